This design comes from an exercise in tuning for small area and a short achievable clock period on the open sky130 flow, not from production work.
RTL that was checked went through simulation tests only; none was proved equivalent to the original.
Runs are listed by start time; runs that overlapped did not see each other's results, and the first one shown may already differ from the original design.
Not every run is shown, and edits may drop behaviour that the tests do not exercise.
Function not checked in runs 1 to 6 and 17: the RTL went through the layout flow alone.

--- run.sh ---
#!/bin/bash
# synth_recipe.tcl (not shown) runs the flow's synth.tcl, then flattens the netlist and writes it again
# the make line also repeats each setting of config.mk as NAME=value (left out here)
make -C /OpenROAD-flow-scripts/flow DESIGN_CONFIG=/design/flow/config.mk WORK_HOME=/design/flow/orfs CLKGATE_MAP_FILE= SYNTH_SCRIPT=/design/flow/synth_recipe.tcl finish
--- config.mk ---
export PLATFORM = sky130hd
export DESIGN_NAME = ex_stage
export DESIGN_NICKNAME = ex_stage
export VERILOG_FILES = /design/flow/design.v
export SDC_FILE = /design/flow/constraint.sdc
export NUM_CORES = 4
export LEC_CHECK = 0
export ABC_AREA = 1
export CAP_MARGIN = 20
export CORE_MARGIN = 2
export CORE_UTILIZATION = 40
export SLEW_MARGIN = 20
--- design.v ---
package ex_pkg;
  typedef logic [32-1:0] word_t;
  typedef logic [6-1:0] reg_addr_t;
  typedef enum logic [4-1:0] {
    ALU_ADD  = 4'h0,
    ALU_SUB  = 4'h1,
    ALU_AND  = 4'h2,
    ALU_OR   = 4'h3,
    ALU_XOR  = 4'h4,
    ALU_SLL  = 4'h5,
    ALU_SRL  = 4'h6,
    ALU_SRA  = 4'h7,
    ALU_SLT  = 4'h8,
    ALU_SLTU = 4'h9,
    ALU_EQ   = 4'ha,
    ALU_NE   = 4'hb,
    ALU_LT   = 4'hc,
    ALU_GE   = 4'hd,
    ALU_LTU  = 4'he,
    ALU_GEU  = 4'hf
  } alu_op_e;
  typedef enum logic [3-1:0] {
    MUL_MUL    = 3'd0,
    MUL_MAC    = 3'd1,
    MUL_MULH   = 3'd2,
    MUL_MULHSU = 3'd3,
    MUL_MULHU  = 3'd4
  } mul_op_e;
endpackage
`timescale 1ns/100ps
module ex_alu (
  input  ex_pkg::alu_op_e operator_i,
  input  ex_pkg::word_t   operand_a_i,
  input  ex_pkg::word_t   operand_b_i,
  output ex_pkg::word_t   result_o,
  output logic            cmp_result_o
);
  logic                    adder_sub;
  ex_pkg::word_t                   adder_op_b;
  logic [32:0]       adder_full;
  ex_pkg::word_t                   adder_result;
  logic                    adder_carry;
  logic                    is_equal;
  logic                    is_less_s;
  logic                    is_less_u;
  logic                    shift_left;
  logic                    shift_fill;
  logic [5-1:0]  shift_amt;
  ex_pkg::word_t                   shift_op;
  logic [32:0]       shift_ext;
  ex_pkg::word_t                   shift_right_res;
  ex_pkg::word_t                   shift_result;
  function automatic ex_pkg::word_t bit_reverse(input ex_pkg::word_t value);
    ex_pkg::word_t rev;
    for (int i = 0; i < 32; i++) begin
      rev[i] = value[32-1-i];
    end
    bit_reverse = rev;
  endfunction
  assign adder_sub    = (operator_i != ex_pkg::ALU_ADD);
  assign adder_op_b   = adder_sub ? ~operand_b_i : operand_b_i;
  assign adder_full   = {1'b0, operand_a_i} + {1'b0, adder_op_b}
                      + {{32{1'b0}}, adder_sub};
  assign adder_result = adder_full[32-1:0];
  assign adder_carry  = adder_full[32];
  assign is_equal  = (adder_result == '0);
  assign is_less_u = ~adder_carry;
  assign is_less_s = (operand_a_i[32-1] ^ operand_b_i[32-1]) ?
                     operand_a_i[32-1] : adder_result[32-1];
  assign shift_left      = (operator_i == ex_pkg::ALU_SLL);
  assign shift_amt       = operand_b_i[5-1:0];
  assign shift_fill      = (operator_i == ex_pkg::ALU_SRA) & operand_a_i[32-1];
  assign shift_op        = shift_left ? bit_reverse(operand_a_i) : operand_a_i;
  assign shift_ext       = $signed({shift_fill, shift_op}) >>> shift_amt;
  assign shift_right_res = shift_ext[32-1:0];
  assign shift_result    = shift_left ? bit_reverse(shift_right_res) : shift_right_res;
  always_comb begin
    cmp_result_o = 1'b0;
    case (operator_i)
      ex_pkg::ALU_EQ:           cmp_result_o = is_equal;
      ex_pkg::ALU_NE:           cmp_result_o = ~is_equal;
      ex_pkg::ALU_LT, ex_pkg::ALU_SLT:  cmp_result_o = is_less_s;
      ex_pkg::ALU_GE:           cmp_result_o = ~is_less_s;
      ex_pkg::ALU_LTU, ex_pkg::ALU_SLTU: cmp_result_o = is_less_u;
      ex_pkg::ALU_GEU:          cmp_result_o = ~is_less_u;
      default:          cmp_result_o = 1'b0;
    endcase
  end
  always_comb begin
    result_o = '0;
    case (operator_i)
      ex_pkg::ALU_ADD, ex_pkg::ALU_SUB:          result_o = adder_result;
      ex_pkg::ALU_AND:                   result_o = operand_a_i & operand_b_i;
      ex_pkg::ALU_OR:                    result_o = operand_a_i | operand_b_i;
      ex_pkg::ALU_XOR:                   result_o = operand_a_i ^ operand_b_i;
      ex_pkg::ALU_SLL, ex_pkg::ALU_SRL, ex_pkg::ALU_SRA: result_o = shift_result;
      default:                   result_o = {{(32-1){1'b0}}, cmp_result_o};
    endcase
  end
endmodule
`timescale 1ns/100ps
module ex_mult (
  input  logic            clk,
  input  logic            rst_n,
  input  logic            enable_i,
  input  ex_pkg::mul_op_e operator_i,
  input  ex_pkg::word_t   op_a_i,
  input  ex_pkg::word_t   op_b_i,
  input  ex_pkg::word_t   op_c_i,
  input  logic            ex_ready_i,
  output ex_pkg::word_t   result_o,
  output logic            multicycle_o,
  output logic            ready_o
);
  logic        state_q;
  logic        is_high;
  logic        start_high;
  logic [32:0] a_x;
  logic [33:0] b_x;
  logic [31:0] c_mac;
  logic [63:0] sum_x, sum_y, prod;
  logic [31:0] prod_q;
  logic [16:0] bd_one, bd_two, bd_neg;
  logic pp0_0;
  logic pp0_1;
  logic pp0_2;
  logic pp0_3;
  logic pp0_4;
  logic pp0_5;
  logic pp0_6;
  logic pp0_7;
  logic pp0_8;
  logic pp0_9;
  logic pp0_10;
  logic pp0_11;
  logic pp0_12;
  logic pp0_13;
  logic pp0_14;
  logic pp0_15;
  logic pp0_16;
  logic pp0_17;
  logic pp0_18;
  logic pp0_19;
  logic pp0_20;
  logic pp0_21;
  logic pp0_22;
  logic pp0_23;
  logic pp0_24;
  logic pp0_25;
  logic pp0_26;
  logic pp0_27;
  logic pp0_28;
  logic pp0_29;
  logic pp0_30;
  logic pp0_31;
  logic pp0_32;
  logic pp0_33;
  logic pp1_0;
  logic pp1_1;
  logic pp1_2;
  logic pp1_3;
  logic pp1_4;
  logic pp1_5;
  logic pp1_6;
  logic pp1_7;
  logic pp1_8;
  logic pp1_9;
  logic pp1_10;
  logic pp1_11;
  logic pp1_12;
  logic pp1_13;
  logic pp1_14;
  logic pp1_15;
  logic pp1_16;
  logic pp1_17;
  logic pp1_18;
  logic pp1_19;
  logic pp1_20;
  logic pp1_21;
  logic pp1_22;
  logic pp1_23;
  logic pp1_24;
  logic pp1_25;
  logic pp1_26;
  logic pp1_27;
  logic pp1_28;
  logic pp1_29;
  logic pp1_30;
  logic pp1_31;
  logic pp1_32;
  logic pp1_33;
  logic pp2_0;
  logic pp2_1;
  logic pp2_2;
  logic pp2_3;
  logic pp2_4;
  logic pp2_5;
  logic pp2_6;
  logic pp2_7;
  logic pp2_8;
  logic pp2_9;
  logic pp2_10;
  logic pp2_11;
  logic pp2_12;
  logic pp2_13;
  logic pp2_14;
  logic pp2_15;
  logic pp2_16;
  logic pp2_17;
  logic pp2_18;
  logic pp2_19;
  logic pp2_20;
  logic pp2_21;
  logic pp2_22;
  logic pp2_23;
  logic pp2_24;
  logic pp2_25;
  logic pp2_26;
  logic pp2_27;
  logic pp2_28;
  logic pp2_29;
  logic pp2_30;
  logic pp2_31;
  logic pp2_32;
  logic pp2_33;
  logic pp3_0;
  logic pp3_1;
  logic pp3_2;
  logic pp3_3;
  logic pp3_4;
  logic pp3_5;
  logic pp3_6;
  logic pp3_7;
  logic pp3_8;
  logic pp3_9;
  logic pp3_10;
  logic pp3_11;
  logic pp3_12;
  logic pp3_13;
  logic pp3_14;
  logic pp3_15;
  logic pp3_16;
  logic pp3_17;
  logic pp3_18;
  logic pp3_19;
  logic pp3_20;
  logic pp3_21;
  logic pp3_22;
  logic pp3_23;
  logic pp3_24;
  logic pp3_25;
  logic pp3_26;
  logic pp3_27;
  logic pp3_28;
  logic pp3_29;
  logic pp3_30;
  logic pp3_31;
  logic pp3_32;
  logic pp3_33;
  logic pp4_0;
  logic pp4_1;
  logic pp4_2;
  logic pp4_3;
  logic pp4_4;
  logic pp4_5;
  logic pp4_6;
  logic pp4_7;
  logic pp4_8;
  logic pp4_9;
  logic pp4_10;
  logic pp4_11;
  logic pp4_12;
  logic pp4_13;
  logic pp4_14;
  logic pp4_15;
  logic pp4_16;
  logic pp4_17;
  logic pp4_18;
  logic pp4_19;
  logic pp4_20;
  logic pp4_21;
  logic pp4_22;
  logic pp4_23;
  logic pp4_24;
  logic pp4_25;
  logic pp4_26;
  logic pp4_27;
  logic pp4_28;
  logic pp4_29;
  logic pp4_30;
  logic pp4_31;
  logic pp4_32;
  logic pp4_33;
  logic pp5_0;
  logic pp5_1;
  logic pp5_2;
  logic pp5_3;
  logic pp5_4;
  logic pp5_5;
  logic pp5_6;
  logic pp5_7;
  logic pp5_8;
  logic pp5_9;
  logic pp5_10;
  logic pp5_11;
  logic pp5_12;
  logic pp5_13;
  logic pp5_14;
  logic pp5_15;
  logic pp5_16;
  logic pp5_17;
  logic pp5_18;
  logic pp5_19;
  logic pp5_20;
  logic pp5_21;
  logic pp5_22;
  logic pp5_23;
  logic pp5_24;
  logic pp5_25;
  logic pp5_26;
  logic pp5_27;
  logic pp5_28;
  logic pp5_29;
  logic pp5_30;
  logic pp5_31;
  logic pp5_32;
  logic pp5_33;
  logic pp6_0;
  logic pp6_1;
  logic pp6_2;
  logic pp6_3;
  logic pp6_4;
  logic pp6_5;
  logic pp6_6;
  logic pp6_7;
  logic pp6_8;
  logic pp6_9;
  logic pp6_10;
  logic pp6_11;
  logic pp6_12;
  logic pp6_13;
  logic pp6_14;
  logic pp6_15;
  logic pp6_16;
  logic pp6_17;
  logic pp6_18;
  logic pp6_19;
  logic pp6_20;
  logic pp6_21;
  logic pp6_22;
  logic pp6_23;
  logic pp6_24;
  logic pp6_25;
  logic pp6_26;
  logic pp6_27;
  logic pp6_28;
  logic pp6_29;
  logic pp6_30;
  logic pp6_31;
  logic pp6_32;
  logic pp6_33;
  logic pp7_0;
  logic pp7_1;
  logic pp7_2;
  logic pp7_3;
  logic pp7_4;
  logic pp7_5;
  logic pp7_6;
  logic pp7_7;
  logic pp7_8;
  logic pp7_9;
  logic pp7_10;
  logic pp7_11;
  logic pp7_12;
  logic pp7_13;
  logic pp7_14;
  logic pp7_15;
  logic pp7_16;
  logic pp7_17;
  logic pp7_18;
  logic pp7_19;
  logic pp7_20;
  logic pp7_21;
  logic pp7_22;
  logic pp7_23;
  logic pp7_24;
  logic pp7_25;
  logic pp7_26;
  logic pp7_27;
  logic pp7_28;
  logic pp7_29;
  logic pp7_30;
  logic pp7_31;
  logic pp7_32;
  logic pp7_33;
  logic pp8_0;
  logic pp8_1;
  logic pp8_2;
  logic pp8_3;
  logic pp8_4;
  logic pp8_5;
  logic pp8_6;
  logic pp8_7;
  logic pp8_8;
  logic pp8_9;
  logic pp8_10;
  logic pp8_11;
  logic pp8_12;
  logic pp8_13;
  logic pp8_14;
  logic pp8_15;
  logic pp8_16;
  logic pp8_17;
  logic pp8_18;
  logic pp8_19;
  logic pp8_20;
  logic pp8_21;
  logic pp8_22;
  logic pp8_23;
  logic pp8_24;
  logic pp8_25;
  logic pp8_26;
  logic pp8_27;
  logic pp8_28;
  logic pp8_29;
  logic pp8_30;
  logic pp8_31;
  logic pp8_32;
  logic pp8_33;
  logic pp9_0;
  logic pp9_1;
  logic pp9_2;
  logic pp9_3;
  logic pp9_4;
  logic pp9_5;
  logic pp9_6;
  logic pp9_7;
  logic pp9_8;
  logic pp9_9;
  logic pp9_10;
  logic pp9_11;
  logic pp9_12;
  logic pp9_13;
  logic pp9_14;
  logic pp9_15;
  logic pp9_16;
  logic pp9_17;
  logic pp9_18;
  logic pp9_19;
  logic pp9_20;
  logic pp9_21;
  logic pp9_22;
  logic pp9_23;
  logic pp9_24;
  logic pp9_25;
  logic pp9_26;
  logic pp9_27;
  logic pp9_28;
  logic pp9_29;
  logic pp9_30;
  logic pp9_31;
  logic pp9_32;
  logic pp9_33;
  logic pp10_0;
  logic pp10_1;
  logic pp10_2;
  logic pp10_3;
  logic pp10_4;
  logic pp10_5;
  logic pp10_6;
  logic pp10_7;
  logic pp10_8;
  logic pp10_9;
  logic pp10_10;
  logic pp10_11;
  logic pp10_12;
  logic pp10_13;
  logic pp10_14;
  logic pp10_15;
  logic pp10_16;
  logic pp10_17;
  logic pp10_18;
  logic pp10_19;
  logic pp10_20;
  logic pp10_21;
  logic pp10_22;
  logic pp10_23;
  logic pp10_24;
  logic pp10_25;
  logic pp10_26;
  logic pp10_27;
  logic pp10_28;
  logic pp10_29;
  logic pp10_30;
  logic pp10_31;
  logic pp10_32;
  logic pp10_33;
  logic pp11_0;
  logic pp11_1;
  logic pp11_2;
  logic pp11_3;
  logic pp11_4;
  logic pp11_5;
  logic pp11_6;
  logic pp11_7;
  logic pp11_8;
  logic pp11_9;
  logic pp11_10;
  logic pp11_11;
  logic pp11_12;
  logic pp11_13;
  logic pp11_14;
  logic pp11_15;
  logic pp11_16;
  logic pp11_17;
  logic pp11_18;
  logic pp11_19;
  logic pp11_20;
  logic pp11_21;
  logic pp11_22;
  logic pp11_23;
  logic pp11_24;
  logic pp11_25;
  logic pp11_26;
  logic pp11_27;
  logic pp11_28;
  logic pp11_29;
  logic pp11_30;
  logic pp11_31;
  logic pp11_32;
  logic pp11_33;
  logic pp12_0;
  logic pp12_1;
  logic pp12_2;
  logic pp12_3;
  logic pp12_4;
  logic pp12_5;
  logic pp12_6;
  logic pp12_7;
  logic pp12_8;
  logic pp12_9;
  logic pp12_10;
  logic pp12_11;
  logic pp12_12;
  logic pp12_13;
  logic pp12_14;
  logic pp12_15;
  logic pp12_16;
  logic pp12_17;
  logic pp12_18;
  logic pp12_19;
  logic pp12_20;
  logic pp12_21;
  logic pp12_22;
  logic pp12_23;
  logic pp12_24;
  logic pp12_25;
  logic pp12_26;
  logic pp12_27;
  logic pp12_28;
  logic pp12_29;
  logic pp12_30;
  logic pp12_31;
  logic pp12_32;
  logic pp12_33;
  logic pp13_0;
  logic pp13_1;
  logic pp13_2;
  logic pp13_3;
  logic pp13_4;
  logic pp13_5;
  logic pp13_6;
  logic pp13_7;
  logic pp13_8;
  logic pp13_9;
  logic pp13_10;
  logic pp13_11;
  logic pp13_12;
  logic pp13_13;
  logic pp13_14;
  logic pp13_15;
  logic pp13_16;
  logic pp13_17;
  logic pp13_18;
  logic pp13_19;
  logic pp13_20;
  logic pp13_21;
  logic pp13_22;
  logic pp13_23;
  logic pp13_24;
  logic pp13_25;
  logic pp13_26;
  logic pp13_27;
  logic pp13_28;
  logic pp13_29;
  logic pp13_30;
  logic pp13_31;
  logic pp13_32;
  logic pp13_33;
  logic pp14_0;
  logic pp14_1;
  logic pp14_2;
  logic pp14_3;
  logic pp14_4;
  logic pp14_5;
  logic pp14_6;
  logic pp14_7;
  logic pp14_8;
  logic pp14_9;
  logic pp14_10;
  logic pp14_11;
  logic pp14_12;
  logic pp14_13;
  logic pp14_14;
  logic pp14_15;
  logic pp14_16;
  logic pp14_17;
  logic pp14_18;
  logic pp14_19;
  logic pp14_20;
  logic pp14_21;
  logic pp14_22;
  logic pp14_23;
  logic pp14_24;
  logic pp14_25;
  logic pp14_26;
  logic pp14_27;
  logic pp14_28;
  logic pp14_29;
  logic pp14_30;
  logic pp14_31;
  logic pp14_32;
  logic pp14_33;
  logic pp15_0;
  logic pp15_1;
  logic pp15_2;
  logic pp15_3;
  logic pp15_4;
  logic pp15_5;
  logic pp15_6;
  logic pp15_7;
  logic pp15_8;
  logic pp15_9;
  logic pp15_10;
  logic pp15_11;
  logic pp15_12;
  logic pp15_13;
  logic pp15_14;
  logic pp15_15;
  logic pp15_16;
  logic pp15_17;
  logic pp15_18;
  logic pp15_19;
  logic pp15_20;
  logic pp15_21;
  logic pp15_22;
  logic pp15_23;
  logic pp15_24;
  logic pp15_25;
  logic pp15_26;
  logic pp15_27;
  logic pp15_28;
  logic pp15_29;
  logic pp15_30;
  logic pp15_31;
  logic pp15_32;
  logic pp15_33;
  logic pp16_0;
  logic pp16_1;
  logic pp16_2;
  logic pp16_3;
  logic pp16_4;
  logic pp16_5;
  logic pp16_6;
  logic pp16_7;
  logic pp16_8;
  logic pp16_9;
  logic pp16_10;
  logic pp16_11;
  logic pp16_12;
  logic pp16_13;
  logic pp16_14;
  logic pp16_15;
  logic pp16_16;
  logic pp16_17;
  logic pp16_18;
  logic pp16_19;
  logic pp16_20;
  logic pp16_21;
  logic pp16_22;
  logic pp16_23;
  logic pp16_24;
  logic pp16_25;
  logic pp16_26;
  logic pp16_27;
  logic pp16_28;
  logic pp16_29;
  logic pp16_30;
  logic pp16_31;
  logic hs0;
  logic hc0;
  logic hs1;
  logic hc1;
  logic fs0;
  logic fc0;
  logic hs2;
  logic hc2;
  logic fs1;
  logic fc1;
  logic hs3;
  logic hc3;
  logic fs2;
  logic fc2;
  logic fs3;
  logic fc3;
  logic hs4;
  logic hc4;
  logic fs4;
  logic fc4;
  logic fs5;
  logic fc5;
  logic hs5;
  logic hc5;
  logic fs6;
  logic fc6;
  logic fs7;
  logic fc7;
  logic fs8;
  logic fc8;
  logic hs6;
  logic hc6;
  logic fs9;
  logic fc9;
  logic fs10;
  logic fc10;
  logic fs11;
  logic fc11;
  logic hs7;
  logic hc7;
  logic fs12;
  logic fc12;
  logic fs13;
  logic fc13;
  logic fs14;
  logic fc14;
  logic fs15;
  logic fc15;
  logic hs8;
  logic hc8;
  logic fs16;
  logic fc16;
  logic fs17;
  logic fc17;
  logic fs18;
  logic fc18;
  logic fs19;
  logic fc19;
  logic hs9;
  logic hc9;
  logic fs20;
  logic fc20;
  logic fs21;
  logic fc21;
  logic fs22;
  logic fc22;
  logic fs23;
  logic fc23;
  logic fs24;
  logic fc24;
  logic fs25;
  logic fc25;
  logic fs26;
  logic fc26;
  logic fs27;
  logic fc27;
  logic fs28;
  logic fc28;
  logic fs29;
  logic fc29;
  logic fs30;
  logic fc30;
  logic fs31;
  logic fc31;
  logic fs32;
  logic fc32;
  logic fs33;
  logic fc33;
  logic hs10;
  logic hc10;
  logic fs34;
  logic fc34;
  logic fs35;
  logic fc35;
  logic fs36;
  logic fc36;
  logic fs37;
  logic fc37;
  logic fs38;
  logic fc38;
  logic fs39;
  logic fc39;
  logic fs40;
  logic fc40;
  logic hs11;
  logic hc11;
  logic fs41;
  logic fc41;
  logic fs42;
  logic fc42;
  logic fs43;
  logic fc43;
  logic fs44;
  logic fc44;
  logic fs45;
  logic fc45;
  logic hs12;
  logic hc12;
  logic fs46;
  logic fc46;
  logic fs47;
  logic fc47;
  logic fs48;
  logic fc48;
  logic hs13;
  logic hc13;
  logic fs49;
  logic fc49;
  logic hs14;
  logic hc14;
  logic hs15;
  logic hc15;
  logic hs16;
  logic hc16;
  logic fs50;
  logic fc50;
  logic hs17;
  logic hc17;
  logic fs51;
  logic fc51;
  logic hs18;
  logic hc18;
  logic fs52;
  logic fc52;
  logic fs53;
  logic fc53;
  logic hs19;
  logic hc19;
  logic fs54;
  logic fc54;
  logic fs55;
  logic fc55;
  logic hs20;
  logic hc20;
  logic fs56;
  logic fc56;
  logic fs57;
  logic fc57;
  logic fs58;
  logic fc58;
  logic hs21;
  logic hc21;
  logic fs59;
  logic fc59;
  logic fs60;
  logic fc60;
  logic fs61;
  logic fc61;
  logic hs22;
  logic hc22;
  logic fs62;
  logic fc62;
  logic fs63;
  logic fc63;
  logic fs64;
  logic fc64;
  logic fs65;
  logic fc65;
  logic fs66;
  logic fc66;
  logic fs67;
  logic fc67;
  logic fs68;
  logic fc68;
  logic fs69;
  logic fc69;
  logic fs70;
  logic fc70;
  logic fs71;
  logic fc71;
  logic fs72;
  logic fc72;
  logic fs73;
  logic fc73;
  logic fs74;
  logic fc74;
  logic fs75;
  logic fc75;
  logic fs76;
  logic fc76;
  logic fs77;
  logic fc77;
  logic fs78;
  logic fc78;
  logic fs79;
  logic fc79;
  logic fs80;
  logic fc80;
  logic fs81;
  logic fc81;
  logic fs82;
  logic fc82;
  logic fs83;
  logic fc83;
  logic fs84;
  logic fc84;
  logic fs85;
  logic fc85;
  logic fs86;
  logic fc86;
  logic fs87;
  logic fc87;
  logic fs88;
  logic fc88;
  logic fs89;
  logic fc89;
  logic fs90;
  logic fc90;
  logic fs91;
  logic fc91;
  logic fs92;
  logic fc92;
  logic fs93;
  logic fc93;
  logic fs94;
  logic fc94;
  logic fs95;
  logic fc95;
  logic fs96;
  logic fc96;
  logic fs97;
  logic fc97;
  logic fs98;
  logic fc98;
  logic fs99;
  logic fc99;
  logic fs100;
  logic fc100;
  logic fs101;
  logic fc101;
  logic fs102;
  logic fc102;
  logic fs103;
  logic fc103;
  logic fs104;
  logic fc104;
  logic fs105;
  logic fc105;
  logic fs106;
  logic fc106;
  logic fs107;
  logic fc107;
  logic fs108;
  logic fc108;
  logic fs109;
  logic fc109;
  logic fs110;
  logic fc110;
  logic fs111;
  logic fc111;
  logic fs112;
  logic fc112;
  logic fs113;
  logic fc113;
  logic fs114;
  logic fc114;
  logic fs115;
  logic fc115;
  logic fs116;
  logic fc116;
  logic fs117;
  logic fc117;
  logic fs118;
  logic fc118;
  logic fs119;
  logic fc119;
  logic fs120;
  logic fc120;
  logic fs121;
  logic fc121;
  logic fs122;
  logic fc122;
  logic fs123;
  logic fc123;
  logic fs124;
  logic fc124;
  logic fs125;
  logic fc125;
  logic fs126;
  logic fc126;
  logic fs127;
  logic fc127;
  logic fs128;
  logic fc128;
  logic fs129;
  logic fc129;
  logic fs130;
  logic fc130;
  logic fs131;
  logic fc131;
  logic fs132;
  logic fc132;
  logic fs133;
  logic fc133;
  logic fs134;
  logic fc134;
  logic fs135;
  logic fc135;
  logic fs136;
  logic fc136;
  logic fs137;
  logic fc137;
  logic fs138;
  logic fc138;
  logic fs139;
  logic fc139;
  logic fs140;
  logic fc140;
  logic fs141;
  logic fc141;
  logic fs142;
  logic fc142;
  logic fs143;
  logic fc143;
  logic fs144;
  logic fc144;
  logic fs145;
  logic fc145;
  logic fs146;
  logic fc146;
  logic fs147;
  logic fc147;
  logic fs148;
  logic fc148;
  logic fs149;
  logic fc149;
  logic fs150;
  logic fc150;
  logic fs151;
  logic fc151;
  logic fs152;
  logic fc152;
  logic hs23;
  logic hc23;
  logic fs153;
  logic fc153;
  logic fs154;
  logic fc154;
  logic fs155;
  logic fc155;
  logic fs156;
  logic fc156;
  logic fs157;
  logic fc157;
  logic hs24;
  logic hc24;
  logic fs158;
  logic fc158;
  logic fs159;
  logic fc159;
  logic fs160;
  logic fc160;
  logic hs25;
  logic hc25;
  logic fs161;
  logic fc161;
  logic hs26;
  logic hc26;
  logic hs27;
  logic hc27;
  logic hs28;
  logic hc28;
  logic fs162;
  logic fc162;
  logic hs29;
  logic hc29;
  logic fs163;
  logic fc163;
  logic hs30;
  logic hc30;
  logic fs164;
  logic fc164;
  logic fs165;
  logic fc165;
  logic hs31;
  logic hc31;
  logic fs166;
  logic fc166;
  logic fs167;
  logic fc167;
  logic hs32;
  logic hc32;
  logic fs168;
  logic fc168;
  logic fs169;
  logic fc169;
  logic fs170;
  logic fc170;
  logic fs171;
  logic fc171;
  logic fs172;
  logic fc172;
  logic fs173;
  logic fc173;
  logic fs174;
  logic fc174;
  logic fs175;
  logic fc175;
  logic fs176;
  logic fc176;
  logic fs177;
  logic fc177;
  logic fs178;
  logic fc178;
  logic fs179;
  logic fc179;
  logic fs180;
  logic fc180;
  logic fs181;
  logic fc181;
  logic fs182;
  logic fc182;
  logic fs183;
  logic fc183;
  logic fs184;
  logic fc184;
  logic fs185;
  logic fc185;
  logic fs186;
  logic fc186;
  logic fs187;
  logic fc187;
  logic fs188;
  logic fc188;
  logic fs189;
  logic fc189;
  logic fs190;
  logic fc190;
  logic fs191;
  logic fc191;
  logic fs192;
  logic fc192;
  logic fs193;
  logic fc193;
  logic fs194;
  logic fc194;
  logic fs195;
  logic fc195;
  logic fs196;
  logic fc196;
  logic fs197;
  logic fc197;
  logic fs198;
  logic fc198;
  logic fs199;
  logic fc199;
  logic fs200;
  logic fc200;
  logic fs201;
  logic fc201;
  logic fs202;
  logic fc202;
  logic fs203;
  logic fc203;
  logic fs204;
  logic fc204;
  logic fs205;
  logic fc205;
  logic fs206;
  logic fc206;
  logic fs207;
  logic fc207;
  logic fs208;
  logic fc208;
  logic fs209;
  logic fc209;
  logic fs210;
  logic fc210;
  logic fs211;
  logic fc211;
  logic fs212;
  logic fc212;
  logic fs213;
  logic fc213;
  logic fs214;
  logic fc214;
  logic fs215;
  logic fc215;
  logic fs216;
  logic fc216;
  logic fs217;
  logic fc217;
  logic fs218;
  logic fc218;
  logic fs219;
  logic fc219;
  logic fs220;
  logic fc220;
  logic fs221;
  logic fc221;
  logic fs222;
  logic fc222;
  logic fs223;
  logic fc223;
  logic fs224;
  logic fc224;
  logic fs225;
  logic fc225;
  logic fs226;
  logic fc226;
  logic fs227;
  logic fc227;
  logic fs228;
  logic fc228;
  logic fs229;
  logic fc229;
  logic fs230;
  logic fc230;
  logic fs231;
  logic fc231;
  logic fs232;
  logic fc232;
  logic fs233;
  logic fc233;
  logic fs234;
  logic fc234;
  logic fs235;
  logic fc235;
  logic fs236;
  logic fc236;
  logic fs237;
  logic fc237;
  logic fs238;
  logic fc238;
  logic fs239;
  logic fc239;
  logic fs240;
  logic fc240;
  logic fs241;
  logic fc241;
  logic fs242;
  logic fc242;
  logic fs243;
  logic fc243;
  logic fs244;
  logic fc244;
  logic fs245;
  logic fc245;
  logic fs246;
  logic fc246;
  logic fs247;
  logic fc247;
  logic fs248;
  logic fc248;
  logic fs249;
  logic fc249;
  logic fs250;
  logic fc250;
  logic fs251;
  logic fc251;
  logic fs252;
  logic fc252;
  logic fs253;
  logic fc253;
  logic fs254;
  logic fc254;
  logic fs255;
  logic fc255;
  logic fs256;
  logic fc256;
  logic fs257;
  logic fc257;
  logic fs258;
  logic fc258;
  logic fs259;
  logic fc259;
  logic fs260;
  logic fc260;
  logic fs261;
  logic fc261;
  logic fs262;
  logic fc262;
  logic fs263;
  logic fc263;
  logic fs264;
  logic fc264;
  logic fs265;
  logic fc265;
  logic fs266;
  logic fc266;
  logic fs267;
  logic fc267;
  logic fs268;
  logic fc268;
  logic fs269;
  logic fc269;
  logic fs270;
  logic fc270;
  logic fs271;
  logic fc271;
  logic fs272;
  logic fc272;
  logic fs273;
  logic fc273;
  logic fs274;
  logic fc274;
  logic fs275;
  logic fc275;
  logic fs276;
  logic fc276;
  logic fs277;
  logic fc277;
  logic fs278;
  logic fc278;
  logic fs279;
  logic fc279;
  logic fs280;
  logic fc280;
  logic fs281;
  logic fc281;
  logic fs282;
  logic fc282;
  logic fs283;
  logic fc283;
  logic hs33;
  logic hc33;
  logic fs284;
  logic fc284;
  logic fs285;
  logic fc285;
  logic fs286;
  logic fc286;
  logic hs34;
  logic hc34;
  logic fs287;
  logic fc287;
  logic hs35;
  logic hc35;
  logic hs36;
  logic hc36;
  logic hs37;
  logic hc37;
  logic fs288;
  logic fc288;
  logic hs38;
  logic hc38;
  logic fs289;
  logic fc289;
  logic hs39;
  logic hc39;
  logic fs290;
  logic fc290;
  logic fs291;
  logic fc291;
  logic fs292;
  logic fc292;
  logic fs293;
  logic fc293;
  logic fs294;
  logic fc294;
  logic fs295;
  logic fc295;
  logic fs296;
  logic fc296;
  logic fs297;
  logic fc297;
  logic fs298;
  logic fc298;
  logic fs299;
  logic fc299;
  logic fs300;
  logic fc300;
  logic fs301;
  logic fc301;
  logic fs302;
  logic fc302;
  logic fs303;
  logic fc303;
  logic fs304;
  logic fc304;
  logic fs305;
  logic fc305;
  logic fs306;
  logic fc306;
  logic fs307;
  logic fc307;
  logic fs308;
  logic fc308;
  logic fs309;
  logic fc309;
  logic fs310;
  logic fc310;
  logic fs311;
  logic fc311;
  logic fs312;
  logic fc312;
  logic fs313;
  logic fc313;
  logic fs314;
  logic fc314;
  logic fs315;
  logic fc315;
  logic fs316;
  logic fc316;
  logic fs317;
  logic fc317;
  logic fs318;
  logic fc318;
  logic fs319;
  logic fc319;
  logic fs320;
  logic fc320;
  logic fs321;
  logic fc321;
  logic fs322;
  logic fc322;
  logic fs323;
  logic fc323;
  logic fs324;
  logic fc324;
  logic fs325;
  logic fc325;
  logic fs326;
  logic fc326;
  logic fs327;
  logic fc327;
  logic fs328;
  logic fc328;
  logic fs329;
  logic fc329;
  logic fs330;
  logic fc330;
  logic fs331;
  logic fc331;
  logic fs332;
  logic fc332;
  logic fs333;
  logic fc333;
  logic fs334;
  logic fc334;
  logic fs335;
  logic fc335;
  logic fs336;
  logic fc336;
  logic fs337;
  logic fc337;
  logic fs338;
  logic fc338;
  logic fs339;
  logic fc339;
  logic fs340;
  logic fc340;
  logic fs341;
  logic fc341;
  logic fs342;
  logic fc342;
  logic fs343;
  logic fc343;
  logic fs344;
  logic fc344;
  logic fs345;
  logic fc345;
  logic fs346;
  logic fc346;
  logic fs347;
  logic fc347;
  logic fs348;
  logic fc348;
  logic fs349;
  logic fc349;
  logic fs350;
  logic fc350;
  logic fs351;
  logic fc351;
  logic fs352;
  logic fc352;
  logic fs353;
  logic fc353;
  logic fs354;
  logic fc354;
  logic fs355;
  logic fc355;
  logic fs356;
  logic fc356;
  logic fs357;
  logic fc357;
  logic fs358;
  logic fc358;
  logic fs359;
  logic fc359;
  logic fs360;
  logic fc360;
  logic fs361;
  logic fc361;
  logic fs362;
  logic fc362;
  logic fs363;
  logic fc363;
  logic fs364;
  logic fc364;
  logic fs365;
  logic fc365;
  logic fs366;
  logic fc366;
  logic fs367;
  logic fc367;
  logic fs368;
  logic fc368;
  logic fs369;
  logic fc369;
  logic fs370;
  logic fc370;
  logic fs371;
  logic fc371;
  logic fs372;
  logic fc372;
  logic fs373;
  logic fc373;
  logic fs374;
  logic fc374;
  logic fs375;
  logic fc375;
  logic fs376;
  logic fc376;
  logic fs377;
  logic fc377;
  logic fs378;
  logic fc378;
  logic fs379;
  logic fc379;
  logic fs380;
  logic fc380;
  logic fs381;
  logic fc381;
  logic fs382;
  logic fc382;
  logic fs383;
  logic fc383;
  logic fs384;
  logic fc384;
  logic fs385;
  logic fc385;
  logic fs386;
  logic fc386;
  logic fs387;
  logic fc387;
  logic fs388;
  logic fc388;
  logic fs389;
  logic fc389;
  logic fs390;
  logic fc390;
  logic hs40;
  logic hc40;
  logic fs391;
  logic fc391;
  logic hs41;
  logic hc41;
  logic hs42;
  logic hc42;
  logic hs43;
  logic hc43;
  logic fs392;
  logic fc392;
  logic fs393;
  logic fc393;
  logic fs394;
  logic fc394;
  logic fs395;
  logic fc395;
  logic fs396;
  logic fc396;
  logic fs397;
  logic fc397;
  logic fs398;
  logic fc398;
  logic fs399;
  logic fc399;
  logic fs400;
  logic fc400;
  logic fs401;
  logic fc401;
  logic fs402;
  logic fc402;
  logic fs403;
  logic fc403;
  logic fs404;
  logic fc404;
  logic fs405;
  logic fc405;
  logic fs406;
  logic fc406;
  logic fs407;
  logic fc407;
  logic fs408;
  logic fc408;
  logic fs409;
  logic fc409;
  logic fs410;
  logic fc410;
  logic fs411;
  logic fc411;
  logic fs412;
  logic fc412;
  logic fs413;
  logic fc413;
  logic fs414;
  logic fc414;
  logic fs415;
  logic fc415;
  logic fs416;
  logic fc416;
  logic fs417;
  logic fc417;
  logic fs418;
  logic fc418;
  logic fs419;
  logic fc419;
  logic fs420;
  logic fc420;
  logic fs421;
  logic fc421;
  logic fs422;
  logic fc422;
  logic fs423;
  logic fc423;
  logic fs424;
  logic fc424;
  logic fs425;
  logic fc425;
  logic fs426;
  logic fc426;
  logic fs427;
  logic fc427;
  logic fs428;
  logic fc428;
  logic fs429;
  logic fc429;
  logic fs430;
  logic fc430;
  logic fs431;
  logic fc431;
  logic fs432;
  logic fc432;
  logic fs433;
  logic fc433;
  logic fs434;
  logic fc434;
  logic fs435;
  logic fc435;
  logic fs436;
  logic fc436;
  logic fs437;
  logic fc437;
  logic fs438;
  logic fc438;
  logic fs439;
  logic fc439;
  logic fs440;
  logic fc440;
  logic fs441;
  logic fc441;
  logic fs442;
  logic fc442;
  logic fs443;
  logic fc443;
  logic fs444;
  logic fc444;
  logic fs445;
  logic fc445;
  logic fs446;
  logic fc446;
  logic fs447;
  logic fc447;
  logic fs448;
  logic fc448;
  logic fs449;
  logic fc449;
  logic hs44;
  logic hc44;
  logic hs45;
  logic hc45;
  logic hs46;
  logic hc46;
  logic fs450;
  logic fc450;
  logic fs451;
  logic fc451;
  logic fs452;
  logic fc452;
  logic fs453;
  logic fc453;
  logic fs454;
  logic fc454;
  logic fs455;
  logic fc455;
  logic fs456;
  logic fc456;
  logic fs457;
  logic fc457;
  logic fs458;
  logic fc458;
  logic fs459;
  logic fc459;
  logic fs460;
  logic fc460;
  logic fs461;
  logic fc461;
  logic fs462;
  logic fc462;
  logic fs463;
  logic fc463;
  logic fs464;
  logic fc464;
  logic fs465;
  logic fc465;
  logic fs466;
  logic fc466;
  logic fs467;
  logic fc467;
  logic fs468;
  logic fc468;
  logic fs469;
  logic fc469;
  logic fs470;
  logic fc470;
  logic fs471;
  logic fc471;
  logic fs472;
  logic fc472;
  logic fs473;
  logic fc473;
  logic fs474;
  logic fc474;
  logic fs475;
  logic fc475;
  logic fs476;
  logic fc476;
  logic fs477;
  logic fc477;
  logic fs478;
  logic fc478;
  logic fs479;
  logic fc479;
  logic fs480;
  logic fc480;
  logic fs481;
  logic fc481;
  logic fs482;
  logic fc482;
  logic fs483;
  logic fc483;
  logic fs484;
  logic fc484;
  logic fs485;
  logic fc485;
  logic fs486;
  logic fc486;
  logic fs487;
  logic fc487;
  logic fs488;
  logic fc488;
  logic fs489;
  logic fc489;
  logic fs490;
  logic fc490;
  logic fs491;
  logic fc491;
  logic fs492;
  logic fc492;
  logic fs493;
  logic fc493;
  logic fs494;
  logic fc494;
  logic fs495;
  logic fc495;
  logic fs496;
  logic fc496;
  logic fs497;
  logic fc497;
  logic fs498;
  logic fc498;
  logic fs499;
  logic fc499;
  logic fs500;
  logic fc500;
  logic fs501;
  logic fc501;
  logic fs502;
  logic fc502;
  logic fs503;
  logic fc503;
  logic fs504;
  logic fc504;
  logic fs505;
  logic fc505;
  logic fs506;
  logic fc506;
  logic fs507;
  logic fc507;
  logic fs508;
  logic fc508;
  logic fs509;
  logic fc509;
  logic fs510;
  logic fc510;
  logic fs511;
  logic fc511;
  assign is_high = (operator_i == ex_pkg::MUL_MULH) || (operator_i == ex_pkg::MUL_MULHSU) ||
                   (operator_i == ex_pkg::MUL_MULHU);
  assign a_x = {((operator_i == ex_pkg::MUL_MULH) || (operator_i == ex_pkg::MUL_MULHSU))
                & op_a_i[31], op_a_i};
  assign b_x = {{2{(operator_i == ex_pkg::MUL_MULH) & op_b_i[31]}}, op_b_i};
  assign c_mac = (operator_i == ex_pkg::MUL_MAC) ? op_c_i : 32'b0;
  assign bd_one[0] = b_x[0] ^ 1'b0;
  assign bd_two[0] = (b_x[1] & ~b_x[0] & ~1'b0) | (~b_x[1] & b_x[0] & 1'b0);
  assign bd_neg[0] = b_x[1];
  assign bd_one[1] = b_x[2] ^ b_x[1];
  assign bd_two[1] = (b_x[3] & ~b_x[2] & ~b_x[1]) | (~b_x[3] & b_x[2] & b_x[1]);
  assign bd_neg[1] = b_x[3];
  assign bd_one[2] = b_x[4] ^ b_x[3];
  assign bd_two[2] = (b_x[5] & ~b_x[4] & ~b_x[3]) | (~b_x[5] & b_x[4] & b_x[3]);
  assign bd_neg[2] = b_x[5];
  assign bd_one[3] = b_x[6] ^ b_x[5];
  assign bd_two[3] = (b_x[7] & ~b_x[6] & ~b_x[5]) | (~b_x[7] & b_x[6] & b_x[5]);
  assign bd_neg[3] = b_x[7];
  assign bd_one[4] = b_x[8] ^ b_x[7];
  assign bd_two[4] = (b_x[9] & ~b_x[8] & ~b_x[7]) | (~b_x[9] & b_x[8] & b_x[7]);
  assign bd_neg[4] = b_x[9];
  assign bd_one[5] = b_x[10] ^ b_x[9];
  assign bd_two[5] = (b_x[11] & ~b_x[10] & ~b_x[9]) | (~b_x[11] & b_x[10] & b_x[9]);
  assign bd_neg[5] = b_x[11];
  assign bd_one[6] = b_x[12] ^ b_x[11];
  assign bd_two[6] = (b_x[13] & ~b_x[12] & ~b_x[11]) | (~b_x[13] & b_x[12] & b_x[11]);
  assign bd_neg[6] = b_x[13];
  assign bd_one[7] = b_x[14] ^ b_x[13];
  assign bd_two[7] = (b_x[15] & ~b_x[14] & ~b_x[13]) | (~b_x[15] & b_x[14] & b_x[13]);
  assign bd_neg[7] = b_x[15];
  assign bd_one[8] = b_x[16] ^ b_x[15];
  assign bd_two[8] = (b_x[17] & ~b_x[16] & ~b_x[15]) | (~b_x[17] & b_x[16] & b_x[15]);
  assign bd_neg[8] = b_x[17];
  assign bd_one[9] = b_x[18] ^ b_x[17];
  assign bd_two[9] = (b_x[19] & ~b_x[18] & ~b_x[17]) | (~b_x[19] & b_x[18] & b_x[17]);
  assign bd_neg[9] = b_x[19];
  assign bd_one[10] = b_x[20] ^ b_x[19];
  assign bd_two[10] = (b_x[21] & ~b_x[20] & ~b_x[19]) | (~b_x[21] & b_x[20] & b_x[19]);
  assign bd_neg[10] = b_x[21];
  assign bd_one[11] = b_x[22] ^ b_x[21];
  assign bd_two[11] = (b_x[23] & ~b_x[22] & ~b_x[21]) | (~b_x[23] & b_x[22] & b_x[21]);
  assign bd_neg[11] = b_x[23];
  assign bd_one[12] = b_x[24] ^ b_x[23];
  assign bd_two[12] = (b_x[25] & ~b_x[24] & ~b_x[23]) | (~b_x[25] & b_x[24] & b_x[23]);
  assign bd_neg[12] = b_x[25];
  assign bd_one[13] = b_x[26] ^ b_x[25];
  assign bd_two[13] = (b_x[27] & ~b_x[26] & ~b_x[25]) | (~b_x[27] & b_x[26] & b_x[25]);
  assign bd_neg[13] = b_x[27];
  assign bd_one[14] = b_x[28] ^ b_x[27];
  assign bd_two[14] = (b_x[29] & ~b_x[28] & ~b_x[27]) | (~b_x[29] & b_x[28] & b_x[27]);
  assign bd_neg[14] = b_x[29];
  assign bd_one[15] = b_x[30] ^ b_x[29];
  assign bd_two[15] = (b_x[31] & ~b_x[30] & ~b_x[29]) | (~b_x[31] & b_x[30] & b_x[29]);
  assign bd_neg[15] = b_x[31];
  assign bd_one[16] = b_x[32] ^ b_x[31];
  assign bd_two[16] = (b_x[33] & ~b_x[32] & ~b_x[31]) | (~b_x[33] & b_x[32] & b_x[31]);
  assign bd_neg[16] = b_x[33];
  assign pp0_0 = (bd_one[0] & a_x[0]) ^ bd_neg[0];
  assign pp0_1 = ((bd_one[0] & a_x[1]) | (bd_two[0] & a_x[0])) ^ bd_neg[0];
  assign pp0_2 = ((bd_one[0] & a_x[2]) | (bd_two[0] & a_x[1])) ^ bd_neg[0];
  assign pp0_3 = ((bd_one[0] & a_x[3]) | (bd_two[0] & a_x[2])) ^ bd_neg[0];
  assign pp0_4 = ((bd_one[0] & a_x[4]) | (bd_two[0] & a_x[3])) ^ bd_neg[0];
  assign pp0_5 = ((bd_one[0] & a_x[5]) | (bd_two[0] & a_x[4])) ^ bd_neg[0];
  assign pp0_6 = ((bd_one[0] & a_x[6]) | (bd_two[0] & a_x[5])) ^ bd_neg[0];
  assign pp0_7 = ((bd_one[0] & a_x[7]) | (bd_two[0] & a_x[6])) ^ bd_neg[0];
  assign pp0_8 = ((bd_one[0] & a_x[8]) | (bd_two[0] & a_x[7])) ^ bd_neg[0];
  assign pp0_9 = ((bd_one[0] & a_x[9]) | (bd_two[0] & a_x[8])) ^ bd_neg[0];
  assign pp0_10 = ((bd_one[0] & a_x[10]) | (bd_two[0] & a_x[9])) ^ bd_neg[0];
  assign pp0_11 = ((bd_one[0] & a_x[11]) | (bd_two[0] & a_x[10])) ^ bd_neg[0];
  assign pp0_12 = ((bd_one[0] & a_x[12]) | (bd_two[0] & a_x[11])) ^ bd_neg[0];
  assign pp0_13 = ((bd_one[0] & a_x[13]) | (bd_two[0] & a_x[12])) ^ bd_neg[0];
  assign pp0_14 = ((bd_one[0] & a_x[14]) | (bd_two[0] & a_x[13])) ^ bd_neg[0];
  assign pp0_15 = ((bd_one[0] & a_x[15]) | (bd_two[0] & a_x[14])) ^ bd_neg[0];
  assign pp0_16 = ((bd_one[0] & a_x[16]) | (bd_two[0] & a_x[15])) ^ bd_neg[0];
  assign pp0_17 = ((bd_one[0] & a_x[17]) | (bd_two[0] & a_x[16])) ^ bd_neg[0];
  assign pp0_18 = ((bd_one[0] & a_x[18]) | (bd_two[0] & a_x[17])) ^ bd_neg[0];
  assign pp0_19 = ((bd_one[0] & a_x[19]) | (bd_two[0] & a_x[18])) ^ bd_neg[0];
  assign pp0_20 = ((bd_one[0] & a_x[20]) | (bd_two[0] & a_x[19])) ^ bd_neg[0];
  assign pp0_21 = ((bd_one[0] & a_x[21]) | (bd_two[0] & a_x[20])) ^ bd_neg[0];
  assign pp0_22 = ((bd_one[0] & a_x[22]) | (bd_two[0] & a_x[21])) ^ bd_neg[0];
  assign pp0_23 = ((bd_one[0] & a_x[23]) | (bd_two[0] & a_x[22])) ^ bd_neg[0];
  assign pp0_24 = ((bd_one[0] & a_x[24]) | (bd_two[0] & a_x[23])) ^ bd_neg[0];
  assign pp0_25 = ((bd_one[0] & a_x[25]) | (bd_two[0] & a_x[24])) ^ bd_neg[0];
  assign pp0_26 = ((bd_one[0] & a_x[26]) | (bd_two[0] & a_x[25])) ^ bd_neg[0];
  assign pp0_27 = ((bd_one[0] & a_x[27]) | (bd_two[0] & a_x[26])) ^ bd_neg[0];
  assign pp0_28 = ((bd_one[0] & a_x[28]) | (bd_two[0] & a_x[27])) ^ bd_neg[0];
  assign pp0_29 = ((bd_one[0] & a_x[29]) | (bd_two[0] & a_x[28])) ^ bd_neg[0];
  assign pp0_30 = ((bd_one[0] & a_x[30]) | (bd_two[0] & a_x[29])) ^ bd_neg[0];
  assign pp0_31 = ((bd_one[0] & a_x[31]) | (bd_two[0] & a_x[30])) ^ bd_neg[0];
  assign pp0_32 = ((bd_one[0] & a_x[32]) | (bd_two[0] & a_x[31])) ^ bd_neg[0];
  assign pp0_33 = ~(((bd_one[0] & a_x[32]) | (bd_two[0] & a_x[32])) ^ bd_neg[0]);
  assign pp1_0 = (bd_one[1] & a_x[0]) ^ bd_neg[1];
  assign pp1_1 = ((bd_one[1] & a_x[1]) | (bd_two[1] & a_x[0])) ^ bd_neg[1];
  assign pp1_2 = ((bd_one[1] & a_x[2]) | (bd_two[1] & a_x[1])) ^ bd_neg[1];
  assign pp1_3 = ((bd_one[1] & a_x[3]) | (bd_two[1] & a_x[2])) ^ bd_neg[1];
  assign pp1_4 = ((bd_one[1] & a_x[4]) | (bd_two[1] & a_x[3])) ^ bd_neg[1];
  assign pp1_5 = ((bd_one[1] & a_x[5]) | (bd_two[1] & a_x[4])) ^ bd_neg[1];
  assign pp1_6 = ((bd_one[1] & a_x[6]) | (bd_two[1] & a_x[5])) ^ bd_neg[1];
  assign pp1_7 = ((bd_one[1] & a_x[7]) | (bd_two[1] & a_x[6])) ^ bd_neg[1];
  assign pp1_8 = ((bd_one[1] & a_x[8]) | (bd_two[1] & a_x[7])) ^ bd_neg[1];
  assign pp1_9 = ((bd_one[1] & a_x[9]) | (bd_two[1] & a_x[8])) ^ bd_neg[1];
  assign pp1_10 = ((bd_one[1] & a_x[10]) | (bd_two[1] & a_x[9])) ^ bd_neg[1];
  assign pp1_11 = ((bd_one[1] & a_x[11]) | (bd_two[1] & a_x[10])) ^ bd_neg[1];
  assign pp1_12 = ((bd_one[1] & a_x[12]) | (bd_two[1] & a_x[11])) ^ bd_neg[1];
  assign pp1_13 = ((bd_one[1] & a_x[13]) | (bd_two[1] & a_x[12])) ^ bd_neg[1];
  assign pp1_14 = ((bd_one[1] & a_x[14]) | (bd_two[1] & a_x[13])) ^ bd_neg[1];
  assign pp1_15 = ((bd_one[1] & a_x[15]) | (bd_two[1] & a_x[14])) ^ bd_neg[1];
  assign pp1_16 = ((bd_one[1] & a_x[16]) | (bd_two[1] & a_x[15])) ^ bd_neg[1];
  assign pp1_17 = ((bd_one[1] & a_x[17]) | (bd_two[1] & a_x[16])) ^ bd_neg[1];
  assign pp1_18 = ((bd_one[1] & a_x[18]) | (bd_two[1] & a_x[17])) ^ bd_neg[1];
  assign pp1_19 = ((bd_one[1] & a_x[19]) | (bd_two[1] & a_x[18])) ^ bd_neg[1];
  assign pp1_20 = ((bd_one[1] & a_x[20]) | (bd_two[1] & a_x[19])) ^ bd_neg[1];
  assign pp1_21 = ((bd_one[1] & a_x[21]) | (bd_two[1] & a_x[20])) ^ bd_neg[1];
  assign pp1_22 = ((bd_one[1] & a_x[22]) | (bd_two[1] & a_x[21])) ^ bd_neg[1];
  assign pp1_23 = ((bd_one[1] & a_x[23]) | (bd_two[1] & a_x[22])) ^ bd_neg[1];
  assign pp1_24 = ((bd_one[1] & a_x[24]) | (bd_two[1] & a_x[23])) ^ bd_neg[1];
  assign pp1_25 = ((bd_one[1] & a_x[25]) | (bd_two[1] & a_x[24])) ^ bd_neg[1];
  assign pp1_26 = ((bd_one[1] & a_x[26]) | (bd_two[1] & a_x[25])) ^ bd_neg[1];
  assign pp1_27 = ((bd_one[1] & a_x[27]) | (bd_two[1] & a_x[26])) ^ bd_neg[1];
  assign pp1_28 = ((bd_one[1] & a_x[28]) | (bd_two[1] & a_x[27])) ^ bd_neg[1];
  assign pp1_29 = ((bd_one[1] & a_x[29]) | (bd_two[1] & a_x[28])) ^ bd_neg[1];
  assign pp1_30 = ((bd_one[1] & a_x[30]) | (bd_two[1] & a_x[29])) ^ bd_neg[1];
  assign pp1_31 = ((bd_one[1] & a_x[31]) | (bd_two[1] & a_x[30])) ^ bd_neg[1];
  assign pp1_32 = ((bd_one[1] & a_x[32]) | (bd_two[1] & a_x[31])) ^ bd_neg[1];
  assign pp1_33 = ~(((bd_one[1] & a_x[32]) | (bd_two[1] & a_x[32])) ^ bd_neg[1]);
  assign pp2_0 = (bd_one[2] & a_x[0]) ^ bd_neg[2];
  assign pp2_1 = ((bd_one[2] & a_x[1]) | (bd_two[2] & a_x[0])) ^ bd_neg[2];
  assign pp2_2 = ((bd_one[2] & a_x[2]) | (bd_two[2] & a_x[1])) ^ bd_neg[2];
  assign pp2_3 = ((bd_one[2] & a_x[3]) | (bd_two[2] & a_x[2])) ^ bd_neg[2];
  assign pp2_4 = ((bd_one[2] & a_x[4]) | (bd_two[2] & a_x[3])) ^ bd_neg[2];
  assign pp2_5 = ((bd_one[2] & a_x[5]) | (bd_two[2] & a_x[4])) ^ bd_neg[2];
  assign pp2_6 = ((bd_one[2] & a_x[6]) | (bd_two[2] & a_x[5])) ^ bd_neg[2];
  assign pp2_7 = ((bd_one[2] & a_x[7]) | (bd_two[2] & a_x[6])) ^ bd_neg[2];
  assign pp2_8 = ((bd_one[2] & a_x[8]) | (bd_two[2] & a_x[7])) ^ bd_neg[2];
  assign pp2_9 = ((bd_one[2] & a_x[9]) | (bd_two[2] & a_x[8])) ^ bd_neg[2];
  assign pp2_10 = ((bd_one[2] & a_x[10]) | (bd_two[2] & a_x[9])) ^ bd_neg[2];
  assign pp2_11 = ((bd_one[2] & a_x[11]) | (bd_two[2] & a_x[10])) ^ bd_neg[2];
  assign pp2_12 = ((bd_one[2] & a_x[12]) | (bd_two[2] & a_x[11])) ^ bd_neg[2];
  assign pp2_13 = ((bd_one[2] & a_x[13]) | (bd_two[2] & a_x[12])) ^ bd_neg[2];
  assign pp2_14 = ((bd_one[2] & a_x[14]) | (bd_two[2] & a_x[13])) ^ bd_neg[2];
  assign pp2_15 = ((bd_one[2] & a_x[15]) | (bd_two[2] & a_x[14])) ^ bd_neg[2];
  assign pp2_16 = ((bd_one[2] & a_x[16]) | (bd_two[2] & a_x[15])) ^ bd_neg[2];
  assign pp2_17 = ((bd_one[2] & a_x[17]) | (bd_two[2] & a_x[16])) ^ bd_neg[2];
  assign pp2_18 = ((bd_one[2] & a_x[18]) | (bd_two[2] & a_x[17])) ^ bd_neg[2];
  assign pp2_19 = ((bd_one[2] & a_x[19]) | (bd_two[2] & a_x[18])) ^ bd_neg[2];
  assign pp2_20 = ((bd_one[2] & a_x[20]) | (bd_two[2] & a_x[19])) ^ bd_neg[2];
  assign pp2_21 = ((bd_one[2] & a_x[21]) | (bd_two[2] & a_x[20])) ^ bd_neg[2];
  assign pp2_22 = ((bd_one[2] & a_x[22]) | (bd_two[2] & a_x[21])) ^ bd_neg[2];
  assign pp2_23 = ((bd_one[2] & a_x[23]) | (bd_two[2] & a_x[22])) ^ bd_neg[2];
  assign pp2_24 = ((bd_one[2] & a_x[24]) | (bd_two[2] & a_x[23])) ^ bd_neg[2];
  assign pp2_25 = ((bd_one[2] & a_x[25]) | (bd_two[2] & a_x[24])) ^ bd_neg[2];
  assign pp2_26 = ((bd_one[2] & a_x[26]) | (bd_two[2] & a_x[25])) ^ bd_neg[2];
  assign pp2_27 = ((bd_one[2] & a_x[27]) | (bd_two[2] & a_x[26])) ^ bd_neg[2];
  assign pp2_28 = ((bd_one[2] & a_x[28]) | (bd_two[2] & a_x[27])) ^ bd_neg[2];
  assign pp2_29 = ((bd_one[2] & a_x[29]) | (bd_two[2] & a_x[28])) ^ bd_neg[2];
  assign pp2_30 = ((bd_one[2] & a_x[30]) | (bd_two[2] & a_x[29])) ^ bd_neg[2];
  assign pp2_31 = ((bd_one[2] & a_x[31]) | (bd_two[2] & a_x[30])) ^ bd_neg[2];
  assign pp2_32 = ((bd_one[2] & a_x[32]) | (bd_two[2] & a_x[31])) ^ bd_neg[2];
  assign pp2_33 = ~(((bd_one[2] & a_x[32]) | (bd_two[2] & a_x[32])) ^ bd_neg[2]);
  assign pp3_0 = (bd_one[3] & a_x[0]) ^ bd_neg[3];
  assign pp3_1 = ((bd_one[3] & a_x[1]) | (bd_two[3] & a_x[0])) ^ bd_neg[3];
  assign pp3_2 = ((bd_one[3] & a_x[2]) | (bd_two[3] & a_x[1])) ^ bd_neg[3];
  assign pp3_3 = ((bd_one[3] & a_x[3]) | (bd_two[3] & a_x[2])) ^ bd_neg[3];
  assign pp3_4 = ((bd_one[3] & a_x[4]) | (bd_two[3] & a_x[3])) ^ bd_neg[3];
  assign pp3_5 = ((bd_one[3] & a_x[5]) | (bd_two[3] & a_x[4])) ^ bd_neg[3];
  assign pp3_6 = ((bd_one[3] & a_x[6]) | (bd_two[3] & a_x[5])) ^ bd_neg[3];
  assign pp3_7 = ((bd_one[3] & a_x[7]) | (bd_two[3] & a_x[6])) ^ bd_neg[3];
  assign pp3_8 = ((bd_one[3] & a_x[8]) | (bd_two[3] & a_x[7])) ^ bd_neg[3];
  assign pp3_9 = ((bd_one[3] & a_x[9]) | (bd_two[3] & a_x[8])) ^ bd_neg[3];
  assign pp3_10 = ((bd_one[3] & a_x[10]) | (bd_two[3] & a_x[9])) ^ bd_neg[3];
  assign pp3_11 = ((bd_one[3] & a_x[11]) | (bd_two[3] & a_x[10])) ^ bd_neg[3];
  assign pp3_12 = ((bd_one[3] & a_x[12]) | (bd_two[3] & a_x[11])) ^ bd_neg[3];
  assign pp3_13 = ((bd_one[3] & a_x[13]) | (bd_two[3] & a_x[12])) ^ bd_neg[3];
  assign pp3_14 = ((bd_one[3] & a_x[14]) | (bd_two[3] & a_x[13])) ^ bd_neg[3];
  assign pp3_15 = ((bd_one[3] & a_x[15]) | (bd_two[3] & a_x[14])) ^ bd_neg[3];
  assign pp3_16 = ((bd_one[3] & a_x[16]) | (bd_two[3] & a_x[15])) ^ bd_neg[3];
  assign pp3_17 = ((bd_one[3] & a_x[17]) | (bd_two[3] & a_x[16])) ^ bd_neg[3];
  assign pp3_18 = ((bd_one[3] & a_x[18]) | (bd_two[3] & a_x[17])) ^ bd_neg[3];
  assign pp3_19 = ((bd_one[3] & a_x[19]) | (bd_two[3] & a_x[18])) ^ bd_neg[3];
  assign pp3_20 = ((bd_one[3] & a_x[20]) | (bd_two[3] & a_x[19])) ^ bd_neg[3];
  assign pp3_21 = ((bd_one[3] & a_x[21]) | (bd_two[3] & a_x[20])) ^ bd_neg[3];
  assign pp3_22 = ((bd_one[3] & a_x[22]) | (bd_two[3] & a_x[21])) ^ bd_neg[3];
  assign pp3_23 = ((bd_one[3] & a_x[23]) | (bd_two[3] & a_x[22])) ^ bd_neg[3];
  assign pp3_24 = ((bd_one[3] & a_x[24]) | (bd_two[3] & a_x[23])) ^ bd_neg[3];
  assign pp3_25 = ((bd_one[3] & a_x[25]) | (bd_two[3] & a_x[24])) ^ bd_neg[3];
  assign pp3_26 = ((bd_one[3] & a_x[26]) | (bd_two[3] & a_x[25])) ^ bd_neg[3];
  assign pp3_27 = ((bd_one[3] & a_x[27]) | (bd_two[3] & a_x[26])) ^ bd_neg[3];
  assign pp3_28 = ((bd_one[3] & a_x[28]) | (bd_two[3] & a_x[27])) ^ bd_neg[3];
  assign pp3_29 = ((bd_one[3] & a_x[29]) | (bd_two[3] & a_x[28])) ^ bd_neg[3];
  assign pp3_30 = ((bd_one[3] & a_x[30]) | (bd_two[3] & a_x[29])) ^ bd_neg[3];
  assign pp3_31 = ((bd_one[3] & a_x[31]) | (bd_two[3] & a_x[30])) ^ bd_neg[3];
  assign pp3_32 = ((bd_one[3] & a_x[32]) | (bd_two[3] & a_x[31])) ^ bd_neg[3];
  assign pp3_33 = ~(((bd_one[3] & a_x[32]) | (bd_two[3] & a_x[32])) ^ bd_neg[3]);
  assign pp4_0 = (bd_one[4] & a_x[0]) ^ bd_neg[4];
  assign pp4_1 = ((bd_one[4] & a_x[1]) | (bd_two[4] & a_x[0])) ^ bd_neg[4];
  assign pp4_2 = ((bd_one[4] & a_x[2]) | (bd_two[4] & a_x[1])) ^ bd_neg[4];
  assign pp4_3 = ((bd_one[4] & a_x[3]) | (bd_two[4] & a_x[2])) ^ bd_neg[4];
  assign pp4_4 = ((bd_one[4] & a_x[4]) | (bd_two[4] & a_x[3])) ^ bd_neg[4];
  assign pp4_5 = ((bd_one[4] & a_x[5]) | (bd_two[4] & a_x[4])) ^ bd_neg[4];
  assign pp4_6 = ((bd_one[4] & a_x[6]) | (bd_two[4] & a_x[5])) ^ bd_neg[4];
  assign pp4_7 = ((bd_one[4] & a_x[7]) | (bd_two[4] & a_x[6])) ^ bd_neg[4];
  assign pp4_8 = ((bd_one[4] & a_x[8]) | (bd_two[4] & a_x[7])) ^ bd_neg[4];
  assign pp4_9 = ((bd_one[4] & a_x[9]) | (bd_two[4] & a_x[8])) ^ bd_neg[4];
  assign pp4_10 = ((bd_one[4] & a_x[10]) | (bd_two[4] & a_x[9])) ^ bd_neg[4];
  assign pp4_11 = ((bd_one[4] & a_x[11]) | (bd_two[4] & a_x[10])) ^ bd_neg[4];
  assign pp4_12 = ((bd_one[4] & a_x[12]) | (bd_two[4] & a_x[11])) ^ bd_neg[4];
  assign pp4_13 = ((bd_one[4] & a_x[13]) | (bd_two[4] & a_x[12])) ^ bd_neg[4];
  assign pp4_14 = ((bd_one[4] & a_x[14]) | (bd_two[4] & a_x[13])) ^ bd_neg[4];
  assign pp4_15 = ((bd_one[4] & a_x[15]) | (bd_two[4] & a_x[14])) ^ bd_neg[4];
  assign pp4_16 = ((bd_one[4] & a_x[16]) | (bd_two[4] & a_x[15])) ^ bd_neg[4];
  assign pp4_17 = ((bd_one[4] & a_x[17]) | (bd_two[4] & a_x[16])) ^ bd_neg[4];
  assign pp4_18 = ((bd_one[4] & a_x[18]) | (bd_two[4] & a_x[17])) ^ bd_neg[4];
  assign pp4_19 = ((bd_one[4] & a_x[19]) | (bd_two[4] & a_x[18])) ^ bd_neg[4];
  assign pp4_20 = ((bd_one[4] & a_x[20]) | (bd_two[4] & a_x[19])) ^ bd_neg[4];
  assign pp4_21 = ((bd_one[4] & a_x[21]) | (bd_two[4] & a_x[20])) ^ bd_neg[4];
  assign pp4_22 = ((bd_one[4] & a_x[22]) | (bd_two[4] & a_x[21])) ^ bd_neg[4];
  assign pp4_23 = ((bd_one[4] & a_x[23]) | (bd_two[4] & a_x[22])) ^ bd_neg[4];
  assign pp4_24 = ((bd_one[4] & a_x[24]) | (bd_two[4] & a_x[23])) ^ bd_neg[4];
  assign pp4_25 = ((bd_one[4] & a_x[25]) | (bd_two[4] & a_x[24])) ^ bd_neg[4];
  assign pp4_26 = ((bd_one[4] & a_x[26]) | (bd_two[4] & a_x[25])) ^ bd_neg[4];
  assign pp4_27 = ((bd_one[4] & a_x[27]) | (bd_two[4] & a_x[26])) ^ bd_neg[4];
  assign pp4_28 = ((bd_one[4] & a_x[28]) | (bd_two[4] & a_x[27])) ^ bd_neg[4];
  assign pp4_29 = ((bd_one[4] & a_x[29]) | (bd_two[4] & a_x[28])) ^ bd_neg[4];
  assign pp4_30 = ((bd_one[4] & a_x[30]) | (bd_two[4] & a_x[29])) ^ bd_neg[4];
  assign pp4_31 = ((bd_one[4] & a_x[31]) | (bd_two[4] & a_x[30])) ^ bd_neg[4];
  assign pp4_32 = ((bd_one[4] & a_x[32]) | (bd_two[4] & a_x[31])) ^ bd_neg[4];
  assign pp4_33 = ~(((bd_one[4] & a_x[32]) | (bd_two[4] & a_x[32])) ^ bd_neg[4]);
  assign pp5_0 = (bd_one[5] & a_x[0]) ^ bd_neg[5];
  assign pp5_1 = ((bd_one[5] & a_x[1]) | (bd_two[5] & a_x[0])) ^ bd_neg[5];
  assign pp5_2 = ((bd_one[5] & a_x[2]) | (bd_two[5] & a_x[1])) ^ bd_neg[5];
  assign pp5_3 = ((bd_one[5] & a_x[3]) | (bd_two[5] & a_x[2])) ^ bd_neg[5];
  assign pp5_4 = ((bd_one[5] & a_x[4]) | (bd_two[5] & a_x[3])) ^ bd_neg[5];
  assign pp5_5 = ((bd_one[5] & a_x[5]) | (bd_two[5] & a_x[4])) ^ bd_neg[5];
  assign pp5_6 = ((bd_one[5] & a_x[6]) | (bd_two[5] & a_x[5])) ^ bd_neg[5];
  assign pp5_7 = ((bd_one[5] & a_x[7]) | (bd_two[5] & a_x[6])) ^ bd_neg[5];
  assign pp5_8 = ((bd_one[5] & a_x[8]) | (bd_two[5] & a_x[7])) ^ bd_neg[5];
  assign pp5_9 = ((bd_one[5] & a_x[9]) | (bd_two[5] & a_x[8])) ^ bd_neg[5];
  assign pp5_10 = ((bd_one[5] & a_x[10]) | (bd_two[5] & a_x[9])) ^ bd_neg[5];
  assign pp5_11 = ((bd_one[5] & a_x[11]) | (bd_two[5] & a_x[10])) ^ bd_neg[5];
  assign pp5_12 = ((bd_one[5] & a_x[12]) | (bd_two[5] & a_x[11])) ^ bd_neg[5];
  assign pp5_13 = ((bd_one[5] & a_x[13]) | (bd_two[5] & a_x[12])) ^ bd_neg[5];
  assign pp5_14 = ((bd_one[5] & a_x[14]) | (bd_two[5] & a_x[13])) ^ bd_neg[5];
  assign pp5_15 = ((bd_one[5] & a_x[15]) | (bd_two[5] & a_x[14])) ^ bd_neg[5];
  assign pp5_16 = ((bd_one[5] & a_x[16]) | (bd_two[5] & a_x[15])) ^ bd_neg[5];
  assign pp5_17 = ((bd_one[5] & a_x[17]) | (bd_two[5] & a_x[16])) ^ bd_neg[5];
  assign pp5_18 = ((bd_one[5] & a_x[18]) | (bd_two[5] & a_x[17])) ^ bd_neg[5];
  assign pp5_19 = ((bd_one[5] & a_x[19]) | (bd_two[5] & a_x[18])) ^ bd_neg[5];
  assign pp5_20 = ((bd_one[5] & a_x[20]) | (bd_two[5] & a_x[19])) ^ bd_neg[5];
  assign pp5_21 = ((bd_one[5] & a_x[21]) | (bd_two[5] & a_x[20])) ^ bd_neg[5];
  assign pp5_22 = ((bd_one[5] & a_x[22]) | (bd_two[5] & a_x[21])) ^ bd_neg[5];
  assign pp5_23 = ((bd_one[5] & a_x[23]) | (bd_two[5] & a_x[22])) ^ bd_neg[5];
  assign pp5_24 = ((bd_one[5] & a_x[24]) | (bd_two[5] & a_x[23])) ^ bd_neg[5];
  assign pp5_25 = ((bd_one[5] & a_x[25]) | (bd_two[5] & a_x[24])) ^ bd_neg[5];
  assign pp5_26 = ((bd_one[5] & a_x[26]) | (bd_two[5] & a_x[25])) ^ bd_neg[5];
  assign pp5_27 = ((bd_one[5] & a_x[27]) | (bd_two[5] & a_x[26])) ^ bd_neg[5];
  assign pp5_28 = ((bd_one[5] & a_x[28]) | (bd_two[5] & a_x[27])) ^ bd_neg[5];
  assign pp5_29 = ((bd_one[5] & a_x[29]) | (bd_two[5] & a_x[28])) ^ bd_neg[5];
  assign pp5_30 = ((bd_one[5] & a_x[30]) | (bd_two[5] & a_x[29])) ^ bd_neg[5];
  assign pp5_31 = ((bd_one[5] & a_x[31]) | (bd_two[5] & a_x[30])) ^ bd_neg[5];
  assign pp5_32 = ((bd_one[5] & a_x[32]) | (bd_two[5] & a_x[31])) ^ bd_neg[5];
  assign pp5_33 = ~(((bd_one[5] & a_x[32]) | (bd_two[5] & a_x[32])) ^ bd_neg[5]);
  assign pp6_0 = (bd_one[6] & a_x[0]) ^ bd_neg[6];
  assign pp6_1 = ((bd_one[6] & a_x[1]) | (bd_two[6] & a_x[0])) ^ bd_neg[6];
  assign pp6_2 = ((bd_one[6] & a_x[2]) | (bd_two[6] & a_x[1])) ^ bd_neg[6];
  assign pp6_3 = ((bd_one[6] & a_x[3]) | (bd_two[6] & a_x[2])) ^ bd_neg[6];
  assign pp6_4 = ((bd_one[6] & a_x[4]) | (bd_two[6] & a_x[3])) ^ bd_neg[6];
  assign pp6_5 = ((bd_one[6] & a_x[5]) | (bd_two[6] & a_x[4])) ^ bd_neg[6];
  assign pp6_6 = ((bd_one[6] & a_x[6]) | (bd_two[6] & a_x[5])) ^ bd_neg[6];
  assign pp6_7 = ((bd_one[6] & a_x[7]) | (bd_two[6] & a_x[6])) ^ bd_neg[6];
  assign pp6_8 = ((bd_one[6] & a_x[8]) | (bd_two[6] & a_x[7])) ^ bd_neg[6];
  assign pp6_9 = ((bd_one[6] & a_x[9]) | (bd_two[6] & a_x[8])) ^ bd_neg[6];
  assign pp6_10 = ((bd_one[6] & a_x[10]) | (bd_two[6] & a_x[9])) ^ bd_neg[6];
  assign pp6_11 = ((bd_one[6] & a_x[11]) | (bd_two[6] & a_x[10])) ^ bd_neg[6];
  assign pp6_12 = ((bd_one[6] & a_x[12]) | (bd_two[6] & a_x[11])) ^ bd_neg[6];
  assign pp6_13 = ((bd_one[6] & a_x[13]) | (bd_two[6] & a_x[12])) ^ bd_neg[6];
  assign pp6_14 = ((bd_one[6] & a_x[14]) | (bd_two[6] & a_x[13])) ^ bd_neg[6];
  assign pp6_15 = ((bd_one[6] & a_x[15]) | (bd_two[6] & a_x[14])) ^ bd_neg[6];
  assign pp6_16 = ((bd_one[6] & a_x[16]) | (bd_two[6] & a_x[15])) ^ bd_neg[6];
  assign pp6_17 = ((bd_one[6] & a_x[17]) | (bd_two[6] & a_x[16])) ^ bd_neg[6];
  assign pp6_18 = ((bd_one[6] & a_x[18]) | (bd_two[6] & a_x[17])) ^ bd_neg[6];
  assign pp6_19 = ((bd_one[6] & a_x[19]) | (bd_two[6] & a_x[18])) ^ bd_neg[6];
  assign pp6_20 = ((bd_one[6] & a_x[20]) | (bd_two[6] & a_x[19])) ^ bd_neg[6];
  assign pp6_21 = ((bd_one[6] & a_x[21]) | (bd_two[6] & a_x[20])) ^ bd_neg[6];
  assign pp6_22 = ((bd_one[6] & a_x[22]) | (bd_two[6] & a_x[21])) ^ bd_neg[6];
  assign pp6_23 = ((bd_one[6] & a_x[23]) | (bd_two[6] & a_x[22])) ^ bd_neg[6];
  assign pp6_24 = ((bd_one[6] & a_x[24]) | (bd_two[6] & a_x[23])) ^ bd_neg[6];
  assign pp6_25 = ((bd_one[6] & a_x[25]) | (bd_two[6] & a_x[24])) ^ bd_neg[6];
  assign pp6_26 = ((bd_one[6] & a_x[26]) | (bd_two[6] & a_x[25])) ^ bd_neg[6];
  assign pp6_27 = ((bd_one[6] & a_x[27]) | (bd_two[6] & a_x[26])) ^ bd_neg[6];
  assign pp6_28 = ((bd_one[6] & a_x[28]) | (bd_two[6] & a_x[27])) ^ bd_neg[6];
  assign pp6_29 = ((bd_one[6] & a_x[29]) | (bd_two[6] & a_x[28])) ^ bd_neg[6];
  assign pp6_30 = ((bd_one[6] & a_x[30]) | (bd_two[6] & a_x[29])) ^ bd_neg[6];
  assign pp6_31 = ((bd_one[6] & a_x[31]) | (bd_two[6] & a_x[30])) ^ bd_neg[6];
  assign pp6_32 = ((bd_one[6] & a_x[32]) | (bd_two[6] & a_x[31])) ^ bd_neg[6];
  assign pp6_33 = ~(((bd_one[6] & a_x[32]) | (bd_two[6] & a_x[32])) ^ bd_neg[6]);
  assign pp7_0 = (bd_one[7] & a_x[0]) ^ bd_neg[7];
  assign pp7_1 = ((bd_one[7] & a_x[1]) | (bd_two[7] & a_x[0])) ^ bd_neg[7];
  assign pp7_2 = ((bd_one[7] & a_x[2]) | (bd_two[7] & a_x[1])) ^ bd_neg[7];
  assign pp7_3 = ((bd_one[7] & a_x[3]) | (bd_two[7] & a_x[2])) ^ bd_neg[7];
  assign pp7_4 = ((bd_one[7] & a_x[4]) | (bd_two[7] & a_x[3])) ^ bd_neg[7];
  assign pp7_5 = ((bd_one[7] & a_x[5]) | (bd_two[7] & a_x[4])) ^ bd_neg[7];
  assign pp7_6 = ((bd_one[7] & a_x[6]) | (bd_two[7] & a_x[5])) ^ bd_neg[7];
  assign pp7_7 = ((bd_one[7] & a_x[7]) | (bd_two[7] & a_x[6])) ^ bd_neg[7];
  assign pp7_8 = ((bd_one[7] & a_x[8]) | (bd_two[7] & a_x[7])) ^ bd_neg[7];
  assign pp7_9 = ((bd_one[7] & a_x[9]) | (bd_two[7] & a_x[8])) ^ bd_neg[7];
  assign pp7_10 = ((bd_one[7] & a_x[10]) | (bd_two[7] & a_x[9])) ^ bd_neg[7];
  assign pp7_11 = ((bd_one[7] & a_x[11]) | (bd_two[7] & a_x[10])) ^ bd_neg[7];
  assign pp7_12 = ((bd_one[7] & a_x[12]) | (bd_two[7] & a_x[11])) ^ bd_neg[7];
  assign pp7_13 = ((bd_one[7] & a_x[13]) | (bd_two[7] & a_x[12])) ^ bd_neg[7];
  assign pp7_14 = ((bd_one[7] & a_x[14]) | (bd_two[7] & a_x[13])) ^ bd_neg[7];
  assign pp7_15 = ((bd_one[7] & a_x[15]) | (bd_two[7] & a_x[14])) ^ bd_neg[7];
  assign pp7_16 = ((bd_one[7] & a_x[16]) | (bd_two[7] & a_x[15])) ^ bd_neg[7];
  assign pp7_17 = ((bd_one[7] & a_x[17]) | (bd_two[7] & a_x[16])) ^ bd_neg[7];
  assign pp7_18 = ((bd_one[7] & a_x[18]) | (bd_two[7] & a_x[17])) ^ bd_neg[7];
  assign pp7_19 = ((bd_one[7] & a_x[19]) | (bd_two[7] & a_x[18])) ^ bd_neg[7];
  assign pp7_20 = ((bd_one[7] & a_x[20]) | (bd_two[7] & a_x[19])) ^ bd_neg[7];
  assign pp7_21 = ((bd_one[7] & a_x[21]) | (bd_two[7] & a_x[20])) ^ bd_neg[7];
  assign pp7_22 = ((bd_one[7] & a_x[22]) | (bd_two[7] & a_x[21])) ^ bd_neg[7];
  assign pp7_23 = ((bd_one[7] & a_x[23]) | (bd_two[7] & a_x[22])) ^ bd_neg[7];
  assign pp7_24 = ((bd_one[7] & a_x[24]) | (bd_two[7] & a_x[23])) ^ bd_neg[7];
  assign pp7_25 = ((bd_one[7] & a_x[25]) | (bd_two[7] & a_x[24])) ^ bd_neg[7];
  assign pp7_26 = ((bd_one[7] & a_x[26]) | (bd_two[7] & a_x[25])) ^ bd_neg[7];
  assign pp7_27 = ((bd_one[7] & a_x[27]) | (bd_two[7] & a_x[26])) ^ bd_neg[7];
  assign pp7_28 = ((bd_one[7] & a_x[28]) | (bd_two[7] & a_x[27])) ^ bd_neg[7];
  assign pp7_29 = ((bd_one[7] & a_x[29]) | (bd_two[7] & a_x[28])) ^ bd_neg[7];
  assign pp7_30 = ((bd_one[7] & a_x[30]) | (bd_two[7] & a_x[29])) ^ bd_neg[7];
  assign pp7_31 = ((bd_one[7] & a_x[31]) | (bd_two[7] & a_x[30])) ^ bd_neg[7];
  assign pp7_32 = ((bd_one[7] & a_x[32]) | (bd_two[7] & a_x[31])) ^ bd_neg[7];
  assign pp7_33 = ~(((bd_one[7] & a_x[32]) | (bd_two[7] & a_x[32])) ^ bd_neg[7]);
  assign pp8_0 = (bd_one[8] & a_x[0]) ^ bd_neg[8];
  assign pp8_1 = ((bd_one[8] & a_x[1]) | (bd_two[8] & a_x[0])) ^ bd_neg[8];
  assign pp8_2 = ((bd_one[8] & a_x[2]) | (bd_two[8] & a_x[1])) ^ bd_neg[8];
  assign pp8_3 = ((bd_one[8] & a_x[3]) | (bd_two[8] & a_x[2])) ^ bd_neg[8];
  assign pp8_4 = ((bd_one[8] & a_x[4]) | (bd_two[8] & a_x[3])) ^ bd_neg[8];
  assign pp8_5 = ((bd_one[8] & a_x[5]) | (bd_two[8] & a_x[4])) ^ bd_neg[8];
  assign pp8_6 = ((bd_one[8] & a_x[6]) | (bd_two[8] & a_x[5])) ^ bd_neg[8];
  assign pp8_7 = ((bd_one[8] & a_x[7]) | (bd_two[8] & a_x[6])) ^ bd_neg[8];
  assign pp8_8 = ((bd_one[8] & a_x[8]) | (bd_two[8] & a_x[7])) ^ bd_neg[8];
  assign pp8_9 = ((bd_one[8] & a_x[9]) | (bd_two[8] & a_x[8])) ^ bd_neg[8];
  assign pp8_10 = ((bd_one[8] & a_x[10]) | (bd_two[8] & a_x[9])) ^ bd_neg[8];
  assign pp8_11 = ((bd_one[8] & a_x[11]) | (bd_two[8] & a_x[10])) ^ bd_neg[8];
  assign pp8_12 = ((bd_one[8] & a_x[12]) | (bd_two[8] & a_x[11])) ^ bd_neg[8];
  assign pp8_13 = ((bd_one[8] & a_x[13]) | (bd_two[8] & a_x[12])) ^ bd_neg[8];
  assign pp8_14 = ((bd_one[8] & a_x[14]) | (bd_two[8] & a_x[13])) ^ bd_neg[8];
  assign pp8_15 = ((bd_one[8] & a_x[15]) | (bd_two[8] & a_x[14])) ^ bd_neg[8];
  assign pp8_16 = ((bd_one[8] & a_x[16]) | (bd_two[8] & a_x[15])) ^ bd_neg[8];
  assign pp8_17 = ((bd_one[8] & a_x[17]) | (bd_two[8] & a_x[16])) ^ bd_neg[8];
  assign pp8_18 = ((bd_one[8] & a_x[18]) | (bd_two[8] & a_x[17])) ^ bd_neg[8];
  assign pp8_19 = ((bd_one[8] & a_x[19]) | (bd_two[8] & a_x[18])) ^ bd_neg[8];
  assign pp8_20 = ((bd_one[8] & a_x[20]) | (bd_two[8] & a_x[19])) ^ bd_neg[8];
  assign pp8_21 = ((bd_one[8] & a_x[21]) | (bd_two[8] & a_x[20])) ^ bd_neg[8];
  assign pp8_22 = ((bd_one[8] & a_x[22]) | (bd_two[8] & a_x[21])) ^ bd_neg[8];
  assign pp8_23 = ((bd_one[8] & a_x[23]) | (bd_two[8] & a_x[22])) ^ bd_neg[8];
  assign pp8_24 = ((bd_one[8] & a_x[24]) | (bd_two[8] & a_x[23])) ^ bd_neg[8];
  assign pp8_25 = ((bd_one[8] & a_x[25]) | (bd_two[8] & a_x[24])) ^ bd_neg[8];
  assign pp8_26 = ((bd_one[8] & a_x[26]) | (bd_two[8] & a_x[25])) ^ bd_neg[8];
  assign pp8_27 = ((bd_one[8] & a_x[27]) | (bd_two[8] & a_x[26])) ^ bd_neg[8];
  assign pp8_28 = ((bd_one[8] & a_x[28]) | (bd_two[8] & a_x[27])) ^ bd_neg[8];
  assign pp8_29 = ((bd_one[8] & a_x[29]) | (bd_two[8] & a_x[28])) ^ bd_neg[8];
  assign pp8_30 = ((bd_one[8] & a_x[30]) | (bd_two[8] & a_x[29])) ^ bd_neg[8];
  assign pp8_31 = ((bd_one[8] & a_x[31]) | (bd_two[8] & a_x[30])) ^ bd_neg[8];
  assign pp8_32 = ((bd_one[8] & a_x[32]) | (bd_two[8] & a_x[31])) ^ bd_neg[8];
  assign pp8_33 = ~(((bd_one[8] & a_x[32]) | (bd_two[8] & a_x[32])) ^ bd_neg[8]);
  assign pp9_0 = (bd_one[9] & a_x[0]) ^ bd_neg[9];
  assign pp9_1 = ((bd_one[9] & a_x[1]) | (bd_two[9] & a_x[0])) ^ bd_neg[9];
  assign pp9_2 = ((bd_one[9] & a_x[2]) | (bd_two[9] & a_x[1])) ^ bd_neg[9];
  assign pp9_3 = ((bd_one[9] & a_x[3]) | (bd_two[9] & a_x[2])) ^ bd_neg[9];
  assign pp9_4 = ((bd_one[9] & a_x[4]) | (bd_two[9] & a_x[3])) ^ bd_neg[9];
  assign pp9_5 = ((bd_one[9] & a_x[5]) | (bd_two[9] & a_x[4])) ^ bd_neg[9];
  assign pp9_6 = ((bd_one[9] & a_x[6]) | (bd_two[9] & a_x[5])) ^ bd_neg[9];
  assign pp9_7 = ((bd_one[9] & a_x[7]) | (bd_two[9] & a_x[6])) ^ bd_neg[9];
  assign pp9_8 = ((bd_one[9] & a_x[8]) | (bd_two[9] & a_x[7])) ^ bd_neg[9];
  assign pp9_9 = ((bd_one[9] & a_x[9]) | (bd_two[9] & a_x[8])) ^ bd_neg[9];
  assign pp9_10 = ((bd_one[9] & a_x[10]) | (bd_two[9] & a_x[9])) ^ bd_neg[9];
  assign pp9_11 = ((bd_one[9] & a_x[11]) | (bd_two[9] & a_x[10])) ^ bd_neg[9];
  assign pp9_12 = ((bd_one[9] & a_x[12]) | (bd_two[9] & a_x[11])) ^ bd_neg[9];
  assign pp9_13 = ((bd_one[9] & a_x[13]) | (bd_two[9] & a_x[12])) ^ bd_neg[9];
  assign pp9_14 = ((bd_one[9] & a_x[14]) | (bd_two[9] & a_x[13])) ^ bd_neg[9];
  assign pp9_15 = ((bd_one[9] & a_x[15]) | (bd_two[9] & a_x[14])) ^ bd_neg[9];
  assign pp9_16 = ((bd_one[9] & a_x[16]) | (bd_two[9] & a_x[15])) ^ bd_neg[9];
  assign pp9_17 = ((bd_one[9] & a_x[17]) | (bd_two[9] & a_x[16])) ^ bd_neg[9];
  assign pp9_18 = ((bd_one[9] & a_x[18]) | (bd_two[9] & a_x[17])) ^ bd_neg[9];
  assign pp9_19 = ((bd_one[9] & a_x[19]) | (bd_two[9] & a_x[18])) ^ bd_neg[9];
  assign pp9_20 = ((bd_one[9] & a_x[20]) | (bd_two[9] & a_x[19])) ^ bd_neg[9];
  assign pp9_21 = ((bd_one[9] & a_x[21]) | (bd_two[9] & a_x[20])) ^ bd_neg[9];
  assign pp9_22 = ((bd_one[9] & a_x[22]) | (bd_two[9] & a_x[21])) ^ bd_neg[9];
  assign pp9_23 = ((bd_one[9] & a_x[23]) | (bd_two[9] & a_x[22])) ^ bd_neg[9];
  assign pp9_24 = ((bd_one[9] & a_x[24]) | (bd_two[9] & a_x[23])) ^ bd_neg[9];
  assign pp9_25 = ((bd_one[9] & a_x[25]) | (bd_two[9] & a_x[24])) ^ bd_neg[9];
  assign pp9_26 = ((bd_one[9] & a_x[26]) | (bd_two[9] & a_x[25])) ^ bd_neg[9];
  assign pp9_27 = ((bd_one[9] & a_x[27]) | (bd_two[9] & a_x[26])) ^ bd_neg[9];
  assign pp9_28 = ((bd_one[9] & a_x[28]) | (bd_two[9] & a_x[27])) ^ bd_neg[9];
  assign pp9_29 = ((bd_one[9] & a_x[29]) | (bd_two[9] & a_x[28])) ^ bd_neg[9];
  assign pp9_30 = ((bd_one[9] & a_x[30]) | (bd_two[9] & a_x[29])) ^ bd_neg[9];
  assign pp9_31 = ((bd_one[9] & a_x[31]) | (bd_two[9] & a_x[30])) ^ bd_neg[9];
  assign pp9_32 = ((bd_one[9] & a_x[32]) | (bd_two[9] & a_x[31])) ^ bd_neg[9];
  assign pp9_33 = ~(((bd_one[9] & a_x[32]) | (bd_two[9] & a_x[32])) ^ bd_neg[9]);
  assign pp10_0 = (bd_one[10] & a_x[0]) ^ bd_neg[10];
  assign pp10_1 = ((bd_one[10] & a_x[1]) | (bd_two[10] & a_x[0])) ^ bd_neg[10];
  assign pp10_2 = ((bd_one[10] & a_x[2]) | (bd_two[10] & a_x[1])) ^ bd_neg[10];
  assign pp10_3 = ((bd_one[10] & a_x[3]) | (bd_two[10] & a_x[2])) ^ bd_neg[10];
  assign pp10_4 = ((bd_one[10] & a_x[4]) | (bd_two[10] & a_x[3])) ^ bd_neg[10];
  assign pp10_5 = ((bd_one[10] & a_x[5]) | (bd_two[10] & a_x[4])) ^ bd_neg[10];
  assign pp10_6 = ((bd_one[10] & a_x[6]) | (bd_two[10] & a_x[5])) ^ bd_neg[10];
  assign pp10_7 = ((bd_one[10] & a_x[7]) | (bd_two[10] & a_x[6])) ^ bd_neg[10];
  assign pp10_8 = ((bd_one[10] & a_x[8]) | (bd_two[10] & a_x[7])) ^ bd_neg[10];
  assign pp10_9 = ((bd_one[10] & a_x[9]) | (bd_two[10] & a_x[8])) ^ bd_neg[10];
  assign pp10_10 = ((bd_one[10] & a_x[10]) | (bd_two[10] & a_x[9])) ^ bd_neg[10];
  assign pp10_11 = ((bd_one[10] & a_x[11]) | (bd_two[10] & a_x[10])) ^ bd_neg[10];
  assign pp10_12 = ((bd_one[10] & a_x[12]) | (bd_two[10] & a_x[11])) ^ bd_neg[10];
  assign pp10_13 = ((bd_one[10] & a_x[13]) | (bd_two[10] & a_x[12])) ^ bd_neg[10];
  assign pp10_14 = ((bd_one[10] & a_x[14]) | (bd_two[10] & a_x[13])) ^ bd_neg[10];
  assign pp10_15 = ((bd_one[10] & a_x[15]) | (bd_two[10] & a_x[14])) ^ bd_neg[10];
  assign pp10_16 = ((bd_one[10] & a_x[16]) | (bd_two[10] & a_x[15])) ^ bd_neg[10];
  assign pp10_17 = ((bd_one[10] & a_x[17]) | (bd_two[10] & a_x[16])) ^ bd_neg[10];
  assign pp10_18 = ((bd_one[10] & a_x[18]) | (bd_two[10] & a_x[17])) ^ bd_neg[10];
  assign pp10_19 = ((bd_one[10] & a_x[19]) | (bd_two[10] & a_x[18])) ^ bd_neg[10];
  assign pp10_20 = ((bd_one[10] & a_x[20]) | (bd_two[10] & a_x[19])) ^ bd_neg[10];
  assign pp10_21 = ((bd_one[10] & a_x[21]) | (bd_two[10] & a_x[20])) ^ bd_neg[10];
  assign pp10_22 = ((bd_one[10] & a_x[22]) | (bd_two[10] & a_x[21])) ^ bd_neg[10];
  assign pp10_23 = ((bd_one[10] & a_x[23]) | (bd_two[10] & a_x[22])) ^ bd_neg[10];
  assign pp10_24 = ((bd_one[10] & a_x[24]) | (bd_two[10] & a_x[23])) ^ bd_neg[10];
  assign pp10_25 = ((bd_one[10] & a_x[25]) | (bd_two[10] & a_x[24])) ^ bd_neg[10];
  assign pp10_26 = ((bd_one[10] & a_x[26]) | (bd_two[10] & a_x[25])) ^ bd_neg[10];
  assign pp10_27 = ((bd_one[10] & a_x[27]) | (bd_two[10] & a_x[26])) ^ bd_neg[10];
  assign pp10_28 = ((bd_one[10] & a_x[28]) | (bd_two[10] & a_x[27])) ^ bd_neg[10];
  assign pp10_29 = ((bd_one[10] & a_x[29]) | (bd_two[10] & a_x[28])) ^ bd_neg[10];
  assign pp10_30 = ((bd_one[10] & a_x[30]) | (bd_two[10] & a_x[29])) ^ bd_neg[10];
  assign pp10_31 = ((bd_one[10] & a_x[31]) | (bd_two[10] & a_x[30])) ^ bd_neg[10];
  assign pp10_32 = ((bd_one[10] & a_x[32]) | (bd_two[10] & a_x[31])) ^ bd_neg[10];
  assign pp10_33 = ~(((bd_one[10] & a_x[32]) | (bd_two[10] & a_x[32])) ^ bd_neg[10]);
  assign pp11_0 = (bd_one[11] & a_x[0]) ^ bd_neg[11];
  assign pp11_1 = ((bd_one[11] & a_x[1]) | (bd_two[11] & a_x[0])) ^ bd_neg[11];
  assign pp11_2 = ((bd_one[11] & a_x[2]) | (bd_two[11] & a_x[1])) ^ bd_neg[11];
  assign pp11_3 = ((bd_one[11] & a_x[3]) | (bd_two[11] & a_x[2])) ^ bd_neg[11];
  assign pp11_4 = ((bd_one[11] & a_x[4]) | (bd_two[11] & a_x[3])) ^ bd_neg[11];
  assign pp11_5 = ((bd_one[11] & a_x[5]) | (bd_two[11] & a_x[4])) ^ bd_neg[11];
  assign pp11_6 = ((bd_one[11] & a_x[6]) | (bd_two[11] & a_x[5])) ^ bd_neg[11];
  assign pp11_7 = ((bd_one[11] & a_x[7]) | (bd_two[11] & a_x[6])) ^ bd_neg[11];
  assign pp11_8 = ((bd_one[11] & a_x[8]) | (bd_two[11] & a_x[7])) ^ bd_neg[11];
  assign pp11_9 = ((bd_one[11] & a_x[9]) | (bd_two[11] & a_x[8])) ^ bd_neg[11];
  assign pp11_10 = ((bd_one[11] & a_x[10]) | (bd_two[11] & a_x[9])) ^ bd_neg[11];
  assign pp11_11 = ((bd_one[11] & a_x[11]) | (bd_two[11] & a_x[10])) ^ bd_neg[11];
  assign pp11_12 = ((bd_one[11] & a_x[12]) | (bd_two[11] & a_x[11])) ^ bd_neg[11];
  assign pp11_13 = ((bd_one[11] & a_x[13]) | (bd_two[11] & a_x[12])) ^ bd_neg[11];
  assign pp11_14 = ((bd_one[11] & a_x[14]) | (bd_two[11] & a_x[13])) ^ bd_neg[11];
  assign pp11_15 = ((bd_one[11] & a_x[15]) | (bd_two[11] & a_x[14])) ^ bd_neg[11];
  assign pp11_16 = ((bd_one[11] & a_x[16]) | (bd_two[11] & a_x[15])) ^ bd_neg[11];
  assign pp11_17 = ((bd_one[11] & a_x[17]) | (bd_two[11] & a_x[16])) ^ bd_neg[11];
  assign pp11_18 = ((bd_one[11] & a_x[18]) | (bd_two[11] & a_x[17])) ^ bd_neg[11];
  assign pp11_19 = ((bd_one[11] & a_x[19]) | (bd_two[11] & a_x[18])) ^ bd_neg[11];
  assign pp11_20 = ((bd_one[11] & a_x[20]) | (bd_two[11] & a_x[19])) ^ bd_neg[11];
  assign pp11_21 = ((bd_one[11] & a_x[21]) | (bd_two[11] & a_x[20])) ^ bd_neg[11];
  assign pp11_22 = ((bd_one[11] & a_x[22]) | (bd_two[11] & a_x[21])) ^ bd_neg[11];
  assign pp11_23 = ((bd_one[11] & a_x[23]) | (bd_two[11] & a_x[22])) ^ bd_neg[11];
  assign pp11_24 = ((bd_one[11] & a_x[24]) | (bd_two[11] & a_x[23])) ^ bd_neg[11];
  assign pp11_25 = ((bd_one[11] & a_x[25]) | (bd_two[11] & a_x[24])) ^ bd_neg[11];
  assign pp11_26 = ((bd_one[11] & a_x[26]) | (bd_two[11] & a_x[25])) ^ bd_neg[11];
  assign pp11_27 = ((bd_one[11] & a_x[27]) | (bd_two[11] & a_x[26])) ^ bd_neg[11];
  assign pp11_28 = ((bd_one[11] & a_x[28]) | (bd_two[11] & a_x[27])) ^ bd_neg[11];
  assign pp11_29 = ((bd_one[11] & a_x[29]) | (bd_two[11] & a_x[28])) ^ bd_neg[11];
  assign pp11_30 = ((bd_one[11] & a_x[30]) | (bd_two[11] & a_x[29])) ^ bd_neg[11];
  assign pp11_31 = ((bd_one[11] & a_x[31]) | (bd_two[11] & a_x[30])) ^ bd_neg[11];
  assign pp11_32 = ((bd_one[11] & a_x[32]) | (bd_two[11] & a_x[31])) ^ bd_neg[11];
  assign pp11_33 = ~(((bd_one[11] & a_x[32]) | (bd_two[11] & a_x[32])) ^ bd_neg[11]);
  assign pp12_0 = (bd_one[12] & a_x[0]) ^ bd_neg[12];
  assign pp12_1 = ((bd_one[12] & a_x[1]) | (bd_two[12] & a_x[0])) ^ bd_neg[12];
  assign pp12_2 = ((bd_one[12] & a_x[2]) | (bd_two[12] & a_x[1])) ^ bd_neg[12];
  assign pp12_3 = ((bd_one[12] & a_x[3]) | (bd_two[12] & a_x[2])) ^ bd_neg[12];
  assign pp12_4 = ((bd_one[12] & a_x[4]) | (bd_two[12] & a_x[3])) ^ bd_neg[12];
  assign pp12_5 = ((bd_one[12] & a_x[5]) | (bd_two[12] & a_x[4])) ^ bd_neg[12];
  assign pp12_6 = ((bd_one[12] & a_x[6]) | (bd_two[12] & a_x[5])) ^ bd_neg[12];
  assign pp12_7 = ((bd_one[12] & a_x[7]) | (bd_two[12] & a_x[6])) ^ bd_neg[12];
  assign pp12_8 = ((bd_one[12] & a_x[8]) | (bd_two[12] & a_x[7])) ^ bd_neg[12];
  assign pp12_9 = ((bd_one[12] & a_x[9]) | (bd_two[12] & a_x[8])) ^ bd_neg[12];
  assign pp12_10 = ((bd_one[12] & a_x[10]) | (bd_two[12] & a_x[9])) ^ bd_neg[12];
  assign pp12_11 = ((bd_one[12] & a_x[11]) | (bd_two[12] & a_x[10])) ^ bd_neg[12];
  assign pp12_12 = ((bd_one[12] & a_x[12]) | (bd_two[12] & a_x[11])) ^ bd_neg[12];
  assign pp12_13 = ((bd_one[12] & a_x[13]) | (bd_two[12] & a_x[12])) ^ bd_neg[12];
  assign pp12_14 = ((bd_one[12] & a_x[14]) | (bd_two[12] & a_x[13])) ^ bd_neg[12];
  assign pp12_15 = ((bd_one[12] & a_x[15]) | (bd_two[12] & a_x[14])) ^ bd_neg[12];
  assign pp12_16 = ((bd_one[12] & a_x[16]) | (bd_two[12] & a_x[15])) ^ bd_neg[12];
  assign pp12_17 = ((bd_one[12] & a_x[17]) | (bd_two[12] & a_x[16])) ^ bd_neg[12];
  assign pp12_18 = ((bd_one[12] & a_x[18]) | (bd_two[12] & a_x[17])) ^ bd_neg[12];
  assign pp12_19 = ((bd_one[12] & a_x[19]) | (bd_two[12] & a_x[18])) ^ bd_neg[12];
  assign pp12_20 = ((bd_one[12] & a_x[20]) | (bd_two[12] & a_x[19])) ^ bd_neg[12];
  assign pp12_21 = ((bd_one[12] & a_x[21]) | (bd_two[12] & a_x[20])) ^ bd_neg[12];
  assign pp12_22 = ((bd_one[12] & a_x[22]) | (bd_two[12] & a_x[21])) ^ bd_neg[12];
  assign pp12_23 = ((bd_one[12] & a_x[23]) | (bd_two[12] & a_x[22])) ^ bd_neg[12];
  assign pp12_24 = ((bd_one[12] & a_x[24]) | (bd_two[12] & a_x[23])) ^ bd_neg[12];
  assign pp12_25 = ((bd_one[12] & a_x[25]) | (bd_two[12] & a_x[24])) ^ bd_neg[12];
  assign pp12_26 = ((bd_one[12] & a_x[26]) | (bd_two[12] & a_x[25])) ^ bd_neg[12];
  assign pp12_27 = ((bd_one[12] & a_x[27]) | (bd_two[12] & a_x[26])) ^ bd_neg[12];
  assign pp12_28 = ((bd_one[12] & a_x[28]) | (bd_two[12] & a_x[27])) ^ bd_neg[12];
  assign pp12_29 = ((bd_one[12] & a_x[29]) | (bd_two[12] & a_x[28])) ^ bd_neg[12];
  assign pp12_30 = ((bd_one[12] & a_x[30]) | (bd_two[12] & a_x[29])) ^ bd_neg[12];
  assign pp12_31 = ((bd_one[12] & a_x[31]) | (bd_two[12] & a_x[30])) ^ bd_neg[12];
  assign pp12_32 = ((bd_one[12] & a_x[32]) | (bd_two[12] & a_x[31])) ^ bd_neg[12];
  assign pp12_33 = ~(((bd_one[12] & a_x[32]) | (bd_two[12] & a_x[32])) ^ bd_neg[12]);
  assign pp13_0 = (bd_one[13] & a_x[0]) ^ bd_neg[13];
  assign pp13_1 = ((bd_one[13] & a_x[1]) | (bd_two[13] & a_x[0])) ^ bd_neg[13];
  assign pp13_2 = ((bd_one[13] & a_x[2]) | (bd_two[13] & a_x[1])) ^ bd_neg[13];
  assign pp13_3 = ((bd_one[13] & a_x[3]) | (bd_two[13] & a_x[2])) ^ bd_neg[13];
  assign pp13_4 = ((bd_one[13] & a_x[4]) | (bd_two[13] & a_x[3])) ^ bd_neg[13];
  assign pp13_5 = ((bd_one[13] & a_x[5]) | (bd_two[13] & a_x[4])) ^ bd_neg[13];
  assign pp13_6 = ((bd_one[13] & a_x[6]) | (bd_two[13] & a_x[5])) ^ bd_neg[13];
  assign pp13_7 = ((bd_one[13] & a_x[7]) | (bd_two[13] & a_x[6])) ^ bd_neg[13];
  assign pp13_8 = ((bd_one[13] & a_x[8]) | (bd_two[13] & a_x[7])) ^ bd_neg[13];
  assign pp13_9 = ((bd_one[13] & a_x[9]) | (bd_two[13] & a_x[8])) ^ bd_neg[13];
  assign pp13_10 = ((bd_one[13] & a_x[10]) | (bd_two[13] & a_x[9])) ^ bd_neg[13];
  assign pp13_11 = ((bd_one[13] & a_x[11]) | (bd_two[13] & a_x[10])) ^ bd_neg[13];
  assign pp13_12 = ((bd_one[13] & a_x[12]) | (bd_two[13] & a_x[11])) ^ bd_neg[13];
  assign pp13_13 = ((bd_one[13] & a_x[13]) | (bd_two[13] & a_x[12])) ^ bd_neg[13];
  assign pp13_14 = ((bd_one[13] & a_x[14]) | (bd_two[13] & a_x[13])) ^ bd_neg[13];
  assign pp13_15 = ((bd_one[13] & a_x[15]) | (bd_two[13] & a_x[14])) ^ bd_neg[13];
  assign pp13_16 = ((bd_one[13] & a_x[16]) | (bd_two[13] & a_x[15])) ^ bd_neg[13];
  assign pp13_17 = ((bd_one[13] & a_x[17]) | (bd_two[13] & a_x[16])) ^ bd_neg[13];
  assign pp13_18 = ((bd_one[13] & a_x[18]) | (bd_two[13] & a_x[17])) ^ bd_neg[13];
  assign pp13_19 = ((bd_one[13] & a_x[19]) | (bd_two[13] & a_x[18])) ^ bd_neg[13];
  assign pp13_20 = ((bd_one[13] & a_x[20]) | (bd_two[13] & a_x[19])) ^ bd_neg[13];
  assign pp13_21 = ((bd_one[13] & a_x[21]) | (bd_two[13] & a_x[20])) ^ bd_neg[13];
  assign pp13_22 = ((bd_one[13] & a_x[22]) | (bd_two[13] & a_x[21])) ^ bd_neg[13];
  assign pp13_23 = ((bd_one[13] & a_x[23]) | (bd_two[13] & a_x[22])) ^ bd_neg[13];
  assign pp13_24 = ((bd_one[13] & a_x[24]) | (bd_two[13] & a_x[23])) ^ bd_neg[13];
  assign pp13_25 = ((bd_one[13] & a_x[25]) | (bd_two[13] & a_x[24])) ^ bd_neg[13];
  assign pp13_26 = ((bd_one[13] & a_x[26]) | (bd_two[13] & a_x[25])) ^ bd_neg[13];
  assign pp13_27 = ((bd_one[13] & a_x[27]) | (bd_two[13] & a_x[26])) ^ bd_neg[13];
  assign pp13_28 = ((bd_one[13] & a_x[28]) | (bd_two[13] & a_x[27])) ^ bd_neg[13];
  assign pp13_29 = ((bd_one[13] & a_x[29]) | (bd_two[13] & a_x[28])) ^ bd_neg[13];
  assign pp13_30 = ((bd_one[13] & a_x[30]) | (bd_two[13] & a_x[29])) ^ bd_neg[13];
  assign pp13_31 = ((bd_one[13] & a_x[31]) | (bd_two[13] & a_x[30])) ^ bd_neg[13];
  assign pp13_32 = ((bd_one[13] & a_x[32]) | (bd_two[13] & a_x[31])) ^ bd_neg[13];
  assign pp13_33 = ~(((bd_one[13] & a_x[32]) | (bd_two[13] & a_x[32])) ^ bd_neg[13]);
  assign pp14_0 = (bd_one[14] & a_x[0]) ^ bd_neg[14];
  assign pp14_1 = ((bd_one[14] & a_x[1]) | (bd_two[14] & a_x[0])) ^ bd_neg[14];
  assign pp14_2 = ((bd_one[14] & a_x[2]) | (bd_two[14] & a_x[1])) ^ bd_neg[14];
  assign pp14_3 = ((bd_one[14] & a_x[3]) | (bd_two[14] & a_x[2])) ^ bd_neg[14];
  assign pp14_4 = ((bd_one[14] & a_x[4]) | (bd_two[14] & a_x[3])) ^ bd_neg[14];
  assign pp14_5 = ((bd_one[14] & a_x[5]) | (bd_two[14] & a_x[4])) ^ bd_neg[14];
  assign pp14_6 = ((bd_one[14] & a_x[6]) | (bd_two[14] & a_x[5])) ^ bd_neg[14];
  assign pp14_7 = ((bd_one[14] & a_x[7]) | (bd_two[14] & a_x[6])) ^ bd_neg[14];
  assign pp14_8 = ((bd_one[14] & a_x[8]) | (bd_two[14] & a_x[7])) ^ bd_neg[14];
  assign pp14_9 = ((bd_one[14] & a_x[9]) | (bd_two[14] & a_x[8])) ^ bd_neg[14];
  assign pp14_10 = ((bd_one[14] & a_x[10]) | (bd_two[14] & a_x[9])) ^ bd_neg[14];
  assign pp14_11 = ((bd_one[14] & a_x[11]) | (bd_two[14] & a_x[10])) ^ bd_neg[14];
  assign pp14_12 = ((bd_one[14] & a_x[12]) | (bd_two[14] & a_x[11])) ^ bd_neg[14];
  assign pp14_13 = ((bd_one[14] & a_x[13]) | (bd_two[14] & a_x[12])) ^ bd_neg[14];
  assign pp14_14 = ((bd_one[14] & a_x[14]) | (bd_two[14] & a_x[13])) ^ bd_neg[14];
  assign pp14_15 = ((bd_one[14] & a_x[15]) | (bd_two[14] & a_x[14])) ^ bd_neg[14];
  assign pp14_16 = ((bd_one[14] & a_x[16]) | (bd_two[14] & a_x[15])) ^ bd_neg[14];
  assign pp14_17 = ((bd_one[14] & a_x[17]) | (bd_two[14] & a_x[16])) ^ bd_neg[14];
  assign pp14_18 = ((bd_one[14] & a_x[18]) | (bd_two[14] & a_x[17])) ^ bd_neg[14];
  assign pp14_19 = ((bd_one[14] & a_x[19]) | (bd_two[14] & a_x[18])) ^ bd_neg[14];
  assign pp14_20 = ((bd_one[14] & a_x[20]) | (bd_two[14] & a_x[19])) ^ bd_neg[14];
  assign pp14_21 = ((bd_one[14] & a_x[21]) | (bd_two[14] & a_x[20])) ^ bd_neg[14];
  assign pp14_22 = ((bd_one[14] & a_x[22]) | (bd_two[14] & a_x[21])) ^ bd_neg[14];
  assign pp14_23 = ((bd_one[14] & a_x[23]) | (bd_two[14] & a_x[22])) ^ bd_neg[14];
  assign pp14_24 = ((bd_one[14] & a_x[24]) | (bd_two[14] & a_x[23])) ^ bd_neg[14];
  assign pp14_25 = ((bd_one[14] & a_x[25]) | (bd_two[14] & a_x[24])) ^ bd_neg[14];
  assign pp14_26 = ((bd_one[14] & a_x[26]) | (bd_two[14] & a_x[25])) ^ bd_neg[14];
  assign pp14_27 = ((bd_one[14] & a_x[27]) | (bd_two[14] & a_x[26])) ^ bd_neg[14];
  assign pp14_28 = ((bd_one[14] & a_x[28]) | (bd_two[14] & a_x[27])) ^ bd_neg[14];
  assign pp14_29 = ((bd_one[14] & a_x[29]) | (bd_two[14] & a_x[28])) ^ bd_neg[14];
  assign pp14_30 = ((bd_one[14] & a_x[30]) | (bd_two[14] & a_x[29])) ^ bd_neg[14];
  assign pp14_31 = ((bd_one[14] & a_x[31]) | (bd_two[14] & a_x[30])) ^ bd_neg[14];
  assign pp14_32 = ((bd_one[14] & a_x[32]) | (bd_two[14] & a_x[31])) ^ bd_neg[14];
  assign pp14_33 = ~(((bd_one[14] & a_x[32]) | (bd_two[14] & a_x[32])) ^ bd_neg[14]);
  assign pp15_0 = (bd_one[15] & a_x[0]) ^ bd_neg[15];
  assign pp15_1 = ((bd_one[15] & a_x[1]) | (bd_two[15] & a_x[0])) ^ bd_neg[15];
  assign pp15_2 = ((bd_one[15] & a_x[2]) | (bd_two[15] & a_x[1])) ^ bd_neg[15];
  assign pp15_3 = ((bd_one[15] & a_x[3]) | (bd_two[15] & a_x[2])) ^ bd_neg[15];
  assign pp15_4 = ((bd_one[15] & a_x[4]) | (bd_two[15] & a_x[3])) ^ bd_neg[15];
  assign pp15_5 = ((bd_one[15] & a_x[5]) | (bd_two[15] & a_x[4])) ^ bd_neg[15];
  assign pp15_6 = ((bd_one[15] & a_x[6]) | (bd_two[15] & a_x[5])) ^ bd_neg[15];
  assign pp15_7 = ((bd_one[15] & a_x[7]) | (bd_two[15] & a_x[6])) ^ bd_neg[15];
  assign pp15_8 = ((bd_one[15] & a_x[8]) | (bd_two[15] & a_x[7])) ^ bd_neg[15];
  assign pp15_9 = ((bd_one[15] & a_x[9]) | (bd_two[15] & a_x[8])) ^ bd_neg[15];
  assign pp15_10 = ((bd_one[15] & a_x[10]) | (bd_two[15] & a_x[9])) ^ bd_neg[15];
  assign pp15_11 = ((bd_one[15] & a_x[11]) | (bd_two[15] & a_x[10])) ^ bd_neg[15];
  assign pp15_12 = ((bd_one[15] & a_x[12]) | (bd_two[15] & a_x[11])) ^ bd_neg[15];
  assign pp15_13 = ((bd_one[15] & a_x[13]) | (bd_two[15] & a_x[12])) ^ bd_neg[15];
  assign pp15_14 = ((bd_one[15] & a_x[14]) | (bd_two[15] & a_x[13])) ^ bd_neg[15];
  assign pp15_15 = ((bd_one[15] & a_x[15]) | (bd_two[15] & a_x[14])) ^ bd_neg[15];
  assign pp15_16 = ((bd_one[15] & a_x[16]) | (bd_two[15] & a_x[15])) ^ bd_neg[15];
  assign pp15_17 = ((bd_one[15] & a_x[17]) | (bd_two[15] & a_x[16])) ^ bd_neg[15];
  assign pp15_18 = ((bd_one[15] & a_x[18]) | (bd_two[15] & a_x[17])) ^ bd_neg[15];
  assign pp15_19 = ((bd_one[15] & a_x[19]) | (bd_two[15] & a_x[18])) ^ bd_neg[15];
  assign pp15_20 = ((bd_one[15] & a_x[20]) | (bd_two[15] & a_x[19])) ^ bd_neg[15];
  assign pp15_21 = ((bd_one[15] & a_x[21]) | (bd_two[15] & a_x[20])) ^ bd_neg[15];
  assign pp15_22 = ((bd_one[15] & a_x[22]) | (bd_two[15] & a_x[21])) ^ bd_neg[15];
  assign pp15_23 = ((bd_one[15] & a_x[23]) | (bd_two[15] & a_x[22])) ^ bd_neg[15];
  assign pp15_24 = ((bd_one[15] & a_x[24]) | (bd_two[15] & a_x[23])) ^ bd_neg[15];
  assign pp15_25 = ((bd_one[15] & a_x[25]) | (bd_two[15] & a_x[24])) ^ bd_neg[15];
  assign pp15_26 = ((bd_one[15] & a_x[26]) | (bd_two[15] & a_x[25])) ^ bd_neg[15];
  assign pp15_27 = ((bd_one[15] & a_x[27]) | (bd_two[15] & a_x[26])) ^ bd_neg[15];
  assign pp15_28 = ((bd_one[15] & a_x[28]) | (bd_two[15] & a_x[27])) ^ bd_neg[15];
  assign pp15_29 = ((bd_one[15] & a_x[29]) | (bd_two[15] & a_x[28])) ^ bd_neg[15];
  assign pp15_30 = ((bd_one[15] & a_x[30]) | (bd_two[15] & a_x[29])) ^ bd_neg[15];
  assign pp15_31 = ((bd_one[15] & a_x[31]) | (bd_two[15] & a_x[30])) ^ bd_neg[15];
  assign pp15_32 = ((bd_one[15] & a_x[32]) | (bd_two[15] & a_x[31])) ^ bd_neg[15];
  assign pp15_33 = ~(((bd_one[15] & a_x[32]) | (bd_two[15] & a_x[32])) ^ bd_neg[15]);
  assign pp16_0 = (bd_one[16] & a_x[0]) ^ bd_neg[16];
  assign pp16_1 = ((bd_one[16] & a_x[1]) | (bd_two[16] & a_x[0])) ^ bd_neg[16];
  assign pp16_2 = ((bd_one[16] & a_x[2]) | (bd_two[16] & a_x[1])) ^ bd_neg[16];
  assign pp16_3 = ((bd_one[16] & a_x[3]) | (bd_two[16] & a_x[2])) ^ bd_neg[16];
  assign pp16_4 = ((bd_one[16] & a_x[4]) | (bd_two[16] & a_x[3])) ^ bd_neg[16];
  assign pp16_5 = ((bd_one[16] & a_x[5]) | (bd_two[16] & a_x[4])) ^ bd_neg[16];
  assign pp16_6 = ((bd_one[16] & a_x[6]) | (bd_two[16] & a_x[5])) ^ bd_neg[16];
  assign pp16_7 = ((bd_one[16] & a_x[7]) | (bd_two[16] & a_x[6])) ^ bd_neg[16];
  assign pp16_8 = ((bd_one[16] & a_x[8]) | (bd_two[16] & a_x[7])) ^ bd_neg[16];
  assign pp16_9 = ((bd_one[16] & a_x[9]) | (bd_two[16] & a_x[8])) ^ bd_neg[16];
  assign pp16_10 = ((bd_one[16] & a_x[10]) | (bd_two[16] & a_x[9])) ^ bd_neg[16];
  assign pp16_11 = ((bd_one[16] & a_x[11]) | (bd_two[16] & a_x[10])) ^ bd_neg[16];
  assign pp16_12 = ((bd_one[16] & a_x[12]) | (bd_two[16] & a_x[11])) ^ bd_neg[16];
  assign pp16_13 = ((bd_one[16] & a_x[13]) | (bd_two[16] & a_x[12])) ^ bd_neg[16];
  assign pp16_14 = ((bd_one[16] & a_x[14]) | (bd_two[16] & a_x[13])) ^ bd_neg[16];
  assign pp16_15 = ((bd_one[16] & a_x[15]) | (bd_two[16] & a_x[14])) ^ bd_neg[16];
  assign pp16_16 = ((bd_one[16] & a_x[16]) | (bd_two[16] & a_x[15])) ^ bd_neg[16];
  assign pp16_17 = ((bd_one[16] & a_x[17]) | (bd_two[16] & a_x[16])) ^ bd_neg[16];
  assign pp16_18 = ((bd_one[16] & a_x[18]) | (bd_two[16] & a_x[17])) ^ bd_neg[16];
  assign pp16_19 = ((bd_one[16] & a_x[19]) | (bd_two[16] & a_x[18])) ^ bd_neg[16];
  assign pp16_20 = ((bd_one[16] & a_x[20]) | (bd_two[16] & a_x[19])) ^ bd_neg[16];
  assign pp16_21 = ((bd_one[16] & a_x[21]) | (bd_two[16] & a_x[20])) ^ bd_neg[16];
  assign pp16_22 = ((bd_one[16] & a_x[22]) | (bd_two[16] & a_x[21])) ^ bd_neg[16];
  assign pp16_23 = ((bd_one[16] & a_x[23]) | (bd_two[16] & a_x[22])) ^ bd_neg[16];
  assign pp16_24 = ((bd_one[16] & a_x[24]) | (bd_two[16] & a_x[23])) ^ bd_neg[16];
  assign pp16_25 = ((bd_one[16] & a_x[25]) | (bd_two[16] & a_x[24])) ^ bd_neg[16];
  assign pp16_26 = ((bd_one[16] & a_x[26]) | (bd_two[16] & a_x[25])) ^ bd_neg[16];
  assign pp16_27 = ((bd_one[16] & a_x[27]) | (bd_two[16] & a_x[26])) ^ bd_neg[16];
  assign pp16_28 = ((bd_one[16] & a_x[28]) | (bd_two[16] & a_x[27])) ^ bd_neg[16];
  assign pp16_29 = ((bd_one[16] & a_x[29]) | (bd_two[16] & a_x[28])) ^ bd_neg[16];
  assign pp16_30 = ((bd_one[16] & a_x[30]) | (bd_two[16] & a_x[29])) ^ bd_neg[16];
  assign pp16_31 = ((bd_one[16] & a_x[31]) | (bd_two[16] & a_x[30])) ^ bd_neg[16];
  assign hs0 = bd_neg[11] ^ c_mac[22];
  assign hc0 = bd_neg[11] & c_mac[22];
  assign hs1 = c_mac[23] ^ pp0_23;
  assign hc1 = c_mac[23] & pp0_23;
  assign fs0 = bd_neg[12] ^ c_mac[24] ^ pp0_24;
  assign fc0 = (bd_neg[12] & c_mac[24]) | (bd_neg[12] & pp0_24) | (c_mac[24] & pp0_24);
  assign hs2 = pp1_22 ^ pp2_20;
  assign hc2 = pp1_22 & pp2_20;
  assign fs1 = c_mac[25] ^ pp0_25 ^ pp1_23;
  assign fc1 = (c_mac[25] & pp0_25) | (c_mac[25] & pp1_23) | (pp0_25 & pp1_23);
  assign hs3 = pp2_21 ^ pp3_19;
  assign hc3 = pp2_21 & pp3_19;
  assign fs2 = bd_neg[13] ^ c_mac[26] ^ pp0_26;
  assign fc2 = (bd_neg[13] & c_mac[26]) | (bd_neg[13] & pp0_26) | (c_mac[26] & pp0_26);
  assign fs3 = pp1_24 ^ pp2_22 ^ pp3_20;
  assign fc3 = (pp1_24 & pp2_22) | (pp1_24 & pp3_20) | (pp2_22 & pp3_20);
  assign hs4 = pp4_18 ^ pp5_16;
  assign hc4 = pp4_18 & pp5_16;
  assign fs4 = c_mac[27] ^ pp0_27 ^ pp1_25;
  assign fc4 = (c_mac[27] & pp0_27) | (c_mac[27] & pp1_25) | (pp0_27 & pp1_25);
  assign fs5 = pp2_23 ^ pp3_21 ^ pp4_19;
  assign fc5 = (pp2_23 & pp3_21) | (pp2_23 & pp4_19) | (pp3_21 & pp4_19);
  assign hs5 = pp5_17 ^ pp6_15;
  assign hc5 = pp5_17 & pp6_15;
  assign fs6 = bd_neg[14] ^ c_mac[28] ^ pp0_28;
  assign fc6 = (bd_neg[14] & c_mac[28]) | (bd_neg[14] & pp0_28) | (c_mac[28] & pp0_28);
  assign fs7 = pp1_26 ^ pp2_24 ^ pp3_22;
  assign fc7 = (pp1_26 & pp2_24) | (pp1_26 & pp3_22) | (pp2_24 & pp3_22);
  assign fs8 = pp4_20 ^ pp5_18 ^ pp6_16;
  assign fc8 = (pp4_20 & pp5_18) | (pp4_20 & pp6_16) | (pp5_18 & pp6_16);
  assign hs6 = pp7_14 ^ pp8_12;
  assign hc6 = pp7_14 & pp8_12;
  assign fs9 = c_mac[29] ^ pp0_29 ^ pp1_27;
  assign fc9 = (c_mac[29] & pp0_29) | (c_mac[29] & pp1_27) | (pp0_29 & pp1_27);
  assign fs10 = pp2_25 ^ pp3_23 ^ pp4_21;
  assign fc10 = (pp2_25 & pp3_23) | (pp2_25 & pp4_21) | (pp3_23 & pp4_21);
  assign fs11 = pp5_19 ^ pp6_17 ^ pp7_15;
  assign fc11 = (pp5_19 & pp6_17) | (pp5_19 & pp7_15) | (pp6_17 & pp7_15);
  assign hs7 = pp8_13 ^ pp9_11;
  assign hc7 = pp8_13 & pp9_11;
  assign fs12 = bd_neg[15] ^ c_mac[30] ^ pp0_30;
  assign fc12 = (bd_neg[15] & c_mac[30]) | (bd_neg[15] & pp0_30) | (c_mac[30] & pp0_30);
  assign fs13 = pp1_28 ^ pp2_26 ^ pp3_24;
  assign fc13 = (pp1_28 & pp2_26) | (pp1_28 & pp3_24) | (pp2_26 & pp3_24);
  assign fs14 = pp4_22 ^ pp5_20 ^ pp6_18;
  assign fc14 = (pp4_22 & pp5_20) | (pp4_22 & pp6_18) | (pp5_20 & pp6_18);
  assign fs15 = pp7_16 ^ pp8_14 ^ pp9_12;
  assign fc15 = (pp7_16 & pp8_14) | (pp7_16 & pp9_12) | (pp8_14 & pp9_12);
  assign hs8 = pp10_10 ^ pp11_8;
  assign hc8 = pp10_10 & pp11_8;
  assign fs16 = c_mac[31] ^ pp0_31 ^ pp1_29;
  assign fc16 = (c_mac[31] & pp0_31) | (c_mac[31] & pp1_29) | (pp0_31 & pp1_29);
  assign fs17 = pp2_27 ^ pp3_25 ^ pp4_23;
  assign fc17 = (pp2_27 & pp3_25) | (pp2_27 & pp4_23) | (pp3_25 & pp4_23);
  assign fs18 = pp5_21 ^ pp6_19 ^ pp7_17;
  assign fc18 = (pp5_21 & pp6_19) | (pp5_21 & pp7_17) | (pp6_19 & pp7_17);
  assign fs19 = pp8_15 ^ pp9_13 ^ pp10_11;
  assign fc19 = (pp8_15 & pp9_13) | (pp8_15 & pp10_11) | (pp9_13 & pp10_11);
  assign hs9 = pp11_9 ^ pp12_7;
  assign hc9 = pp11_9 & pp12_7;
  assign fs20 = bd_neg[16] ^ pp0_32 ^ pp1_30;
  assign fc20 = (bd_neg[16] & pp0_32) | (bd_neg[16] & pp1_30) | (pp0_32 & pp1_30);
  assign fs21 = pp2_28 ^ pp3_26 ^ pp4_24;
  assign fc21 = (pp2_28 & pp3_26) | (pp2_28 & pp4_24) | (pp3_26 & pp4_24);
  assign fs22 = pp5_22 ^ pp6_20 ^ pp7_18;
  assign fc22 = (pp5_22 & pp6_20) | (pp5_22 & pp7_18) | (pp6_20 & pp7_18);
  assign fs23 = pp8_16 ^ pp9_14 ^ pp10_12;
  assign fc23 = (pp8_16 & pp9_14) | (pp8_16 & pp10_12) | (pp9_14 & pp10_12);
  assign fs24 = pp11_10 ^ pp12_8 ^ pp13_6;
  assign fc24 = (pp11_10 & pp12_8) | (pp11_10 & pp13_6) | (pp12_8 & pp13_6);
  assign fs25 = 1'b1 ^ pp0_33 ^ pp1_31;
  assign fc25 = (1'b1 & pp0_33) | (1'b1 & pp1_31) | (pp0_33 & pp1_31);
  assign fs26 = pp2_29 ^ pp3_27 ^ pp4_25;
  assign fc26 = (pp2_29 & pp3_27) | (pp2_29 & pp4_25) | (pp3_27 & pp4_25);
  assign fs27 = pp5_23 ^ pp6_21 ^ pp7_19;
  assign fc27 = (pp5_23 & pp6_21) | (pp5_23 & pp7_19) | (pp6_21 & pp7_19);
  assign fs28 = pp8_17 ^ pp9_15 ^ pp10_13;
  assign fc28 = (pp8_17 & pp9_15) | (pp8_17 & pp10_13) | (pp9_15 & pp10_13);
  assign fs29 = pp11_11 ^ pp12_9 ^ pp13_7;
  assign fc29 = (pp11_11 & pp12_9) | (pp11_11 & pp13_7) | (pp12_9 & pp13_7);
  assign fs30 = 1'b1 ^ pp1_32 ^ pp2_30;
  assign fc30 = (1'b1 & pp1_32) | (1'b1 & pp2_30) | (pp1_32 & pp2_30);
  assign fs31 = pp3_28 ^ pp4_26 ^ pp5_24;
  assign fc31 = (pp3_28 & pp4_26) | (pp3_28 & pp5_24) | (pp4_26 & pp5_24);
  assign fs32 = pp6_22 ^ pp7_20 ^ pp8_18;
  assign fc32 = (pp6_22 & pp7_20) | (pp6_22 & pp8_18) | (pp7_20 & pp8_18);
  assign fs33 = pp9_16 ^ pp10_14 ^ pp11_12;
  assign fc33 = (pp9_16 & pp10_14) | (pp9_16 & pp11_12) | (pp10_14 & pp11_12);
  assign hs10 = pp12_10 ^ pp13_8;
  assign hc10 = pp12_10 & pp13_8;
  assign fs34 = pp1_33 ^ pp2_31 ^ pp3_29;
  assign fc34 = (pp1_33 & pp2_31) | (pp1_33 & pp3_29) | (pp2_31 & pp3_29);
  assign fs35 = pp4_27 ^ pp5_25 ^ pp6_23;
  assign fc35 = (pp4_27 & pp5_25) | (pp4_27 & pp6_23) | (pp5_25 & pp6_23);
  assign fs36 = pp7_21 ^ pp8_19 ^ pp9_17;
  assign fc36 = (pp7_21 & pp8_19) | (pp7_21 & pp9_17) | (pp8_19 & pp9_17);
  assign fs37 = pp10_15 ^ pp11_13 ^ pp12_11;
  assign fc37 = (pp10_15 & pp11_13) | (pp10_15 & pp12_11) | (pp11_13 & pp12_11);
  assign fs38 = 1'b1 ^ pp2_32 ^ pp3_30;
  assign fc38 = (1'b1 & pp2_32) | (1'b1 & pp3_30) | (pp2_32 & pp3_30);
  assign fs39 = pp4_28 ^ pp5_26 ^ pp6_24;
  assign fc39 = (pp4_28 & pp5_26) | (pp4_28 & pp6_24) | (pp5_26 & pp6_24);
  assign fs40 = pp7_22 ^ pp8_20 ^ pp9_18;
  assign fc40 = (pp7_22 & pp8_20) | (pp7_22 & pp9_18) | (pp8_20 & pp9_18);
  assign hs11 = pp10_16 ^ pp11_14;
  assign hc11 = pp10_16 & pp11_14;
  assign fs41 = pp2_33 ^ pp3_31 ^ pp4_29;
  assign fc41 = (pp2_33 & pp3_31) | (pp2_33 & pp4_29) | (pp3_31 & pp4_29);
  assign fs42 = pp5_27 ^ pp6_25 ^ pp7_23;
  assign fc42 = (pp5_27 & pp6_25) | (pp5_27 & pp7_23) | (pp6_25 & pp7_23);
  assign fs43 = pp8_21 ^ pp9_19 ^ pp10_17;
  assign fc43 = (pp8_21 & pp9_19) | (pp8_21 & pp10_17) | (pp9_19 & pp10_17);
  assign fs44 = 1'b1 ^ pp3_32 ^ pp4_30;
  assign fc44 = (1'b1 & pp3_32) | (1'b1 & pp4_30) | (pp3_32 & pp4_30);
  assign fs45 = pp5_28 ^ pp6_26 ^ pp7_24;
  assign fc45 = (pp5_28 & pp6_26) | (pp5_28 & pp7_24) | (pp6_26 & pp7_24);
  assign hs12 = pp8_22 ^ pp9_20;
  assign hc12 = pp8_22 & pp9_20;
  assign fs46 = pp3_33 ^ pp4_31 ^ pp5_29;
  assign fc46 = (pp3_33 & pp4_31) | (pp3_33 & pp5_29) | (pp4_31 & pp5_29);
  assign fs47 = pp6_27 ^ pp7_25 ^ pp8_23;
  assign fc47 = (pp6_27 & pp7_25) | (pp6_27 & pp8_23) | (pp7_25 & pp8_23);
  assign fs48 = 1'b1 ^ pp4_32 ^ pp5_30;
  assign fc48 = (1'b1 & pp4_32) | (1'b1 & pp5_30) | (pp4_32 & pp5_30);
  assign hs13 = pp6_28 ^ pp7_26;
  assign hc13 = pp6_28 & pp7_26;
  assign fs49 = pp4_33 ^ pp5_31 ^ pp6_29;
  assign fc49 = (pp4_33 & pp5_31) | (pp4_33 & pp6_29) | (pp5_31 & pp6_29);
  assign hs14 = 1'b1 ^ pp5_32;
  assign hc14 = 1'b1 & pp5_32;
  assign hs15 = bd_neg[7] ^ c_mac[14];
  assign hc15 = bd_neg[7] & c_mac[14];
  assign hs16 = c_mac[15] ^ pp0_15;
  assign hc16 = c_mac[15] & pp0_15;
  assign fs50 = bd_neg[8] ^ c_mac[16] ^ pp0_16;
  assign fc50 = (bd_neg[8] & c_mac[16]) | (bd_neg[8] & pp0_16) | (c_mac[16] & pp0_16);
  assign hs17 = pp1_14 ^ pp2_12;
  assign hc17 = pp1_14 & pp2_12;
  assign fs51 = c_mac[17] ^ pp0_17 ^ pp1_15;
  assign fc51 = (c_mac[17] & pp0_17) | (c_mac[17] & pp1_15) | (pp0_17 & pp1_15);
  assign hs18 = pp2_13 ^ pp3_11;
  assign hc18 = pp2_13 & pp3_11;
  assign fs52 = bd_neg[9] ^ c_mac[18] ^ pp0_18;
  assign fc52 = (bd_neg[9] & c_mac[18]) | (bd_neg[9] & pp0_18) | (c_mac[18] & pp0_18);
  assign fs53 = pp1_16 ^ pp2_14 ^ pp3_12;
  assign fc53 = (pp1_16 & pp2_14) | (pp1_16 & pp3_12) | (pp2_14 & pp3_12);
  assign hs19 = pp4_10 ^ pp5_8;
  assign hc19 = pp4_10 & pp5_8;
  assign fs54 = c_mac[19] ^ pp0_19 ^ pp1_17;
  assign fc54 = (c_mac[19] & pp0_19) | (c_mac[19] & pp1_17) | (pp0_19 & pp1_17);
  assign fs55 = pp2_15 ^ pp3_13 ^ pp4_11;
  assign fc55 = (pp2_15 & pp3_13) | (pp2_15 & pp4_11) | (pp3_13 & pp4_11);
  assign hs20 = pp5_9 ^ pp6_7;
  assign hc20 = pp5_9 & pp6_7;
  assign fs56 = bd_neg[10] ^ c_mac[20] ^ pp0_20;
  assign fc56 = (bd_neg[10] & c_mac[20]) | (bd_neg[10] & pp0_20) | (c_mac[20] & pp0_20);
  assign fs57 = pp1_18 ^ pp2_16 ^ pp3_14;
  assign fc57 = (pp1_18 & pp2_16) | (pp1_18 & pp3_14) | (pp2_16 & pp3_14);
  assign fs58 = pp4_12 ^ pp5_10 ^ pp6_8;
  assign fc58 = (pp4_12 & pp5_10) | (pp4_12 & pp6_8) | (pp5_10 & pp6_8);
  assign hs21 = pp7_6 ^ pp8_4;
  assign hc21 = pp7_6 & pp8_4;
  assign fs59 = c_mac[21] ^ pp0_21 ^ pp1_19;
  assign fc59 = (c_mac[21] & pp0_21) | (c_mac[21] & pp1_19) | (pp0_21 & pp1_19);
  assign fs60 = pp2_17 ^ pp3_15 ^ pp4_13;
  assign fc60 = (pp2_17 & pp3_15) | (pp2_17 & pp4_13) | (pp3_15 & pp4_13);
  assign fs61 = pp5_11 ^ pp6_9 ^ pp7_7;
  assign fc61 = (pp5_11 & pp6_9) | (pp5_11 & pp7_7) | (pp6_9 & pp7_7);
  assign hs22 = pp8_5 ^ pp9_3;
  assign hc22 = pp8_5 & pp9_3;
  assign fs62 = hs0 ^ pp0_22 ^ pp1_20;
  assign fc62 = (hs0 & pp0_22) | (hs0 & pp1_20) | (pp0_22 & pp1_20);
  assign fs63 = pp2_18 ^ pp3_16 ^ pp4_14;
  assign fc63 = (pp2_18 & pp3_16) | (pp2_18 & pp4_14) | (pp3_16 & pp4_14);
  assign fs64 = pp5_12 ^ pp6_10 ^ pp7_8;
  assign fc64 = (pp5_12 & pp6_10) | (pp5_12 & pp7_8) | (pp6_10 & pp7_8);
  assign fs65 = pp8_6 ^ pp9_4 ^ pp10_2;
  assign fc65 = (pp8_6 & pp9_4) | (pp8_6 & pp10_2) | (pp9_4 & pp10_2);
  assign fs66 = hc0 ^ pp1_21 ^ pp2_19;
  assign fc66 = (hc0 & pp1_21) | (hc0 & pp2_19) | (pp1_21 & pp2_19);
  assign fs67 = pp3_17 ^ pp4_15 ^ pp5_13;
  assign fc67 = (pp3_17 & pp4_15) | (pp3_17 & pp5_13) | (pp4_15 & pp5_13);
  assign fs68 = pp6_11 ^ pp7_9 ^ pp8_7;
  assign fc68 = (pp6_11 & pp7_9) | (pp6_11 & pp8_7) | (pp7_9 & pp8_7);
  assign fs69 = pp9_5 ^ pp10_3 ^ pp11_1;
  assign fc69 = (pp9_5 & pp10_3) | (pp9_5 & pp11_1) | (pp10_3 & pp11_1);
  assign fs70 = pp3_18 ^ pp4_16 ^ pp5_14;
  assign fc70 = (pp3_18 & pp4_16) | (pp3_18 & pp5_14) | (pp4_16 & pp5_14);
  assign fs71 = pp6_12 ^ pp7_10 ^ pp8_8;
  assign fc71 = (pp6_12 & pp7_10) | (pp6_12 & pp8_8) | (pp7_10 & pp8_8);
  assign fs72 = pp9_6 ^ pp10_4 ^ pp11_2;
  assign fc72 = (pp9_6 & pp10_4) | (pp9_6 & pp11_2) | (pp10_4 & pp11_2);
  assign fs73 = pp12_0 ^ hc1 ^ hs2;
  assign fc73 = (pp12_0 & hc1) | (pp12_0 & hs2) | (hc1 & hs2);
  assign fs74 = pp4_17 ^ pp5_15 ^ pp6_13;
  assign fc74 = (pp4_17 & pp5_15) | (pp4_17 & pp6_13) | (pp5_15 & pp6_13);
  assign fs75 = pp7_11 ^ pp8_9 ^ pp9_7;
  assign fc75 = (pp7_11 & pp8_9) | (pp7_11 & pp9_7) | (pp8_9 & pp9_7);
  assign fs76 = pp10_5 ^ pp11_3 ^ pp12_1;
  assign fc76 = (pp10_5 & pp11_3) | (pp10_5 & pp12_1) | (pp11_3 & pp12_1);
  assign fs77 = hc2 ^ hs3 ^ fc0;
  assign fc77 = (hc2 & hs3) | (hc2 & fc0) | (hs3 & fc0);
  assign fs78 = pp6_14 ^ pp7_12 ^ pp8_10;
  assign fc78 = (pp6_14 & pp7_12) | (pp6_14 & pp8_10) | (pp7_12 & pp8_10);
  assign fs79 = pp9_8 ^ pp10_6 ^ pp11_4;
  assign fc79 = (pp9_8 & pp10_6) | (pp9_8 & pp11_4) | (pp10_6 & pp11_4);
  assign fs80 = pp12_2 ^ pp13_0 ^ hc3;
  assign fc80 = (pp12_2 & pp13_0) | (pp12_2 & hc3) | (pp13_0 & hc3);
  assign fs81 = hs4 ^ fc1 ^ fs2;
  assign fc81 = (hs4 & fc1) | (hs4 & fs2) | (fc1 & fs2);
  assign fs82 = pp7_13 ^ pp8_11 ^ pp9_9;
  assign fc82 = (pp7_13 & pp8_11) | (pp7_13 & pp9_9) | (pp8_11 & pp9_9);
  assign fs83 = pp10_7 ^ pp11_5 ^ pp12_3;
  assign fc83 = (pp10_7 & pp11_5) | (pp10_7 & pp12_3) | (pp11_5 & pp12_3);
  assign fs84 = pp13_1 ^ hc4 ^ hs5;
  assign fc84 = (pp13_1 & hc4) | (pp13_1 & hs5) | (hc4 & hs5);
  assign fs85 = fc2 ^ fc3 ^ fs4;
  assign fc85 = (fc2 & fc3) | (fc2 & fs4) | (fc3 & fs4);
  assign fs86 = pp9_10 ^ pp10_8 ^ pp11_6;
  assign fc86 = (pp9_10 & pp10_8) | (pp9_10 & pp11_6) | (pp10_8 & pp11_6);
  assign fs87 = pp12_4 ^ pp13_2 ^ pp14_0;
  assign fc87 = (pp12_4 & pp13_2) | (pp12_4 & pp14_0) | (pp13_2 & pp14_0);
  assign fs88 = hc5 ^ hs6 ^ fc4;
  assign fc88 = (hc5 & hs6) | (hc5 & fc4) | (hs6 & fc4);
  assign fs89 = fc5 ^ fs6 ^ fs7;
  assign fc89 = (fc5 & fs6) | (fc5 & fs7) | (fs6 & fs7);
  assign fs90 = pp10_9 ^ pp11_7 ^ pp12_5;
  assign fc90 = (pp10_9 & pp11_7) | (pp10_9 & pp12_5) | (pp11_7 & pp12_5);
  assign fs91 = pp13_3 ^ pp14_1 ^ hc6;
  assign fc91 = (pp13_3 & pp14_1) | (pp13_3 & hc6) | (pp14_1 & hc6);
  assign fs92 = hs7 ^ fc6 ^ fc7;
  assign fc92 = (hs7 & fc6) | (hs7 & fc7) | (fc6 & fc7);
  assign fs93 = fc8 ^ fs9 ^ fs10;
  assign fc93 = (fc8 & fs9) | (fc8 & fs10) | (fs9 & fs10);
  assign fs94 = pp12_6 ^ pp13_4 ^ pp14_2;
  assign fc94 = (pp12_6 & pp13_4) | (pp12_6 & pp14_2) | (pp13_4 & pp14_2);
  assign fs95 = pp15_0 ^ hc7 ^ hs8;
  assign fc95 = (pp15_0 & hc7) | (pp15_0 & hs8) | (hc7 & hs8);
  assign fs96 = fc9 ^ fc10 ^ fc11;
  assign fc96 = (fc9 & fc10) | (fc9 & fc11) | (fc10 & fc11);
  assign fs97 = fs12 ^ fs13 ^ fs14;
  assign fc97 = (fs12 & fs13) | (fs12 & fs14) | (fs13 & fs14);
  assign fs98 = pp13_5 ^ pp14_3 ^ pp15_1;
  assign fc98 = (pp13_5 & pp14_3) | (pp13_5 & pp15_1) | (pp14_3 & pp15_1);
  assign fs99 = hc8 ^ hs9 ^ fc12;
  assign fc99 = (hc8 & hs9) | (hc8 & fc12) | (hs9 & fc12);
  assign fs100 = fc13 ^ fc14 ^ fc15;
  assign fc100 = (fc13 & fc14) | (fc13 & fc15) | (fc14 & fc15);
  assign fs101 = fs16 ^ fs17 ^ fs18;
  assign fc101 = (fs16 & fs17) | (fs16 & fs18) | (fs17 & fs18);
  assign fs102 = pp14_4 ^ pp15_2 ^ pp16_0;
  assign fc102 = (pp14_4 & pp15_2) | (pp14_4 & pp16_0) | (pp15_2 & pp16_0);
  assign fs103 = hc9 ^ fc16 ^ fc17;
  assign fc103 = (hc9 & fc16) | (hc9 & fc17) | (fc16 & fc17);
  assign fs104 = fc18 ^ fc19 ^ fs20;
  assign fc104 = (fc18 & fc19) | (fc18 & fs20) | (fc19 & fs20);
  assign fs105 = fs21 ^ fs22 ^ fs23;
  assign fc105 = (fs21 & fs22) | (fs21 & fs23) | (fs22 & fs23);
  assign fs106 = pp14_5 ^ pp15_3 ^ pp16_1;
  assign fc106 = (pp14_5 & pp15_3) | (pp14_5 & pp16_1) | (pp15_3 & pp16_1);
  assign fs107 = fc20 ^ fc21 ^ fc22;
  assign fc107 = (fc20 & fc21) | (fc20 & fc22) | (fc21 & fc22);
  assign fs108 = fc23 ^ fc24 ^ fs25;
  assign fc108 = (fc23 & fc24) | (fc23 & fs25) | (fc24 & fs25);
  assign fs109 = fs26 ^ fs27 ^ fs28;
  assign fc109 = (fs26 & fs27) | (fs26 & fs28) | (fs27 & fs28);
  assign fs110 = pp14_6 ^ pp15_4 ^ pp16_2;
  assign fc110 = (pp14_6 & pp15_4) | (pp14_6 & pp16_2) | (pp15_4 & pp16_2);
  assign fs111 = hs10 ^ fc25 ^ fc26;
  assign fc111 = (hs10 & fc25) | (hs10 & fc26) | (fc25 & fc26);
  assign fs112 = fc27 ^ fc28 ^ fc29;
  assign fc112 = (fc27 & fc28) | (fc27 & fc29) | (fc28 & fc29);
  assign fs113 = fs30 ^ fs31 ^ fs32;
  assign fc113 = (fs30 & fs31) | (fs30 & fs32) | (fs31 & fs32);
  assign fs114 = pp13_9 ^ pp14_7 ^ pp15_5;
  assign fc114 = (pp13_9 & pp14_7) | (pp13_9 & pp15_5) | (pp14_7 & pp15_5);
  assign fs115 = pp16_3 ^ hc10 ^ fc30;
  assign fc115 = (pp16_3 & hc10) | (pp16_3 & fc30) | (hc10 & fc30);
  assign fs116 = fc31 ^ fc32 ^ fc33;
  assign fc116 = (fc31 & fc32) | (fc31 & fc33) | (fc32 & fc33);
  assign fs117 = fs34 ^ fs35 ^ fs36;
  assign fc117 = (fs34 & fs35) | (fs34 & fs36) | (fs35 & fs36);
  assign fs118 = pp12_12 ^ pp13_10 ^ pp14_8;
  assign fc118 = (pp12_12 & pp13_10) | (pp12_12 & pp14_8) | (pp13_10 & pp14_8);
  assign fs119 = pp15_6 ^ pp16_4 ^ hs11;
  assign fc119 = (pp15_6 & pp16_4) | (pp15_6 & hs11) | (pp16_4 & hs11);
  assign fs120 = fc34 ^ fc35 ^ fc36;
  assign fc120 = (fc34 & fc35) | (fc34 & fc36) | (fc35 & fc36);
  assign fs121 = fc37 ^ fs38 ^ fs39;
  assign fc121 = (fc37 & fs38) | (fc37 & fs39) | (fs38 & fs39);
  assign fs122 = pp11_15 ^ pp12_13 ^ pp13_11;
  assign fc122 = (pp11_15 & pp12_13) | (pp11_15 & pp13_11) | (pp12_13 & pp13_11);
  assign fs123 = pp14_9 ^ pp15_7 ^ pp16_5;
  assign fc123 = (pp14_9 & pp15_7) | (pp14_9 & pp16_5) | (pp15_7 & pp16_5);
  assign fs124 = hc11 ^ fc38 ^ fc39;
  assign fc124 = (hc11 & fc38) | (hc11 & fc39) | (fc38 & fc39);
  assign fs125 = fc40 ^ fs41 ^ fs42;
  assign fc125 = (fc40 & fs41) | (fc40 & fs42) | (fs41 & fs42);
  assign fs126 = pp10_18 ^ pp11_16 ^ pp12_14;
  assign fc126 = (pp10_18 & pp11_16) | (pp10_18 & pp12_14) | (pp11_16 & pp12_14);
  assign fs127 = pp13_12 ^ pp14_10 ^ pp15_8;
  assign fc127 = (pp13_12 & pp14_10) | (pp13_12 & pp15_8) | (pp14_10 & pp15_8);
  assign fs128 = pp16_6 ^ hs12 ^ fc41;
  assign fc128 = (pp16_6 & hs12) | (pp16_6 & fc41) | (hs12 & fc41);
  assign fs129 = fc42 ^ fc43 ^ fs44;
  assign fc129 = (fc42 & fc43) | (fc42 & fs44) | (fc43 & fs44);
  assign fs130 = pp9_21 ^ pp10_19 ^ pp11_17;
  assign fc130 = (pp9_21 & pp10_19) | (pp9_21 & pp11_17) | (pp10_19 & pp11_17);
  assign fs131 = pp12_15 ^ pp13_13 ^ pp14_11;
  assign fc131 = (pp12_15 & pp13_13) | (pp12_15 & pp14_11) | (pp13_13 & pp14_11);
  assign fs132 = pp15_9 ^ pp16_7 ^ hc12;
  assign fc132 = (pp15_9 & pp16_7) | (pp15_9 & hc12) | (pp16_7 & hc12);
  assign fs133 = fc44 ^ fc45 ^ fs46;
  assign fc133 = (fc44 & fc45) | (fc44 & fs46) | (fc45 & fs46);
  assign fs134 = pp8_24 ^ pp9_22 ^ pp10_20;
  assign fc134 = (pp8_24 & pp9_22) | (pp8_24 & pp10_20) | (pp9_22 & pp10_20);
  assign fs135 = pp11_18 ^ pp12_16 ^ pp13_14;
  assign fc135 = (pp11_18 & pp12_16) | (pp11_18 & pp13_14) | (pp12_16 & pp13_14);
  assign fs136 = pp14_12 ^ pp15_10 ^ pp16_8;
  assign fc136 = (pp14_12 & pp15_10) | (pp14_12 & pp16_8) | (pp15_10 & pp16_8);
  assign fs137 = hs13 ^ fc46 ^ fc47;
  assign fc137 = (hs13 & fc46) | (hs13 & fc47) | (fc46 & fc47);
  assign fs138 = pp7_27 ^ pp8_25 ^ pp9_23;
  assign fc138 = (pp7_27 & pp8_25) | (pp7_27 & pp9_23) | (pp8_25 & pp9_23);
  assign fs139 = pp10_21 ^ pp11_19 ^ pp12_17;
  assign fc139 = (pp10_21 & pp11_19) | (pp10_21 & pp12_17) | (pp11_19 & pp12_17);
  assign fs140 = pp13_15 ^ pp14_13 ^ pp15_11;
  assign fc140 = (pp13_15 & pp14_13) | (pp13_15 & pp15_11) | (pp14_13 & pp15_11);
  assign fs141 = pp16_9 ^ hc13 ^ fc48;
  assign fc141 = (pp16_9 & hc13) | (pp16_9 & fc48) | (hc13 & fc48);
  assign fs142 = pp6_30 ^ pp7_28 ^ pp8_26;
  assign fc142 = (pp6_30 & pp7_28) | (pp6_30 & pp8_26) | (pp7_28 & pp8_26);
  assign fs143 = pp9_24 ^ pp10_22 ^ pp11_20;
  assign fc143 = (pp9_24 & pp10_22) | (pp9_24 & pp11_20) | (pp10_22 & pp11_20);
  assign fs144 = pp12_18 ^ pp13_16 ^ pp14_14;
  assign fc144 = (pp12_18 & pp13_16) | (pp12_18 & pp14_14) | (pp13_16 & pp14_14);
  assign fs145 = pp15_12 ^ pp16_10 ^ hs14;
  assign fc145 = (pp15_12 & pp16_10) | (pp15_12 & hs14) | (pp16_10 & hs14);
  assign fs146 = pp5_33 ^ pp6_31 ^ pp7_29;
  assign fc146 = (pp5_33 & pp6_31) | (pp5_33 & pp7_29) | (pp6_31 & pp7_29);
  assign fs147 = pp8_27 ^ pp9_25 ^ pp10_23;
  assign fc147 = (pp8_27 & pp9_25) | (pp8_27 & pp10_23) | (pp9_25 & pp10_23);
  assign fs148 = pp11_21 ^ pp12_19 ^ pp13_17;
  assign fc148 = (pp11_21 & pp12_19) | (pp11_21 & pp13_17) | (pp12_19 & pp13_17);
  assign fs149 = pp14_15 ^ pp15_13 ^ pp16_11;
  assign fc149 = (pp14_15 & pp15_13) | (pp14_15 & pp16_11) | (pp15_13 & pp16_11);
  assign fs150 = 1'b1 ^ pp6_32 ^ pp7_30;
  assign fc150 = (1'b1 & pp6_32) | (1'b1 & pp7_30) | (pp6_32 & pp7_30);
  assign fs151 = pp8_28 ^ pp9_26 ^ pp10_24;
  assign fc151 = (pp8_28 & pp9_26) | (pp8_28 & pp10_24) | (pp9_26 & pp10_24);
  assign fs152 = pp11_22 ^ pp12_20 ^ pp13_18;
  assign fc152 = (pp11_22 & pp12_20) | (pp11_22 & pp13_18) | (pp12_20 & pp13_18);
  assign hs23 = pp14_16 ^ pp15_14;
  assign hc23 = pp14_16 & pp15_14;
  assign fs153 = pp6_33 ^ pp7_31 ^ pp8_29;
  assign fc153 = (pp6_33 & pp7_31) | (pp6_33 & pp8_29) | (pp7_31 & pp8_29);
  assign fs154 = pp9_27 ^ pp10_25 ^ pp11_23;
  assign fc154 = (pp9_27 & pp10_25) | (pp9_27 & pp11_23) | (pp10_25 & pp11_23);
  assign fs155 = pp12_21 ^ pp13_19 ^ pp14_17;
  assign fc155 = (pp12_21 & pp13_19) | (pp12_21 & pp14_17) | (pp13_19 & pp14_17);
  assign fs156 = 1'b1 ^ pp7_32 ^ pp8_30;
  assign fc156 = (1'b1 & pp7_32) | (1'b1 & pp8_30) | (pp7_32 & pp8_30);
  assign fs157 = pp9_28 ^ pp10_26 ^ pp11_24;
  assign fc157 = (pp9_28 & pp10_26) | (pp9_28 & pp11_24) | (pp10_26 & pp11_24);
  assign hs24 = pp12_22 ^ pp13_20;
  assign hc24 = pp12_22 & pp13_20;
  assign fs158 = pp7_33 ^ pp8_31 ^ pp9_29;
  assign fc158 = (pp7_33 & pp8_31) | (pp7_33 & pp9_29) | (pp8_31 & pp9_29);
  assign fs159 = pp10_27 ^ pp11_25 ^ pp12_23;
  assign fc159 = (pp10_27 & pp11_25) | (pp10_27 & pp12_23) | (pp11_25 & pp12_23);
  assign fs160 = 1'b1 ^ pp8_32 ^ pp9_30;
  assign fc160 = (1'b1 & pp8_32) | (1'b1 & pp9_30) | (pp8_32 & pp9_30);
  assign hs25 = pp10_28 ^ pp11_26;
  assign hc25 = pp10_28 & pp11_26;
  assign fs161 = pp8_33 ^ pp9_31 ^ pp10_29;
  assign fc161 = (pp8_33 & pp9_31) | (pp8_33 & pp10_29) | (pp9_31 & pp10_29);
  assign hs26 = 1'b1 ^ pp9_32;
  assign hc26 = 1'b1 & pp9_32;
  assign hs27 = bd_neg[4] ^ c_mac[8];
  assign hc27 = bd_neg[4] & c_mac[8];
  assign hs28 = c_mac[9] ^ pp0_9;
  assign hc28 = c_mac[9] & pp0_9;
  assign fs162 = bd_neg[5] ^ c_mac[10] ^ pp0_10;
  assign fc162 = (bd_neg[5] & c_mac[10]) | (bd_neg[5] & pp0_10) | (c_mac[10] & pp0_10);
  assign hs29 = pp1_8 ^ pp2_6;
  assign hc29 = pp1_8 & pp2_6;
  assign fs163 = c_mac[11] ^ pp0_11 ^ pp1_9;
  assign fc163 = (c_mac[11] & pp0_11) | (c_mac[11] & pp1_9) | (pp0_11 & pp1_9);
  assign hs30 = pp2_7 ^ pp3_5;
  assign hc30 = pp2_7 & pp3_5;
  assign fs164 = bd_neg[6] ^ c_mac[12] ^ pp0_12;
  assign fc164 = (bd_neg[6] & c_mac[12]) | (bd_neg[6] & pp0_12) | (c_mac[12] & pp0_12);
  assign fs165 = pp1_10 ^ pp2_8 ^ pp3_6;
  assign fc165 = (pp1_10 & pp2_8) | (pp1_10 & pp3_6) | (pp2_8 & pp3_6);
  assign hs31 = pp4_4 ^ pp5_2;
  assign hc31 = pp4_4 & pp5_2;
  assign fs166 = c_mac[13] ^ pp0_13 ^ pp1_11;
  assign fc166 = (c_mac[13] & pp0_13) | (c_mac[13] & pp1_11) | (pp0_13 & pp1_11);
  assign fs167 = pp2_9 ^ pp3_7 ^ pp4_5;
  assign fc167 = (pp2_9 & pp3_7) | (pp2_9 & pp4_5) | (pp3_7 & pp4_5);
  assign hs32 = pp5_3 ^ pp6_1;
  assign hc32 = pp5_3 & pp6_1;
  assign fs168 = hs15 ^ pp0_14 ^ pp1_12;
  assign fc168 = (hs15 & pp0_14) | (hs15 & pp1_12) | (pp0_14 & pp1_12);
  assign fs169 = pp2_10 ^ pp3_8 ^ pp4_6;
  assign fc169 = (pp2_10 & pp3_8) | (pp2_10 & pp4_6) | (pp3_8 & pp4_6);
  assign fs170 = pp5_4 ^ pp6_2 ^ pp7_0;
  assign fc170 = (pp5_4 & pp6_2) | (pp5_4 & pp7_0) | (pp6_2 & pp7_0);
  assign fs171 = hc15 ^ pp1_13 ^ pp2_11;
  assign fc171 = (hc15 & pp1_13) | (hc15 & pp2_11) | (pp1_13 & pp2_11);
  assign fs172 = pp3_9 ^ pp4_7 ^ pp5_5;
  assign fc172 = (pp3_9 & pp4_7) | (pp3_9 & pp5_5) | (pp4_7 & pp5_5);
  assign fs173 = pp6_3 ^ pp7_1 ^ hs16;
  assign fc173 = (pp6_3 & pp7_1) | (pp6_3 & hs16) | (pp7_1 & hs16);
  assign fs174 = pp3_10 ^ pp4_8 ^ pp5_6;
  assign fc174 = (pp3_10 & pp4_8) | (pp3_10 & pp5_6) | (pp4_8 & pp5_6);
  assign fs175 = pp6_4 ^ pp7_2 ^ pp8_0;
  assign fc175 = (pp6_4 & pp7_2) | (pp6_4 & pp8_0) | (pp7_2 & pp8_0);
  assign fs176 = hc16 ^ hs17 ^ fs50;
  assign fc176 = (hc16 & hs17) | (hc16 & fs50) | (hs17 & fs50);
  assign fs177 = pp4_9 ^ pp5_7 ^ pp6_5;
  assign fc177 = (pp4_9 & pp5_7) | (pp4_9 & pp6_5) | (pp5_7 & pp6_5);
  assign fs178 = pp7_3 ^ pp8_1 ^ hc17;
  assign fc178 = (pp7_3 & pp8_1) | (pp7_3 & hc17) | (pp8_1 & hc17);
  assign fs179 = hs18 ^ fc50 ^ fs51;
  assign fc179 = (hs18 & fc50) | (hs18 & fs51) | (fc50 & fs51);
  assign fs180 = pp6_6 ^ pp7_4 ^ pp8_2;
  assign fc180 = (pp6_6 & pp7_4) | (pp6_6 & pp8_2) | (pp7_4 & pp8_2);
  assign fs181 = pp9_0 ^ hc18 ^ hs19;
  assign fc181 = (pp9_0 & hc18) | (pp9_0 & hs19) | (hc18 & hs19);
  assign fs182 = fc51 ^ fs52 ^ fs53;
  assign fc182 = (fc51 & fs52) | (fc51 & fs53) | (fs52 & fs53);
  assign fs183 = pp7_5 ^ pp8_3 ^ pp9_1;
  assign fc183 = (pp7_5 & pp8_3) | (pp7_5 & pp9_1) | (pp8_3 & pp9_1);
  assign fs184 = hc19 ^ hs20 ^ fc52;
  assign fc184 = (hc19 & hs20) | (hc19 & fc52) | (hs20 & fc52);
  assign fs185 = fc53 ^ fs54 ^ fs55;
  assign fc185 = (fc53 & fs54) | (fc53 & fs55) | (fs54 & fs55);
  assign fs186 = pp9_2 ^ pp10_0 ^ hc20;
  assign fc186 = (pp9_2 & pp10_0) | (pp9_2 & hc20) | (pp10_0 & hc20);
  assign fs187 = hs21 ^ fc54 ^ fc55;
  assign fc187 = (hs21 & fc54) | (hs21 & fc55) | (fc54 & fc55);
  assign fs188 = fs56 ^ fs57 ^ fs58;
  assign fc188 = (fs56 & fs57) | (fs56 & fs58) | (fs57 & fs58);
  assign fs189 = pp10_1 ^ hc21 ^ hs22;
  assign fc189 = (pp10_1 & hc21) | (pp10_1 & hs22) | (hc21 & hs22);
  assign fs190 = fc56 ^ fc57 ^ fc58;
  assign fc190 = (fc56 & fc57) | (fc56 & fc58) | (fc57 & fc58);
  assign fs191 = fs59 ^ fs60 ^ fs61;
  assign fc191 = (fs59 & fs60) | (fs59 & fs61) | (fs60 & fs61);
  assign fs192 = pp11_0 ^ hc22 ^ fc59;
  assign fc192 = (pp11_0 & hc22) | (pp11_0 & fc59) | (hc22 & fc59);
  assign fs193 = fc60 ^ fc61 ^ fs62;
  assign fc193 = (fc60 & fc61) | (fc60 & fs62) | (fc61 & fs62);
  assign fs194 = fs63 ^ fs64 ^ fs65;
  assign fc194 = (fs63 & fs64) | (fs63 & fs65) | (fs64 & fs65);
  assign fs195 = hs1 ^ fc62 ^ fc63;
  assign fc195 = (hs1 & fc62) | (hs1 & fc63) | (fc62 & fc63);
  assign fs196 = fc64 ^ fc65 ^ fs66;
  assign fc196 = (fc64 & fc65) | (fc64 & fs66) | (fc65 & fs66);
  assign fs197 = fs67 ^ fs68 ^ fs69;
  assign fc197 = (fs67 & fs68) | (fs67 & fs69) | (fs68 & fs69);
  assign fs198 = fc66 ^ fc67 ^ fc68;
  assign fc198 = (fc66 & fc67) | (fc66 & fc68) | (fc67 & fc68);
  assign fs199 = fc69 ^ fs70 ^ fs71;
  assign fc199 = (fc69 & fs70) | (fc69 & fs71) | (fs70 & fs71);
  assign fs200 = fs72 ^ fs0 ^ fs73;
  assign fc200 = (fs72 & fs0) | (fs72 & fs73) | (fs0 & fs73);
  assign fs201 = fc70 ^ fc71 ^ fc72;
  assign fc201 = (fc70 & fc71) | (fc70 & fc72) | (fc71 & fc72);
  assign fs202 = fs74 ^ fs75 ^ fs76;
  assign fc202 = (fs74 & fs75) | (fs74 & fs76) | (fs75 & fs76);
  assign fs203 = fs1 ^ fc73 ^ fs77;
  assign fc203 = (fs1 & fc73) | (fs1 & fs77) | (fc73 & fs77);
  assign fs204 = fc74 ^ fc75 ^ fc76;
  assign fc204 = (fc74 & fc75) | (fc74 & fc76) | (fc75 & fc76);
  assign fs205 = fs78 ^ fs79 ^ fs3;
  assign fc205 = (fs78 & fs79) | (fs78 & fs3) | (fs79 & fs3);
  assign fs206 = fs80 ^ fc77 ^ fs81;
  assign fc206 = (fs80 & fc77) | (fs80 & fs81) | (fc77 & fs81);
  assign fs207 = fc78 ^ fc79 ^ fs82;
  assign fc207 = (fc78 & fc79) | (fc78 & fs82) | (fc79 & fs82);
  assign fs208 = fs83 ^ fs5 ^ fc80;
  assign fc208 = (fs83 & fs5) | (fs83 & fc80) | (fs5 & fc80);
  assign fs209 = fs84 ^ fc81 ^ fs85;
  assign fc209 = (fs84 & fc81) | (fs84 & fs85) | (fc81 & fs85);
  assign fs210 = fc82 ^ fc83 ^ fs86;
  assign fc210 = (fc82 & fc83) | (fc82 & fs86) | (fc83 & fs86);
  assign fs211 = fs87 ^ fs8 ^ fc84;
  assign fc211 = (fs87 & fs8) | (fs87 & fc84) | (fs8 & fc84);
  assign fs212 = fc85 ^ fs88 ^ fs89;
  assign fc212 = (fc85 & fs88) | (fc85 & fs89) | (fs88 & fs89);
  assign fs213 = fc86 ^ fc87 ^ fs90;
  assign fc213 = (fc86 & fc87) | (fc86 & fs90) | (fc87 & fs90);
  assign fs214 = fs11 ^ fs91 ^ fc88;
  assign fc214 = (fs11 & fs91) | (fs11 & fc88) | (fs91 & fc88);
  assign fs215 = fc89 ^ fs92 ^ fs93;
  assign fc215 = (fc89 & fs92) | (fc89 & fs93) | (fs92 & fs93);
  assign fs216 = fc90 ^ fs94 ^ fs15;
  assign fc216 = (fc90 & fs94) | (fc90 & fs15) | (fs94 & fs15);
  assign fs217 = fc91 ^ fc92 ^ fs95;
  assign fc217 = (fc91 & fc92) | (fc91 & fs95) | (fc92 & fs95);
  assign fs218 = fc93 ^ fs96 ^ fs97;
  assign fc218 = (fc93 & fs96) | (fc93 & fs97) | (fs96 & fs97);
  assign fs219 = fc94 ^ fs98 ^ fs19;
  assign fc219 = (fc94 & fs98) | (fc94 & fs19) | (fs98 & fs19);
  assign fs220 = fc95 ^ fc96 ^ fc97;
  assign fc220 = (fc95 & fc96) | (fc95 & fc97) | (fc96 & fc97);
  assign fs221 = fs99 ^ fs100 ^ fs101;
  assign fc221 = (fs99 & fs100) | (fs99 & fs101) | (fs100 & fs101);
  assign fs222 = fc98 ^ fs102 ^ fs24;
  assign fc222 = (fc98 & fs102) | (fc98 & fs24) | (fs102 & fs24);
  assign fs223 = fc99 ^ fc100 ^ fc101;
  assign fc223 = (fc99 & fc100) | (fc99 & fc101) | (fc100 & fc101);
  assign fs224 = fs103 ^ fs104 ^ fs105;
  assign fc224 = (fs103 & fs104) | (fs103 & fs105) | (fs104 & fs105);
  assign fs225 = fc102 ^ fs106 ^ fs29;
  assign fc225 = (fc102 & fs106) | (fc102 & fs29) | (fs106 & fs29);
  assign fs226 = fc103 ^ fc104 ^ fc105;
  assign fc226 = (fc103 & fc104) | (fc103 & fc105) | (fc104 & fc105);
  assign fs227 = fs107 ^ fs108 ^ fs109;
  assign fc227 = (fs107 & fs108) | (fs107 & fs109) | (fs108 & fs109);
  assign fs228 = fc106 ^ fs110 ^ fs33;
  assign fc228 = (fc106 & fs110) | (fc106 & fs33) | (fs110 & fs33);
  assign fs229 = fc107 ^ fc108 ^ fc109;
  assign fc229 = (fc107 & fc108) | (fc107 & fc109) | (fc108 & fc109);
  assign fs230 = fs111 ^ fs112 ^ fs113;
  assign fc230 = (fs111 & fs112) | (fs111 & fs113) | (fs112 & fs113);
  assign fs231 = fc110 ^ fs114 ^ fs37;
  assign fc231 = (fc110 & fs114) | (fc110 & fs37) | (fs114 & fs37);
  assign fs232 = fc111 ^ fc112 ^ fc113;
  assign fc232 = (fc111 & fc112) | (fc111 & fc113) | (fc112 & fc113);
  assign fs233 = fs115 ^ fs116 ^ fs117;
  assign fc233 = (fs115 & fs116) | (fs115 & fs117) | (fs116 & fs117);
  assign fs234 = fc114 ^ fs118 ^ fs40;
  assign fc234 = (fc114 & fs118) | (fc114 & fs40) | (fs118 & fs40);
  assign fs235 = fc115 ^ fc116 ^ fs119;
  assign fc235 = (fc115 & fc116) | (fc115 & fs119) | (fc116 & fs119);
  assign fs236 = fc117 ^ fs120 ^ fs121;
  assign fc236 = (fc117 & fs120) | (fc117 & fs121) | (fs120 & fs121);
  assign fs237 = fc118 ^ fs122 ^ fs123;
  assign fc237 = (fc118 & fs122) | (fc118 & fs123) | (fs122 & fs123);
  assign fs238 = fs43 ^ fc119 ^ fc120;
  assign fc238 = (fs43 & fc119) | (fs43 & fc120) | (fc119 & fc120);
  assign fs239 = fc121 ^ fs124 ^ fs125;
  assign fc239 = (fc121 & fs124) | (fc121 & fs125) | (fs124 & fs125);
  assign fs240 = fc122 ^ fc123 ^ fs126;
  assign fc240 = (fc122 & fc123) | (fc122 & fs126) | (fc123 & fs126);
  assign fs241 = fs127 ^ fs45 ^ fc124;
  assign fc241 = (fs127 & fs45) | (fs127 & fc124) | (fs45 & fc124);
  assign fs242 = fc125 ^ fs128 ^ fs129;
  assign fc242 = (fc125 & fs128) | (fc125 & fs129) | (fs128 & fs129);
  assign fs243 = fc126 ^ fc127 ^ fs130;
  assign fc243 = (fc126 & fc127) | (fc126 & fs130) | (fc127 & fs130);
  assign fs244 = fs131 ^ fs47 ^ fs132;
  assign fc244 = (fs131 & fs47) | (fs131 & fs132) | (fs47 & fs132);
  assign fs245 = fc128 ^ fc129 ^ fs133;
  assign fc245 = (fc128 & fc129) | (fc128 & fs133) | (fc129 & fs133);
  assign fs246 = fc130 ^ fc131 ^ fs134;
  assign fc246 = (fc130 & fc131) | (fc130 & fs134) | (fc131 & fs134);
  assign fs247 = fs135 ^ fs136 ^ fs48;
  assign fc247 = (fs135 & fs136) | (fs135 & fs48) | (fs136 & fs48);
  assign fs248 = fc132 ^ fc133 ^ fs137;
  assign fc248 = (fc132 & fc133) | (fc132 & fs137) | (fc133 & fs137);
  assign fs249 = fc134 ^ fc135 ^ fc136;
  assign fc249 = (fc134 & fc135) | (fc134 & fc136) | (fc135 & fc136);
  assign fs250 = fs138 ^ fs139 ^ fs140;
  assign fc250 = (fs138 & fs139) | (fs138 & fs140) | (fs139 & fs140);
  assign fs251 = fs49 ^ fc137 ^ fs141;
  assign fc251 = (fs49 & fc137) | (fs49 & fs141) | (fc137 & fs141);
  assign fs252 = fc138 ^ fc139 ^ fc140;
  assign fc252 = (fc138 & fc139) | (fc138 & fc140) | (fc139 & fc140);
  assign fs253 = fc49 ^ fs142 ^ fs143;
  assign fc253 = (fc49 & fs142) | (fc49 & fs143) | (fs142 & fs143);
  assign fs254 = fs144 ^ fc141 ^ fs145;
  assign fc254 = (fs144 & fc141) | (fs144 & fs145) | (fc141 & fs145);
  assign fs255 = hc14 ^ fc142 ^ fc143;
  assign fc255 = (hc14 & fc142) | (hc14 & fc143) | (fc142 & fc143);
  assign fs256 = fc144 ^ fs146 ^ fs147;
  assign fc256 = (fc144 & fs146) | (fc144 & fs147) | (fs146 & fs147);
  assign fs257 = fs148 ^ fs149 ^ fc145;
  assign fc257 = (fs148 & fs149) | (fs148 & fc145) | (fs149 & fc145);
  assign fs258 = pp16_12 ^ hs23 ^ fc146;
  assign fc258 = (pp16_12 & hs23) | (pp16_12 & fc146) | (hs23 & fc146);
  assign fs259 = fc147 ^ fc148 ^ fc149;
  assign fc259 = (fc147 & fc148) | (fc147 & fc149) | (fc148 & fc149);
  assign fs260 = fs150 ^ fs151 ^ fs152;
  assign fc260 = (fs150 & fs151) | (fs150 & fs152) | (fs151 & fs152);
  assign fs261 = pp15_15 ^ pp16_13 ^ hc23;
  assign fc261 = (pp15_15 & pp16_13) | (pp15_15 & hc23) | (pp16_13 & hc23);
  assign fs262 = fc150 ^ fc151 ^ fc152;
  assign fc262 = (fc150 & fc151) | (fc150 & fc152) | (fc151 & fc152);
  assign fs263 = fs153 ^ fs154 ^ fs155;
  assign fc263 = (fs153 & fs154) | (fs153 & fs155) | (fs154 & fs155);
  assign fs264 = pp14_18 ^ pp15_16 ^ pp16_14;
  assign fc264 = (pp14_18 & pp15_16) | (pp14_18 & pp16_14) | (pp15_16 & pp16_14);
  assign fs265 = hs24 ^ fc153 ^ fc154;
  assign fc265 = (hs24 & fc153) | (hs24 & fc154) | (fc153 & fc154);
  assign fs266 = fc155 ^ fs156 ^ fs157;
  assign fc266 = (fc155 & fs156) | (fc155 & fs157) | (fs156 & fs157);
  assign fs267 = pp13_21 ^ pp14_19 ^ pp15_17;
  assign fc267 = (pp13_21 & pp14_19) | (pp13_21 & pp15_17) | (pp14_19 & pp15_17);
  assign fs268 = pp16_15 ^ hc24 ^ fc156;
  assign fc268 = (pp16_15 & hc24) | (pp16_15 & fc156) | (hc24 & fc156);
  assign fs269 = fc157 ^ fs158 ^ fs159;
  assign fc269 = (fc157 & fs158) | (fc157 & fs159) | (fs158 & fs159);
  assign fs270 = pp12_24 ^ pp13_22 ^ pp14_20;
  assign fc270 = (pp12_24 & pp13_22) | (pp12_24 & pp14_20) | (pp13_22 & pp14_20);
  assign fs271 = pp15_18 ^ pp16_16 ^ hs25;
  assign fc271 = (pp15_18 & pp16_16) | (pp15_18 & hs25) | (pp16_16 & hs25);
  assign fs272 = fc158 ^ fc159 ^ fs160;
  assign fc272 = (fc158 & fc159) | (fc158 & fs160) | (fc159 & fs160);
  assign fs273 = pp11_27 ^ pp12_25 ^ pp13_23;
  assign fc273 = (pp11_27 & pp12_25) | (pp11_27 & pp13_23) | (pp12_25 & pp13_23);
  assign fs274 = pp14_21 ^ pp15_19 ^ pp16_17;
  assign fc274 = (pp14_21 & pp15_19) | (pp14_21 & pp16_17) | (pp15_19 & pp16_17);
  assign fs275 = hc25 ^ fc160 ^ fs161;
  assign fc275 = (hc25 & fc160) | (hc25 & fs161) | (fc160 & fs161);
  assign fs276 = pp10_30 ^ pp11_28 ^ pp12_26;
  assign fc276 = (pp10_30 & pp11_28) | (pp10_30 & pp12_26) | (pp11_28 & pp12_26);
  assign fs277 = pp13_24 ^ pp14_22 ^ pp15_20;
  assign fc277 = (pp13_24 & pp14_22) | (pp13_24 & pp15_20) | (pp14_22 & pp15_20);
  assign fs278 = pp16_18 ^ hs26 ^ fc161;
  assign fc278 = (pp16_18 & hs26) | (pp16_18 & fc161) | (hs26 & fc161);
  assign fs279 = pp9_33 ^ pp10_31 ^ pp11_29;
  assign fc279 = (pp9_33 & pp10_31) | (pp9_33 & pp11_29) | (pp10_31 & pp11_29);
  assign fs280 = pp12_27 ^ pp13_25 ^ pp14_23;
  assign fc280 = (pp12_27 & pp13_25) | (pp12_27 & pp14_23) | (pp13_25 & pp14_23);
  assign fs281 = pp15_21 ^ pp16_19 ^ hc26;
  assign fc281 = (pp15_21 & pp16_19) | (pp15_21 & hc26) | (pp16_19 & hc26);
  assign fs282 = 1'b1 ^ pp10_32 ^ pp11_30;
  assign fc282 = (1'b1 & pp10_32) | (1'b1 & pp11_30) | (pp10_32 & pp11_30);
  assign fs283 = pp12_28 ^ pp13_26 ^ pp14_24;
  assign fc283 = (pp12_28 & pp13_26) | (pp12_28 & pp14_24) | (pp13_26 & pp14_24);
  assign hs33 = pp15_22 ^ pp16_20;
  assign hc33 = pp15_22 & pp16_20;
  assign fs284 = pp10_33 ^ pp11_31 ^ pp12_29;
  assign fc284 = (pp10_33 & pp11_31) | (pp10_33 & pp12_29) | (pp11_31 & pp12_29);
  assign fs285 = pp13_27 ^ pp14_25 ^ pp15_23;
  assign fc285 = (pp13_27 & pp14_25) | (pp13_27 & pp15_23) | (pp14_25 & pp15_23);
  assign fs286 = 1'b1 ^ pp11_32 ^ pp12_30;
  assign fc286 = (1'b1 & pp11_32) | (1'b1 & pp12_30) | (pp11_32 & pp12_30);
  assign hs34 = pp13_28 ^ pp14_26;
  assign hc34 = pp13_28 & pp14_26;
  assign fs287 = pp11_33 ^ pp12_31 ^ pp13_29;
  assign fc287 = (pp11_33 & pp12_31) | (pp11_33 & pp13_29) | (pp12_31 & pp13_29);
  assign hs35 = 1'b1 ^ pp12_32;
  assign hc35 = 1'b1 & pp12_32;
  assign hs36 = bd_neg[2] ^ c_mac[4];
  assign hc36 = bd_neg[2] & c_mac[4];
  assign hs37 = c_mac[5] ^ pp0_5;
  assign hc37 = c_mac[5] & pp0_5;
  assign fs288 = bd_neg[3] ^ c_mac[6] ^ pp0_6;
  assign fc288 = (bd_neg[3] & c_mac[6]) | (bd_neg[3] & pp0_6) | (c_mac[6] & pp0_6);
  assign hs38 = pp1_4 ^ pp2_2;
  assign hc38 = pp1_4 & pp2_2;
  assign fs289 = c_mac[7] ^ pp0_7 ^ pp1_5;
  assign fc289 = (c_mac[7] & pp0_7) | (c_mac[7] & pp1_5) | (pp0_7 & pp1_5);
  assign hs39 = pp2_3 ^ pp3_1;
  assign hc39 = pp2_3 & pp3_1;
  assign fs290 = hs27 ^ pp0_8 ^ pp1_6;
  assign fc290 = (hs27 & pp0_8) | (hs27 & pp1_6) | (pp0_8 & pp1_6);
  assign fs291 = pp2_4 ^ pp3_2 ^ pp4_0;
  assign fc291 = (pp2_4 & pp3_2) | (pp2_4 & pp4_0) | (pp3_2 & pp4_0);
  assign fs292 = hc27 ^ pp1_7 ^ pp2_5;
  assign fc292 = (hc27 & pp1_7) | (hc27 & pp2_5) | (pp1_7 & pp2_5);
  assign fs293 = pp3_3 ^ pp4_1 ^ hs28;
  assign fc293 = (pp3_3 & pp4_1) | (pp3_3 & hs28) | (pp4_1 & hs28);
  assign fs294 = pp3_4 ^ pp4_2 ^ pp5_0;
  assign fc294 = (pp3_4 & pp4_2) | (pp3_4 & pp5_0) | (pp4_2 & pp5_0);
  assign fs295 = hc28 ^ hs29 ^ fs162;
  assign fc295 = (hc28 & hs29) | (hc28 & fs162) | (hs29 & fs162);
  assign fs296 = pp4_3 ^ pp5_1 ^ hc29;
  assign fc296 = (pp4_3 & pp5_1) | (pp4_3 & hc29) | (pp5_1 & hc29);
  assign fs297 = hs30 ^ fc162 ^ fs163;
  assign fc297 = (hs30 & fc162) | (hs30 & fs163) | (fc162 & fs163);
  assign fs298 = pp6_0 ^ hc30 ^ hs31;
  assign fc298 = (pp6_0 & hc30) | (pp6_0 & hs31) | (hc30 & hs31);
  assign fs299 = fc163 ^ fs164 ^ fs165;
  assign fc299 = (fc163 & fs164) | (fc163 & fs165) | (fs164 & fs165);
  assign fs300 = hc31 ^ hs32 ^ fc164;
  assign fc300 = (hc31 & hs32) | (hc31 & fc164) | (hs32 & fc164);
  assign fs301 = fc165 ^ fs166 ^ fs167;
  assign fc301 = (fc165 & fs166) | (fc165 & fs167) | (fs166 & fs167);
  assign fs302 = hc32 ^ fc166 ^ fc167;
  assign fc302 = (hc32 & fc166) | (hc32 & fc167) | (fc166 & fc167);
  assign fs303 = fs168 ^ fs169 ^ fs170;
  assign fc303 = (fs168 & fs169) | (fs168 & fs170) | (fs169 & fs170);
  assign fs304 = fc168 ^ fc169 ^ fc170;
  assign fc304 = (fc168 & fc169) | (fc168 & fc170) | (fc169 & fc170);
  assign fs305 = fs171 ^ fs172 ^ fs173;
  assign fc305 = (fs171 & fs172) | (fs171 & fs173) | (fs172 & fs173);
  assign fs306 = fc171 ^ fc172 ^ fs174;
  assign fc306 = (fc171 & fc172) | (fc171 & fs174) | (fc172 & fs174);
  assign fs307 = fs175 ^ fc173 ^ fs176;
  assign fc307 = (fs175 & fc173) | (fs175 & fs176) | (fc173 & fs176);
  assign fs308 = fc174 ^ fc175 ^ fs177;
  assign fc308 = (fc174 & fc175) | (fc174 & fs177) | (fc175 & fs177);
  assign fs309 = fs178 ^ fc176 ^ fs179;
  assign fc309 = (fs178 & fc176) | (fs178 & fs179) | (fc176 & fs179);
  assign fs310 = fc177 ^ fs180 ^ fc178;
  assign fc310 = (fc177 & fs180) | (fc177 & fc178) | (fs180 & fc178);
  assign fs311 = fs181 ^ fc179 ^ fs182;
  assign fc311 = (fs181 & fc179) | (fs181 & fs182) | (fc179 & fs182);
  assign fs312 = fc180 ^ fs183 ^ fc181;
  assign fc312 = (fc180 & fs183) | (fc180 & fc181) | (fs183 & fc181);
  assign fs313 = fc182 ^ fs184 ^ fs185;
  assign fc313 = (fc182 & fs184) | (fc182 & fs185) | (fs184 & fs185);
  assign fs314 = fc183 ^ fs186 ^ fc184;
  assign fc314 = (fc183 & fs186) | (fc183 & fc184) | (fs186 & fc184);
  assign fs315 = fc185 ^ fs187 ^ fs188;
  assign fc315 = (fc185 & fs187) | (fc185 & fs188) | (fs187 & fs188);
  assign fs316 = fc186 ^ fc187 ^ fs189;
  assign fc316 = (fc186 & fc187) | (fc186 & fs189) | (fc187 & fs189);
  assign fs317 = fc188 ^ fs190 ^ fs191;
  assign fc317 = (fc188 & fs190) | (fc188 & fs191) | (fs190 & fs191);
  assign fs318 = fc189 ^ fc190 ^ fc191;
  assign fc318 = (fc189 & fc190) | (fc189 & fc191) | (fc190 & fc191);
  assign fs319 = fs192 ^ fs193 ^ fs194;
  assign fc319 = (fs192 & fs193) | (fs192 & fs194) | (fs193 & fs194);
  assign fs320 = fc192 ^ fc193 ^ fc194;
  assign fc320 = (fc192 & fc193) | (fc192 & fc194) | (fc193 & fc194);
  assign fs321 = fs195 ^ fs196 ^ fs197;
  assign fc321 = (fs195 & fs196) | (fs195 & fs197) | (fs196 & fs197);
  assign fs322 = fc195 ^ fc196 ^ fc197;
  assign fc322 = (fc195 & fc196) | (fc195 & fc197) | (fc196 & fc197);
  assign fs323 = fs198 ^ fs199 ^ fs200;
  assign fc323 = (fs198 & fs199) | (fs198 & fs200) | (fs199 & fs200);
  assign fs324 = fc198 ^ fc199 ^ fs201;
  assign fc324 = (fc198 & fc199) | (fc198 & fs201) | (fc199 & fs201);
  assign fs325 = fs202 ^ fc200 ^ fs203;
  assign fc325 = (fs202 & fc200) | (fs202 & fs203) | (fc200 & fs203);
  assign fs326 = fc201 ^ fc202 ^ fs204;
  assign fc326 = (fc201 & fc202) | (fc201 & fs204) | (fc202 & fs204);
  assign fs327 = fs205 ^ fc203 ^ fs206;
  assign fc327 = (fs205 & fc203) | (fs205 & fs206) | (fc203 & fs206);
  assign fs328 = fc204 ^ fc205 ^ fs207;
  assign fc328 = (fc204 & fc205) | (fc204 & fs207) | (fc205 & fs207);
  assign fs329 = fs208 ^ fc206 ^ fs209;
  assign fc329 = (fs208 & fc206) | (fs208 & fs209) | (fc206 & fs209);
  assign fs330 = fc207 ^ fs210 ^ fc208;
  assign fc330 = (fc207 & fs210) | (fc207 & fc208) | (fs210 & fc208);
  assign fs331 = fs211 ^ fc209 ^ fs212;
  assign fc331 = (fs211 & fc209) | (fs211 & fs212) | (fc209 & fs212);
  assign fs332 = fc210 ^ fs213 ^ fc211;
  assign fc332 = (fc210 & fs213) | (fc210 & fc211) | (fs213 & fc211);
  assign fs333 = fs214 ^ fc212 ^ fs215;
  assign fc333 = (fs214 & fc212) | (fs214 & fs215) | (fc212 & fs215);
  assign fs334 = fc213 ^ fs216 ^ fc214;
  assign fc334 = (fc213 & fs216) | (fc213 & fc214) | (fs216 & fc214);
  assign fs335 = fs217 ^ fc215 ^ fs218;
  assign fc335 = (fs217 & fc215) | (fs217 & fs218) | (fc215 & fs218);
  assign fs336 = fc216 ^ fs219 ^ fc217;
  assign fc336 = (fc216 & fs219) | (fc216 & fc217) | (fs219 & fc217);
  assign fs337 = fc218 ^ fs220 ^ fs221;
  assign fc337 = (fc218 & fs220) | (fc218 & fs221) | (fs220 & fs221);
  assign fs338 = fc219 ^ fs222 ^ fc220;
  assign fc338 = (fc219 & fs222) | (fc219 & fc220) | (fs222 & fc220);
  assign fs339 = fc221 ^ fs223 ^ fs224;
  assign fc339 = (fc221 & fs223) | (fc221 & fs224) | (fs223 & fs224);
  assign fs340 = fc222 ^ fs225 ^ fc223;
  assign fc340 = (fc222 & fs225) | (fc222 & fc223) | (fs225 & fc223);
  assign fs341 = fc224 ^ fs226 ^ fs227;
  assign fc341 = (fc224 & fs226) | (fc224 & fs227) | (fs226 & fs227);
  assign fs342 = fc225 ^ fs228 ^ fc226;
  assign fc342 = (fc225 & fs228) | (fc225 & fc226) | (fs228 & fc226);
  assign fs343 = fc227 ^ fs229 ^ fs230;
  assign fc343 = (fc227 & fs229) | (fc227 & fs230) | (fs229 & fs230);
  assign fs344 = fc228 ^ fs231 ^ fc229;
  assign fc344 = (fc228 & fs231) | (fc228 & fc229) | (fs231 & fc229);
  assign fs345 = fc230 ^ fs232 ^ fs233;
  assign fc345 = (fc230 & fs232) | (fc230 & fs233) | (fs232 & fs233);
  assign fs346 = fc231 ^ fs234 ^ fc232;
  assign fc346 = (fc231 & fs234) | (fc231 & fc232) | (fs234 & fc232);
  assign fs347 = fs235 ^ fc233 ^ fs236;
  assign fc347 = (fs235 & fc233) | (fs235 & fs236) | (fc233 & fs236);
  assign fs348 = fc234 ^ fs237 ^ fc235;
  assign fc348 = (fc234 & fs237) | (fc234 & fc235) | (fs237 & fc235);
  assign fs349 = fs238 ^ fc236 ^ fs239;
  assign fc349 = (fs238 & fc236) | (fs238 & fs239) | (fc236 & fs239);
  assign fs350 = fc237 ^ fs240 ^ fc238;
  assign fc350 = (fc237 & fs240) | (fc237 & fc238) | (fs240 & fc238);
  assign fs351 = fs241 ^ fc239 ^ fs242;
  assign fc351 = (fs241 & fc239) | (fs241 & fs242) | (fc239 & fs242);
  assign fs352 = fc240 ^ fs243 ^ fc241;
  assign fc352 = (fc240 & fs243) | (fc240 & fc241) | (fs243 & fc241);
  assign fs353 = fs244 ^ fc242 ^ fs245;
  assign fc353 = (fs244 & fc242) | (fs244 & fs245) | (fc242 & fs245);
  assign fs354 = fc243 ^ fs246 ^ fs247;
  assign fc354 = (fc243 & fs246) | (fc243 & fs247) | (fs246 & fs247);
  assign fs355 = fc244 ^ fc245 ^ fs248;
  assign fc355 = (fc244 & fc245) | (fc244 & fs248) | (fc245 & fs248);
  assign fs356 = fc246 ^ fc247 ^ fs249;
  assign fc356 = (fc246 & fc247) | (fc246 & fs249) | (fc247 & fs249);
  assign fs357 = fs250 ^ fc248 ^ fs251;
  assign fc357 = (fs250 & fc248) | (fs250 & fs251) | (fc248 & fs251);
  assign fs358 = fc249 ^ fc250 ^ fs252;
  assign fc358 = (fc249 & fc250) | (fc249 & fs252) | (fc250 & fs252);
  assign fs359 = fs253 ^ fc251 ^ fs254;
  assign fc359 = (fs253 & fc251) | (fs253 & fs254) | (fc251 & fs254);
  assign fs360 = fc252 ^ fc253 ^ fs255;
  assign fc360 = (fc252 & fc253) | (fc252 & fs255) | (fc253 & fs255);
  assign fs361 = fs256 ^ fc254 ^ fs257;
  assign fc361 = (fs256 & fc254) | (fs256 & fs257) | (fc254 & fs257);
  assign fs362 = fc255 ^ fc256 ^ fs258;
  assign fc362 = (fc255 & fc256) | (fc255 & fs258) | (fc256 & fs258);
  assign fs363 = fs259 ^ fs260 ^ fc257;
  assign fc363 = (fs259 & fs260) | (fs259 & fc257) | (fs260 & fc257);
  assign fs364 = fs261 ^ fc258 ^ fc259;
  assign fc364 = (fs261 & fc258) | (fs261 & fc259) | (fc258 & fc259);
  assign fs365 = fc260 ^ fs262 ^ fs263;
  assign fc365 = (fc260 & fs262) | (fc260 & fs263) | (fs262 & fs263);
  assign fs366 = fs264 ^ fc261 ^ fc262;
  assign fc366 = (fs264 & fc261) | (fs264 & fc262) | (fc261 & fc262);
  assign fs367 = fc263 ^ fs265 ^ fs266;
  assign fc367 = (fc263 & fs265) | (fc263 & fs266) | (fs265 & fs266);
  assign fs368 = fc264 ^ fs267 ^ fc265;
  assign fc368 = (fc264 & fs267) | (fc264 & fc265) | (fs267 & fc265);
  assign fs369 = fc266 ^ fs268 ^ fs269;
  assign fc369 = (fc266 & fs268) | (fc266 & fs269) | (fs268 & fs269);
  assign fs370 = fc267 ^ fs270 ^ fc268;
  assign fc370 = (fc267 & fs270) | (fc267 & fc268) | (fs270 & fc268);
  assign fs371 = fs271 ^ fc269 ^ fs272;
  assign fc371 = (fs271 & fc269) | (fs271 & fs272) | (fc269 & fs272);
  assign fs372 = fc270 ^ fs273 ^ fs274;
  assign fc372 = (fc270 & fs273) | (fc270 & fs274) | (fs273 & fs274);
  assign fs373 = fc271 ^ fc272 ^ fs275;
  assign fc373 = (fc271 & fc272) | (fc271 & fs275) | (fc272 & fs275);
  assign fs374 = fc273 ^ fc274 ^ fs276;
  assign fc374 = (fc273 & fc274) | (fc273 & fs276) | (fc274 & fs276);
  assign fs375 = fs277 ^ fc275 ^ fs278;
  assign fc375 = (fs277 & fc275) | (fs277 & fs278) | (fc275 & fs278);
  assign fs376 = fc276 ^ fc277 ^ fs279;
  assign fc376 = (fc276 & fc277) | (fc276 & fs279) | (fc277 & fs279);
  assign fs377 = fs280 ^ fs281 ^ fc278;
  assign fc377 = (fs280 & fs281) | (fs280 & fc278) | (fs281 & fc278);
  assign fs378 = hs33 ^ fc279 ^ fc280;
  assign fc378 = (hs33 & fc279) | (hs33 & fc280) | (fc279 & fc280);
  assign fs379 = fs282 ^ fs283 ^ fc281;
  assign fc379 = (fs282 & fs283) | (fs282 & fc281) | (fs283 & fc281);
  assign fs380 = pp16_21 ^ hc33 ^ fc282;
  assign fc380 = (pp16_21 & hc33) | (pp16_21 & fc282) | (hc33 & fc282);
  assign fs381 = fc283 ^ fs284 ^ fs285;
  assign fc381 = (fc283 & fs284) | (fc283 & fs285) | (fs284 & fs285);
  assign fs382 = pp15_24 ^ pp16_22 ^ hs34;
  assign fc382 = (pp15_24 & pp16_22) | (pp15_24 & hs34) | (pp16_22 & hs34);
  assign fs383 = fc284 ^ fc285 ^ fs286;
  assign fc383 = (fc284 & fc285) | (fc284 & fs286) | (fc285 & fs286);
  assign fs384 = pp14_27 ^ pp15_25 ^ pp16_23;
  assign fc384 = (pp14_27 & pp15_25) | (pp14_27 & pp16_23) | (pp15_25 & pp16_23);
  assign fs385 = hc34 ^ fc286 ^ fs287;
  assign fc385 = (hc34 & fc286) | (hc34 & fs287) | (fc286 & fs287);
  assign fs386 = pp13_30 ^ pp14_28 ^ pp15_26;
  assign fc386 = (pp13_30 & pp14_28) | (pp13_30 & pp15_26) | (pp14_28 & pp15_26);
  assign fs387 = pp16_24 ^ hs35 ^ fc287;
  assign fc387 = (pp16_24 & hs35) | (pp16_24 & fc287) | (hs35 & fc287);
  assign fs388 = pp12_33 ^ pp13_31 ^ pp14_29;
  assign fc388 = (pp12_33 & pp13_31) | (pp12_33 & pp14_29) | (pp13_31 & pp14_29);
  assign fs389 = pp15_27 ^ pp16_25 ^ hc35;
  assign fc389 = (pp15_27 & pp16_25) | (pp15_27 & hc35) | (pp16_25 & hc35);
  assign fs390 = 1'b1 ^ pp13_32 ^ pp14_30;
  assign fc390 = (1'b1 & pp13_32) | (1'b1 & pp14_30) | (pp13_32 & pp14_30);
  assign hs40 = pp15_28 ^ pp16_26;
  assign hc40 = pp15_28 & pp16_26;
  assign fs391 = pp13_33 ^ pp14_31 ^ pp15_29;
  assign fc391 = (pp13_33 & pp14_31) | (pp13_33 & pp15_29) | (pp14_31 & pp15_29);
  assign hs41 = 1'b1 ^ pp14_32;
  assign hc41 = 1'b1 & pp14_32;
  assign hs42 = bd_neg[1] ^ c_mac[2];
  assign hc42 = bd_neg[1] & c_mac[2];
  assign hs43 = c_mac[3] ^ pp0_3;
  assign hc43 = c_mac[3] & pp0_3;
  assign fs392 = hs36 ^ pp0_4 ^ pp1_2;
  assign fc392 = (hs36 & pp0_4) | (hs36 & pp1_2) | (pp0_4 & pp1_2);
  assign fs393 = hc36 ^ pp1_3 ^ pp2_1;
  assign fc393 = (hc36 & pp1_3) | (hc36 & pp2_1) | (pp1_3 & pp2_1);
  assign fs394 = pp3_0 ^ hc37 ^ hs38;
  assign fc394 = (pp3_0 & hc37) | (pp3_0 & hs38) | (hc37 & hs38);
  assign fs395 = hc38 ^ hs39 ^ fc288;
  assign fc395 = (hc38 & hs39) | (hc38 & fc288) | (hs39 & fc288);
  assign fs396 = hc39 ^ fc289 ^ fs290;
  assign fc396 = (hc39 & fc289) | (hc39 & fs290) | (fc289 & fs290);
  assign fs397 = fc290 ^ fc291 ^ fs292;
  assign fc397 = (fc290 & fc291) | (fc290 & fs292) | (fc291 & fs292);
  assign fs398 = fc292 ^ fs294 ^ fc293;
  assign fc398 = (fc292 & fs294) | (fc292 & fc293) | (fs294 & fc293);
  assign fs399 = fc294 ^ fs296 ^ fc295;
  assign fc399 = (fc294 & fs296) | (fc294 & fc295) | (fs296 & fc295);
  assign fs400 = fc296 ^ fs298 ^ fc297;
  assign fc400 = (fc296 & fs298) | (fc296 & fc297) | (fs298 & fc297);
  assign fs401 = fc298 ^ fc299 ^ fs300;
  assign fc401 = (fc298 & fc299) | (fc298 & fs300) | (fc299 & fs300);
  assign fs402 = fc300 ^ fc301 ^ fs302;
  assign fc402 = (fc300 & fc301) | (fc300 & fs302) | (fc301 & fs302);
  assign fs403 = fc302 ^ fc303 ^ fs304;
  assign fc403 = (fc302 & fc303) | (fc302 & fs304) | (fc303 & fs304);
  assign fs404 = fc304 ^ fs306 ^ fc305;
  assign fc404 = (fc304 & fs306) | (fc304 & fc305) | (fs306 & fc305);
  assign fs405 = fc306 ^ fs308 ^ fc307;
  assign fc405 = (fc306 & fs308) | (fc306 & fc307) | (fs308 & fc307);
  assign fs406 = fc308 ^ fs310 ^ fc309;
  assign fc406 = (fc308 & fs310) | (fc308 & fc309) | (fs310 & fc309);
  assign fs407 = fc310 ^ fs312 ^ fc311;
  assign fc407 = (fc310 & fs312) | (fc310 & fc311) | (fs312 & fc311);
  assign fs408 = fc312 ^ fs314 ^ fc313;
  assign fc408 = (fc312 & fs314) | (fc312 & fc313) | (fs314 & fc313);
  assign fs409 = fc314 ^ fs316 ^ fc315;
  assign fc409 = (fc314 & fs316) | (fc314 & fc315) | (fs316 & fc315);
  assign fs410 = fc316 ^ fc317 ^ fs318;
  assign fc410 = (fc316 & fc317) | (fc316 & fs318) | (fc317 & fs318);
  assign fs411 = fc318 ^ fc319 ^ fs320;
  assign fc411 = (fc318 & fc319) | (fc318 & fs320) | (fc319 & fs320);
  assign fs412 = fc320 ^ fc321 ^ fs322;
  assign fc412 = (fc320 & fc321) | (fc320 & fs322) | (fc321 & fs322);
  assign fs413 = fc322 ^ fs324 ^ fc323;
  assign fc413 = (fc322 & fs324) | (fc322 & fc323) | (fs324 & fc323);
  assign fs414 = fc324 ^ fs326 ^ fc325;
  assign fc414 = (fc324 & fs326) | (fc324 & fc325) | (fs326 & fc325);
  assign fs415 = fc326 ^ fs328 ^ fc327;
  assign fc415 = (fc326 & fs328) | (fc326 & fc327) | (fs328 & fc327);
  assign fs416 = fc328 ^ fs330 ^ fc329;
  assign fc416 = (fc328 & fs330) | (fc328 & fc329) | (fs330 & fc329);
  assign fs417 = fc330 ^ fs332 ^ fc331;
  assign fc417 = (fc330 & fs332) | (fc330 & fc331) | (fs332 & fc331);
  assign fs418 = fc332 ^ fs334 ^ fc333;
  assign fc418 = (fc332 & fs334) | (fc332 & fc333) | (fs334 & fc333);
  assign fs419 = fc334 ^ fs336 ^ fc335;
  assign fc419 = (fc334 & fs336) | (fc334 & fc335) | (fs336 & fc335);
  assign fs420 = fc336 ^ fs338 ^ fc337;
  assign fc420 = (fc336 & fs338) | (fc336 & fc337) | (fs338 & fc337);
  assign fs421 = fc338 ^ fs340 ^ fc339;
  assign fc421 = (fc338 & fs340) | (fc338 & fc339) | (fs340 & fc339);
  assign fs422 = fc340 ^ fs342 ^ fc341;
  assign fc422 = (fc340 & fs342) | (fc340 & fc341) | (fs342 & fc341);
  assign fs423 = fc342 ^ fs344 ^ fc343;
  assign fc423 = (fc342 & fs344) | (fc342 & fc343) | (fs344 & fc343);
  assign fs424 = fc344 ^ fs346 ^ fc345;
  assign fc424 = (fc344 & fs346) | (fc344 & fc345) | (fs346 & fc345);
  assign fs425 = fc346 ^ fs348 ^ fc347;
  assign fc425 = (fc346 & fs348) | (fc346 & fc347) | (fs348 & fc347);
  assign fs426 = fc348 ^ fs350 ^ fc349;
  assign fc426 = (fc348 & fs350) | (fc348 & fc349) | (fs350 & fc349);
  assign fs427 = fc350 ^ fs352 ^ fc351;
  assign fc427 = (fc350 & fs352) | (fc350 & fc351) | (fs352 & fc351);
  assign fs428 = fs354 ^ fc352 ^ fc353;
  assign fc428 = (fs354 & fc352) | (fs354 & fc353) | (fc352 & fc353);
  assign fs429 = fc354 ^ fs356 ^ fc355;
  assign fc429 = (fc354 & fs356) | (fc354 & fc355) | (fs356 & fc355);
  assign fs430 = fc356 ^ fs358 ^ fc357;
  assign fc430 = (fc356 & fs358) | (fc356 & fc357) | (fs358 & fc357);
  assign fs431 = fc358 ^ fs360 ^ fc359;
  assign fc431 = (fc358 & fs360) | (fc358 & fc359) | (fs360 & fc359);
  assign fs432 = fc360 ^ fs362 ^ fc361;
  assign fc432 = (fc360 & fs362) | (fc360 & fc361) | (fs362 & fc361);
  assign fs433 = fc362 ^ fs364 ^ fc363;
  assign fc433 = (fc362 & fs364) | (fc362 & fc363) | (fs364 & fc363);
  assign fs434 = fc364 ^ fs366 ^ fc365;
  assign fc434 = (fc364 & fs366) | (fc364 & fc365) | (fs366 & fc365);
  assign fs435 = fc366 ^ fs368 ^ fc367;
  assign fc435 = (fc366 & fs368) | (fc366 & fc367) | (fs368 & fc367);
  assign fs436 = fc368 ^ fs370 ^ fc369;
  assign fc436 = (fc368 & fs370) | (fc368 & fc369) | (fs370 & fc369);
  assign fs437 = fs372 ^ fc370 ^ fc371;
  assign fc437 = (fs372 & fc370) | (fs372 & fc371) | (fc370 & fc371);
  assign fs438 = fc372 ^ fs374 ^ fc373;
  assign fc438 = (fc372 & fs374) | (fc372 & fc373) | (fs374 & fc373);
  assign fs439 = fc374 ^ fs376 ^ fc375;
  assign fc439 = (fc374 & fs376) | (fc374 & fc375) | (fs376 & fc375);
  assign fs440 = fc376 ^ fs378 ^ fs379;
  assign fc440 = (fc376 & fs378) | (fc376 & fs379) | (fs378 & fs379);
  assign fs441 = fc378 ^ fs380 ^ fs381;
  assign fc441 = (fc378 & fs380) | (fc378 & fs381) | (fs380 & fs381);
  assign fs442 = fc380 ^ fs382 ^ fc381;
  assign fc442 = (fc380 & fs382) | (fc380 & fc381) | (fs382 & fc381);
  assign fs443 = fs384 ^ fc382 ^ fc383;
  assign fc443 = (fs384 & fc382) | (fs384 & fc383) | (fc382 & fc383);
  assign fs444 = fc384 ^ fs386 ^ fc385;
  assign fc444 = (fc384 & fs386) | (fc384 & fc385) | (fs386 & fc385);
  assign fs445 = fc386 ^ fs388 ^ fs389;
  assign fc445 = (fc386 & fs388) | (fc386 & fs389) | (fs388 & fs389);
  assign fs446 = hs40 ^ fc388 ^ fs390;
  assign fc446 = (hs40 & fc388) | (hs40 & fs390) | (fc388 & fs390);
  assign fs447 = pp16_27 ^ hc40 ^ fc390;
  assign fc447 = (pp16_27 & hc40) | (pp16_27 & fc390) | (hc40 & fc390);
  assign fs448 = pp15_30 ^ pp16_28 ^ hs41;
  assign fc448 = (pp15_30 & pp16_28) | (pp15_30 & hs41) | (pp16_28 & hs41);
  assign fs449 = pp14_33 ^ pp15_31 ^ pp16_29;
  assign fc449 = (pp14_33 & pp15_31) | (pp14_33 & pp16_29) | (pp15_31 & pp16_29);
  assign hs44 = 1'b1 ^ pp15_32;
  assign hc44 = 1'b1 & pp15_32;
  assign hs45 = bd_neg[0] ^ c_mac[0];
  assign hc45 = bd_neg[0] & c_mac[0];
  assign hs46 = c_mac[1] ^ pp0_1;
  assign hc46 = c_mac[1] & pp0_1;
  assign fs450 = hs42 ^ pp0_2 ^ pp1_0;
  assign fc450 = (hs42 & pp0_2) | (hs42 & pp1_0) | (pp0_2 & pp1_0);
  assign fs451 = hc42 ^ pp1_1 ^ hs43;
  assign fc451 = (hc42 & pp1_1) | (hc42 & hs43) | (pp1_1 & hs43);
  assign fs452 = pp2_0 ^ hc43 ^ fs392;
  assign fc452 = (pp2_0 & hc43) | (pp2_0 & fs392) | (hc43 & fs392);
  assign fs453 = hs37 ^ fc392 ^ fs393;
  assign fc453 = (hs37 & fc392) | (hs37 & fs393) | (fc392 & fs393);
  assign fs454 = fc393 ^ fs288 ^ fs394;
  assign fc454 = (fc393 & fs288) | (fc393 & fs394) | (fs288 & fs394);
  assign fs455 = fs289 ^ fc394 ^ fs395;
  assign fc455 = (fs289 & fc394) | (fs289 & fs395) | (fc394 & fs395);
  assign fs456 = fs291 ^ fc395 ^ fs396;
  assign fc456 = (fs291 & fc395) | (fs291 & fs396) | (fc395 & fs396);
  assign fs457 = fs293 ^ fc396 ^ fs397;
  assign fc457 = (fs293 & fc396) | (fs293 & fs397) | (fc396 & fs397);
  assign fs458 = fc397 ^ fs295 ^ fs398;
  assign fc458 = (fc397 & fs295) | (fc397 & fs398) | (fs295 & fs398);
  assign fs459 = fs297 ^ fc398 ^ fs399;
  assign fc459 = (fs297 & fc398) | (fs297 & fs399) | (fc398 & fs399);
  assign fs460 = fs299 ^ fc399 ^ fs400;
  assign fc460 = (fs299 & fc399) | (fs299 & fs400) | (fc399 & fs400);
  assign fs461 = fs301 ^ fc400 ^ fs401;
  assign fc461 = (fs301 & fc400) | (fs301 & fs401) | (fc400 & fs401);
  assign fs462 = fs303 ^ fc401 ^ fs402;
  assign fc462 = (fs303 & fc401) | (fs303 & fs402) | (fc401 & fs402);
  assign fs463 = fc402 ^ fs305 ^ fs403;
  assign fc463 = (fc402 & fs305) | (fc402 & fs403) | (fs305 & fs403);
  assign fs464 = fc403 ^ fs307 ^ fs404;
  assign fc464 = (fc403 & fs307) | (fc403 & fs404) | (fs307 & fs404);
  assign fs465 = fs309 ^ fc404 ^ fs405;
  assign fc465 = (fs309 & fc404) | (fs309 & fs405) | (fc404 & fs405);
  assign fs466 = fs311 ^ fc405 ^ fs406;
  assign fc466 = (fs311 & fc405) | (fs311 & fs406) | (fc405 & fs406);
  assign fs467 = fs313 ^ fc406 ^ fs407;
  assign fc467 = (fs313 & fc406) | (fs313 & fs407) | (fc406 & fs407);
  assign fs468 = fs315 ^ fc407 ^ fs408;
  assign fc468 = (fs315 & fc407) | (fs315 & fs408) | (fc407 & fs408);
  assign fs469 = fs317 ^ fc408 ^ fs409;
  assign fc469 = (fs317 & fc408) | (fs317 & fs409) | (fc408 & fs409);
  assign fs470 = fs319 ^ fc409 ^ fs410;
  assign fc470 = (fs319 & fc409) | (fs319 & fs410) | (fc409 & fs410);
  assign fs471 = fs321 ^ fc410 ^ fs411;
  assign fc471 = (fs321 & fc410) | (fs321 & fs411) | (fc410 & fs411);
  assign fs472 = fc411 ^ fs323 ^ fs412;
  assign fc472 = (fc411 & fs323) | (fc411 & fs412) | (fs323 & fs412);
  assign fs473 = fc412 ^ fs325 ^ fs413;
  assign fc473 = (fc412 & fs325) | (fc412 & fs413) | (fs325 & fs413);
  assign fs474 = fs327 ^ fc413 ^ fs414;
  assign fc474 = (fs327 & fc413) | (fs327 & fs414) | (fc413 & fs414);
  assign fs475 = fs329 ^ fc414 ^ fs415;
  assign fc475 = (fs329 & fc414) | (fs329 & fs415) | (fc414 & fs415);
  assign fs476 = fs331 ^ fc415 ^ fs416;
  assign fc476 = (fs331 & fc415) | (fs331 & fs416) | (fc415 & fs416);
  assign fs477 = fs333 ^ fc416 ^ fs417;
  assign fc477 = (fs333 & fc416) | (fs333 & fs417) | (fc416 & fs417);
  assign fs478 = fs335 ^ fc417 ^ fs418;
  assign fc478 = (fs335 & fc417) | (fs335 & fs418) | (fc417 & fs418);
  assign fs479 = fs337 ^ fc418 ^ fs419;
  assign fc479 = (fs337 & fc418) | (fs337 & fs419) | (fc418 & fs419);
  assign fs480 = fs339 ^ fc419 ^ fs420;
  assign fc480 = (fs339 & fc419) | (fs339 & fs420) | (fc419 & fs420);
  assign fs481 = fs341 ^ fc420 ^ fs421;
  assign fc481 = (fs341 & fc420) | (fs341 & fs421) | (fc420 & fs421);
  assign fs482 = fs343 ^ fc421 ^ fs422;
  assign fc482 = (fs343 & fc421) | (fs343 & fs422) | (fc421 & fs422);
  assign fs483 = fs345 ^ fc422 ^ fs423;
  assign fc483 = (fs345 & fc422) | (fs345 & fs423) | (fc422 & fs423);
  assign fs484 = fs347 ^ fc423 ^ fs424;
  assign fc484 = (fs347 & fc423) | (fs347 & fs424) | (fc423 & fs424);
  assign fs485 = fs349 ^ fc424 ^ fs425;
  assign fc485 = (fs349 & fc424) | (fs349 & fs425) | (fc424 & fs425);
  assign fs486 = fs351 ^ fc425 ^ fs426;
  assign fc486 = (fs351 & fc425) | (fs351 & fs426) | (fc425 & fs426);
  assign fs487 = fs353 ^ fc426 ^ fs427;
  assign fc487 = (fs353 & fc426) | (fs353 & fs427) | (fc426 & fs427);
  assign fs488 = fs355 ^ fc427 ^ fs428;
  assign fc488 = (fs355 & fc427) | (fs355 & fs428) | (fc427 & fs428);
  assign fs489 = fs357 ^ fc428 ^ fs429;
  assign fc489 = (fs357 & fc428) | (fs357 & fs429) | (fc428 & fs429);
  assign fs490 = fs359 ^ fc429 ^ fs430;
  assign fc490 = (fs359 & fc429) | (fs359 & fs430) | (fc429 & fs430);
  assign fs491 = fs361 ^ fc430 ^ fs431;
  assign fc491 = (fs361 & fc430) | (fs361 & fs431) | (fc430 & fs431);
  assign fs492 = fs363 ^ fc431 ^ fs432;
  assign fc492 = (fs363 & fc431) | (fs363 & fs432) | (fc431 & fs432);
  assign fs493 = fs365 ^ fc432 ^ fs433;
  assign fc493 = (fs365 & fc432) | (fs365 & fs433) | (fc432 & fs433);
  assign fs494 = fs367 ^ fc433 ^ fs434;
  assign fc494 = (fs367 & fc433) | (fs367 & fs434) | (fc433 & fs434);
  assign fs495 = fs369 ^ fc434 ^ fs435;
  assign fc495 = (fs369 & fc434) | (fs369 & fs435) | (fc434 & fs435);
  assign fs496 = fs371 ^ fc435 ^ fs436;
  assign fc496 = (fs371 & fc435) | (fs371 & fs436) | (fc435 & fs436);
  assign fs497 = fs373 ^ fc436 ^ fs437;
  assign fc497 = (fs373 & fc436) | (fs373 & fs437) | (fc436 & fs437);
  assign fs498 = fs375 ^ fc437 ^ fs438;
  assign fc498 = (fs375 & fc437) | (fs375 & fs438) | (fc437 & fs438);
  assign fs499 = fs377 ^ fc438 ^ fs439;
  assign fc499 = (fs377 & fc438) | (fs377 & fs439) | (fc438 & fs439);
  assign fs500 = fc377 ^ fs440 ^ fc439;
  assign fc500 = (fc377 & fs440) | (fc377 & fc439) | (fs440 & fc439);
  assign fs501 = fc379 ^ fs441 ^ fc440;
  assign fc501 = (fc379 & fs441) | (fc379 & fc440) | (fs441 & fc440);
  assign fs502 = fs383 ^ fc441 ^ fs442;
  assign fc502 = (fs383 & fc441) | (fs383 & fs442) | (fc441 & fs442);
  assign fs503 = fs385 ^ fc442 ^ fs443;
  assign fc503 = (fs385 & fc442) | (fs385 & fs443) | (fc442 & fs443);
  assign fs504 = fs387 ^ fc443 ^ fs444;
  assign fc504 = (fs387 & fc443) | (fs387 & fs444) | (fc443 & fs444);
  assign fs505 = fc387 ^ fs445 ^ fc444;
  assign fc505 = (fc387 & fs445) | (fc387 & fc444) | (fs445 & fc444);
  assign fs506 = fc389 ^ fs446 ^ fc445;
  assign fc506 = (fc389 & fs446) | (fc389 & fc445) | (fs446 & fc445);
  assign fs507 = fs391 ^ fc446 ^ fs447;
  assign fc507 = (fs391 & fc446) | (fs391 & fs447) | (fc446 & fs447);
  assign fs508 = fc391 ^ fc447 ^ fs448;
  assign fc508 = (fc391 & fc447) | (fc391 & fs448) | (fc447 & fs448);
  assign fs509 = hc41 ^ fs449 ^ fc448;
  assign fc509 = (hc41 & fs449) | (hc41 & fc448) | (fs449 & fc448);
  assign fs510 = pp16_30 ^ hs44 ^ fc449;
  assign fc510 = (pp16_30 & hs44) | (pp16_30 & fc449) | (hs44 & fc449);
  assign fs511 = pp15_33 ^ pp16_31 ^ hc44;
  assign fc511 = (pp15_33 & pp16_31) | (pp15_33 & hc44) | (pp16_31 & hc44);
  assign sum_x = {fc510, fc509, fc508, fc507, fc506, fc505, fc504, fc503, fc502, fc501, fc500, fc499, fc498, fc497, fc496, fc495, fc494, fc493, fc492, fc491, fc490, fc489, fc488, fc487, fc486, fc485, fc484, fc483, fc482, fc481, fc480, fc479, fc478, fc477, fc476, fc475, fc474, fc473, fc472, fc471, fc470, fc469, fc468, fc467, fc466, fc465, fc464, fc463, fc462, fc461, fc460, fc459, fc458, fc457, fc456, fc455, fc454, fc453, fc452, fc451, fc450, hc46, hc45, hs45};
  assign sum_y = {fs511, fs510, fs509, fs508, fs507, fs506, fs505, fs504, fs503, fs502, fs501, fs500, fs499, fs498, fs497, fs496, fs495, fs494, fs493, fs492, fs491, fs490, fs489, fs488, fs487, fs486, fs485, fs484, fs483, fs482, fs481, fs480, fs479, fs478, fs477, fs476, fs475, fs474, fs473, fs472, fs471, fs470, fs469, fs468, fs467, fs466, fs465, fs464, fs463, fs462, fs461, fs460, fs459, fs458, fs457, fs456, fs455, fs454, fs453, fs452, fs451, fs450, hs46, pp0_0};
  assign prod  = sum_x + sum_y;
  assign start_high = enable_i & is_high & ~state_q;
  always_ff @(posedge clk or negedge rst_n) begin
    if (!rst_n) begin
      state_q <= 1'b0;
    end else if (start_high) begin
      state_q <= 1'b1;
    end else if (ex_ready_i) begin
      state_q <= 1'b0;
    end
  end
  always_ff @(posedge clk) begin
    if (start_high) begin
      prod_q <= prod[63:32];
    end
  end
  assign multicycle_o = start_high;
  assign ready_o      = ~start_high;
  assign result_o     = state_q ? prod_q : prod[31:0];
endmodule
`timescale 1ns/100ps
module ex_writeback (
  input  logic              clk,
  input  logic              rst_n,
  input  logic              alu_en_i,
  input  logic              mult_en_i,
  input  logic              csr_access_i,
  input  ex_pkg::word_t     alu_result_i,
  input  ex_pkg::word_t     mult_result_i,
  input  ex_pkg::word_t     csr_rdata_i,
  input  logic              mult_ready_i,
  input  ex_pkg::reg_addr_t regfile_alu_waddr_i,
  input  logic              regfile_alu_we_i,
  input  ex_pkg::reg_addr_t regfile_waddr_i,
  input  logic              regfile_we_i,
  input  logic              lsu_en_i,
  input  ex_pkg::word_t     lsu_rdata_i,
  input  logic              lsu_ready_ex_i,
  input  logic              lsu_err_i,
  input  logic              branch_in_ex_i,
  input  logic              wb_ready_i,
  output ex_pkg::reg_addr_t regfile_alu_waddr_fw_o,
  output logic              regfile_alu_we_fw_o,
  output ex_pkg::word_t     regfile_alu_wdata_fw_o,
  output ex_pkg::reg_addr_t regfile_waddr_wb_o,
  output logic              regfile_we_wb_o,
  output ex_pkg::word_t     regfile_wdata_wb_o,
  output logic              ex_ready_o,
  output logic              ex_valid_o
);
  ex_pkg::reg_addr_t waddr_lsu_q;
  logic      we_lsu_q;
  logic      lsu_we_kept;
  logic      units_ready;
  always_comb begin
    if (csr_access_i) begin
      regfile_alu_wdata_fw_o = csr_rdata_i;
    end else if (mult_en_i) begin
      regfile_alu_wdata_fw_o = mult_result_i;
    end else if (alu_en_i) begin
      regfile_alu_wdata_fw_o = alu_result_i;
    end else begin
      regfile_alu_wdata_fw_o = {32{1'b0}};
    end
  end
  assign regfile_alu_waddr_fw_o = regfile_alu_waddr_i;
  assign regfile_alu_we_fw_o    = regfile_alu_we_i;
  assign lsu_we_kept = regfile_we_i & ~lsu_err_i;
  always_ff @(posedge clk or negedge rst_n) begin
    if (!rst_n) begin
      we_lsu_q    <= 1'b0;
      waddr_lsu_q <= 6'd0;
    end else if (ex_valid_o) begin
      we_lsu_q <= lsu_we_kept;
      if (lsu_we_kept) begin
        waddr_lsu_q <= regfile_waddr_i;
      end
    end else if (wb_ready_i) begin
      we_lsu_q <= 1'b0;
    end
  end
  assign regfile_waddr_wb_o = waddr_lsu_q;
  assign regfile_we_wb_o    = we_lsu_q;
  assign regfile_wdata_wb_o = lsu_rdata_i;
  assign units_ready = mult_ready_i & lsu_ready_ex_i & wb_ready_i;
  assign ex_ready_o = units_ready | branch_in_ex_i;
  assign ex_valid_o = (alu_en_i | mult_en_i | csr_access_i | lsu_en_i) & units_ready;
endmodule
`timescale 1ns/100ps
module ex_stage (
  input  logic              clk,
  input  logic              rst_n,
  input  ex_pkg::alu_op_e   alu_operator_i,
  input  ex_pkg::word_t     alu_operand_a_i,
  input  ex_pkg::word_t     alu_operand_b_i,
  input  ex_pkg::word_t     alu_operand_c_i,
  input  logic              alu_en_i,
  input  ex_pkg::mul_op_e   mult_operator_i,
  input  ex_pkg::word_t     mult_operand_a_i,
  input  ex_pkg::word_t     mult_operand_b_i,
  input  ex_pkg::word_t     mult_operand_c_i,
  input  logic              mult_en_i,
  input  logic              csr_access_i,
  input  ex_pkg::word_t     csr_rdata_i,
  input  logic              branch_in_ex_i,
  input  ex_pkg::reg_addr_t regfile_alu_waddr_i,
  input  logic              regfile_alu_we_i,
  input  ex_pkg::reg_addr_t regfile_waddr_i,
  input  logic              regfile_we_i,
  input  logic              lsu_en_i,
  input  ex_pkg::word_t     lsu_rdata_i,
  input  logic              lsu_ready_ex_i,
  input  logic              lsu_err_i,
  input  logic              wb_ready_i,
  output ex_pkg::reg_addr_t regfile_alu_waddr_fw_o,
  output logic              regfile_alu_we_fw_o,
  output ex_pkg::word_t     regfile_alu_wdata_fw_o,
  output ex_pkg::reg_addr_t regfile_waddr_wb_o,
  output logic              regfile_we_wb_o,
  output ex_pkg::word_t     regfile_wdata_wb_o,
  output ex_pkg::word_t     jump_target_o,
  output logic              branch_decision_o,
  output logic              mult_multicycle_o,
  output logic              ex_ready_o,
  output logic              ex_valid_o
);
  ex_pkg::word_t alu_result;
  logic  alu_cmp_result;
  ex_pkg::word_t mult_result;
  logic  mult_ready;
  assign branch_decision_o = alu_cmp_result;
  assign jump_target_o     = alu_operand_c_i;
  ex_alu alu0 (
    .operator_i   (alu_operator_i),
    .operand_a_i  (alu_operand_a_i),
    .operand_b_i  (alu_operand_b_i),
    .result_o     (alu_result),
    .cmp_result_o (alu_cmp_result)
  );
  ex_mult mult0 (
    .clk          (clk),
    .rst_n        (rst_n),
    .enable_i     (mult_en_i),
    .operator_i   (mult_operator_i),
    .op_a_i       (mult_operand_a_i),
    .op_b_i       (mult_operand_b_i),
    .op_c_i       (mult_operand_c_i),
    .ex_ready_i   (ex_ready_o),
    .result_o     (mult_result),
    .multicycle_o (mult_multicycle_o),
    .ready_o      (mult_ready)
  );
  ex_writeback wb0 (
    .clk                    (clk),
    .rst_n                  (rst_n),
    .alu_en_i               (alu_en_i),
    .mult_en_i              (mult_en_i),
    .csr_access_i           (csr_access_i),
    .alu_result_i           (alu_result),
    .mult_result_i          (mult_result),
    .csr_rdata_i            (csr_rdata_i),
    .mult_ready_i           (mult_ready),
    .regfile_alu_waddr_i    (regfile_alu_waddr_i),
    .regfile_alu_we_i       (regfile_alu_we_i),
    .regfile_waddr_i        (regfile_waddr_i),
    .regfile_we_i           (regfile_we_i),
    .lsu_en_i               (lsu_en_i),
    .lsu_rdata_i            (lsu_rdata_i),
    .lsu_ready_ex_i         (lsu_ready_ex_i),
    .lsu_err_i              (lsu_err_i),
    .branch_in_ex_i         (branch_in_ex_i),
    .wb_ready_i             (wb_ready_i),
    .regfile_alu_waddr_fw_o (regfile_alu_waddr_fw_o),
    .regfile_alu_we_fw_o    (regfile_alu_we_fw_o),
    .regfile_alu_wdata_fw_o (regfile_alu_wdata_fw_o),
    .regfile_waddr_wb_o     (regfile_waddr_wb_o),
    .regfile_we_wb_o        (regfile_we_wb_o),
    .regfile_wdata_wb_o     (regfile_wdata_wb_o),
    .ex_ready_o             (ex_ready_o),
    .ex_valid_o             (ex_valid_o)
  );
endmodule
--- constraint.sdc ---
create_clock -name core_clock -period 15.0 [get_ports {clk}]
set_input_delay 3.0000 -clock core_clock [delete_from_list [all_inputs] [get_ports {clk}]]
set_output_delay 3.0000 -clock core_clock [all_outputs]
set_load 0.01 [all_outputs]
==> impl_metrics.toml, run 1 <==
[synth]
ys_dominant_reg_cell = "sky130_fd_sc_hd__edfxtp_1"
ys_top_cells_by_area = "sky130_fd_sc_hd__fa_1 (27%), sky130_fd_sc_hd__xor2_1 (14%), sky130_fd_sc_hd__inv_1 (8.7%), sky130_fd_sc_hd__o22ai_1 (8.7%), sky130_fd_sc_hd__nand2_1 (7.3%)"
synth.mux.area_fraction = 0.00265
synth.yosys.seq_area_share = 0.0315
netlist_area_um2 = 36900
synth_compound_area_frac = 0.178
post-synth-top-area-cell = "sky130_fd_sc_hd__fa_1"
synth-seq-cells = 40
synth_area_per_cell_um2 = 7.19
synth_simple_gate_area_share = 0.156
async_reset_ff_frac = 0.200
ys.warnings.count = 3
synthAdderAreaFrac = 0.344
main_combinational_cell_family_by_area_after_synthesis = "adder cells"
synth.top_cells.by_count = "sky130_fd_sc_hd__inv_1 (859), sky130_fd_sc_hd__nand2_1 (718), sky130_fd_sc_hd__xor2_1 (590), sky130_fd_sc_hd__o22ai_1 (513), sky130_fd_sc_hd__fa_1 (502)"
synthCells = 5127
synth_edf_count = 32
synth-xor-area-share = 0.146
yosysTopAreaCellShare = 0.272
yosysUniqueCellTypes = 54
synthMostInstantiatedCell = "sky130_fd_sc_hd__inv_1"

[floorplanning]
floorplan.die.width_um = 308
initial_core_utilization = 0.403
placement_rows = 111
core_area_um2 = 91500
fp.dieH_um = 308
io_pins = 401
fp.dieArea_um2 = 94600

[worst_setup_path]
worstSetupStartpointType = "input pin"
cpMaxStageDelayCell = "sky130_fd_sc_hd__clkdlybuf4s50_1"
critical_path.max_fanout = 23
timing.reg2reg.setup_slack_ns = 12.85
crit_arrival_ns = 10.72
setup.worst_path.class = "input pin to primary output"
crit_top_cell = "sky130_fd_sc_hd__fa_1"
critical_path.endpoint_type = "primary output"
slowest_delay_ns = 0.95
worst-endpoint-required_ns = 12.00

[layout]
nets = 6107
drive_above_1_share = 0.0476
postLayoutCoreUtil = 0.440
flow.area_growth_from_synthesis_pct = 9.15
final_cells = 6294
antennaDiodeCount = 0

[drt]
detail_route.drc_violations = 0
postRouteAntennaNets = 0
wire_per_inst_um = 26.4
drt_pass1_iterations = 6
number_of_violations_reported_at_the_end_of_detailed_routing_iteration_0 = 4118
routed_wl_mm = 166
route.detailed.vias_per_inst = 5.94
dr_total_vias = 37367

[sta]
sum_of_negative_setup_slack_ns = 0
tightestPinTransition_ns = 1.22
hold_violations = 0
slew_headroom = 0.189
final-max-slew-violation-count = 0
finalCritPeriodShare = 0.915
post-route-min-period_ns = 13.72
timing.final.setup_violations = 0
worst_clock_skew_on_the_final_layout_ns = 0.00423
clock.fmax_mhz = 72.9
rsz0062_at_grt = "no"

[global_route]
grt_start_max_net_pins = 82
global_routing_s_busiest_layer = "met2"
wire_length_of_the_first_global_routing_pass_mm = 244
groute.layer.met1.usage = 0.416
first_global_vias = 37324
grt_overflow = 0
groute.usage.overall = 0.344
met2_usage = 0.559
grt_antenna_before_repair = 1
grt.met3_usage = 0.0678

[clock_tree]
clk_buf_depth = 2
cts_inserted_buffers = 5
htree_num_levels = 2
post_cts.repair.setup_buffers = 0
post_cts_resized = 0
clk_latency_ns = 0.29
clk_transition_reported_paths_ns = 0.06
cts.hold.buffers_added = 0
cts_root_buffer = "sky130_fd_sc_hd__clkbuf_16"
cts_tree = "built"
clkSinkCount = 40

[job]
cap_viol_max_count = 0

[placed_design]
detailed_place_hpwl_mm = 133
post-place-cells = 6285
place.gp.congestion = 1.07
port-buffer-count = 258

[min_path]
min_path_type = "register to register"

[run_status]
status = "no timing/DRC/antenna violations"
[layout make-up]
class / instances / area (um2)
Inverter: 878 / 3300
Clock inverter: 3 / 42.5
Fill cell: 9531 / 51300
Multi-Input combinational cell: 3788 / 30600
Clock buffer: 5 / 125
Tap cell: 1186 / 1480
Timing Repair Buffer: 394 / 3590
Sequential cell: 40 / 1160
[critical path, delay by kind of cell]
| kind | cells | cell delay (ns) |
|---|---|---|
| fa+ha+maj | 7 | 2.99 |
| buf+inv | 7 | 2.38 |
| compound gates | 8 | 1.87 |
| simple gates | 3 | 0.26 |
| xor+xnor | 1 | 0.20 |
[routing by layer]
metal | vias up | wire length, um
met2 | 2408 | 74800
met3 | 574 | 16500
met1 | 17889 | 61500
met5 | - | 0
li1 | 16496 | -
met4 | 0 | 13500
[logic make-up after synthesis]
kind of cell | Yosys count
mux | 9
fa+ha+maj | 713
flops | 40
buf+inv | 1299
compound gates | 1069
simple gates | 1384
xor+xnor | 613
[registers in the layout, indices dropped and copies added (netlist names)]
register	count
wb0.we_lsu_q	1
mult0.prod_q	32
mult0.state_q	1
wb0.waddr_lsu_q	6
[stage by stage]
step | hold WS (ns) | setup WS, ns | cell area, um2
final | 0.505 | 1.28 | 40300
after global routing | 0.528 | 0.877 | 40300
after CTS | 0.507 | 1.41 | 40200
after detailed placement | 0.494 | 1.42 | 40100
after global placement | 0.489 | 1.46 | 40100
after floorplan | 0.549 | 3.47 | 36900
[final timing paths]
kind                                           start                         end  cells after the start
worst max-delay path            mult_operand_b_i[17]  regfile_alu_wdata_fw_o[31]                     26
worst min-delay path              wb0.waddr_lsu_q[2]          wb0.waddr_lsu_q[2]                      1
worst max register to register         mult0.state_q          wb0.waddr_lsu_q[4]                      6
worst min register to register    wb0.waddr_lsu_q[2]          wb0.waddr_lsu_q[2]                      1
max in group asynchronous                      rst_n               mult0.state_q                      1
min in group asynchronous                      rst_n          wb0.waddr_lsu_q[5]                      1
[placed cells by master, fill, tap and decap left out, types with 5 or more instances in the layout]
master                            Yosys  routed
sky130_fd_sc_hd__o21a_1               6       6
sky130_fd_sc_hd__ha_1               211     211
sky130_fd_sc_hd__nand2_2              9       9
sky130_fd_sc_hd__a221oi_1            26      26
sky130_fd_sc_hd__nand2_1            718     718
sky130_fd_sc_hd__nand4_1             15      15
sky130_fd_sc_hd__nand3_1            286     286
sky130_fd_sc_hd__clkbuf_16            0       5
sky130_fd_sc_hd__clkdlybuf4s50_1      0     256
sky130_fd_sc_hd__xor2_1             590     590
sky130_fd_sc_hd__o2111ai_1            6       6
sky130_fd_sc_hd__o21ai_0             93      92
sky130_fd_sc_hd__o211ai_1            35      35
sky130_fd_sc_hd__inv_2               11      14
sky130_fd_sc_hd__inv_1              859     852
sky130_fd_sc_hd__dfrtp_1              8       8
sky130_fd_sc_hd__clkinv_1             8      12
sky130_fd_sc_hd__mux2_2               6       6
sky130_fd_sc_hd__xnor2_1             23      23
sky130_fd_sc_hd__nor2_2               2       5
sky130_fd_sc_hd__a31oi_1             30      30
sky130_fd_sc_hd__edfxtp_1            32      32
sky130_fd_sc_hd__o211ai_2            21      21
sky130_fd_sc_hd__o21bai_1            10      10
sky130_fd_sc_hd__o22ai_1            513     513
sky130_fd_sc_hd__buf_4               71     136
sky130_fd_sc_hd__o21ai_1             63      49
sky130_fd_sc_hd__a21oi_1            231     231
sky130_fd_sc_hd__nand3b_1            10      10
sky130_fd_sc_hd__o21ai_2             13      28
sky130_fd_sc_hd__fa_1               502     502
sky130_fd_sc_hd__nor3_1              24      21
sky130_fd_sc_hd__nor2_1             302     299
Power of run 1 is not shown: default switching activity piles up to over one toggle a cycle in this logic, so the estimate is an artifact.
--- run 2: outline of the changes from run 1 ---
design.v: 3752 -> 3827 lines; modules unchanged: 3
  ex_mult: edited, 3489 -> 3545 lines, shown in part
  ex_fa: new, 10 lines
  ex_ha: new, 9 lines
==> module ex_mult as of run 2, first 95 of 3545 lines <==
module ex_mult (
  input  logic            clk,
  input  logic            rst_n,
  input  logic            enable_i,
  input  ex_pkg::mul_op_e operator_i,
  input  ex_pkg::word_t   op_a_i,
  input  ex_pkg::word_t   op_b_i,
  input  ex_pkg::word_t   op_c_i,
  input  logic            ex_ready_i,
  output ex_pkg::word_t   result_o,
  output logic            multicycle_o,
  output logic            ready_o
);
  logic        state_q;
  logic        is_high;
  logic        start_high;
  logic [32:0] a_x;
  logic [33:0] b_x;
  logic [31:0] c_mac;
  logic [63:0] sum_x, sum_y, prod;
  logic [31:0] prod_q;
  logic [16:0] bd_one, bd_two, bd_neg;
  logic pp0_0;
  logic pp0_1;
  logic pp0_2;
  logic pp0_3;
  logic pp0_4;
  logic pp0_5;
  logic pp0_6;
  logic pp0_7;
  logic pp0_8;
  logic pp0_9;
  logic pp0_10;
  logic pp0_11;
  logic pp0_12;
  logic pp0_13;
  logic pp0_14;
  logic pp0_15;
  logic pp0_16;
  logic pp0_17;
  logic pp0_18;
  logic pp0_19;
  logic pp0_20;
  logic pp0_21;
  logic pp0_22;
  logic pp0_23;
  logic pp0_24;
  logic pp0_25;
  logic pp0_26;
  logic pp0_27;
  logic pp0_28;
  logic pp0_29;
  logic pp0_30;
  logic pp0_31;
  logic pp0_32;
  logic pp0_33;
  logic pp1_0;
  logic pp1_1;
  logic pp1_2;
  logic pp1_3;
  logic pp1_4;
  logic pp1_5;
  logic pp1_6;
  logic pp1_7;
  logic pp1_8;
  logic pp1_9;
  logic pp1_10;
  logic pp1_11;
  logic pp1_12;
  logic pp1_13;
  logic pp1_14;
  logic pp1_15;
  logic pp1_16;
  logic pp1_17;
  logic pp1_18;
  logic pp1_19;
  logic pp1_20;
  logic pp1_21;
  logic pp1_22;
  logic pp1_23;
  logic pp1_24;
  logic pp1_25;
  logic pp1_26;
  logic pp1_27;
  logic pp1_28;
  logic pp1_29;
  logic pp1_30;
  logic pp1_31;
  logic pp1_32;
  logic pp1_33;
  logic pp2_0;
  logic pp2_1;
  logic pp2_2;
  logic pp2_3;
  logic pp2_4;
==> module ex_fa as of run 2 <==
module ex_fa (
  input  logic a_i,
  input  logic b_i,
  input  logic c_i,
  output logic s_o,
  output logic co_o
);
  assign s_o  = a_i ^ b_i ^ c_i;
  assign co_o = (a_i & b_i) | (a_i & c_i) | (b_i & c_i);
endmodule
==> module ex_ha as of run 2 <==
module ex_ha (
  input  logic a_i,
  input  logic b_i,
  output logic s_o,
  output logic co_o
);
  assign s_o  = a_i ^ b_i;
  assign co_o = a_i & b_i;
endmodule
--- a/config.mk
+++ b/config.mk
@@ -11,2 +11,3 @@
 export CORE_UTILIZATION = 40
 export SLEW_MARGIN = 20
+export SYNTH_HIERARCHICAL = 1
==> impl_metrics.toml, run 2 <==
[run_status]
status = "no timing/DRC/antenna violations"

[drt]
drt_pass1_iterations = 6
dr_total_vias = 33837
postRouteAntennaNets = 0
number_of_violations_reported_at_the_end_of_detailed_routing_iteration_0 = 3989
detail_route.drc_violations = 0
wire_per_inst_um = 26.1
routed_wl_mm = 146
route.detailed.vias_per_inst = 6.03

[worst_setup_path]
crit_arrival_ns = 10.72
critical_path.max_fanout = 19
timing.reg2reg.setup_slack_ns = 12.82
worstSetupStartpointType = "input pin"
slowest_delay_ns = 0.74
cpMaxStageDelayCell = "sky130_fd_sc_hd__nand2_1"
critical_path.reg2reg.startpoint = "mult0.state_q"
worst-r2r-cell-count = 9
setup.worst_path.class = "input pin to primary output"
worst-endpoint-required_ns = 12.00
critical_path.endpoint_type = "primary output"
critical_path.reg2reg.endpoint = "wb0.waddr_lsu_q[4]"
crit_top_cell = "sky130_fd_sc_hd__nand2_1"

[floorplanning]
fp.dieH_um = 298
placement_rows = 107
initial_core_utilization = 0.404
fp.dieArea_um2 = 88500
core_area_um2 = 85300
floorplan.die.width_um = 298
io_pins = 401

[synth]
synthCells = 4489
ys_dominant_reg_cell = "sky130_fd_sc_hd__edfxtp_1"
synth.top_cells.by_count = "sky130_fd_sc_hd__nand2_1 (795), sky130_fd_sc_hd__xor2_1 (576), sky130_fd_sc_hd__fa_1 (519), sky130_fd_sc_hd__o22ai_1 (513), sky130_fd_sc_hd__inv_1 (391)"
ys.warnings.count = 9
post-synth-top-area-cell = "sky130_fd_sc_hd__fa_1"
synthMostInstantiatedCell = "sky130_fd_sc_hd__nand2_1"
yosysUniqueCellTypes = 55
yosysTopAreaCellShare = 0.301
synth_area_per_cell_um2 = 7.68
netlist_area_um2 = 34500
synth.yosys.seq_area_share = 0.0337
synth-seq-cells = 40
synth_edf_count = 32
ys_top_cells_by_area = "sky130_fd_sc_hd__fa_1 (30%), sky130_fd_sc_hd__xor2_1 (15%), sky130_fd_sc_hd__o22ai_1 (9.3%), sky130_fd_sc_hd__nand2_1 (8.7%), sky130_fd_sc_hd__ha_1 (7.5%)"
async_reset_ff_frac = 0.200

[layout]
mostFrequentLayoutCell = "sky130_fd_sc_hd__nand2_1"
antennaDiodeCount = 0
layout_common_cells = "sky130_fd_sc_hd__nand2_1 (791), sky130_fd_sc_hd__xor2_1 (576), sky130_fd_sc_hd__fa_1 (519), sky130_fd_sc_hd__o22ai_1 (513), sky130_fd_sc_hd__inv_1 (383)"
regMostFlops = "mult0.prod_q"
final_cells = 5607
biggestRegsByFlops = "mult0.prod_q x32, wb0.waddr_lsu_q x6"
nets = 5474
drive_above_1_share = 0.0560
largest_reg_flops = 32
flow.area_growth_from_synthesis_pct = 9.04

[placed_design]
port-buffer-count = 258
place.gp.congestion = 1.02
detailed_place_hpwl_mm = 113
post-place-cells = 5599
dp_worst_setup_slack_ns = 1.44

[global_route]
grt_start_max_net_pins = 66
first_global_vias = 33501
groute.usage.overall = 0.323
grt_overflow = 0
grt_antenna_before_repair = 2
wire_length_of_the_first_global_routing_pass_mm = 218

[sta]
post-route-min-period_ns = 13.72
timing.final.setup_violations = 0
slew_headroom = 0.186
finalCritPeriodShare = 0.914
fin_ws_ns = 1.28
rsz0062_at_grt = "no"
worst_clock_skew_on_the_final_layout_ns = 0.00345
final-max-slew-violation-count = 0
tightestPinTransition_ns = 1.22
hold_violations = 0
sum_of_negative_setup_slack_ns = 0
clock.fmax_mhz = 72.9

[clock_tree]
clk_latency_ns = 0.30
htree_num_levels = 2
post_cts.repair.setup_buffers = 0
cts_tree = "built"
clkSinkCount = 40
cts_root_buffer = "sky130_fd_sc_hd__clkbuf_16"
cts_inserted_buffers = 5
clk_buf_depth = 2
cts.hold.buffers_added = 0
clk_transition_reported_paths_ns = 0.06
post_cts_resized = 0

[min_path]
min_path_type = "register to register"
whs_endpoint = "wb0.waddr_lsu_q[0]"
min_delay_path_depth = 2
worst_hold_startpoint = "wb0.waddr_lsu_q[0]"

[job]
cap_viol_max_count = 0
run 2: worst max-delay path: cells and delay by family:
family          cells  cell delay, ns
fa+ha+maj           7            2.92
buf+inv             5            1.71
compound gates      7            1.52
simple gates        6            1.17
xor+xnor            2            0.35
run 2: per-module statistics from Yosys (local to each module, per instance):
module	copies in the design	flops+latches	area, um2	cells
ex_mult	1	33	14500	2217
ex_ha	47	0	12.5	1
ex_alu	1	0	7390	1460
ex_fa	512	0	20.0	1
ex_writeback	1	7	1540	221
ex_stage	1	0	240	32
run 2: worst max-delay path by stage:
stage / start / to / cells past startpoint
finish: mult_operand_b_i[0] / regfile_alu_wdata_fw_o[31] / 27
global route: mult_operand_b_i[0] / regfile_alu_wdata_fw_o[31] / 27
CTS: mult_operand_b_i[7] / regfile_alu_wdata_fw_o[31] / 24
detailed placement: mult_operand_b_i[7] / regfile_alu_wdata_fw_o[31] / 27
global placement: mult_operand_b_i[7] / regfile_alu_wdata_fw_o[31] / 27
floorplan: mult_operand_b_i[1] / regfile_alu_wdata_fw_o[31] / 23
run 2: cells by family after synthesis:
kind of cell,synth area share
fa+ha+maj,0.376
mux,0.000290
buf+inv,0.101
flops,0.0337
other cells,0.000109
xor+xnor,0.151
simple gates,0.168
compound gates,0.169
run 2: area by class of cell:
class	instances	area, um2
Fill cell	8705	47700
Multi-Input combinational cell	3640	30000
Timing Repair Buffer	376	3380
Inverter	399	1500
Tap cell	1144	1430
Sequential cell	40	1160
Clock buffer	5	125
Clock inverter	3	18.8
run 2: metal layers:
metal / routed length [um] / global-route usage / vias to the layer above
li1: - / - / 14804
met1: 59000 / 0.438 / 16443
met2: 63100 / 0.490 / 2214
met3: 17100 / 0.0809 / 370
met4: 6900 / 0.130 / 6
met5: 81 / 0.00595 / -
run 2: through the flow:
step / area [um2] / hold slack, ns / utilization
CTS: 37600 / 0.478 / 0.441
global route: 37600 / 0.501 / 0.441
finish: 37600 / 0.475 / 0.441
detailed placement: 37400 / 0.462 / 0.439
global placement: 37400 / 0.456 / 0.439
floorplan: 34500 / 0.507 / -
Power of run 2 is left out for the same reason.
==> run 3, diff against run 2 <==
--- a/design.v
+++ b/design.v
@@ -37,8 +37,123 @@
 );
   logic                    adder_sub;
-  ex_pkg::word_t                   adder_op_b;
-  logic [32:0]       adder_full;
-  ex_pkg::word_t                   adder_result;
+  ex_pkg::word_t           adder_op_b;
+  ex_pkg::word_t           adder_result;
   logic                    adder_carry;
+  logic [31:0]             ad_g, ad_p, ad_c;
+  logic                    ad_g0c;
+  logic                    pg0_1;
+  logic                    pp0_1;
+  logic                    pg0_3;
+  logic                    pp0_3;
+  logic                    pg0_5;
+  logic                    pp0_5;
+  logic                    pg0_7;
+  logic                    pp0_7;
+  logic                    pg0_9;
+  logic                    pp0_9;
+  logic                    pg0_11;
+  logic                    pp0_11;
+  logic                    pg0_13;
+  logic                    pp0_13;
+  logic                    pg0_15;
+  logic                    pp0_15;
+  logic                    pg0_17;
+  logic                    pp0_17;
+  logic                    pg0_19;
+  logic                    pp0_19;
+  logic                    pg0_21;
+  logic                    pp0_21;
+  logic                    pg0_23;
+  logic                    pp0_23;
+  logic                    pg0_25;
+  logic                    pp0_25;
+  logic                    pg0_27;
+  logic                    pp0_27;
+  logic                    pg0_29;
+  logic                    pp0_29;
+  logic                    pg0_31;
+  logic                    pp0_31;
+  logic                    pg1_3;
+  logic                    pp1_3;
+  logic                    pg1_7;
+  logic                    pp1_7;
+  logic                    pg1_11;
+  logic                    pp1_11;
+  logic                    pg1_15;
+  logic                    pp1_15;
+  logic                    pg1_19;
+  logic                    pp1_19;
+  logic                    pg1_23;
+  logic                    pp1_23;
+  logic                    pg1_27;
+  logic                    pp1_27;
+  logic                    pg1_31;
+  logic                    pp1_31;
+  logic                    pg2_7;
+  logic                    pp2_7;
+  logic                    pg2_15;
+  logic                    pp2_15;
+  logic                    pg2_23;
+  logic                    pp2_23;
+  logic                    pg2_31;
+  logic                    pp2_31;
+  logic                    pg3_15;
+  logic                    pp3_15;
+  logic                    pg3_31;
+  logic                    pp3_31;
+  logic                    pg4_31;
+  logic                    pp4_31;
+  logic                    pg5_23;
+  logic                    pp5_23;
+  logic                    pg6_11;
+  logic                    pp6_11;
+  logic                    pg6_19;
+  logic                    pp6_19;
+  logic                    pg6_27;
+  logic                    pp6_27;
+  logic                    pg7_5;
+  logic                    pp7_5;
+  logic                    pg7_9;
+  logic                    pp7_9;
+  logic                    pg7_13;
+  logic                    pp7_13;
+  logic                    pg7_17;
+  logic                    pp7_17;
+  logic                    pg7_21;
+  logic                    pp7_21;
+  logic                    pg7_25;
+  logic                    pp7_25;
+  logic                    pg7_29;
+  logic                    pp7_29;
+  logic                    pg8_2;
+  logic                    pp8_2;
+  logic                    pg8_4;
+  logic                    pp8_4;
+  logic                    pg8_6;
+  logic                    pp8_6;
+  logic                    pg8_8;
+  logic                    pp8_8;
+  logic                    pg8_10;
+  logic                    pp8_10;
+  logic                    pg8_12;
+  logic                    pp8_12;
+  logic                    pg8_14;
+  logic                    pp8_14;
+  logic                    pg8_16;
+  logic                    pp8_16;
+  logic                    pg8_18;
+  logic                    pp8_18;
+  logic                    pg8_20;
+  logic                    pp8_20;
+  logic                    pg8_22;
+  logic                    pp8_22;
+  logic                    pg8_24;
+  logic                    pp8_24;
+  logic                    pg8_26;
+  logic                    pp8_26;
+  logic                    pg8_28;
+  logic                    pp8_28;
+  logic                    pg8_30;
+  logic                    pp8_30;
   logic                    is_equal;
   logic                    is_less_s;
@@ -47,8 +162,8 @@
   logic                    shift_fill;
   logic [5-1:0]  shift_amt;
-  ex_pkg::word_t                   shift_op;
+  ex_pkg::word_t           shift_op;
   logic [32:0]       shift_ext;
-  ex_pkg::word_t                   shift_right_res;
-  ex_pkg::word_t                   shift_result;
+  ex_pkg::word_t           shift_right_res;
+  ex_pkg::word_t           shift_result;
   function automatic ex_pkg::word_t bit_reverse(input ex_pkg::word_t value);
     ex_pkg::word_t rev;
@@ -58,11 +173,158 @@
     bit_reverse = rev;
   endfunction
-  assign adder_sub    = (operator_i != ex_pkg::ALU_ADD);
-  assign adder_op_b   = adder_sub ? ~operand_b_i : operand_b_i;
-  assign adder_full   = {1'b0, operand_a_i} + {1'b0, adder_op_b}
-                      + {{32{1'b0}}, adder_sub};
-  assign adder_result = adder_full[32-1:0];
-  assign adder_carry  = adder_full[32];
-  assign is_equal  = (adder_result == '0);
+  assign adder_sub  = (operator_i != ex_pkg::ALU_ADD);
+  assign adder_op_b = adder_sub ? ~operand_b_i : operand_b_i;
+  assign ad_g       = operand_a_i & adder_op_b;
+  assign ad_p       = operand_a_i ^ adder_op_b;
+  assign ad_g0c = ad_g[0] | (ad_p[0] & adder_sub);
+  assign pg0_1 = ad_g[1] | (ad_p[1] & ad_g0c);
+  assign pp0_1 = ad_p[1] & ad_p[0];
+  assign pg0_3 = ad_g[3] | (ad_p[3] & ad_g[2]);
+  assign pp0_3 = ad_p[3] & ad_p[2];
+  assign pg0_5 = ad_g[5] | (ad_p[5] & ad_g[4]);
+  assign pp0_5 = ad_p[5] & ad_p[4];
+  assign pg0_7 = ad_g[7] | (ad_p[7] & ad_g[6]);
+  assign pp0_7 = ad_p[7] & ad_p[6];
+  assign pg0_9 = ad_g[9] | (ad_p[9] & ad_g[8]);
+  assign pp0_9 = ad_p[9] & ad_p[8];
+  assign pg0_11 = ad_g[11] | (ad_p[11] & ad_g[10]);
+  assign pp0_11 = ad_p[11] & ad_p[10];
+  assign pg0_13 = ad_g[13] | (ad_p[13] & ad_g[12]);
+  assign pp0_13 = ad_p[13] & ad_p[12];
+  assign pg0_15 = ad_g[15] | (ad_p[15] & ad_g[14]);
+  assign pp0_15 = ad_p[15] & ad_p[14];
+  assign pg0_17 = ad_g[17] | (ad_p[17] & ad_g[16]);
+  assign pp0_17 = ad_p[17] & ad_p[16];
+  assign pg0_19 = ad_g[19] | (ad_p[19] & ad_g[18]);
+  assign pp0_19 = ad_p[19] & ad_p[18];
+  assign pg0_21 = ad_g[21] | (ad_p[21] & ad_g[20]);
+  assign pp0_21 = ad_p[21] & ad_p[20];
+  assign pg0_23 = ad_g[23] | (ad_p[23] & ad_g[22]);
+  assign pp0_23 = ad_p[23] & ad_p[22];
+  assign pg0_25 = ad_g[25] | (ad_p[25] & ad_g[24]);
+  assign pp0_25 = ad_p[25] & ad_p[24];
+  assign pg0_27 = ad_g[27] | (ad_p[27] & ad_g[26]);
+  assign pp0_27 = ad_p[27] & ad_p[26];
+  assign pg0_29 = ad_g[29] | (ad_p[29] & ad_g[28]);
+  assign pp0_29 = ad_p[29] & ad_p[28];
+  assign pg0_31 = ad_g[31] | (ad_p[31] & ad_g[30]);
+  assign pp0_31 = ad_p[31] & ad_p[30];
+  assign pg1_3 = pg0_3 | (pp0_3 & pg0_1);
+  assign pp1_3 = pp0_3 & pp0_1;
+  assign pg1_7 = pg0_7 | (pp0_7 & pg0_5);
+  assign pp1_7 = pp0_7 & pp0_5;
+  assign pg1_11 = pg0_11 | (pp0_11 & pg0_9);
+  assign pp1_11 = pp0_11 & pp0_9;
+  assign pg1_15 = pg0_15 | (pp0_15 & pg0_13);
+  assign pp1_15 = pp0_15 & pp0_13;
+  assign pg1_19 = pg0_19 | (pp0_19 & pg0_17);
+  assign pp1_19 = pp0_19 & pp0_17;
+  assign pg1_23 = pg0_23 | (pp0_23 & pg0_21);
+  assign pp1_23 = pp0_23 & pp0_21;
+  assign pg1_27 = pg0_27 | (pp0_27 & pg0_25);
+  assign pp1_27 = pp0_27 & pp0_25;
+  assign pg1_31 = pg0_31 | (pp0_31 & pg0_29);
+  assign pp1_31 = pp0_31 & pp0_29;
+  assign pg2_7 = pg1_7 | (pp1_7 & pg1_3);
+  assign pp2_7 = pp1_7 & pp1_3;
+  assign pg2_15 = pg1_15 | (pp1_15 & pg1_11);
+  assign pp2_15 = pp1_15 & pp1_11;
+  assign pg2_23 = pg1_23 | (pp1_23 & pg1_19);
+  assign pp2_23 = pp1_23 & pp1_19;
+  assign pg2_31 = pg1_31 | (pp1_31 & pg1_27);
+  assign pp2_31 = pp1_31 & pp1_27;
+  assign pg3_15 = pg2_15 | (pp2_15 & pg2_7);
+  assign pp3_15 = pp2_15 & pp2_7;
+  assign pg3_31 = pg2_31 | (pp2_31 & pg2_23);
+  assign pp3_31 = pp2_31 & pp2_23;
+  assign pg4_31 = pg3_31 | (pp3_31 & pg3_15);
+  assign pp4_31 = pp3_31 & pp3_15;
+  assign pg5_23 = pg2_23 | (pp2_23 & pg3_15);
+  assign pp5_23 = pp2_23 & pp3_15;
+  assign pg6_11 = pg1_11 | (pp1_11 & pg2_7);
+  assign pp6_11 = pp1_11 & pp2_7;
+  assign pg6_19 = pg1_19 | (pp1_19 & pg3_15);
+  assign pp6_19 = pp1_19 & pp3_15;
+  assign pg6_27 = pg1_27 | (pp1_27 & pg5_23);
+  assign pp6_27 = pp1_27 & pp5_23;
+  assign pg7_5 = pg0_5 | (pp0_5 & pg1_3);
+  assign pp7_5 = pp0_5 & pp1_3;
+  assign pg7_9 = pg0_9 | (pp0_9 & pg2_7);
+  assign pp7_9 = pp0_9 & pp2_7;
+  assign pg7_13 = pg0_13 | (pp0_13 & pg6_11);
+  assign pp7_13 = pp0_13 & pp6_11;
+  assign pg7_17 = pg0_17 | (pp0_17 & pg3_15);
+  assign pp7_17 = pp0_17 & pp3_15;
+  assign pg7_21 = pg0_21 | (pp0_21 & pg6_19);
+  assign pp7_21 = pp0_21 & pp6_19;
+  assign pg7_25 = pg0_25 | (pp0_25 & pg5_23);
+  assign pp7_25 = pp0_25 & pp5_23;
+  assign pg7_29 = pg0_29 | (pp0_29 & pg6_27);
+  assign pp7_29 = pp0_29 & pp6_27;
+  assign pg8_2 = ad_g[2] | (ad_p[2] & pg0_1);
+  assign pp8_2 = ad_p[2] & pp0_1;
+  assign pg8_4 = ad_g[4] | (ad_p[4] & pg1_3);
+  assign pp8_4 = ad_p[4] & pp1_3;
+  assign pg8_6 = ad_g[6] | (ad_p[6] & pg7_5);
+  assign pp8_6 = ad_p[6] & pp7_5;
+  assign pg8_8 = ad_g[8] | (ad_p[8] & pg2_7);
+  assign pp8_8 = ad_p[8] & pp2_7;
+  assign pg8_10 = ad_g[10] | (ad_p[10] & pg7_9);
+  assign pp8_10 = ad_p[10] & pp7_9;
+  assign pg8_12 = ad_g[12] | (ad_p[12] & pg6_11);
+  assign pp8_12 = ad_p[12] & pp6_11;
+  assign pg8_14 = ad_g[14] | (ad_p[14] & pg7_13);
+  assign pp8_14 = ad_p[14] & pp7_13;
+  assign pg8_16 = ad_g[16] | (ad_p[16] & pg3_15);
+  assign pp8_16 = ad_p[16] & pp3_15;
+  assign pg8_18 = ad_g[18] | (ad_p[18] & pg7_17);
+  assign pp8_18 = ad_p[18] & pp7_17;
+  assign pg8_20 = ad_g[20] | (ad_p[20] & pg6_19);
+  assign pp8_20 = ad_p[20] & pp6_19;
+  assign pg8_22 = ad_g[22] | (ad_p[22] & pg7_21);
+  assign pp8_22 = ad_p[22] & pp7_21;
+  assign pg8_24 = ad_g[24] | (ad_p[24] & pg5_23);
+  assign pp8_24 = ad_p[24] & pp5_23;
+  assign pg8_26 = ad_g[26] | (ad_p[26] & pg7_25);
+  assign pp8_26 = ad_p[26] & pp7_25;
+  assign pg8_28 = ad_g[28] | (ad_p[28] & pg6_27);
+  assign pp8_28 = ad_p[28] & pp6_27;
+  assign pg8_30 = ad_g[30] | (ad_p[30] & pg7_29);
+  assign pp8_30 = ad_p[30] & pp7_29;
+  assign ad_c[0] = adder_sub;
+  assign ad_c[1] = ad_g0c;
+  assign ad_c[2] = pg0_1;
+  assign ad_c[3] = pg8_2;
+  assign ad_c[4] = pg1_3;
+  assign ad_c[5] = pg8_4;
+  assign ad_c[6] = pg7_5;
+  assign ad_c[7] = pg8_6;
+  assign ad_c[8] = pg2_7;
+  assign ad_c[9] = pg8_8;
+  assign ad_c[10] = pg7_9;
+  assign ad_c[11] = pg8_10;
+  assign ad_c[12] = pg6_11;
+  assign ad_c[13] = pg8_12;
+  assign ad_c[14] = pg7_13;
+  assign ad_c[15] = pg8_14;
+  assign ad_c[16] = pg3_15;
+  assign ad_c[17] = pg8_16;
+  assign ad_c[18] = pg7_17;
+  assign ad_c[19] = pg8_18;
+  assign ad_c[20] = pg6_19;
+  assign ad_c[21] = pg8_20;
+  assign ad_c[22] = pg7_21;
+  assign ad_c[23] = pg8_22;
+  assign ad_c[24] = pg5_23;
+  assign ad_c[25] = pg8_24;
+  assign ad_c[26] = pg7_25;
+  assign ad_c[27] = pg8_26;
+  assign ad_c[28] = pg6_27;
+  assign ad_c[29] = pg8_28;
+  assign ad_c[30] = pg7_29;
+  assign ad_c[31] = pg8_30;
+  assign adder_carry = pg4_31;
+  assign adder_result = ad_p ^ ad_c;
+  assign is_equal  = &ad_p;
   assign is_less_u = ~adder_carry;
   assign is_less_s = (operand_a_i[32-1] ^ operand_b_i[32-1]) ?
@@ -78,11 +340,11 @@
     cmp_result_o = 1'b0;
     case (operator_i)
-      ex_pkg::ALU_EQ:           cmp_result_o = is_equal;
-      ex_pkg::ALU_NE:           cmp_result_o = ~is_equal;
-      ex_pkg::ALU_LT, ex_pkg::ALU_SLT:  cmp_result_o = is_less_s;
-      ex_pkg::ALU_GE:           cmp_result_o = ~is_less_s;
+      ex_pkg::ALU_EQ:                    cmp_result_o = is_equal;
+      ex_pkg::ALU_NE:                    cmp_result_o = ~is_equal;
+      ex_pkg::ALU_LT, ex_pkg::ALU_SLT:   cmp_result_o = is_less_s;
+      ex_pkg::ALU_GE:                    cmp_result_o = ~is_less_s;
       ex_pkg::ALU_LTU, ex_pkg::ALU_SLTU: cmp_result_o = is_less_u;
-      ex_pkg::ALU_GEU:          cmp_result_o = ~is_less_u;
-      default:          cmp_result_o = 1'b0;
+      ex_pkg::ALU_GEU:                   cmp_result_o = ~is_less_u;
+      default:                           cmp_result_o = 1'b0;
     endcase
   end
@@ -90,10 +352,10 @@
     result_o = '0;
     case (operator_i)
-      ex_pkg::ALU_ADD, ex_pkg::ALU_SUB:          result_o = adder_result;
-      ex_pkg::ALU_AND:                   result_o = operand_a_i & operand_b_i;
-      ex_pkg::ALU_OR:                    result_o = operand_a_i | operand_b_i;
-      ex_pkg::ALU_XOR:                   result_o = operand_a_i ^ operand_b_i;
-      ex_pkg::ALU_SLL, ex_pkg::ALU_SRL, ex_pkg::ALU_SRA: result_o = shift_result;
-      default:                   result_o = {{(32-1){1'b0}}, cmp_result_o};
+      ex_pkg::ALU_ADD, ex_pkg::ALU_SUB:                   result_o = adder_result;
+      ex_pkg::ALU_AND:                                    result_o = operand_a_i & operand_b_i;
+      ex_pkg::ALU_OR:                                     result_o = operand_a_i | operand_b_i;
+      ex_pkg::ALU_XOR:                                    result_o = operand_a_i ^ operand_b_i;
+      ex_pkg::ALU_SLL, ex_pkg::ALU_SRL, ex_pkg::ALU_SRA:  result_o = shift_result;
+      default:                                            result_o = {{(32-1){1'b0}}, cmp_result_o};
     endcase
   end
--- a/config.mk
+++ b/config.mk
@@ -10,4 +10,5 @@
 export CORE_MARGIN = 2
 export CORE_UTILIZATION = 40
+export SETUP_SLACK_MARGIN = 2
 export SLEW_MARGIN = 20
 export SYNTH_HIERARCHICAL = 1
==> impl_metrics.toml, run 3 <==
[clock_tree]
cts_tree = "built"
cts.hold.buffers_added = 0
clk_transition_reported_paths_ns = 0.06
clk_buf_depth = 2
htree_num_levels = 2
cts_inserted_buffers = 5
clkSinkCount = 40
cts_root_buffer = "sky130_fd_sc_hd__clkbuf_16"
clk_latency_ns = 0.30

[sta]
finalCritPeriodShare = 0.855
post-route-min-period_ns = 12.83
slew_headroom = 0.271
timing.final.setup_violations = 0
clock.fmax_mhz = 78.0
rsz0062_at_grt = "yes"
tightestPinTransition_ns = 1.09
hold_violations = 0
sum_of_negative_setup_slack_ns = 0
worst_clock_skew_on_the_final_layout_ns = 0.00411
final-max-slew-violation-count = 0

[synth]
ys_top_cells_by_area = "sky130_fd_sc_hd__fa_1 (32%), sky130_fd_sc_hd__xor2_1 (15%), sky130_fd_sc_hd__o22ai_1 (9.6%), sky130_fd_sc_hd__ha_1 (7.7%), sky130_fd_sc_hd__nand2_1 (6.3%)"
synth.yosys.seq_area_share = 0.0348
synth.top_cells.by_count = "sky130_fd_sc_hd__xor2_1 (576), sky130_fd_sc_hd__nand2_1 (559), sky130_fd_sc_hd__fa_1 (534), sky130_fd_sc_hd__o22ai_1 (514), sky130_fd_sc_hd__nand3_1 (368)"
synth-seq-cells = 40
ys.warnings.count = 9
synthCells = 4114
ys_dominant_reg_cell = "sky130_fd_sc_hd__edfxtp_1"
yosysUniqueCellTypes = 57
yosysTopAreaCellShare = 0.320
synth_edf_count = 32
synthMostInstantiatedCell = "sky130_fd_sc_hd__xor2_1"
async_reset_ff_frac = 0.200
netlist_area_um2 = 33400
synth_area_per_cell_um2 = 8.11
post-synth-top-area-cell = "sky130_fd_sc_hd__fa_1"

[layout]
nets = 5164
multi_input_area_um2 = 29400
mostFrequentLayoutCell = "sky130_fd_sc_hd__xor2_1"
antennaDiodeCount = 0
regMostFlops = "mult0.prod_q"
biggestRegsByFlops = "mult0.prod_q x32, wb0.waddr_lsu_q x6"
flow.area_growth_from_synthesis_pct = 11.8
drive_above_1_share = 0.0855
fillerInstances = 8238
largest_reg_flops = 32
regArea_um2 = 1160
layout_common_cells = "sky130_fd_sc_hd__xor2_1 (576), sky130_fd_sc_hd__nand2_1 (548), sky130_fd_sc_hd__fa_1 (534), sky130_fd_sc_hd__o22ai_1 (514), sky130_fd_sc_hd__nand3_1 (368)"

[worst_setup_path]
worstSetupStartpointType = "input pin"
critical_path.endpoint_type = "primary output"
critical_path.cell_chain = "clkdlybuf4s50_1 > inv_1 > buf_4 > o22ai_1 > xor2_1 > ha_1 > fa_1 > fa_1 > fa_1 > fa_1 > ha_1 > inv_1 > o21bai_1 > a31oi_1 > nand2_1 > a21oi_1 > inv_1 > nand3_1 > nand2_1 > nand4_1 > nand2_1 > a21oi_1 > a22oi_2 > clkdlybuf4s50_1"
slowest_delay_ns = 0.55
crit_top_cell = "sky130_fd_sc_hd__fa_1"
cpMaxStageDelayCell = "sky130_fd_sc_hd__inv_1"
worst-endpoint-required_ns = 12.00
setup.worst_path.class = "input pin to primary output"
timing.critical_path.buf_inv = 6
critical_path.max_fanout = 19
cpLargestDelayFamily = "adder cells"
crit_arrival_ns = 9.83

[floorplanning]
initial_core_utilization = 0.405
core_area_um2 = 82400
io_pins = 401
fp.dieH_um = 293
floorplan.die.width_um = 293
fp.dieArea_um2 = 85700
placement_rows = 105

[drt]
dr_total_vias = 31968
wire_per_inst_um = 26.1
number_of_violations_reported_at_the_end_of_detailed_routing_iteration_0 = 3724
drt_pass1_iterations = 6
routed_wl_mm = 136
route.detailed.vias_per_inst = 6.14
detail_route.drc_violations = 0
postRouteAntennaNets = 0

[global_route]
wire_length_of_the_first_global_routing_pass_mm = 201
groute.usage.overall = 0.310
grt_start_max_net_pins = 66
first_global_vias = 31460
grt_antenna_before_repair = 2
grt_overflow = 0

[placed_design]
detailed_place_hpwl_mm = 103
place.gp.congestion = 1.00
port-buffer-count = 258

[min_path]
min_path_type = "register to register"

[job]
cap_viol_max_count = 0

[run_status]
status = "no timing/DRC/antenna violations"
-- run 3: cell count changes after synthesis, moves of 26 or more --
cell / before / now
sky130_fd_sc_hd__nand2_1: 795 / 559
sky130_fd_sc_hd__inv_1: 391 / 283
sky130_fd_sc_hd__nand3_1: 263 / 368
sky130_fd_sc_hd__nor2_1: 219 / 150
sky130_fd_sc_hd__o21ai_1: 47 / 3
sky130_fd_sc_hd__a21oi_1: 137 / 111
-- run 3: area by class of cell --
class                   instances  share of cell area
clock buffers                   5             0.00336
clock inverters                 3             0.00114
inverters                     293              0.0306
multi-input cells            3367               0.788
flip-flops and latches         40              0.0311
well taps                    1070              0.0359
repair buffers                431               0.110
repair inverters                1            0.000201
-- run 3: layer usage --
layer,GRT usage,vias to the layer above,wire (um),share of wire
li1,-,13887,-,-
met3,0.0773,322,16700,0.12
met4,0.127,4,6420,0.047
met2,0.469,2195,59000,0.43
met1,0.422,15560,54100,0.40
met5,0,-,33,0.00024
-- run 3: repair_timing --
item | in CTS | in global routing
setup buffers | 5 | 47
resized for setup | 20 | 60
endpoints found under the hold margin | 0 | 0
gates cloned | 0 | 2
setup endpoints to repair | 10 | 14
pin swaps | 0 | 2
-- run 3: logic make-up (layout without fill, tap and decap cells) --
family	after synthesis	in the layout	synth area share
AO/OA/AOI/OAI	856	856	0.164
XOR/XNOR	598	598	0.157
adder cells (fa/ha/maj)	738	738	0.397
buffers and inverters	722	733	0.0942
flip-flops	40	40	0.0348
other	1	16	0.000112
AND/OR/NAND/NOR	1159	1159	0.153
-- run 3: path summary, 6_finish.rpt --
check / startpoint / end / slack, ns / depth (start not counted)
worst max-delay path: mult_operand_a_i[3] / regfile_alu_wdata_fw_o[26] / 2.17 / 24
worst min-delay path: wb0.waddr_lsu_q[4] / wb0.waddr_lsu_q[4] / 0.47 / 2
worst max register to register: mult0.state_q / mult0.state_q / 12.50 / 8
worst min register to register: wb0.waddr_lsu_q[4] / wb0.waddr_lsu_q[4] / 0.47 / 2
max in group asynchronous: rst_n / wb0.waddr_lsu_q[4] / 11.76 / 1
min in group asynchronous: rst_n / wb0.we_lsu_q / 2.97 / 1
-- run 3: worst min-delay path: cells and delay by family (launching register included) --
kind	cells	cell delay, ns
and+or+nand+nor	2	0.11
DFF	1	0.34
-- run 3: metrics by stage --
stage | utilization | cells | setup WS, ns | cell area, um2 | hold slack, ns
final | 0.453 | 5210 | 2.17 | 37300 | 0.474
after global routing | 0.453 | 5210 | 1.96 | 37300 | 0.498
after CTS | 0.443 | 5161 | 2.02 | 36500 | 0.478
after detailed placement | 0.439 | 5148 | 1.52 | 36200 | 0.462
after global placement | 0.439 | 5148 | 1.48 | 36200 | 0.456
after floorplan | - | 4129 | 3.67 | 33400 | 0.507
-- run 3: per-module statistics from Yosys (local to each module, per instance) --
module / area, um2 / flops+latches / times used
ex_mult: 14500 / 33 / 1
ex_writeback: 1540 / 7 / 1
ex_fa: 20.0 / 0 / 512
ex_stage: 240 / 0 / 1
ex_alu: 6280 / 0 / 1
ex_ha: 12.5 / 0 / 47
Power of run 3 is left out for the same reason.
==> run 4, diff against run 3 <==
--- a/config.mk
+++ b/config.mk
@@ -10,5 +10,5 @@
 export CORE_MARGIN = 2
 export CORE_UTILIZATION = 40
-export SETUP_SLACK_MARGIN = 2
+export SETUP_SLACK_MARGIN = 4
 export SLEW_MARGIN = 20
 export SYNTH_HIERARCHICAL = 1
==> impl_metrics.toml, run 4 <==
[placed_design]
dp_worst_setup_slack_ns = 1.44
port-buffer-count = 258
detailed_place_hpwl_mm = 103
post-place-cells = 5130
place.gp.congestion = 1.00

[floorplanning]
fp.dieH_um = 293
core_area_um2 = 82400
fp.dieArea_um2 = 85700
floorplan.die.width_um = 293
placement_rows = 105
io_pins = 401
initial_core_utilization = 0.405

[synth]
synthMostInstantiatedCell = "sky130_fd_sc_hd__xor2_1"
netlist_area_um2 = 33400
yosysTopAreaCellShare = 0.320
synthCells = 4114
post-synth-top-area-cell = "sky130_fd_sc_hd__fa_1"
ys_dominant_reg_cell = "sky130_fd_sc_hd__edfxtp_1"
async_reset_ff_frac = 0.200
synth_edf_count = 32
yosysUniqueCellTypes = 57
synth.yosys.seq_area_share = 0.0348
synth_area_per_cell_um2 = 8.11
synth.top_cells.by_count = "sky130_fd_sc_hd__xor2_1 (576), sky130_fd_sc_hd__nand2_1 (559), sky130_fd_sc_hd__fa_1 (534), sky130_fd_sc_hd__o22ai_1 (514), sky130_fd_sc_hd__nand3_1 (368)"
synth-seq-cells = 40
ys_top_cells_by_area = "sky130_fd_sc_hd__fa_1 (32%), sky130_fd_sc_hd__xor2_1 (15%), sky130_fd_sc_hd__o22ai_1 (9.6%), sky130_fd_sc_hd__ha_1 (7.7%), sky130_fd_sc_hd__nand2_1 (6.3%)"
ys.warnings.count = 9

[sta]
finalCritPeriodShare = 0.783
post-route-min-period_ns = 11.75
rsz0062_at_grt = "yes"
timing.final.setup_violations = 0
worst_clock_skew_on_the_final_layout_ns = 0.00461
final-max-slew-violation-count = 0
sum_of_negative_setup_slack_ns = 0
fin_ws_ns = 3.25
clock.fmax_mhz = 85.1
slew_headroom = 0.267
hold_violations = 0
tightestPinTransition_ns = 1.09

[drt]
number_of_violations_reported_at_the_end_of_detailed_routing_iteration_0 = 5066
routed_wl_mm = 159
route.detailed.vias_per_inst = 6.44
wire_per_inst_um = 29.6
detail_route.drc_violations = 0
postRouteAntennaNets = 0
drt_pass1_iterations = 9
dr_total_vias = 34692

[global_route]
grt_start_max_net_pins = 66
first_global_vias = 33847
grt_antenna_before_repair = 5
wire_length_of_the_first_global_routing_pass_mm = 224
grt_overflow = 0
groute.usage.overall = 0.351

[layout]
mostFrequentLayoutCell = "sky130_fd_sc_hd__xor2_1"
largest_reg_flops = 32
biggestRegsByFlops = "mult0.prod_q x32, wb0.waddr_lsu_q x6"
regMostFlops = "mult0.prod_q"
postLayoutCoreUtil = 0.506
nets = 5340
layout_common_cells = "sky130_fd_sc_hd__xor2_1 (557), sky130_fd_sc_hd__nand2_1 (503), sky130_fd_sc_hd__fa_1 (471), sky130_fd_sc_hd__o22ai_1 (462), sky130_fd_sc_hd__nand3_1 (355)"
final_cells = 5390
flow.area_growth_from_synthesis_pct = 24.8
drive_above_1_share = 0.204

[clock_tree]
cts_tree = "built"
cts_inserted_buffers = 5
clk_transition_reported_paths_ns = 0.06
clk_latency_ns = 0.29
clkSinkCount = 40
htree_num_levels = 2
clk_buf_depth = 2
cts_root_buffer = "sky130_fd_sc_hd__clkbuf_16"

[worst_setup_path]
timing.reg2reg.setup_slack_ns = 12.72
setup.worst_path.class = "input pin to primary output"
critical_path.max_fanout = 9
worst-r2r-cell-count = 8
critical_path.endpoint_type = "primary output"
worst-endpoint-required_ns = 12.00
critical_path.reg2reg.startpoint = "mult0.state_q"
slowest_delay_ns = 0.59
worstSetupStartpointType = "input pin"
critical_path.reg2reg.endpoint = "mult0.state_q"
cpMaxStageDelayCell = "sky130_fd_sc_hd__fa_2"
crit_arrival_ns = 8.75
crit_top_cell = "sky130_fd_sc_hd__fa_2"

[min_path]
min_delay_path_depth = 2
worst_hold_startpoint = "wb0.waddr_lsu_q[1]"
min_path_type = "register to register"
whs_endpoint = "wb0.waddr_lsu_q[1]"

[run_status]
status = "no timing/DRC/antenna violations"

[job]
cap_viol_max_count = 0
-- run 4: changes by cell type in the layout (fill, tap and decap cells not counted), sizes merged, moves of 8 or more --
cell           previous run  this run
clkdlybuf4s50           240       172
dlygate4sd2               0        19
clkinvlp                 13        21
bufbuf                    0        18
inv                     276       268
clkbuf                    9        22
clkdlybuf4s15             0         8
buf                     186       352
-- run 4: worst max path at each step --
stage	start	slack, ns	to
floorplan	mult_operand_b_i[1]	4.02	regfile_alu_wdata_fw_o[31]
CTS	mult_operand_b_i[1]	3.48	regfile_alu_wdata_fw_o[31]
detailed placement	mult_operator_i[0]	1.44	regfile_alu_wdata_fw_o[24]
global route	mult_operand_b_i[7]	3.15	regfile_alu_wdata_fw_o[28]
global placement	mult_operator_i[0]	1.48	regfile_alu_wdata_fw_o[24]
finish	mult_operand_b_i[7]	3.25	regfile_alu_wdata_fw_o[26]
-- run 4: final cells by class --
| type | instances | area (um2) |
|---|---|---|
| Tap cell | 1070 | 1340 |
| Clock inverter | 2 | 60.1 |
| Sequential cell | 40 | 1160 |
| Timing Repair Buffer | 593 | 6280 |
| Timing Repair inverter | 8 | 67.6 |
| Fill cell | 7587 | 40700 |
| Inverter | 293 | 1360 |
| Multi-Input combinational cell | 3374 | 31200 |
| Antenna cell | 5 | 12.5 |
| Clock buffer | 5 | 125 |
-- run 4: per-layer routing --
metal  part of all wire  track usage  vias to the layer above
met4              0.082        0.198                        8
met3               0.15        0.143                      875
met1               0.36        0.435                    16636
met2               0.41        0.516                     2915
li1                   -            -                    14258
met5            0.00092            0                        -
-- run 4: Yosys stat by module (local to each module, per instance) --
| module | cell area, um2 | cells inside |
|---|---|---|
| ex_writeback | 1540 | 221 |
| ex_mult | 14500 | 2217 |
| ex_alu | 6280 | 1085 |
| ex_ha | 12.5 | 1 |
| ex_stage | 240 | 32 |
| ex_fa | 20.0 | 1 |
-- run 4: timing repair --
item | CTS | global route
setup endpoints to repair | 31 | 33
gates resized for setup | 655 | 184
setup buffers | 156 | 52
gates cloned | 32 | 6
hold buffers | 0 | 0
pin swaps | 138 | 125
-- run 4: critical path: cells and delay by family --
| family | cells | cell delay, ns |
|---|---|---|
| fa+ha+maj | 6 | 2.76 |
| xor+xnor | 1 | 0.29 |
| buf+inv | 6 | 0.82 |
| compound gates | 4 | 0.70 |
| simple gates | 9 | 1.17 |
-- run 4: kinds of logic after synthesis --
family,count (synthesis),share of synthesized area
simple gates,1159,0.153
compound gates,856,0.164
fa+ha+maj,738,0.397
buf+inv,722,0.0942
xor+xnor,598,0.157
flops,40,0.0348
other cells,1,0.000112
-- run 4: through the flow --
step | instance area (um2) | hold WS (ns)
6_report | 41600 | 0.469
3_3_place_gp | 36100 | 0.455
3_5_place_dp | 36100 | 0.460
5_1_grt | 41600 | 0.498
4_1_cts | 40500 | 0.474
2_1_floorplan | 33500 | 0.507
Power of run 4 is left out for the same reason.
## Run 5: large edit since run 4, in outline
design.v: 4089 -> 4022 lines; modules unchanged: 3
  ex_stage: edited, 93 -> 3639 lines, shown in part
  removed: ex_mult, ex_writeback
  code outside the modules changed too, not shown
==> module ex_stage, changes in run 5, first 83 of 3651 lines <==
@@ -36,10 +36,1990 @@
   output logic              ex_valid_o
 );
-  ex_pkg::word_t alu_result;
-  logic  alu_cmp_result;
-  ex_pkg::word_t mult_result;
-  logic  mult_ready;
-  assign branch_decision_o = alu_cmp_result;
-  assign jump_target_o     = alu_operand_c_i;
+  ex_pkg::word_t     alu_result;
+  logic              alu_cmp_result;
+  logic              state_q;
+  logic              is_high;
+  logic              start_high;
+  logic [32:0]       a_x;
+  logic [33:0]       b_x;
+  logic [31:0]       c_mac;
+  logic [63:0]       sum_x, sum_y, prod;
+  ex_pkg::word_t     prod_q;
+  logic [16:0]       bd_one, bd_two, bd_neg;
+  ex_pkg::reg_addr_t waddr_lsu_q;
+  logic              we_lsu_q;
+  logic              lsu_we_kept;
+  logic              units_ready;
+  logic              sel_prod;
+  ex_pkg::word_t     wdata_rest;
+  logic pp0_0;
+  logic pp0_1;
+  logic pp0_2;
+  logic pp0_3;
+  logic pp0_4;
+  logic pp0_5;
+  logic pp0_6;
+  logic pp0_7;
+  logic pp0_8;
+  logic pp0_9;
+  logic pp0_10;
+  logic pp0_11;
+  logic pp0_12;
+  logic pp0_13;
+  logic pp0_14;
+  logic pp0_15;
+  logic pp0_16;
+  logic pp0_17;
+  logic pp0_18;
+  logic pp0_19;
+  logic pp0_20;
+  logic pp0_21;
+  logic pp0_22;
+  logic pp0_23;
+  logic pp0_24;
+  logic pp0_25;
+  logic pp0_26;
+  logic pp0_27;
+  logic pp0_28;
+  logic pp0_29;
+  logic pp0_30;
+  logic pp0_31;
+  logic pp0_32;
+  logic pp0_33;
+  logic pp1_0;
+  logic pp1_1;
+  logic pp1_2;
+  logic pp1_3;
+  logic pp1_4;
+  logic pp1_5;
+  logic pp1_6;
+  logic pp1_7;
+  logic pp1_8;
+  logic pp1_9;
+  logic pp1_10;
+  logic pp1_11;
+  logic pp1_12;
+  logic pp1_13;
+  logic pp1_14;
+  logic pp1_15;
+  logic pp1_16;
+  logic pp1_17;
+  logic pp1_18;
+  logic pp1_19;
+  logic pp1_20;
+  logic pp1_21;
+  logic pp1_22;
--- a/config.mk
+++ b/config.mk
@@ -10,5 +10,5 @@
 export CORE_MARGIN = 2
 export CORE_UTILIZATION = 40
-export SETUP_SLACK_MARGIN = 4
+export SETUP_SLACK_MARGIN = 2
 export SLEW_MARGIN = 20
 export SYNTH_HIERARCHICAL = 1
==> impl_metrics.toml, run 5 <==
[min_path]
min_path_type = "register to register"
worst_hold_startpoint = "waddr_lsu_q[1]"

[sta]
tightestPinTransition_ns = 1.14
timing.final.setup_violations = 0
worst_clock_skew_on_the_final_layout_ns = 0.00486
fin_ws_ns = 2.05
post-route-min-period_ns = 12.95
rsz0062_at_grt = "yes"
hold_violations = 0
finalCritPeriodShare = 0.863
slew_headroom = 0.231
clock.fmax_mhz = 77.2
fin_worst_hold_slack_ns = 0.500
sum_of_negative_setup_slack_ns = 0
final-max-slew-violation-count = 0

[synth]
netlist_area_um2 = 32700
synth-seq-cells = 40
synth_edf_count = 32
synthMostInstantiatedCell = "sky130_fd_sc_hd__xor2_1"
synth.yosys.seq_area_share = 0.0355
synthCells = 4067
async_reset_ff_frac = 0.200
post-synth-top-area-cell = "sky130_fd_sc_hd__fa_1"
ys_dominant_reg_cell = "sky130_fd_sc_hd__edfxtp_1"
synth.top_cells.by_count = "sky130_fd_sc_hd__xor2_1 (548), sky130_fd_sc_hd__fa_1 (523), sky130_fd_sc_hd__nand2_1 (504), sky130_fd_sc_hd__o22ai_1 (491), sky130_fd_sc_hd__nand3_1 (460)"
yosysTopAreaCellShare = 0.320
yosysUniqueCellTypes = 49
ys_top_cells_by_area = "sky130_fd_sc_hd__fa_1 (32%), sky130_fd_sc_hd__xor2_1 (15%), sky130_fd_sc_hd__o22ai_1 (9.4%), sky130_fd_sc_hd__ha_1 (8.0%), sky130_fd_sc_hd__nand3_1 (7.0%)"
ys.warnings.count = 8
synth_area_per_cell_um2 = 8.05

[layout]
nets = 5045
final_cells = 5088
largest_reg_flops = 32
drive_above_1_share = 0.0556
biggestRegsByFlops = "prod_q x32, waddr_lsu_q x6"
flow.area_growth_from_synthesis_pct = 9.30
regMostFlops = "prod_q"
layout_common_cells = "sky130_fd_sc_hd__xor2_1 (548), sky130_fd_sc_hd__fa_1 (523), sky130_fd_sc_hd__nand2_1 (497), sky130_fd_sc_hd__o22ai_1 (491), sky130_fd_sc_hd__nand3_1 (460)"
mostFrequentLayoutCell = "sky130_fd_sc_hd__xor2_1"

[drt]
number_of_violations_reported_at_the_end_of_detailed_routing_iteration_0 = 4295
postRouteAntennaNets = 0
dr_total_vias = 31843
route.detailed.vias_per_inst = 6.26
drt_pass1_iterations = 7
routed_wl_mm = 137
detail_route.drc_violations = 0
wire_per_inst_um = 26.8

[clock_tree]
cts.hold.buffers_added = 0
cts_inserted_buffers = 5
clk_buf_depth = 2
cts_root_buffer = "sky130_fd_sc_hd__clkbuf_16"
cts_tree = "built"
clkSinkCount = 40
htree_num_levels = 2
clk_latency_ns = 0.28
clk_transition_reported_paths_ns = 0.06

[worst_setup_path]
setup.worst_path.class = "input pin to primary output"
critical_path.reg2reg.startpoint = "state_q"
worstSetupStartpointType = "input pin"
critical_path.max_fanout = 13
worst-endpoint-required_ns = 12.00
critical_path.endpoint_type = "primary output"
worstSetupStartpoint = "mult_operand_b_i[10]"
crit_arrival_ns = 9.95

[floorplanning]
fp.dieArea_um2 = 84100
initial_core_utilization = 0.405
fp.dieH_um = 290
core_area_um2 = 80800
floorplan.die.width_um = 290
io_pins = 401
placement_rows = 104

[global_route]
grt_antenna_before_repair = 7
wire_length_of_the_first_global_routing_pass_mm = 203
grt_overflow = 0
first_global_vias = 31228
grt_start_max_net_pins = 61
groute.usage.overall = 0.318

[placed_design]
detailed_place_hpwl_mm = 105
port-buffer-count = 258
dp_worst_setup_slack_ns = 1.85
post-place-cells = 5075
place.gp.congestion = 0.980

[run_status]
status = "no timing/DRC/antenna violations"

[job]
cap_viol_max_count = 0
run 5: cell types whose count changed after synthesis, sizes merged, moves of 31 or more:
cell	delta
buf	-33
nand2	-57
clkbuf	+32
nand3	+91
a22oi	-31
run 5: through the flow:
stage,instance area (um2),utilization
2_1_floorplan,32700,-
3_3_place_gp,35600,0.440
3_5_place_dp,35600,0.440
4_1_cts,35700,0.442
5_1_grt,35800,0.443
6_report,35800,0.443
run 5: worst max-delay path: stages:
cell and delay [ns]:
sky130_fd_sc_hd__clkdlybuf4s50_1 0.60, sky130_fd_sc_hd__nor2_1 0.12, sky130_fd_sc_hd__o21ai_2 0.59, sky130_fd_sc_hd__buf_4 0.35
sky130_fd_sc_hd__o22ai_1 0.11, sky130_fd_sc_hd__xor2_1 0.21, sky130_fd_sc_hd__fa_1 0.58, sky130_fd_sc_hd__fa_1 0.44
sky130_fd_sc_hd__fa_1 0.39, sky130_fd_sc_hd__fa_1 0.51, sky130_fd_sc_hd__fa_1 0.42, sky130_fd_sc_hd__ha_1 0.34
sky130_fd_sc_hd__inv_1 0.08, sky130_fd_sc_hd__o21bai_1 0.29, sky130_fd_sc_hd__nand3_1 0.11, sky130_fd_sc_hd__nand3_1 0.17
sky130_fd_sc_hd__a21oi_2 0.08, sky130_fd_sc_hd__inv_1 0.19, sky130_fd_sc_hd__nand2_1 0.09, sky130_fd_sc_hd__nand3_1 0.07
sky130_fd_sc_hd__nand3_1 0.31, sky130_fd_sc_hd__nand2_1 0.30, sky130_fd_sc_hd__clkdlybuf4s50_1 0.58
run 5: worst paths after layout:
path	cells past startpoint	slack, ns	to
max reg2reg	8	12.29	waddr_lsu_q[4]
min in group asynchronous	1	3.01	waddr_lsu_q[2]
min reg2reg	1	0.50	waddr_lsu_q[1]
max in group asynchronous	1	11.71	state_q
max	23	2.05	regfile_alu_wdata_fw_o[30]
min	1	0.50	waddr_lsu_q[1]
run 5: routing by layer:
layer / routed length, um / global-route usage / vias to the layer above
met5: 13 / 0 / -
met4: 8290 / 0.160 / 2
met3: 16800 / 0.0811 / 401
met2: 57000 / 0.463 / 2259
met1: 54400 / 0.435 / 15473
li1: - / - / 13708
run 5: cell families after synthesis:
logic type	share of synthesized area
buf+inv	0.0935
compound gates	0.158
fa+ha+maj	0.400
flops	0.0355
simple gates	0.158
xor+xnor	0.153
mux	0.00206
run 5: what timing repair did:
action	in CTS	in global routing
gates resized for setup	3	7
setup buffers	0	2
endpoints found under the setup margin	1	2
pin swaps	0	0
run 5: cell type report:
type                            instances  area (um2)
Clock buffer                            5         125
Clock inverter                          3        18.8
Multi-Input combinational cell       3308       28600
Tap cell                             1060        1330
Fill cell                            8091       45000
Inverter                              291        1100
Antenna cell                            2        5.00
Timing Repair Buffer                  379        3430
Sequential cell                        40        1160
run 5: per-module statistics from Yosys (local to each module, per instance):
module    cells inside  area, um2  copies in the design  flip-flops and latches
ex_alu            1062       6090                     1                       0
ex_ha                1       12.5                    42                       0
ex_fa                1       20.0                   501                       0
ex_stage          2462      16100                     1                      40
Power of run 5 is left out for the same reason.
==> run 6, diff against run 5 <==
==> flow/run.sh (new file) <==
#!/bin/bash
# The standard layout, with the port buffers built from plain buffers
# (sky130_fd_sc_hd__buf_2) instead of the delay cell buffer_ports picks by itself.
set -euo pipefail
export BUFFER_PORTS_ARGS="-buffer_cell sky130_fd_sc_hd__buf_2"
bash standard.sh > standard.log 2>&1
==> standard.sh (new file) <==
#!/bin/bash
# synth_recipe.tcl (not shown) runs the flow's synth.tcl, then flattens the netlist and writes it again
# the make line also repeats each setting of config.mk as NAME=value (left out here)
make -C /OpenROAD-flow-scripts/flow DESIGN_CONFIG=/design/flow/config.mk WORK_HOME=/design/flow/orfs CLKGATE_MAP_FILE= SYNTH_SCRIPT=/design/flow/synth_recipe.tcl "${@:-finish}"
removed: run.sh
==> impl_metrics.toml, run 6 <==
[floorplanning]
io_pins = 401
floorplan.die.width_um = 290
fp.dieH_um = 290
placement_rows = 104
fp.dieArea_um2 = 84100
core_area_um2 = 80800
initial_core_utilization = 0.405

[job]
cap_viol_max_count = 0

[synth]
yosysUniqueCellTypes = 49
synth.top_cells.by_count = "sky130_fd_sc_hd__xor2_1 (548), sky130_fd_sc_hd__fa_1 (523), sky130_fd_sc_hd__nand2_1 (504), sky130_fd_sc_hd__o22ai_1 (491), sky130_fd_sc_hd__nand3_1 (460)"
ys_top_cells_by_area = "sky130_fd_sc_hd__fa_1 (32%), sky130_fd_sc_hd__xor2_1 (15%), sky130_fd_sc_hd__o22ai_1 (9.4%), sky130_fd_sc_hd__ha_1 (8.0%), sky130_fd_sc_hd__nand3_1 (7.0%)"
synth_area_per_cell_um2 = 8.05
post-synth-top-area-cell = "sky130_fd_sc_hd__fa_1"
async_reset_ff_frac = 0.200
yosysTopAreaCellShare = 0.320
ys.warnings.count = 8
synthCells = 4067
ys_dominant_reg_cell = "sky130_fd_sc_hd__edfxtp_1"
synth.yosys.seq_area_share = 0.0355
synth_edf_count = 32
netlist_area_um2 = 32700
synthMostInstantiatedCell = "sky130_fd_sc_hd__xor2_1"
synth-seq-cells = 40

[layout]
drive_above_1_share = 0.108
regMostFlops = "prod_q"
nets = 5017
biggestRegsByFlops = "prod_q x32, waddr_lsu_q x6"
largest_reg_flops = 32
mostFrequentLayoutCell = "sky130_fd_sc_hd__xor2_1"
flow.area_growth_from_synthesis_pct = 5.01
layout_common_cells = "sky130_fd_sc_hd__xor2_1 (548), sky130_fd_sc_hd__fa_1 (523), sky130_fd_sc_hd__nand2_1 (503), sky130_fd_sc_hd__o22ai_1 (491), sky130_fd_sc_hd__nand3_1 (460)"

[drt]
postRouteAntennaNets = 0
routed_wl_mm = 135
drt_pass1_iterations = 8
wire_per_inst_um = 26.7
route.detailed.vias_per_inst = 6.26
dr_total_vias = 31700
number_of_violations_reported_at_the_end_of_detailed_routing_iteration_0 = 4014
detail_route.drc_violations = 0

[sta]
sum_of_negative_setup_slack_ns = 0
timing.final.setup_violations = 0
hold_violations = 0
final-max-slew-violation-count = 0
worst_clock_skew_on_the_final_layout_ns = 0.00350
tightestPinTransition_ns = 1.26
post-route-min-period_ns = 12.77
slew_headroom = 0.159
finalCritPeriodShare = 0.851
clock.fmax_mhz = 78.3
rsz0062_at_grt = "no"

[run_status]
status = "no timing/DRC/antenna violations"

[global_route]
wire_length_of_the_first_global_routing_pass_mm = 202
groute.usage.overall = 0.314
grt_start_max_net_pins = 61
first_global_vias = 31318
grt_overflow = 0
grt_antenna_before_repair = 4

[worst_setup_path]
crit_arrival_ns = 9.77
worst-endpoint-required_ns = 12.00
critical_path.max_fanout = 37
critical_path.endpoint_type = "primary output"
setup.worst_path.class = "input pin to primary output"
worstSetupStartpointType = "input pin"

[placed_design]
port-buffer-count = 258
detailed_place_hpwl_mm = 101
place.gp.congestion = 0.979

[clock_tree]
cts_tree = "built"
clk_latency_ns = 0.29
cts_root_buffer = "sky130_fd_sc_hd__clkbuf_16"
cts.hold.buffers_added = 0
clk_buf_depth = 2
clkSinkCount = 40
cts_inserted_buffers = 5
clk_transition_reported_paths_ns = 0.06
htree_num_levels = 2
post_cts.repair.setup_buffers = 0

[min_path]
min_path_type = "register to register"
## run 6: cell type report
type                    count  area [um2]
repair buffers            351        2030
clock buffers               5         125
fillers                  8123       46400
diodes                      5        12.5
well taps                1060        1330
clock inverters             3        18.8
multi-input cells        3308       28600
flip-flops and latches     40        1160
inverters                 291        1100
## run 6: what timing repair did
item	4_1_cts	5_1_grt
resized for setup	0	3
endpoints found under the hold margin	0	0
endpoints found under the setup margin	0	5
## run 6: cell families after synthesis
family,Yosys count,synth area share
adder cells (fa/ha/maj),733,0.400
multiplexers,6,0.00206
flip-flops,40,0.0355
AND/OR/NAND/NOR,1163,0.158
XOR/XNOR,571,0.153
AO/OA/AOI/OAI,835,0.158
buffers and inverters,719,0.0935
## run 6: through the flow
stage                      util  hold WS (ns)  setup slack, ns  std cells  cell area (um2)
after floorplan               -         0.549             4.00       4067            32700
after global placement    0.423         0.482             2.19       5048            34200
final                     0.425         0.496             2.23       5063            34400
after global routing      0.425         0.517             2.03       5059            34400
after detailed placement  0.423         0.487             2.05       5048            34200
after CTS                 0.424         0.500             2.03       5056            34300
## run 6: Yosys stat by module (local to each module, per instance)
| module | cell area (um2) | cells | times used | flip-flops and latches |
|---|---|---|---|---|
| ex_alu | 6090 | 1062 | 1 | 0 |
| ex_fa | 20.0 | 1 | 501 | 0 |
| ex_ha | 12.5 | 1 | 42 | 0 |
| ex_stage | 16100 | 2462 | 1 | 40 |
## run 6: worst paths after layout
path | start | end | slack (ns) | depth (start not counted)
setup / recovery | mult_operand_b_i[3] | regfile_alu_wdata_fw_o[30] | 2.23 | 23
max in group asynchronous | rst_n | we_lsu_q | 12.28 | 1
hold / removal | waddr_lsu_q[0] | waddr_lsu_q[0] | 0.50 | 1
min in group asynchronous | rst_n | waddr_lsu_q[2] | 2.55 | 1
setup reg to reg | state_q | waddr_lsu_q[5] | 12.11 | 8
hold reg to reg | waddr_lsu_q[0] | waddr_lsu_q[0] | 0.50 | 1
## run 6: critical path, cell delays in order
cell and delay (ns):
sky130_fd_sc_hd__clkbuf_4 0.54, sky130_fd_sc_hd__nor2_1 0.19, sky130_fd_sc_hd__o21ai_2 0.63, sky130_fd_sc_hd__buf_4 0.37
sky130_fd_sc_hd__o22ai_1 0.11, sky130_fd_sc_hd__xor2_1 0.19, sky130_fd_sc_hd__fa_1 0.56, sky130_fd_sc_hd__fa_1 0.44
sky130_fd_sc_hd__fa_1 0.40, sky130_fd_sc_hd__fa_1 0.51, sky130_fd_sc_hd__fa_1 0.42, sky130_fd_sc_hd__ha_1 0.33
sky130_fd_sc_hd__nand2_1 0.08, sky130_fd_sc_hd__o21ai_0 0.39, sky130_fd_sc_hd__nand2_1 0.10, sky130_fd_sc_hd__nand3_1 0.16
sky130_fd_sc_hd__a21oi_2 0.09, sky130_fd_sc_hd__inv_1 0.19, sky130_fd_sc_hd__nand2_1 0.11, sky130_fd_sc_hd__nand3_1 0.08
sky130_fd_sc_hd__nand3_1 0.34, sky130_fd_sc_hd__nand2_1 0.28, sky130_fd_sc_hd__buf_2 0.18
## run 6: per-layer routing
layer,track usage,vias up,share of wire
li1,-,13635,-
met1,0.430,15425,0.40
met2,0.458,2225,0.42
met3,0.0758,413,0.12
met4,0.163,2,0.064
met5,0,-,0.00012
Power of run 6 is left out for the same reason.
## Run 7: large edit since run 6, in outline
design.v: 4022 -> 4026 lines; modules unchanged: 2
  ex_alu: edited, 332 -> 336 lines
  ex_stage: edited, 3639 -> 3639 lines, shown in part
==> module ex_alu, changes in run 7 <==
@@ -135,5 +135,6 @@
   logic [32:0]       shift_ext;
   ex_pkg::word_t           shift_right_res;
-  ex_pkg::word_t           shift_result;
+  ex_pkg::word_t           shift_left_res;
+  logic                    sel_add, sel_and, sel_or, sel_xor, sel_srx, sel_sll, sel_cmp;
   function automatic ex_pkg::word_t bit_reverse(input ex_pkg::word_t value);
     ex_pkg::word_t rev;
@@ -143,5 +144,5 @@
     bit_reverse = rev;
   endfunction
-  assign adder_sub  = (operator_i != ex_pkg::ALU_ADD);
+  assign adder_sub  = (operator_i == ex_pkg::ALU_SUB) | operator_i[3];
   assign adder_op_b = adder_sub ? ~operand_b_i : operand_b_i;
   assign ad_g       = operand_a_i & adder_op_b;
@@ -306,5 +307,5 @@
   assign shift_ext       = $signed({shift_fill, shift_op}) >>> shift_amt;
   assign shift_right_res = shift_ext[32-1:0];
-  assign shift_result    = shift_left ? bit_reverse(shift_right_res) : shift_right_res;
+  assign shift_left_res  = bit_reverse(shift_right_res);
   always_comb begin
     cmp_result_o = 1'b0;
@@ -319,14 +320,17 @@
     endcase
   end
-  always_comb begin
-    result_o = '0;
-    case (operator_i)
-      ex_pkg::ALU_ADD, ex_pkg::ALU_SUB:                   result_o = adder_result;
-      ex_pkg::ALU_AND:                                    result_o = operand_a_i & operand_b_i;
-      ex_pkg::ALU_OR:                                     result_o = operand_a_i | operand_b_i;
-      ex_pkg::ALU_XOR:                                    result_o = operand_a_i ^ operand_b_i;
-      ex_pkg::ALU_SLL, ex_pkg::ALU_SRL, ex_pkg::ALU_SRA:  result_o = shift_result;
-      default:                                            result_o = {{(32-1){1'b0}}, cmp_result_o};
-    endcase
-  end
+  assign sel_add = (operator_i == ex_pkg::ALU_ADD) | (operator_i == ex_pkg::ALU_SUB);
+  assign sel_and = (operator_i == ex_pkg::ALU_AND);
+  assign sel_or  = (operator_i == ex_pkg::ALU_OR);
+  assign sel_xor = (operator_i == ex_pkg::ALU_XOR);
+  assign sel_srx = (operator_i == ex_pkg::ALU_SRL) | (operator_i == ex_pkg::ALU_SRA);
+  assign sel_sll = (operator_i == ex_pkg::ALU_SLL);
+  assign sel_cmp = operator_i[3];
+  assign result_o = ({32{sel_add}} & adder_result)
+                  | ({32{sel_and}} & ad_g)
+                  | ({32{sel_or}}  & (ad_g | ad_p))
+                  | ({32{sel_xor}} & ad_p)
+                  | ({32{sel_srx}} & shift_right_res)
+                  | ({32{sel_sll}} & shift_left_res)
+                  | {{(32-1){1'b0}}, sel_cmp & cmp_result_o};
 endmodule
==> module ex_stage, changes in run 7, first 118 of 1521 lines <==
@@ -697,8 +697,10 @@
   logic fs23;
   logic fc23;
+  logic hs10;
+  logic hc10;
+  logic ks11;
+  logic kc11;
   logic fs24;
   logic fc24;
-  logic ks10;
-  logic kc10;
   logic fs25;
   logic fc25;
@@ -707,16 +709,16 @@
   logic fs27;
   logic fc27;
+  logic ks12;
+  logic kc12;
   logic fs28;
   logic fc28;
-  logic ks11;
-  logic kc11;
   logic fs29;
   logic fc29;
   logic fs30;
   logic fc30;
+  logic hs13;
+  logic hc13;
   logic fs31;
   logic fc31;
-  logic hs12;
-  logic hc12;
   logic fs32;
   logic fc32;
@@ -725,78 +727,78 @@
   logic fs34;
   logic fc34;
+  logic ks14;
+  logic kc14;
   logic fs35;
   logic fc35;
-  logic ks13;
-  logic kc13;
   logic fs36;
   logic fc36;
+  logic hs15;
+  logic hc15;
   logic fs37;
   logic fc37;
-  logic hs14;
-  logic hc14;
   logic fs38;
   logic fc38;
   logic fs39;
   logic fc39;
+  logic ks16;
+  logic kc16;
   logic fs40;
   logic fc40;
-  logic ks15;
-  logic kc15;
+  logic hs17;
+  logic hc17;
   logic fs41;
   logic fc41;
-  logic hs16;
-  logic hc16;
   logic fs42;
   logic fc42;
+  logic ks18;
+  logic kc18;
+  logic hs19;
+  logic hc19;
   logic fs43;
   logic fc43;
-  logic ks17;
-  logic kc17;
-  logic hs18;
-  logic hc18;
-  logic fs44;
-  logic fc44;
-  logic ns19;
-  logic nc19;
-  logic hs20;
-  logic hc20;
+  logic ns20;
+  logic nc20;
   logic hs21;
   logic hc21;
-  logic fs45;
-  logic fc45;
   logic hs22;
   logic hc22;
-  logic fs46;
-  logic fc46;
+  logic fs44;
+  logic fc44;
   logic hs23;
   logic hc23;
+  logic fs45;
+  logic fc45;
+  logic hs24;
+  logic hc24;
+  logic fs46;
+  logic fc46;
   logic fs47;
   logic fc47;
+  logic hs25;
+  logic hc25;
   logic fs48;
   logic fc48;
-  logic hs24;
-  logic hc24;
   logic fs49;
   logic fc49;
+  logic hs26;
+  logic hc26;
   logic fs50;
--- a/config.mk
+++ b/config.mk
@@ -10,5 +10,5 @@
 export CORE_MARGIN = 2
 export CORE_UTILIZATION = 40
-export SETUP_SLACK_MARGIN = 2
+export SETUP_SLACK_MARGIN = 3.5
 export SLEW_MARGIN = 20
 export SYNTH_HIERARCHICAL = 1
==> impl_metrics.toml, run 7 <==
[synth]
synth.yosys.seq_area_share = 0.0358
synthCells = 4038
netlist_area_um2 = 32400
synth_area_per_cell_um2 = 8.03
yosysTopAreaCellShare = 0.322
yosysUniqueCellTypes = 52
synth-seq-cells = 40
synthMostInstantiatedCell = "sky130_fd_sc_hd__xor2_1"
synth_edf_count = 32
synth.top_cells.by_count = "sky130_fd_sc_hd__xor2_1 (524), sky130_fd_sc_hd__fa_1 (522), sky130_fd_sc_hd__o22ai_1 (495), sky130_fd_sc_hd__nand3_1 (493), sky130_fd_sc_hd__nand2_1 (451)"
post-synth-top-area-cell = "sky130_fd_sc_hd__fa_1"
ys_dominant_reg_cell = "sky130_fd_sc_hd__edfxtp_1"
ys_top_cells_by_area = "sky130_fd_sc_hd__fa_1 (32%), sky130_fd_sc_hd__xor2_1 (14%), sky130_fd_sc_hd__o22ai_1 (9.6%), sky130_fd_sc_hd__nand3_1 (7.6%), sky130_fd_sc_hd__ha_1 (6.9%)"
ys.warnings.count = 8
async_reset_ff_frac = 0.200

[sta]
post-route-min-period_ns = 11.45
hold_violations = 0
clock.fmax_mhz = 87.4
rsz0062_at_grt = "no"
worst_clock_skew_on_the_final_layout_ns = 0.00542
timing.final.setup_violations = 0
slew_headroom = 0.309
finalCritPeriodShare = 0.763
final-max-slew-violation-count = 0
tightestPinTransition_ns = 1.03
sum_of_negative_setup_slack_ns = 0

[floorplanning]
floorplan.die.width_um = 289
core_area_um2 = 80400
initial_core_utilization = 0.403
fp.dieArea_um2 = 83300
io_pins = 401
placement_rows = 104
fp.dieH_um = 289

[clock_tree]
cts_root_buffer = "sky130_fd_sc_hd__clkbuf_16"
cts_tree = "built"
clk_buf_depth = 2
cts_inserted_buffers = 5
cts.hold.buffers_added = 0
htree_num_levels = 2
clk_latency_ns = 0.28
clk_transition_reported_paths_ns = 0.06
clkSinkCount = 40

[drt]
postRouteAntennaNets = 0
detail_route.drc_violations = 0
routed_wl_mm = 143
wire_per_inst_um = 27.9
dr_total_vias = 32384
met1_routed_length_mm = 55.5
number_of_violations_reported_at_the_end_of_detailed_routing_iteration_0 = 4526
route.detailed.vias_per_inst = 6.33
met2_length_mm = 59.7
dr_wl_met3_mm = 19.7
drt_pass1_iterations = 6
top_layer = "met5"

[worst_setup_path]
critical_path.reg2reg.startpoint = "state_q"
critical_path.max_fanout = 11
worstSetupStartpointType = "input pin"
crit_arrival_ns = 8.45
worst-endpoint-required_ns = 12.00
setup.worst_path.class = "input pin to primary output"
worst-r2r-cell-count = 7
timing.reg2reg.setup_slack_ns = 12.56
critical_path.reg2reg.endpoint = "waddr_lsu_q[1]"
worstSetupStartpoint = "mult_operand_b_i[1]"
critical_path.endpoint_type = "primary output"

[job]
cap_viol_max_count = 0

[global_route]
first_global_vias = 30789
grt_overflow = 0
groute.usage.overall = 0.328
wire_length_of_the_first_global_routing_pass_mm = 204
grt_antenna_before_repair = 2
grt_start_max_net_pins = 51

[run_status]
status = "no timing/DRC/antenna violations"

[placed_design]
place.gp.congestion = 0.992
detailed_place_hpwl_mm = 102
port-buffer-count = 258

[layout]
drive_above_1_share = 0.154
flow.area_growth_from_synthesis_pct = 11.2
antennaDiodeCount = 0
nets = 5047
fillerInstances = 8023
largest_reg_flops = 32
biggestRegsByFlops = "prod_q x32, waddr_lsu_q x6"
regMostFlops = "prod_q"
layout_common_cells = "sky130_fd_sc_hd__xor2_1 (519), sky130_fd_sc_hd__fa_1 (516), sky130_fd_sc_hd__nand3_1 (490), sky130_fd_sc_hd__o22ai_1 (486), sky130_fd_sc_hd__nand2_1 (429)"
mostFrequentLayoutCell = "sky130_fd_sc_hd__xor2_1"

[min_path]
min_delay_path_depth = 1
min_path_type = "register to register"
whs_endpoint = "waddr_lsu_q[5]"
worst_hold_startpoint = "waddr_lsu_q[5]"
-- run 7: final cells by class --
cell class              count  area (um2)  area share
clock buffers               5         125     0.00347
multi-input cells        3257       28800       0.798
inverters                 313        1220      0.0339
repair inverters            1        7.51    0.000208
repair buffers            440        3370      0.0936
well taps                1060        1330      0.0368
clock inverters             2        60.1     0.00167
flip-flops and latches     40        1160      0.0322
-- run 7: worst max-delay path by stage --
stage	slack [ns]	cells past startpoint	endpoint
after CTS	3.50	24	regfile_alu_wdata_fw_o[28]
after floorplan	3.97	23	regfile_alu_wdata_fw_o[31]
after global placement	2.69	23	regfile_alu_wdata_fw_o[30]
after detailed placement	2.64	22	regfile_alu_wdata_fw_o[27]
after global routing	3.48	22	regfile_alu_wdata_fw_o[28]
final	3.55	17	regfile_alu_wdata_fw_o[28]
-- run 7: per-layer routing --
metal	up-vias	global-route usage
li1	13715	-
met1	15764	0.451
met2	2454	0.485
met3	445	0.0893
met4	6	0.139
met5	-	0
-- run 7: kinds of logic after synthesis --
logic type      after synthesis  synth area share
compound gates              815             0.158
simple gates               1163             0.161
mux                           6           0.00208
flops                        40            0.0358
fa+ha+maj                   702             0.392
buf+inv                     743            0.0983
xor+xnor                    569             0.154
-- run 7: stage by stage --
step,utilization,worst slack [ns],hold slack [ns],area (um2),instances
2_1_floorplan,-,3.97,0.549,32400,4038
3_3_place_gp,0.422,2.69,0.482,33900,5031
3_5_place_dp,0.422,2.64,0.491,33900,5031
4_1_cts,0.433,3.50,0.504,34800,5064
5_1_grt,0.448,3.48,0.524,36100,5118
6_report,0.448,3.55,0.502,36100,5118
-- run 7: what timing repair did --
item | 4_1_cts | 5_1_grt
pin swaps | 12 | 44
gates resized for setup | 100 | 127
setup buffers | 21 | 40
gates cloned | 5 | 14
setup endpoints to repair | 18 | 12
-- run 7: worst max-delay path, stage by stage --
cell and delay [ns]:
sky130_fd_sc_hd__buf_4 0.19, sky130_fd_sc_hd__inv_1 0.36, sky130_fd_sc_hd__o22ai_1 0.16, sky130_fd_sc_hd__a21oi_1 0.30
sky130_fd_sc_hd__fa_1 0.55, sky130_fd_sc_hd__fa_1 0.54, sky130_fd_sc_hd__fa_1 0.43, sky130_fd_sc_hd__fa_1 0.39
sky130_fd_sc_hd__fa_1 0.51, sky130_fd_sc_hd__fa_1 0.47, sky130_fd_sc_hd__ha_4 0.33, sky130_fd_sc_hd__nand4_1 0.18
sky130_fd_sc_hd__inv_1 0.12, sky130_fd_sc_hd__nand2_1 0.07, sky130_fd_sc_hd__o211ai_1 0.55, sky130_fd_sc_hd__nand2_1 0.11
sky130_fd_sc_hd__buf_2 0.17
-- run 7: modules after synthesis (local to each module, per instance) --
module,cell area (um2),cells,times used,flip-flops and latches
ex_ha,12.5,1,43,0
ex_stage,16000,2459,1,40
ex_alu,5830,1036,1,0
ex_fa,20.0,1,500,0
Power of run 7 is left out for the same reason.
==> run 8, diff against run 7 <==
--- a/config.mk
+++ b/config.mk
@@ -10,5 +10,5 @@
 export CORE_MARGIN = 2
 export CORE_UTILIZATION = 40
-export SETUP_SLACK_MARGIN = 3.5
+export SETUP_SLACK_MARGIN = 4
 export SLEW_MARGIN = 20
 export SYNTH_HIERARCHICAL = 1
==> impl_metrics.toml, run 8 <==
[layout]
multi_input_area_um2 = 29500
drive_above_1_share = 0.194
mostFrequentLayoutCell = "sky130_fd_sc_hd__xor2_1"
fillerInstances = 7830
regMostFlops = "prod_q"
regArea_um2 = 1160
biggestRegsByFlops = "prod_q x32, waddr_lsu_q x6"
nets = 5116
layout_common_cells = "sky130_fd_sc_hd__xor2_1 (513), sky130_fd_sc_hd__fa_1 (499), sky130_fd_sc_hd__nand3_1 (482), sky130_fd_sc_hd__o22ai_1 (476), sky130_fd_sc_hd__nand2_1 (408)"
largest_reg_flops = 32
flow.area_growth_from_synthesis_pct = 16.4

[sta]
sum_of_negative_setup_slack_ns = 0
clock.fmax_mhz = 87.4
slew_headroom = 0.167
rsz0062_at_grt = "yes"
finalCritPeriodShare = 0.763
timing.final.setup_violations = 0
post-route-min-period_ns = 11.45
final-max-slew-violation-count = 0
hold_violations = 0
tightestPinTransition_ns = 1.24
worst_clock_skew_on_the_final_layout_ns = 0.00568

[clock_tree]
cts_root_buffer = "sky130_fd_sc_hd__clkbuf_16"
clkSinkCount = 40
cts.hold.buffers_added = 0
htree_num_levels = 2
cts_inserted_buffers = 5
clk_transition_reported_paths_ns = 0.06
clk_latency_ns = 0.29
clk_buf_depth = 2
cts_tree = "built"

[drt]
detail_route.drc_violations = 0
routed_wl_mm = 146
route.detailed.vias_per_inst = 6.29
number_of_violations_reported_at_the_end_of_detailed_routing_iteration_0 = 4523
postRouteAntennaNets = 0
dr_total_vias = 32626
drt_pass1_iterations = 8
wire_per_inst_um = 28.2

[job]
cap_viol_max_count = 0

[floorplanning]
initial_core_utilization = 0.403
floorplan.die.width_um = 289
placement_rows = 104
fp.dieArea_um2 = 83300
core_area_um2 = 80400
io_pins = 401
fp.dieH_um = 289

[worst_setup_path]
critical_path.max_fanout = 15
critical_path.endpoint_type = "primary output"
worst-endpoint-required_ns = 12.00
crit_arrival_ns = 8.45
setup.worst_path.class = "input pin to primary output"
worstSetupStartpointType = "input pin"

[global_route]
grt_antenna_before_repair = 4
grt_start_max_net_pins = 51
groute.usage.overall = 0.343
wire_length_of_the_first_global_routing_pass_mm = 213
first_global_vias = 31929
grt_overflow = 0

[placed_design]
place.gp.congestion = 0.989
detailed_place_hpwl_mm = 103
port-buffer-count = 258

[synth]
synth-seq-cells = 40
synthCells = 4038
synth.yosys.seq_area_share = 0.0358
post-synth-top-area-cell = "sky130_fd_sc_hd__fa_1"
synthMostInstantiatedCell = "sky130_fd_sc_hd__xor2_1"
yosysTopAreaCellShare = 0.322
netlist_area_um2 = 32400
synth.top_cells.by_count = "sky130_fd_sc_hd__xor2_1 (524), sky130_fd_sc_hd__fa_1 (522), sky130_fd_sc_hd__o22ai_1 (495), sky130_fd_sc_hd__nand3_1 (493), sky130_fd_sc_hd__nand2_1 (451)"
synth_area_per_cell_um2 = 8.03
ys.warnings.count = 8
yosysUniqueCellTypes = 52
ys_dominant_reg_cell = "sky130_fd_sc_hd__edfxtp_1"
synth_edf_count = 32
ys_top_cells_by_area = "sky130_fd_sc_hd__fa_1 (32%), sky130_fd_sc_hd__xor2_1 (14%), sky130_fd_sc_hd__o22ai_1 (9.6%), sky130_fd_sc_hd__nand3_1 (7.6%), sky130_fd_sc_hd__ha_1 (6.9%)"
async_reset_ff_frac = 0.200

[min_path]
min_path_type = "register to register"

[run_status]
status = "no timing/DRC/antenna violations"
[run 8: changes by cell type in the layout (fill, tap and decap cells not counted), moves of 11 or more]
cell,delta
sky130_fd_sc_hd__nand2_1,-21
sky130_fd_sc_hd__buf_12,+13
sky130_fd_sc_hd__fa_2,+17
sky130_fd_sc_hd__clkbuf_16,-11
sky130_fd_sc_hd__nand2_2,+13
sky130_fd_sc_hd__fa_1,-17
sky130_fd_sc_hd__bufbuf_16,+12
sky130_fd_sc_hd__buf_4,+46
[run 8: per-module statistics from Yosys, one instance, submodules excluded]
module	cells inside	copies in the design	flops+latches	cell area [um2]
ex_alu	1036	1	0	5830
ex_fa	1	500	0	20.0
ex_stage	2459	1	40	16000
ex_ha	1	43	0	12.5
[run 8: critical path, cell delays in order]
cell and delay [ns]:
sky130_fd_sc_hd__buf_4 0.24, sky130_fd_sc_hd__nand2_4 0.19, sky130_fd_sc_hd__buf_4 0.27, sky130_fd_sc_hd__o221ai_2 0.46, sky130_fd_sc_hd__fa_2 0.56, sky130_fd_sc_hd__fa_1 0.47
sky130_fd_sc_hd__fa_2 0.38, sky130_fd_sc_hd__fa_1 0.49, sky130_fd_sc_hd__fa_1 0.54, sky130_fd_sc_hd__ha_4 0.33, sky130_fd_sc_hd__nand3_4 0.08, sky130_fd_sc_hd__nor2_4 0.14
sky130_fd_sc_hd__nand2_2 0.08, sky130_fd_sc_hd__nand3_4 0.08, sky130_fd_sc_hd__a21oi_4 0.05, sky130_fd_sc_hd__o211ai_1 0.78, sky130_fd_sc_hd__nand2_1 0.10, sky130_fd_sc_hd__buf_2 0.18
[run 8: per-stage QoR]
stage	area [um2]	cells	hold slack (ns)	util	setup slack [ns]
4_1_cts	36900	5164	0.504	0.459	3.71
3_3_place_gp	34000	5037	0.483	0.422	2.41
3_5_place_dp	34000	5037	0.489	0.422	2.32
6_report	37700	5190	0.500	0.469	3.55
2_1_floorplan	32400	4038	0.549	-	4.03
5_1_grt	37700	5188	0.520	0.469	3.46
[run 8: final timing paths]
kind                                           from                          to  slack, ns  depth (start not counted)
worst max-delay path            mult_operand_b_i[0]  regfile_alu_wdata_fw_o[28]       3.55                         18
worst min-delay path                 waddr_lsu_q[2]              waddr_lsu_q[2]       0.50                          1
worst max register to register              state_q              waddr_lsu_q[1]      12.08                          7
worst min register to register       waddr_lsu_q[2]              waddr_lsu_q[2]       0.50                          1
max in group asynchronous                     rst_n                     state_q      12.29                          1
min in group asynchronous                     rst_n              waddr_lsu_q[3]       2.54                          1
[run 8: cell families (layout without fill, tap and decap cells)]
logic type	after synthesis	after routing	synth area share
AOI/OAI and AO/OA	815	817	0.158
xor gates and xnor gates	569	569	0.154
adders and majority gates	702	702	0.392
buffers and inverters	743	830	0.0983
DFF	40	40	0.0358
muxes	6	6	0.00208
other	0	2	0
and+or+nand+nor	1163	1164	0.161
[run 8: repair_timing]
item                       CTS  global route
pin swaps                   79            56
setup buffers               96            21
cloned                      23             2
gates resized for setup    318           125
setup endpoints to repair   21            17
[run 8: final cells by class]
cell class,count,share of cell area
Timing Repair Buffer,507,0.115
Clock buffer,5,0.00331
Clock inverter,3,0.00126
Timing Repair inverter,2,0.000398
Tap cell,1060,0.0351
Inverter,313,0.0328
Multi-Input combinational cell,3258,0.781
Antenna cell,2,0.000133
Sequential cell,40,0.0308
[run 8: per-layer routing]
layer | track usage | vias up | wire (um)
li1 | - | 13864 | -
met1 | 0.448 | 15800 | 55700
met2 | 0.488 | 2419 | 59200
met3 | 0.119 | 539 | 20100
met4 | 0.207 | 4 | 11200
met5 | 0 | - | 27
Power of run 8 is left out for the same reason.
==> run 9, diff against run 8 <==
--- a/config.mk
+++ b/config.mk
@@ -10,5 +10,5 @@
 export CORE_MARGIN = 2
 export CORE_UTILIZATION = 40
-export SETUP_SLACK_MARGIN = 4
+export SETUP_SLACK_MARGIN = 3
 export SLEW_MARGIN = 20
 export SYNTH_HIERARCHICAL = 1
==> impl_metrics.toml, run 9 <==
[run_status]
status = "no timing/DRC/antenna violations"

[synth]
yosysTopAreaCellShare = 0.322
synth_edf_count = 32
yosysUniqueCellTypes = 52
async_reset_ff_frac = 0.200
synthCells = 4038
synth_area_per_cell_um2 = 8.03
ys_dominant_reg_cell = "sky130_fd_sc_hd__edfxtp_1"
ys.warnings.count = 8
post-synth-top-area-cell = "sky130_fd_sc_hd__fa_1"
synth.top_cells.by_count = "sky130_fd_sc_hd__xor2_1 (524), sky130_fd_sc_hd__fa_1 (522), sky130_fd_sc_hd__o22ai_1 (495), sky130_fd_sc_hd__nand3_1 (493), sky130_fd_sc_hd__nand2_1 (451)"
synthMostInstantiatedCell = "sky130_fd_sc_hd__xor2_1"
synth.yosys.seq_area_share = 0.0358
ys_top_cells_by_area = "sky130_fd_sc_hd__fa_1 (32%), sky130_fd_sc_hd__xor2_1 (14%), sky130_fd_sc_hd__o22ai_1 (9.6%), sky130_fd_sc_hd__nand3_1 (7.6%), sky130_fd_sc_hd__ha_1 (6.9%)"
netlist_area_um2 = 32400
synth-seq-cells = 40

[floorplanning]
core_area_um2 = 80400
initial_core_utilization = 0.403
floorplan.die.width_um = 289
placement_rows = 104
fp.dieH_um = 289
io_pins = 401
fp.dieArea_um2 = 83300

[job]
cap_viol_max_count = 0

[worst_setup_path]
cpLargestDelayFamily = "adder cells"
setup.worst_path.class = "input pin to primary output"
crit_arrival_ns = 8.82
worstSetupStartpointType = "input pin"
critical_path.cell_chain = "buf_2 > nor2_1 > inv_1 > nand2_1 > buf_4 > o22ai_1 > xor2_1 > ha_1 > fa_1 > fa_1 > fa_1 > fa_1 > fa_1 > ha_1 > nand2_1 > nor2_1 > nand2_1 > nand3_1 > nand2_1 > buf_2"
critical_path_depth = 20
slowest_delay_ns = 0.52
critical_path.max_fanout = 15
timing.critical_path.buf_inv = 4
cpMaxStageDelayCell = "sky130_fd_sc_hd__nand2_1"
worst-endpoint-required_ns = 12.00
worst-r2r-cell-count = 7
crit_top_cell = "sky130_fd_sc_hd__fa_1"
critical_path.endpoint_type = "primary output"

[sta]
slew_headroom = 0.316
timing.final.setup_violations = 0
worst_clock_skew_on_the_final_layout_ns = 0.00564
post-route-min-period_ns = 11.82
tightestPinTransition_ns = 1.02
finalCritPeriodShare = 0.788
hold_violations = 0
fin_ws_ns = 3.18
rsz0062_at_grt = "no"
final-max-slew-violation-count = 0
clock.fmax_mhz = 84.6
sum_of_negative_setup_slack_ns = 0

[clock_tree]
cts_tree = "built"
cts.hold.buffers_added = 0
clkSinkCount = 40
clk_transition_reported_paths_ns = 0.06
clk_latency_ns = 0.28
htree_num_levels = 2
cts_inserted_buffers = 5
clk_buf_depth = 2
cts_root_buffer = "sky130_fd_sc_hd__clkbuf_16"

[placed_design]
detailed_place_hpwl_mm = 102
dp_worst_setup_slack_ns = 2.64
place.gp.congestion = 0.992
port-buffer-count = 258

[global_route]
first_global_vias = 30587
grt_overflow = 0
grt_start_max_net_pins = 51
wire_length_of_the_first_global_routing_pass_mm = 203
groute.usage.overall = 0.325
grt_antenna_before_repair = 4

[drt]
number_of_violations_reported_at_the_end_of_detailed_routing_iteration_0 = 4153
route.detailed.vias_per_inst = 6.24
detail_route.drc_violations = 0
dr_total_vias = 31533
postRouteAntennaNets = 0
drt_pass1_iterations = 6
wire_per_inst_um = 27.3
routed_wl_mm = 138

[layout]
regMostFlops = "prod_q"
largest_reg_flops = 32
mostFrequentLayoutCell = "sky130_fd_sc_hd__xor2_1"
drive_above_1_share = 0.121
nets = 4982
biggestRegsByFlops = "prod_q x32, waddr_lsu_q x6"
flow.area_growth_from_synthesis_pct = 6.39
layout_common_cells = "sky130_fd_sc_hd__xor2_1 (523), sky130_fd_sc_hd__fa_1 (522), sky130_fd_sc_hd__o22ai_1 (495), sky130_fd_sc_hd__nand3_1 (491), sky130_fd_sc_hd__nand2_1 (444)"

[min_path]
min_path_type = "register to register"
min_delay_path_depth = 1
run 9: cell counts after synthesis:
No cell type changed its count.
run 9: final cells by class:
type | count | area, um2
Clock inverter | 2 | 60.1
Fill cell | 8140 | 45900
Tap cell | 1060 | 1330
Antenna cell | 1 | 2.50
Sequential cell | 40 | 1160
Clock buffer | 5 | 125
Timing Repair Buffer | 376 | 2340
Inverter | 313 | 1180
Multi-Input combinational cell | 3256 | 28300
Timing Repair inverter | 1 | 5.00
run 9: worst paths after layout:
kind                                               to                  from  slack, ns
max                        regfile_alu_wdata_fw_o[31]  mult_operand_b_i[21]       3.18
min                                    waddr_lsu_q[5]        waddr_lsu_q[5]       0.50
max reg2reg                            waddr_lsu_q[1]               state_q      12.57
min reg2reg                            waddr_lsu_q[5]        waddr_lsu_q[5]       0.50
max in group asynchronous                    we_lsu_q                 rst_n      12.28
min in group asynchronous              waddr_lsu_q[4]                 rst_n       2.55
run 9: what timing repair did:
action | in CTS | in global routing
resized for setup | 20 | 44
endpoints found under the setup margin | 11 | 9
pin swaps | 1 | 6
gates cloned | 0 | 2
setup buffers | 3 | 10
run 9: through the flow:
| stage | utilization | std cells | hold WS [ns] | area [um2] |
|---|---|---|---|---|
| finish | 0.429 | 5054 | 0.502 | 34500 |
| CTS | 0.426 | 5041 | 0.504 | 34200 |
| global route | 0.429 | 5054 | 0.524 | 34500 |
| detailed placement | 0.422 | 5031 | 0.491 | 33900 |
| floorplan | - | 4038 | 0.549 | 32400 |
| global placement | 0.422 | 5031 | 0.482 | 33900 |
run 9: per-module statistics from Yosys (local to each module, per instance):
module    times used  area (um2)  flops+latches
ex_alu             1        5830              0
ex_ha             43        12.5              0
ex_stage           1       16000             40
ex_fa            500        20.0              0
run 9: per-layer routing:
metal	wire length [um]	global-route usage
met5	23	0
met4	6650	0.128
met3	17200	0.0871
met2	58500	0.484
met1	55500	0.449
run 9: kinds of logic after synthesis:
| logic type | count (synthesis) | share of synthesized area |
|---|---|---|
| and+or+nand+nor | 1163 | 0.161 |
| muxes | 6 | 0.00208 |
| adders and majority gates | 702 | 0.392 |
| AOI/OAI and AO/OA | 815 | 0.158 |
| buffers and inverters | 743 | 0.0983 |
| xor gates and xnor gates | 569 | 0.154 |
| DFF | 40 | 0.0358 |
Power of run 9 is left out for the same reason.
==> run 10, diff against run 9 <==
--- a/config.mk
+++ b/config.mk
@@ -9,5 +9,5 @@
 export CAP_MARGIN = 20
 export CORE_MARGIN = 2
-export CORE_UTILIZATION = 40
+export CORE_UTILIZATION = 65
 export SETUP_SLACK_MARGIN = 3
 export SLEW_MARGIN = 20
==> impl_metrics.toml, run 10 <==
[floorplanning]
core_area_um2 = 49100
initial_core_utilization = 0.661
placement_rows = 81
fp.dieH_um = 227
io_pins = 401
fp.dieArea_um2 = 51700
floorplan.die.width_um = 227

[drt]
met2_length_mm = 53.7
dr_wl_met3_mm = 25.0
met1_routed_length_mm = 47.1
top_layer = "met5"
drt_pass1_iterations = 12
postRouteAntennaNets = 0
detail_route.drc_violations = 0
routed_wl_mm = 138
number_of_violations_reported_at_the_end_of_detailed_routing_iteration_0 = 6693
wire_per_inst_um = 29.6
route.detailed.vias_per_inst = 7.34
dr_total_vias = 34173

[run_status]
status = "no timing/DRC/antenna violations"

[sta]
final-max-slew-violation-count = 0
tightestPinTransition_ns = 1.15
finalCritPeriodShare = 0.795
hold_violations = 0
worst_clock_skew_on_the_final_layout_ns = 0.00563
clock.fmax_mhz = 83.8
sum_of_negative_setup_slack_ns = 0
slew_headroom = 0.231
timing.final.setup_violations = 0
post-route-min-period_ns = 11.93
rsz0062_at_grt = "yes"

[layout]
nets = 4970
drive_above_1_share = 0.116
fillerInstances = 3941
largest_reg_flops = 32
final_cells = 4655
biggestRegsByFlops = "prod_q x32, waddr_lsu_q x6"
multi_input_area_um2 = 28200
mostFrequentLayoutCell = "sky130_fd_sc_hd__xor2_1"
regArea_um2 = 1160
regMostFlops = "prod_q"
flow.area_growth_from_synthesis_pct = 4.06
layout_common_cells = "sky130_fd_sc_hd__xor2_1 (524), sky130_fd_sc_hd__fa_1 (522), sky130_fd_sc_hd__o22ai_1 (495), sky130_fd_sc_hd__nand3_1 (493), sky130_fd_sc_hd__nand2_1 (448)"

[global_route]
grt_antenna_before_repair = 24
wire_length_of_the_first_global_routing_pass_mm = 202
grt_start_max_net_pins = 51
grt_overflow = 0
groute.usage.overall = 0.526
first_global_vias = 34073

[synth]
ys.warnings.count = 8
ys_top_cells_by_area = "sky130_fd_sc_hd__fa_1 (32%), sky130_fd_sc_hd__xor2_1 (14%), sky130_fd_sc_hd__o22ai_1 (9.6%), sky130_fd_sc_hd__nand3_1 (7.6%), sky130_fd_sc_hd__ha_1 (6.9%)"
yosysUniqueCellTypes = 52
yosysTopAreaCellShare = 0.322
async_reset_ff_frac = 0.200
synth_area_per_cell_um2 = 8.03
netlist_area_um2 = 32400
synthMostInstantiatedCell = "sky130_fd_sc_hd__xor2_1"
synth.yosys.seq_area_share = 0.0358
post-synth-top-area-cell = "sky130_fd_sc_hd__fa_1"
synth_edf_count = 32
ys_dominant_reg_cell = "sky130_fd_sc_hd__edfxtp_1"
synth.top_cells.by_count = "sky130_fd_sc_hd__xor2_1 (524), sky130_fd_sc_hd__fa_1 (522), sky130_fd_sc_hd__o22ai_1 (495), sky130_fd_sc_hd__nand3_1 (493), sky130_fd_sc_hd__nand2_1 (451)"
synthCells = 4038
synth-seq-cells = 40

[min_path]
min_path_type = "register to register"
min_delay_path_depth = 1

[worst_setup_path]
timing.critical_path.to = "regfile_alu_wdata_fw_o[30]"
worstSetupStartpoint = "mult_operand_b_i[19]"
critical_path.reg2reg.endpoint = "waddr_lsu_q[1]"
critical_path.reg2reg.startpoint = "state_q"
worst-endpoint-required_ns = 12.00
critical_path.endpoint_type = "primary output"
critical_path.max_fanout = 11
timing.reg2reg.setup_slack_ns = 12.35
worst-r2r-cell-count = 7
setup.worst_path.class = "input pin to primary output"
worstSetupStartpointType = "input pin"
crit_arrival_ns = 8.93

[job]
cap_viol_max_count = 0

[placed_design]
detailed_place_hpwl_mm = 102
port-buffer-count = 258
place.gp.congestion = 1.05
post-place-cells = 4634

[clock_tree]
clk_latency_ns = 0.30
clk_buf_depth = 2
cts_inserted_buffers = 5
clk_transition_reported_paths_ns = 0.06
clkSinkCount = 40
htree_num_levels = 2
cts_tree = "built"
cts_root_buffer = "sky130_fd_sc_hd__clkbuf_16"
cts.hold.buffers_added = 0
-- run 10: cell counts after synthesis --
No cell type changed its count.
-- run 10: area by class of cell --
type | count | share of cell area
inverter | 313 | 0.0349
antenna | 9 | 0.000668
clock buffer | 5 | 0.00371
tap | 664 | 0.0246
clock inverter | 3 | 0.00141
sequential | 40 | 0.0344
timing repair buffer | 366 | 0.0636
multi-input combinational | 3255 | 0.837
-- run 10: worst min-delay path by stage --
| stage | slack [ns] | from | to |
|---|---|---|---|
| 4_1_cts | 0.50 | waddr_lsu_q[5] | waddr_lsu_q[5] |
| 2_1_floorplan | 0.55 | we_lsu_q | we_lsu_q |
| 3_5_place_dp | 0.49 | waddr_lsu_q[5] | waddr_lsu_q[5] |
| 6_report | 0.50 | waddr_lsu_q[5] | waddr_lsu_q[5] |
| 5_1_grt | 0.52 | waddr_lsu_q[3] | waddr_lsu_q[3] |
| 3_3_place_gp | 0.48 | waddr_lsu_q[2] | waddr_lsu_q[2] |
-- run 10: metal layers --
layer,GRT usage,vias up
met5,0.00285,-
met4,0.324,16
met3,0.267,1165
met2,0.721,3565
met1,0.655,15852
li1,-,13575
-- run 10: per-module statistics from Yosys (local to each module, per instance) --
module	cells	flip-flops and latches	area, um2	times used
ex_ha	1	0	12.5	43
ex_alu	1036	0	5830	1
ex_fa	1	0	20.0	500
ex_stage	2459	40	16000	1
-- run 10: repair_timing --
item                                    4_1_cts  5_1_grt
pin swaps                                     0        1
setup buffers                                 0        4
gates resized for setup                       3       20
endpoints found under the setup margin        3       14
-- run 10: critical path, stage by stage --
cell and delay [ns]:
sky130_fd_sc_hd__buf_2 0.35, sky130_fd_sc_hd__inv_1 0.20, sky130_fd_sc_hd__o21ai_2 0.47, sky130_fd_sc_hd__buf_4 0.28
sky130_fd_sc_hd__o22ai_1 0.10, sky130_fd_sc_hd__xor2_1 0.20, sky130_fd_sc_hd__fa_1 0.60, sky130_fd_sc_hd__fa_1 0.47
sky130_fd_sc_hd__fa_1 0.41, sky130_fd_sc_hd__fa_1 0.51, sky130_fd_sc_hd__fa_1 0.41, sky130_fd_sc_hd__ha_1 0.33
sky130_fd_sc_hd__inv_1 0.11, sky130_fd_sc_hd__nor2_1 0.08, sky130_fd_sc_hd__nand2_1 0.08, sky130_fd_sc_hd__nand3_1 0.21
sky130_fd_sc_hd__a21oi_4 0.28, sky130_fd_sc_hd__inv_1 0.13, sky130_fd_sc_hd__nand3_1 0.13, sky130_fd_sc_hd__nand3_1 0.20
sky130_fd_sc_hd__nand2_1 0.20, sky130_fd_sc_hd__buf_2 0.16
-- run 10: cell families (layout without fill, tap and decap cells) --
group | Yosys count | count (layout) | synth area share
multiplexers | 6 | 6 | 0.00208
other | 0 | 9 | 0
adder cells (fa/ha/maj) | 702 | 702 | 0.392
XOR/XNOR | 569 | 569 | 0.154
AND/OR/NAND/NOR | 1163 | 1163 | 0.161
flip-flops | 40 | 40 | 0.0358
buffers and inverters | 743 | 687 | 0.0983
AO/OA/AOI/OAI | 815 | 815 | 0.158
-- run 10: stage by stage --
stage | hold slack [ns] | setup slack, ns | cell area (um2) | utilization
after floorplan | 0.549 | 3.97 | 32400 | -
after global placement | 0.483 | 2.99 | 33400 | 0.681
after detailed placement | 0.489 | 2.89 | 33400 | 0.681
after CTS | 0.503 | 3.01 | 33600 | 0.685
after global routing | 0.516 | 2.94 | 33700 | 0.688
final | 0.503 | 3.07 | 33700 | 0.688
Power of run 10 is left out for the same reason.
==> run 11, diff against run 10 <==
--- a/config.mk
+++ b/config.mk
@@ -9,5 +9,6 @@
 export CAP_MARGIN = 20
 export CORE_MARGIN = 2
-export CORE_UTILIZATION = 65
+export CORE_UTILIZATION = 40
+export PLACE_DENSITY = 0.8
 export SETUP_SLACK_MARGIN = 3
 export SLEW_MARGIN = 20
==> impl_metrics.toml, run 11 <==
[placed_design]
place.gp.congestion = 1.02
port-buffer-count = 258
dp_worst_setup_slack_ns = 2.64
detailed_place_hpwl_mm = 97.5

[worst_setup_path]
worstSetupStartpoint = "mult_operand_a_i[12]"
worstSetupStartpointType = "input pin"
worst-endpoint-required_ns = 12.00
timing.critical_path.buf_inv = 4
critical_path.endpoint_type = "primary output"
critical_path.max_fanout = 21
crit_arrival_ns = 8.90
critical_path.cell_chain = "buf_2 > inv_1 > buf_4 > o22ai_1 > xor2_1 > fa_1 > fa_1 > fa_1 > fa_1 > fa_1 > ha_1 > a21o_1 > nand2_1 > nand2_1 > nand2_1 > nand2_2 > a31oi_1 > o21bai_1 > nor2_1 > nand2_1 > nand3_1 > nand2_1 > buf_2"
slowest_delay_ns = 0.75
critical_path.reg2reg.startpoint = "state_q"
setup.worst_path.class = "input pin to primary output"
cpLargestDelayFamily = "adder cells"
cpMaxStageDelayCell = "sky130_fd_sc_hd__inv_1"

[sta]
tightestPinTransition_ns = 1.08
fin_ws_ns = 3.10
slew_headroom = 0.269
rsz0062_at_grt = "yes"
fin_worst_hold_slack_ns = 0.507
hold_violations = 0
finalCritPeriodShare = 0.793
timing.final.setup_violations = 0
clock.fmax_mhz = 84.1
post-route-min-period_ns = 11.90
sum_of_negative_setup_slack_ns = 0
worst_clock_skew_on_the_final_layout_ns = 0.0162
final-max-slew-violation-count = 0

[min_path]
min_path_type = "register to register"
worst_hold_startpoint = "waddr_lsu_q[2]"

[layout]
regMostFlops = "prod_q"
postLayoutCoreUtil = 0.427
drive_above_1_share = 0.118
layout_common_cells = "sky130_fd_sc_hd__xor2_1 (524), sky130_fd_sc_hd__fa_1 (522), sky130_fd_sc_hd__o22ai_1 (495), sky130_fd_sc_hd__nand3_1 (493), sky130_fd_sc_hd__nand2_1 (444)"
biggestRegsByFlops = "prod_q x32, waddr_lsu_q x6"
largest_reg_flops = 32
mostFrequentLayoutCell = "sky130_fd_sc_hd__xor2_1"
fillerInstances = 7884
nets = 4978
flow.area_growth_from_synthesis_pct = 5.92

[floorplanning]
core_area_um2 = 80400
initial_core_utilization = 0.403
io_pins = 401
fp.dieArea_um2 = 83300
floorplan.die.width_um = 289
fp.dieH_um = 289
placement_rows = 104

[clock_tree]
clk_transition_reported_paths_ns = 0.07
cts.hold.buffers_added = 0
clkSinkCount = 40
htree_num_levels = 2
clk_latency_ns = 0.32
cts_inserted_buffers = 5
cts_root_buffer = "sky130_fd_sc_hd__clkbuf_16"
cts_tree = "built"
clk_buf_depth = 2

[run_status]
status = "no timing/DRC/antenna violations"

[job]
cap_viol_max_count = 0

[drt]
postRouteAntennaNets = 0
dr_total_vias = 32707
detail_route.drc_violations = 0
number_of_violations_reported_at_the_end_of_detailed_routing_iteration_0 = 5364
drt_pass1_iterations = 8
route.detailed.vias_per_inst = 6.47
wire_per_inst_um = 26.3
routed_wl_mm = 133

[global_route]
wire_length_of_the_first_global_routing_pass_mm = 197
groute.usage.overall = 0.312
grt_start_max_net_pins = 51
grt_antenna_before_repair = 21
first_global_vias = 32243
grt_overflow = 0

[synth]
async_reset_ff_frac = 0.200
synth_area_per_cell_um2 = 8.03
ys_dominant_reg_cell = "sky130_fd_sc_hd__edfxtp_1"
synth_edf_count = 32
synthCells = 4038
synth.yosys.seq_area_share = 0.0358
yosysUniqueCellTypes = 52
post-synth-top-area-cell = "sky130_fd_sc_hd__fa_1"
yosysTopAreaCellShare = 0.322
netlist_area_um2 = 32400
synthMostInstantiatedCell = "sky130_fd_sc_hd__xor2_1"
synth-seq-cells = 40
synth.top_cells.by_count = "sky130_fd_sc_hd__xor2_1 (524), sky130_fd_sc_hd__fa_1 (522), sky130_fd_sc_hd__o22ai_1 (495), sky130_fd_sc_hd__nand3_1 (493), sky130_fd_sc_hd__nand2_1 (451)"
ys_top_cells_by_area = "sky130_fd_sc_hd__fa_1 (32%), sky130_fd_sc_hd__xor2_1 (14%), sky130_fd_sc_hd__o22ai_1 (9.6%), sky130_fd_sc_hd__nand3_1 (7.6%), sky130_fd_sc_hd__ha_1 (6.9%)"
ys.warnings.count = 8
[run 11: cell count changes in the layout (fill, tap and decap cells not counted), sizes merged]
cell and delta:
buf +6, o21ai +1, clkinvlp +1, clkinv -1
clkbuf +1, diode -2
[run 11: cell type report]
type | count | area [um2] | area share
repair buffers | 373 | 2220 | 0.0646
inverters | 313 | 1180 | 0.0343
clock buffers | 5 | 125 | 0.00364
multi-input cells | 3256 | 28300 | 0.823
well taps | 1060 | 1330 | 0.0386
clock inverters | 3 | 46.3 | 0.00135
flip-flops and latches | 40 | 1160 | 0.0338
diodes | 7 | 17.5 | 0.000510
[run 11: cell families (layout without fill, tap and decap cells)]
group	Yosys count	in the layout	share of synthesized area
compound gates	815	816	0.158
xor+xnor	569	569	0.154
fa+ha+maj	702	702	0.392
buf+inv	743	694	0.0983
flops	40	40	0.0358
mux	6	6	0.00208
other cells	0	7	0
simple gates	1163	1163	0.161
[run 11: per-stage QoR]
stage          std cells  area (um2)
2_1_floorplan       4038       32400
3_3_place_gp        5031       33900
3_5_place_dp        5031       33900
4_1_cts             5044       34200
5_1_grt             5054       34300
6_report            5057       34300
[run 11: worst paths after layout]
path	to	slack [ns]	cells past startpoint
max	regfile_alu_wdata_fw_o[31]	3.10	23
min	waddr_lsu_q[2]	0.51	1
max reg2reg	waddr_lsu_q[5]	12.40	8
min reg2reg	waddr_lsu_q[2]	0.51	1
max in group asynchronous	waddr_lsu_q[5]	12.19	1
min in group asynchronous	we_lsu_q	2.55	1
[run 11: timing repair]
action,in CTS,in global routing
gates resized for setup,8,25
setup buffers,4,6
setup endpoints to repair,7,10
pin swaps,1,3
cloned,1,0
[run 11: per-module statistics from Yosys, one instance, submodules excluded]
| module | copies in the design | cells | area, um2 |
|---|---|---|---|
| ex_fa | 500 | 1 | 20.0 |
| ex_alu | 1 | 1036 | 5830 |
| ex_ha | 43 | 1 | 12.5 |
| ex_stage | 1 | 2459 | 16000 |
[run 11: routing by layer]
layer  vias to the layer above  wire [um]  global-route usage
met5                         -        237             0.00739
met4                        26      11500               0.200
met3                       825      20700               0.121
met2                      2997      54400               0.452
met1                     15286      46300               0.386
li1                      13573          -                   -
Power of run 11 is left out for the same reason.
==> run 12, diff against run 11 <==
==> flow/run.sh (replaced) <==
#!/bin/bash
# The standard layout, with two changes to how it is made:
# - the port buffers are plain buffers (sky130_fd_sc_hd__buf_2) instead of the delay
#   cell buffer_ports picks by itself;
# - the buffers synthesis put in are taken out at floorplan (REMOVE_ABC_BUFFERS), and
#   the resizer buffers the nets again where timing and slew need it.
set -euo pipefail
export BUFFER_PORTS_ARGS="-buffer_cell sky130_fd_sc_hd__buf_2"
export REMOVE_ABC_BUFFERS=1
bash standard.sh > standard.log 2>&1
--- a/config.mk
+++ b/config.mk
@@ -10,5 +10,4 @@
 export CORE_MARGIN = 2
 export CORE_UTILIZATION = 40
-export PLACE_DENSITY = 0.8
 export SETUP_SLACK_MARGIN = 3
 export SLEW_MARGIN = 20
==> impl_metrics.toml, run 12 <==
[synth]
synth_area_per_cell_um2 = 8.03
yosysTopAreaCellShare = 0.322
synth.yosys.seq_area_share = 0.0358
synth_edf_count = 32
synthCells = 4038
ys.warnings.count = 8
yosysUniqueCellTypes = 52
synthMostInstantiatedCell = "sky130_fd_sc_hd__xor2_1"
ys_top_cells_by_area = "sky130_fd_sc_hd__fa_1 (32%), sky130_fd_sc_hd__xor2_1 (14%), sky130_fd_sc_hd__o22ai_1 (9.6%), sky130_fd_sc_hd__nand3_1 (7.6%), sky130_fd_sc_hd__ha_1 (6.9%)"
synth.top_cells.by_count = "sky130_fd_sc_hd__xor2_1 (524), sky130_fd_sc_hd__fa_1 (522), sky130_fd_sc_hd__o22ai_1 (495), sky130_fd_sc_hd__nand3_1 (493), sky130_fd_sc_hd__nand2_1 (451)"
netlist_area_um2 = 32400
ys_dominant_reg_cell = "sky130_fd_sc_hd__edfxtp_1"
synth-seq-cells = 40
async_reset_ff_frac = 0.200
post-synth-top-area-cell = "sky130_fd_sc_hd__fa_1"

[sta]
slew_headroom = 0.222
tightestPinTransition_ns = 1.15
final-max-slew-violation-count = 0
timing.final.setup_violations = 0
sum_of_negative_setup_slack_ns = 0
clock.fmax_mhz = 84.5
worst_clock_skew_on_the_final_layout_ns = 0.0105
rsz0062_at_grt = "yes"
post-route-min-period_ns = 11.84
hold_violations = 0
finalCritPeriodShare = 0.789

[worst_setup_path]
timing.critical_path.buf_inv = 4
worst-r2r-cell-count = 7
critical_path.cell_chain = "buf_2 > inv_1 > buf_4 > o22ai_1 > xor2_1 > fa_1 > fa_1 > fa_1 > fa_1 > fa_1 > fa_1 > ha_1 > nand2_1 > nor2_1 > nand2_1 > nand3_1 > nand2_1 > buf_2"
critical_path.endpoint_type = "primary output"
worst-endpoint-required_ns = 12.00
crit_top_cell = "sky130_fd_sc_hd__fa_1"
slowest_delay_ns = 0.74
critical_path.reg2reg.endpoint = "waddr_lsu_q[5]"
crit_arrival_ns = 8.84
setup.worst_path.class = "input pin to primary output"
timing.reg2reg.setup_slack_ns = 12.25
cpMaxStageDelayCell = "sky130_fd_sc_hd__inv_1"
critical_path.reg2reg.startpoint = "state_q"
critical_path.max_fanout = 16
worstSetupStartpointType = "input pin"
cpLargestDelayFamily = "adder cells"

[floorplanning]
fp.dieH_um = 289
placement_rows = 104
initial_core_utilization = 0.403
core_area_um2 = 80400
io_pins = 401
fp.dieArea_um2 = 83300
floorplan.die.width_um = 289

[placed_design]
detailed_place_hpwl_mm = 96.2
post-place-cells = 5034
place.gp.congestion = 0.952
port-buffer-count = 258

[layout]
mostFrequentLayoutCell = "sky130_fd_sc_hd__xor2_1"
flow.area_growth_from_synthesis_pct = 6.25
largest_reg_flops = 32
biggestRegsByFlops = "prod_q x32, waddr_lsu_q x6"
final_cells = 5059
nets = 4982
layout_common_cells = "sky130_fd_sc_hd__xor2_1 (524), sky130_fd_sc_hd__fa_1 (522), sky130_fd_sc_hd__o22ai_1 (495), sky130_fd_sc_hd__nand3_1 (493), sky130_fd_sc_hd__nand2_1 (446)"
drive_above_1_share = 0.121
regMostFlops = "prod_q"

[global_route]
grt_overflow = 0
grt_start_max_net_pins = 51
groute.usage.overall = 0.318
first_global_vias = 31655
wire_length_of_the_first_global_routing_pass_mm = 201
grt_antenna_before_repair = 5

[min_path]
min_path_type = "register to register"
min_delay_path_depth = 1
worst_hold_startpoint = "waddr_lsu_q[3]"
whs_endpoint = "waddr_lsu_q[3]"

[drt]
dr_total_vias = 31684
detail_route.drc_violations = 0
number_of_violations_reported_at_the_end_of_detailed_routing_iteration_0 = 3906
routed_wl_mm = 136
postRouteAntennaNets = 0
wire_per_inst_um = 26.8
route.detailed.vias_per_inst = 6.26
drt_pass1_iterations = 6

[job]
cap_viol_max_count = 0

[clock_tree]
clk_latency_ns = 0.28
clk_buf_depth = 2
htree_num_levels = 2
cts.hold.buffers_added = 0
clk_transition_reported_paths_ns = 0.06
clkSinkCount = 40
cts_tree = "built"
cts_inserted_buffers = 5
cts_root_buffer = "sky130_fd_sc_hd__clkbuf_16"

[run_status]
status = "no timing/DRC/antenna violations"
==> run 12: per-module statistics from Yosys, one instance, submodules excluded <==
module | cells inside | cell area [um2] | flops+latches | times used
ex_alu | 1036 | 5830 | 0 | 1
ex_ha | 1 | 12.5 | 0 | 43
ex_stage | 2459 | 16000 | 40 | 1
ex_fa | 1 | 20.0 | 0 | 500
==> run 12: kinds of logic after synthesis <==
kind of cell / synth area share
xor+xnor: 0.154
buf+inv: 0.0983
simple gates: 0.161
flops: 0.0358
fa+ha+maj: 0.392
mux: 0.00208
compound gates: 0.158
==> run 12: cell type report <==
type / instances / area, um2
timing repair buffer: 378 / 2380
clock buffer: 5 / 125
antenna: 5 / 12.5
multi-input combinational: 3255 / 28200
clock inverter: 3 / 18.8
sequential: 40 / 1160
fill: 8147 / 46000
tap: 1060 / 1330
inverter: 313 / 1170
==> run 12: worst max path at each step <==
stage,from,end,slack [ns],cells past startpoint
detailed placement,mult_operand_b_i[3],regfile_alu_wdata_fw_o[25],2.43,23
finish,mult_operand_a_i[27],regfile_alu_wdata_fw_o[31],3.16,18
global placement,mult_operand_b_i[3],regfile_alu_wdata_fw_o[27],2.44,23
global route,mult_operand_b_i[9],regfile_alu_wdata_fw_o[31],2.97,22
CTS,mult_operand_b_i[9],regfile_alu_wdata_fw_o[31],3.00,24
floorplan,mult_operand_b_i[3],regfile_alu_wdata_fw_o[31],3.54,21
==> run 12: metal layers <==
| layer | track usage | vias up | share of wire |
|---|---|---|---|
| met1 | 0.426 | 15456 | 0.39 |
| met3 | 0.0813 | 434 | 0.12 |
| met2 | 0.478 | 2216 | 0.43 |
| li1 | - | 13574 | - |
| met5 | 0.00909 | - | 0.00044 |
| met4 | 0.156 | 4 | 0.055 |
==> run 12: worst register-to-register path, cell delays in order (launching register included) <==
cell and delay, ns:
sky130_fd_sc_hd__dfrtp_1 0.49, sky130_fd_sc_hd__buf_4 0.39, sky130_fd_sc_hd__nor2_4 0.09, sky130_fd_sc_hd__inv_1 0.19
sky130_fd_sc_hd__nand3_1 0.25, sky130_fd_sc_hd__a21oi_1 0.44, sky130_fd_sc_hd__nand3b_1 0.39, sky130_fd_sc_hd__mux2_2 0.40
==> run 12: timing repair <==
item,4_1_cts,5_1_grt
pin swaps,1,4
resized for setup,18,43
setup buffers,4,7
setup endpoints to repair,17,12
cloned,0,1
==> run 12: stage by stage <==
step                       util  cell area, um2  hold slack (ns)  setup slack, ns
final                     0.428           34400            0.504             3.16
after global routing      0.428           34400            0.522             2.97
after CTS                 0.425           34200            0.508             3.00
after detailed placement  0.422           33900            0.494             2.43
after global placement    0.422           33900            0.484             2.44
after floorplan               -           30400            0.549             3.54
Power of run 12 is left out for the same reason.
==> run 13, diff against run 12 <==
--- a/config.mk
+++ b/config.mk
@@ -10,5 +10,5 @@
 export CORE_MARGIN = 2
 export CORE_UTILIZATION = 40
-export SETUP_SLACK_MARGIN = 3
+export SETUP_SLACK_MARGIN = 3.25
 export SLEW_MARGIN = 20
 export SYNTH_HIERARCHICAL = 1
==> impl_metrics.toml, run 13 <==
[synth]
synth.yosys.seq_area_share = 0.0358
synth.top_cells.by_count = "sky130_fd_sc_hd__xor2_1 (524), sky130_fd_sc_hd__fa_1 (522), sky130_fd_sc_hd__o22ai_1 (495), sky130_fd_sc_hd__nand3_1 (493), sky130_fd_sc_hd__nand2_1 (451)"
netlist_area_um2 = 32400
async_reset_ff_frac = 0.200
synth-seq-cells = 40
synth_edf_count = 32
synth_area_per_cell_um2 = 8.03
synthCells = 4038
synthMostInstantiatedCell = "sky130_fd_sc_hd__xor2_1"
ys_top_cells_by_area = "sky130_fd_sc_hd__fa_1 (32%), sky130_fd_sc_hd__xor2_1 (14%), sky130_fd_sc_hd__o22ai_1 (9.6%), sky130_fd_sc_hd__nand3_1 (7.6%), sky130_fd_sc_hd__ha_1 (6.9%)"
yosysUniqueCellTypes = 52
post-synth-top-area-cell = "sky130_fd_sc_hd__fa_1"
ys_dominant_reg_cell = "sky130_fd_sc_hd__edfxtp_1"
ys.warnings.count = 8
yosysTopAreaCellShare = 0.322

[worst_setup_path]
cpLargestDelayFamily = "adder cells"
worst-endpoint-required_ns = 12.00
critical_path.max_fanout = 17
worst-r2r-cell-count = 7
slowest_delay_ns = 0.52
cpMaxStageDelayCell = "sky130_fd_sc_hd__fa_1"
timing.reg2reg.setup_slack_ns = 12.25
setup.worst_path.class = "input pin to primary output"
timing.critical_path.buf_inv = 5
critical_path.reg2reg.endpoint = "waddr_lsu_q[5]"
crit_arrival_ns = 8.58
critical_path.reg2reg.startpoint = "state_q"
critical_path.endpoint_type = "primary output"
crit_top_cell = "sky130_fd_sc_hd__fa_1"
worstSetupStartpointType = "input pin"

[clock_tree]
cts_root_buffer = "sky130_fd_sc_hd__clkbuf_16"
htree_num_levels = 2
cts_tree = "built"
clk_transition_reported_paths_ns = 0.06
clk_latency_ns = 0.28
clk_buf_depth = 2
cts_inserted_buffers = 5
clkSinkCount = 40

[min_path]
worst_hold_startpoint = "waddr_lsu_q[3]"
min_path_type = "register to register"
min_delay_path_depth = 1
whs_endpoint = "waddr_lsu_q[3]"

[placed_design]
post-place-cells = 5034
place.gp.congestion = 0.952
detailed_place_hpwl_mm = 96.2
port-buffer-count = 258

[sta]
hold_violations = 0
post-route-min-period_ns = 11.58
finalCritPeriodShare = 0.772
sum_of_negative_setup_slack_ns = 0
clock.fmax_mhz = 86.3
tightestPinTransition_ns = 1.04
worst_clock_skew_on_the_final_layout_ns = 0.0104
timing.final.setup_violations = 0
rsz0062_at_grt = "yes"
final-max-slew-violation-count = 0
slew_headroom = 0.298

[floorplanning]
fp.dieH_um = 289
floorplan.die.width_um = 289
fp.dieArea_um2 = 83300
io_pins = 401
placement_rows = 104
initial_core_utilization = 0.403
core_area_um2 = 80400

[layout]
layout_common_cells = "sky130_fd_sc_hd__xor2_1 (524), sky130_fd_sc_hd__fa_1 (522), sky130_fd_sc_hd__o22ai_1 (495), sky130_fd_sc_hd__nand3_1 (493), sky130_fd_sc_hd__nand2_1 (444)"
drive_above_1_share = 0.129
fillerInstances = 8117
multi_input_area_um2 = 28300
flow.area_growth_from_synthesis_pct = 7.87
mostFrequentLayoutCell = "sky130_fd_sc_hd__xor2_1"
largest_reg_flops = 32
biggestRegsByFlops = "prod_q x32, waddr_lsu_q x6"
regArea_um2 = 1160
regMostFlops = "prod_q"
nets = 5010
final_cells = 5087
postLayoutCoreUtil = 0.435

[global_route]
wire_length_of_the_first_global_routing_pass_mm = 201
first_global_vias = 31682
grt_start_max_net_pins = 51
grt_overflow = 0
groute.usage.overall = 0.319
grt_antenna_before_repair = 5

[job]
cap_viol_max_count = 0

[drt]
number_of_violations_reported_at_the_end_of_detailed_routing_iteration_0 = 3733
postRouteAntennaNets = 0
route.detailed.vias_per_inst = 6.28
routed_wl_mm = 139
wire_per_inst_um = 27.2
drt_pass1_iterations = 6
dr_total_vias = 31935
detail_route.drc_violations = 0

[run_status]
status = "no timing/DRC/antenna violations"
run 13: changes by cell type in the layout (fill, tap and decap cells not counted), moves of 3 or more:
| cell | delta |
|---|---|
| sky130_fd_sc_hd__clkbuf_16 | +7 |
| sky130_fd_sc_hd__buf_4 | +16 |
| sky130_fd_sc_hd__nor2_1 | -3 |
| sky130_fd_sc_hd__buf_12 | +10 |
| sky130_fd_sc_hd__buf_6 | -7 |
run 13: worst reg2reg max path, delay by kind of cell (launching register included):
family | cells | cell delay, ns
buffers and inverters | 2 | 0.58
AOI/OAI and AO/OA | 1 | 0.44
muxes | 1 | 0.40
and+or+nand+nor | 3 | 0.72
DFF | 1 | 0.48
run 13: per-stage QoR:
step / worst slack (ns) / hold slack, ns / cell area (um2)
floorplan: 3.54 / 0.549 / 30400
global placement: 2.44 / 0.484 / 33900
detailed placement: 2.43 / 0.494 / 33900
CTS: 3.25 / 0.508 / 34400
global route: 3.17 / 0.522 / 35000
finish: 3.42 / 0.504 / 35000
run 13: cells by family after synthesis:
| group | share of synthesized area |
|---|---|
| simple gates | 0.161 |
| fa+ha+maj | 0.392 |
| mux | 0.00208 |
| flops | 0.0358 |
| buf+inv | 0.0983 |
| compound gates | 0.158 |
| xor+xnor | 0.154 |
run 13: Yosys stat by module, one instance, submodules excluded:
| module | area [um2] | times used |
|---|---|---|
| ex_stage | 16000 | 1 |
| ex_alu | 5830 | 1 |
| ex_ha | 12.5 | 43 |
| ex_fa | 20.0 | 500 |
run 13: worst max path at each step:
stage / to / cells past startpoint / start
floorplan: regfile_alu_wdata_fw_o[31] / 21 / mult_operand_b_i[3]
global placement: regfile_alu_wdata_fw_o[27] / 23 / mult_operand_b_i[3]
detailed placement: regfile_alu_wdata_fw_o[25] / 23 / mult_operand_b_i[3]
CTS: regfile_alu_wdata_fw_o[31] / 21 / mult_operand_b_i[17]
global route: regfile_alu_wdata_fw_o[31] / 27 / mult_operand_b_i[3]
finish: regfile_alu_wdata_fw_o[31] / 26 / mult_operand_b_i[3]
run 13: area by class of cell:
cell class	count	area share
antenna	5	0.000358
clock buffer	5	0.00358
clock inverter	3	0.000537
inverter	313	0.0339
multi-input combinational	3255	0.809
sequential	40	0.0332
tap	1060	0.0379
timing repair buffer	406	0.0812
run 13: layer usage:
metal  global-route usage  vias to the layer above  wire length (um)
met2                0.479                     2311             59400
met5              0.00909                        -                56
met4                0.158                        4              7820
met1                0.424                    15527             54000
met3               0.0837                      465             17300
li1                     -                    13628                 -
run 13: repair_timing:
action | CTS | global route
endpoints found under the hold margin | 0 | 0
resized for setup | 48 | 65
endpoints found under the setup margin | 19 | 15
pin swaps | 5 | 5
setup buffers | 9 | 23
gates cloned | 0 | 8
hold buffers | 0 | 0
Power of run 13 is left out for the same reason.
==> run 14, diff against run 13 <==
==> flow/run.sh (replaced) <==
#!/bin/bash
# The standard layout, with two changes to how it is made:
# - the port buffers are plain buffers (sky130_fd_sc_hd__buf_1) instead of the delay
#   cell buffer_ports picks by itself;
# - the buffers synthesis put in are taken out at floorplan (REMOVE_ABC_BUFFERS), and
#   the resizer buffers the nets again where timing and slew need it.
set -euo pipefail
export BUFFER_PORTS_ARGS="-buffer_cell sky130_fd_sc_hd__buf_1"
export REMOVE_ABC_BUFFERS=1
bash standard.sh > standard.log 2>&1
--- a/config.mk
+++ b/config.mk
@@ -10,5 +10,5 @@
 export CORE_MARGIN = 2
 export CORE_UTILIZATION = 40
-export SETUP_SLACK_MARGIN = 3.25
+export SETUP_SLACK_MARGIN = 3
 export SLEW_MARGIN = 20
 export SYNTH_HIERARCHICAL = 1
==> impl_metrics.toml, run 14 <==
[run_status]
status = "no timing/DRC/antenna violations"

[floorplanning]
initial_core_utilization = 0.403
fp.dieH_um = 289
floorplan.die.width_um = 289
fp.dieArea_um2 = 83300
io_pins = 401
core_area_um2 = 80400
placement_rows = 104

[worst_setup_path]
slowest_delay_ns = 0.78
critical_path.endpoint_type = "primary output"
critical_path.reg2reg.startpoint = "state_q"
worst-endpoint-required_ns = 12.00
worstSetupStartpointType = "input pin"
worstSetupStartpoint = "mult_operand_b_i[19]"
cpMaxStageDelayCell = "sky130_fd_sc_hd__o21ai_2"
timing.reg2reg.setup_slack_ns = 12.52
crit_arrival_ns = 8.89
critical_path.cell_chain = "clkbuf_2 > inv_1 > o21ai_2 > buf_4 > o22ai_1 > xor2_1 > fa_1 > fa_1 > fa_1 > fa_1 > fa_1 > ha_1 > nand2_1 > nand2_1 > a31oi_1 > o21bai_1 > a21oi_1 > nand3_1 > nand2_1 > buf_1"
setup.worst_path.class = "input pin to primary output"
crit_top_cell = "sky130_fd_sc_hd__fa_1"
critical_path.max_fanout = 16

[min_path]
worst_hold_startpoint = "waddr_lsu_q[4]"
min_path_type = "register to register"

[clock_tree]
clk_transition_reported_paths_ns = 0.06
clk_buf_depth = 2
clk_latency_ns = 0.28
cts.hold.buffers_added = 0
cts_inserted_buffers = 5
cts_root_buffer = "sky130_fd_sc_hd__clkbuf_16"
htree_num_levels = 2
cts_tree = "built"
clkSinkCount = 40

[sta]
hold_violations = 0
final-max-slew-violation-count = 0
sum_of_negative_setup_slack_ns = 0
worst_clock_skew_on_the_final_layout_ns = 0.00673
tightestPinTransition_ns = 1.15
post-route-min-period_ns = 11.89
rsz0062_at_grt = "yes"
clock.fmax_mhz = 84.1
finalCritPeriodShare = 0.792
slew_headroom = 0.232
timing.final.setup_violations = 0

[layout]
flow.area_growth_from_synthesis_pct = 5.16
drive_above_1_share = 0.0599
multi_input_area_um2 = 28300
layout_common_cells = "sky130_fd_sc_hd__xor2_1 (524), sky130_fd_sc_hd__fa_1 (522), sky130_fd_sc_hd__o22ai_1 (495), sky130_fd_sc_hd__nand3_1 (493), sky130_fd_sc_hd__nand2_1 (443)"
mostFrequentLayoutCell = "sky130_fd_sc_hd__xor2_1"
regArea_um2 = 1160
nets = 4979
fillerInstances = 8298
regMostFlops = "prod_q"
biggestRegsByFlops = "prod_q x32, waddr_lsu_q x6"
largest_reg_flops = 32

[synth]
yosysTopAreaCellShare = 0.322
synthMostInstantiatedCell = "sky130_fd_sc_hd__xor2_1"
post-synth-top-area-cell = "sky130_fd_sc_hd__fa_1"
async_reset_ff_frac = 0.200
yosysUniqueCellTypes = 52
synth.yosys.seq_area_share = 0.0358
ys.warnings.count = 8
netlist_area_um2 = 32400
synth-seq-cells = 40
ys_dominant_reg_cell = "sky130_fd_sc_hd__edfxtp_1"
synth_edf_count = 32
ys_top_cells_by_area = "sky130_fd_sc_hd__fa_1 (32%), sky130_fd_sc_hd__xor2_1 (14%), sky130_fd_sc_hd__o22ai_1 (9.6%), sky130_fd_sc_hd__nand3_1 (7.6%), sky130_fd_sc_hd__ha_1 (6.9%)"
synthCells = 4038
synth.top_cells.by_count = "sky130_fd_sc_hd__xor2_1 (524), sky130_fd_sc_hd__fa_1 (522), sky130_fd_sc_hd__o22ai_1 (495), sky130_fd_sc_hd__nand3_1 (493), sky130_fd_sc_hd__nand2_1 (451)"
synth_area_per_cell_um2 = 8.03

[global_route]
met2_usage = 0.487
groute.layer.met1.usage = 0.427
wire_length_of_the_first_global_routing_pass_mm = 201
global_routing_s_busiest_layer = "met2"
grt_antenna_before_repair = 5
grt.met3_usage = 0.0803
grt_overflow = 0
grt_start_max_net_pins = 51
groute.usage.overall = 0.319
first_global_vias = 31596

[drt]
detail_route.drc_violations = 0
route.detailed.vias_per_inst = 6.28
postRouteAntennaNets = 0
dr_total_vias = 31755
routed_wl_mm = 136
drt_pass1_iterations = 9
wire_per_inst_um = 26.8
number_of_violations_reported_at_the_end_of_detailed_routing_iteration_0 = 4100

[placed_design]
port-buffer-count = 258
place.gp.congestion = 0.979
detailed_place_hpwl_mm = 97.2

[job]
cap_viol_max_count = 0
-- run 14: cell counts after synthesis --
Identical to the previous run, type by type.
-- run 14: cells by family after synthesis --
| kind of cell | count (synthesis) | synth area share |
|---|---|---|
| compound gates | 815 | 0.158 |
| xor+xnor | 569 | 0.154 |
| fa+ha+maj | 702 | 0.392 |
| buf+inv | 743 | 0.0983 |
| flops | 40 | 0.0358 |
| mux | 6 | 0.00208 |
| simple gates | 1163 | 0.161 |
-- run 14: worst paths after layout --
check | endpoint | depth (start not counted)
min | waddr_lsu_q[4] | 1
min reg2reg | waddr_lsu_q[4] | 1
max | regfile_alu_wdata_fw_o[31] | 20
max in group asynchronous | waddr_lsu_q[1] | 1
min in group asynchronous | we_lsu_q | 1
max reg2reg | waddr_lsu_q[2] | 7
-- run 14: critical path, delay by kind of cell --
family	cells	cell delay, ns
adder cells (fa/ha/maj)	6	2.86
AO/OA/AOI/OAI	5	1.48
buffers and inverters	4	0.94
AND/OR/NAND/NOR	4	0.39
XOR/XNOR	1	0.20
-- run 14: modules after synthesis (local to each module, per instance) --
module	copies in the design	cells inside
ex_alu	1	1036
ex_stage	1	2459
ex_fa	500	1
ex_ha	43	1
-- run 14: area by class of cell --
type                    instances  share of cell area
inverters                     313              0.0345
repair buffers                374              0.0587
clock buffers                   5             0.00367
flip-flops and latches         40              0.0341
multi-input cells            3256               0.829
clock inverters                 3             0.00139
well taps                    1060              0.0389
diodes                          2            0.000147
-- run 14: metal layers --
layer	vias to the layer above	part of all wire
met4	10	0.050
met2	2212	0.43
met1	15535	0.39
li1	13573	-
met3	425	0.12
met5	-	0.0014
-- run 14: stage by stage --
stage | util | cell area (um2) | cells | setup slack (ns) | hold slack (ns)
final | 0.424 | 34100 | 5053 | 3.11 | 0.512
after global routing | 0.424 | 34100 | 5052 | 2.87 | 0.529
after CTS | 0.422 | 33900 | 5046 | 3.02 | 0.514
after detailed placement | 0.419 | 33700 | 5038 | 2.52 | 0.500
after global placement | 0.419 | 33700 | 5038 | 2.65 | 0.487
after floorplan | - | 30400 | 3608 | 3.54 | 0.549
-- run 14: what timing repair did --
action / in CTS / in global routing
endpoints found under the hold margin: 0 / 0
setup endpoints to repair: 17 / 12
pin swaps: 0 / 3
setup buffers: 0 / 4
gates resized for setup: 14 / 40
cloned: 0 / 1
Power of run 14 is left out for the same reason.
==> run 15, diff against run 14 <==
--- a/flow/run.sh
+++ b/flow/run.sh
@@ -4,7 +4,9 @@
 #   cell buffer_ports picks by itself;
 # - the buffers synthesis put in are taken out at floorplan (REMOVE_ABC_BUFFERS), and
-#   the resizer buffers the nets again where timing and slew need it.
+#   the resizer buffers the nets again where timing and slew need it;
+# - after global route the resizer downsizes gates off the critical paths (RECOVER_POWER).
 set -euo pipefail
 export BUFFER_PORTS_ARGS="-buffer_cell sky130_fd_sc_hd__buf_1"
 export REMOVE_ABC_BUFFERS=1
+export RECOVER_POWER=30
 bash standard.sh > standard.log 2>&1
--- a/config.mk
+++ b/config.mk
@@ -10,5 +10,5 @@
 export CORE_MARGIN = 2
 export CORE_UTILIZATION = 40
-export SETUP_SLACK_MARGIN = 3
+export SETUP_SLACK_MARGIN = 3.25
 export SLEW_MARGIN = 20
 export SYNTH_HIERARCHICAL = 1
==> impl_metrics.toml, run 15 <==
[synth]
ys_top_cells_by_area = "sky130_fd_sc_hd__fa_1 (32%), sky130_fd_sc_hd__xor2_1 (14%), sky130_fd_sc_hd__o22ai_1 (9.6%), sky130_fd_sc_hd__nand3_1 (7.6%), sky130_fd_sc_hd__ha_1 (6.9%)"
async_reset_ff_frac = 0.200
synthMostInstantiatedCell = "sky130_fd_sc_hd__xor2_1"
synth.top_cells.by_count = "sky130_fd_sc_hd__xor2_1 (524), sky130_fd_sc_hd__fa_1 (522), sky130_fd_sc_hd__o22ai_1 (495), sky130_fd_sc_hd__nand3_1 (493), sky130_fd_sc_hd__nand2_1 (451)"
yosysUniqueCellTypes = 52
ys.warnings.count = 8
synth_edf_count = 32
post-synth-top-area-cell = "sky130_fd_sc_hd__fa_1"
synth-seq-cells = 40
yosysTopAreaCellShare = 0.322
netlist_area_um2 = 32400
synthCells = 4038
synth.yosys.seq_area_share = 0.0358
ys_dominant_reg_cell = "sky130_fd_sc_hd__edfxtp_1"
synth_area_per_cell_um2 = 8.03

[global_route]
grt_start_max_net_pins = 51
first_global_vias = 31764
grt_overflow = 0
wire_length_of_the_first_global_routing_pass_mm = 202
groute.usage.overall = 0.322
grt_antenna_before_repair = 5

[clock_tree]
htree_num_levels = 2
clk_latency_ns = 0.28
cts_inserted_buffers = 5
cts.hold.buffers_added = 0
clkSinkCount = 40
cts_root_buffer = "sky130_fd_sc_hd__clkbuf_16"
cts_tree = "built"
clk_buf_depth = 2
clk_transition_reported_paths_ns = 0.06

[drt]
route.detailed.vias_per_inst = 6.29
drt_pass1_iterations = 6
number_of_violations_reported_at_the_end_of_detailed_routing_iteration_0 = 4231
wire_per_inst_um = 27.3
detail_route.drc_violations = 0
postRouteAntennaNets = 0
dr_total_vias = 32001
routed_wl_mm = 139

[worst_setup_path]
critical_path.cell_chain = "clkbuf_2 > clkinvlp_4 > o21ai_4 > buf_4 > buf_4 > o22ai_1 > xor2_1 > fa_1 > fa_1 > fa_1 > fa_1 > fa_1 > fa_1 > ha_2 > nand2_1 > nor2_2 > inv_1 > nor2_1 > nand2_1 > nand3_1 > nand2_1 > clkbuf_2"
worst-endpoint-required_ns = 12.00
worstSetupStartpointType = "input pin"
critical_path.endpoint_type = "primary output"
critical_path.reg2reg.endpoint = "waddr_lsu_q[2]"
crit_top_cell = "sky130_fd_sc_hd__fa_1"
crit_arrival_ns = 8.63
critical_path.reg2reg.startpoint = "state_q"
worst-r2r-cell-count = 7
setup.worst_path.class = "input pin to primary output"
critical_path.max_fanout = 6
cpMaxStageDelayCell = "sky130_fd_sc_hd__fa_1"
slowest_delay_ns = 0.51
timing.reg2reg.setup_slack_ns = 12.44

[layout]
postLayoutCoreUtil = 0.433
regMostFlops = "prod_q"
drive_above_1_share = 0.0726
flow.area_growth_from_synthesis_pct = 7.35
fillerInstances = 8247
mostFrequentLayoutCell = "sky130_fd_sc_hd__xor2_1"
regArea_um2 = 1160
multi_input_area_um2 = 28400
layout_common_cells = "sky130_fd_sc_hd__xor2_1 (524), sky130_fd_sc_hd__fa_1 (522), sky130_fd_sc_hd__o22ai_1 (494), sky130_fd_sc_hd__nand3_1 (493), sky130_fd_sc_hd__nand2_1 (436)"
largest_reg_flops = 32
biggestRegsByFlops = "prod_q x32, waddr_lsu_q x6"
nets = 5012

[placed_design]
port-buffer-count = 258
detailed_place_hpwl_mm = 97.2
place.gp.congestion = 0.979

[sta]
hold_violations = 0
post-route-min-period_ns = 11.63
rsz0062_at_grt = "yes"
finalCritPeriodShare = 0.775
final-max-slew-violation-count = 34
worst_clock_skew_on_the_final_layout_ns = 0.00678
slew_headroom = -0.210
sum_of_negative_setup_slack_ns = 0
clock.fmax_mhz = 86.0
tightestPinTransition_ns = 1.81
timing.final.setup_violations = 0

[floorplanning]
core_area_um2 = 80400
placement_rows = 104
floorplan.die.width_um = 289
fp.dieH_um = 289
io_pins = 401
fp.dieArea_um2 = 83300
initial_core_utilization = 0.403

[job]
cap_viol_max_count = 1

[min_path]
whs_endpoint = "waddr_lsu_q[4]"
min_path_type = "register to register"
worst_hold_startpoint = "waddr_lsu_q[4]"
min_delay_path_depth = 1

[run_status]
check.faults = "capacitance limit, slew limit"
status = "finished with violations"
[run 15: cells by family after synthesis]
family / share of synthesized area
buf+inv: 0.0983
flops: 0.0358
mux: 0.00208
simple gates: 0.161
compound gates: 0.158
xor+xnor: 0.154
fa+ha+maj: 0.392
[run 15: repair_timing]
action	4_1_cts	5_1_grt
pin swaps	3	7
setup endpoints to repair	17	12
cloned	2	7
setup buffers	5	24
resized for setup	43	89
[run 15: critical path, delay by kind of cell]
kind,cells,cell delay (ns)
AOI/OAI and AO/OA,2,0.37
xor gates and xnor gates,1,0.32
adders and majority gates,7,3.12
buffers and inverters,6,1.06
and+or+nand+nor,6,0.75
[run 15: per-stage QoR]
| stage | worst slack [ns] | hold slack [ns] | cell area, um2 | std cells |
|---|---|---|---|---|
| floorplan | 3.54 | 0.549 | 30400 | 3608 |
| detailed placement | 2.52 | 0.500 | 33700 | 5038 |
| CTS | 3.25 | 0.514 | 34100 | 5053 |
| finish | 3.37 | 0.512 | 34800 | 5087 |
| global route | 3.22 | 0.529 | 34800 | 5085 |
| global placement | 2.65 | 0.487 | 33700 | 5038 |
[run 15: area by class of cell]
| class | instances | share of cell area |
|---|---|---|
| multi-input combinational | 3256 | 0.817 |
| clock inverter | 3 | 0.00137 |
| inverter | 313 | 0.0343 |
| antenna | 3 | 0.000216 |
| clock buffer | 5 | 0.00360 |
| tap | 1060 | 0.0381 |
| timing repair buffer | 407 | 0.0723 |
| sequential | 40 | 0.0334 |
[run 15: worst max path at each step]
stage | depth (start not counted) | start | slack [ns] | endpoint
3_3_place_gp | 24 | mult_operand_b_i[1] | 2.65 | regfile_alu_wdata_fw_o[17]
6_report | 22 | mult_operand_b_i[3] | 3.37 | regfile_alu_wdata_fw_o[31]
5_1_grt | 21 | mult_operand_b_i[19] | 3.22 | regfile_alu_wdata_fw_o[31]
4_1_cts | 25 | mult_operand_b_i[15] | 3.25 | regfile_alu_wdata_fw_o[31]
3_5_place_dp | 22 | mult_operand_b_i[1] | 2.52 | regfile_alu_wdata_fw_o[17]
2_1_floorplan | 21 | mult_operand_b_i[3] | 3.54 | regfile_alu_wdata_fw_o[31]
[run 15: layer usage]
layer	share of wire	track usage
met5	0.00081	0.00909
met3	0.12	0.0850
met2	0.43	0.487
met1	0.39	0.430
met4	0.054	0.145
[run 15: per-module statistics from Yosys, one instance, submodules excluded]
module,area [um2],flops+latches,cells,times used
ex_alu,5830,0,1036,1
ex_fa,20.0,0,1,500
ex_ha,12.5,0,1,43
ex_stage,16000,40,2459,1
Power of run 15 is left out for the same reason.
==> run 16, diff against run 15 <==
--- a/flow/run.sh
+++ b/flow/run.sh
@@ -9,4 +9,4 @@
 export BUFFER_PORTS_ARGS="-buffer_cell sky130_fd_sc_hd__buf_1"
 export REMOVE_ABC_BUFFERS=1
-export RECOVER_POWER=30
+export RECOVER_POWER=100
 bash standard.sh > standard.log 2>&1
==> impl_metrics.toml, run 16 <==
[worst_setup_path]
slowest_delay_ns = 0.66
setup.worst_path.class = "input pin to primary output"
cpMaxStageDelayCell = "sky130_fd_sc_hd__nand2_1"
crit_top_cell = "sky130_fd_sc_hd__fa_1"
worst-endpoint-required_ns = 12.00
crit_arrival_ns = 9.27
critical_path.cell_chain = "clkbuf_1 > buf_6 > nor2_1 > inv_1 > nand2_1 > clkbuf_1 > o22ai_1 > xor2_1 > ha_1 > fa_1 > fa_1 > fa_1 > fa_1 > fa_1 > ha_1 > nand2_1 > nor2_1 > nand2_1 > nand3_1 > nand2_1 > clkbuf_1"
worstSetupStartpointType = "input pin"
critical_path.max_fanout = 19
critical_path.endpoint_type = "primary output"

[synth]
yosysUniqueCellTypes = 52
ys_top_cells_by_area = "sky130_fd_sc_hd__fa_1 (32%), sky130_fd_sc_hd__xor2_1 (14%), sky130_fd_sc_hd__o22ai_1 (9.6%), sky130_fd_sc_hd__nand3_1 (7.6%), sky130_fd_sc_hd__ha_1 (6.9%)"
synthMostInstantiatedCell = "sky130_fd_sc_hd__xor2_1"
synth.top_cells.by_count = "sky130_fd_sc_hd__xor2_1 (524), sky130_fd_sc_hd__fa_1 (522), sky130_fd_sc_hd__o22ai_1 (495), sky130_fd_sc_hd__nand3_1 (493), sky130_fd_sc_hd__nand2_1 (451)"
synth.yosys.seq_area_share = 0.0358
synth_edf_count = 32
ys_dominant_reg_cell = "sky130_fd_sc_hd__edfxtp_1"
netlist_area_um2 = 32400
async_reset_ff_frac = 0.200
ys.warnings.count = 8
synth_area_per_cell_um2 = 8.03
post-synth-top-area-cell = "sky130_fd_sc_hd__fa_1"
yosysTopAreaCellShare = 0.322
synth-seq-cells = 40
synthCells = 4038

[layout]
layout.cell_area.non_filler_um2 = 34700
flow.area_growth_from_synthesis_pct = 7.13
regMostFlops = "prod_q"
biggestRegsByFlops = "prod_q x32, waddr_lsu_q x6"
largest_reg_flops = 32
drive_above_1_share = 0.0693
mostFrequentLayoutCell = "sky130_fd_sc_hd__xor2_1"
layout_common_cells = "sky130_fd_sc_hd__xor2_1 (524), sky130_fd_sc_hd__fa_1 (522), sky130_fd_sc_hd__nand3_1 (494), sky130_fd_sc_hd__o22ai_1 (494), sky130_fd_sc_hd__nand2_1 (439)"
nets = 5012

[sta]
rsz0062_at_grt = "yes"
finalCritPeriodShare = 0.818
worst_clock_skew_on_the_final_layout_ns = 0.00708
post-route-min-period_ns = 12.27
fin_ws_ns = 2.73
final-max-slew-violation-count = 69
fin_worst_hold_slack_ns = 0.512
sum_of_negative_setup_slack_ns = 0
timing.final.setup_violations = 0
tightestPinTransition_ns = 1.84
slew_headroom = -0.223
hold_violations = 0
clock.fmax_mhz = 81.5

[placed_design]
dp_worst_setup_slack_ns = 2.52
dpl-instance-area_um2 = 33700
port-buffer-count = 258
detailed_place_hpwl_mm = 97.2
place.gp.congestion = 0.979

[run_status]
check.faults = "capacitance limit, slew limit"
status = "finished with violations"

[global_route]
groute.usage.overall = 0.322
grt_overflow = 0
grt_start_max_net_pins = 51
grt_antenna_before_repair = 5
first_global_vias = 31764
wire_length_of_the_first_global_routing_pass_mm = 202

[clock_tree]
htree_num_levels = 2
clk_buf_depth = 2
cts_inserted_buffers = 5
cts_root_buffer = "sky130_fd_sc_hd__clkbuf_16"
clkSinkCount = 40
clk_latency_ns = 0.28
cts_tree = "built"
clk_transition_reported_paths_ns = 0.06

[drt]
number_of_violations_reported_at_the_end_of_detailed_routing_iteration_0 = 4295
drt_pass1_iterations = 9
detail_route.drc_violations = 0
postRouteAntennaNets = 0
dr_total_vias = 32098
route.detailed.vias_per_inst = 6.31
wire_per_inst_um = 27.3
routed_wl_mm = 139

[floorplanning]
placement_rows = 104
core_area_um2 = 80400
floorplan.die.width_um = 289
io_pins = 401
fp.dieArea_um2 = 83300
initial_core_utilization = 0.403
fp.dieH_um = 289

[min_path]
min_path_type = "register to register"

[job]
cap_viol_max_count = 2
-- run 16: cell types whose count changed in the layout (fill, tap and decap cells not counted), sizes merged --
cell | before | now
buf | 379 | 375
diode | 3 | 1
clkbuf | 32 | 36
-- run 16: final timing paths --
check / startpoint / endpoint / slack [ns] / depth (start not counted)
min in group asynchronous: rst_n / waddr_lsu_q[0] / 2.61 / 1
setup / recovery: mult_operand_b_i[19] / regfile_alu_wdata_fw_o[31] / 2.73 / 21
setup reg to reg: state_q / prod_q[30] / 12.43 / 3
hold reg to reg: waddr_lsu_q[4] / waddr_lsu_q[4] / 0.51 / 1
hold / removal: waddr_lsu_q[4] / waddr_lsu_q[4] / 0.51 / 1
max in group asynchronous: rst_n / waddr_lsu_q[1] / 12.10 / 1
-- run 16: cells by family (layout without fill, tap and decap cells) --
group                    Yosys count  count (layout)  share of synthesized area
AND/OR/NAND/NOR                 1163            1164                      0.161
multiplexers                       6               6                    0.00208
other                              0               1                          0
adder cells (fa/ha/maj)          702             702                      0.392
XOR/XNOR                         569             569                      0.154
flip-flops                        40              40                     0.0358
AO/OA/AOI/OAI                    815             815                      0.158
buffers and inverters            743             728                     0.0983
-- run 16: cell type report --
| cell class | count | area, um2 |
|---|---|---|
| Antenna cell | 1 | 2.50 |
| Fill cell | 8262 | 45700 |
| Inverter | 313 | 1190 |
| Sequential cell | 40 | 1160 |
| Timing Repair Buffer | 407 | 2500 |
| Tap cell | 1060 | 1330 |
| Clock inverter | 3 | 47.5 |
| Multi-Input combinational cell | 3256 | 28400 |
| Clock buffer | 5 | 125 |
-- run 16: layer usage --
layer	up-vias	global-route usage	share of wire
met3	471	0.0850	0.12
li1	13646	-	-
met4	8	0.145	0.056
met5	-	0.00909	0.00083
met1	15645	0.430	0.39
met2	2328	0.487	0.43
-- run 16: what timing repair did --
item                       CTS  global route
setup endpoints to repair   17            12
hold buffers                 0             0
resized for setup           43            89
setup buffers                5            24
cloned                       2             7
pin swaps                    3             7
-- run 16: worst max-delay path, delay by kind of cell --
| family | cells | cell delay [ns] |
|---|---|---|
| xor+xnor | 1 | 0.18 |
| fa+ha+maj | 7 | 3.15 |
| compound gates | 1 | 0.16 |
| simple gates | 7 | 1.67 |
| buf+inv | 5 | 1.10 |
-- run 16: through the flow --
stage          cells   util
6_report        5085  0.432
5_1_grt         5085  0.432
4_1_cts         5053  0.424
3_5_place_dp    5038  0.419
3_3_place_gp    5038  0.419
2_1_floorplan   3608      -
-- run 16: Yosys stat by module, one instance, submodules excluded --
module / cell area, um2 / cells / flip-flops and latches
ex_stage: 16000 / 2459 / 40
ex_alu: 5830 / 1036 / 0
ex_fa: 20.0 / 1 / 0
ex_ha: 12.5 / 1 / 0
Power of run 16 is left out for the same reason.
==> run 17, diff against run 16 <==
--- a/design.v
+++ b/design.v
@@ -2137,32 +2137,62 @@
   logic log0_1;
   logic lop0_1;
+  logic log0_2;
+  logic lop0_2;
   logic log0_3;
   logic lop0_3;
+  logic log0_4;
+  logic lop0_4;
   logic log0_5;
   logic lop0_5;
+  logic log0_6;
+  logic lop0_6;
   logic log0_7;
   logic lop0_7;
+  logic log0_8;
+  logic lop0_8;
   logic log0_9;
   logic lop0_9;
+  logic log0_10;
+  logic lop0_10;
   logic log0_11;
   logic lop0_11;
+  logic log0_12;
+  logic lop0_12;
   logic log0_13;
   logic lop0_13;
+  logic log0_14;
+  logic lop0_14;
   logic log0_15;
   logic lop0_15;
+  logic log0_16;
+  logic lop0_16;
   logic log0_17;
   logic lop0_17;
+  logic log0_18;
+  logic lop0_18;
   logic log0_19;
   logic lop0_19;
+  logic log0_20;
+  logic lop0_20;
   logic log0_21;
   logic lop0_21;
+  logic log0_22;
+  logic lop0_22;
   logic log0_23;
   logic lop0_23;
+  logic log0_24;
+  logic lop0_24;
   logic log0_25;
   logic lop0_25;
+  logic log0_26;
+  logic lop0_26;
   logic log0_27;
   logic lop0_27;
+  logic log0_28;
+  logic lop0_28;
   logic log0_29;
   logic lop0_29;
+  logic log0_30;
+  logic lop0_30;
   logic log0_31;
   logic lop0_31;
@@ -2171,28 +2201,56 @@
   logic log1_3;
   logic lop1_3;
+  logic log1_4;
+  logic lop1_4;
+  logic log1_5;
+  logic lop1_5;
   logic log1_6;
   logic lop1_6;
   logic log1_7;
   logic lop1_7;
+  logic log1_8;
+  logic lop1_8;
+  logic log1_9;
+  logic lop1_9;
   logic log1_10;
   logic lop1_10;
   logic log1_11;
   logic lop1_11;
+  logic log1_12;
+  logic lop1_12;
+  logic log1_13;
+  logic lop1_13;
   logic log1_14;
   logic lop1_14;
   logic log1_15;
   logic lop1_15;
+  logic log1_16;
+  logic lop1_16;
+  logic log1_17;
+  logic lop1_17;
   logic log1_18;
   logic lop1_18;
   logic log1_19;
   logic lop1_19;
+  logic log1_20;
+  logic lop1_20;
+  logic log1_21;
+  logic lop1_21;
   logic log1_22;
   logic lop1_22;
   logic log1_23;
   logic lop1_23;
+  logic log1_24;
+  logic lop1_24;
+  logic log1_25;
+  logic lop1_25;
   logic log1_26;
   logic lop1_26;
   logic log1_27;
   logic lop1_27;
+  logic log1_28;
+  logic lop1_28;
+  logic log1_29;
+  logic lop1_29;
   logic log1_30;
   logic lop1_30;
@@ -2207,4 +2265,12 @@
   logic log2_7;
   logic lop2_7;
+  logic log2_8;
+  logic lop2_8;
+  logic log2_9;
+  logic lop2_9;
+  logic log2_10;
+  logic lop2_10;
+  logic log2_11;
+  logic lop2_11;
   logic log2_12;
   logic lop2_12;
@@ -2215,4 +2281,12 @@
   logic log2_15;
   logic lop2_15;
+  logic log2_16;
+  logic lop2_16;
+  logic log2_17;
+  logic lop2_17;
+  logic log2_18;
+  logic lop2_18;
+  logic log2_19;
+  logic lop2_19;
   logic log2_20;
   logic lop2_20;
@@ -2223,4 +2297,12 @@
   logic log2_23;
   logic lop2_23;
+  logic log2_24;
+  logic lop2_24;
+  logic log2_25;
+  logic lop2_25;
+  logic log2_26;
+  logic lop2_26;
+  logic log2_27;
+  logic lop2_27;
   logic log2_28;
   logic lop2_28;
@@ -2247,4 +2329,20 @@
   logic log3_15;
   logic lop3_15;
+  logic log3_16;
+  logic lop3_16;
+  logic log3_17;
+  logic lop3_17;
+  logic log3_18;
+  logic lop3_18;
+  logic log3_19;
+  logic lop3_19;
+  logic log3_20;
+  logic lop3_20;
+  logic log3_21;
+  logic lop3_21;
+  logic log3_22;
+  logic lop3_22;
+  logic log3_23;
+  logic lop3_23;
   logic log3_24;
   logic lop3_24;
@@ -3633,160 +3731,258 @@
   assign log0_1 = fa_g[1] | (fa_p[1] & fa_g[0]);
   assign lop0_1 = fa_p[1] & fa_p[0];
+  assign log0_2 = fa_g[2] | (fa_p[2] & fa_g[1]);
+  assign lop0_2 = fa_p[2] & fa_p[1];
   assign log0_3 = fa_g[3] | (fa_p[3] & fa_g[2]);
   assign lop0_3 = fa_p[3] & fa_p[2];
+  assign log0_4 = fa_g[4] | (fa_p[4] & fa_g[3]);
+  assign lop0_4 = fa_p[4] & fa_p[3];
   assign log0_5 = fa_g[5] | (fa_p[5] & fa_g[4]);
   assign lop0_5 = fa_p[5] & fa_p[4];
+  assign log0_6 = fa_g[6] | (fa_p[6] & fa_g[5]);
+  assign lop0_6 = fa_p[6] & fa_p[5];
   assign log0_7 = fa_g[7] | (fa_p[7] & fa_g[6]);
   assign lop0_7 = fa_p[7] & fa_p[6];
+  assign log0_8 = fa_g[8] | (fa_p[8] & fa_g[7]);
+  assign lop0_8 = fa_p[8] & fa_p[7];
   assign log0_9 = fa_g[9] | (fa_p[9] & fa_g[8]);
   assign lop0_9 = fa_p[9] & fa_p[8];
+  assign log0_10 = fa_g[10] | (fa_p[10] & fa_g[9]);
+  assign lop0_10 = fa_p[10] & fa_p[9];
   assign log0_11 = fa_g[11] | (fa_p[11] & fa_g[10]);
   assign lop0_11 = fa_p[11] & fa_p[10];
+  assign log0_12 = fa_g[12] | (fa_p[12] & fa_g[11]);
+  assign lop0_12 = fa_p[12] & fa_p[11];
   assign log0_13 = fa_g[13] | (fa_p[13] & fa_g[12]);
   assign lop0_13 = fa_p[13] & fa_p[12];
+  assign log0_14 = fa_g[14] | (fa_p[14] & fa_g[13]);
+  assign lop0_14 = fa_p[14] & fa_p[13];
   assign log0_15 = fa_g[15] | (fa_p[15] & fa_g[14]);
   assign lop0_15 = fa_p[15] & fa_p[14];
+  assign log0_16 = fa_g[16] | (fa_p[16] & fa_g[15]);
+  assign lop0_16 = fa_p[16] & fa_p[15];
   assign log0_17 = fa_g[17] | (fa_p[17] & fa_g[16]);
   assign lop0_17 = fa_p[17] & fa_p[16];
+  assign log0_18 = fa_g[18] | (fa_p[18] & fa_g[17]);
+  assign lop0_18 = fa_p[18] & fa_p[17];
   assign log0_19 = fa_g[19] | (fa_p[19] & fa_g[18]);
   assign lop0_19 = fa_p[19] & fa_p[18];
+  assign log0_20 = fa_g[20] | (fa_p[20] & fa_g[19]);
+  assign lop0_20 = fa_p[20] & fa_p[19];
   assign log0_21 = fa_g[21] | (fa_p[21] & fa_g[20]);
   assign lop0_21 = fa_p[21] & fa_p[20];
+  assign log0_22 = fa_g[22] | (fa_p[22] & fa_g[21]);
+  assign lop0_22 = fa_p[22] & fa_p[21];
   assign log0_23 = fa_g[23] | (fa_p[23] & fa_g[22]);
   assign lop0_23 = fa_p[23] & fa_p[22];
+  assign log0_24 = fa_g[24] | (fa_p[24] & fa_g[23]);
+  assign lop0_24 = fa_p[24] & fa_p[23];
   assign log0_25 = fa_g[25] | (fa_p[25] & fa_g[24]);
   assign lop0_25 = fa_p[25] & fa_p[24];
+  assign log0_26 = fa_g[26] | (fa_p[26] & fa_g[25]);
+  assign lop0_26 = fa_p[26] & fa_p[25];
   assign log0_27 = fa_g[27] | (fa_p[27] & fa_g[26]);
   assign lop0_27 = fa_p[27] & fa_p[26];
+  assign log0_28 = fa_g[28] | (fa_p[28] & fa_g[27]);
+  assign lop0_28 = fa_p[28] & fa_p[27];
   assign log0_29 = fa_g[29] | (fa_p[29] & fa_g[28]);
   assign lop0_29 = fa_p[29] & fa_p[28];
+  assign log0_30 = fa_g[30] | (fa_p[30] & fa_g[29]);
+  assign lop0_30 = fa_p[30] & fa_p[29];
   assign log0_31 = fa_g[31] | (fa_p[31] & fa_g[30]);
   assign lop0_31 = fa_p[31] & fa_p[30];
-  assign log1_2 = fa_g[2] | (fa_p[2] & log0_1);
-  assign lop1_2 = fa_p[2] & lop0_1;
+  assign log1_2 = log0_2 | (lop0_2 & fa_g[0]);
+  assign lop1_2 = lop0_2 & fa_p[0];
   assign log1_3 = log0_3 | (lop0_3 & log0_1);
   assign lop1_3 = lop0_3 & lop0_1;
-  assign log1_6 = fa_g[6] | (fa_p[6] & log0_5);
-  assign lop1_6 = fa_p[6] & lop0_5;
+  assign log1_4 = log0_4 | (lop0_4 & log0_2);
+  assign lop1_4 = lop0_4 & lop0_2;
+  assign log1_5 = log0_5 | (lop0_5 & log0_3);
+  assign lop1_5 = lop0_5 & lop0_3;
+  assign log1_6 = log0_6 | (lop0_6 & log0_4);
+  assign lop1_6 = lop0_6 & lop0_4;
   assign log1_7 = log0_7 | (lop0_7 & log0_5);
   assign lop1_7 = lop0_7 & lop0_5;
-  assign log1_10 = fa_g[10] | (fa_p[10] & log0_9);
-  assign lop1_10 = fa_p[10] & lop0_9;
+  assign log1_8 = log0_8 | (lop0_8 & log0_6);
+  assign lop1_8 = lop0_8 & lop0_6;
+  assign log1_9 = log0_9 | (lop0_9 & log0_7);
+  assign lop1_9 = lop0_9 & lop0_7;
+  assign log1_10 = log0_10 | (lop0_10 & log0_8);
+  assign lop1_10 = lop0_10 & lop0_8;
   assign log1_11 = log0_11 | (lop0_11 & log0_9);
   assign lop1_11 = lop0_11 & lop0_9;
-  assign log1_14 = fa_g[14] | (fa_p[14] & log0_13);
-  assign lop1_14 = fa_p[14] & lop0_13;
+  assign log1_12 = log0_12 | (lop0_12 & log0_10);
+  assign lop1_12 = lop0_12 & lop0_10;
+  assign log1_13 = log0_13 | (lop0_13 & log0_11);
+  assign lop1_13 = lop0_13 & lop0_11;
+  assign log1_14 = log0_14 | (lop0_14 & log0_12);
+  assign lop1_14 = lop0_14 & lop0_12;
   assign log1_15 = log0_15 | (lop0_15 & log0_13);
   assign lop1_15 = lop0_15 & lop0_13;
-  assign log1_18 = fa_g[18] | (fa_p[18] & log0_17);
-  assign lop1_18 = fa_p[18] & lop0_17;
+  assign log1_16 = log0_16 | (lop0_16 & log0_14);
+  assign lop1_16 = lop0_16 & lop0_14;
+  assign log1_17 = log0_17 | (lop0_17 & log0_15);
+  assign lop1_17 = lop0_17 & lop0_15;
+  assign log1_18 = log0_18 | (lop0_18 & log0_16);
+  assign lop1_18 = lop0_18 & lop0_16;
   assign log1_19 = log0_19 | (lop0_19 & log0_17);
   assign lop1_19 = lop0_19 & lop0_17;
-  assign log1_22 = fa_g[22] | (fa_p[22] & log0_21);
-  assign lop1_22 = fa_p[22] & lop0_21;
+  assign log1_20 = log0_20 | (lop0_20 & log0_18);
+  assign lop1_20 = lop0_20 & lop0_18;
+  assign log1_21 = log0_21 | (lop0_21 & log0_19);
+  assign lop1_21 = lop0_21 & lop0_19;
+  assign log1_22 = log0_22 | (lop0_22 & log0_20);
+  assign lop1_22 = lop0_22 & lop0_20;
   assign log1_23 = log0_23 | (lop0_23 & log0_21);
   assign lop1_23 = lop0_23 & lop0_21;
-  assign log1_26 = fa_g[26] | (fa_p[26] & log0_25);
-  assign lop1_26 = fa_p[26] & lop0_25;
+  assign log1_24 = log0_24 | (lop0_24 & log0_22);
+  assign lop1_24 = lop0_24 & lop0_22;
+  assign log1_25 = log0_25 | (lop0_25 & log0_23);
+  assign lop1_25 = lop0_25 & lop0_23;
+  assign log1_26 = log0_26 | (lop0_26 & log0_24);
+  assign lop1_26 = lop0_26 & lop0_24;
   assign log1_27 = log0_27 | (lop0_27 & log0_25);
   assign lop1_27 = lop0_27 & lop0_25;
-  assign log1_30 = fa_g[30] | (fa_p[30] & log0_29);
-  assign lop1_30 = fa_p[30] & lop0_29;
+  assign log1_28 = log0_28 | (lop0_28 & log0_26);
+  assign lop1_28 = lop0_28 & lop0_26;
+  assign log1_29 = log0_29 | (lop0_29 & log0_27);
+  assign lop1_29 = lop0_29 & lop0_27;
+  assign log1_30 = log0_30 | (lop0_30 & log0_28);
+  assign lop1_30 = lop0_30 & lop0_28;
   assign log1_31 = log0_31 | (lop0_31 & log0_29);
   assign lop1_31 = lop0_31 & lop0_29;
-  assign log2_4 = fa_g[4] | (fa_p[4] & log1_3);
-  assign lop2_4 = fa_p[4] & lop1_3;
-  assign log2_5 = log0_5 | (lop0_5 & log1_3);
-  assign lop2_5 = lop0_5 & lop1_3;
-  assign log2_6 = log1_6 | (lop1_6 & log1_3);
-  assign lop2_6 = lop1_6 & lop1_3;
+  assign log2_4 = log1_4 | (lop1_4 & fa_g[0]);
+  assign lop2_4 = lop1_4 & fa_p[0];
+  assign log2_5 = log1_5 | (lop1_5 & log0_1);
+  assign lop2_5 = lop1_5 & lop0_1;
+  assign log2_6 = log1_6 | (lop1_6 & log1_2);
+  assign lop2_6 = lop1_6 & lop1_2;
   assign log2_7 = log1_7 | (lop1_7 & log1_3);
   assign lop2_7 = lop1_7 & lop1_3;
-  assign log2_12 = fa_g[12] | (fa_p[12] & log1_11);
-  assign lop2_12 = fa_p[12] & lop1_11;
-  assign log2_13 = log0_13 | (lop0_13 & log1_11);
-  assign lop2_13 = lop0_13 & lop1_11;
-  assign log2_14 = log1_14 | (lop1_14 & log1_11);
-  assign lop2_14 = lop1_14 & lop1_11;
+  assign log2_8 = log1_8 | (lop1_8 & log1_4);
+  assign lop2_8 = lop1_8 & lop1_4;
+  assign log2_9 = log1_9 | (lop1_9 & log1_5);
+  assign lop2_9 = lop1_9 & lop1_5;
+  assign log2_10 = log1_10 | (lop1_10 & log1_6);
+  assign lop2_10 = lop1_10 & lop1_6;
+  assign log2_11 = log1_11 | (lop1_11 & log1_7);
+  assign lop2_11 = lop1_11 & lop1_7;
+  assign log2_12 = log1_12 | (lop1_12 & log1_8);
+  assign lop2_12 = lop1_12 & lop1_8;
+  assign log2_13 = log1_13 | (lop1_13 & log1_9);
+  assign lop2_13 = lop1_13 & lop1_9;
+  assign log2_14 = log1_14 | (lop1_14 & log1_10);
+  assign lop2_14 = lop1_14 & lop1_10;
   assign log2_15 = log1_15 | (lop1_15 & log1_11);
   assign lop2_15 = lop1_15 & lop1_11;
-  assign log2_20 = fa_g[20] | (fa_p[20] & log1_19);
-  assign lop2_20 = fa_p[20] & lop1_19;
-  assign log2_21 = log0_21 | (lop0_21 & log1_19);
-  assign lop2_21 = lop0_21 & lop1_19;
-  assign log2_22 = log1_22 | (lop1_22 & log1_19);
-  assign lop2_22 = lop1_22 & lop1_19;
+  assign log2_16 = log1_16 | (lop1_16 & log1_12);
+  assign lop2_16 = lop1_16 & lop1_12;
+  assign log2_17 = log1_17 | (lop1_17 & log1_13);
+  assign lop2_17 = lop1_17 & lop1_13;
+  assign log2_18 = log1_18 | (lop1_18 & log1_14);
+  assign lop2_18 = lop1_18 & lop1_14;
+  assign log2_19 = log1_19 | (lop1_19 & log1_15);
+  assign lop2_19 = lop1_19 & lop1_15;
+  assign log2_20 = log1_20 | (lop1_20 & log1_16);
+  assign lop2_20 = lop1_20 & lop1_16;
+  assign log2_21 = log1_21 | (lop1_21 & log1_17);
+  assign lop2_21 = lop1_21 & lop1_17;
+  assign log2_22 = log1_22 | (lop1_22 & log1_18);
+  assign lop2_22 = lop1_22 & lop1_18;
   assign log2_23 = log1_23 | (lop1_23 & log1_19);
   assign lop2_23 = lop1_23 & lop1_19;
-  assign log2_28 = fa_g[28] | (fa_p[28] & log1_27);
-  assign lop2_28 = fa_p[28] & lop1_27;
-  assign log2_29 = log0_29 | (lop0_29 & log1_27);
-  assign lop2_29 = lop0_29 & lop1_27;
-  assign log2_30 = log1_30 | (lop1_30 & log1_27);
-  assign lop2_30 = lop1_30 & lop1_27;
+  assign log2_24 = log1_24 | (lop1_24 & log1_20);
+  assign lop2_24 = lop1_24 & lop1_20;
+  assign log2_25 = log1_25 | (lop1_25 & log1_21);
+  assign lop2_25 = lop1_25 & lop1_21;
+  assign log2_26 = log1_26 | (lop1_26 & log1_22);
+  assign lop2_26 = lop1_26 & lop1_22;
+  assign log2_27 = log1_27 | (lop1_27 & log1_23);
+  assign lop2_27 = lop1_27 & lop1_23;
+  assign log2_28 = log1_28 | (lop1_28 & log1_24);
+  assign lop2_28 = lop1_28 & lop1_24;
+  assign log2_29 = log1_29 | (lop1_29 & log1_25);
+  assign lop2_29 = lop1_29 & lop1_25;
+  assign log2_30 = log1_30 | (lop1_30 & log1_26);
+  assign lop2_30 = lop1_30 & lop1_26;
   assign log2_31 = log1_31 | (lop1_31 & log1_27);
   assign lop2_31 = lop1_31 & lop1_27;
-  assign log3_8 = fa_g[8] | (fa_p[8] & log2_7);
-  assign lop3_8 = fa_p[8] & lop2_7;
-  assign log3_9 = log0_9 | (lop0_9 & log2_7);
-  assign lop3_9 = lop0_9 & lop2_7;
-  assign log3_10 = log1_10 | (lop1_10 & log2_7);
-  assign lop3_10 = lop1_10 & lop2_7;
-  assign log3_11 = log1_11 | (lop1_11 & log2_7);
-  assign lop3_11 = lop1_11 & lop2_7;
-  assign log3_12 = log2_12 | (lop2_12 & log2_7);
-  assign lop3_12 = lop2_12 & lop2_7;
-  assign log3_13 = log2_13 | (lop2_13 & log2_7);
-  assign lop3_13 = lop2_13 & lop2_7;
-  assign log3_14 = log2_14 | (lop2_14 & log2_7);
-  assign lop3_14 = lop2_14 & lop2_7;
+  assign log3_8 = log2_8 | (lop2_8 & fa_g[0]);
+  assign lop3_8 = lop2_8 & fa_p[0];
+  assign log3_9 = log2_9 | (lop2_9 & log0_1);
+  assign lop3_9 = lop2_9 & lop0_1;
+  assign log3_10 = log2_10 | (lop2_10 & log1_2);
+  assign lop3_10 = lop2_10 & lop1_2;
+  assign log3_11 = log2_11 | (lop2_11 & log1_3);
+  assign lop3_11 = lop2_11 & lop1_3;
+  assign log3_12 = log2_12 | (lop2_12 & log2_4);
+  assign lop3_12 = lop2_12 & lop2_4;
+  assign log3_13 = log2_13 | (lop2_13 & log2_5);
+  assign lop3_13 = lop2_13 & lop2_5;
+  assign log3_14 = log2_14 | (lop2_14 & log2_6);
+  assign lop3_14 = lop2_14 & lop2_6;
   assign log3_15 = log2_15 | (lop2_15 & log2_7);
   assign lop3_15 = lop2_15 & lop2_7;
-  assign log3_24 = fa_g[24] | (fa_p[24] & log2_23);
-  assign lop3_24 = fa_p[24] & lop2_23;
-  assign log3_25 = log0_25 | (lop0_25 & log2_23);
-  assign lop3_25 = lop0_25 & lop2_23;
-  assign log3_26 = log1_26 | (lop1_26 & log2_23);
-  assign lop3_26 = lop1_26 & lop2_23;
-  assign log3_27 = log1_27 | (lop1_27 & log2_23);
-  assign lop3_27 = lop1_27 & lop2_23;
-  assign log3_28 = log2_28 | (lop2_28 & log2_23);
-  assign lop3_28 = lop2_28 & lop2_23;
-  assign log3_29 = log2_29 | (lop2_29 & log2_23);
-  assign lop3_29 = lop2_29 & lop2_23;
-  assign log3_30 = log2_30 | (lop2_30 & log2_23);
-  assign lop3_30 = lop2_30 & lop2_23;
+  assign log3_16 = log2_16 | (lop2_16 & log2_8);
+  assign lop3_16 = lop2_16 & lop2_8;
+  assign log3_17 = log2_17 | (lop2_17 & log2_9);
+  assign lop3_17 = lop2_17 & lop2_9;
+  assign log3_18 = log2_18 | (lop2_18 & log2_10);
+  assign lop3_18 = lop2_18 & lop2_10;
+  assign log3_19 = log2_19 | (lop2_19 & log2_11);
+  assign lop3_19 = lop2_19 & lop2_11;
+  assign log3_20 = log2_20 | (lop2_20 & log2_12);
+  assign lop3_20 = lop2_20 & lop2_12;
+  assign log3_21 = log2_21 | (lop2_21 & log2_13);
+  assign lop3_21 = lop2_21 & lop2_13;
+  assign log3_22 = log2_22 | (lop2_22 & log2_14);
+  assign lop3_22 = lop2_22 & lop2_14;
+  assign log3_23 = log2_23 | (lop2_23 & log2_15);
+  assign lop3_23 = lop2_23 & lop2_15;
+  assign log3_24 = log2_24 | (lop2_24 & log2_16);
+  assign lop3_24 = lop2_24 & lop2_16;
+  assign log3_25 = log2_25 | (lop2_25 & log2_17);
+  assign lop3_25 = lop2_25 & lop2_17;
+  assign log3_26 = log2_26 | (lop2_26 & log2_18);
+  assign lop3_26 = lop2_26 & lop2_18;
+  assign log3_27 = log2_27 | (lop2_27 & log2_19);
+  assign lop3_27 = lop2_27 & lop2_19;
+  assign log3_28 = log2_28 | (lop2_28 & log2_20);
+  assign lop3_28 = lop2_28 & lop2_20;
+  assign log3_29 = log2_29 | (lop2_29 & log2_21);
+  assign lop3_29 = lop2_29 & lop2_21;
+  assign log3_30 = log2_30 | (lop2_30 & log2_22);
+  assign lop3_30 = lop2_30 & lop2_22;
   assign log3_31 = log2_31 | (lop2_31 & log2_23);
   assign lop3_31 = lop2_31 & lop2_23;
-  assign log4_16 = fa_g[16] | (fa_p[16] & log3_15);
-  assign lop4_16 = fa_p[16] & lop3_15;
-  assign log4_17 = log0_17 | (lop0_17 & log3_15);
-  assign lop4_17 = lop0_17 & lop3_15;
-  assign log4_18 = log1_18 | (lop1_18 & log3_15);
-  assign lop4_18 = lop1_18 & lop3_15;
-  assign log4_19 = log1_19 | (lop1_19 & log3_15);
-  assign lop4_19 = lop1_19 & lop3_15;
-  assign log4_20 = log2_20 | (lop2_20 & log3_15);
-  assign lop4_20 = lop2_20 & lop3_15;
-  assign log4_21 = log2_21 | (lop2_21 & log3_15);
-  assign lop4_21 = lop2_21 & lop3_15;
-  assign log4_22 = log2_22 | (lop2_22 & log3_15);
-  assign lop4_22 = lop2_22 & lop3_15;
-  assign log4_23 = log2_23 | (lop2_23 & log3_15);
-  assign lop4_23 = lop2_23 & lop3_15;
-  assign log4_24 = log3_24 | (lop3_24 & log3_15);
-  assign lop4_24 = lop3_24 & lop3_15;
-  assign log4_25 = log3_25 | (lop3_25 & log3_15);
-  assign lop4_25 = lop3_25 & lop3_15;
-  assign log4_26 = log3_26 | (lop3_26 & log3_15);
-  assign lop4_26 = lop3_26 & lop3_15;
-  assign log4_27 = log3_27 | (lop3_27 & log3_15);
-  assign lop4_27 = lop3_27 & lop3_15;
-  assign log4_28 = log3_28 | (lop3_28 & log3_15);
-  assign lop4_28 = lop3_28 & lop3_15;
-  assign log4_29 = log3_29 | (lop3_29 & log3_15);
-  assign lop4_29 = lop3_29 & lop3_15;
-  assign log4_30 = log3_30 | (lop3_30 & log3_15);
-  assign lop4_30 = lop3_30 & lop3_15;
+  assign log4_16 = log3_16 | (lop3_16 & fa_g[0]);
+  assign lop4_16 = lop3_16 & fa_p[0];
+  assign log4_17 = log3_17 | (lop3_17 & log0_1);
+  assign lop4_17 = lop3_17 & lop0_1;
+  assign log4_18 = log3_18 | (lop3_18 & log1_2);
+  assign lop4_18 = lop3_18 & lop1_2;
+  assign log4_19 = log3_19 | (lop3_19 & log1_3);
+  assign lop4_19 = lop3_19 & lop1_3;
+  assign log4_20 = log3_20 | (lop3_20 & log2_4);
+  assign lop4_20 = lop3_20 & lop2_4;
+  assign log4_21 = log3_21 | (lop3_21 & log2_5);
+  assign lop4_21 = lop3_21 & lop2_5;
+  assign log4_22 = log3_22 | (lop3_22 & log2_6);
+  assign lop4_22 = lop3_22 & lop2_6;
+  assign log4_23 = log3_23 | (lop3_23 & log2_7);
+  assign lop4_23 = lop3_23 & lop2_7;
+  assign log4_24 = log3_24 | (lop3_24 & log3_8);
+  assign lop4_24 = lop3_24 & lop3_8;
+  assign log4_25 = log3_25 | (lop3_25 & log3_9);
+  assign lop4_25 = lop3_25 & lop3_9;
+  assign log4_26 = log3_26 | (lop3_26 & log3_10);
+  assign lop4_26 = lop3_26 & lop3_10;
+  assign log4_27 = log3_27 | (lop3_27 & log3_11);
+  assign lop4_27 = lop3_27 & lop3_11;
+  assign log4_28 = log3_28 | (lop3_28 & log3_12);
+  assign lop4_28 = lop3_28 & lop3_12;
+  assign log4_29 = log3_29 | (lop3_29 & log3_13);
+  assign lop4_29 = lop3_29 & lop3_13;
+  assign log4_30 = log3_30 | (lop3_30 & log3_14);
+  assign lop4_30 = lop3_30 & lop3_14;
   assign log4_31 = log3_31 | (lop3_31 & log3_15);
   assign lop4_31 = lop3_31 & lop3_15;
==> flow/run.sh (replaced) <==
#!/bin/bash
# The standard layout, with two changes to how it is made:
# - the port buffers are plain buffers (sky130_fd_sc_hd__buf_1) instead of the delay
#   cell buffer_ports picks by itself;
# - the buffers synthesis put in are taken out at floorplan (REMOVE_ABC_BUFFERS), and
#   the resizer buffers the nets again where timing and slew need it.
set -euo pipefail
export BUFFER_PORTS_ARGS="-buffer_cell sky130_fd_sc_hd__buf_1"
export REMOVE_ABC_BUFFERS=1
bash standard.sh > standard.log 2>&1
==> impl_metrics.toml, run 17 <==
[run_status]
status = "no timing/DRC/antenna violations"

[worst_setup_path]
worst-endpoint-required_ns = 12.00
crit_top_cell = "sky130_fd_sc_hd__fa_1"
critical_path.max_fanout = 14
critical_path.endpoint_type = "primary output"
slowest_delay_ns = 0.60
crit_arrival_ns = 8.62
setup.worst_path.class = "input pin to primary output"
critical_path.cell_chain = "clkbuf_4 > buf_12 > clkinvlp_4 > o21ai_4 > buf_12 > o22ai_1 > xor2_1 > fa_1 > fa_1 > fa_1 > fa_1 > fa_1 > fa_1 > ha_2 > nand3_1 > inv_1 > a21oi_1 > nand3_1 > or2_2 > nand3_1 > nand2_1 > buf_1"
worstSetupStartpointType = "input pin"
cpMaxStageDelayCell = "sky130_fd_sc_hd__fa_1"

[drt]
drt_pass1_iterations = 9
wire_per_inst_um = 27.9
route.detailed.vias_per_inst = 6.32
dr_total_vias = 32759
number_of_violations_reported_at_the_end_of_detailed_routing_iteration_0 = 3837
detail_route.drc_violations = 0
postRouteAntennaNets = 0
routed_wl_mm = 145

[layout]
largest_reg_flops = 32
postLayoutCoreUtil = 0.437
mostFrequentLayoutCell = "sky130_fd_sc_hd__xor2_1"
layout_common_cells = "sky130_fd_sc_hd__xor2_1 (558), sky130_fd_sc_hd__o22ai_1 (523), sky130_fd_sc_hd__fa_1 (518), sky130_fd_sc_hd__nand3_1 (509), sky130_fd_sc_hd__nand2_1 (447)"
multi_input_area_um2 = 28700
nets = 5106
flow.area_growth_from_synthesis_pct = 7.68
fillerInstances = 8236
biggestRegsByFlops = "prod_q x32, waddr_lsu_q x6"
regArea_um2 = 1160
regMostFlops = "prod_q"
drive_above_1_share = 0.0784

[sta]
clock.fmax_mhz = 86.1
finalCritPeriodShare = 0.774
slew_headroom = 0.338
rsz0062_at_grt = "no"
post-route-min-period_ns = 11.62
sum_of_negative_setup_slack_ns = 0
worst_clock_skew_on_the_final_layout_ns = 0.00638
hold_violations = 0
final-max-slew-violation-count = 0
tightestPinTransition_ns = 0.991
timing.final.setup_violations = 0

[synth]
netlist_area_um2 = 32800
synthCells = 4126
async_reset_ff_frac = 0.200
synth.yosys.seq_area_share = 0.0354
yosysTopAreaCellShare = 0.316
ys_top_cells_by_area = "sky130_fd_sc_hd__fa_1 (32%), sky130_fd_sc_hd__xor2_1 (15%), sky130_fd_sc_hd__o22ai_1 (10%), sky130_fd_sc_hd__nand3_1 (7.8%), sky130_fd_sc_hd__ha_1 (6.9%)"
post-synth-top-area-cell = "sky130_fd_sc_hd__fa_1"
synth_edf_count = 32
synthMostInstantiatedCell = "sky130_fd_sc_hd__xor2_1"
synth_area_per_cell_um2 = 7.94
ys.warnings.count = 8
yosysUniqueCellTypes = 57
synth-seq-cells = 40
ys_dominant_reg_cell = "sky130_fd_sc_hd__edfxtp_1"
synth.top_cells.by_count = "sky130_fd_sc_hd__xor2_1 (558), sky130_fd_sc_hd__o22ai_1 (523), sky130_fd_sc_hd__fa_1 (518), sky130_fd_sc_hd__nand3_1 (510), sky130_fd_sc_hd__nand2_1 (455)"

[floorplanning]
placement_rows = 104
fp.dieH_um = 290
floorplan.die.width_um = 290
initial_core_utilization = 0.406
fp.dieArea_um2 = 84300
io_pins = 401
core_area_um2 = 80800

[clock_tree]
clk_latency_ns = 0.28
cts_root_buffer = "sky130_fd_sc_hd__clkbuf_16"
htree_num_levels = 2
clk_transition_reported_paths_ns = 0.06
cts_tree = "built"
clkSinkCount = 40
cts_inserted_buffers = 5
clk_buf_depth = 2

[global_route]
first_global_vias = 32507
grt_antenna_before_repair = 6
groute.usage.overall = 0.324
grt_overflow = 0
wire_length_of_the_first_global_routing_pass_mm = 208
grt_start_max_net_pins = 48

[job]
cap_viol_max_count = 0

[placed_design]
place.gp.congestion = 0.967
detailed_place_hpwl_mm = 102
port-buffer-count = 258

[min_path]
min_path_type = "register to register"
[run 17: cell types whose count changed after synthesis, sizes merged, moves of 7 or more]
cell and change:
clkbuf -47, buf +42, xor2 +34, o21ai +29, o221ai -28, o22ai +28
nor2 +21, inv +15, nand3 +9, o21bai +8, xnor2 -8, a21oi -7
[run 17: layer usage]
| layer | vias up | part of all wire | track usage |
|---|---|---|---|
| met4 | 6 | 0.064 | 0.179 |
| met1 | 15995 | 0.39 | 0.427 |
| li1 | 13930 | - | - |
| met3 | 492 | 0.12 | 0.0743 |
| met5 | - | 0.0010 | 0.0153 |
| met2 | 2336 | 0.43 | 0.491 |
[run 17: worst paths after layout]
check | start | to | slack (ns) | cells past startpoint
setup reg to reg | state_q | waddr_lsu_q[4] | 12.27 | 7
min in group asynchronous | rst_n | waddr_lsu_q[0] | 2.63 | 1
hold reg to reg | state_q | state_q | 0.50 | 2
max in group asynchronous | rst_n | state_q | 12.07 | 1
setup / recovery | mult_operand_b_i[11] | regfile_alu_wdata_fw_o[31] | 3.38 | 22
hold / removal | state_q | state_q | 0.50 | 2
[run 17: repair_timing]
action	4_1_cts	5_1_grt
hold buffers	0	0
resized for setup	51	120
pin swaps	1	9
cloned	0	11
setup buffers	4	32
setup endpoints to repair	13	13
[run 17: cell families (layout without fill, tap and decap cells)]
| family | Yosys count | after routing | share of synthesized area |
|---|---|---|---|
| AOI/OAI and AO/OA | 832 | 832 | 0.157 |
| xor gates and xnor gates | 595 | 595 | 0.159 |
| adders and majority gates | 699 | 699 | 0.385 |
| buffers and inverters | 750 | 744 | 0.0977 |
| DFF | 40 | 40 | 0.0354 |
| muxes | 6 | 6 | 0.00206 |
| other | 0 | 3 | 0 |
| and+or+nand+nor | 1204 | 1205 | 0.163 |
[run 17: layout make-up]
class / instances / share of cell area
clock buffers: 5 / 0.00354
inverters: 325 / 0.0357
multi-input cells: 3337 / 0.814
flip-flops and latches: 40 / 0.0329
repair buffers: 410 / 0.0746
well taps: 1060 / 0.0376
repair inverters: 1 / 0.000142
clock inverters: 3 / 0.00135
diodes: 3 / 0.000213
[run 17: critical path, delay by kind of cell]
| family | cells | cell delay [ns] |
|---|---|---|
| AOI/OAI and AO/OA | 3 | 0.41 |
| buffers and inverters | 6 | 0.94 |
| xor gates and xnor gates | 1 | 0.21 |
| and+or+nand+nor | 5 | 0.77 |
| adders and majority gates | 7 | 3.22 |
[run 17: stage by stage]
| step | cells | instance area, um2 | setup slack [ns] | hold WS (ns) |
|---|---|---|---|---|
| 2_1_floorplan | 3701 | 30800 | 3.53 | 0.549 |
| 3_3_place_gp | 5126 | 34000 | 2.26 | 0.486 |
| 3_5_place_dp | 5126 | 34000 | 2.66 | 0.491 |
| 4_1_cts | 5138 | 34400 | 3.23 | 0.504 |
| 5_1_grt | 5182 | 35300 | 3.24 | 0.518 |
| 6_report | 5184 | 35300 | 3.38 | 0.502 |
[run 17: per-module statistics from Yosys (local to each module, per instance)]
| module | cells | copies in the design | cell area, um2 |
|---|---|---|---|
| ex_stage | 2559 | 1 | 16400 |
| ex_alu | 1024 | 1 | 5790 |
| ex_fa | 1 | 500 | 20.0 |
| ex_ha | 1 | 43 | 12.5 |
Power of run 17 is left out for the same reason.
==> run 18, diff against run 17 <==
==> design.v: back to that of run 7 <==
==> impl_metrics.toml, run 18 <==
[run_status]
status = "no timing/DRC/antenna violations"

[sta]
finalCritPeriodShare = 0.775
sum_of_negative_setup_slack_ns = 0
post-route-min-period_ns = 11.62
clock.fmax_mhz = 86.1
worst_clock_skew_on_the_final_layout_ns = 0.00738
slew_headroom = 0.214
tightestPinTransition_ns = 1.17
rsz0062_at_grt = "yes"
hold_violations = 0
timing.final.setup_violations = 0
final-max-slew-violation-count = 0

[clock_tree]
cts_tree = "built"
cts.hold.buffers_added = 0
clkSinkCount = 40
htree_num_levels = 2
cts_root_buffer = "sky130_fd_sc_hd__clkbuf_16"
cts_inserted_buffers = 5
clk_transition_reported_paths_ns = 0.06
clk_latency_ns = 0.28
clk_buf_depth = 2

[floorplanning]
io_pins = 401
fp.dieH_um = 289
floorplan.die.width_um = 289
fp.dieArea_um2 = 83300
initial_core_utilization = 0.403
core_area_um2 = 80400
placement_rows = 104

[global_route]
grt_start_max_net_pins = 51
wire_length_of_the_first_global_routing_pass_mm = 202
groute.usage.overall = 0.322
first_global_vias = 31764
grt_antenna_before_repair = 5
grt_overflow = 0

[drt]
postRouteAntennaNets = 0
wire_per_inst_um = 27.3
routed_wl_mm = 139
drt_pass1_iterations = 8
number_of_violations_reported_at_the_end_of_detailed_routing_iteration_0 = 4016
route.detailed.vias_per_inst = 6.30
detail_route.drc_violations = 0
dr_total_vias = 32029

[worst_setup_path]
cpMaxStageDelayCell = "sky130_fd_sc_hd__o21ai_4"
worst-endpoint-required_ns = 12.00
crit_arrival_ns = 8.62
critical_path.cell_chain = "clkbuf_2 > inv_1 > o21ai_4 > buf_4 > o22ai_1 > xor2_1 > fa_1 > fa_1 > fa_1 > fa_1 > fa_1 > ha_1 > nand2_1 > nor2_2 > inv_1 > nor2_1 > nand2_1 > nand3_1 > nand2_1 > clkbuf_2"
timing.critical_path.buf_inv = 5
critical_path.endpoint_type = "primary output"
cpLargestDelayFamily = "adder cells"
crit_top_cell = "sky130_fd_sc_hd__fa_1"
critical_path.max_fanout = 16
worstSetupStartpointType = "input pin"
setup.worst_path.class = "input pin to primary output"
slowest_delay_ns = 0.59

[synth]
synth.yosys.seq_area_share = 0.0358
synthMostInstantiatedCell = "sky130_fd_sc_hd__xor2_1"
synth_area_per_cell_um2 = 8.03
ys_top_cells_by_area = "sky130_fd_sc_hd__fa_1 (32%), sky130_fd_sc_hd__xor2_1 (14%), sky130_fd_sc_hd__o22ai_1 (9.6%), sky130_fd_sc_hd__nand3_1 (7.6%), sky130_fd_sc_hd__ha_1 (6.9%)"
yosysUniqueCellTypes = 52
async_reset_ff_frac = 0.200
synth-seq-cells = 40
post-synth-top-area-cell = "sky130_fd_sc_hd__fa_1"
ys.warnings.count = 8
synth_edf_count = 32
synth.top_cells.by_count = "sky130_fd_sc_hd__xor2_1 (524), sky130_fd_sc_hd__fa_1 (522), sky130_fd_sc_hd__o22ai_1 (495), sky130_fd_sc_hd__nand3_1 (493), sky130_fd_sc_hd__nand2_1 (451)"
yosysTopAreaCellShare = 0.322
netlist_area_um2 = 32400
synthCells = 4038
ys_dominant_reg_cell = "sky130_fd_sc_hd__edfxtp_1"

[layout]
drive_above_1_share = 0.0733
layout_common_cells = "sky130_fd_sc_hd__xor2_1 (524), sky130_fd_sc_hd__fa_1 (522), sky130_fd_sc_hd__o22ai_1 (494), sky130_fd_sc_hd__nand3_1 (493), sky130_fd_sc_hd__nand2_1 (436)"
mostFrequentLayoutCell = "sky130_fd_sc_hd__xor2_1"
largest_reg_flops = 32
multi_input_area_um2 = 28400
flow.area_growth_from_synthesis_pct = 7.38
regMostFlops = "prod_q"
biggestRegsByFlops = "prod_q x32, waddr_lsu_q x6"
regArea_um2 = 1160
fillerInstances = 8244
nets = 5012

[placed_design]
place.gp.congestion = 0.979
detailed_place_hpwl_mm = 97.2
port-buffer-count = 258

[job]
cap_viol_max_count = 0

[min_path]
min_path_type = "register to register"
-- run 18: layout make-up --
class / count / share of cell area
multi-input combinational: 3256 / 0.817
timing repair buffer: 407 / 0.0725
tap: 1060 / 0.0381
inverter: 313 / 0.0343
sequential: 40 / 0.0334
clock buffer: 5 / 0.00359
clock inverter: 3 / 0.00137
antenna: 1 / 0.0000719
-- run 18: timing repair --
item                                   in CTS  in global routing
resized for setup                          43                 89
setup endpoints to repair                  17                 12
gates cloned                                2                  7
setup buffers                               5                 24
endpoints found under the hold margin       0                  0
pin swaps                                   3                  7
-- run 18: Yosys stat by module, one instance, submodules excluded --
module,times used,area (um2),flops+latches
ex_stage,1,16000,40
ex_alu,1,5830,0
ex_fa,500,20.0,0
ex_ha,43,12.5,0
-- run 18: worst paths after layout --
path,slack (ns),cells past startpoint,end,startpoint
min,0.51,1,waddr_lsu_q[4],waddr_lsu_q[4]
max,3.38,20,regfile_alu_wdata_fw_o[31],mult_operand_b_i[19]
min reg2reg,0.51,1,waddr_lsu_q[4],waddr_lsu_q[4]
min in group asynchronous,2.61,1,we_lsu_q,rst_n
max reg2reg,12.49,7,waddr_lsu_q[2],state_q
max in group asynchronous,12.10,1,waddr_lsu_q[1],rst_n
-- run 18: through the flow --
step           cells  hold WS [ns]  setup WS (ns)  instance area, um2  utilization
2_1_floorplan   3608         0.549           3.54               30400            -
3_3_place_gp    5038         0.487           2.65               33700        0.419
3_5_place_dp    5038         0.500           2.52               33700        0.419
4_1_cts         5053         0.514           3.25               34100        0.424
5_1_grt         5085         0.529           3.22               34800        0.433
6_report        5085         0.512           3.38               34800        0.433
-- run 18: logic make-up after synthesis --
family	synth area share
simple gates	0.161
compound gates	0.158
buf+inv	0.0983
fa+ha+maj	0.392
xor+xnor	0.154
flops	0.0358
mux	0.00208
-- run 18: layer usage --
metal	vias to the layer above	part of all wire	track usage
met2	2284	0.43	0.487
met5	-	0.00082	0.00909
met3	452	0.12	0.0850
met4	8	0.056	0.145
met1	15639	0.40	0.430
li1	13646	-	-
Power of run 18 is left out for the same reason.

what the ideal ports hide:
Ports are ideal in the flow. The routed layouts listed here were re-timed in OpenROAD.
Step 1, drivers: a clkbuf_16 drives clk and a buf_2 each remaining input, both assumed.
Step 2 times the ports against the registers' clock, not the clock port: input delays grow and output delays shrink by t, the midpoint of the rising clock arrivals with the driver on.
a / b / c = no drivers / after step 1 / after step 2; a / b = the first two.
run | t (ns) | slack for setup (ns) | hold slack, ns | worst setup path after step 2 | pins driven straight from the clock port
run 1 | 0.323 | 1.280 / 1.258 / 1.258 | 0.505 / 0.505 / 0.505 | input to output | 1
run 2 | 0.344 | 1.285 / 1.259 / 1.259 | 0.475 / 0.475 / 0.475 | input to output | 1
run 3 | 0.359 | 2.173 / 2.144 / 2.144 | 0.474 / 0.474 / 0.474 | input to output | 1
run 4 | 0.338 | 3.249 / 3.188 / 3.188 | 0.469 / 0.469 / 0.469 | input to output | 1
run 5 | 0.321 | 2.055 / 2.022 / 2.022 | 0.500 / 0.500 / 0.500 | input to output | 1
run 6 | 0.323 | 2.231 / 2.199 / 2.199 | 0.496 / 0.496 / 0.496 | input to output | 1
run 7 | 0.326 | 3.553 / 3.526 / 3.526 | 0.502 / 0.502 / 0.502 | input to output | 1
run 8 | 0.323 | 3.555 / 3.484 / 3.484 | 0.500 / 0.500 / 0.500 | input to output | 1
run 9 | 0.329 | 3.177 / 3.153 / 3.153 | 0.502 / 0.502 / 0.502 | input to output | 1
run 10 | 0.332 | 3.068 / 3.030 / 3.030 | 0.503 / 0.503 / 0.503 | input to output | 1
run 11 | 0.353 | 3.102 / 3.066 / 3.066 | 0.507 / 0.507 / 0.507 | input to output | 1
run 12 | 0.325 | 3.160 / 3.137 / 3.137 | 0.504 / 0.504 / 0.504 | input to output | 1
run 13 | 0.324 | 3.417 / 3.375 / 3.375 | 0.504 / 0.504 / 0.504 | input to output | 1
run 14 | 0.322 | 3.113 / 3.080 / 3.080 | 0.512 / 0.512 / 0.512 | input to output | 1
run 15 | 0.321 | 3.371 / 3.332 / 3.332 | 0.512 / 0.512 / 0.512 | input to output | 1
run 16 | 0.321 | 2.734 / 2.707 / 2.707 | 0.512 / 0.512 / 0.512 | input to output | 1
run 17 | 0.315 | 3.383 / 3.257 / 3.257 | 0.502 / 0.502 / 0.502 | input to output | 1
run 18 | 0.319 | 3.380 / 3.334 / 3.334 | 0.512 / 0.512 / 0.512 | input to output | 1
The setup slack of run 17, which loses most, moves by -0.126 ns with the drivers and by -0.126 ns with both steps.
